This is an optimization exercise on Yosys and OpenROAD, whose aim is small area, not a production implementation. At most, simulation tests tie the RTL to the original design; equivalence was not proved. The runs stand in the order in which they began. Some may have run side by side, so a run need not build on the results above it, and the first need not be the original design. Not every run is shown, and edits may drop behaviour that the tests do not exercise. Function not checked in runs 2 to 4, 6, 7, 11, 12, 24 and 25: the RTL went through the layout flow alone. No activity file was given, so power comes from the tool's default toggle rates.

### flow/config.mk
export PLATFORM = sky130hd
export DESIGN_NAME = pss_detector
export DESIGN_NICKNAME = pss_detector
export VERILOG_FILES = /design/flow/design.v
export SDC_FILE = /design/flow/constraint.sdc
export NUM_CORES = 4
export LEC_CHECK = 0
export CAP_MARGIN = 20
export CORE_MARGIN = 2
export CORE_UTILIZATION = 40
export SLEW_MARGIN = 20
### flow/constraint.sdc
create_clock -name core_clock -period 11.0 [get_ports {clk_i}]
set_input_delay 2.2000 -clock core_clock [delete_from_list [all_inputs] [get_ports {clk_i}]]
set_output_delay 2.2000 -clock core_clock [all_outputs]
set_load 0.01 [all_outputs]
### flow/design.v
`timescale 1ns/1ps
module pss_sample_window (
    input  logic         clk_i,
    input  logic         reset_ni,
    input  logic [15:0]  sample_i,
    input  logic         sample_valid_i,
    input  logic         window_en_i,
    output logic [255:0] window_o,
    output logic         window_valid_o
);
    logic [15:0]  sample_q;
    logic         accept_q;
    logic [255:0] window_q;
    logic         window_valid_q;
    always_ff @(posedge clk_i) begin
        if (sample_valid_i && window_en_i) begin
            sample_q <= sample_i;
        end
    end
    always_ff @(posedge clk_i) begin
        if (!reset_ni) begin
            accept_q <= 1'b0;
        end else begin
            accept_q <= sample_valid_i && window_en_i;
        end
    end
    always_ff @(posedge clk_i) begin
        if (!reset_ni) begin
            window_q       <= '0;
            window_valid_q <= 1'b0;
        end else begin
            window_valid_q <= accept_q;
            if (accept_q) begin
                window_q <= {window_q[239:0], sample_q};
            end
        end
    end
    assign window_o       = window_q;
    assign window_valid_o = window_valid_q;
endmodule
`timescale 1ns/1ps
module pss_correlator_lane #(
    parameter logic [15:0] TAPS = 16'h0000
) (
    input  logic         clk_i,
    input  logic         reset_ni,
    input  logic [255:0] window_i,
    input  logic         window_valid_i,
    output logic [13:0]  metric_o,
    output logic         metric_valid_o,
    output logic         peak_o
);
    localparam int          PSS_LEN        = 16;
    localparam int          ACC_DW         = 13;
    localparam logic [13:0] PEAK_THRESHOLD = 14'd1200;
    logic signed [ACC_DW-1:0] sum_re;
    logic signed [ACC_DW-1:0] sum_im;
    logic [ACC_DW-1:0]        abs_re;
    logic [ACC_DW-1:0]        abs_im;
    logic [13:0]              metric_q;
    logic                     metric_valid_q;
    logic [13:0]              prev_metric_q;
    logic                     peak_q;
    always_comb begin
        sum_re = '0;
        sum_im = '0;
        for (int i = 0; i < PSS_LEN; i++) begin
            if (TAPS[i]) begin
                sum_re = sum_re + ACC_DW'($signed(window_i[16*(PSS_LEN-1-i)+8 +: 8]));
                sum_im = sum_im + ACC_DW'($signed(window_i[16*(PSS_LEN-1-i)   +: 8]));
            end else begin
                sum_re = sum_re - ACC_DW'($signed(window_i[16*(PSS_LEN-1-i)+8 +: 8]));
                sum_im = sum_im - ACC_DW'($signed(window_i[16*(PSS_LEN-1-i)   +: 8]));
            end
        end
    end
    always_comb begin
        abs_re = sum_re[ACC_DW-1] ? -sum_re : sum_re;
        abs_im = sum_im[ACC_DW-1] ? -sum_im : sum_im;
    end
    always_ff @(posedge clk_i) begin
        if (window_valid_i) begin
            metric_q <= 14'(abs_re) + 14'(abs_im);
        end
    end
    always_ff @(posedge clk_i) begin
        if (!reset_ni) begin
            metric_valid_q <= 1'b0;
        end else begin
            metric_valid_q <= window_valid_i;
        end
    end
    always_ff @(posedge clk_i) begin
        if (!reset_ni) begin
            prev_metric_q <= '0;
            peak_q        <= 1'b0;
        end else begin
            peak_q <= 1'b0;
            if (metric_valid_q) begin
                prev_metric_q <= metric_q;
                peak_q        <= (metric_q >= PEAK_THRESHOLD) &&
                                 (prev_metric_q < PEAK_THRESHOLD);
            end
        end
    end
    assign metric_o       = metric_q;
    assign metric_valid_o = metric_valid_q;
    assign peak_o         = peak_q;
endmodule
`timescale 1ns/1ps
module pss_nid2_decider (
    input  logic       clk_i,
    input  logic       reset_ni,
    input  logic [2:0] peaks_i,
    input  logic [1:0] mode_i,
    input  logic [1:0] requested_nid2_i,
    output logic       window_en_o,
    output logic [2:0] result_o
);
    localparam logic [1:0] SEARCH = 2'd0;
    localparam logic [1:0] FIND   = 2'd1;
    localparam logic [1:0] PAUSE  = 2'd2;
    logic [1:0] peak_cnt;
    logic [1:0] peak_idx;
    logic       single_peak;
    logic       req_hit;
    logic       result_valid_q;
    logic [1:0] result_nid2_q;
    logic       window_en_q;
    always_comb begin
        peak_cnt = '0;
        peak_idx = '0;
        for (int k = 0; k < 3; k++) begin
            if (peaks_i[k]) begin
                peak_cnt = peak_cnt + 2'd1;
                peak_idx = 2'(k);
            end
        end
    end
    assign single_peak = (peak_cnt == 2'd1);
    assign req_hit = single_peak && (peak_idx == requested_nid2_i);
    always_ff @(posedge clk_i) begin
        if (!reset_ni) begin
            result_valid_q <= 1'b0;
            result_nid2_q  <= '0;
            window_en_q    <= 1'b0;
        end else begin
            result_valid_q <= 1'b0;
            case (mode_i)
                SEARCH: begin
                    window_en_q <= 1'b1;
                    if (single_peak) begin
                        result_valid_q <= 1'b1;
                        result_nid2_q  <= peak_idx;
                    end
                end
                FIND: begin
                    window_en_q <= 1'b1;
                    if (req_hit) begin
                        result_valid_q <= 1'b1;
                        result_nid2_q  <= requested_nid2_i;
                    end
                end
                default: begin
                    window_en_q <= 1'b0;
                end
            endcase
        end
    end
    assign window_en_o = window_en_q;
    assign result_o    = {result_valid_q, result_nid2_q};
endmodule
`timescale 1ns/1ps
module pss_detector (
    input  logic        clk_i,
    input  logic        reset_ni,
    input  logic [15:0] sample_i,           
    input  logic        sample_valid_i,
    input  logic [1:0]  mode_i,             
    input  logic [1:0]  requested_nid2_i,
    output logic [2:0]  result_o            
);
    logic [255:0] window;
    logic         window_valid;
    logic         window_en;
    logic [2:0]   peaks;
    pss_sample_window i_sample_window (
        .clk_i          (clk_i),
        .reset_ni       (reset_ni),
        .sample_i       (sample_i),
        .sample_valid_i (sample_valid_i),
        .window_en_i    (window_en),
        .window_o       (window),
        .window_valid_o (window_valid)
    );
    localparam logic [47:0] PSS_TAPS = {16'hC659, 16'h63A5, 16'h1ACF};
    for (genvar n = 0; n < 3; n++) begin : g_lane
        pss_correlator_lane #(
            .TAPS (PSS_TAPS[16*n +: 16])
        ) i_lane (
            .clk_i          (clk_i),
            .reset_ni       (reset_ni),
            .window_i       (window),
            .window_valid_i (window_valid),
            .metric_o       (),
            .metric_valid_o (),
            .peak_o         (peaks[n])
        );
    end
    pss_nid2_decider i_nid2_decider (
        .clk_i            (clk_i),
        .reset_ni         (reset_ni),
        .peaks_i          (peaks),
        .mode_i           (mode_i),
        .requested_nid2_i (requested_nid2_i),
        .window_en_o      (window_en),
        .result_o         (result_o)
    );
endmodule
### flow/run.sh
#!/bin/bash
# synth_recipe.tcl (not shown) runs the flow's synth.tcl, then flattens the netlist and writes it again
# the make line also repeats each setting of config.mk as NAME=value (left out here)
make -C /OpenROAD-flow-scripts/flow DESIGN_CONFIG=/design/flow/config.mk WORK_HOME=/design/flow/orfs CLKGATE_MAP_FILE= SYNTH_SCRIPT=/design/flow/synth_recipe.tcl finish
==> results of run 1 <==
-- final timing paths --
check	depth (start not counted)	end	startpoint	slack, ps
max	36	g_lane[2].i_lane.metric_q[13]	i_sample_window.window_q[233]	1280
min	1	g_lane[0].i_lane.peak_q	g_lane[0].i_lane.prev_metric_q[10]	480
max reg2reg	36	g_lane[2].i_lane.metric_q[13]	i_sample_window.window_q[233]	1280
min reg2reg	1	g_lane[0].i_lane.peak_q	g_lane[0].i_lane.prev_metric_q[10]	480
-- registers in the layout, summed over array words and instances, names as in the netlist --
signal and flops:
g_lane.i_lane.peak_q 3, i_sample_window.accept_q 1, i_nid2_decider.result_nid2_q 2, g_lane.i_lane.metric_valid_q 1
i_sample_window.sample_q 16, i_sample_window.window_valid_q 1, i_sample_window.window_q 256, i_nid2_decider.window_en_q 1
g_lane.i_lane.metric_q 30, g_lane.i_lane.prev_metric_q 30, i_nid2_decider.result_valid_q 1
-- placed cells by master, fill, tap and decap left out, drive strengths merged, types with 7 or more instances in the layout --
master         instances
o21bai                19
clkinv                10
a21o                  50
fa                   675
mux2                   8
o21ai                 60
nand2                 54
a21oi                100
buf                   13
a21boi                10
nor4                  11
nand3                 15
and3                  11
ha                   227
mux2i                288
edfxtp                46
a211o                  8
nor2b                 24
xor2                  73
a211oi                17
a31oi                  7
o21a                  21
inv                  735
clkdlybuf4s50         25
clkbuf                53
nor2                 399
dfxtp                296
a31o                   7
xnor2                137
nand2b                23
nor3                  16
-- layer usage --
metal | track usage, % | wire length, um
met1 | 25.4 | 37600
met4 | 4.16 | 1700
met5 | 0 | 0
met2 | 28.8 | 36400
met3 | 2.07 | 2720
-- power breakdown --
part / internal, W / switching (W)
Sequential: 0.00138 / 0.0000145
Clock: 0.000932 / 0.000652
Combinational: 0.000806 / 0.00108
Total: 0.00312 / 0.00174
-- worst max-delay path: cells and delay by family, from the launching register on --
kind / cells / cell delay (ps)
DFF: 1 / 450
buffers and inverters: 4 / 220
AOI/OAI and AO/OA: 18 / 3800
adders and majority gates: 9 / 3790
and+or+nand+nor: 3 / 370
xor gates and xnor gates: 2 / 870
-- stage by stage --
stage / hold slack (ps) / area (um2) / util [%] / cells
4_1_cts: 479 / 39400 / 43.8 / 4691
3_3_place_gp: 461 / 37800 / 42.0 / 4607
3_5_place_dp: 471 / 37800 / 42.0 / 4607
2_1_floorplan: 410 / 36200 / - / 3466
6_report: 484 / 39400 / 43.8 / 4691
5_1_grt: 498 / 39400 / 43.8 / 4691
-- area by class of cell --
class / count / area [um2]
clock buffers: 53 / 1200
well taps: 1176 / 1470
inverters: 726 / 2730
fillers: 8547 / 50500
clock inverters: 31 / 375
repair buffers: 38 / 360
multi-input cells: 2325 / 25900
flip-flops and latches: 342 / 7310
-- cells by family after synthesis --
| family | after synthesis | synth area share [%] |
|---|---|---|
| buffers and inverters | 799 | 8.36 |
| XOR/XNOR | 210 | 5.17 |
| adder cells (fa/ha/maj) | 902 | 45.1 |
| flip-flops | 342 | 20.2 |
| multiplexers | 296 | 8.21 |
| AND/OR/NAND/NOR | 582 | 6.91 |
| AO/OA/AOI/OAI | 335 | 6.07 |
==> notes.md, run 1 <==
# TYPE chip_impl_metric gauge
chip_impl_info{name="yosysMostFrequentCell",value="sky130_fd_sc_hd__inv_1"} 1
chip_impl_metric{name="layout_worst_path_cycle_share",unit="%"} 88.4
chip_impl_metric{name="synthesis_stage_register_bit_count",unit=""} 342
chip_impl_metric{name="timing.critical_path.fanout_max",unit=""} 13
chip_impl_metric{name="fin_ws",unit="ps"} 1280
chip_impl_info{name="cell_type_with_the_highest_occurrence_count_on_the_critical_path",value="sky130_fd_sc_hd__fa_1"} 1
chip_impl_metric{name="effective_utilization_at_floorplan",unit="%"} 40.3
chip_impl_metric{name="floorplan.io_pins",unit=""} 26
chip_impl_metric{name="detailedPlacementHpwl",unit="um"} 65300
chip_impl_metric{name="reported_leakage_power",unit="nW"} 17.7
chip_impl_metric{name="worst_clock_skew",unit="ps"} 28.2
chip_impl_metric{name="final_hold_viol_count",unit=""} 0
chip_impl_info{name="worst-setup-path-type",value="register to register"} 1
chip_impl_metric{name="drc_errors",unit=""} 0
chip_impl_metric{name="count_of_flip_flops_with_a_built_in_enable_after_synthesis",unit=""} 46
chip_impl_info{name="critical-path-slowest-cell",value="sky130_fd_sc_hd__xnor2_1"} 1
chip_impl_metric{name="area_growth_syn_to_layout",unit="%"} 8.58
chip_impl_metric{name="synth.avg_cell_area",unit="um2"} 10.5
chip_impl_metric{name="post-cts-setup-buffers",unit=""} 0
chip_impl_metric{name="cp_arrival",unit="ps"} 10090
chip_impl_metric{name="vdd.ir_drop.worst",unit="uV"} 142
chip_impl_info{name="synth_area_leader_cell",value="sky130_fd_sc_hd__fa_1"} 1
chip_impl_metric{name="syn_nets",unit=""} 4391
chip_impl_metric{name="clock_insertion_delay_worst_skew",unit="ps"} 620
chip_impl_metric{name="clkTransAtPathRegs",unit="ps"} 60
chip_impl_metric{name="grt_first_pass_wirelength",unit="um"} 130000
chip_impl_metric{name="max_cap_violations",unit=""} 0
chip_impl_metric{name="detailedRoute.firstIterationViolations",unit=""} 1141
chip_impl_info{name="netlist_top_cells_area",value="sky130_fd_sc_hd__fa_1 37%, sky130_fd_sc_hd__dfxtp_1 16%, sky130_fd_sc_hd__mux2i_1 8.0%"} 1
chip_impl_metric{name="cp.required",unit="ps"} 11370
chip_impl_metric{name="grt_max_degree",unit=""} 177
chip_impl_metric{name="synth_cell_types",unit=""} 73
chip_impl_metric{name="timing.slew.headroom",unit="%"} 27.4
chip_impl_metric{name="number_of_instances_in_the_synthesized_netlist",unit=""} 3466
chip_impl_info{name="cts-root-buf",value="sky130_fd_sc_hd__clkbuf_16"} 1
chip_impl_metric{name="tritoncts.num_buffers",unit=""} 45
chip_impl_metric{name="power.density_cell_area",unit="nW/um2"} 124
chip_impl_info{name="crit_path_end_kind",value="register"} 1
chip_impl_metric{name="first_global_vias",unit=""} 23800
chip_impl_metric{name="postRouteWirelength",unit="um"} 78400
chip_impl_metric{name="post_synthesis_cell_area",unit="um2"} 36200
chip_impl_metric{name="detailedRoute.firstPassIterationCount",unit=""} 5
chip_impl_metric{name="grt.total_usage",unit="%"} 17.7
chip_impl_metric{name="yosysTopAreaCellShare",unit="%"} 37.3
chip_impl_metric{name="via_count",unit=""} 22300
chip_impl_metric{name="design.die.area",unit="um2"} 93000
chip_impl_metric{name="post_route_cells_drive_above_1_share",unit="%"} 3.47
chip_impl_info{name="rsz0062_at_grt",value="no"} 1
chip_impl_metric{name="yosys_warnings",unit=""} 5
chip_impl_metric{name="dieWidth",unit="um"} 305
chip_impl_metric{name="antenna_found_initial",unit=""} 1
chip_impl_metric{name="worst_margin_pin_slew",unit="ps"} 1090
chip_impl_metric{name="ant_nets",unit=""} 0
chip_impl_metric{name="routed_via_density",unit=""} 4.76
chip_impl_metric{name="place_congestion",unit=""} 0.846
chip_impl_info{name="worstSetupStartpointType",value="register"} 1
chip_impl_info{name="tritoncts",value="built"} 1
chip_impl_metric{name="core.rowCount",unit=""} 110
chip_impl_metric{name="floorplan.die.height",unit="um"} 305
chip_impl_metric{name="async_reset_ff_share",unit="%"} 0
chip_impl_metric{name="setup_viol",unit=""} 0
chip_impl_metric{name="highest_attainable_clock_frequency",unit="MHz"} 103
chip_impl_metric{name="antenna_cells",unit=""} 0
chip_impl_metric{name="ctsResizeCount",unit=""} 0
chip_impl_info{name="post_synth_top_cells",value="725 x sky130_fd_sc_hd__inv_1, 675 x sky130_fd_sc_hd__fa_1, 399 x sky130_fd_sc_hd__nor2_1"} 1
chip_impl_metric{name="cts.hold.buffers_added",unit=""} 0
chip_impl_metric{name="cts_sinks",unit=""} 342
chip_impl_metric{name="detail_route.wl_per_cell",unit="um"} 16.7
chip_impl_metric{name="worst_path_largest_cell_delay",unit="ps"} 710
chip_impl_info{name="synth_flop_cell",value="sky130_fd_sc_hd__dfxtp_1"} 1
chip_impl_metric{name="cts_max_path_buffers",unit=""} 3
chip_impl_metric{name="overflow",unit=""} 0
chip_impl_metric{name="finalNetCount",unit=""} 4403
chip_impl_metric{name="fin_setup_tns",unit="ps"} 0
chip_impl_metric{name="synth_seq_area_share",unit="%"} 20.2
chip_impl_metric{name="design_power_total",unit="W"} 0.00486
chip_impl_metric{name="place.port_buffers",unit=""} 25
chip_impl_metric{name="dpl_worst_slack",unit="ps"} 1350
chip_impl_metric{name="ctsHtreeMaxLevel",unit=""} 2
chip_impl_metric{name="min_period",unit="ps"} 9720
chip_impl_metric{name="slew_violations",unit=""} 0
chip_impl_info{name="worstHoldPathType",value="register to register"} 1
chip_impl_metric{name="core_region_area",unit="um2"} 89900
chip_impl_info{name="status",value="no timing/DRC/antenna violations"} 1
==> inputs of run 2 (changes only) <==
==> flow/design.v (replaced) <==
`timescale 1ns/1ps
module pss_sample_window (
    input  logic [239:0] hist_i,
    input  logic [15:0]  sample_i,
    input  logic         shift_i,
    input  logic         hold_i,
    output logic [239:0] hist_o
);
    assign hist_o = ({240{shift_i}} & {hist_i[223:0], sample_i}) |
                    ({240{hold_i}}  & hist_i);
endmodule
`timescale 1ns/1ps
module pss_correlator_lane (
    input  logic [255:0] window_i,
    output logic [2:0]   ge_o
);
    wire s1, c2, s3, c4, s5, c6, s7, c8, s9, c10, s11, c12, s13, c14, s15, c16;
    wire s17, c18, s19, c20, s21, c22, s23, c24, s25, c26, s27, c28, s29, c30, s31, c32;
    wire s33, c34, s35, c36, s37, c38, s39, c40, s41, c42, s43, c44, s45, c46, s47, c48;
    wire s49, c50, s51, c52, s53, c54, s55, c56, s57, c58, s59, c60, s61, c62, s63, c64;
    wire s65, c66, s67, c68, s69, c70, s71, c72, s73, c74, s75, c76, s77, c78, s79, c80;
    wire s81, c82, s83, c84, s85, c86, s87, c88, s89, c90, s91, c92, s93, c94, s95, c96;
    wire s97, c98, s99, c100, s101, c102, s103, c104, s105, c106, s107, c108, s109, c110, s111, c112;
    wire s113, c114, s115, c116, s117, c118, s119, c120, s121, c122, s123, c124, s125, c126, s127, c128;
    wire s129, c130, s131, c132, s133, c134, s135, c136, s137, c138, s139, c140, s141, c142, s143, c144;
    wire s145, c146, s147, c148, s149, c150, s151, c152, s153, c154, s155, c156, s157, c158, s159, c160;
    wire s161, c162, s163, c164, s165, c166, s167, c168, s169, c170, s171, c172, s173, c174, s175, c176;
    wire s177, c178, s179, c180, s181, c182, s183, c184, s185, c186, s187, c188, s189, c190, s191, c192;
    wire s193, c194, s195, c196, s197, c198, s199, c200, s201, c202, s203, c204, s205, c206, s207, c208;
    wire s209, c210, s211, c212, s213, c214, s215, c216, s217, c218, s219, c220, s221, c222, s223, c224;
    wire s225, c226, s227, c228, s229, c230, s231, c232, s233, c234, s235, c236, s237, c238, s239, c240;
    wire s241, c242, s243, c244, s245, c246, s247, c248, s249, c250, s251, c252, s253, c254, s255, c256;
    wire s257, c258, s259, c260, s261, c262, s263, c264, s265, c266, s267, c268, s269, c270, s271, c272;
    wire s273, c274, s275, c276, s277, c278, s279, c280, s281, c282, s283, c284, s285, c286, s287, c288;
    wire s289, c290, s291, c292, s293, c294, s295, c296, s297, c298, s299, c300, s301, c302, s303, s305;
    wire c306, s307, c308, s309, c310, s311, c312, s313, c314, s315, c316, s317, c318, s319, c320, s321;
    wire c322, s323, c324, s325, c326, s327, c328, s329, c330, s331, c332, s333, c334, s335, s337, c338;
    wire s339, c340, s341, c342, s343, c344, s345, c346, s347, c348, s349, c350, s351, c352, s353, c354;
    wire s355, c356, s357, c358, s359, c360, s361, c362, s363, c364, s365, c366, s367, s369, c370, s371;
    wire c372, s373, c374, s375, c376, s377, c378, s379, c380, s381, c382, s383, c384, s385, c386, s387;
    wire c388, s389, c390, s391, c392, s393, c394, s395, c396, s397, c398, s399, c400, s401, c402, s403;
    wire c404, s405, c406, s407, c408, s409, c410, s411, c412, s413, c414, s415, c416, s417, c418, s419;
    wire c420, s421, c422, s423, c424, s425, c426, s427, c428, s429, c430, s431, c432, s433, c434, s435;
    wire c436, s437, c438, s439, c440, s441, c442, s443, c444, s445, c446, s447, c448, s449, c450, s451;
    wire c452, s453, c454, s455, c456, s457, c458, s459, c460, s461, c462, s463, c464, s465, c466, s467;
    wire c468, s469, c470, s471, c472, s473, c474, s475, c476, s477, c478, s479, c480, s481, c482, s483;
    wire c484, s485, c486, s487, c488, s489, c490, s491, c492, s493, c494, s495, c496, s497, c498, s499;
    wire c500, s501, c502, s503, c504, s505, c506, s507, c508, s509, c510, s511, c512, s513, c514, s515;
    wire c516, s517, c518, s519, c520, s521, c522, s523, c524, s525, c526, s527, c528, s529, c530, s531;
    wire c532, s533, c534, s535, c536, s537, c538, s539, c540, s541, c542, s543, c544, s545, c546, s547;
    wire c548, s549, c550, s551, c552, s553, c554, s555, c556, s557, c558, s559, c560, s561, c562, s563;
    wire c564, s565, c566, s567, c568, s569, c570, s571, c572, s573, c574, s575, c576, s577, c578, s579;
    wire c580, s581, c582, s583, c584, s585, c586, s587, c588, s589, c590, s591, c592, s593, c594, s595;
    wire c596, s597, c598, s599, c600, s601, c602, s603, c604, s605, c606, s607, c608, s609, c610, s611;
    wire c612, s613, c614, s615, c616, s617, c618, s619, c620, s621, c622, s623, c624, s625, c626, s627;
    wire c628, s629, c630, s631, c632, s633, c634, s635, c636, s637, c638, s639, c640, s641, c642, s643;
    wire c644, s645, c646, s647, c648, s649, c650, s651, c652, s653, c654, s655, c656, s657, c658, s659;
    wire c660, s661, c662, s663, c664, s665, c666, s667, c668, s669, c670, s671, s673, c674, s675, c676;
    wire s677, c678, s679, c680, s681, c682, s683, c684, s685, c686, s687, c688, s689, c690, s691, c692;
    wire s693, c694, s695, c696, s697, c698, s699, c700, s701, c702, s703, s705, c706, s707, c708, s709;
    wire c710, s711, c712, s713, c714, s715, c716, s717, c718, s719, c720, s721, c722, s723, c724, s725;
    wire c726, s727, c728, s729, c730, s731, c732, s733, c734, s735, x737, x738, x739, x740, x741, x742;
    wire x743, x744, x745, x746, x747, x748, x749, x750, x751, x752, x753, x754, x755, x756, x757, x758;
    wire x759, x760, s761, c762, c764, s765, c766, c768, s769, c770, c772, s773, c774, c776, s777, c778;
    wire c780, s781, c782, c784, s785, c786, c788, s789, c790, c792, s793, c794, c796, s797, c798, c800;
    wire s801, c802, c804, s805, c806, c808, s809, x811, x812, x813, x814, x815, x816, x817, x818, x819;
    wire x820, x821, x822, x823, x824, x825, x826, x827, x828, x829, x830, x831, x832, x833, x834, s835;
    wire c836, c838, s839, c840, c842, s843, c844, c846, s847, c848, c850, s851, c852, c854, s855, c856;
    wire c858, s859, c860, c862, s863, c864, c866, s867, c868, c870, s871, c872, c874, s875, c876, c878;
    wire s879, c880, c882, s883, x885, x886, x887, x888, x889, x890, x891, x892, x893, x894, x895, x896;
    wire x897, x898, x899, x900, x901, x902, x903, x904, x905, x906, x907, x908, s909, c910, c912, s913;
    wire c914, c916, s917, c918, c920, s921, c922, c924, s925, c926, c928, s929, c930, c932, s933, c934;
    wire c936, s937, c938, c940, s941, c942, c944, s945, c946, c948, s949, c950, c952, s953, c954, c956;
    wire s957;
    pss_ha u_s1 (.a(window_i[248]), .b(window_i[104]), .s(s1), .co(c2));
    pss_fa u_s3 (.a(window_i[249]), .b(window_i[105]), .c(c2), .s(s3), .co(c4));
    pss_fa u_s5 (.a(window_i[250]), .b(window_i[106]), .c(c4), .s(s5), .co(c6));
    pss_fa u_s7 (.a(window_i[251]), .b(window_i[107]), .c(c6), .s(s7), .co(c8));
    pss_fa u_s9 (.a(window_i[252]), .b(window_i[108]), .c(c8), .s(s9), .co(c10));
    pss_fa u_s11 (.a(window_i[253]), .b(window_i[109]), .c(c10), .s(s11), .co(c12));
    pss_fa u_s13 (.a(window_i[254]), .b(window_i[110]), .c(c12), .s(s13), .co(c14));
    pss_fa u_s15 (.a(window_i[255]), .b(window_i[111]), .c(~c14), .s(s15), .co(c16));
    pss_fa u_s17 (.a(window_i[184]), .b(window_i[88]), .c(window_i[8]), .s(s17), .co(c18));
    pss_fa u_s19 (.a(window_i[216]), .b(window_i[136]), .c(~s17), .s(s19), .co(c20));
    pss_fa u_s21 (.a(window_i[185]), .b(window_i[89]), .c(window_i[9]), .s(s21), .co(c22));
    pss_fa u_s23 (.a(window_i[217]), .b(window_i[137]), .c(~c18), .s(s23), .co(c24));
    pss_fa u_s25 (.a(~s21), .b(c20), .c(s23), .s(s25), .co(c26));
    pss_fa u_s27 (.a(window_i[186]), .b(window_i[90]), .c(window_i[10]), .s(s27), .co(c28));
    pss_fa u_s29 (.a(window_i[218]), .b(window_i[138]), .c(~c22), .s(s29), .co(c30));
    pss_fa u_s31 (.a(~s27), .b(c24), .c(s29), .s(s31), .co(c32));
    assign s33 = c26 ^ s31;
    assign c34 = c26 | s31;
    pss_fa u_s35 (.a(window_i[187]), .b(window_i[91]), .c(window_i[11]), .s(s35), .co(c36));
    pss_fa u_s37 (.a(window_i[219]), .b(window_i[139]), .c(~c28), .s(s37), .co(c38));
    pss_fa u_s39 (.a(~s35), .b(c30), .c(s37), .s(s39), .co(c40));
    pss_fa u_s41 (.a(c32), .b(s39), .c(c34), .s(s41), .co(c42));
    pss_fa u_s43 (.a(window_i[188]), .b(window_i[92]), .c(window_i[12]), .s(s43), .co(c44));
    pss_fa u_s45 (.a(window_i[220]), .b(window_i[140]), .c(~c36), .s(s45), .co(c46));
    pss_fa u_s47 (.a(~s43), .b(c38), .c(s45), .s(s47), .co(c48));
    pss_fa u_s49 (.a(c40), .b(s47), .c(c42), .s(s49), .co(c50));
    pss_fa u_s51 (.a(window_i[189]), .b(window_i[93]), .c(window_i[13]), .s(s51), .co(c52));
    pss_fa u_s53 (.a(window_i[221]), .b(window_i[141]), .c(~c44), .s(s53), .co(c54));
    pss_fa u_s55 (.a(~s51), .b(c46), .c(s53), .s(s55), .co(c56));
    pss_fa u_s57 (.a(c48), .b(s55), .c(c50), .s(s57), .co(c58));
    pss_fa u_s59 (.a(window_i[190]), .b(window_i[94]), .c(window_i[14]), .s(s59), .co(c60));
    pss_fa u_s61 (.a(window_i[222]), .b(window_i[142]), .c(~c52), .s(s61), .co(c62));
    pss_fa u_s63 (.a(~s59), .b(c54), .c(s61), .s(s63), .co(c64));
    pss_fa u_s65 (.a(c56), .b(s63), .c(c58), .s(s65), .co(c66));
    pss_fa u_s67 (.a(window_i[191]), .b(window_i[95]), .c(window_i[15]), .s(s67), .co(c68));
    pss_fa u_s69 (.a(window_i[223]), .b(window_i[143]), .c(c60), .s(s69), .co(c70));
    pss_fa u_s71 (.a(s67), .b(c62), .c(~s69), .s(s71), .co(c72));
    pss_fa u_s73 (.a(c64), .b(s71), .c(c66), .s(s73), .co(c74));
    pss_fa u_s75 (.a(c68), .b(~c70), .c(c72), .s(s75), .co(c76));
    assign s77 = c74 ^ s75;
    assign c78 = c74 | s75;
    assign s79 = c76 ^ c78;
    assign c80 = c76 | c78;
    pss_fa u_s81 (.a(window_i[168]), .b(window_i[120]), .c(window_i[40]), .s(s81), .co(c82));
    pss_fa u_s83 (.a(window_i[200]), .b(window_i[152]), .c(~s81), .s(s83), .co(c84));
    pss_fa u_s85 (.a(window_i[169]), .b(window_i[121]), .c(window_i[41]), .s(s85), .co(c86));
    pss_fa u_s87 (.a(window_i[201]), .b(window_i[153]), .c(~c82), .s(s87), .co(c88));
    pss_fa u_s89 (.a(~s85), .b(c84), .c(s87), .s(s89), .co(c90));
    pss_fa u_s91 (.a(window_i[170]), .b(window_i[122]), .c(window_i[42]), .s(s91), .co(c92));
    pss_fa u_s93 (.a(window_i[202]), .b(window_i[154]), .c(~c86), .s(s93), .co(c94));
    pss_fa u_s95 (.a(~s91), .b(c88), .c(s93), .s(s95), .co(c96));
    assign s97 = c90 ^ s95;
    assign c98 = c90 | s95;
    pss_fa u_s99 (.a(window_i[171]), .b(window_i[123]), .c(window_i[43]), .s(s99), .co(c100));
    pss_fa u_s101 (.a(window_i[203]), .b(window_i[155]), .c(~c92), .s(s101), .co(c102));
    pss_fa u_s103 (.a(~s99), .b(c94), .c(s101), .s(s103), .co(c104));
    pss_fa u_s105 (.a(c96), .b(s103), .c(c98), .s(s105), .co(c106));
    pss_fa u_s107 (.a(window_i[172]), .b(window_i[124]), .c(window_i[44]), .s(s107), .co(c108));
    pss_fa u_s109 (.a(window_i[204]), .b(window_i[156]), .c(~c100), .s(s109), .co(c110));
    pss_fa u_s111 (.a(~s107), .b(c102), .c(s109), .s(s111), .co(c112));
    pss_fa u_s113 (.a(c104), .b(s111), .c(c106), .s(s113), .co(c114));
    pss_fa u_s115 (.a(window_i[173]), .b(window_i[125]), .c(window_i[45]), .s(s115), .co(c116));
    pss_fa u_s117 (.a(window_i[205]), .b(window_i[157]), .c(~c108), .s(s117), .co(c118));
    pss_fa u_s119 (.a(~s115), .b(c110), .c(s117), .s(s119), .co(c120));
    pss_fa u_s121 (.a(c112), .b(s119), .c(c114), .s(s121), .co(c122));
    pss_fa u_s123 (.a(window_i[174]), .b(window_i[126]), .c(window_i[46]), .s(s123), .co(c124));
    pss_fa u_s125 (.a(window_i[206]), .b(window_i[158]), .c(~c116), .s(s125), .co(c126));
    pss_fa u_s127 (.a(~s123), .b(c118), .c(s125), .s(s127), .co(c128));
    pss_fa u_s129 (.a(c120), .b(s127), .c(c122), .s(s129), .co(c130));
    pss_fa u_s131 (.a(window_i[175]), .b(window_i[127]), .c(window_i[47]), .s(s131), .co(c132));
    pss_fa u_s133 (.a(window_i[207]), .b(window_i[159]), .c(c124), .s(s133), .co(c134));
    pss_fa u_s135 (.a(s131), .b(c126), .c(~s133), .s(s135), .co(c136));
    pss_fa u_s137 (.a(c128), .b(s135), .c(c130), .s(s137), .co(c138));
    pss_fa u_s139 (.a(c132), .b(~c134), .c(c136), .s(s139), .co(c140));
    assign s141 = c138 ^ s139;
    assign c142 = c138 | s139;
    assign s143 = c140 ^ c142;
    assign c144 = c140 | c142;
    pss_fa u_s145 (.a(window_i[232]), .b(window_i[72]), .c(window_i[56]), .s(s145), .co(c146));
    pss_ha u_s147 (.a(~window_i[24]), .b(s145), .s(s147), .co(c148));
    pss_fa u_s149 (.a(window_i[233]), .b(window_i[73]), .c(window_i[57]), .s(s149), .co(c150));
    pss_fa u_s151 (.a(~window_i[25]), .b(c146), .c(s149), .s(s151), .co(c152));
    pss_ha u_s153 (.a(c148), .b(s151), .s(s153), .co(c154));
    pss_fa u_s155 (.a(window_i[234]), .b(window_i[74]), .c(window_i[58]), .s(s155), .co(c156));
    pss_fa u_s157 (.a(~window_i[26]), .b(c150), .c(s155), .s(s157), .co(c158));
    pss_fa u_s159 (.a(c152), .b(s157), .c(c154), .s(s159), .co(c160));
    pss_fa u_s161 (.a(window_i[235]), .b(window_i[75]), .c(window_i[59]), .s(s161), .co(c162));
    pss_fa u_s163 (.a(~window_i[27]), .b(c156), .c(s161), .s(s163), .co(c164));
    pss_fa u_s165 (.a(c158), .b(s163), .c(c160), .s(s165), .co(c166));
    pss_fa u_s167 (.a(window_i[236]), .b(window_i[76]), .c(window_i[60]), .s(s167), .co(c168));
    pss_fa u_s169 (.a(~window_i[28]), .b(c162), .c(s167), .s(s169), .co(c170));
    pss_fa u_s171 (.a(c164), .b(s169), .c(c166), .s(s171), .co(c172));
    pss_fa u_s173 (.a(window_i[237]), .b(window_i[77]), .c(window_i[61]), .s(s173), .co(c174));
    pss_fa u_s175 (.a(~window_i[29]), .b(c168), .c(s173), .s(s175), .co(c176));
    pss_fa u_s177 (.a(c170), .b(s175), .c(c172), .s(s177), .co(c178));
    pss_fa u_s179 (.a(window_i[238]), .b(window_i[78]), .c(window_i[62]), .s(s179), .co(c180));
    pss_fa u_s181 (.a(~window_i[30]), .b(c174), .c(s179), .s(s181), .co(c182));
    pss_fa u_s183 (.a(c176), .b(s181), .c(c178), .s(s183), .co(c184));
    pss_fa u_s185 (.a(window_i[239]), .b(window_i[79]), .c(window_i[63]), .s(s185), .co(c186));
    pss_fa u_s187 (.a(window_i[31]), .b(c180), .c(~s185), .s(s187), .co(c188));
    pss_fa u_s189 (.a(c182), .b(s187), .c(c184), .s(s189), .co(c190));
    pss_fa u_s191 (.a(~c186), .b(c188), .c(c190), .s(s191), .co(c192));
    pss_ha u_s193 (.a(s1), .b(s83), .s(s193), .co(c194));
    pss_fa u_s195 (.a(s3), .b(c194), .c(s89), .s(s195), .co(c196));
    pss_fa u_s197 (.a(s5), .b(~s97), .c(c196), .s(s197), .co(c198));
    pss_fa u_s199 (.a(s7), .b(s105), .c(c198), .s(s199), .co(c200));
    pss_fa u_s201 (.a(s9), .b(s113), .c(c200), .s(s201), .co(c202));
    pss_fa u_s203 (.a(s11), .b(s121), .c(c202), .s(s203), .co(c204));
    pss_fa u_s205 (.a(s13), .b(s129), .c(c204), .s(s205), .co(c206));
    pss_fa u_s207 (.a(~s15), .b(s137), .c(c206), .s(s207), .co(c208));
    pss_fa u_s209 (.a(c16), .b(s141), .c(~c208), .s(s209), .co(c210));
    assign s211 = s143 ^ c210;
    assign c212 = s143 | c210;
    pss_ha u_s213 (.a(c144), .b(~c212), .s(s213), .co(c214));
    pss_ha u_s215 (.a(s19), .b(s147), .s(s215), .co(c216));
    pss_fa u_s217 (.a(s153), .b(c216), .c(s25), .s(s217), .co(c218));
    pss_fa u_s219 (.a(~s33), .b(s159), .c(c218), .s(s219), .co(c220));
    pss_fa u_s221 (.a(s41), .b(s165), .c(c220), .s(s221), .co(c222));
    pss_fa u_s223 (.a(s49), .b(s171), .c(c222), .s(s223), .co(c224));
    pss_fa u_s225 (.a(s57), .b(s177), .c(c224), .s(s225), .co(c226));
    pss_fa u_s227 (.a(s65), .b(s183), .c(c226), .s(s227), .co(c228));
    pss_fa u_s229 (.a(s73), .b(s189), .c(c228), .s(s229), .co(c230));
    pss_fa u_s231 (.a(~s77), .b(s191), .c(c230), .s(s231), .co(c232));
    pss_fa u_s233 (.a(c192), .b(~s79), .c(c232), .s(s233), .co(c234));
    pss_ha u_s235 (.a(c80), .b(c234), .s(s235), .co(c236));
    pss_ha u_s237 (.a(s83), .b(s147), .s(s237), .co(c238));
    pss_fa u_s239 (.a(s153), .b(c238), .c(s89), .s(s239), .co(c240));
    pss_fa u_s241 (.a(~s97), .b(s159), .c(c240), .s(s241), .co(c242));
    pss_fa u_s243 (.a(s105), .b(s165), .c(c242), .s(s243), .co(c244));
    pss_fa u_s245 (.a(s113), .b(s171), .c(c244), .s(s245), .co(c246));
    pss_fa u_s247 (.a(s121), .b(s177), .c(c246), .s(s247), .co(c248));
    pss_fa u_s249 (.a(s129), .b(s183), .c(c248), .s(s249), .co(c250));
    pss_fa u_s251 (.a(s137), .b(s189), .c(c250), .s(s251), .co(c252));
    pss_fa u_s253 (.a(~s141), .b(s191), .c(c252), .s(s253), .co(c254));
    pss_fa u_s255 (.a(c192), .b(~s143), .c(c254), .s(s255), .co(c256));
    pss_ha u_s257 (.a(c144), .b(c256), .s(s257), .co(c258));
    assign s259 = s193 ^ s215;
    assign c260 = s193 | s215;
    pss_fa u_s261 (.a(c260), .b(s195), .c(s217), .s(s261), .co(c262));
    pss_fa u_s263 (.a(s197), .b(s219), .c(c262), .s(s263), .co(c264));
    assign s265 = s261 ^ s263;
    assign c266 = s261 | s263;
    pss_fa u_s267 (.a(s199), .b(s221), .c(c264), .s(s267), .co(c268));
    assign s269 = c266 ^ s267;
    assign c270 = c266 | s267;
    pss_fa u_s271 (.a(s201), .b(s223), .c(c268), .s(s271), .co(c272));
    assign s273 = c270 ^ s271;
    assign c274 = c270 | s271;
    pss_fa u_s275 (.a(s203), .b(s225), .c(c272), .s(s275), .co(c276));
    assign s277 = c274 ^ s275;
    assign c278 = c274 | s275;
    pss_fa u_s279 (.a(s205), .b(s227), .c(c276), .s(s279), .co(c280));
    assign s281 = c278 ^ s279;
    assign c282 = c278 | s279;
    pss_fa u_s283 (.a(s207), .b(s229), .c(c280), .s(s283), .co(c284));
    assign s285 = c282 ^ s283;
    assign c286 = c282 | s283;
    pss_fa u_s287 (.a(~s209), .b(s231), .c(c284), .s(s287), .co(c288));
    assign s289 = c286 ^ s287;
    assign c290 = c286 | s287;
    pss_fa u_s291 (.a(s211), .b(s233), .c(c288), .s(s291), .co(c292));
    pss_ha u_s293 (.a(c290), .b(s291), .s(s293), .co(c294));
    pss_fa u_s295 (.a(s213), .b(s235), .c(c292), .s(s295), .co(c296));
    pss_ha u_s297 (.a(c294), .b(s295), .s(s297), .co(c298));
    pss_fa u_s299 (.a(c214), .b(c236), .c(c296), .s(s299), .co(c300));
    pss_ha u_s301 (.a(c298), .b(s299), .s(s301), .co(c302));
    assign s303 = c300 ^ c302;
    pss_ha u_s305 (.a(s193), .b(~s215), .s(s305), .co(c306));
    pss_fa u_s307 (.a(c306), .b(s195), .c(~s217), .s(s307), .co(c308));
    pss_fa u_s309 (.a(s197), .b(~s219), .c(c308), .s(s309), .co(c310));
    pss_fa u_s311 (.a(s199), .b(~s221), .c(c310), .s(s311), .co(c312));
    pss_fa u_s313 (.a(s201), .b(~s223), .c(c312), .s(s313), .co(c314));
    pss_fa u_s315 (.a(s203), .b(~s225), .c(c314), .s(s315), .co(c316));
    pss_fa u_s317 (.a(s205), .b(~s227), .c(c316), .s(s317), .co(c318));
    pss_fa u_s319 (.a(s207), .b(~s229), .c(c318), .s(s319), .co(c320));
    pss_fa u_s321 (.a(s209), .b(s231), .c(~c320), .s(s321), .co(c322));
    pss_fa u_s323 (.a(s233), .b(c322), .c(s321), .s(s323), .co(c324));
    pss_ha u_s325 (.a(s211), .b(~s323), .s(s325), .co(c326));
    pss_fa u_s327 (.a(~s213), .b(s235), .c(c324), .s(s327), .co(c328));
    pss_ha u_s329 (.a(c326), .b(~s327), .s(s329), .co(c330));
    pss_fa u_s331 (.a(~c214), .b(c236), .c(c328), .s(s331), .co(c332));
    pss_ha u_s333 (.a(c330), .b(~s331), .s(s333), .co(c334));
    assign s335 = ~c332 ^ c334;
    assign s337 = s261 ^ s237;
    assign c338 = s261 & s237;
    pss_fa u_s339 (.a(s239), .b(c338), .c(s265), .s(s339), .co(c340));
    pss_fa u_s341 (.a(s241), .b(s269), .c(c340), .s(s341), .co(c342));
    pss_fa u_s343 (.a(s243), .b(s273), .c(c342), .s(s343), .co(c344));
    pss_fa u_s345 (.a(s245), .b(s277), .c(c344), .s(s345), .co(c346));
    pss_fa u_s347 (.a(s247), .b(s281), .c(c346), .s(s347), .co(c348));
    pss_fa u_s349 (.a(s249), .b(s285), .c(c348), .s(s349), .co(c350));
    pss_fa u_s351 (.a(s251), .b(s289), .c(c350), .s(s351), .co(c352));
    pss_fa u_s353 (.a(s253), .b(c352), .c(s351), .s(s353), .co(c354));
    assign s355 = s293 ^ ~s353;
    assign c356 = s293 | ~s353;
    pss_fa u_s357 (.a(s255), .b(~s297), .c(c354), .s(s357), .co(c358));
    assign s359 = c356 ^ ~s357;
    assign c360 = c356 | ~s357;
    pss_fa u_s361 (.a(s257), .b(~s301), .c(c358), .s(s361), .co(c362));
    assign s363 = c360 ^ ~s361;
    assign c364 = c360 | ~s361;
    pss_fa u_s365 (.a(c258), .b(~s303), .c(c362), .s(s365), .co(c366));
    assign s367 = c364 ^ ~s365;
    pss_ha u_s369 (.a(window_i[240]), .b(window_i[96]), .s(s369), .co(c370));
    pss_fa u_s371 (.a(window_i[241]), .b(window_i[97]), .c(c370), .s(s371), .co(c372));
    pss_fa u_s373 (.a(window_i[242]), .b(window_i[98]), .c(c372), .s(s373), .co(c374));
    pss_fa u_s375 (.a(window_i[243]), .b(window_i[99]), .c(c374), .s(s375), .co(c376));
    pss_fa u_s377 (.a(window_i[244]), .b(window_i[100]), .c(c376), .s(s377), .co(c378));
    pss_fa u_s379 (.a(window_i[245]), .b(window_i[101]), .c(c378), .s(s379), .co(c380));
    pss_fa u_s381 (.a(window_i[246]), .b(window_i[102]), .c(c380), .s(s381), .co(c382));
    pss_fa u_s383 (.a(window_i[247]), .b(window_i[103]), .c(~c382), .s(s383), .co(c384));
    pss_fa u_s385 (.a(window_i[176]), .b(window_i[80]), .c(window_i[0]), .s(s385), .co(c386));
    pss_fa u_s387 (.a(window_i[208]), .b(window_i[128]), .c(~s385), .s(s387), .co(c388));
    pss_fa u_s389 (.a(window_i[177]), .b(window_i[81]), .c(window_i[1]), .s(s389), .co(c390));
    pss_fa u_s391 (.a(window_i[209]), .b(window_i[129]), .c(~c386), .s(s391), .co(c392));
    pss_fa u_s393 (.a(~s389), .b(c388), .c(s391), .s(s393), .co(c394));
    pss_fa u_s395 (.a(window_i[178]), .b(window_i[82]), .c(window_i[2]), .s(s395), .co(c396));
    pss_fa u_s397 (.a(window_i[210]), .b(window_i[130]), .c(~c390), .s(s397), .co(c398));
    pss_fa u_s399 (.a(~s395), .b(c392), .c(s397), .s(s399), .co(c400));
    assign s401 = c394 ^ s399;
    assign c402 = c394 | s399;
    pss_fa u_s403 (.a(window_i[179]), .b(window_i[83]), .c(window_i[3]), .s(s403), .co(c404));
    pss_fa u_s405 (.a(window_i[211]), .b(window_i[131]), .c(~c396), .s(s405), .co(c406));
    pss_fa u_s407 (.a(~s403), .b(c398), .c(s405), .s(s407), .co(c408));
    pss_fa u_s409 (.a(c400), .b(s407), .c(c402), .s(s409), .co(c410));
    pss_fa u_s411 (.a(window_i[180]), .b(window_i[84]), .c(window_i[4]), .s(s411), .co(c412));
    pss_fa u_s413 (.a(window_i[212]), .b(window_i[132]), .c(~c404), .s(s413), .co(c414));
    pss_fa u_s415 (.a(~s411), .b(c406), .c(s413), .s(s415), .co(c416));
    pss_fa u_s417 (.a(c408), .b(s415), .c(c410), .s(s417), .co(c418));
    pss_fa u_s419 (.a(window_i[181]), .b(window_i[85]), .c(window_i[5]), .s(s419), .co(c420));
    pss_fa u_s421 (.a(window_i[213]), .b(window_i[133]), .c(~c412), .s(s421), .co(c422));
    pss_fa u_s423 (.a(~s419), .b(c414), .c(s421), .s(s423), .co(c424));
    pss_fa u_s425 (.a(c416), .b(s423), .c(c418), .s(s425), .co(c426));
    pss_fa u_s427 (.a(window_i[182]), .b(window_i[86]), .c(window_i[6]), .s(s427), .co(c428));
    pss_fa u_s429 (.a(window_i[214]), .b(window_i[134]), .c(~c420), .s(s429), .co(c430));
    pss_fa u_s431 (.a(~s427), .b(c422), .c(s429), .s(s431), .co(c432));
    pss_fa u_s433 (.a(c424), .b(s431), .c(c426), .s(s433), .co(c434));
    pss_fa u_s435 (.a(window_i[183]), .b(window_i[87]), .c(window_i[7]), .s(s435), .co(c436));
    pss_fa u_s437 (.a(window_i[215]), .b(window_i[135]), .c(c428), .s(s437), .co(c438));
    pss_fa u_s439 (.a(s435), .b(c430), .c(~s437), .s(s439), .co(c440));
    pss_fa u_s441 (.a(c432), .b(s439), .c(c434), .s(s441), .co(c442));
    pss_fa u_s443 (.a(c436), .b(~c438), .c(c440), .s(s443), .co(c444));
    assign s445 = c442 ^ s443;
    assign c446 = c442 | s443;
    assign s447 = c444 ^ c446;
    assign c448 = c444 | c446;
    pss_fa u_s449 (.a(window_i[160]), .b(window_i[112]), .c(window_i[32]), .s(s449), .co(c450));
    pss_fa u_s451 (.a(window_i[192]), .b(window_i[144]), .c(~s449), .s(s451), .co(c452));
    pss_fa u_s453 (.a(window_i[161]), .b(window_i[113]), .c(window_i[33]), .s(s453), .co(c454));
    pss_fa u_s455 (.a(window_i[193]), .b(window_i[145]), .c(~c450), .s(s455), .co(c456));
    pss_fa u_s457 (.a(~s453), .b(c452), .c(s455), .s(s457), .co(c458));
    pss_fa u_s459 (.a(window_i[162]), .b(window_i[114]), .c(window_i[34]), .s(s459), .co(c460));
    pss_fa u_s461 (.a(window_i[194]), .b(window_i[146]), .c(~c454), .s(s461), .co(c462));
    pss_fa u_s463 (.a(~s459), .b(c456), .c(s461), .s(s463), .co(c464));
    assign s465 = c458 ^ s463;
    assign c466 = c458 | s463;
    pss_fa u_s467 (.a(window_i[163]), .b(window_i[115]), .c(window_i[35]), .s(s467), .co(c468));
    pss_fa u_s469 (.a(window_i[195]), .b(window_i[147]), .c(~c460), .s(s469), .co(c470));
    pss_fa u_s471 (.a(~s467), .b(c462), .c(s469), .s(s471), .co(c472));
    pss_fa u_s473 (.a(c464), .b(s471), .c(c466), .s(s473), .co(c474));
    pss_fa u_s475 (.a(window_i[164]), .b(window_i[116]), .c(window_i[36]), .s(s475), .co(c476));
    pss_fa u_s477 (.a(window_i[196]), .b(window_i[148]), .c(~c468), .s(s477), .co(c478));
    pss_fa u_s479 (.a(~s475), .b(c470), .c(s477), .s(s479), .co(c480));
    pss_fa u_s481 (.a(c472), .b(s479), .c(c474), .s(s481), .co(c482));
    pss_fa u_s483 (.a(window_i[165]), .b(window_i[117]), .c(window_i[37]), .s(s483), .co(c484));
    pss_fa u_s485 (.a(window_i[197]), .b(window_i[149]), .c(~c476), .s(s485), .co(c486));
    pss_fa u_s487 (.a(~s483), .b(c478), .c(s485), .s(s487), .co(c488));
    pss_fa u_s489 (.a(c480), .b(s487), .c(c482), .s(s489), .co(c490));
    pss_fa u_s491 (.a(window_i[166]), .b(window_i[118]), .c(window_i[38]), .s(s491), .co(c492));
    pss_fa u_s493 (.a(window_i[198]), .b(window_i[150]), .c(~c484), .s(s493), .co(c494));
    pss_fa u_s495 (.a(~s491), .b(c486), .c(s493), .s(s495), .co(c496));
    pss_fa u_s497 (.a(c488), .b(s495), .c(c490), .s(s497), .co(c498));
    pss_fa u_s499 (.a(window_i[167]), .b(window_i[119]), .c(window_i[39]), .s(s499), .co(c500));
    pss_fa u_s501 (.a(window_i[199]), .b(window_i[151]), .c(c492), .s(s501), .co(c502));
    pss_fa u_s503 (.a(s499), .b(c494), .c(~s501), .s(s503), .co(c504));
    pss_fa u_s505 (.a(c496), .b(s503), .c(c498), .s(s505), .co(c506));
    pss_fa u_s507 (.a(c500), .b(~c502), .c(c504), .s(s507), .co(c508));
    assign s509 = c506 ^ s507;
    assign c510 = c506 | s507;
    assign s511 = c508 ^ c510;
    assign c512 = c508 | c510;
    pss_fa u_s513 (.a(window_i[224]), .b(window_i[64]), .c(window_i[48]), .s(s513), .co(c514));
    pss_ha u_s515 (.a(~window_i[16]), .b(s513), .s(s515), .co(c516));
    pss_fa u_s517 (.a(window_i[225]), .b(window_i[65]), .c(window_i[49]), .s(s517), .co(c518));
    pss_fa u_s519 (.a(~window_i[17]), .b(c514), .c(s517), .s(s519), .co(c520));
    pss_ha u_s521 (.a(c516), .b(s519), .s(s521), .co(c522));
    pss_fa u_s523 (.a(window_i[226]), .b(window_i[66]), .c(window_i[50]), .s(s523), .co(c524));
    pss_fa u_s525 (.a(~window_i[18]), .b(c518), .c(s523), .s(s525), .co(c526));
    pss_fa u_s527 (.a(c520), .b(s525), .c(c522), .s(s527), .co(c528));
    pss_fa u_s529 (.a(window_i[227]), .b(window_i[67]), .c(window_i[51]), .s(s529), .co(c530));
    pss_fa u_s531 (.a(~window_i[19]), .b(c524), .c(s529), .s(s531), .co(c532));
    pss_fa u_s533 (.a(c526), .b(s531), .c(c528), .s(s533), .co(c534));
    pss_fa u_s535 (.a(window_i[228]), .b(window_i[68]), .c(window_i[52]), .s(s535), .co(c536));
    pss_fa u_s537 (.a(~window_i[20]), .b(c530), .c(s535), .s(s537), .co(c538));
    pss_fa u_s539 (.a(c532), .b(s537), .c(c534), .s(s539), .co(c540));
    pss_fa u_s541 (.a(window_i[229]), .b(window_i[69]), .c(window_i[53]), .s(s541), .co(c542));
    pss_fa u_s543 (.a(~window_i[21]), .b(c536), .c(s541), .s(s543), .co(c544));
    pss_fa u_s545 (.a(c538), .b(s543), .c(c540), .s(s545), .co(c546));
    pss_fa u_s547 (.a(window_i[230]), .b(window_i[70]), .c(window_i[54]), .s(s547), .co(c548));
    pss_fa u_s549 (.a(~window_i[22]), .b(c542), .c(s547), .s(s549), .co(c550));
    pss_fa u_s551 (.a(c544), .b(s549), .c(c546), .s(s551), .co(c552));
    pss_fa u_s553 (.a(window_i[231]), .b(window_i[71]), .c(window_i[55]), .s(s553), .co(c554));
    pss_fa u_s555 (.a(window_i[23]), .b(c548), .c(~s553), .s(s555), .co(c556));
    pss_fa u_s557 (.a(c550), .b(s555), .c(c552), .s(s557), .co(c558));
    pss_fa u_s559 (.a(~c554), .b(c556), .c(c558), .s(s559), .co(c560));
    pss_ha u_s561 (.a(s369), .b(s451), .s(s561), .co(c562));
    pss_fa u_s563 (.a(s371), .b(c562), .c(s457), .s(s563), .co(c564));
    pss_fa u_s565 (.a(s373), .b(~s465), .c(c564), .s(s565), .co(c566));
    pss_fa u_s567 (.a(s375), .b(s473), .c(c566), .s(s567), .co(c568));
    pss_fa u_s569 (.a(s377), .b(s481), .c(c568), .s(s569), .co(c570));
    pss_fa u_s571 (.a(s379), .b(s489), .c(c570), .s(s571), .co(c572));
    pss_fa u_s573 (.a(s381), .b(s497), .c(c572), .s(s573), .co(c574));
    pss_fa u_s575 (.a(~s383), .b(s505), .c(c574), .s(s575), .co(c576));
    pss_fa u_s577 (.a(c384), .b(s509), .c(~c576), .s(s577), .co(c578));
    assign s579 = s511 ^ c578;
    assign c580 = s511 | c578;
    pss_ha u_s581 (.a(c512), .b(~c580), .s(s581), .co(c582));
    pss_ha u_s583 (.a(s387), .b(s515), .s(s583), .co(c584));
    pss_fa u_s585 (.a(s521), .b(c584), .c(s393), .s(s585), .co(c586));
    pss_fa u_s587 (.a(~s401), .b(s527), .c(c586), .s(s587), .co(c588));
    pss_fa u_s589 (.a(s409), .b(s533), .c(c588), .s(s589), .co(c590));
    pss_fa u_s591 (.a(s417), .b(s539), .c(c590), .s(s591), .co(c592));
    pss_fa u_s593 (.a(s425), .b(s545), .c(c592), .s(s593), .co(c594));
    pss_fa u_s595 (.a(s433), .b(s551), .c(c594), .s(s595), .co(c596));
    pss_fa u_s597 (.a(s441), .b(s557), .c(c596), .s(s597), .co(c598));
    pss_fa u_s599 (.a(~s445), .b(s559), .c(c598), .s(s599), .co(c600));
    pss_fa u_s601 (.a(c560), .b(~s447), .c(c600), .s(s601), .co(c602));
    pss_ha u_s603 (.a(c448), .b(c602), .s(s603), .co(c604));
    pss_ha u_s605 (.a(s451), .b(s515), .s(s605), .co(c606));
    pss_fa u_s607 (.a(s521), .b(c606), .c(s457), .s(s607), .co(c608));
    pss_fa u_s609 (.a(~s465), .b(s527), .c(c608), .s(s609), .co(c610));
    pss_fa u_s611 (.a(s473), .b(s533), .c(c610), .s(s611), .co(c612));
    pss_fa u_s613 (.a(s481), .b(s539), .c(c612), .s(s613), .co(c614));
    pss_fa u_s615 (.a(s489), .b(s545), .c(c614), .s(s615), .co(c616));
    pss_fa u_s617 (.a(s497), .b(s551), .c(c616), .s(s617), .co(c618));
    pss_fa u_s619 (.a(s505), .b(s557), .c(c618), .s(s619), .co(c620));
    pss_fa u_s621 (.a(~s509), .b(s559), .c(c620), .s(s621), .co(c622));
    pss_fa u_s623 (.a(c560), .b(~s511), .c(c622), .s(s623), .co(c624));
    pss_ha u_s625 (.a(c512), .b(c624), .s(s625), .co(c626));
    assign s627 = s561 ^ s583;
    assign c628 = s561 | s583;
    pss_fa u_s629 (.a(c628), .b(s563), .c(s585), .s(s629), .co(c630));
    pss_fa u_s631 (.a(s565), .b(s587), .c(c630), .s(s631), .co(c632));
    assign s633 = s629 ^ s631;
    assign c634 = s629 | s631;
    pss_fa u_s635 (.a(s567), .b(s589), .c(c632), .s(s635), .co(c636));
    assign s637 = c634 ^ s635;
    assign c638 = c634 | s635;
    pss_fa u_s639 (.a(s569), .b(s591), .c(c636), .s(s639), .co(c640));
    assign s641 = c638 ^ s639;
    assign c642 = c638 | s639;
    pss_fa u_s643 (.a(s571), .b(s593), .c(c640), .s(s643), .co(c644));
    assign s645 = c642 ^ s643;
    assign c646 = c642 | s643;
    pss_fa u_s647 (.a(s573), .b(s595), .c(c644), .s(s647), .co(c648));
    assign s649 = c646 ^ s647;
    assign c650 = c646 | s647;
    pss_fa u_s651 (.a(s575), .b(s597), .c(c648), .s(s651), .co(c652));
    assign s653 = c650 ^ s651;
    assign c654 = c650 | s651;
    pss_fa u_s655 (.a(~s577), .b(s599), .c(c652), .s(s655), .co(c656));
    assign s657 = c654 ^ s655;
    assign c658 = c654 | s655;
    pss_fa u_s659 (.a(s579), .b(s601), .c(c656), .s(s659), .co(c660));
    pss_ha u_s661 (.a(c658), .b(s659), .s(s661), .co(c662));
    pss_fa u_s663 (.a(s581), .b(s603), .c(c660), .s(s663), .co(c664));
    pss_ha u_s665 (.a(c662), .b(s663), .s(s665), .co(c666));
    pss_fa u_s667 (.a(c582), .b(c604), .c(c664), .s(s667), .co(c668));
    pss_ha u_s669 (.a(c666), .b(s667), .s(s669), .co(c670));
    assign s671 = c668 ^ c670;
    pss_ha u_s673 (.a(s561), .b(~s583), .s(s673), .co(c674));
    pss_fa u_s675 (.a(c674), .b(s563), .c(~s585), .s(s675), .co(c676));
    pss_fa u_s677 (.a(s565), .b(~s587), .c(c676), .s(s677), .co(c678));
    pss_fa u_s679 (.a(s567), .b(~s589), .c(c678), .s(s679), .co(c680));
    pss_fa u_s681 (.a(s569), .b(~s591), .c(c680), .s(s681), .co(c682));
    pss_fa u_s683 (.a(s571), .b(~s593), .c(c682), .s(s683), .co(c684));
    pss_fa u_s685 (.a(s573), .b(~s595), .c(c684), .s(s685), .co(c686));
    pss_fa u_s687 (.a(s575), .b(~s597), .c(c686), .s(s687), .co(c688));
    pss_fa u_s689 (.a(s577), .b(s599), .c(~c688), .s(s689), .co(c690));
    pss_fa u_s691 (.a(s601), .b(c690), .c(s689), .s(s691), .co(c692));
    pss_ha u_s693 (.a(s579), .b(~s691), .s(s693), .co(c694));
    pss_fa u_s695 (.a(~s581), .b(s603), .c(c692), .s(s695), .co(c696));
    pss_ha u_s697 (.a(c694), .b(~s695), .s(s697), .co(c698));
    pss_fa u_s699 (.a(~c582), .b(c604), .c(c696), .s(s699), .co(c700));
    pss_ha u_s701 (.a(c698), .b(~s699), .s(s701), .co(c702));
    assign s703 = ~c700 ^ c702;
    assign s705 = s629 ^ s605;
    assign c706 = s629 & s605;
    pss_fa u_s707 (.a(s607), .b(c706), .c(s633), .s(s707), .co(c708));
    pss_fa u_s709 (.a(s609), .b(s637), .c(c708), .s(s709), .co(c710));
    pss_fa u_s711 (.a(s611), .b(s641), .c(c710), .s(s711), .co(c712));
    pss_fa u_s713 (.a(s613), .b(s645), .c(c712), .s(s713), .co(c714));
    pss_fa u_s715 (.a(s615), .b(s649), .c(c714), .s(s715), .co(c716));
    pss_fa u_s717 (.a(s617), .b(s653), .c(c716), .s(s717), .co(c718));
    pss_fa u_s719 (.a(s619), .b(s657), .c(c718), .s(s719), .co(c720));
    pss_fa u_s721 (.a(s621), .b(c720), .c(s719), .s(s721), .co(c722));
    assign s723 = s661 ^ ~s721;
    assign c724 = s661 | ~s721;
    pss_fa u_s725 (.a(s623), .b(~s665), .c(c722), .s(s725), .co(c726));
    assign s727 = c724 ^ ~s725;
    assign c728 = c724 | ~s725;
    pss_fa u_s729 (.a(s625), .b(~s669), .c(c726), .s(s729), .co(c730));
    assign s731 = c728 ^ ~s729;
    assign c732 = c728 | ~s729;
    pss_fa u_s733 (.a(c626), .b(~s671), .c(c730), .s(s733), .co(c734));
    assign s735 = c732 ^ ~s733;
    assign x737 = s259 ^ s303;
    assign x738 = s261 ^ s303;
    assign x739 = s265 ^ s303;
    assign x740 = s269 ^ s303;
    assign x741 = s273 ^ s303;
    assign x742 = s277 ^ s303;
    assign x743 = s281 ^ s303;
    assign x744 = s285 ^ s303;
    assign x745 = s289 ^ s303;
    assign x746 = s293 ^ s303;
    assign x747 = s297 ^ s303;
    assign x748 = s301 ^ s303;
    assign x749 = s627 ^ s671;
    assign x750 = s629 ^ s671;
    assign x751 = s633 ^ s671;
    assign x752 = s637 ^ s671;
    assign x753 = s641 ^ s671;
    assign x754 = s645 ^ s671;
    assign x755 = s649 ^ s671;
    assign x756 = s653 ^ s671;
    assign x757 = s657 ^ s671;
    assign x758 = s661 ^ s671;
    assign x759 = s665 ^ s671;
    assign x760 = s669 ^ s671;
    pss_fa u_s761 (.a(s303), .b(s671), .c(~x737), .s(s761), .co(c762));
    assign c764 = x749 & ~s761;
    pss_fa u_s765 (.a(x738), .b(x750), .c(~c762), .s(s765), .co(c766));
    assign c768 = c764 & s765;
    pss_fa u_s769 (.a(x739), .b(x751), .c(c766), .s(s769), .co(c770));
    assign c772 = c768 & s769;
    pss_fa u_s773 (.a(x740), .b(x752), .c(c770), .s(s773), .co(c774));
    assign c776 = c772 & s773;
    pss_fa u_s777 (.a(x741), .b(x753), .c(c774), .s(s777), .co(c778));
    assign c780 = c776 | s777;
    pss_fa u_s781 (.a(x742), .b(x754), .c(c778), .s(s781), .co(c782));
    assign c784 = c780 & s781;
    pss_fa u_s785 (.a(x743), .b(x755), .c(c782), .s(s785), .co(c786));
    assign c788 = c784 | s785;
    pss_fa u_s789 (.a(x744), .b(x756), .c(c786), .s(s789), .co(c790));
    assign c792 = c788 & s789;
    pss_fa u_s793 (.a(x745), .b(x757), .c(c790), .s(s793), .co(c794));
    assign c796 = c792 | s793;
    pss_fa u_s797 (.a(x746), .b(x758), .c(~c794), .s(s797), .co(c798));
    assign c800 = c796 | ~s797;
    pss_fa u_s801 (.a(x747), .b(x759), .c(c798), .s(s801), .co(c802));
    assign c804 = c800 & ~s801;
    pss_fa u_s805 (.a(x748), .b(x760), .c(c802), .s(s805), .co(c806));
    assign c808 = c804 | ~s805;
    assign s809 = ~c806 ^ c808;
    assign x811 = s259 ^ s367;
    assign x812 = s337 ^ s367;
    assign x813 = s339 ^ s367;
    assign x814 = s341 ^ s367;
    assign x815 = s343 ^ s367;
    assign x816 = s345 ^ s367;
    assign x817 = s347 ^ s367;
    assign x818 = s349 ^ s367;
    assign x819 = s351 ^ s367;
    assign x820 = s355 ^ s367;
    assign x821 = s359 ^ s367;
    assign x822 = s363 ^ s367;
    assign x823 = s627 ^ s735;
    assign x824 = s705 ^ s735;
    assign x825 = s707 ^ s735;
    assign x826 = s709 ^ s735;
    assign x827 = s711 ^ s735;
    assign x828 = s713 ^ s735;
    assign x829 = s715 ^ s735;
    assign x830 = s717 ^ s735;
    assign x831 = s719 ^ s735;
    assign x832 = s723 ^ s735;
    assign x833 = s727 ^ s735;
    assign x834 = s731 ^ s735;
    pss_fa u_s835 (.a(s367), .b(s735), .c(~x811), .s(s835), .co(c836));
    assign c838 = x823 & ~s835;
    pss_fa u_s839 (.a(x812), .b(x824), .c(~c836), .s(s839), .co(c840));
    assign c842 = c838 & s839;
    pss_fa u_s843 (.a(x813), .b(x825), .c(c840), .s(s843), .co(c844));
    assign c846 = c842 & s843;
    pss_fa u_s847 (.a(x814), .b(x826), .c(c844), .s(s847), .co(c848));
    assign c850 = c846 & s847;
    pss_fa u_s851 (.a(x815), .b(x827), .c(c848), .s(s851), .co(c852));
    assign c854 = c850 | s851;
    pss_fa u_s855 (.a(x816), .b(x828), .c(c852), .s(s855), .co(c856));
    assign c858 = c854 & s855;
    pss_fa u_s859 (.a(x817), .b(x829), .c(c856), .s(s859), .co(c860));
    assign c862 = c858 | s859;
    pss_fa u_s863 (.a(x818), .b(x830), .c(c860), .s(s863), .co(c864));
    assign c866 = c862 & s863;
    pss_fa u_s867 (.a(x819), .b(x831), .c(~c864), .s(s867), .co(c868));
    assign c870 = c866 | ~s867;
    pss_fa u_s871 (.a(x820), .b(x832), .c(~c868), .s(s871), .co(c872));
    assign c874 = c870 | s871;
    pss_fa u_s875 (.a(x821), .b(x833), .c(c872), .s(s875), .co(c876));
    assign c878 = c874 & s875;
    pss_fa u_s879 (.a(x822), .b(x834), .c(c876), .s(s879), .co(c880));
    assign c882 = c878 | s879;
    assign s883 = c880 ^ c882;
    assign x885 = s305 ^ s335;
    assign x886 = s307 ^ s335;
    assign x887 = s309 ^ s335;
    assign x888 = s311 ^ s335;
    assign x889 = s313 ^ s335;
    assign x890 = s315 ^ s335;
    assign x891 = s317 ^ s335;
    assign x892 = s319 ^ s335;
    assign x893 = s321 ^ s335;
    assign x894 = s325 ^ s335;
    assign x895 = s329 ^ s335;
    assign x896 = s333 ^ s335;
    assign x897 = s673 ^ s703;
    assign x898 = s675 ^ s703;
    assign x899 = s677 ^ s703;
    assign x900 = s679 ^ s703;
    assign x901 = s681 ^ s703;
    assign x902 = s683 ^ s703;
    assign x903 = s685 ^ s703;
    assign x904 = s687 ^ s703;
    assign x905 = s689 ^ s703;
    assign x906 = s693 ^ s703;
    assign x907 = s697 ^ s703;
    assign x908 = s701 ^ s703;
    pss_fa u_s909 (.a(s335), .b(s703), .c(x885), .s(s909), .co(c910));
    assign c912 = x897 | s909;
    pss_fa u_s913 (.a(x886), .b(x898), .c(c910), .s(s913), .co(c914));
    assign c916 = c912 | s913;
    pss_fa u_s917 (.a(x887), .b(x899), .c(c914), .s(s917), .co(c918));
    assign c920 = c916 | s917;
    pss_fa u_s921 (.a(x888), .b(x900), .c(c918), .s(s921), .co(c922));
    assign c924 = c920 | s921;
    pss_fa u_s925 (.a(x889), .b(x901), .c(c922), .s(s925), .co(c926));
    assign c928 = c924 & s925;
    pss_fa u_s929 (.a(x890), .b(x902), .c(c926), .s(s929), .co(c930));
    assign c932 = c928 | s929;
    pss_fa u_s933 (.a(x891), .b(x903), .c(c930), .s(s933), .co(c934));
    assign c936 = c932 & s933;
    pss_fa u_s937 (.a(x892), .b(x904), .c(c934), .s(s937), .co(c938));
    assign c940 = c936 | s937;
    pss_fa u_s941 (.a(x893), .b(x905), .c(c938), .s(s941), .co(c942));
    assign c944 = c940 & s941;
    pss_fa u_s945 (.a(x894), .b(x906), .c(c942), .s(s945), .co(c946));
    assign c948 = c944 & s945;
    pss_fa u_s949 (.a(x895), .b(x907), .c(c946), .s(s949), .co(c950));
    assign c952 = c948 | s949;
    pss_fa u_s953 (.a(x896), .b(x908), .c(c950), .s(s953), .co(c954));
    assign c956 = c952 & s953;
    assign s957 = c954 ^ c956;
    assign ge_o = {s957, s883, s809};
endmodule
module pss_fa (
    input  logic a,
    input  logic b,
    input  logic c,
    output logic s,
    output logic co
);
    assign s  = a ^ b ^ c;
    assign co = (a & b) | (a & c) | (b & c);
endmodule
module pss_ha (
    input  logic a,
    input  logic b,
    output logic s,
    output logic co
);
    assign s  = a ^ b;
    assign co = a & b;
endmodule
`timescale 1ns/1ps
module pss_nid2_decider (
    input  logic [2:0] ge_i,                
    input  logic [2:0] prev_i,              
    input  logic [1:0] code_i,              
    input  logic [1:0] mode_i,
    input  logic [1:0] requested_nid2_i,
    output logic [1:0] code_o,              
    output logic       hit_o                
);
    logic [2:0] peaks;
    assign peaks = ge_i & ~prev_i;
    always_comb begin
        case (peaks)
            3'b001:  code_o = 2'd0;
            3'b010:  code_o = 2'd1;
            3'b100:  code_o = 2'd2;
            default: code_o = 2'd3;
        endcase
    end
    always_comb begin
        case (mode_i)
            2'd0:    hit_o = (code_i != 2'd3);
            2'd1:    hit_o = (code_i != 2'd3) && (code_i == requested_nid2_i);
            default: hit_o = 1'b0;
        endcase
    end
endmodule
`timescale 1ns/1ps
module pss_detector (
    input  logic        clk_i,
    input  logic        reset_ni,
    input  logic [15:0] sample_i,           
    input  logic        sample_valid_i,
    input  logic [1:0]  mode_i,             
    input  logic [1:0]  requested_nid2_i,
    output logic [2:0]  result_o            
);
    logic         en_q;
    logic [239:0] hist_q;
    logic [239:0] hist_d;
    logic [2:0]   prev_q;
    logic [1:0]   code0_q, code1_q, code2_q, code3_q;
    logic         result_valid_q;
    logic [1:0]   result_nid2_q;
    logic         accept;
    logic         hold;
    logic [2:0]   ge;
    logic [1:0]   code;
    logic         hit;
    assign accept = sample_valid_i && en_q && reset_ni;
    assign hold   = reset_ni && !accept;
    pss_sample_window i_sample_window (
        .hist_i   (hist_q),
        .sample_i (sample_i),
        .shift_i  (accept),
        .hold_i   (hold),
        .hist_o   (hist_d)
    );
    always_ff @(posedge clk_i) begin
        hist_q <= hist_d;
    end
    pss_correlator_lane i_corr (
        .window_i ({hist_q, sample_i}),
        .ge_o     (ge)
    );
    pss_nid2_decider i_nid2_decider (
        .ge_i             (ge),
        .prev_i           (prev_q),
        .code_i           (code3_q),
        .mode_i           (mode_i),
        .requested_nid2_i (requested_nid2_i),
        .code_o           (code),
        .hit_o            (hit)
    );
    always_ff @(posedge clk_i) begin
        if (!reset_ni) begin
            en_q           <= 1'b0;
            prev_q         <= '0;
            code0_q        <= 2'd3;
            code1_q        <= 2'd3;
            code2_q        <= 2'd3;
            code3_q        <= 2'd3;
            result_valid_q <= 1'b0;
            result_nid2_q  <= '0;
        end else begin
            en_q           <= !mode_i[1];
            if (accept) prev_q <= ge;
            code0_q        <= accept ? code : 2'd3;
            code1_q        <= code0_q;
            code2_q        <= code1_q;
            code3_q        <= code2_q;
            result_valid_q <= hit;
            if (hit) result_nid2_q <= code3_q;
        end
    end
    assign result_o = {result_valid_q, result_nid2_q};
endmodule
--- a/flow/config.mk
+++ b/flow/config.mk
@@ -8,4 +8,5 @@
 export CAP_MARGIN = 20
 export CORE_MARGIN = 2
-export CORE_UTILIZATION = 40
+export CORE_UTILIZATION = 60
 export SLEW_MARGIN = 20
+export SYNTH_HIERARCHICAL = 1
==> run 2 against run 1 <==
The layout now fails its checks (setup timing). Non-clock buffer count is 336 higher. Fmax is 35% lower. Area after synthesis is 52% lower. Critical endpoint is now code0_q[1]. Die area is 68% lower. Sequential share of layout area is 5.1 points higher. Clock skew is 17 ps lower. First-iteration DRC count is 57% lower. Critical path type is now primary input to register. Count of clock-buffer cells in the layout is 8 lower. Global-route usage is 7.1 points higher.
==> notes.md, run 2 <==
# TYPE chip_impl_metric gauge
chip_impl_metric{name="clkTransAtPathRegs",unit="ps"} 60
chip_impl_metric{name="max_cap_violations",unit=""} 0
chip_impl_metric{name="cts_max_path_buffers",unit=""} 3
chip_impl_metric{name="worst_margin_pin_slew",unit="ps"} 1030
chip_impl_metric{name="antenna_found_initial",unit=""} 1
chip_impl_metric{name="layout_worst_path_cycle_share",unit="%"} 136
chip_impl_metric{name="postRouteWirelength",unit="um"} 35000
chip_impl_info{name="tritoncts",value="built"} 1
chip_impl_metric{name="final_hold_viol_count",unit=""} 0
chip_impl_metric{name="fillCellCount",unit=""} 1948
chip_impl_metric{name="ctsHtreeMaxLevel",unit=""} 1
chip_impl_metric{name="worst_clock_skew",unit="ps"} 11.0
chip_impl_info{name="post_synth_top_cells",value="328 x sky130_fd_sc_hd__fa_1, 255 x sky130_fd_sc_hd__dfxtp_1, 240 x sky130_fd_sc_hd__a22o_1"} 1
chip_impl_metric{name="dpl-instance-area",unit="um2"} 20100
chip_impl_metric{name="regToRegSetupSlack",unit="ps"} -3010
chip_impl_metric{name="fin_ws",unit="ps"} -4000
chip_impl_metric{name="slew_violations",unit=""} 0
chip_impl_metric{name="setup_viol",unit=""} 5
chip_impl_metric{name="count_of_flip_flops_with_a_built_in_enable_after_synthesis",unit=""} 0
chip_impl_metric{name="post_synthesis_cell_area",unit="um2"} 17200
chip_impl_info{name="worst-setup-path-type",value="primary input to register"} 1
chip_impl_info{name="netlist_top_cells_area",value="sky130_fd_sc_hd__fa_1 38%, sky130_fd_sc_hd__dfxtp_1 30%, sky130_fd_sc_hd__a22o_1 12%"} 1
chip_impl_metric{name="routed_via_density",unit=""} 5.13
chip_impl_metric{name="yosys_warnings",unit=""} 8
chip_impl_metric{name="worst_path_largest_cell_delay",unit="ps"} 540
chip_impl_metric{name="detail_route.wl_per_cell",unit="um"} 17.0
chip_impl_metric{name="drc_errors",unit=""} 0
chip_impl_metric{name="synthesis_stage_register_bit_count",unit=""} 255
chip_impl_metric{name="async_reset_ff_share",unit="%"} 0
chip_impl_metric{name="min_period",unit="ps"} 15000
chip_impl_info{name="worstSetupStartpointType",value="primary input"} 1
chip_impl_metric{name="core_region_area",unit="um2"} 28500
chip_impl_metric{name="timing.critical_path.fanout_max",unit=""} 2
chip_impl_metric{name="antenna_cells",unit=""} 0
chip_impl_info{name="reg.largest.list",value="hist_q: 240 flops, prev_q: 3 flops"} 1
chip_impl_info{name="so_faults",value="setup timing"} 1
chip_impl_metric{name="syn_nets",unit=""} 1727
chip_impl_metric{name="floorplan.io_pins",unit=""} 26
chip_impl_info{name="synth_flop_cell",value="sky130_fd_sc_hd__dfxtp_1"} 1
chip_impl_metric{name="cp.required",unit="ps"} 11400
chip_impl_metric{name="area_growth_syn_to_layout",unit="%"} 24.9
chip_impl_metric{name="yosysTopAreaCellShare",unit="%"} 38.1
chip_impl_metric{name="number_of_instances_in_the_synthesized_netlist",unit=""} 1306
chip_impl_metric{name="highest_attainable_clock_frequency",unit="MHz"} 66.7
chip_impl_info{name="cell_type_with_the_highest_occurrence_count_on_the_critical_path",value="sky130_fd_sc_hd__fa_2"} 1
chip_impl_metric{name="grt_max_degree",unit=""} 97
chip_impl_info{name="critical-path-slowest-cell",value="sky130_fd_sc_hd__fa_2"} 1
chip_impl_info{name="cts-root-buf",value="sky130_fd_sc_hd__clkbuf_16"} 1
chip_impl_metric{name="post_route_cell_area",unit="um2"} 21500
chip_impl_metric{name="post_route_cells_drive_above_1_share",unit="%"} 33.3
chip_impl_metric{name="cp_arrival",unit="ps"} 15410
chip_impl_metric{name="final_cell_count_no_fill",unit=""} 2050
chip_impl_info{name="crit_path_end_kind",value="register"} 1
chip_impl_metric{name="clock_insertion_delay_worst_skew",unit="ps"} 540
chip_impl_metric{name="synth_cell_types",unit=""} 42
chip_impl_metric{name="critPathBufInv",unit=""} 8
chip_impl_info{name="register_ranked_first_by_flip_flop_count",value="hist_q"} 1
chip_impl_metric{name="grt_first_pass_wirelength",unit="um"} 60000
chip_impl_metric{name="tritoncts.num_buffers",unit=""} 28
chip_impl_info{name="commonest_cells_after_routing_fill_and_taps_aside",value="345 x sky130_fd_sc_hd__buf_4, 255 x sky130_fd_sc_hd__dfxtp_1, 240 x sky130_fd_sc_hd__a22o_1, 226 x sky130_fd_sc_hd__fa_1, 180 x sky130_fd_sc_hd__inv_1"} 1
chip_impl_metric{name="grt.total_usage",unit="%"} 24.9
chip_impl_metric{name="synth.avg_cell_area",unit="um2"} 13.2
chip_impl_info{name="status",value="complete, but fails checks"} 1
chip_impl_metric{name="ant_nets",unit=""} 0
chip_impl_info{name="yosysMostFrequentCell",value="sky130_fd_sc_hd__fa_1"} 1
chip_impl_info{name="mostFrequentLayoutCell",value="sky130_fd_sc_hd__buf_4"} 1
chip_impl_metric{name="detailedPlacementHpwl",unit="um"} 27500
chip_impl_metric{name="floorplan.die.height",unit="um"} 173
chip_impl_metric{name="largest_register_ffs",unit=""} 240
chip_impl_metric{name="design.die.area",unit="um2"} 30100
chip_impl_metric{name="detailedRoute.firstIterationViolations",unit=""} 488
chip_impl_metric{name="cts_sinks",unit=""} 255
chip_impl_metric{name="detailedRoute.firstPassIterationCount",unit=""} 5
chip_impl_metric{name="overflow",unit=""} 0
chip_impl_info{name="worstHoldPathType",value="register to register"} 1
chip_impl_metric{name="place.port_buffers",unit=""} 25
chip_impl_info{name="cell_family_contributing_the_most_delay_on_the_critical_path",value="adder cells"} 1
chip_impl_metric{name="finalNetCount",unit=""} 2066
chip_impl_metric{name="dieWidth",unit="um"} 173
chip_impl_info{name="rsz0062_at_grt",value="yes"} 1
chip_impl_metric{name="synth_seq_area_share",unit="%"} 29.6
chip_impl_metric{name="place_congestion",unit=""} 0.806
chip_impl_metric{name="dpl.cell_count",unit=""} 1985
chip_impl_metric{name="timing.slew.headroom",unit="%"} 31.6
chip_impl_metric{name="via_count",unit=""} 10500
chip_impl_info{name="synth_area_leader_cell",value="sky130_fd_sc_hd__fa_1"} 1
chip_impl_metric{name="effective_utilization_at_floorplan",unit="%"} 60.5
chip_impl_metric{name="first_global_vias",unit=""} 11900
chip_impl_metric{name="core.rowCount",unit=""} 62
chip_impl_metric{name="dpl_worst_slack",unit="ps"} -5370
[run 2: changes by cell type after synthesis, moves of 46 or more]
cell / change
sky130_fd_sc_hd__a22o_1: +240
sky130_fd_sc_hd__mux2i_1: -286
sky130_fd_sc_hd__fa_1: -347
sky130_fd_sc_hd__a21o_1: -46
sky130_fd_sc_hd__inv_1: -525
sky130_fd_sc_hd__xor2_1: -69
sky130_fd_sc_hd__nand2_1: -47
sky130_fd_sc_hd__edfxtp_1: -46
sky130_fd_sc_hd__a21oi_1: -95
sky130_fd_sc_hd__xnor2_1: -60
sky130_fd_sc_hd__nor2_1: -396
sky130_fd_sc_hd__o21ai_0: -47
sky130_fd_sc_hd__ha_1: -157
[run 2: worst paths after layout]
kind / from / to / cells after the start
setup / recovery: sample_i[9] / code0_q[1] / 47
hold / removal: code0_q[0] / code1_q[0] / 1
hold reg to reg: code0_q[0] / code1_q[0] / 1
setup reg to reg: hist_q[152] / code0_q[1] / 44
[run 2: kinds of logic after synthesis]
family | count (synthesis) | synth area share (%)
buffers and inverters | 265 | 7.99
DFF | 255 | 29.6
muxes | 2 | 0.116
adders and majority gates | 398 | 43.2
xor gates and xnor gates | 81 | 4.36
AOI/OAI and AO/OA | 264 | 13.2
and+or+nand+nor | 41 | 1.46
[run 2: layer usage]
metal / GRT usage (%) / up-vias / share of wire, %
met2: 40.7 / 112 / 48
met1: 36.6 / 5372 / 47
met5: 0 / - / 0
met3: 2.50 / 44 / 2.8
met4: 5.26 / 0 / 1.6
li1: - / 4994 / -
[run 2: what timing repair did]
action                                  in CTS  in global routing
hold buffers                                 0                  0
setup buffers                                9                  5
gates resized for setup                     85                 54
endpoints found under the setup margin       5                  5
pin swaps                                   36                 40
[run 2: area by class of cell]
class                   count  area [um2]  area share, %
multi-input cells         786       11400           52.7
well taps                 384         480           2.23
repair buffers            374        2900           13.5
clock buffers              45         856           3.98
inverters                 200         751           3.49
clock inverters             6        82.6          0.384
flip-flops and latches    255        5100           23.7
[run 2: stage by stage]
step | util, % | TNS, ps | hold WS [ps]
6_report | 75.6 | -17650 | 402
5_1_grt | 75.6 | -19440 | 421
4_1_cts | 74.8 | -17530 | 407
3_5_place_dp | 70.5 | -24520 | 393
3_3_place_gp | 70.5 | -23410 | 390
2_1_floorplan | - | -18790 | 385
[run 2: Yosys stat by module, one instance, submodules excluded]
module / flops+latches / area (um2)
pss_fa: 0 / 20.0
pss_detector: 255 / 5300
pss_sample_window: 0 / 2650
pss_correlator_lane: 0 / 2220
pss_ha: 0 / 12.5
pss_nid2_decider: 0 / 85.1
[run 2: worst register-to-register path: cells and delay by family (launching register included)]
kind | cells | cell delay (ps)
fa+ha+maj | 30 | 11710
simple gates | 4 | 650
xor+xnor | 3 | 590
compound gates | 2 | 340
flops | 1 | 330
buf+inv | 5 | 250
Power of run 2 is left out: the tool's default activity adds up to more than one toggle a clock period on the data nets, which glitch-free logic cannot reach.
==> inputs of run 3 (changes only) <==
--- a/flow/design.v
+++ b/flow/design.v
@@ -1,12 +1,16 @@
 `timescale 1ns/1ps
 module pss_sample_window (
-    input  logic [239:0] hist_i,
+    input  logic [255:0] hist_i,
     input  logic [15:0]  sample_i,
     input  logic         shift_i,
     input  logic         hold_i,
-    output logic [239:0] hist_o
+    input  logic         clear_i,
+    output logic [255:0] hist_o
 );
-    assign hist_o = ({240{shift_i}} & {hist_i[223:0], sample_i}) |
-                    ({240{hold_i}}  & hist_i);
+    localparam logic [15:0]  MSB_ONE = 16'h8080;
+    localparam logic [255:0] MSBS    = {16{MSB_ONE}};
+    assign hist_o = ({256{shift_i}} & {hist_i[239:0], sample_i ^ MSB_ONE}) |
+                    ({256{hold_i}}  & hist_i) |
+                    ({256{clear_i}} & MSBS);
 endmodule
 `timescale 1ns/1ps
@@ -62,15 +66,21 @@
     wire c726, s727, c728, s729, c730, s731, c732, s733, c734, s735, x737, x738, x739, x740, x741, x742;
     wire x743, x744, x745, x746, x747, x748, x749, x750, x751, x752, x753, x754, x755, x756, x757, x758;
-    wire x759, x760, s761, c762, c764, s765, c766, c768, s769, c770, c772, s773, c774, c776, s777, c778;
-    wire c780, s781, c782, c784, s785, c786, c788, s789, c790, c792, s793, c794, c796, s797, c798, c800;
-    wire s801, c802, c804, s805, c806, c808, s809, x811, x812, x813, x814, x815, x816, x817, x818, x819;
-    wire x820, x821, x822, x823, x824, x825, x826, x827, x828, x829, x830, x831, x832, x833, x834, s835;
-    wire c836, c838, s839, c840, c842, s843, c844, c846, s847, c848, c850, s851, c852, c854, s855, c856;
-    wire c858, s859, c860, c862, s863, c864, c866, s867, c868, c870, s871, c872, c874, s875, c876, c878;
-    wire s879, c880, c882, s883, x885, x886, x887, x888, x889, x890, x891, x892, x893, x894, x895, x896;
-    wire x897, x898, x899, x900, x901, x902, x903, x904, x905, x906, x907, x908, s909, c910, c912, s913;
-    wire c914, c916, s917, c918, c920, s921, c922, c924, s925, c926, c928, s929, c930, c932, s933, c934;
-    wire c936, s937, c938, c940, s941, c942, c944, s945, c946, c948, s949, c950, c952, s953, c954, c956;
-    wire s957;
+    wire x759, x760, s761, c762, s763, c764, s765, c766, s767, c768, s769, c770, s771, c772, s773, c774;
+    wire s775, c776, s777, c778, s779, c780, s781, c782, s783, c784, x832, x833, x834, x835, x836, x837;
+    wire x838, x839, x840, x841, x842, x843, x844, x845, x846, x847, x848, x849, x850, x851, x852, x853;
+    wire x854, x855, s856, c857, s858, c859, s860, c861, s862, c863, s864, c865, s866, c867, s868, c869;
+    wire s870, c871, s872, c873, s874, c875, s876, c877, s878, c879, x927, x928, x929, x930, x931, x932;
+    wire x933, x934, x935, x936, x937, x938, x939, x940, x941, x942, x943, x944, x945, x946, x947, x948;
+    wire x949, x950, s951, c952, s953, c954, s955, c956, s957, c958, s959, c960, s961, c962, s963, c964;
+    wire s965, c966, s967, c968, s969, c970, s971, c972, s973, c974, g785, p786, g787, p788, g789, p790;
+    wire g791, p792, g793, p794, g795, p796, g797, p798, g799, p800, g801, p802, g803, p804, g805, p806;
+    wire g807, p808, bg809, bp810, bg811, bp812, bg813, bp814, cc815, bg816, bp817, bg818, bp819, bg820, bp821, cc822;
+    wire bg823, bp824, bg825, bp826, bg827, bp828, cc829, cc830, ge831, g880, p881, g882, p883, g884, p885, g886;
+    wire p887, g888, p889, g890, p891, g892, p893, g894, p895, g896, p897, g898, p899, g900, p901, g902;
+    wire p903, bg904, bp905, bg906, bp907, bg908, bp909, cc910, bg911, bp912, bg913, bp914, bg915, bp916, cc917, bg918;
+    wire bp919, bg920, bp921, bg922, bp923, cc924, cc925, ge926, g975, p976, g977, p978, g979, p980, g981, p982;
+    wire g983, p984, g985, p986, g987, p988, g989, p990, g991, p992, g993, p994, g995, p996, g997, p998;
+    wire bg999, bp1000, bg1001, bp1002, bg1003, bp1004, cc1005, bg1006, bp1007, bg1008, bp1009, bg1010, bp1011, cc1012, bg1013, bp1014;
+    wire bg1015, bp1016, bg1017, bp1018, cc1019, cc1020, ge1021;
     pss_ha u_s1 (.a(window_i[248]), .b(window_i[104]), .s(s1), .co(c2));
     pss_fa u_s3 (.a(window_i[249]), .b(window_i[105]), .c(c2), .s(s3), .co(c4));
@@ -80,5 +90,5 @@
     pss_fa u_s11 (.a(window_i[253]), .b(window_i[109]), .c(c10), .s(s11), .co(c12));
     pss_fa u_s13 (.a(window_i[254]), .b(window_i[110]), .c(c12), .s(s13), .co(c14));
-    pss_fa u_s15 (.a(window_i[255]), .b(window_i[111]), .c(~c14), .s(s15), .co(c16));
+    pss_fa u_s15 (.a(window_i[255]), .b(window_i[111]), .c(c14), .s(s15), .co(c16));
     pss_fa u_s17 (.a(window_i[184]), .b(window_i[88]), .c(window_i[8]), .s(s17), .co(c18));
     pss_fa u_s19 (.a(window_i[216]), .b(window_i[136]), .c(~s17), .s(s19), .co(c20));
@@ -108,8 +118,8 @@
     pss_fa u_s65 (.a(c56), .b(s63), .c(c58), .s(s65), .co(c66));
     pss_fa u_s67 (.a(window_i[191]), .b(window_i[95]), .c(window_i[15]), .s(s67), .co(c68));
-    pss_fa u_s69 (.a(window_i[223]), .b(window_i[143]), .c(c60), .s(s69), .co(c70));
-    pss_fa u_s71 (.a(s67), .b(c62), .c(~s69), .s(s71), .co(c72));
+    pss_fa u_s69 (.a(window_i[223]), .b(window_i[143]), .c(~c60), .s(s69), .co(c70));
+    pss_fa u_s71 (.a(~s67), .b(c62), .c(s69), .s(s71), .co(c72));
     pss_fa u_s73 (.a(c64), .b(s71), .c(c66), .s(s73), .co(c74));
-    pss_fa u_s75 (.a(c68), .b(~c70), .c(c72), .s(s75), .co(c76));
+    pss_fa u_s75 (.a(~c68), .b(c70), .c(c72), .s(s75), .co(c76));
     assign s77 = c74 ^ s75;
     assign c78 = c74 | s75;
@@ -143,8 +153,8 @@
     pss_fa u_s129 (.a(c120), .b(s127), .c(c122), .s(s129), .co(c130));
     pss_fa u_s131 (.a(window_i[175]), .b(window_i[127]), .c(window_i[47]), .s(s131), .co(c132));
-    pss_fa u_s133 (.a(window_i[207]), .b(window_i[159]), .c(c124), .s(s133), .co(c134));
-    pss_fa u_s135 (.a(s131), .b(c126), .c(~s133), .s(s135), .co(c136));
+    pss_fa u_s133 (.a(window_i[207]), .b(window_i[159]), .c(~c124), .s(s133), .co(c134));
+    pss_fa u_s135 (.a(~s131), .b(c126), .c(s133), .s(s135), .co(c136));
     pss_fa u_s137 (.a(c128), .b(s135), .c(c130), .s(s137), .co(c138));
-    pss_fa u_s139 (.a(c132), .b(~c134), .c(c136), .s(s139), .co(c140));
+    pss_fa u_s139 (.a(~c132), .b(c134), .c(c136), .s(s139), .co(c140));
     assign s141 = c138 ^ s139;
     assign c142 = c138 | s139;
@@ -172,7 +182,7 @@
     pss_fa u_s183 (.a(c176), .b(s181), .c(c178), .s(s183), .co(c184));
     pss_fa u_s185 (.a(window_i[239]), .b(window_i[79]), .c(window_i[63]), .s(s185), .co(c186));
-    pss_fa u_s187 (.a(window_i[31]), .b(c180), .c(~s185), .s(s187), .co(c188));
+    pss_fa u_s187 (.a(~window_i[31]), .b(c180), .c(s185), .s(s187), .co(c188));
     pss_fa u_s189 (.a(c182), .b(s187), .c(c184), .s(s189), .co(c190));
-    pss_fa u_s191 (.a(~c186), .b(c188), .c(c190), .s(s191), .co(c192));
+    pss_fa u_s191 (.a(c186), .b(c188), .c(c190), .s(s191), .co(c192));
     pss_ha u_s193 (.a(s1), .b(s83), .s(s193), .co(c194));
     pss_fa u_s195 (.a(s3), .b(c194), .c(s89), .s(s195), .co(c196));
@@ -182,9 +192,8 @@
     pss_fa u_s203 (.a(s11), .b(s121), .c(c202), .s(s203), .co(c204));
     pss_fa u_s205 (.a(s13), .b(s129), .c(c204), .s(s205), .co(c206));
-    pss_fa u_s207 (.a(~s15), .b(s137), .c(c206), .s(s207), .co(c208));
-    pss_fa u_s209 (.a(c16), .b(s141), .c(~c208), .s(s209), .co(c210));
-    assign s211 = s143 ^ c210;
-    assign c212 = s143 | c210;
-    pss_ha u_s213 (.a(c144), .b(~c212), .s(s213), .co(c214));
+    pss_fa u_s207 (.a(s15), .b(s137), .c(c206), .s(s207), .co(c208));
+    pss_fa u_s209 (.a(c16), .b(~s141), .c(c208), .s(s209), .co(c210));
+    pss_ha u_s211 (.a(~s143), .b(c210), .s(s211), .co(c212));
+    pss_ha u_s213 (.a(c144), .b(c212), .s(s213), .co(c214));
     pss_ha u_s215 (.a(s19), .b(s147), .s(s215), .co(c216));
     pss_fa u_s217 (.a(s153), .b(c216), .c(s25), .s(s217), .co(c218));
@@ -230,5 +239,5 @@
     assign s285 = c282 ^ s283;
     assign c286 = c282 | s283;
-    pss_fa u_s287 (.a(~s209), .b(s231), .c(c284), .s(s287), .co(c288));
+    pss_fa u_s287 (.a(s209), .b(s231), .c(c284), .s(s287), .co(c288));
     assign s289 = c286 ^ s287;
     assign c290 = c286 | s287;
@@ -248,12 +257,12 @@
     pss_fa u_s317 (.a(s205), .b(~s227), .c(c316), .s(s317), .co(c318));
     pss_fa u_s319 (.a(s207), .b(~s229), .c(c318), .s(s319), .co(c320));
-    pss_fa u_s321 (.a(s209), .b(s231), .c(~c320), .s(s321), .co(c322));
-    pss_fa u_s323 (.a(s233), .b(c322), .c(s321), .s(s323), .co(c324));
-    pss_ha u_s325 (.a(s211), .b(~s323), .s(s325), .co(c326));
-    pss_fa u_s327 (.a(~s213), .b(s235), .c(c324), .s(s327), .co(c328));
-    pss_ha u_s329 (.a(c326), .b(~s327), .s(s329), .co(c330));
-    pss_fa u_s331 (.a(~c214), .b(c236), .c(c328), .s(s331), .co(c332));
-    pss_ha u_s333 (.a(c330), .b(~s331), .s(s333), .co(c334));
-    assign s335 = ~c332 ^ c334;
+    pss_fa u_s321 (.a(s209), .b(~s231), .c(c320), .s(s321), .co(c322));
+    pss_fa u_s323 (.a(s211), .b(c322), .c(s321), .s(s323), .co(c324));
+    pss_ha u_s325 (.a(~s233), .b(s323), .s(s325), .co(c326));
+    pss_fa u_s327 (.a(s213), .b(~s235), .c(c324), .s(s327), .co(c328));
+    pss_ha u_s329 (.a(c326), .b(s327), .s(s329), .co(c330));
+    pss_fa u_s331 (.a(c214), .b(~c236), .c(c328), .s(s331), .co(c332));
+    pss_ha u_s333 (.a(c330), .b(s331), .s(s333), .co(c334));
+    assign s335 = c332 ^ c334;
     assign s337 = s261 ^ s237;
     assign c338 = s261 & s237;
@@ -283,5 +292,5 @@
     pss_fa u_s379 (.a(window_i[245]), .b(window_i[101]), .c(c378), .s(s379), .co(c380));
     pss_fa u_s381 (.a(window_i[246]), .b(window_i[102]), .c(c380), .s(s381), .co(c382));
-    pss_fa u_s383 (.a(window_i[247]), .b(window_i[103]), .c(~c382), .s(s383), .co(c384));
+    pss_fa u_s383 (.a(window_i[247]), .b(window_i[103]), .c(c382), .s(s383), .co(c384));
     pss_fa u_s385 (.a(window_i[176]), .b(window_i[80]), .c(window_i[0]), .s(s385), .co(c386));
     pss_fa u_s387 (.a(window_i[208]), .b(window_i[128]), .c(~s385), .s(s387), .co(c388));
@@ -311,8 +320,8 @@
     pss_fa u_s433 (.a(c424), .b(s431), .c(c426), .s(s433), .co(c434));
     pss_fa u_s435 (.a(window_i[183]), .b(window_i[87]), .c(window_i[7]), .s(s435), .co(c436));
-    pss_fa u_s437 (.a(window_i[215]), .b(window_i[135]), .c(c428), .s(s437), .co(c438));
-    pss_fa u_s439 (.a(s435), .b(c430), .c(~s437), .s(s439), .co(c440));
+    pss_fa u_s437 (.a(window_i[215]), .b(window_i[135]), .c(~c428), .s(s437), .co(c438));
+    pss_fa u_s439 (.a(~s435), .b(c430), .c(s437), .s(s439), .co(c440));
     pss_fa u_s441 (.a(c432), .b(s439), .c(c434), .s(s441), .co(c442));
-    pss_fa u_s443 (.a(c436), .b(~c438), .c(c440), .s(s443), .co(c444));
+    pss_fa u_s443 (.a(~c436), .b(c438), .c(c440), .s(s443), .co(c444));
     assign s445 = c442 ^ s443;
     assign c446 = c442 | s443;
@@ -346,8 +355,8 @@
     pss_fa u_s497 (.a(c488), .b(s495), .c(c490), .s(s497), .co(c498));
     pss_fa u_s499 (.a(window_i[167]), .b(window_i[119]), .c(window_i[39]), .s(s499), .co(c500));
-    pss_fa u_s501 (.a(window_i[199]), .b(window_i[151]), .c(c492), .s(s501), .co(c502));
-    pss_fa u_s503 (.a(s499), .b(c494), .c(~s501), .s(s503), .co(c504));
+    pss_fa u_s501 (.a(window_i[199]), .b(window_i[151]), .c(~c492), .s(s501), .co(c502));
+    pss_fa u_s503 (.a(~s499), .b(c494), .c(s501), .s(s503), .co(c504));
     pss_fa u_s505 (.a(c496), .b(s503), .c(c498), .s(s505), .co(c506));
-    pss_fa u_s507 (.a(c500), .b(~c502), .c(c504), .s(s507), .co(c508));
+    pss_fa u_s507 (.a(~c500), .b(c502), .c(c504), .s(s507), .co(c508));
     assign s509 = c506 ^ s507;
     assign c510 = c506 | s507;
@@ -375,7 +384,7 @@
     pss_fa u_s551 (.a(c544), .b(s549), .c(c546), .s(s551), .co(c552));
     pss_fa u_s553 (.a(window_i[231]), .b(window_i[71]), .c(window_i[55]), .s(s553), .co(c554));
-    pss_fa u_s555 (.a(window_i[23]), .b(c548), .c(~s553), .s(s555), .co(c556));
+    pss_fa u_s555 (.a(~window_i[23]), .b(c548), .c(s553), .s(s555), .co(c556));
     pss_fa u_s557 (.a(c550), .b(s555), .c(c552), .s(s557), .co(c558));
-    pss_fa u_s559 (.a(~c554), .b(c556), .c(c558), .s(s559), .co(c560));
+    pss_fa u_s559 (.a(c554), .b(c556), .c(c558), .s(s559), .co(c560));
     pss_ha u_s561 (.a(s369), .b(s451), .s(s561), .co(c562));
     pss_fa u_s563 (.a(s371), .b(c562), .c(s457), .s(s563), .co(c564));
@@ -385,9 +394,8 @@
     pss_fa u_s571 (.a(s379), .b(s489), .c(c570), .s(s571), .co(c572));
     pss_fa u_s573 (.a(s381), .b(s497), .c(c572), .s(s573), .co(c574));
-    pss_fa u_s575 (.a(~s383), .b(s505), .c(c574), .s(s575), .co(c576));
-    pss_fa u_s577 (.a(c384), .b(s509), .c(~c576), .s(s577), .co(c578));
-    assign s579 = s511 ^ c578;
-    assign c580 = s511 | c578;
-    pss_ha u_s581 (.a(c512), .b(~c580), .s(s581), .co(c582));
+    pss_fa u_s575 (.a(s383), .b(s505), .c(c574), .s(s575), .co(c576));
+    pss_fa u_s577 (.a(c384), .b(~s509), .c(c576), .s(s577), .co(c578));
+    pss_ha u_s579 (.a(~s511), .b(c578), .s(s579), .co(c580));
+    pss_ha u_s581 (.a(c512), .b(c580), .s(s581), .co(c582));
     pss_ha u_s583 (.a(s387), .b(s515), .s(s583), .co(c584));
     pss_fa u_s585 (.a(s521), .b(c584), .c(s393), .s(s585), .co(c586));
@@ -433,5 +441,5 @@
     assign s653 = c650 ^ s651;
     assign c654 = c650 | s651;
-    pss_fa u_s655 (.a(~s577), .b(s599), .c(c652), .s(s655), .co(c656));
+    pss_fa u_s655 (.a(s577), .b(s599), .c(c652), .s(s655), .co(c656));
     assign s657 = c654 ^ s655;
     assign c658 = c654 | s655;
@@ -451,12 +459,12 @@
     pss_fa u_s685 (.a(s573), .b(~s595), .c(c684), .s(s685), .co(c686));
     pss_fa u_s687 (.a(s575), .b(~s597), .c(c686), .s(s687), .co(c688));
-    pss_fa u_s689 (.a(s577), .b(s599), .c(~c688), .s(s689), .co(c690));
-    pss_fa u_s691 (.a(s601), .b(c690), .c(s689), .s(s691), .co(c692));
-    pss_ha u_s693 (.a(s579), .b(~s691), .s(s693), .co(c694));
-    pss_fa u_s695 (.a(~s581), .b(s603), .c(c692), .s(s695), .co(c696));
-    pss_ha u_s697 (.a(c694), .b(~s695), .s(s697), .co(c698));
-    pss_fa u_s699 (.a(~c582), .b(c604), .c(c696), .s(s699), .co(c700));
-    pss_ha u_s701 (.a(c698), .b(~s699), .s(s701), .co(c702));
-    assign s703 = ~c700 ^ c702;
+    pss_fa u_s689 (.a(s577), .b(~s599), .c(c688), .s(s689), .co(c690));
+    pss_fa u_s691 (.a(s579), .b(c690), .c(s689), .s(s691), .co(c692));
+    pss_ha u_s693 (.a(~s601), .b(s691), .s(s693), .co(c694));
+    pss_fa u_s695 (.a(s581), .b(~s603), .c(c692), .s(s695), .co(c696));
+    pss_ha u_s697 (.a(c694), .b(s695), .s(s697), .co(c698));
+    pss_fa u_s699 (.a(c582), .b(~c604), .c(c696), .s(s699), .co(c700));
+    pss_ha u_s701 (.a(c698), .b(s699), .s(s701), .co(c702));
+    assign s703 = c700 ^ c702;
     assign s705 = s629 ^ s605;
     assign c706 = s629 & s605;
@@ -504,127 +512,251 @@
     assign x760 = s669 ^ s671;
     pss_fa u_s761 (.a(s303), .b(s671), .c(~x737), .s(s761), .co(c762));
-    assign c764 = x749 & ~s761;
-    pss_fa u_s765 (.a(x738), .b(x750), .c(~c762), .s(s765), .co(c766));
-    assign c768 = c764 & s765;
-    pss_fa u_s769 (.a(x739), .b(x751), .c(c766), .s(s769), .co(c770));
-    assign c772 = c768 & s769;
-    pss_fa u_s773 (.a(x740), .b(x752), .c(c770), .s(s773), .co(c774));
-    assign c776 = c772 & s773;
-    pss_fa u_s777 (.a(x741), .b(x753), .c(c774), .s(s777), .co(c778));
-    assign c780 = c776 | s777;
-    pss_fa u_s781 (.a(x742), .b(x754), .c(c778), .s(s781), .co(c782));
-    assign c784 = c780 & s781;
-    pss_fa u_s785 (.a(x743), .b(x755), .c(c782), .s(s785), .co(c786));
-    assign c788 = c784 | s785;
-    pss_fa u_s789 (.a(x744), .b(x756), .c(c786), .s(s789), .co(c790));
-    assign c792 = c788 & s789;
-    pss_fa u_s793 (.a(x745), .b(x757), .c(c790), .s(s793), .co(c794));
-    assign c796 = c792 | s793;
-    pss_fa u_s797 (.a(x746), .b(x758), .c(~c794), .s(s797), .co(c798));
-    assign c800 = c796 | ~s797;
-    pss_fa u_s801 (.a(x747), .b(x759), .c(c798), .s(s801), .co(c802));
-    assign c804 = c800 & ~s801;
-    pss_fa u_s805 (.a(x748), .b(x760), .c(c802), .s(s805), .co(c806));
-    assign c808 = c804 | ~s805;
-    assign s809 = ~c806 ^ c808;
-    assign x811 = s259 ^ s367;
-    assign x812 = s337 ^ s367;
-    assign x813 = s339 ^ s367;
-    assign x814 = s341 ^ s367;
-    assign x815 = s343 ^ s367;
-    assign x816 = s345 ^ s367;
-    assign x817 = s347 ^ s367;
-    assign x818 = s349 ^ s367;
-    assign x819 = s351 ^ s367;
-    assign x820 = s355 ^ s367;
-    assign x821 = s359 ^ s367;
-    assign x822 = s363 ^ s367;
-    assign x823 = s627 ^ s735;
-    assign x824 = s705 ^ s735;
-    assign x825 = s707 ^ s735;
-    assign x826 = s709 ^ s735;
-    assign x827 = s711 ^ s735;
-    assign x828 = s713 ^ s735;
-    assign x829 = s715 ^ s735;
-    assign x830 = s717 ^ s735;
-    assign x831 = s719 ^ s735;
-    assign x832 = s723 ^ s735;
-    assign x833 = s727 ^ s735;
-    assign x834 = s731 ^ s735;
-    pss_fa u_s835 (.a(s367), .b(s735), .c(~x811), .s(s835), .co(c836));
-    assign c838 = x823 & ~s835;
-    pss_fa u_s839 (.a(x812), .b(x824), .c(~c836), .s(s839), .co(c840));
-    assign c842 = c838 & s839;
-    pss_fa u_s843 (.a(x813), .b(x825), .c(c840), .s(s843), .co(c844));
-    assign c846 = c842 & s843;
-    pss_fa u_s847 (.a(x814), .b(x826), .c(c844), .s(s847), .co(c848));
-    assign c850 = c846 & s847;
-    pss_fa u_s851 (.a(x815), .b(x827), .c(c848), .s(s851), .co(c852));
-    assign c854 = c850 | s851;
-    pss_fa u_s855 (.a(x816), .b(x828), .c(c852), .s(s855), .co(c856));
-    assign c858 = c854 & s855;
-    pss_fa u_s859 (.a(x817), .b(x829), .c(c856), .s(s859), .co(c860));
-    assign c862 = c858 | s859;
-    pss_fa u_s863 (.a(x818), .b(x830), .c(c860), .s(s863), .co(c864));
-    assign c866 = c862 & s863;
-    pss_fa u_s867 (.a(x819), .b(x831), .c(~c864), .s(s867), .co(c868));
-    assign c870 = c866 | ~s867;
-    pss_fa u_s871 (.a(x820), .b(x832), .c(~c868), .s(s871), .co(c872));
-    assign c874 = c870 | s871;
-    pss_fa u_s875 (.a(x821), .b(x833), .c(c872), .s(s875), .co(c876));
-    assign c878 = c874 & s875;
-    pss_fa u_s879 (.a(x822), .b(x834), .c(c876), .s(s879), .co(c880));
-    assign c882 = c878 | s879;
-    assign s883 = c880 ^ c882;
-    assign x885 = s305 ^ s335;
-    assign x886 = s307 ^ s335;
-    assign x887 = s309 ^ s335;
-    assign x888 = s311 ^ s335;
-    assign x889 = s313 ^ s335;
-    assign x890 = s315 ^ s335;
-    assign x891 = s317 ^ s335;
-    assign x892 = s319 ^ s335;
-    assign x893 = s321 ^ s335;
-    assign x894 = s325 ^ s335;
-    assign x895 = s329 ^ s335;
-    assign x896 = s333 ^ s335;
-    assign x897 = s673 ^ s703;
-    assign x898 = s675 ^ s703;
-    assign x899 = s677 ^ s703;
-    assign x900 = s679 ^ s703;
-    assign x901 = s681 ^ s703;
-    assign x902 = s683 ^ s703;
-    assign x903 = s685 ^ s703;
-    assign x904 = s687 ^ s703;
-    assign x905 = s689 ^ s703;
-    assign x906 = s693 ^ s703;
-    assign x907 = s697 ^ s703;
-    assign x908 = s701 ^ s703;
-    pss_fa u_s909 (.a(s335), .b(s703), .c(x885), .s(s909), .co(c910));
-    assign c912 = x897 | s909;
-    pss_fa u_s913 (.a(x886), .b(x898), .c(c910), .s(s913), .co(c914));
-    assign c916 = c912 | s913;
-    pss_fa u_s917 (.a(x887), .b(x899), .c(c914), .s(s917), .co(c918));
-    assign c920 = c916 | s917;
-    pss_fa u_s921 (.a(x888), .b(x900), .c(c918), .s(s921), .co(c922));
-    assign c924 = c920 | s921;
-    pss_fa u_s925 (.a(x889), .b(x901), .c(c922), .s(s925), .co(c926));
-    assign c928 = c924 & s925;
-    pss_fa u_s929 (.a(x890), .b(x902), .c(c926), .s(s929), .co(c930));
-    assign c932 = c928 | s929;
-    pss_fa u_s933 (.a(x891), .b(x903), .c(c930), .s(s933), .co(c934));
-    assign c936 = c932 & s933;
-    pss_fa u_s937 (.a(x892), .b(x904), .c(c934), .s(s937), .co(c938));
-    assign c940 = c936 | s937;
-    pss_fa u_s941 (.a(x893), .b(x905), .c(c938), .s(s941), .co(c942));
-    assign c944 = c940 & s941;
-    pss_fa u_s945 (.a(x894), .b(x906), .c(c942), .s(s945), .co(c946));
-    assign c948 = c944 & s945;
-    pss_fa u_s949 (.a(x895), .b(x907), .c(c946), .s(s949), .co(c950));
-    assign c952 = c948 | s949;
-    pss_fa u_s953 (.a(x896), .b(x908), .c(c950), .s(s953), .co(c954));
-    assign c956 = c952 & s953;
-    assign s957 = c954 ^ c956;
-    assign ge_o = {s957, s883, s809};
+    pss_ha u_s763 (.a(x738), .b(x750), .s(s763), .co(c764));
+    pss_ha u_s765 (.a(x739), .b(x751), .s(s765), .co(c766));
+    pss_ha u_s767 (.a(x740), .b(x752), .s(s767), .co(c768));
+    assign s769 = x741 ^ x753;
+    assign c770 = x741 | x753;
+    pss_ha u_s771 (.a(x742), .b(x754), .s(s771), .co(c772));
+    assign s773 = x743 ^ x755;
+    assign c774 = x743 | x755;
+    pss_ha u_s775 (.a(x744), .b(x756), .s(s775), .co(c776));
+    assign s777 = x745 ^ x757;
+    assign c778 = x745 | x757;
+    assign s779 = x746 ^ x758;
+    assign c780 = x746 & x758;
+    assign s781 = x747 ^ x759;
+    assign c782 = x747 | x759;
+    assign s783 = x748 ^ x760;
+    assign c784 = x748 & x760;
+    assign x832 = s259 ^ s367;
+    assign x833 = s337 ^ s367;
+    assign x834 = s339 ^ s367;
+    assign x835 = s341 ^ s367;
+    assign x836 = s343 ^ s367;
+    assign x837 = s345 ^ s367;
+    assign x838 = s347 ^ s367;
+    assign x839 = s349 ^ s367;
+    assign x840 = s351 ^ s367;
+    assign x841 = s355 ^ s367;
+    assign x842 = s359 ^ s367;
+    assign x843 = s363 ^ s367;
+    assign x844 = s627 ^ s735;
+    assign x845 = s705 ^ s735;
+    assign x846 = s707 ^ s735;
+    assign x847 = s709 ^ s735;
+    assign x848 = s711 ^ s735;
+    assign x849 = s713 ^ s735;
+    assign x850 = s715 ^ s735;
+    assign x851 = s717 ^ s735;
+    assign x852 = s719 ^ s735;
+    assign x853 = s723 ^ s735;
+    assign x854 = s727 ^ s735;
+    assign x855 = s731 ^ s735;
+    pss_fa u_s856 (.a(s367), .b(s735), .c(~x832), .s(s856), .co(c857));
+    pss_ha u_s858 (.a(x833), .b(x845), .s(s858), .co(c859));
+    pss_ha u_s860 (.a(x834), .b(x846), .s(s860), .co(c861));
+    pss_ha u_s862 (.a(x835), .b(x847), .s(s862), .co(c863));
+    assign s864 = x836 ^ x848;
+    assign c865 = x836 | x848;
+    pss_ha u_s866 (.a(x837), .b(x849), .s(s866), .co(c867));
+    assign s868 = x838 ^ x850;
+    assign c869 = x838 | x850;
+    pss_ha u_s870 (.a(x839), .b(x851), .s(s870), .co(c871));
+    assign s872 = x840 ^ x852;
+    assign c873 = x840 & x852;
+    assign s874 = x841 ^ x853;
+    assign c875 = x841 | x853;
+    pss_ha u_s876 (.a(x842), .b(x854), .s(s876), .co(c877));
+    assign s878 = x843 ^ x855;
+    assign c879 = x843 | x855;
+    assign x927 = s305 ^ s335;
+    assign x928 = s307 ^ s335;
+    assign x929 = s309 ^ s335;
+    assign x930 = s311 ^ s335;
+    assign x931 = s313 ^ s335;
+    assign x932 = s315 ^ s335;
+    assign x933 = s317 ^ s335;
+    assign x934 = s319 ^ s335;
+    assign x935 = s321 ^ s335;
+    assign x936 = s325 ^ s335;
+    assign x937 = s329 ^ s335;
+    assign x938 = s333 ^ s335;
+    assign x939 = s673 ^ s703;
+    assign x940 = s675 ^ s703;
+    assign x941 = s677 ^ s703;
+    assign x942 = s679 ^ s703;
+    assign x943 = s681 ^ s703;
+    assign x944 = s683 ^ s703;
+    assign x945 = s685 ^ s703;
+    assign x946 = s687 ^ s703;
+    assign x947 = s689 ^ s703;
+    assign x948 = s693 ^ s703;
+    assign x949 = s697 ^ s703;
+    assign x950 = s701 ^ s703;
+    pss_fa u_s951 (.a(s335), .b(s703), .c(x927), .s(s951), .co(c952));
+    assign s953 = x928 ^ x940;
+    assign c954 = x928 | x940;
+    assign s955 = x929 ^ x941;
+    assign c956 = x929 | x941;
+    assign s957 = x930 ^ x942;
+    assign c958 = x930 | x942;
+    assign s959 = x931 ^ x943;
+    assign c960 = x931 & x943;
+    assign s961 = x932 ^ x944;
+    assign c962 = x932 | x944;
+    assign s963 = x933 ^ x945;
+    assign c964 = x933 & x945;
+    assign s965 = x934 ^ x946;
+    assign c966 = x934 | x946;
+    assign s967 = x935 ^ x947;
+    assign c968 = x935 | x947;
+    assign s969 = x936 ^ x948;
+    assign c970 = x936 & x948;
+    assign s971 = x937 ^ x949;
+    assign c972 = x937 | x949;
+    assign s973 = x938 ^ x950;
+    assign c974 = x938 & x950;
+    assign g785 = x749 & ~s761;
+    assign p786 = x749 | ~s761;
+    assign g787 = ~c762 & s763;
+    assign p788 = ~c762 | s763;
+    assign g789 = c764 & s765;
+    assign p790 = c764 | s765;
+    assign g791 = c766 & s767;
+    assign p792 = c766 | s767;
+    assign g793 = c768 & ~s769;
+    assign p794 = c768 | ~s769;
+    assign g795 = c770 & s771;
+    assign p796 = c770 | s771;
+    assign g797 = c772 & ~s773;
+    assign p798 = c772 | ~s773;
+    assign g799 = c774 & s775;
+    assign p800 = c774 | s775;
+    assign g801 = c776 & ~s777;
+    assign p802 = c776 | ~s777;
+    assign g803 = c778 & ~s779;
+    assign p804 = c778 | ~s779;
+    assign g805 = ~c780 & s781;
+    assign p806 = ~c780 | s781;
+    assign g807 = ~c782 & ~s783;
+    assign p808 = ~c782 | ~s783;
+    assign bg809 = g787 | (p788 & g785);
+    assign bp810 = p788 & p786;
+    assign bg811 = g789 | (p790 & bg809);
+    assign bp812 = p790 & bp810;
+    assign bg813 = g791 | (p792 & bg811);
+    assign bp814 = p792 & bp812;
+    assign cc815 = bg813 | (bp814 & 1'b0);
+    assign bg816 = g795 | (p796 & g793);
+    assign bp817 = p796 & p794;
+    assign bg818 = g797 | (p798 & bg816);
+    assign bp819 = p798 & bp817;
+    assign bg820 = g799 | (p800 & bg818);
+    assign bp821 = p800 & bp819;
+    assign cc822 = bg820 | (bp821 & cc815);
+    assign bg823 = g803 | (p804 & g801);
+    assign bp824 = p804 & p802;
+    assign bg825 = g805 | (p806 & bg823);
+    assign bp826 = p806 & bp824;
+    assign bg827 = g807 | (p808 & bg825);
+    assign bp828 = p808 & bp826;
+    assign cc829 = bg827 | (bp828 & cc822);
+    assign cc830 = ~c784 | (1'b1 & cc829);
+    assign ge831 = cc830;
+    assign g880 = x844 & ~s856;
+    assign p881 = x844 | ~s856;
+    assign g882 = ~c857 & s858;
+    assign p883 = ~c857 | s858;
+    assign g884 = c859 & s860;
+    assign p885 = c859 | s860;
+    assign g886 = c861 & s862;
+    assign p887 = c861 | s862;
+    assign g888 = c863 & ~s864;
+    assign p889 = c863 | ~s864;
+    assign g890 = c865 & s866;
+    assign p891 = c865 | s866;
+    assign g892 = c867 & ~s868;
+    assign p893 = c867 | ~s868;
+    assign g894 = c869 & s870;
+    assign p895 = c869 | s870;
+    assign g896 = c871 & ~s872;
+    assign p897 = c871 | ~s872;
+    assign g898 = ~c873 & ~s874;
+    assign p899 = ~c873 | ~s874;
+    assign g900 = c875 & s876;
+    assign p901 = c875 | s876;
+    assign g902 = c877 & ~s878;
+    assign p903 = c877 | ~s878;
+    assign bg904 = g882 | (p883 & g880);
+    assign bp905 = p883 & p881;
+    assign bg906 = g884 | (p885 & bg904);
+    assign bp907 = p885 & bp905;
+    assign bg908 = g886 | (p887 & bg906);
+    assign bp909 = p887 & bp907;
+    assign cc910 = bg908 | (bp909 & 1'b0);
+    assign bg911 = g890 | (p891 & g888);
+    assign bp912 = p891 & p889;
+    assign bg913 = g892 | (p893 & bg911);
+    assign bp914 = p893 & bp912;
+    assign bg915 = g894 | (p895 & bg913);
+    assign bp916 = p895 & bp914;
+    assign cc917 = bg915 | (bp916 & cc910);
+    assign bg918 = g898 | (p899 & g896);
+    assign bp919 = p899 & p897;
+    assign bg920 = g900 | (p901 & bg918);
+    assign bp921 = p901 & bp919;
+    assign bg922 = g902 | (p903 & bg920);
+    assign bp923 = p903 & bp921;
+    assign cc924 = bg922 | (bp923 & cc917);
+    assign cc925 = c879 | (1'b1 & cc924);
+    assign ge926 = cc925;
+    assign g975 = ~x939 & ~s951;
+    assign p976 = ~x939 | ~s951;
+    assign g977 = ~c952 & s953;
+    assign p978 = ~c952 | s953;
+    assign g979 = ~c954 & s955;
+    assign p980 = ~c954 | s955;
+    assign g981 = ~c956 & s957;
+    assign p982 = ~c956 | s957;
+    assign g983 = ~c958 & ~s959;
+    assign p984 = ~c958 | ~s959;
+    assign g985 = ~c960 & s961;
+    assign p986 = ~c960 | s961;
+    assign g987 = ~c962 & ~s963;
+    assign p988 = ~c962 | ~s963;
+    assign g989 = ~c964 & s965;
+    assign p990 = ~c964 | s965;
+    assign g991 = ~c966 & ~s967;
+    assign p992 = ~c966 | ~s967;
+    assign g993 = c968 & ~s969;
+    assign p994 = c968 | ~s969;
+    assign g995 = ~c970 & s971;
+    assign p996 = ~c970 | s971;
+    assign g997 = ~c972 & ~s973;
+    assign p998 = ~c972 | ~s973;
+    assign bg999 = g977 | (p978 & g975);
+    assign bp1000 = p978 & p976;
+    assign bg1001 = g979 | (p980 & bg999);
+    assign bp1002 = p980 & bp1000;
+    assign bg1003 = g981 | (p982 & bg1001);
+    assign bp1004 = p982 & bp1002;
+    assign cc1005 = bg1003 | (bp1004 & 1'b0);
+    assign bg1006 = g985 | (p986 & g983);
+    assign bp1007 = p986 & p984;
+    assign bg1008 = g987 | (p988 & bg1006);
+    assign bp1009 = p988 & bp1007;
+    assign bg1010 = g989 | (p990 & bg1008);
+    assign bp1011 = p990 & bp1009;
+    assign cc1012 = bg1010 | (bp1011 & cc1005);
+    assign bg1013 = g993 | (p994 & g991);
+    assign bp1014 = p994 & p992;
+    assign bg1015 = g995 | (p996 & bg1013);
+    assign bp1016 = p996 & bp1014;
+    assign bg1017 = g997 | (p998 & bg1015);
+    assign bp1018 = p998 & bp1016;
+    assign cc1019 = bg1017 | (bp1018 & cc1012);
+    assign cc1020 = ~c974 | (1'b1 & cc1019);
+    assign ge1021 = cc1020;
+    assign ge_o = {ge1021, ge926, ge831};
 endmodule
 module pss_fa (
@@ -686,8 +818,9 @@
 );
     logic         en_q;
-    logic [239:0] hist_q;
-    logic [239:0] hist_d;
+    logic         accept_q;
+    logic [255:0] window_q;
+    logic [255:0] window_d;
     logic [2:0]   prev_q;
-    logic [1:0]   code0_q, code1_q, code2_q, code3_q;
+    logic [1:0]   code0_q, code1_q, code2_q;
     logic         result_valid_q;
     logic [1:0]   result_nid2_q;
@@ -700,15 +833,16 @@
     assign hold   = reset_ni && !accept;
     pss_sample_window i_sample_window (
-        .hist_i   (hist_q),
+        .hist_i   (window_q),
         .sample_i (sample_i),
         .shift_i  (accept),
         .hold_i   (hold),
-        .hist_o   (hist_d)
+        .clear_i  (!reset_ni),
+        .hist_o   (window_d)
     );
     always_ff @(posedge clk_i) begin
-        hist_q <= hist_d;
+        window_q <= window_d;
     end
     pss_correlator_lane i_corr (
-        .window_i ({hist_q, sample_i}),
+        .window_i (window_q),
         .ge_o     (ge)
     );
@@ -716,5 +850,5 @@
         .ge_i             (ge),
         .prev_i           (prev_q),
-        .code_i           (code3_q),
+        .code_i           (code2_q),
         .mode_i           (mode_i),
         .requested_nid2_i (requested_nid2_i),
@@ -725,20 +859,20 @@
         if (!reset_ni) begin
             en_q           <= 1'b0;
+            accept_q       <= 1'b0;
             prev_q         <= '0;
             code0_q        <= 2'd3;
             code1_q        <= 2'd3;
             code2_q        <= 2'd3;
-            code3_q        <= 2'd3;
             result_valid_q <= 1'b0;
             result_nid2_q  <= '0;
         end else begin
             en_q           <= !mode_i[1];
-            if (accept) prev_q <= ge;
-            code0_q        <= accept ? code : 2'd3;
+            accept_q       <= accept;
+            if (accept_q) prev_q <= ge;
+            code0_q        <= accept_q ? code : 2'd3;
             code1_q        <= code0_q;
             code2_q        <= code1_q;
-            code3_q        <= code2_q;
             result_valid_q <= hit;
-            if (hit) result_nid2_q <= code3_q;
+            if (hit) result_nid2_q <= code2_q;
         end
     end
==> run 3 against run 2 <==
Now clean on timing, DRC and antenna. Flip-flop and latch count up 15. Via count down 5.2%. Largest cell class unchanged. Area after synthesis up 1.1%. Critical endpoint unchanged. Critical path depth down 15. Worst setup slack better by 4300 ps. Global-route usage down 0.75 points. Non-clock buffer count down 324. Sequential share of layout area up 4.7 points. Register-to-register slack better by 3300 ps.
==> notes.md, run 3 <==
# TYPE chip_impl_metric gauge
chip_impl_info{name="status",value="no timing/DRC/antenna violations"} 1
chip_impl_metric{name="postRouteWirelength",unit="um"} 34900
chip_impl_metric{name="core.rowCount",unit=""} 62
chip_impl_metric{name="timing.critical_path.fanout_max",unit=""} 5
chip_impl_metric{name="grt_first_pass_wirelength",unit="um"} 57500
chip_impl_metric{name="slew_violations",unit=""} 0
chip_impl_metric{name="overflow",unit=""} 0
chip_impl_metric{name="post_route_cell_area",unit="um2"} 19000
chip_impl_metric{name="count_of_flip_flops_with_a_built_in_enable_after_synthesis",unit=""} 0
chip_impl_metric{name="final.hold.worst_slack",unit="ps"} 417
chip_impl_metric{name="place.port_buffers",unit=""} 25
chip_impl_metric{name="effective_utilization_at_floorplan",unit="%"} 60.8
chip_impl_info{name="cell_type_with_the_highest_occurrence_count_on_the_critical_path",value="sky130_fd_sc_hd__fa_1"} 1
chip_impl_metric{name="yosys_warnings",unit=""} 8
chip_impl_metric{name="dpl.cell_count",unit=""} 1730
chip_impl_metric{name="largest_register_ffs",unit=""} 256
chip_impl_info{name="mostFrequentLayoutCell",value="sky130_fd_sc_hd__dfxtp_1"} 1
chip_impl_metric{name="area_growth_syn_to_layout",unit="%"} 9.20
chip_impl_info{name="synth_flop_cell",value="sky130_fd_sc_hd__dfxtp_1"} 1
chip_impl_metric{name="synth.avg_cell_area",unit="um2"} 12.7
chip_impl_info{name="worst-setup-path-type",value="register to register"} 1
chip_impl_info{name="crit_path_end_kind",value="register"} 1
chip_impl_metric{name="ant_nets",unit=""} 0
chip_impl_metric{name="detailedRoute.firstIterationViolations",unit=""} 630
chip_impl_metric{name="clkTransAtPathRegs",unit="ps"} 60
chip_impl_metric{name="cp.required",unit="ps"} 11410
chip_impl_metric{name="worst_margin_pin_slew",unit="ps"} 1090
chip_impl_info{name="worstHoldPathType",value="register to register"} 1
chip_impl_metric{name="layout_worst_path_cycle_share",unit="%"} 96.9
chip_impl_info{name="yosysMostFrequentCell",value="sky130_fd_sc_hd__fa_1"} 1
chip_impl_metric{name="min_period",unit="ps"} 10660
chip_impl_info{name="cts-root-buf",value="sky130_fd_sc_hd__clkbuf_16"} 1
chip_impl_info{name="worstSetupStartpointType",value="register"} 1
chip_impl_metric{name="grt_max_degree",unit=""} 106
chip_impl_metric{name="floorplan.io_pins",unit=""} 26
chip_impl_metric{name="final_cell_count_no_fill",unit=""} 1790
chip_impl_metric{name="timing.reg2reg.worst_path_depth",unit=""} 32
chip_impl_metric{name="post_synthesis_cell_area",unit="um2"} 17400
chip_impl_metric{name="synth_cell_types",unit=""} 44
chip_impl_metric{name="tritoncts.num_buffers",unit=""} 29
chip_impl_info{name="tritoncts",value="built"} 1
chip_impl_metric{name="syn_nets",unit=""} 1796
chip_impl_info{name="synth_area_leader_cell",value="sky130_fd_sc_hd__fa_1"} 1
chip_impl_metric{name="routed_via_density",unit=""} 5.58
chip_impl_metric{name="worst_clock_skew",unit="ps"} 7.59
chip_impl_metric{name="yosysTopAreaCellShare",unit="%"} 33.9
chip_impl_metric{name="detail_route.wl_per_cell",unit="um"} 19.5
chip_impl_metric{name="synthesis_stage_register_bit_count",unit=""} 270
chip_impl_metric{name="cts_max_path_buffers",unit=""} 3
chip_impl_metric{name="cp_arrival",unit="ps"} 11080
chip_impl_metric{name="drc_errors",unit=""} 0
chip_impl_metric{name="post_route_cells_drive_above_1_share",unit="%"} 7.89
chip_impl_metric{name="antenna_cells",unit=""} 0
chip_impl_metric{name="synth_seq_area_share",unit="%"} 31.0
chip_impl_info{name="commonest_cells_after_routing_fill_and_taps_aside",value="270 x sky130_fd_sc_hd__dfxtp_1, 266 x sky130_fd_sc_hd__fa_1, 225 x sky130_fd_sc_hd__a22o_1, 201 x sky130_fd_sc_hd__inv_1, 100 x sky130_fd_sc_hd__ha_1"} 1
chip_impl_metric{name="grt.total_usage",unit="%"} 24.1
chip_impl_metric{name="detailedRoute.firstPassIterationCount",unit=""} 7
chip_impl_metric{name="worst_path_largest_cell_delay",unit="ps"} 640
chip_impl_metric{name="place_congestion",unit=""} 0.947
chip_impl_metric{name="antenna_found_initial",unit=""} 0
chip_impl_metric{name="number_of_instances_in_the_synthesized_netlist",unit=""} 1375
chip_impl_info{name="critical-path-slowest-cell",value="sky130_fd_sc_hd__fa_2"} 1
chip_impl_metric{name="detailedPlacementHpwl",unit="um"} 27400
chip_impl_metric{name="post-route-util",unit="%"} 66.4
chip_impl_metric{name="setup_viol",unit=""} 0
chip_impl_metric{name="cts_sinks",unit=""} 270
chip_impl_metric{name="finalNetCount",unit=""} 1806
chip_impl_metric{name="ctsHtreeMaxLevel",unit=""} 1
chip_impl_metric{name="max_cap_violations",unit=""} 0
chip_impl_metric{name="via_count",unit=""} 9980
chip_impl_metric{name="first_global_vias",unit=""} 10800
chip_impl_metric{name="core_region_area",unit="um2"} 28600
chip_impl_info{name="netlist_top_cells_area",value="sky130_fd_sc_hd__fa_1 34%, sky130_fd_sc_hd__dfxtp_1 31%, sky130_fd_sc_hd__a22o_1 11%"} 1
chip_impl_metric{name="clock_insertion_delay_worst_skew",unit="ps"} 540
chip_impl_metric{name="floorplan.die.height",unit="um"} 174
chip_impl_metric{name="final_hold_viol_count",unit=""} 0
chip_impl_info{name="post_synth_top_cells",value="295 x sky130_fd_sc_hd__fa_1, 270 x sky130_fd_sc_hd__dfxtp_1, 225 x sky130_fd_sc_hd__a22o_1"} 1
chip_impl_metric{name="timing.slew.headroom",unit="%"} 27.2
chip_impl_metric{name="design.die.area",unit="um2"} 30400
chip_impl_metric{name="dpl-instance-area",unit="um2"} 17900
chip_impl_metric{name="timing.hold.worst_path_depth",unit=""} 1
chip_impl_metric{name="async_reset_ff_share",unit="%"} 0
chip_impl_metric{name="highest_attainable_clock_frequency",unit="MHz"} 93.8
chip_impl_info{name="reg.largest.list",value="window_q: 256 flops, prev_q: 3 flops"} 1
chip_impl_info{name="register_ranked_first_by_flip_flop_count",value="window_q"} 1
chip_impl_metric{name="dieWidth",unit="um"} 174
run 3: changes by cell type after synthesis, sizes merged, moves of 15 or more:
cell,change
a221o,+33
a22o,-15
dfxtp,+15
fa,-33
ha,+33
xnor2,-21
xor2,+24
run 3: worst max-delay path, delay by kind of cell (launching register included):
kind | cells | cell delay (ps)
adder cells (fa/ha/maj) | 21 | 8960
flip-flops | 1 | 350
AND/OR/NAND/NOR | 4 | 410
buffers and inverters | 2 | 90
XOR/XNOR | 3 | 430
AO/OA/AOI/OAI | 2 | 320
run 3: kinds of logic after synthesis:
| logic type | Yosys count | share of synthesized area, % |
|---|---|---|
| AO/OA/AOI/OAI | 295 | 14.7 |
| XOR/XNOR | 81 | 4.16 |
| adder cells (fa/ha/maj) | 407 | 41.8 |
| buffers and inverters | 275 | 6.67 |
| flip-flops | 270 | 31.0 |
| multiplexers | 5 | 0.287 |
| AND/OR/NAND/NOR | 42 | 1.28 |
run 3: stage by stage:
step	setup TNS (ps)	setup slack, ps
floorplan	0	323
global placement	-37.5	-37.5
detailed placement	-247	-220
CTS	0	30.2
global route	-28.1	-28.1
finish	0	337
run 3: modules after synthesis (local to each module, per instance):
module,cells inside,area [um2],flip-flops and latches,copies in the design
pss_detector,295,5570,270,1
pss_correlator_lane,411,2680,0,1
pss_sample_window,317,2600,0,1
pss_nid2_decider,12,85.1,0,1
pss_fa,1,20.0,0,295
pss_ha,1,12.5,0,45
run 3: layout make-up:
| class | count | area, um2 |
|---|---|---|
| inverter | 204 | 768 |
| clock buffer | 47 | 863 |
| clock inverter | 5 | 27.5 |
| timing repair buffer | 50 | 442 |
| fill | 2210 | 9610 |
| multi-input combinational | 830 | 11000 |
| tap | 384 | 480 |
| sequential | 270 | 5410 |
run 3: what timing repair did:
action                                  4_1_cts  5_1_grt
pin swaps                                     0       12
hold buffers                                  0        0
hold endpoints to repair                      0        0
gates resized for setup                       2       39
endpoints found under the setup margin        2        3
setup buffers                                 0        8
run 3: path summary, 6_finish.rpt:
kind | start | end | slack (ps)
worst max-delay path | window_q[176] | code0_q[1] | 340
worst min-delay path | code1_q[1] | code2_q[1] | 420
worst max register to register | window_q[176] | code0_q[1] | 340
worst min register to register | code1_q[1] | code2_q[1] | 420
run 3: routing by layer:
metal / wire length (um) / GRT usage, %
met1: 15300 / 33.1
met2: 17400 / 40.6
met3: 923 / 2.47
met4: 1300 / 7.81
met5: 0 / 0
Power of run 3 is left out for the same reason.
==> inputs of run 4 (changes only) <==
--- a/flow/config.mk
+++ b/flow/config.mk
@@ -8,5 +8,6 @@
 export CAP_MARGIN = 20
 export CORE_MARGIN = 2
-export CORE_UTILIZATION = 60
+export CORE_UTILIZATION = 75
+export CTS_BUF_LIST = sky130_fd_sc_hd__clkbuf_4 sky130_fd_sc_hd__clkbuf_8
 export SLEW_MARGIN = 20
 export SYNTH_HIERARCHICAL = 1
==> run 4 against run 3 <==
Sequential share of layout area grew 0.35 points. Cell count shrank 4.9%. Fmax shrank 0.22%. Die area shrank 20%. Still clean on timing, DRC and antenna.
==> notes.md, run 4 <==
# TYPE chip_impl_metric gauge
chip_impl_info{name="status",value="no timing/DRC/antenna violations"} 1
chip_impl_metric{name="fin_ws",unit="ps"} 314
chip_impl_metric{name="detailedRoute.firstIterationViolations",unit=""} 619
chip_impl_metric{name="core.rowCount",unit=""} 55
chip_impl_metric{name="routed_via_density",unit=""} 5.99
chip_impl_metric{name="yosysTopAreaCellShare",unit="%"} 33.9
chip_impl_metric{name="antenna_found_initial",unit=""} 0
chip_impl_metric{name="worst_margin_pin_slew",unit="ps"} 1020
chip_impl_metric{name="dieWidth",unit="um"} 156
chip_impl_metric{name="antenna_cells",unit=""} 0
chip_impl_metric{name="overflow",unit=""} 0
chip_impl_metric{name="number_of_instances_in_the_synthesized_netlist",unit=""} 1375
chip_impl_info{name="synth_area_leader_cell",value="sky130_fd_sc_hd__fa_1"} 1
chip_impl_metric{name="detailedRoute.firstPassIterationCount",unit=""} 5
chip_impl_info{name="critical-path-slowest-cell",value="sky130_fd_sc_hd__fa_1"} 1
chip_impl_metric{name="detailedPlacementHpwl",unit="um"} 25600
chip_impl_metric{name="core_region_area",unit="um2"} 22700
chip_impl_metric{name="cp.required",unit="ps"} 11410
chip_impl_metric{name="drc_errors",unit=""} 0
chip_impl_info{name="yosysMostFrequentCell",value="sky130_fd_sc_hd__fa_1"} 1
chip_impl_metric{name="critPathBufInv",unit=""} 3
chip_impl_metric{name="grt_first_pass_wirelength",unit="um"} 55500
chip_impl_metric{name="effective_utilization_at_floorplan",unit="%"} 76.7
chip_impl_metric{name="cts_max_path_buffers",unit=""} 3
chip_impl_metric{name="area_growth_syn_to_layout",unit="%"} 7.88
chip_impl_metric{name="ant_nets",unit=""} 0
chip_impl_metric{name="clkTransAtPathRegs",unit="ps"} 60
chip_impl_metric{name="min_period",unit="ps"} 10690
chip_impl_metric{name="async_reset_ff_share",unit="%"} 0
chip_impl_metric{name="first_global_vias",unit=""} 11200
chip_impl_metric{name="worst_path_largest_cell_delay",unit="ps"} 540
chip_impl_metric{name="postRouteWirelength",unit="um"} 33500
chip_impl_metric{name="via_count",unit=""} 10200
chip_impl_metric{name="place.port_buffers",unit=""} 25
chip_impl_info{name="cts-root-buf",value="sky130_fd_sc_hd__clkbuf_8"} 1
chip_impl_metric{name="grt.total_usage",unit="%"} 28.9
chip_impl_metric{name="synth_cell_types",unit=""} 44
chip_impl_metric{name="highest_attainable_clock_frequency",unit="MHz"} 93.6
chip_impl_metric{name="synth.avg_cell_area",unit="um2"} 12.7
chip_impl_metric{name="count_of_flip_flops_with_a_built_in_enable_after_synthesis",unit=""} 0
chip_impl_info{name="synth_flop_cell",value="sky130_fd_sc_hd__dfxtp_1"} 1
chip_impl_metric{name="fillCellCount",unit=""} 1281
chip_impl_metric{name="cp_arrival",unit="ps"} 11090
chip_impl_metric{name="cts_sinks",unit=""} 270
chip_impl_metric{name="place_congestion",unit=""} 0.852
chip_impl_metric{name="yosys_warnings",unit=""} 8
chip_impl_metric{name="final_hold_viol_count",unit=""} 0
chip_impl_info{name="crit_path_end_kind",value="register"} 1
chip_impl_metric{name="worst_clock_skew",unit="ps"} 22.8
chip_impl_info{name="worstHoldPathType",value="register to register"} 1
chip_impl_metric{name="synth_seq_area_share",unit="%"} 31.0
chip_impl_metric{name="finalNetCount",unit=""} 1812
chip_impl_info{name="reg.largest.list",value="window_q: 256 flops, prev_q: 3 flops"} 1
chip_impl_metric{name="cts.hold.buffers_added",unit=""} 0
chip_impl_info{name="post_synth_top_cells",value="295 x sky130_fd_sc_hd__fa_1, 270 x sky130_fd_sc_hd__dfxtp_1, 225 x sky130_fd_sc_hd__a22o_1"} 1
chip_impl_info{name="commonest_cells_after_routing_fill_and_taps_aside",value="270 x sky130_fd_sc_hd__fa_1, 270 x sky130_fd_sc_hd__dfxtp_1, 225 x sky130_fd_sc_hd__a22o_1, 201 x sky130_fd_sc_hd__inv_1, 103 x sky130_fd_sc_hd__ha_1"} 1
chip_impl_metric{name="detail_route.wl_per_cell",unit="um"} 19.7
chip_impl_info{name="netlist_top_cells_area",value="sky130_fd_sc_hd__fa_1 34%, sky130_fd_sc_hd__dfxtp_1 31%, sky130_fd_sc_hd__a22o_1 11%"} 1
chip_impl_metric{name="timing.slew.headroom",unit="%"} 32.0
chip_impl_metric{name="dpl_worst_slack",unit="ps"} -216
chip_impl_metric{name="multi_input_area",unit="um2"} 11000
chip_impl_metric{name="syn_nets",unit=""} 1796
chip_impl_metric{name="floorplan.io_pins",unit=""} 26
chip_impl_metric{name="synthesis_stage_register_bit_count",unit=""} 270
chip_impl_metric{name="ctsHtreeMaxLevel",unit=""} 2
chip_impl_info{name="tritoncts",value="built"} 1
chip_impl_metric{name="post_route_cells_drive_above_1_share",unit="%"} 8.89
chip_impl_metric{name="layout_worst_path_cycle_share",unit="%"} 97.1
chip_impl_metric{name="largest_register_ffs",unit=""} 256
chip_impl_metric{name="post_synthesis_cell_area",unit="um2"} 17400
chip_impl_info{name="cell_family_contributing_the_most_delay_on_the_critical_path",value="adder cells"} 1
chip_impl_info{name="register_ranked_first_by_flip_flop_count",value="window_q"} 1
chip_impl_metric{name="setup_viol",unit=""} 0
chip_impl_info{name="worst-setup-path-type",value="register to register"} 1
chip_impl_metric{name="tritoncts.num_buffers",unit=""} 43
chip_impl_metric{name="grt_max_degree",unit=""} 102
chip_impl_info{name="worstSetupStartpointType",value="register"} 1
chip_impl_metric{name="floorplan.die.height",unit="um"} 156
chip_impl_metric{name="timing.critical_path.fanout_max",unit=""} 6
chip_impl_metric{name="design.die.area",unit="um2"} 24500
chip_impl_metric{name="register_area",unit="um2"} 5410
chip_impl_info{name="cell_type_with_the_highest_occurrence_count_on_the_critical_path",value="sky130_fd_sc_hd__fa_1"} 1
chip_impl_metric{name="clock_insertion_delay_worst_skew",unit="ps"} 540
chip_impl_metric{name="slew_violations",unit=""} 0
chip_impl_metric{name="max_cap_violations",unit=""} 0
==> run 4: through the flow <==
step           hold slack, ps  util (%)  cells  TNS (ps)  cell area [um2]
2_1_floorplan             386         -   1375         0            17400
6_report                  427      82.7   1702         0            18800
5_1_grt                   440      82.7   1702     -38.1            18800
4_1_cts                   435      82.1   1697         0            18600
3_5_place_dp              416      78.1   1626      -318            17700
3_3_place_gp              421      78.1   1626         0            17700
==> run 4: timing repair <==
action / in CTS / in global routing
gates resized for setup: 2 / 33
setup buffers: 0 / 5
pin swaps: 0 / 7
setup endpoints to repair: 2 / 3
==> run 4: logic make-up (layout without fill, tap and decap cells) <==
group	Yosys count	count (layout)	share of synthesized area, %
buffers and inverters	275	317	6.67
multiplexers	5	5	0.287
AND/OR/NAND/NOR	42	42	1.28
adder cells (fa/ha/maj)	407	407	41.8
XOR/XNOR	81	81	4.16
flip-flops	270	270	31.0
AO/OA/AOI/OAI	295	295	14.7
==> run 4: per-module statistics from Yosys, one instance, submodules excluded <==
module               area (um2)  flip-flops and latches  cells inside
pss_sample_window          2600                       0           317
pss_fa                     20.0                       0             1
pss_correlator_lane        2680                       0           411
pss_detector               5570                     270           295
pss_nid2_decider           85.1                       0            12
pss_ha                     12.5                       0             1
==> run 4: area by class of cell <==
cell class	instances	share of cell area [%]
Clock buffer	64	4.39
Clock inverter	7	0.346
Inverter	204	4.09
Multi-Input combinational cell	830	58.5
Sequential cell	270	28.8
Tap cell	285	1.90
Timing Repair Buffer	42	2.05
==> run 4: worst paths after layout <==
| kind | start | endpoint | slack, ps | depth (start not counted) |
|---|---|---|---|---|
| setup reg to reg | window_q[184] | code0_q[1] | 310 | 32 |
| hold / removal | code1_q[0] | code2_q[0] | 430 | 1 |
| setup / recovery | window_q[184] | code0_q[1] | 310 | 32 |
| hold reg to reg | code1_q[0] | code2_q[0] | 430 | 1 |
==> run 4: layer usage <==
layer / global-route usage (%) / vias up / share of wire (%)
met5: 0 / - / 0
met4: 9.13 / 0 / 3.0
met3: 4.07 / 72 / 3.5
met2: 47.2 / 204 / 49
met1: 40.8 / 5233 / 44
li1: - / 4693 / -
Power of run 4 is left out for the same reason.
==> inputs of run 5 (changes only) <==
--- a/flow/design.v
+++ b/flow/design.v
@@ -265,6 +265,5 @@
     pss_ha u_s333 (.a(c330), .b(s331), .s(s333), .co(c334));
     assign s335 = c332 ^ c334;
-    assign s337 = s261 ^ s237;
-    assign c338 = s261 & s237;
+    pss_ha u_s337 (.a(s261), .b(s237), .s(s337), .co(c338));
     pss_fa u_s339 (.a(s239), .b(c338), .c(s265), .s(s339), .co(c340));
     pss_fa u_s341 (.a(s241), .b(s269), .c(c340), .s(s341), .co(c342));
@@ -467,6 +466,5 @@
     pss_ha u_s701 (.a(c698), .b(s699), .s(s701), .co(c702));
     assign s703 = c700 ^ c702;
-    assign s705 = s629 ^ s605;
-    assign c706 = s629 & s605;
+    pss_ha u_s705 (.a(s629), .b(s605), .s(s705), .co(c706));
     pss_fa u_s707 (.a(s607), .b(c706), .c(s633), .s(s707), .co(c708));
     pss_fa u_s709 (.a(s609), .b(s637), .c(c708), .s(s709), .co(c710));
@@ -523,10 +521,8 @@
     assign s777 = x745 ^ x757;
     assign c778 = x745 | x757;
-    assign s779 = x746 ^ x758;
-    assign c780 = x746 & x758;
+    pss_ha u_s779 (.a(x746), .b(x758), .s(s779), .co(c780));
     assign s781 = x747 ^ x759;
     assign c782 = x747 | x759;
-    assign s783 = x748 ^ x760;
-    assign c784 = x748 & x760;
+    pss_ha u_s783 (.a(x748), .b(x760), .s(s783), .co(c784));
     assign x832 = s259 ^ s367;
     assign x833 = s337 ^ s367;
@@ -563,6 +559,5 @@
     assign c869 = x838 | x850;
     pss_ha u_s870 (.a(x839), .b(x851), .s(s870), .co(c871));
-    assign s872 = x840 ^ x852;
-    assign c873 = x840 & x852;
+    pss_ha u_s872 (.a(x840), .b(x852), .s(s872), .co(c873));
     assign s874 = x841 ^ x853;
     assign c875 = x841 | x853;
@@ -601,20 +596,16 @@
     assign s957 = x930 ^ x942;
     assign c958 = x930 | x942;
-    assign s959 = x931 ^ x943;
-    assign c960 = x931 & x943;
+    pss_ha u_s959 (.a(x931), .b(x943), .s(s959), .co(c960));
     assign s961 = x932 ^ x944;
     assign c962 = x932 | x944;
-    assign s963 = x933 ^ x945;
-    assign c964 = x933 & x945;
+    pss_ha u_s963 (.a(x933), .b(x945), .s(s963), .co(c964));
     assign s965 = x934 ^ x946;
     assign c966 = x934 | x946;
     assign s967 = x935 ^ x947;
     assign c968 = x935 | x947;
-    assign s969 = x936 ^ x948;
-    assign c970 = x936 & x948;
+    pss_ha u_s969 (.a(x936), .b(x948), .s(s969), .co(c970));
     assign s971 = x937 ^ x949;
     assign c972 = x937 | x949;
-    assign s973 = x938 ^ x950;
-    assign c974 = x938 & x950;
+    pss_ha u_s973 (.a(x938), .b(x950), .s(s973), .co(c974));
     assign g785 = x749 & ~s761;
     assign p786 = x749 | ~s761;
--- a/flow/config.mk
+++ b/flow/config.mk
@@ -8,6 +8,5 @@
 export CAP_MARGIN = 20
 export CORE_MARGIN = 2
-export CORE_UTILIZATION = 75
-export CTS_BUF_LIST = sky130_fd_sc_hd__clkbuf_4 sky130_fd_sc_hd__clkbuf_8
+export CORE_UTILIZATION = 60
 export SLEW_MARGIN = 20
 export SYNTH_HIERARCHICAL = 1
==> run 5 against run 4 <==
Cell area increased by 1.4%. Global-route usage is 5.2 points lower. Area after synthesis about the same. Die area up 24%. Worst setup slack improved by 51 ps. Via count fell by 2.4%. Non-clock buffer count is 3 higher. Count of clock-buffer cells in the layout down 20. Critical path depth unchanged. Flip-flop and latch count unchanged. Critical endpoint unchanged. Routed wire length is 2.4% higher.
==> notes.md, run 5 <==
# TYPE chip_impl_metric gauge
chip_impl_metric{name="antenna_found_initial",unit=""} 0
chip_impl_info{name="reg.largest.list",value="window_q: 256 flops, prev_q: 3 flops"} 1
chip_impl_metric{name="dpl_worst_slack",unit="ps"} -9.79
chip_impl_metric{name="synth_seq_area_share",unit="%"} 31.1
chip_impl_metric{name="timing.critical_path.fanout_max",unit=""} 7
chip_impl_metric{name="clock_insertion_delay_worst_skew",unit="ps"} 550
chip_impl_metric{name="overflow",unit=""} 0
chip_impl_metric{name="timing.slew.headroom",unit="%"} 28.4
chip_impl_info{name="post_synth_top_cells",value="295 x sky130_fd_sc_hd__fa_1, 270 x sky130_fd_sc_hd__dfxtp_1, 225 x sky130_fd_sc_hd__a22o_1"} 1
chip_impl_metric{name="synth_cell_types",unit=""} 40
chip_impl_metric{name="syn_nets",unit=""} 1796
chip_impl_metric{name="fin_setup_tns",unit="ps"} 0
chip_impl_metric{name="multi_input_area",unit="um2"} 11100
chip_impl_metric{name="routed_via_density",unit=""} 5.59
chip_impl_metric{name="register_area",unit="um2"} 5410
chip_impl_info{name="commonest_cells_after_routing_fill_and_taps_aside",value="270 x sky130_fd_sc_hd__dfxtp_1, 254 x sky130_fd_sc_hd__fa_1, 225 x sky130_fd_sc_hd__a22o_1, 198 x sky130_fd_sc_hd__inv_1, 97 x sky130_fd_sc_hd__ha_1"} 1
chip_impl_metric{name="setup_viol",unit=""} 0
chip_impl_metric{name="largest_register_ffs",unit=""} 256
chip_impl_info{name="holdCritStartpoint",value="code1_q[0]"} 1
chip_impl_metric{name="first_global_vias",unit=""} 10800
chip_impl_info{name="synth_flop_cell",value="sky130_fd_sc_hd__dfxtp_1"} 1
chip_impl_metric{name="detailedPlacementHpwl",unit="um"} 26600
chip_impl_metric{name="postRouteWirelength",unit="um"} 34300
chip_impl_info{name="status",value="no timing/DRC/antenna violations"} 1
chip_impl_info{name="synth_area_leader_cell",value="sky130_fd_sc_hd__fa_1"} 1
chip_impl_metric{name="floorplan.io_pins",unit=""} 26
chip_impl_metric{name="cts_max_path_buffers",unit=""} 3
chip_impl_metric{name="floorplan.die.height",unit="um"} 174
chip_impl_metric{name="worst_path_largest_cell_delay",unit="ps"} 590
chip_impl_info{name="worst-setup-path-type",value="register to register"} 1
chip_impl_info{name="cts-root-buf",value="sky130_fd_sc_hd__clkbuf_16"} 1
chip_impl_metric{name="post_synthesis_cell_area",unit="um2"} 17400
chip_impl_info{name="critical-path-slowest-cell",value="sky130_fd_sc_hd__fa_1"} 1
chip_impl_metric{name="cp_arrival",unit="ps"} 11050
chip_impl_metric{name="grt_first_pass_wirelength",unit="um"} 56900
chip_impl_info{name="crit_path_end_kind",value="register"} 1
chip_impl_metric{name="post_route_cells_drive_above_1_share",unit="%"} 8.51
chip_impl_info{name="cell_type_with_the_highest_occurrence_count_on_the_critical_path",value="sky130_fd_sc_hd__fa_1"} 1
chip_impl_info{name="tritoncts",value="built"} 1
chip_impl_metric{name="finalNetCount",unit=""} 1801
chip_impl_metric{name="cp.required",unit="ps"} 11410
chip_impl_metric{name="synthesis_stage_register_bit_count",unit=""} 270
chip_impl_info{name="hold_path_end",value="code2_q[0]"} 1
chip_impl_info{name="worstHoldPathType",value="register to register"} 1
chip_impl_metric{name="fillCellCount",unit=""} 2184
chip_impl_metric{name="clkTransAtPathRegs",unit="ps"} 60
chip_impl_metric{name="detailedRoute.firstPassIterationCount",unit=""} 9
chip_impl_metric{name="via_count",unit=""} 9960
chip_impl_metric{name="place_congestion",unit=""} 0.835
chip_impl_metric{name="final_hold_viol_count",unit=""} 0
chip_impl_info{name="netlist_top_cells_area",value="sky130_fd_sc_hd__fa_1 34%, sky130_fd_sc_hd__dfxtp_1 31%, sky130_fd_sc_hd__a22o_1 11%"} 1
chip_impl_metric{name="ant_nets",unit=""} 0
chip_impl_info{name="r2r-start",value="window_q[233]"} 1
chip_impl_metric{name="min_period",unit="ps"} 10640
chip_impl_metric{name="regToRegSetupSlack",unit="ps"} 360
chip_impl_metric{name="timing.hold.worst_path_depth",unit=""} 1
chip_impl_metric{name="tritoncts.num_buffers",unit=""} 29
chip_impl_metric{name="layout_worst_path_cycle_share",unit="%"} 96.7
chip_impl_metric{name="effective_utilization_at_floorplan",unit="%"} 60.8
chip_impl_metric{name="fin_ws",unit="ps"} 365
chip_impl_metric{name="detail_route.wl_per_cell",unit="um"} 19.2
chip_impl_metric{name="grt_max_degree",unit=""} 192
chip_impl_info{name="register_ranked_first_by_flip_flop_count",value="window_q"} 1
chip_impl_metric{name="place.port_buffers",unit=""} 25
chip_impl_metric{name="timing.reg2reg.worst_path_depth",unit=""} 32
chip_impl_metric{name="drc_errors",unit=""} 0
chip_impl_metric{name="final.hold.worst_slack",unit="ps"} 417
chip_impl_metric{name="number_of_instances_in_the_synthesized_netlist",unit=""} 1375
chip_impl_metric{name="dieWidth",unit="um"} 174
chip_impl_metric{name="yosys_warnings",unit=""} 8
chip_impl_metric{name="post-route-util",unit="%"} 66.6
chip_impl_metric{name="worst_clock_skew",unit="ps"} 16.8
chip_impl_info{name="worstSetupStartpointType",value="register"} 1
chip_impl_metric{name="worst_margin_pin_slew",unit="ps"} 1070
chip_impl_metric{name="async_reset_ff_share",unit="%"} 0
chip_impl_metric{name="highest_attainable_clock_frequency",unit="MHz"} 94.0
chip_impl_info{name="reg2reg_to",value="code0_q[1]"} 1
chip_impl_metric{name="cts_sinks",unit=""} 270
chip_impl_metric{name="slew_violations",unit=""} 0
chip_impl_metric{name="yosysTopAreaCellShare",unit="%"} 33.9
chip_impl_metric{name="synth.avg_cell_area",unit="um2"} 12.7
chip_impl_metric{name="detailedRoute.firstIterationViolations",unit=""} 480
chip_impl_metric{name="ctsHtreeMaxLevel",unit=""} 1
chip_impl_info{name="yosysMostFrequentCell",value="sky130_fd_sc_hd__fa_1"} 1
chip_impl_info{name="mostFrequentLayoutCell",value="sky130_fd_sc_hd__dfxtp_1"} 1
chip_impl_metric{name="core_region_area",unit="um2"} 28600
chip_impl_metric{name="core.rowCount",unit=""} 62
chip_impl_metric{name="antenna_cells",unit=""} 0
chip_impl_metric{name="grt.total_usage",unit="%"} 23.7
chip_impl_metric{name="area_growth_syn_to_layout",unit="%"} 9.50
chip_impl_metric{name="max_cap_violations",unit=""} 0
chip_impl_metric{name="design.die.area",unit="um2"} 30400
chip_impl_metric{name="count_of_flip_flops_with_a_built_in_enable_after_synthesis",unit=""} 0
==> run 5: cells by family after synthesis <==
group / synth area share [%]
adder cells (fa/ha/maj): 41.6
AND/OR/NAND/NOR: 1.54
AO/OA/AOI/OAI: 14.7
flip-flops: 31.1
buffers and inverters: 6.61
multiplexers: 0.288
XOR/XNOR: 4.12
==> run 5: repair_timing <==
action,in CTS,in global routing
pin swaps,0,16
endpoints found under the setup margin,1,3
setup buffers,0,9
hold buffers,0,0
resized for setup,3,53
==> run 5: layout make-up <==
cell class / count / share of cell area [%]
flip-flops and latches: 270 / 28.4
well taps: 384 / 2.52
inverters: 201 / 3.97
multi-input cells: 833 / 58.1
clock buffers: 44 / 4.37
clock inverters: 6 / 0.433
repair buffers: 45 / 2.21
==> run 5: how the worst max path moves through the flow <==
stage                     slack [ps]           from  cells past startpoint          to
after CTS                          8  window_q[168]                     33  code0_q[1]
final                            360  window_q[233]                     32  code0_q[1]
after floorplan                  170  window_q[168]                     34  code0_q[1]
after global routing             -20  window_q[169]                     35  code0_q[1]
after global placement           210  window_q[184]                     33  code0_q[1]
after detailed placement         -10  window_q[168]                     33  code0_q[1]
==> run 5: layer usage <==
layer | wire length [um] | part of all wire [%] | global-route usage, % | up-vias
met1 | 14900 | 43 | 32.4 | 5116
met4 | 691 | 2.0 | 4.97 | 0
met2 | 17800 | 52 | 41.4 | 127
met5 | 0 | 0 | 0 | -
li1 | - | - | - | 4674
met3 | 971 | 2.8 | 2.38 | 43
==> run 5: stage by stage <==
| stage | std cells | area [um2] |
|---|---|---|
| 6_report | 1783 | 19100 |
| 5_1_grt | 1783 | 19100 |
| 4_1_cts | 1774 | 18800 |
| 3_5_place_dp | 1724 | 17900 |
| 3_3_place_gp | 1724 | 17900 |
| 2_1_floorplan | 1375 | 17400 |
==> run 5: per-module statistics from Yosys, one instance, submodules excluded <==
module	flops+latches	cells	cell area (um2)
pss_nid2_decider	0	12	85.1
pss_ha	0	1	12.5
pss_fa	0	1	20.0
pss_sample_window	0	317	2600
pss_detector	270	295	5570
pss_correlator_lane	0	402	2550
==> run 5: critical path, delay by kind of cell, from the launching register on <==
kind / cells / cell delay [ps]
adders and majority gates: 20 / 8360
AOI/OAI and AO/OA: 2 / 630
and+or+nand+nor: 4 / 430
xor gates and xnor gates: 3 / 410
DFF: 1 / 360
buffers and inverters: 3 / 330
Power of run 5 is left out for the same reason.
==> inputs of run 6 (changes only) <==
--- a/flow/design.v
+++ b/flow/design.v
@@ -99,5 +99,5 @@
     pss_fa u_s29 (.a(window_i[218]), .b(window_i[138]), .c(~c22), .s(s29), .co(c30));
     pss_fa u_s31 (.a(~s27), .b(c24), .c(s29), .s(s31), .co(c32));
-    assign s33 = c26 ^ s31;
+    pss_xor2 u_s33 (.a(c26), .b(s31), .y(s33));
     assign c34 = c26 | s31;
     pss_fa u_s35 (.a(window_i[187]), .b(window_i[91]), .c(window_i[11]), .s(s35), .co(c36));
@@ -122,7 +122,7 @@
     pss_fa u_s73 (.a(c64), .b(s71), .c(c66), .s(s73), .co(c74));
     pss_fa u_s75 (.a(~c68), .b(c70), .c(c72), .s(s75), .co(c76));
-    assign s77 = c74 ^ s75;
+    pss_xor2 u_s77 (.a(c74), .b(s75), .y(s77));
     assign c78 = c74 | s75;
-    assign s79 = c76 ^ c78;
+    pss_xor2 u_s79 (.a(c76), .b(c78), .y(s79));
     assign c80 = c76 | c78;
     pss_fa u_s81 (.a(window_i[168]), .b(window_i[120]), .c(window_i[40]), .s(s81), .co(c82));
@@ -134,5 +134,5 @@
     pss_fa u_s93 (.a(window_i[202]), .b(window_i[154]), .c(~c86), .s(s93), .co(c94));
     pss_fa u_s95 (.a(~s91), .b(c88), .c(s93), .s(s95), .co(c96));
-    assign s97 = c90 ^ s95;
+    pss_xor2 u_s97 (.a(c90), .b(s95), .y(s97));
     assign c98 = c90 | s95;
     pss_fa u_s99 (.a(window_i[171]), .b(window_i[123]), .c(window_i[43]), .s(s99), .co(c100));
@@ -157,7 +157,7 @@
     pss_fa u_s137 (.a(c128), .b(s135), .c(c130), .s(s137), .co(c138));
     pss_fa u_s139 (.a(~c132), .b(c134), .c(c136), .s(s139), .co(c140));
-    assign s141 = c138 ^ s139;
+    pss_xor2 u_s141 (.a(c138), .b(s139), .y(s141));
     assign c142 = c138 | s139;
-    assign s143 = c140 ^ c142;
+    pss_xor2 u_s143 (.a(c140), .b(c142), .y(s143));
     assign c144 = c140 | c142;
     pss_fa u_s145 (.a(window_i[232]), .b(window_i[72]), .c(window_i[56]), .s(s145), .co(c146));
@@ -218,27 +218,27 @@
     pss_fa u_s255 (.a(c192), .b(~s143), .c(c254), .s(s255), .co(c256));
     pss_ha u_s257 (.a(c144), .b(c256), .s(s257), .co(c258));
-    assign s259 = s193 ^ s215;
+    pss_xor2 u_s259 (.a(s193), .b(s215), .y(s259));
     assign c260 = s193 | s215;
     pss_fa u_s261 (.a(c260), .b(s195), .c(s217), .s(s261), .co(c262));
     pss_fa u_s263 (.a(s197), .b(s219), .c(c262), .s(s263), .co(c264));
-    assign s265 = s261 ^ s263;
+    pss_xor2 u_s265 (.a(s261), .b(s263), .y(s265));
     assign c266 = s261 | s263;
     pss_fa u_s267 (.a(s199), .b(s221), .c(c264), .s(s267), .co(c268));
-    assign s269 = c266 ^ s267;
+    pss_xor2 u_s269 (.a(c266), .b(s267), .y(s269));
     assign c270 = c266 | s267;
     pss_fa u_s271 (.a(s201), .b(s223), .c(c268), .s(s271), .co(c272));
-    assign s273 = c270 ^ s271;
+    pss_xor2 u_s273 (.a(c270), .b(s271), .y(s273));
     assign c274 = c270 | s271;
     pss_fa u_s275 (.a(s203), .b(s225), .c(c272), .s(s275), .co(c276));
-    assign s277 = c274 ^ s275;
+    pss_xor2 u_s277 (.a(c274), .b(s275), .y(s277));
     assign c278 = c274 | s275;
     pss_fa u_s279 (.a(s205), .b(s227), .c(c276), .s(s279), .co(c280));
-    assign s281 = c278 ^ s279;
+    pss_xor2 u_s281 (.a(c278), .b(s279), .y(s281));
     assign c282 = c278 | s279;
     pss_fa u_s283 (.a(s207), .b(s229), .c(c280), .s(s283), .co(c284));
-    assign s285 = c282 ^ s283;
+    pss_xor2 u_s285 (.a(c282), .b(s283), .y(s285));
     assign c286 = c282 | s283;
     pss_fa u_s287 (.a(s209), .b(s231), .c(c284), .s(s287), .co(c288));
-    assign s289 = c286 ^ s287;
+    pss_xor2 u_s289 (.a(c286), .b(s287), .y(s289));
     assign c290 = c286 | s287;
     pss_fa u_s291 (.a(s211), .b(s233), .c(c288), .s(s291), .co(c292));
@@ -248,5 +248,5 @@
     pss_fa u_s299 (.a(c214), .b(c236), .c(c296), .s(s299), .co(c300));
     pss_ha u_s301 (.a(c298), .b(s299), .s(s301), .co(c302));
-    assign s303 = c300 ^ c302;
+    pss_xor2 u_s303 (.a(c300), .b(c302), .y(s303));
     pss_ha u_s305 (.a(s193), .b(~s215), .s(s305), .co(c306));
     pss_fa u_s307 (.a(c306), .b(s195), .c(~s217), .s(s307), .co(c308));
@@ -264,5 +264,5 @@
     pss_fa u_s331 (.a(c214), .b(~c236), .c(c328), .s(s331), .co(c332));
     pss_ha u_s333 (.a(c330), .b(s331), .s(s333), .co(c334));
-    assign s335 = c332 ^ c334;
+    pss_xor2 u_s335 (.a(c332), .b(c334), .y(s335));
     pss_ha u_s337 (.a(s261), .b(s237), .s(s337), .co(c338));
     pss_fa u_s339 (.a(s239), .b(c338), .c(s265), .s(s339), .co(c340));
@@ -274,14 +274,14 @@
     pss_fa u_s351 (.a(s251), .b(s289), .c(c350), .s(s351), .co(c352));
     pss_fa u_s353 (.a(s253), .b(c352), .c(s351), .s(s353), .co(c354));
-    assign s355 = s293 ^ ~s353;
+    pss_xor2 u_s355 (.a(s293), .b(~s353), .y(s355));
     assign c356 = s293 | ~s353;
     pss_fa u_s357 (.a(s255), .b(~s297), .c(c354), .s(s357), .co(c358));
-    assign s359 = c356 ^ ~s357;
+    pss_xor2 u_s359 (.a(c356), .b(~s357), .y(s359));
     assign c360 = c356 | ~s357;
     pss_fa u_s361 (.a(s257), .b(~s301), .c(c358), .s(s361), .co(c362));
-    assign s363 = c360 ^ ~s361;
+    pss_xor2 u_s363 (.a(c360), .b(~s361), .y(s363));
     assign c364 = c360 | ~s361;
     pss_fa u_s365 (.a(c258), .b(~s303), .c(c362), .s(s365), .co(c366));
-    assign s367 = c364 ^ ~s365;
+    pss_xor2 u_s367 (.a(c364), .b(~s365), .y(s367));
     pss_ha u_s369 (.a(window_i[240]), .b(window_i[96]), .s(s369), .co(c370));
     pss_fa u_s371 (.a(window_i[241]), .b(window_i[97]), .c(c370), .s(s371), .co(c372));
@@ -300,5 +300,5 @@
     pss_fa u_s397 (.a(window_i[210]), .b(window_i[130]), .c(~c390), .s(s397), .co(c398));
     pss_fa u_s399 (.a(~s395), .b(c392), .c(s397), .s(s399), .co(c400));
-    assign s401 = c394 ^ s399;
+    pss_xor2 u_s401 (.a(c394), .b(s399), .y(s401));
     assign c402 = c394 | s399;
     pss_fa u_s403 (.a(window_i[179]), .b(window_i[83]), .c(window_i[3]), .s(s403), .co(c404));
@@ -323,7 +323,7 @@
     pss_fa u_s441 (.a(c432), .b(s439), .c(c434), .s(s441), .co(c442));
     pss_fa u_s443 (.a(~c436), .b(c438), .c(c440), .s(s443), .co(c444));
-    assign s445 = c442 ^ s443;
+    pss_xor2 u_s445 (.a(c442), .b(s443), .y(s445));
     assign c446 = c442 | s443;
-    assign s447 = c444 ^ c446;
+    pss_xor2 u_s447 (.a(c444), .b(c446), .y(s447));
     assign c448 = c444 | c446;
     pss_fa u_s449 (.a(window_i[160]), .b(window_i[112]), .c(window_i[32]), .s(s449), .co(c450));
@@ -335,5 +335,5 @@
     pss_fa u_s461 (.a(window_i[194]), .b(window_i[146]), .c(~c454), .s(s461), .co(c462));
     pss_fa u_s463 (.a(~s459), .b(c456), .c(s461), .s(s463), .co(c464));
-    assign s465 = c458 ^ s463;
+    pss_xor2 u_s465 (.a(c458), .b(s463), .y(s465));
     assign c466 = c458 | s463;
     pss_fa u_s467 (.a(window_i[163]), .b(window_i[115]), .c(window_i[35]), .s(s467), .co(c468));
@@ -358,7 +358,7 @@
     pss_fa u_s505 (.a(c496), .b(s503), .c(c498), .s(s505), .co(c506));
     pss_fa u_s507 (.a(~c500), .b(c502), .c(c504), .s(s507), .co(c508));
-    assign s509 = c506 ^ s507;
+    pss_xor2 u_s509 (.a(c506), .b(s507), .y(s509));
     assign c510 = c506 | s507;
-    assign s511 = c508 ^ c510;
+    pss_xor2 u_s511 (.a(c508), .b(c510), .y(s511));
     assign c512 = c508 | c510;
     pss_fa u_s513 (.a(window_i[224]), .b(window_i[64]), .c(window_i[48]), .s(s513), .co(c514));
@@ -419,27 +419,27 @@
     pss_fa u_s623 (.a(c560), .b(~s511), .c(c622), .s(s623), .co(c624));
     pss_ha u_s625 (.a(c512), .b(c624), .s(s625), .co(c626));
-    assign s627 = s561 ^ s583;
+    pss_xor2 u_s627 (.a(s561), .b(s583), .y(s627));
     assign c628 = s561 | s583;
     pss_fa u_s629 (.a(c628), .b(s563), .c(s585), .s(s629), .co(c630));
     pss_fa u_s631 (.a(s565), .b(s587), .c(c630), .s(s631), .co(c632));
-    assign s633 = s629 ^ s631;
+    pss_xor2 u_s633 (.a(s629), .b(s631), .y(s633));
     assign c634 = s629 | s631;
     pss_fa u_s635 (.a(s567), .b(s589), .c(c632), .s(s635), .co(c636));
-    assign s637 = c634 ^ s635;
+    pss_xor2 u_s637 (.a(c634), .b(s635), .y(s637));
     assign c638 = c634 | s635;
     pss_fa u_s639 (.a(s569), .b(s591), .c(c636), .s(s639), .co(c640));
-    assign s641 = c638 ^ s639;
+    pss_xor2 u_s641 (.a(c638), .b(s639), .y(s641));
     assign c642 = c638 | s639;
     pss_fa u_s643 (.a(s571), .b(s593), .c(c640), .s(s643), .co(c644));
-    assign s645 = c642 ^ s643;
+    pss_xor2 u_s645 (.a(c642), .b(s643), .y(s645));
     assign c646 = c642 | s643;
     pss_fa u_s647 (.a(s573), .b(s595), .c(c644), .s(s647), .co(c648));
-    assign s649 = c646 ^ s647;
+    pss_xor2 u_s649 (.a(c646), .b(s647), .y(s649));
     assign c650 = c646 | s647;
     pss_fa u_s651 (.a(s575), .b(s597), .c(c648), .s(s651), .co(c652));
-    assign s653 = c650 ^ s651;
+    pss_xor2 u_s653 (.a(c650), .b(s651), .y(s653));
     assign c654 = c650 | s651;
     pss_fa u_s655 (.a(s577), .b(s599), .c(c652), .s(s655), .co(c656));
-    assign s657 = c654 ^ s655;
+    pss_xor2 u_s657 (.a(c654), .b(s655), .y(s657));
     assign c658 = c654 | s655;
     pss_fa u_s659 (.a(s579), .b(s601), .c(c656), .s(s659), .co(c660));
@@ -449,5 +449,5 @@
     pss_fa u_s667 (.a(c582), .b(c604), .c(c664), .s(s667), .co(c668));
     pss_ha u_s669 (.a(c666), .b(s667), .s(s669), .co(c670));
-    assign s671 = c668 ^ c670;
+    pss_xor2 u_s671 (.a(c668), .b(c670), .y(s671));
     pss_ha u_s673 (.a(s561), .b(~s583), .s(s673), .co(c674));
     pss_fa u_s675 (.a(c674), .b(s563), .c(~s585), .s(s675), .co(c676));
@@ -465,5 +465,5 @@
     pss_fa u_s699 (.a(c582), .b(~c604), .c(c696), .s(s699), .co(c700));
     pss_ha u_s701 (.a(c698), .b(s699), .s(s701), .co(c702));
-    assign s703 = c700 ^ c702;
+    pss_xor2 u_s703 (.a(c700), .b(c702), .y(s703));
     pss_ha u_s705 (.a(s629), .b(s605), .s(s705), .co(c706));
     pss_fa u_s707 (.a(s607), .b(c706), .c(s633), .s(s707), .co(c708));
@@ -475,135 +475,135 @@
     pss_fa u_s719 (.a(s619), .b(s657), .c(c718), .s(s719), .co(c720));
     pss_fa u_s721 (.a(s621), .b(c720), .c(s719), .s(s721), .co(c722));
-    assign s723 = s661 ^ ~s721;
+    pss_xor2 u_s723 (.a(s661), .b(~s721), .y(s723));
     assign c724 = s661 | ~s721;
     pss_fa u_s725 (.a(s623), .b(~s665), .c(c722), .s(s725), .co(c726));
-    assign s727 = c724 ^ ~s725;
+    pss_xor2 u_s727 (.a(c724), .b(~s725), .y(s727));
     assign c728 = c724 | ~s725;
     pss_fa u_s729 (.a(s625), .b(~s669), .c(c726), .s(s729), .co(c730));
-    assign s731 = c728 ^ ~s729;
+    pss_xor2 u_s731 (.a(c728), .b(~s729), .y(s731));
     assign c732 = c728 | ~s729;
     pss_fa u_s733 (.a(c626), .b(~s671), .c(c730), .s(s733), .co(c734));
-    assign s735 = c732 ^ ~s733;
-    assign x737 = s259 ^ s303;
-    assign x738 = s261 ^ s303;
-    assign x739 = s265 ^ s303;
-    assign x740 = s269 ^ s303;
-    assign x741 = s273 ^ s303;
-    assign x742 = s277 ^ s303;
-    assign x743 = s281 ^ s303;
-    assign x744 = s285 ^ s303;
-    assign x745 = s289 ^ s303;
-    assign x746 = s293 ^ s303;
-    assign x747 = s297 ^ s303;
-    assign x748 = s301 ^ s303;
-    assign x749 = s627 ^ s671;
-    assign x750 = s629 ^ s671;
-    assign x751 = s633 ^ s671;
-    assign x752 = s637 ^ s671;
-    assign x753 = s641 ^ s671;
-    assign x754 = s645 ^ s671;
-    assign x755 = s649 ^ s671;
-    assign x756 = s653 ^ s671;
-    assign x757 = s657 ^ s671;
-    assign x758 = s661 ^ s671;
-    assign x759 = s665 ^ s671;
-    assign x760 = s669 ^ s671;
+    pss_xor2 u_s735 (.a(c732), .b(~s733), .y(s735));
+    pss_xor2 u_x737 (.a(s259), .b(s303), .y(x737));
+    pss_xor2 u_x738 (.a(s261), .b(s303), .y(x738));
+    pss_xor2 u_x739 (.a(s265), .b(s303), .y(x739));
+    pss_xor2 u_x740 (.a(s269), .b(s303), .y(x740));
+    pss_xor2 u_x741 (.a(s273), .b(s303), .y(x741));
+    pss_xor2 u_x742 (.a(s277), .b(s303), .y(x742));
+    pss_xor2 u_x743 (.a(s281), .b(s303), .y(x743));
+    pss_xor2 u_x744 (.a(s285), .b(s303), .y(x744));
+    pss_xor2 u_x745 (.a(s289), .b(s303), .y(x745));
+    pss_xor2 u_x746 (.a(s293), .b(s303), .y(x746));
+    pss_xor2 u_x747 (.a(s297), .b(s303), .y(x747));
+    pss_xor2 u_x748 (.a(s301), .b(s303), .y(x748));
+    pss_xor2 u_x749 (.a(s627), .b(s671), .y(x749));
+    pss_xor2 u_x750 (.a(s629), .b(s671), .y(x750));
+    pss_xor2 u_x751 (.a(s633), .b(s671), .y(x751));
+    pss_xor2 u_x752 (.a(s637), .b(s671), .y(x752));
+    pss_xor2 u_x753 (.a(s641), .b(s671), .y(x753));
+    pss_xor2 u_x754 (.a(s645), .b(s671), .y(x754));
+    pss_xor2 u_x755 (.a(s649), .b(s671), .y(x755));
+    pss_xor2 u_x756 (.a(s653), .b(s671), .y(x756));
+    pss_xor2 u_x757 (.a(s657), .b(s671), .y(x757));
+    pss_xor2 u_x758 (.a(s661), .b(s671), .y(x758));
+    pss_xor2 u_x759 (.a(s665), .b(s671), .y(x759));
+    pss_xor2 u_x760 (.a(s669), .b(s671), .y(x760));
     pss_fa u_s761 (.a(s303), .b(s671), .c(~x737), .s(s761), .co(c762));
     pss_ha u_s763 (.a(x738), .b(x750), .s(s763), .co(c764));
     pss_ha u_s765 (.a(x739), .b(x751), .s(s765), .co(c766));
     pss_ha u_s767 (.a(x740), .b(x752), .s(s767), .co(c768));
-    assign s769 = x741 ^ x753;
+    pss_xor2 u_s769 (.a(x741), .b(x753), .y(s769));
     assign c770 = x741 | x753;
     pss_ha u_s771 (.a(x742), .b(x754), .s(s771), .co(c772));
-    assign s773 = x743 ^ x755;
+    pss_xor2 u_s773 (.a(x743), .b(x755), .y(s773));
     assign c774 = x743 | x755;
     pss_ha u_s775 (.a(x744), .b(x756), .s(s775), .co(c776));
-    assign s777 = x745 ^ x757;
+    pss_xor2 u_s777 (.a(x745), .b(x757), .y(s777));
     assign c778 = x745 | x757;
     pss_ha u_s779 (.a(x746), .b(x758), .s(s779), .co(c780));
-    assign s781 = x747 ^ x759;
+    pss_xor2 u_s781 (.a(x747), .b(x759), .y(s781));
     assign c782 = x747 | x759;
     pss_ha u_s783 (.a(x748), .b(x760), .s(s783), .co(c784));
-    assign x832 = s259 ^ s367;
-    assign x833 = s337 ^ s367;
-    assign x834 = s339 ^ s367;
-    assign x835 = s341 ^ s367;
-    assign x836 = s343 ^ s367;
-    assign x837 = s345 ^ s367;
-    assign x838 = s347 ^ s367;
-    assign x839 = s349 ^ s367;
-    assign x840 = s351 ^ s367;
-    assign x841 = s355 ^ s367;
-    assign x842 = s359 ^ s367;
-    assign x843 = s363 ^ s367;
-    assign x844 = s627 ^ s735;
-    assign x845 = s705 ^ s735;
-    assign x846 = s707 ^ s735;
-    assign x847 = s709 ^ s735;
-    assign x848 = s711 ^ s735;
-    assign x849 = s713 ^ s735;
-    assign x850 = s715 ^ s735;
-    assign x851 = s717 ^ s735;
-    assign x852 = s719 ^ s735;
-    assign x853 = s723 ^ s735;
-    assign x854 = s727 ^ s735;
-    assign x855 = s731 ^ s735;
+    pss_xor2 u_x832 (.a(s259), .b(s367), .y(x832));
+    pss_xor2 u_x833 (.a(s337), .b(s367), .y(x833));
+    pss_xor2 u_x834 (.a(s339), .b(s367), .y(x834));
+    pss_xor2 u_x835 (.a(s341), .b(s367), .y(x835));
+    pss_xor2 u_x836 (.a(s343), .b(s367), .y(x836));
+    pss_xor2 u_x837 (.a(s345), .b(s367), .y(x837));
+    pss_xor2 u_x838 (.a(s347), .b(s367), .y(x838));
+    pss_xor2 u_x839 (.a(s349), .b(s367), .y(x839));
+    pss_xor2 u_x840 (.a(s351), .b(s367), .y(x840));
+    pss_xor2 u_x841 (.a(s355), .b(s367), .y(x841));
+    pss_xor2 u_x842 (.a(s359), .b(s367), .y(x842));
+    pss_xor2 u_x843 (.a(s363), .b(s367), .y(x843));
+    pss_xor2 u_x844 (.a(s627), .b(s735), .y(x844));
+    pss_xor2 u_x845 (.a(s705), .b(s735), .y(x845));
+    pss_xor2 u_x846 (.a(s707), .b(s735), .y(x846));
+    pss_xor2 u_x847 (.a(s709), .b(s735), .y(x847));
+    pss_xor2 u_x848 (.a(s711), .b(s735), .y(x848));
+    pss_xor2 u_x849 (.a(s713), .b(s735), .y(x849));
+    pss_xor2 u_x850 (.a(s715), .b(s735), .y(x850));
+    pss_xor2 u_x851 (.a(s717), .b(s735), .y(x851));
+    pss_xor2 u_x852 (.a(s719), .b(s735), .y(x852));
+    pss_xor2 u_x853 (.a(s723), .b(s735), .y(x853));
+    pss_xor2 u_x854 (.a(s727), .b(s735), .y(x854));
+    pss_xor2 u_x855 (.a(s731), .b(s735), .y(x855));
     pss_fa u_s856 (.a(s367), .b(s735), .c(~x832), .s(s856), .co(c857));
     pss_ha u_s858 (.a(x833), .b(x845), .s(s858), .co(c859));
     pss_ha u_s860 (.a(x834), .b(x846), .s(s860), .co(c861));
     pss_ha u_s862 (.a(x835), .b(x847), .s(s862), .co(c863));
-    assign s864 = x836 ^ x848;
+    pss_xor2 u_s864 (.a(x836), .b(x848), .y(s864));
     assign c865 = x836 | x848;
     pss_ha u_s866 (.a(x837), .b(x849), .s(s866), .co(c867));
-    assign s868 = x838 ^ x850;
+    pss_xor2 u_s868 (.a(x838), .b(x850), .y(s868));
     assign c869 = x838 | x850;
     pss_ha u_s870 (.a(x839), .b(x851), .s(s870), .co(c871));
     pss_ha u_s872 (.a(x840), .b(x852), .s(s872), .co(c873));
-    assign s874 = x841 ^ x853;
+    pss_xor2 u_s874 (.a(x841), .b(x853), .y(s874));
     assign c875 = x841 | x853;
     pss_ha u_s876 (.a(x842), .b(x854), .s(s876), .co(c877));
-    assign s878 = x843 ^ x855;
+    pss_xor2 u_s878 (.a(x843), .b(x855), .y(s878));
     assign c879 = x843 | x855;
-    assign x927 = s305 ^ s335;
-    assign x928 = s307 ^ s335;
-    assign x929 = s309 ^ s335;
-    assign x930 = s311 ^ s335;
-    assign x931 = s313 ^ s335;
-    assign x932 = s315 ^ s335;
-    assign x933 = s317 ^ s335;
-    assign x934 = s319 ^ s335;
-    assign x935 = s321 ^ s335;
-    assign x936 = s325 ^ s335;
-    assign x937 = s329 ^ s335;
-    assign x938 = s333 ^ s335;
-    assign x939 = s673 ^ s703;
-    assign x940 = s675 ^ s703;
-    assign x941 = s677 ^ s703;
-    assign x942 = s679 ^ s703;
-    assign x943 = s681 ^ s703;
-    assign x944 = s683 ^ s703;
-    assign x945 = s685 ^ s703;
-    assign x946 = s687 ^ s703;
-    assign x947 = s689 ^ s703;
-    assign x948 = s693 ^ s703;
-    assign x949 = s697 ^ s703;
-    assign x950 = s701 ^ s703;
+    pss_xor2 u_x927 (.a(s305), .b(s335), .y(x927));
+    pss_xor2 u_x928 (.a(s307), .b(s335), .y(x928));
+    pss_xor2 u_x929 (.a(s309), .b(s335), .y(x929));
+    pss_xor2 u_x930 (.a(s311), .b(s335), .y(x930));
+    pss_xor2 u_x931 (.a(s313), .b(s335), .y(x931));
+    pss_xor2 u_x932 (.a(s315), .b(s335), .y(x932));
+    pss_xor2 u_x933 (.a(s317), .b(s335), .y(x933));
+    pss_xor2 u_x934 (.a(s319), .b(s335), .y(x934));
+    pss_xor2 u_x935 (.a(s321), .b(s335), .y(x935));
+    pss_xor2 u_x936 (.a(s325), .b(s335), .y(x936));
+    pss_xor2 u_x937 (.a(s329), .b(s335), .y(x937));
+    pss_xor2 u_x938 (.a(s333), .b(s335), .y(x938));
+    pss_xor2 u_x939 (.a(s673), .b(s703), .y(x939));
+    pss_xor2 u_x940 (.a(s675), .b(s703), .y(x940));
+    pss_xor2 u_x941 (.a(s677), .b(s703), .y(x941));
+    pss_xor2 u_x942 (.a(s679), .b(s703), .y(x942));
+    pss_xor2 u_x943 (.a(s681), .b(s703), .y(x943));
+    pss_xor2 u_x944 (.a(s683), .b(s703), .y(x944));
+    pss_xor2 u_x945 (.a(s685), .b(s703), .y(x945));
+    pss_xor2 u_x946 (.a(s687), .b(s703), .y(x946));
+    pss_xor2 u_x947 (.a(s689), .b(s703), .y(x947));
+    pss_xor2 u_x948 (.a(s693), .b(s703), .y(x948));
+    pss_xor2 u_x949 (.a(s697), .b(s703), .y(x949));
+    pss_xor2 u_x950 (.a(s701), .b(s703), .y(x950));
     pss_fa u_s951 (.a(s335), .b(s703), .c(x927), .s(s951), .co(c952));
-    assign s953 = x928 ^ x940;
+    pss_xor2 u_s953 (.a(x928), .b(x940), .y(s953));
     assign c954 = x928 | x940;
-    assign s955 = x929 ^ x941;
+    pss_xor2 u_s955 (.a(x929), .b(x941), .y(s955));
     assign c956 = x929 | x941;
-    assign s957 = x930 ^ x942;
+    pss_xor2 u_s957 (.a(x930), .b(x942), .y(s957));
     assign c958 = x930 | x942;
     pss_ha u_s959 (.a(x931), .b(x943), .s(s959), .co(c960));
-    assign s961 = x932 ^ x944;
+    pss_xor2 u_s961 (.a(x932), .b(x944), .y(s961));
     assign c962 = x932 | x944;
     pss_ha u_s963 (.a(x933), .b(x945), .s(s963), .co(c964));
-    assign s965 = x934 ^ x946;
+    pss_xor2 u_s965 (.a(x934), .b(x946), .y(s965));
     assign c966 = x934 | x946;
-    assign s967 = x935 ^ x947;
+    pss_xor2 u_s967 (.a(x935), .b(x947), .y(s967));
     assign c968 = x935 | x947;
     pss_ha u_s969 (.a(x936), .b(x948), .s(s969), .co(c970));
-    assign s971 = x937 ^ x949;
+    pss_xor2 u_s971 (.a(x937), .b(x949), .y(s971));
     assign c972 = x937 | x949;
     pss_ha u_s973 (.a(x938), .b(x950), .s(s973), .co(c974));
@@ -761,4 +761,18 @@
     assign co = (a & b) | (a & c) | (b & c);
 endmodule
+module pss_xor2 (
+    input  logic a,
+    input  logic b,
+    output logic y
+);
+    assign y = a ^ b;
+endmodule
+module pss_xnor2 (
+    input  logic a,
+    input  logic b,
+    output logic y
+);
+    assign y = ~(a ^ b);
+endmodule
 module pss_ha (
     input  logic a,
--- a/flow/config.mk
+++ b/flow/config.mk
@@ -9,4 +9,6 @@
 export CORE_MARGIN = 2
 export CORE_UTILIZATION = 60
+export CTS_CLUSTER_DIAMETER = 100
+export CTS_CLUSTER_SIZE = 30
 export SLEW_MARGIN = 20
 export SYNTH_HIERARCHICAL = 1
==> run 6 against run 5 <==
Worst setup slack worse by 18 ps. Cell area fell by 0.98%. Still clean. Area after synthesis decreased by 0.52%. Synthesized cell count shrank 0.87%. Fmax is 0.17% lower.
==> notes.md, run 6 <==
# TYPE chip_impl_metric gauge
chip_impl_info{name="status",value="no timing/DRC/antenna violations"} 1
chip_impl_metric{name="highest_attainable_clock_frequency",unit="MHz"} 93.9
chip_impl_metric{name="core.rowCount",unit=""} 62
chip_impl_metric{name="design.die.area",unit="um2"} 30200
chip_impl_metric{name="final_hold_viol_count",unit=""} 0
chip_impl_metric{name="min_period",unit="ps"} 10650
chip_impl_metric{name="detailedRoute.firstIterationViolations",unit=""} 511
chip_impl_metric{name="cts_sinks",unit=""} 270
chip_impl_metric{name="grt_max_degree",unit=""} 257
chip_impl_metric{name="cp_arrival",unit="ps"} 11050
chip_impl_metric{name="dieWidth",unit="um"} 174
chip_impl_metric{name="finalNetCount",unit=""} 1778
chip_impl_metric{name="routed_via_density",unit=""} 5.62
chip_impl_info{name="register_ranked_first_by_flip_flop_count",value="window_q"} 1
chip_impl_metric{name="grt.total_usage",unit="%"} 24.0
chip_impl_metric{name="first_global_vias",unit=""} 10800
chip_impl_metric{name="slew_violations",unit=""} 0
chip_impl_metric{name="floorplan.io_pins",unit=""} 26
chip_impl_metric{name="tritoncts.num_buffers",unit=""} 14
chip_impl_metric{name="number_of_instances_in_the_synthesized_netlist",unit=""} 1363
chip_impl_metric{name="synthSimpleGateAreaFrac",unit="%"} 3.01
chip_impl_metric{name="worst_clock_skew",unit="ps"} 32.7
chip_impl_info{name="yosysMostFrequentCell",value="sky130_fd_sc_hd__fa_1"} 1
chip_impl_metric{name="floorplan.die.height",unit="um"} 174
chip_impl_metric{name="drc_errors",unit=""} 0
chip_impl_info{name="reg.largest.list",value="window_q: 256 flops, prev_q: 3 flops"} 1
chip_impl_metric{name="synth.avg_cell_area",unit="um2"} 12.7
chip_impl_metric{name="setup_viol",unit=""} 0
chip_impl_metric{name="ant_nets",unit=""} 0
chip_impl_metric{name="synth_seq_area_share",unit="%"} 31.2
chip_impl_metric{name="critPathBufInv",unit=""} 5
chip_impl_metric{name="effective_utilization_at_floorplan",unit="%"} 60.6
chip_impl_info{name="cell_type_with_the_highest_occurrence_count_on_the_critical_path",value="sky130_fd_sc_hd__fa_1"} 1
chip_impl_metric{name="met2_length",unit="um"} 18600
chip_impl_metric{name="detail_route.wl_per_cell",unit="um"} 19.7
chip_impl_metric{name="max_cap_violations",unit=""} 0
chip_impl_metric{name="adder_cell_share_of_the_synthesized_area",unit="%"} 38.7
chip_impl_metric{name="cp.required",unit="ps"} 11390
chip_impl_info{name="worst-setup-path-type",value="register to register"} 1
chip_impl_metric{name="syn_nets",unit=""} 1735
chip_impl_metric{name="worst_path_largest_cell_delay",unit="ps"} 530
chip_impl_metric{name="layout_worst_path_cycle_share",unit="%"} 96.8
chip_impl_metric{name="clkTransAtPathRegs",unit="ps"} 110
chip_impl_metric{name="count_of_flip_flops_with_a_built_in_enable_after_synthesis",unit=""} 0
chip_impl_info{name="cell_family_contributing_the_most_delay_on_the_critical_path",value="adder cells"} 1
chip_impl_metric{name="area_growth_syn_to_layout",unit="%"} 8.99
chip_impl_metric{name="yosys_warnings",unit=""} 8
chip_impl_metric{name="timing.critical_path.fanout_max",unit=""} 5
chip_impl_metric{name="mux_contribution_to_synthesized_area",unit="%"} 0.289
chip_impl_metric{name="ctsHtreeMaxLevel",unit=""} 1
chip_impl_metric{name="worst_margin_pin_slew",unit="ps"} 973
chip_impl_metric{name="yosysTopAreaCellShare",unit="%"} 34.1
chip_impl_metric{name="fillCellCount",unit=""} 2253
chip_impl_metric{name="largest_register_ffs",unit=""} 256
chip_impl_metric{name="detailedPlacementHpwl",unit="um"} 28000
chip_impl_info{name="worstHoldPathType",value="register to register"} 1
chip_impl_metric{name="post_route_cells_drive_above_1_share",unit="%"} 10.6
chip_impl_metric{name="clock_insertion_delay_worst_skew",unit="ps"} 510
chip_impl_metric{name="place.port_buffers",unit=""} 25
chip_impl_metric{name="synth-compound-area-share",unit="%"} 14.9
chip_impl_metric{name="grt_first_pass_wirelength",unit="um"} 56700
chip_impl_metric{name="antenna_found_initial",unit=""} 0
chip_impl_info{name="post_synth_top_cells",value="295 x sky130_fd_sc_hd__fa_1, 270 x sky130_fd_sc_hd__dfxtp_1, 224 x sky130_fd_sc_hd__a22o_1"} 1
chip_impl_metric{name="async_reset_ff_share",unit="%"} 0
chip_impl_info{name="worstSetupStartpointType",value="register"} 1
chip_impl_info{name="commonest_cells_after_routing_fill_and_taps_aside",value="275 x sky130_fd_sc_hd__fa_1, 270 x sky130_fd_sc_hd__dfxtp_1, 224 x sky130_fd_sc_hd__a22o_1, 147 x sky130_fd_sc_hd__inv_1, 118 x sky130_fd_sc_hd__xor2_1"} 1
chip_impl_metric{name="detailedRoute.firstPassIterationCount",unit=""} 5
chip_impl_metric{name="dpl-instance-area",unit="um2"} 18100
chip_impl_info{name="synth_area_leader_cell",value="sky130_fd_sc_hd__fa_1"} 1
chip_impl_metric{name="postRouteWirelength",unit="um"} 35300
chip_impl_metric{name="wl_met3",unit="um"} 952
chip_impl_info{name="cts-root-buf",value="sky130_fd_sc_hd__clkbuf_16"} 1
chip_impl_metric{name="post_synthesis_cell_area",unit="um2"} 17300
chip_impl_metric{name="via_count",unit=""} 10100
chip_impl_metric{name="fin_setup_tns",unit="ps"} 0
chip_impl_metric{name="synthesis_stage_register_bit_count",unit=""} 270
chip_impl_info{name="mostFrequentLayoutCell",value="sky130_fd_sc_hd__fa_1"} 1
chip_impl_info{name="netlist_top_cells_area",value="sky130_fd_sc_hd__fa_1 34%, sky130_fd_sc_hd__dfxtp_1 31%, sky130_fd_sc_hd__a22o_1 11%"} 1
chip_impl_metric{name="antenna_cells",unit=""} 0
chip_impl_info{name="synth_flop_cell",value="sky130_fd_sc_hd__dfxtp_1"} 1
chip_impl_metric{name="post_route_cell_area",unit="um2"} 18900
chip_impl_metric{name="place_congestion",unit=""} 0.895
chip_impl_metric{name="drt-met1-wl",unit="um"} 14600
chip_impl_info{name="combinational_family_with_the_most_area_after_synthesis",value="adder cells"} 1
chip_impl_metric{name="dpl_worst_slack",unit="ps"} -261
chip_impl_metric{name="xor_xnor_cell_area_share_of_the_yosys_netlist",unit="%"} 6.58
chip_impl_info{name="crit_path_end_kind",value="register"} 1
chip_impl_metric{name="cts_max_path_buffers",unit=""} 3
chip_impl_metric{name="overflow",unit=""} 0
chip_impl_metric{name="core_region_area",unit="um2"} 28500
chip_impl_info{name="top_signal_layer_used",value="met4"} 1
chip_impl_metric{name="fin_ws",unit="ps"} 347
chip_impl_metric{name="synth_cell_types",unit=""} 53
chip_impl_metric{name="timing.slew.headroom",unit="%"} 35.1
chip_impl_info{name="critical-path-slowest-cell",value="sky130_fd_sc_hd__fa_1"} 1
chip_impl_info{name="tritoncts",value="built"} 1
## run 6: changes by cell type in the layout (fill, tap and decap cells not counted), sizes merged, moves of 29 or more
| cell | change |
|---|---|
| buf | +47 |
| xor2 | +99 |
| ha | -49 |
| clkbuf | -29 |
| inv | -49 |
| xnor2 | -50 |
## run 6: stage by stage
| stage | cells | hold slack (ps) | util, % |
|---|---|---|---|
| 6_report | 1793 | 434 | 66.1 |
| 5_1_grt | 1793 | 470 | 66.1 |
| 4_1_cts | 1782 | 441 | 65.2 |
| 3_5_place_dp | 1760 | 404 | 63.5 |
| 3_3_place_gp | 1760 | 393 | 63.5 |
| 2_1_floorplan | 1363 | 386 | - |
## run 6: per-layer routing
layer | GRT usage (%) | vias up
met5 | 0 | -
met2 | 43.2 | 106
met4 | 6.90 | 0
li1 | - | 4726
met3 | 3.25 | 53
met1 | 30.5 | 5199
## run 6: cells by family (layout without fill, tap and decap cells)
family                     count (synthesis)  after routing
adders and majority gates                360            360
AOI/OAI and AO/OA                        298            298
DFF                                      270            270
buffers and inverters                    213            259
xor gates and xnor gates                 130            130
and+or+nand+nor                           87             87
muxes                                      5              5
## run 6: path summary, 6_finish.rpt
kind                endpoint  slack [ps]  depth (start not counted)           from
setup / recovery  code0_q[1]         350                         35  window_q[161]
hold / removal    code2_q[0]         430                          1     code1_q[0]
setup reg to reg  code0_q[1]         350                         35  window_q[161]
hold reg to reg   code2_q[0]         430                          1     code1_q[0]
## run 6: layout make-up
type / instances / area, um2 / area share, %
Clock buffer: 15 / 375 / 1.99
Inverter: 148 / 558 / 2.96
Tap cell: 384 / 480 / 2.55
Clock inverter: 4 / 65.1 / 0.345
Multi-Input combinational cell: 880 / 11200 / 59.2
Sequential cell: 270 / 5410 / 28.7
Timing Repair Buffer: 92 / 815 / 4.32
## run 6: worst reg2reg max path, delay by kind of cell (launching register included)
family / cells / cell delay [ps]
buf+inv: 5 / 480
xor+xnor: 3 / 500
compound gates: 1 / 140
flops: 1 / 350
simple gates: 6 / 960
fa+ha+maj: 20 / 8110
## run 6: repair_timing
action | 4_1_cts | 5_1_grt
pin swaps | 1 | 18
setup buffers | 3 | 10
resized for setup | 2 | 31
hold buffers | 0 | 0
endpoints found under the setup margin | 3 | 3
cloned | 0 | 0
## run 6: per-module statistics from Yosys, one instance, submodules excluded
| module | flip-flops and latches | area [um2] | times used | cells inside |
|---|---|---|---|---|
| pss_xor2 | 0 | 8.76 | 127 | 1 |
| pss_correlator_lane | 0 | 1350 | 1 | 263 |
| pss_sample_window | 0 | 2600 | 1 | 317 |
| pss_nid2_decider | 0 | 85.1 | 1 | 12 |
| pss_fa | 0 | 20.0 | 295 | 1 |
| pss_ha | 0 | 12.5 | 54 | 1 |
| pss_detector | 270 | 5570 | 1 | 295 |
Power of run 6 is left out for the same reason.
==> inputs of run 7 (changes only) <==
--- a/flow/config.mk
+++ b/flow/config.mk
@@ -9,6 +9,6 @@
 export CORE_MARGIN = 2
 export CORE_UTILIZATION = 60
-export CTS_CLUSTER_DIAMETER = 100
-export CTS_CLUSTER_SIZE = 30
+export CTS_CLUSTER_DIAMETER = 80
+export CTS_CLUSTER_SIZE = 24
 export SLEW_MARGIN = 20
 export SYNTH_HIERARCHICAL = 1
==> run 7 against run 6 <==
Flip-flop and latch count stayed put. First-iteration DRC count is 2.9% higher. Area after synthesis stayed put. Sequential share of layout area is 0.13 points lower. Die area stayed put. Global-route usage is 0.092 points higher. Routed wire length is 0.39% higher. Cell area is 0.47% higher. Highest routed layer unchanged.
==> notes.md, run 7 <==
# TYPE chip_impl_metric gauge
chip_impl_metric{name="detailedPlacementHpwl",unit="um"} 28000
chip_impl_metric{name="number_of_instances_in_the_synthesized_netlist",unit=""} 1363
chip_impl_metric{name="overflow",unit=""} 0
chip_impl_metric{name="first_global_vias",unit=""} 10900
chip_impl_info{name="mostFrequentLayoutCell",value="sky130_fd_sc_hd__dfxtp_1"} 1
chip_impl_metric{name="synthesis_stage_register_bit_count",unit=""} 270
chip_impl_metric{name="detailedRoute.firstPassIterationCount",unit=""} 5
chip_impl_metric{name="fin_setup_tns",unit="ps"} 0
chip_impl_info{name="cts-root-buf",value="sky130_fd_sc_hd__clkbuf_16"} 1
chip_impl_info{name="cell_type_with_the_highest_occurrence_count_on_the_critical_path",value="sky130_fd_sc_hd__fa_1"} 1
chip_impl_metric{name="floorplan.io_pins",unit=""} 26
chip_impl_info{name="post_synth_top_cells",value="295 x sky130_fd_sc_hd__fa_1, 270 x sky130_fd_sc_hd__dfxtp_1, 224 x sky130_fd_sc_hd__a22o_1"} 1
chip_impl_metric{name="drc_errors",unit=""} 0
chip_impl_metric{name="grt.total_usage",unit="%"} 24.1
chip_impl_info{name="r2r-start",value="window_q[160]"} 1
chip_impl_metric{name="antenna_found_initial",unit=""} 0
chip_impl_metric{name="yosys_warnings",unit=""} 8
chip_impl_metric{name="ctsHtreeMaxLevel",unit=""} 1
chip_impl_metric{name="synth.avg_cell_area",unit="um2"} 12.7
chip_impl_info{name="critical-path-slowest-cell",value="sky130_fd_sc_hd__fa_2"} 1
chip_impl_metric{name="floorplan.die.height",unit="um"} 174
chip_impl_info{name="synth_area_leader_cell",value="sky130_fd_sc_hd__fa_1"} 1
chip_impl_metric{name="post_route_cells_drive_above_1_share",unit="%"} 11.3
chip_impl_metric{name="clkTransAtPathRegs",unit="ps"} 90
chip_impl_metric{name="detailedRoute.firstIterationViolations",unit=""} 526
chip_impl_info{name="synth_flop_cell",value="sky130_fd_sc_hd__dfxtp_1"} 1
chip_impl_metric{name="routed_via_density",unit=""} 5.65
chip_impl_info{name="cell_family_contributing_the_most_delay_on_the_critical_path",value="adder cells"} 1
chip_impl_metric{name="cp.required",unit="ps"} 11360
chip_impl_info{name="netlist_top_cells_area",value="sky130_fd_sc_hd__fa_1 34%, sky130_fd_sc_hd__dfxtp_1 31%, sky130_fd_sc_hd__a22o_1 11%"} 1
chip_impl_metric{name="count_of_flip_flops_with_a_built_in_enable_after_synthesis",unit=""} 0
chip_impl_metric{name="design.die.area",unit="um2"} 30200
chip_impl_metric{name="place.port_buffers",unit=""} 25
chip_impl_metric{name="layout_worst_path_cycle_share",unit="%"} 96.9
chip_impl_metric{name="cts_max_path_buffers",unit=""} 3
chip_impl_metric{name="ant_nets",unit=""} 0
chip_impl_metric{name="core_region_area",unit="um2"} 28500
chip_impl_metric{name="finalNetCount",unit=""} 1781
chip_impl_info{name="worstSetupStartpointType",value="register"} 1
chip_impl_metric{name="critPathBufInv",unit=""} 4
chip_impl_info{name="crit_path_end_kind",value="register"} 1
chip_impl_info{name="yosysMostFrequentCell",value="sky130_fd_sc_hd__fa_1"} 1
chip_impl_metric{name="timing.slew.headroom",unit="%"} 36.0
chip_impl_metric{name="slew_violations",unit=""} 0
chip_impl_metric{name="grt_first_pass_wirelength",unit="um"} 57000
chip_impl_metric{name="place_congestion",unit=""} 0.895
chip_impl_metric{name="dieWidth",unit="um"} 174
chip_impl_metric{name="setup_viol",unit=""} 0
chip_impl_metric{name="synth_seq_area_share",unit="%"} 31.2
chip_impl_info{name="status",value="no timing/DRC/antenna violations"} 1
chip_impl_metric{name="highest_attainable_clock_frequency",unit="MHz"} 93.8
chip_impl_metric{name="timing.critical_path.fanout_max",unit=""} 5
chip_impl_metric{name="via_count",unit=""} 10200
chip_impl_metric{name="min_period",unit="ps"} 10660
chip_impl_metric{name="clock_insertion_delay_worst_skew",unit="ps"} 510
chip_impl_metric{name="tritoncts.num_buffers",unit=""} 17
chip_impl_info{name="worstHoldPathType",value="register to register"} 1
chip_impl_metric{name="worst_margin_pin_slew",unit="ps"} 959
chip_impl_metric{name="final_hold_viol_count",unit=""} 0
chip_impl_metric{name="antenna_cells",unit=""} 0
chip_impl_metric{name="effective_utilization_at_floorplan",unit="%"} 60.6
chip_impl_metric{name="yosysTopAreaCellShare",unit="%"} 34.1
chip_impl_metric{name="synth_cell_types",unit=""} 53
chip_impl_metric{name="max_cap_violations",unit=""} 0
chip_impl_metric{name="worst_clock_skew",unit="ps"} 23.3
chip_impl_info{name="commonest_cells_after_routing_fill_and_taps_aside",value="270 x sky130_fd_sc_hd__dfxtp_1, 269 x sky130_fd_sc_hd__fa_1, 224 x sky130_fd_sc_hd__a22o_1, 147 x sky130_fd_sc_hd__inv_1, 118 x sky130_fd_sc_hd__xor2_1"} 1
chip_impl_metric{name="area_growth_syn_to_layout",unit="%"} 9.51
chip_impl_metric{name="postRouteWirelength",unit="um"} 35400
chip_impl_metric{name="worst_path_largest_cell_delay",unit="ps"} 570
chip_impl_metric{name="core.rowCount",unit=""} 62
chip_impl_metric{name="largest_register_ffs",unit=""} 256
chip_impl_info{name="reg.largest.list",value="window_q: 256 flops, prev_q: 3 flops"} 1
chip_impl_info{name="tritoncts",value="built"} 1
chip_impl_info{name="holdCritStartpoint",value="code1_q[0]"} 1
chip_impl_metric{name="cts_sinks",unit=""} 270
chip_impl_metric{name="grt_max_degree",unit=""} 257
chip_impl_metric{name="post_synthesis_cell_area",unit="um2"} 17300
chip_impl_metric{name="dpl-instance-area",unit="um2"} 18100
chip_impl_metric{name="async_reset_ff_share",unit="%"} 0
chip_impl_metric{name="syn_nets",unit=""} 1735
chip_impl_metric{name="cp_arrival",unit="ps"} 11020
chip_impl_info{name="worst_setup_path_startpoint",value="window_q[160]"} 1
chip_impl_info{name="register_ranked_first_by_flip_flop_count",value="window_q"} 1
chip_impl_metric{name="post_route_cell_area",unit="um2"} 19000
chip_impl_metric{name="detail_route.wl_per_cell",unit="um"} 19.7
chip_impl_info{name="worst-setup-path-type",value="register to register"} 1
[run 7: cell counts after synthesis]
No cell type changed its count.
[run 7: what timing repair did]
action,CTS,global route
setup buffers,3,10
gates cloned,0,0
endpoints found under the setup margin,3,3
hold buffers,0,0
pin swaps,1,18
resized for setup,3,36
[run 7: Yosys stat by module (local to each module, per instance)]
module,times used,area (um2),cells,flops+latches
pss_sample_window,1,2600,317,0
pss_fa,295,20.0,1,0
pss_correlator_lane,1,1350,263,0
pss_detector,1,5570,295,270
pss_nid2_decider,1,85.1,12,0
pss_xor2,127,8.76,1,0
pss_ha,54,12.5,1,0
[run 7: cell type report]
cell class                 count  area (um2)
clock inverter                 5        75.1
sequential                   270        5410
timing repair buffer          92         815
inverter                     148         558
tap                          384         480
fill                        2246        9590
multi-input combinational    880       11200
clock buffer                  18         439
[run 7: cell families after synthesis]
logic type      Yosys count  synth area share (%)
buf+inv                 213                  5.32
xor+xnor                130                  6.58
flops                   270                  31.2
simple gates             87                  3.01
compound gates          298                  14.9
fa+ha+maj               360                  38.7
mux                       5                 0.289
[run 7: layer usage]
layer / vias up / track usage [%] / wire, um
met2: 123 / 44.2 / 18900
met3: 41 / 3.03 / 978
li1: 4728 / - / -
met4: 0 / 5.74 / 927
met5: - / 0 / 0
met1: 5259 / 30.5 / 14600
[run 7: through the flow]
stage	setup slack [ps]	utilization [%]	hold WS, ps	instances
2_1_floorplan	59.3	-	386	1363
3_3_place_gp	-87.0	63.5	393	1760
3_5_place_dp	-261	63.5	404	1760
4_1_cts	11.8	65.5	438	1786
5_1_grt	-33.6	66.4	465	1797
6_report	341	66.4	434	1797
[run 7: final timing paths]
kind	slack [ps]	to	cells past startpoint
setup / recovery	340	code0_q[1]	34
hold / removal	430	code2_q[0]	1
hold reg to reg	430	code2_q[0]	1
setup reg to reg	340	code0_q[1]	34
Power of run 7 is left out for the same reason.
--- run 8: outline of the changes from run 7 ---
flow/design.v: 885 -> 868 lines; modules unchanged: 7
  pss_correlator_lane: edited, 736 -> 719 lines, shown in part
==> module pss_correlator_lane as of run 8, first 21 of 719 lines <==
module pss_correlator_lane (
    input  logic [255:0] window_i,
    output logic [2:0]   ge_o
);
    wire s1, c2, s3, c4, s5, c6, s7, c8, s9, c10, s11, c12, s13, c14, s15, c16;
    wire s17, c18, s19, c20, s21, c22, s23, c24, s25, c26, s27, c28, s29, c30, s31, c32;
    wire s33, c34, s35, c36, s37, c38, s39, c40, s41, c42, s43, c44, s45, c46, s47, c48;
    wire s49, c50, s51, c52, s53, c54, s55, c56, s57, c58, s59, c60, s61, c62, s63, c64;
    wire s65, c66, s67, c68, s69, c70, s71, c72, s73, c74, s75, c76, s77, c78, s79, c80;
    wire s81, c82, s83, c84, s85, c86, s87, c88, s89, c90, s91, c92, s93, c94, s95, c96;
    wire s97, c98, s99, c100, s101, c102, s103, c104, s105, c106, s107, c108, s109, c110, s111, c112;
    wire s113, c114, s115, c116, s117, c118, s119, c120, s121, c122, s123, c124, s125, c126, s127, c128;
    wire s129, c130, s131, c132, s133, c134, s135, c136, s137, c138, s139, c140, s141, c142, s143, c144;
    wire s145, c146, s147, c148, s149, c150, s151, c152, s153, c154, s155, c156, s157, c158, s159, c160;
    wire s161, c162, s163, c164, s165, c166, s167, c168, s169, c170, s171, c172, s173, c174, s175, c176;
    wire s177, c178, s179, c180, s181, c182, s183, c184, s185, c186, s187, c188, s189, c190, s191, c192;
    wire s193, c194, s195, c196, s197, c198, s199, c200, s201, c202, s203, c204, s205, c206, s207, c208;
    wire s209, c210, s211, c212, s213, c214, s215, c216, s217, c218, s219, c220, s221, c222, s223, c224;
    wire s225, c226, s227, c228, s229, c230, s231, c232, s233, c234, s235, c236, s237, c238, s239, c240;
    wire s241, c242, s243, c244, s245, c246, s247, c248, s249, c250, s251, c252, s253, c254, s255, s257;
    wire c258, s259, c260, s261, c262, s263, c264, s265, c266, s267, c268, s269, c270, s271, c272, s273;
--- a/flow/config.mk
+++ b/flow/config.mk
@@ -9,6 +9,4 @@
 export CORE_MARGIN = 2
 export CORE_UTILIZATION = 60
-export CTS_CLUSTER_DIAMETER = 80
-export CTS_CLUSTER_SIZE = 24
 export SLEW_MARGIN = 20
 export SYNTH_HIERARCHICAL = 1
==> run 8 against run 7 <==
Flip-flop and latch count did not move. Cell count fell by 2.2%. Critical path depth did not move. Critical endpoint unchanged. Sequential share of layout area barely moved.
==> notes.md, run 8 <==
# TYPE chip_impl_metric gauge
chip_impl_info{name="status",value="no timing/DRC/antenna violations"} 1
chip_impl_metric{name="place.port_buffers",unit=""} 25
chip_impl_metric{name="grt_max_degree",unit=""} 101
chip_impl_metric{name="largest_register_ffs",unit=""} 256
chip_impl_metric{name="detailedPlacementHpwl",unit="um"} 24300
chip_impl_metric{name="cts_max_path_buffers",unit=""} 3
chip_impl_metric{name="detail_route.wl_per_cell",unit="um"} 17.9
chip_impl_metric{name="dieWidth",unit="um"} 173
chip_impl_metric{name="cp_arrival",unit="ps"} 11120
chip_impl_metric{name="cts.hold.buffers_added",unit=""} 0
chip_impl_metric{name="fillCellCount",unit=""} 2161
chip_impl_metric{name="timing.critical_path.fanout_max",unit=""} 4
chip_impl_metric{name="clock_insertion_delay_worst_skew",unit="ps"} 550
chip_impl_metric{name="synth_cell_types",unit=""} 52
chip_impl_metric{name="worst_path_largest_cell_delay",unit="ps"} 600
chip_impl_info{name="post_synth_top_cells",value="293 x sky130_fd_sc_hd__fa_1, 270 x sky130_fd_sc_hd__dfxtp_1, 224 x sky130_fd_sc_hd__a22o_1"} 1
chip_impl_metric{name="grt.total_usage",unit="%"} 22.1
chip_impl_metric{name="first_global_vias",unit=""} 10500
chip_impl_info{name="critical-path-slowest-cell",value="sky130_fd_sc_hd__fa_2"} 1
chip_impl_info{name="commonest_cells_after_routing_fill_and_taps_aside",value="269 x sky130_fd_sc_hd__dfxtp_1, 244 x sky130_fd_sc_hd__fa_1, 224 x sky130_fd_sc_hd__a22o_1, 137 x sky130_fd_sc_hd__inv_1, 114 x sky130_fd_sc_hd__xor2_1"} 1
chip_impl_info{name="yosysMostFrequentCell",value="sky130_fd_sc_hd__fa_1"} 1
chip_impl_metric{name="dpl-instance-area",unit="um2"} 17700
chip_impl_metric{name="floorplan.io_pins",unit=""} 26
chip_impl_metric{name="max_cap_violations",unit=""} 0
chip_impl_metric{name="clkTransAtPathRegs",unit="ps"} 60
chip_impl_metric{name="highest_attainable_clock_frequency",unit="MHz"} 93.5
chip_impl_metric{name="final_hold_viol_count",unit=""} 0
chip_impl_metric{name="antenna_found_initial",unit=""} 0
chip_impl_metric{name="synthesis_stage_register_bit_count",unit=""} 270
chip_impl_metric{name="number_of_instances_in_the_synthesized_netlist",unit=""} 1337
chip_impl_metric{name="dpl_worst_slack",unit="ps"} -127
chip_impl_info{name="worstHoldPathType",value="register to register"} 1
chip_impl_metric{name="yosysTopAreaCellShare",unit="%"} 34.3
chip_impl_metric{name="floorplan.die.height",unit="um"} 173
chip_impl_metric{name="fin_ws",unit="ps"} 308
chip_impl_metric{name="count_of_flip_flops_with_a_built_in_enable_after_synthesis",unit=""} 0
chip_impl_metric{name="fin_setup_tns",unit="ps"} 0
chip_impl_info{name="crit_path_end_kind",value="register"} 1
chip_impl_info{name="cell_type_with_the_highest_occurrence_count_on_the_critical_path",value="sky130_fd_sc_hd__fa_2"} 1
chip_impl_metric{name="detailedRoute.firstIterationViolations",unit=""} 451
chip_impl_metric{name="grt_first_pass_wirelength",unit="um"} 53800
chip_impl_metric{name="core.rowCount",unit=""} 61
chip_impl_info{name="synth_flop_cell",value="sky130_fd_sc_hd__dfxtp_1"} 1
chip_impl_metric{name="postRouteWirelength",unit="um"} 31400
chip_impl_metric{name="cp.required",unit="ps"} 11420
chip_impl_metric{name="post_synthesis_cell_area",unit="um2"} 17100
chip_impl_metric{name="finalNetCount",unit=""} 1730
chip_impl_info{name="tritoncts",value="built"} 1
chip_impl_metric{name="post_route_cells_drive_above_1_share",unit="%"} 12.1
chip_impl_info{name="reg.largest.list",value="window_q: 256 flops, prev_q: 3 flops"} 1
chip_impl_metric{name="syn_nets",unit=""} 1709
chip_impl_metric{name="antenna_cells",unit=""} 0
chip_impl_metric{name="detailedRoute.firstPassIterationCount",unit=""} 6
chip_impl_info{name="synth_area_leader_cell",value="sky130_fd_sc_hd__fa_1"} 1
chip_impl_info{name="netlist_top_cells_area",value="sky130_fd_sc_hd__fa_1 34%, sky130_fd_sc_hd__dfxtp_1 32%, sky130_fd_sc_hd__a22o_1 11%"} 1
chip_impl_metric{name="slew_violations",unit=""} 0
chip_impl_metric{name="ant_nets",unit=""} 0
chip_impl_metric{name="ctsHtreeMaxLevel",unit=""} 1
chip_impl_info{name="worstSetupStartpointType",value="register"} 1
chip_impl_metric{name="tritoncts.num_buffers",unit=""} 28
chip_impl_metric{name="cts_sinks",unit=""} 270
chip_impl_metric{name="core_region_area",unit="um2"} 27900
chip_impl_info{name="register_ranked_first_by_flip_flop_count",value="window_q"} 1
chip_impl_metric{name="place_congestion",unit=""} 0.772
chip_impl_metric{name="min_period",unit="ps"} 10690
chip_impl_info{name="cts-root-buf",value="sky130_fd_sc_hd__clkbuf_16"} 1
chip_impl_metric{name="layout_worst_path_cycle_share",unit="%"} 97.2
chip_impl_metric{name="via_count",unit=""} 9758
chip_impl_metric{name="routed_via_density",unit=""} 5.55
chip_impl_metric{name="synth_seq_area_share",unit="%"} 31.6
chip_impl_metric{name="design.die.area",unit="um2"} 29800
chip_impl_info{name="worst-setup-path-type",value="register to register"} 1
chip_impl_metric{name="effective_utilization_at_floorplan",unit="%"} 61.1
chip_impl_metric{name="area_growth_syn_to_layout",unit="%"} 10.9
chip_impl_metric{name="synth.avg_cell_area",unit="um2"} 12.8
chip_impl_metric{name="drc_errors",unit=""} 0
chip_impl_metric{name="async_reset_ff_share",unit="%"} 0
chip_impl_metric{name="worst_clock_skew",unit="ps"} 5.87
chip_impl_metric{name="worst_margin_pin_slew",unit="ps"} 1010
chip_impl_metric{name="yosys_warnings",unit=""} 8
chip_impl_metric{name="post_route_cell_area",unit="um2"} 18900
chip_impl_info{name="mostFrequentLayoutCell",value="sky130_fd_sc_hd__dfxtp_1"} 1
chip_impl_metric{name="setup_viol",unit=""} 0
chip_impl_metric{name="overflow",unit=""} 0
chip_impl_metric{name="timing.slew.headroom",unit="%"} 32.5
[run 8: cell count changes after synthesis, moves of 3 or more]
cell                       delta
sky130_fd_sc_hd__xnor2_1      +4
sky130_fd_sc_hd__or3_4        -4
sky130_fd_sc_hd__o311ai_0     -3
sky130_fd_sc_hd__nor3_1       -3
sky130_fd_sc_hd__inv_1        -8
sky130_fd_sc_hd__xor2_1      -11
sky130_fd_sc_hd__maj3_1       -7
sky130_fd_sc_hd__o22ai_1      +4
[run 8: final timing paths]
path,start,to,slack (ps),cells after the start
worst min register to register,code1_q[1],code2_q[1],420,1
worst min-delay path,code1_q[1],code2_q[1],420,1
worst max-delay path,window_q[169],code0_q[1],310,34
worst max register to register,window_q[169],code0_q[1],310,34
[run 8: per-module statistics from Yosys, one instance, submodules excluded]
module	flip-flops and latches	cells inside
pss_sample_window	0	317
pss_xor2	0	1
pss_detector	270	295
pss_correlator_lane	0	250
pss_nid2_decider	0	12
pss_ha	0	1
pss_fa	0	1
[run 8: area by class of cell]
cell class	instances	area (um2)	area share (%)
clock buffer	44	852	4.50
clock inverter	8	97.6	0.515
inverter	140	528	2.79
multi-input combinational	862	11100	58.6
sequential	270	5410	28.5
tap	378	473	2.50
timing repair buffer	56	487	2.57
[run 8: through the flow]
| step | hold slack, ps | std cells | utilization, % |
|---|---|---|---|
| after floorplan | 386 | 1337 | - |
| after global placement | 408 | 1692 | 63.2 |
| after detailed placement | 406 | 1692 | 63.2 |
| after CTS | 427 | 1744 | 66.7 |
| after global routing | 435 | 1758 | 67.8 |
| final | 418 | 1758 | 67.8 |
[run 8: critical path: cells and delay by family, from the launching register on]
family / cells / cell delay (ps)
buffers and inverters: 4 / 350
adder cells (fa/ha/maj): 19 / 7930
XOR/XNOR: 4 / 640
AO/OA/AOI/OAI: 3 / 670
AND/OR/NAND/NOR: 4 / 630
flip-flops: 1 / 340
[run 8: repair_timing]
| item | CTS | global route |
|---|---|---|
| resized for setup | 5 | 62 |
| setup buffers | 0 | 14 |
| pin swaps | 5 | 45 |
| endpoints found under the setup margin | 1 | 3 |
[run 8: logic make-up (layout without fill, tap and decap cells)]
logic type	Yosys count	count (layout)	share of synthesized area [%]
adders and majority gates	353	353	38.7
and+or+nand+nor	78	78	2.55
xor gates and xnor gates	123	123	6.31
AOI/OAI and AO/OA	303	303	15.3
buffers and inverters	205	248	5.22
muxes	5	5	0.293
DFF	270	270	31.6
[run 8: metal layers]
layer  up-vias  wire [um]  track usage [%]
met4         0        645             4.59
met5         -          0                0
met2       107      14800             34.9
met1      4995      15000             32.8
met3        35        972             3.23
li1       4621          -                -
Power of run 8 is left out for the same reason.
==> inputs of run 9 (changes only) <==
--- a/flow/config.mk
+++ b/flow/config.mk
@@ -8,5 +8,7 @@
 export CAP_MARGIN = 20
 export CORE_MARGIN = 2
-export CORE_UTILIZATION = 60
+export CORE_UTILIZATION = 75
+export CTS_CLUSTER_DIAMETER = 100
+export CTS_CLUSTER_SIZE = 30
 export SLEW_MARGIN = 20
 export SYNTH_HIERARCHICAL = 1
==> run 9 against run 8 <==
Still clean. Die area shrank 20%. Core utilization grew 14 points. Fmax is 0.77% lower. Count of clock-buffer cells in the layout decreased by 31. Via count grew 2.9%. Routed wire length is 5.5% higher. Cell area fell by 3.3%. Critical path depth decreased by 2. Flip-flop and latch count unchanged.
==> notes.md, run 9 <==
# TYPE chip_impl_metric gauge
chip_impl_info{name="worstSetupStartpointType",value="register"} 1
chip_impl_metric{name="worst_clock_skew",unit="ps"} 11.2
chip_impl_metric{name="timing.slew.headroom",unit="%"} 9.98
chip_impl_metric{name="area_growth_syn_to_layout",unit="%"} 7.18
chip_impl_metric{name="postRouteWirelength",unit="um"} 33200
chip_impl_metric{name="number_of_instances_in_the_synthesized_netlist",unit=""} 1337
chip_impl_metric{name="ctsHtreeMaxLevel",unit=""} 1
chip_impl_metric{name="grt_max_degree",unit=""} 257
chip_impl_metric{name="post-route-util",unit="%"} 81.3
chip_impl_metric{name="design.die.area",unit="um2"} 24000
chip_impl_metric{name="floorplan.die.height",unit="um"} 155
chip_impl_metric{name="cts_max_path_buffers",unit=""} 3
chip_impl_metric{name="timing.critical_path.fanout_max",unit=""} 10
chip_impl_info{name="holdCritStartpoint",value="code0_q[0]"} 1
chip_impl_metric{name="grt.total_usage",unit="%"} 28.1
chip_impl_metric{name="synth_cell_types",unit=""} 52
chip_impl_metric{name="async_reset_ff_share",unit="%"} 0
chip_impl_metric{name="cp.required",unit="ps"} 11370
chip_impl_metric{name="dieWidth",unit="um"} 155
chip_impl_info{name="critical-path-slowest-cell",value="sky130_fd_sc_hd__fa_2"} 1
chip_impl_metric{name="dpl_worst_slack",unit="ps"} -220
chip_impl_metric{name="first_global_vias",unit=""} 10800
chip_impl_metric{name="highest_attainable_clock_frequency",unit="MHz"} 92.8
chip_impl_metric{name="fin_ws",unit="ps"} 225
chip_impl_info{name="status",value="no timing/DRC/antenna violations"} 1
chip_impl_info{name="worstHoldPathType",value="register to register"} 1
chip_impl_info{name="crit_path_end_kind",value="register"} 1
chip_impl_info{name="hold_path_end",value="code1_q[0]"} 1
chip_impl_metric{name="cp_arrival",unit="ps"} 11150
chip_impl_info{name="yosysMostFrequentCell",value="sky130_fd_sc_hd__fa_1"} 1
chip_impl_metric{name="detailedRoute.firstIterationViolations",unit=""} 649
chip_impl_info{name="mostFrequentLayoutCell",value="sky130_fd_sc_hd__dfxtp_1"} 1
chip_impl_metric{name="detailedPlacementHpwl",unit="um"} 24500
chip_impl_metric{name="core_region_area",unit="um2"} 22500
chip_impl_info{name="reg.largest.list",value="window_q: 256 flops, prev_q: 3 flops"} 1
chip_impl_info{name="register_ranked_first_by_flip_flop_count",value="window_q"} 1
chip_impl_metric{name="routed_via_density",unit=""} 6.13
chip_impl_info{name="r2r-start",value="window_q[161]"} 1
chip_impl_metric{name="effective_utilization_at_floorplan",unit="%"} 75.9
chip_impl_info{name="synth_area_leader_cell",value="sky130_fd_sc_hd__fa_1"} 1
chip_impl_info{name="tritoncts",value="built"} 1
chip_impl_metric{name="cts_sinks",unit=""} 270
chip_impl_metric{name="fillCellCount",unit=""} 1299
chip_impl_metric{name="layout_worst_path_cycle_share",unit="%"} 98.0
chip_impl_metric{name="synth_seq_area_share",unit="%"} 31.6
chip_impl_metric{name="slew_violations",unit=""} 0
chip_impl_metric{name="yosysTopAreaCellShare",unit="%"} 34.3
chip_impl_metric{name="finalNetCount",unit=""} 1726
chip_impl_metric{name="via_count",unit=""} 10000
chip_impl_info{name="netlist_top_cells_area",value="sky130_fd_sc_hd__fa_1 34%, sky130_fd_sc_hd__dfxtp_1 32%, sky130_fd_sc_hd__a22o_1 11%"} 1
chip_impl_metric{name="tritoncts.num_buffers",unit=""} 12
chip_impl_metric{name="post_route_cells_drive_above_1_share",unit="%"} 11.3
chip_impl_metric{name="final.hold.worst_slack",unit="ps"} 420
chip_impl_metric{name="setup_viol",unit=""} 0
chip_impl_metric{name="clock_insertion_delay_worst_skew",unit="ps"} 490
chip_impl_metric{name="timing.reg2reg.worst_path_depth",unit=""} 32
chip_impl_metric{name="detailedRoute.firstPassIterationCount",unit=""} 5
chip_impl_metric{name="worst_margin_pin_slew",unit="ps"} 1350
chip_impl_metric{name="clkTransAtPathRegs",unit="ps"} 110
chip_impl_metric{name="place_congestion",unit=""} 0.836
chip_impl_metric{name="worst_path_largest_cell_delay",unit="ps"} 620
chip_impl_metric{name="detail_route.wl_per_cell",unit="um"} 20.2
chip_impl_metric{name="antenna_cells",unit=""} 0
chip_impl_metric{name="count_of_flip_flops_with_a_built_in_enable_after_synthesis",unit=""} 0
chip_impl_metric{name="max_cap_violations",unit=""} 0
chip_impl_metric{name="yosys_warnings",unit=""} 8
chip_impl_info{name="synth_flop_cell",value="sky130_fd_sc_hd__dfxtp_1"} 1
chip_impl_metric{name="antenna_found_initial",unit=""} 0
chip_impl_metric{name="regToRegSetupSlack",unit="ps"} 220
chip_impl_metric{name="post_synthesis_cell_area",unit="um2"} 17100
chip_impl_metric{name="core.rowCount",unit=""} 55
chip_impl_metric{name="drc_errors",unit=""} 0
chip_impl_metric{name="min_period",unit="ps"} 10780
chip_impl_info{name="commonest_cells_after_routing_fill_and_taps_aside",value="265 x sky130_fd_sc_hd__dfxtp_1, 242 x sky130_fd_sc_hd__fa_1, 224 x sky130_fd_sc_hd__a22o_1, 138 x sky130_fd_sc_hd__inv_1, 114 x sky130_fd_sc_hd__xor2_1"} 1
chip_impl_metric{name="ant_nets",unit=""} 0
chip_impl_metric{name="synthesis_stage_register_bit_count",unit=""} 270
chip_impl_info{name="reg2reg_to",value="code0_q[1]"} 1
chip_impl_metric{name="place.port_buffers",unit=""} 25
chip_impl_metric{name="largest_register_ffs",unit=""} 256
chip_impl_metric{name="overflow",unit=""} 0
chip_impl_metric{name="timing.hold.worst_path_depth",unit=""} 1
chip_impl_metric{name="final_hold_viol_count",unit=""} 0
chip_impl_metric{name="floorplan.io_pins",unit=""} 26
chip_impl_info{name="cell_type_with_the_highest_occurrence_count_on_the_critical_path",value="sky130_fd_sc_hd__fa_2"} 1
chip_impl_info{name="post_synth_top_cells",value="293 x sky130_fd_sc_hd__fa_1, 270 x sky130_fd_sc_hd__dfxtp_1, 224 x sky130_fd_sc_hd__a22o_1"} 1
chip_impl_metric{name="grt_first_pass_wirelength",unit="um"} 54300
chip_impl_metric{name="syn_nets",unit=""} 1709
chip_impl_metric{name="synth.avg_cell_area",unit="um2"} 12.8
chip_impl_info{name="worst-setup-path-type",value="register to register"} 1
chip_impl_info{name="cts-root-buf",value="sky130_fd_sc_hd__clkbuf_16"} 1
run 9: cell counts after synthesis:
No cell type changed its count.
run 9: cell families after synthesis:
| family | share of synthesized area (%) |
|---|---|
| compound gates | 15.3 |
| xor+xnor | 6.31 |
| fa+ha+maj | 38.7 |
| buf+inv | 5.22 |
| flops | 31.6 |
| mux | 0.293 |
| simple gates | 2.55 |
run 9: routing by layer:
metal	vias up	share of wire (%)	global-route usage, %	routed length [um]
met5	-	0	0	0
met4	0	2.5	6.92	831
met3	57	3.3	3.40	1080
met2	173	51	46.1	16800
met1	5223	43	40.8	14400
li1	4588	-	-	-
run 9: what timing repair did:
| action | in CTS | in global routing |
|---|---|---|
| cloned | 0 | 0 |
| endpoints found under the hold margin | 0 | 0 |
| setup buffers | 14 | 16 |
| hold buffers | 0 | 0 |
| endpoints found under the setup margin | 2 | 3 |
| pin swaps | 23 | 41 |
| gates resized for setup | 25 | 46 |
run 9: metrics by stage:
stage	cells	area, um2	setup TNS (ps)
3_3_place_gp	1595	17500	0
2_1_floorplan	1337	17200	0
6_report	1638	18300	0
3_5_place_dp	1595	17500	-311
4_1_cts	1622	18000	0
5_1_grt	1638	18300	-103
run 9: Yosys stat by module (local to each module, per instance):
module | copies in the design | area [um2] | flip-flops and latches
pss_fa | 293 | 20.0 | 0
pss_detector | 1 | 5570 | 270
pss_xor2 | 114 | 8.76 | 0
pss_correlator_lane | 1 | 1250 | 0
pss_ha | 56 | 12.5 | 0
pss_nid2_decider | 1 | 85.1 | 0
pss_sample_window | 1 | 2600 | 0
run 9: area by class of cell:
| cell class | instances | area, um2 | share of cell area, % |
|---|---|---|---|
| Clock buffer | 13 | 325 | 1.78 |
| Inverter | 140 | 528 | 2.88 |
| Sequential cell | 270 | 5410 | 29.6 |
| Tap cell | 285 | 357 | 1.95 |
| Multi-Input combinational cell | 862 | 11100 | 60.6 |
| Timing Repair Buffer | 68 | 586 | 3.20 |
run 9: worst max path at each step:
stage | to | depth (start not counted) | slack [ps] | startpoint
after floorplan | code0_q[1] | 33 | 9 | window_q[169]
after global placement | code0_q[1] | 33 | 110 | window_q[168]
after detailed placement | code0_q[1] | 33 | -220 | window_q[168]
after CTS | code0_q[1] | 32 | 10 | window_q[161]
after global routing | code0_q[1] | 33 | -100 | window_q[161]
final | code0_q[1] | 32 | 220 | window_q[161]
run 9: worst max-delay path, delay by kind of cell, from the launching register on:
| family | cells | cell delay, ps |
|---|---|---|
| compound gates | 3 | 690 |
| xor+xnor | 3 | 440 |
| fa+ha+maj | 18 | 7790 |
| buf+inv | 3 | 370 |
| flops | 1 | 360 |
| simple gates | 5 | 1000 |
Power of run 9 is left out for the same reason.
==> inputs of run 10 (changes only) <==
--- a/flow/config.mk
+++ b/flow/config.mk
@@ -6,9 +6,9 @@
 export NUM_CORES = 4
 export LEC_CHECK = 0
-export CAP_MARGIN = 20
+export CAP_MARGIN = 5
 export CORE_MARGIN = 2
-export CORE_UTILIZATION = 75
+export CORE_UTILIZATION = 85
 export CTS_CLUSTER_DIAMETER = 100
 export CTS_CLUSTER_SIZE = 30
-export SLEW_MARGIN = 20
+export SLEW_MARGIN = 5
 export SYNTH_HIERARCHICAL = 1
==> run 10 against run 9 <==
The flow now stops in global routing (5_1_grt). Synthesized cell count unchanged. Area after synthesis unchanged.
==> notes.md, run 10 <==
# TYPE chip_impl_metric gauge
chip_impl_info{name="status",value="stopped before the end"} 1
chip_impl_info{name="outcome.stop_stage",value="global routing (5_1_grt)"} 1
chip_impl_info{name="error",value="[ERROR GRT-0232] Routing congestion too high. Check the congestion heatmap in the GUI."} 1
chip_impl_info{name="synth_area_leader_cell",value="sky130_fd_sc_hd__fa_1"} 1
chip_impl_metric{name="cts_max_path_buffers",unit=""} 3
chip_impl_metric{name="dieWidth",unit="um"} 146
chip_impl_metric{name="synth_cell_types",unit=""} 52
chip_impl_metric{name="post_synthesis_cell_area",unit="um2"} 17100
chip_impl_metric{name="place_congestion",unit=""} 0.866
chip_impl_metric{name="yosysTopAreaCellShare",unit="%"} 34.3
chip_impl_metric{name="grt_max_degree",unit=""} 113
chip_impl_metric{name="dpl-instance-area",unit="um2"} 17500
chip_impl_info{name="timing.worst_endpoint.kind",value="register input"} 1
chip_impl_metric{name="ctsHtreeMaxLevel",unit=""} 1
chip_impl_metric{name="synth_seq_area_share",unit="%"} 31.6
chip_impl_metric{name="core.rowCount",unit=""} 51
chip_impl_metric{name="detailedPlacementHpwl",unit="um"} 29300
chip_impl_metric{name="async_reset_ff_share",unit="%"} 0
chip_impl_metric{name="synth.avg_cell_area",unit="um2"} 12.8
chip_impl_metric{name="floorplan.io_pins",unit=""} 26
chip_impl_info{name="post_synth_top_cells",value="293 x sky130_fd_sc_hd__fa_1, 270 x sky130_fd_sc_hd__dfxtp_1, 224 x sky130_fd_sc_hd__a22o_1"} 1
chip_impl_metric{name="number_of_instances_in_the_synthesized_netlist",unit=""} 1337
chip_impl_metric{name="grt.total_usage",unit="%"} 68.6
chip_impl_metric{name="cts.hold.buffers_added",unit=""} 0
chip_impl_info{name="netlist_top_cells_area",value="sky130_fd_sc_hd__fa_1 34%, sky130_fd_sc_hd__dfxtp_1 32%, sky130_fd_sc_hd__a22o_1 11%"} 1
chip_impl_info{name="crit_endpoint",value="code0_q[1]$_SDFF_PN1_/D"} 1
chip_impl_metric{name="dpl.cell_count",unit=""} 1573
chip_impl_metric{name="yosys_warnings",unit=""} 8
chip_impl_metric{name="count_of_flip_flops_with_a_built_in_enable_after_synthesis",unit=""} 0
chip_impl_metric{name="effective_utilization_at_floorplan",unit="%"} 87.2
chip_impl_metric{name="overflow",unit=""} 67
chip_impl_metric{name="cts_sinks",unit=""} 270
chip_impl_metric{name="floorplan.die.height",unit="um"} 146
chip_impl_info{name="cts-root-buf",value="sky130_fd_sc_hd__clkbuf_16"} 1
chip_impl_metric{name="tritoncts.num_buffers",unit=""} 12
chip_impl_info{name="yosysMostFrequentCell",value="sky130_fd_sc_hd__fa_1"} 1
chip_impl_metric{name="synthesis_stage_register_bit_count",unit=""} 270
chip_impl_metric{name="place.port_buffers",unit=""} 25
chip_impl_info{name="synth_flop_cell",value="sky130_fd_sc_hd__dfxtp_1"} 1
chip_impl_metric{name="syn_nets",unit=""} 1709
==> run 10: cell counts after synthesis <==
No cell type changed its count.
==> run 10: per-layer routing <==
layer | GRT overflow | global-route usage (%)
met1 | 0 | 68.5
met2 | 35 | 89.4
met3 | 0 | 47.9
met4 | 32 | 69.3
met5 | 0 | 15.5
==> run 10: cell families after synthesis <==
family	share of synthesized area (%)
AOI/OAI and AO/OA	15.3
xor gates and xnor gates	6.31
adders and majority gates	38.7
buffers and inverters	5.22
DFF	31.6
muxes	0.293
and+or+nand+nor	2.55
==> run 10: per-stage QoR <==
step	worst slack, ps	hold slack (ps)
after floorplan	8.90	386
after global placement	144	395
after detailed placement	-397	406
after CTS	3.24	440
==> run 10: worst min path at each step <==
| stage | slack, ps | cells past startpoint | start | endpoint |
|---|---|---|---|---|
| 3_3_place_gp | 390 | 1 | code0_q[0] | code1_q[0] |
| 2_1_floorplan | 390 | 1 | code0_q[0] | code1_q[0] |
| 3_5_place_dp | 410 | 1 | code1_q[0] | code2_q[0] |
| 4_1_cts | 440 | 1 | code0_q[0] | code1_q[0] |
==> run 10: modules after synthesis, one instance, submodules excluded <==
| module | area, um2 | flops+latches | cells | times used |
|---|---|---|---|---|
| pss_fa | 20.0 | 0 | 1 | 293 |
| pss_correlator_lane | 1250 | 0 | 250 | 1 |
| pss_nid2_decider | 85.1 | 0 | 12 | 1 |
| pss_ha | 12.5 | 0 | 1 | 56 |
| pss_sample_window | 2600 | 0 | 317 | 1 |
| pss_detector | 5570 | 270 | 295 | 1 |
| pss_xor2 | 8.76 | 0 | 1 | 114 |
==> run 10: repair_timing <==
| action | 4_1_cts |
|---|---|
| pin swaps | 24 |
| gates resized for setup | 53 |
| setup endpoints to repair | 3 |
| setup buffers | 8 |
==> inputs of run 11 (changes only) <==
--- a/flow/design.v
+++ b/flow/design.v
@@ -91,9 +91,9 @@
     pss_fa u_s15 (.a(~s11), .b(c8), .c(s13), .s(s15), .co(c16));
     pss_xor2 u_s17 (.a(c10), .b(s15), .y(s17));
-    assign c18 = c10 | s15;
+    assign c18 = ~(c10 | s15);
     pss_fa u_s19 (.a(window_i[171]), .b(window_i[123]), .c(window_i[43]), .s(s19), .co(c20));
     pss_fa u_s21 (.a(window_i[203]), .b(window_i[155]), .c(~c12), .s(s21), .co(c22));
     pss_fa u_s23 (.a(~s19), .b(c14), .c(s21), .s(s23), .co(c24));
-    pss_fa u_s25 (.a(c16), .b(s23), .c(c18), .s(s25), .co(c26));
+    pss_fa u_s25 (.a(c16), .b(s23), .c(~c18), .s(s25), .co(c26));
     pss_fa u_s27 (.a(window_i[172]), .b(window_i[124]), .c(window_i[44]), .s(s27), .co(c28));
     pss_fa u_s29 (.a(window_i[204]), .b(window_i[156]), .c(~c20), .s(s29), .co(c30));
@@ -114,7 +114,6 @@
     pss_fa u_s59 (.a(~c52), .b(c54), .c(c56), .s(s59), .co(c60));
     pss_xor2 u_s61 (.a(c58), .b(s59), .y(s61));
-    assign c62 = c58 | s59;
-    pss_xor2 u_s63 (.a(c60), .b(c62), .y(s63));
-    assign c64 = c60 | c62;
+    assign c62 = ~(c58 | s59);
+    pss_ha u_s63 (.a(~c60), .b(c62), .s(s63), .co(c64));
     pss_fa u_s65 (.a(window_i[232]), .b(window_i[72]), .c(window_i[56]), .s(s65), .co(c66));
     pss_ha u_s67 (.a(~window_i[24]), .b(s65), .s(s67), .co(c68));
@@ -158,5 +157,5 @@
     pss_fa u_s143 (.a(~s61), .b(c140), .c(c142), .s(s143), .co(c144));
     pss_ha u_s145 (.a(~s63), .b(c144), .s(s145), .co(c146));
-    pss_ha u_s147 (.a(c64), .b(c146), .s(s147), .co(c148));
+    pss_ha u_s147 (.a(~c64), .b(c146), .s(s147), .co(c148));
     pss_fa u_s149 (.a(window_i[184]), .b(window_i[88]), .c(window_i[8]), .s(s149), .co(c150));
     pss_fa u_s151 (.a(window_i[216]), .b(window_i[136]), .c(~s149), .s(s151), .co(c152));
@@ -212,5 +211,5 @@
     pss_fa u_s251 (.a(~s61), .b(s111), .c(c250), .s(s251), .co(c252));
     pss_fa u_s253 (.a(c112), .b(~s63), .c(c252), .s(s253), .co(c254));
-    assign s255 = c64 ^ c254;
+    assign s255 = ~c64 ^ c254;
     pss_xor2 u_s257 (.a(s113), .b(s153), .y(s257));
     assign c258 = s113 | s153;
@@ -291,9 +290,9 @@
     pss_fa u_s385 (.a(~s381), .b(c378), .c(s383), .s(s385), .co(c386));
     pss_xor2 u_s387 (.a(c380), .b(s385), .y(s387));
-    assign c388 = c380 | s385;
+    assign c388 = ~(c380 | s385);
     pss_fa u_s389 (.a(window_i[163]), .b(window_i[115]), .c(window_i[35]), .s(s389), .co(c390));
     pss_fa u_s391 (.a(window_i[195]), .b(window_i[147]), .c(~c382), .s(s391), .co(c392));
     pss_fa u_s393 (.a(~s389), .b(c384), .c(s391), .s(s393), .co(c394));
-    pss_fa u_s395 (.a(c386), .b(s393), .c(c388), .s(s395), .co(c396));
+    pss_fa u_s395 (.a(c386), .b(s393), .c(~c388), .s(s395), .co(c396));
     pss_fa u_s397 (.a(window_i[164]), .b(window_i[116]), .c(window_i[36]), .s(s397), .co(c398));
     pss_fa u_s399 (.a(window_i[196]), .b(window_i[148]), .c(~c390), .s(s399), .co(c400));
@@ -314,7 +313,6 @@
     pss_fa u_s429 (.a(~c422), .b(c424), .c(c426), .s(s429), .co(c430));
     pss_xor2 u_s431 (.a(c428), .b(s429), .y(s431));
-    assign c432 = c428 | s429;
-    pss_xor2 u_s433 (.a(c430), .b(c432), .y(s433));
-    assign c434 = c430 | c432;
+    assign c432 = ~(c428 | s429);
+    pss_ha u_s433 (.a(~c430), .b(c432), .s(s433), .co(c434));
     pss_fa u_s435 (.a(window_i[224]), .b(window_i[64]), .c(window_i[48]), .s(s435), .co(c436));
     pss_ha u_s437 (.a(~window_i[16]), .b(s435), .s(s437), .co(c438));
@@ -358,5 +356,5 @@
     pss_fa u_s513 (.a(~s431), .b(c510), .c(c512), .s(s513), .co(c514));
     pss_ha u_s515 (.a(~s433), .b(c514), .s(s515), .co(c516));
-    pss_ha u_s517 (.a(c434), .b(c516), .s(s517), .co(c518));
+    pss_ha u_s517 (.a(~c434), .b(c516), .s(s517), .co(c518));
     pss_fa u_s519 (.a(window_i[176]), .b(window_i[80]), .c(window_i[0]), .s(s519), .co(c520));
     pss_fa u_s521 (.a(window_i[208]), .b(window_i[128]), .c(~s519), .s(s521), .co(c522));
@@ -412,5 +410,5 @@
     pss_fa u_s621 (.a(~s431), .b(s481), .c(c620), .s(s621), .co(c622));
     pss_fa u_s623 (.a(c482), .b(~s433), .c(c622), .s(s623), .co(c624));
-    assign s625 = c434 ^ c624;
+    assign s625 = ~c434 ^ c624;
     pss_xor2 u_s627 (.a(s483), .b(s523), .y(s627));
     assign c628 = s483 | s523;
@@ -506,5 +504,5 @@
     pss_fa u_s763 (.a(s299), .b(s669), .c(~x741), .s(s763), .co(c764));
     pss_xor2 u_s765 (.a(x742), .b(x753), .y(s765));
-    assign c766 = x742 | x753;
+    assign c766 = ~(x742 | x753);
     pss_ha u_s767 (.a(x743), .b(x754), .s(s767), .co(c768));
     pss_ha u_s769 (.a(x744), .b(x755), .s(s769), .co(c770));
@@ -519,5 +517,5 @@
     assign c782 = x750 | x761;
     pss_xor2 u_s783 (.a(x751), .b(x762), .y(s783));
-    assign c784 = x751 | x762;
+    assign c784 = ~(x751 | x762);
     pss_xor2 u_x830 (.a(s257), .b(s369), .y(x830));
     pss_xor2 u_x831 (.a(s343), .b(s369), .y(x831));
@@ -544,20 +542,20 @@
     pss_fa u_s852 (.a(s369), .b(s739), .c(~x830), .s(s852), .co(c853));
     pss_xor2 u_s854 (.a(x831), .b(x842), .y(s854));
-    assign c855 = x831 | x842;
+    assign c855 = ~(x831 | x842);
     pss_xor2 u_s856 (.a(x832), .b(x843), .y(s856));
-    assign c857 = x832 | x843;
+    assign c857 = ~(x832 | x843);
     pss_xor2 u_s858 (.a(x833), .b(x844), .y(s858));
-    assign c859 = x833 | x844;
+    assign c859 = ~(x833 | x844);
     pss_ha u_s860 (.a(x834), .b(x845), .s(s860), .co(c861));
     pss_xor2 u_s862 (.a(x835), .b(x846), .y(s862));
-    assign c863 = x835 | x846;
+    assign c863 = ~(x835 | x846);
     pss_ha u_s864 (.a(x836), .b(x847), .s(s864), .co(c865));
     pss_xor2 u_s866 (.a(x837), .b(x848), .y(s866));
-    assign c867 = x837 | x848;
+    assign c867 = ~(x837 | x848);
     pss_xor2 u_s868 (.a(x838), .b(x849), .y(s868));
     assign c869 = x838 | x849;
     pss_ha u_s870 (.a(x839), .b(x850), .s(s870), .co(c871));
     pss_xor2 u_s872 (.a(x840), .b(x851), .y(s872));
-    assign c873 = x840 | x851;
+    assign c873 = ~(x840 | x851);
     pss_xor2 u_x919 (.a(s301), .b(s341), .y(x919));
     pss_xor2 u_x920 (.a(s303), .b(s341), .y(x920));
@@ -584,5 +582,5 @@
     pss_fa u_s941 (.a(s341), .b(s711), .c(x919), .s(s941), .co(c942));
     pss_xor2 u_s943 (.a(x920), .b(x931), .y(s943));
-    assign c944 = x920 | x931;
+    assign c944 = ~(x920 | x931);
     pss_ha u_s945 (.a(x921), .b(x932), .s(s945), .co(c946));
     pss_ha u_s947 (.a(x922), .b(x933), .s(s947), .co(c948));
@@ -601,6 +599,6 @@
     assign g787 = c764 & s765;
     assign p788 = c764 | s765;
-    assign g789 = ~c766 & s767;
-    assign p790 = ~c766 | s767;
+    assign g789 = c766 & s767;
+    assign p790 = c766 | s767;
     assign g791 = c768 & s769;
     assign p792 = c768 | s769;
@@ -637,5 +635,5 @@
     assign bg823 = g805 | (p806 & bg821);
     assign bp824 = p806 & bp822;
-    assign bg825 = ~c784 | (1'b1 & bg823);
+    assign bg825 = c784 | (1'b1 & bg823);
     assign bp826 = 1'b1 & bp824;
     assign cc827 = bg825 | (bp826 & cc820);
@@ -646,18 +644,18 @@
     assign g876 = c853 & s854;
     assign p877 = c853 | s854;
-    assign g878 = ~c855 & s856;
-    assign p879 = ~c855 | s856;
-    assign g880 = ~c857 & s858;
-    assign p881 = ~c857 | s858;
-    assign g882 = ~c859 & ~s860;
-    assign p883 = ~c859 | ~s860;
+    assign g878 = c855 & s856;
+    assign p879 = c855 | s856;
+    assign g880 = c857 & s858;
+    assign p881 = c857 | s858;
+    assign g882 = c859 & ~s860;
+    assign p883 = c859 | ~s860;
     assign g884 = ~c861 & s862;
     assign p885 = ~c861 | s862;
-    assign g886 = ~c863 & ~s864;
-    assign p887 = ~c863 | ~s864;
+    assign g886 = c863 & ~s864;
+    assign p887 = c863 | ~s864;
     assign g888 = ~c865 & s866;
     assign p889 = ~c865 | s866;
-    assign g890 = ~c867 & ~s868;
-    assign p891 = ~c867 | ~s868;
+    assign g890 = c867 & ~s868;
+    assign p891 = c867 | ~s868;
     assign g892 = c869 & ~s870;
     assign p893 = c869 | ~s870;
@@ -682,5 +680,5 @@
     assign bg912 = g894 | (p895 & bg910);
     assign bp913 = p895 & bp911;
-    assign bg914 = ~c873 | (1'b1 & bg912);
+    assign bg914 = c873 | (1'b1 & bg912);
     assign bp915 = 1'b1 & bp913;
     assign cc916 = bg914 | (bp915 & cc909);
@@ -691,6 +689,6 @@
     assign g965 = ~c942 & s943;
     assign p966 = ~c942 | s943;
-    assign g967 = ~c944 & s945;
-    assign p968 = ~c944 | s945;
+    assign g967 = c944 & s945;
+    assign p968 = c944 | s945;
     assign g969 = c946 & s947;
     assign p970 = c946 | s947;
--- a/flow/config.mk
+++ b/flow/config.mk
@@ -8,5 +8,5 @@
 export CAP_MARGIN = 5
 export CORE_MARGIN = 2
-export CORE_UTILIZATION = 85
+export CORE_UTILIZATION = 75
 export CTS_CLUSTER_DIAMETER = 100
 export CTS_CLUSTER_SIZE = 30
==> run 11 against run 10 <==
Area after synthesis is essentially flat. Now clean on timing, DRC and antenna. Synthesized cell count grew 0.15%.
==> notes.md, run 11 <==
# TYPE chip_impl_metric gauge
chip_impl_info{name="status",value="no timing/DRC/antenna violations"} 1
chip_impl_info{name="netlist_top_cells_area",value="sky130_fd_sc_hd__fa_1 34%, sky130_fd_sc_hd__dfxtp_1 32%, sky130_fd_sc_hd__a22o_1 11%"} 1
chip_impl_metric{name="core.rowCount",unit=""} 55
chip_impl_info{name="worstHoldPathType",value="register to register"} 1
chip_impl_info{name="combinational_family_with_the_most_area_after_synthesis",value="adder cells"} 1
chip_impl_metric{name="final.hold.worst_slack",unit="ps"} 421
chip_impl_metric{name="floorplan.die.height",unit="um"} 155
chip_impl_metric{name="area_growth_syn_to_layout",unit="%"} 6.55
chip_impl_info{name="cell_family_contributing_the_most_delay_on_the_critical_path",value="adder cells"} 1
chip_impl_metric{name="finalNetCount",unit=""} 1719
chip_impl_metric{name="mux_contribution_to_synthesized_area",unit="%"} 0.293
chip_impl_metric{name="synthSimpleGateAreaFrac",unit="%"} 2.45
chip_impl_metric{name="post-route-util",unit="%"} 80.9
chip_impl_info{name="reg.largest.list",value="window_q: 256 flops, prev_q: 3 flops"} 1
chip_impl_metric{name="first_global_vias",unit=""} 10500
chip_impl_metric{name="cp.required",unit="ps"} 11380
chip_impl_metric{name="worst_path_largest_cell_delay",unit="ps"} 610
chip_impl_metric{name="via_count",unit=""} 9874
chip_impl_metric{name="fin_ws",unit="ps"} 197
chip_impl_metric{name="tritoncts.num_buffers",unit=""} 12
chip_impl_metric{name="layout_worst_path_cycle_share",unit="%"} 98.2
chip_impl_metric{name="fillCellCount",unit=""} 1304
chip_impl_metric{name="synth_seq_area_share",unit="%"} 31.6
chip_impl_metric{name="min_period",unit="ps"} 10800
chip_impl_metric{name="post_route_cells_drive_above_1_share",unit="%"} 9.45
chip_impl_metric{name="largest_register_ffs",unit=""} 256
chip_impl_metric{name="worst_margin_pin_slew",unit="ps"} 1120
chip_impl_info{name="mostFrequentLayoutCell",value="sky130_fd_sc_hd__dfxtp_1"} 1
chip_impl_metric{name="ctsHtreeMaxLevel",unit=""} 1
chip_impl_info{name="crit_path_end_kind",value="register"} 1
chip_impl_info{name="tritoncts",value="built"} 1
chip_impl_info{name="cell_type_with_the_highest_occurrence_count_on_the_critical_path",value="sky130_fd_sc_hd__fa_1"} 1
chip_impl_metric{name="post_route_cell_area",unit="um2"} 18200
chip_impl_metric{name="number_of_instances_in_the_synthesized_netlist",unit=""} 1339
chip_impl_metric{name="setup_viol",unit=""} 0
chip_impl_metric{name="post_synthesis_cell_area",unit="um2"} 17100
chip_impl_metric{name="async_reset_ff_share",unit="%"} 0
chip_impl_metric{name="dpl_worst_slack",unit="ps"} -227
chip_impl_metric{name="grt_first_pass_wirelength",unit="um"} 53200
chip_impl_metric{name="dpl-instance-area",unit="um2"} 17600
chip_impl_metric{name="synth_cell_types",unit=""} 52
chip_impl_metric{name="postRouteWirelength",unit="um"} 31400
chip_impl_info{name="commonest_cells_after_routing_fill_and_taps_aside",value="268 x sky130_fd_sc_hd__dfxtp_1, 252 x sky130_fd_sc_hd__fa_1, 224 x sky130_fd_sc_hd__a22o_1, 142 x sky130_fd_sc_hd__inv_1, 110 x sky130_fd_sc_hd__xor2_1"} 1
chip_impl_metric{name="critPathBufInv",unit=""} 2
chip_impl_metric{name="max_cap_violations",unit=""} 0
chip_impl_metric{name="antenna_cells",unit=""} 0
chip_impl_metric{name="detail_route.wl_per_cell",unit="um"} 19.3
chip_impl_metric{name="detailedRoute.firstPassIterationCount",unit=""} 6
chip_impl_metric{name="clock_insertion_delay_worst_skew",unit="ps"} 500
chip_impl_metric{name="syn_nets",unit=""} 1713
chip_impl_info{name="yosysMostFrequentCell",value="sky130_fd_sc_hd__fa_1"} 1
chip_impl_metric{name="core_region_area",unit="um2"} 22500
chip_impl_metric{name="timing.critical_path.fanout_max",unit=""} 3
chip_impl_metric{name="place_congestion",unit=""} 0.824
chip_impl_metric{name="slew_violations",unit=""} 0
chip_impl_metric{name="detailedRoute.firstIterationViolations",unit=""} 521
chip_impl_metric{name="cp_arrival",unit="ps"} 11180
chip_impl_metric{name="xor_xnor_cell_area_share_of_the_yosys_netlist",unit="%"} 6.20
chip_impl_metric{name="ant_nets",unit=""} 0
chip_impl_metric{name="final_hold_viol_count",unit=""} 0
chip_impl_metric{name="grt_max_degree",unit=""} 113
chip_impl_info{name="cts-root-buf",value="sky130_fd_sc_hd__clkbuf_16"} 1
chip_impl_metric{name="floorplan.io_pins",unit=""} 26
chip_impl_metric{name="worst_clock_skew",unit="ps"} 18.0
chip_impl_info{name="critical-path-slowest-cell",value="sky130_fd_sc_hd__fa_2"} 1
chip_impl_metric{name="drc_errors",unit=""} 0
chip_impl_info{name="rsz0062_at_grt",value="yes"} 1
chip_impl_metric{name="count_of_flip_flops_with_a_built_in_enable_after_synthesis",unit=""} 0
chip_impl_metric{name="synth.avg_cell_area",unit="um2"} 12.8
chip_impl_info{name="worstSetupStartpointType",value="register"} 1
chip_impl_metric{name="cts_sinks",unit=""} 270
chip_impl_metric{name="synthesis_stage_register_bit_count",unit=""} 270
chip_impl_metric{name="clkTransAtPathRegs",unit="ps"} 110
chip_impl_metric{name="timing.slew.headroom",unit="%"} 25.3
chip_impl_metric{name="synth-compound-area-share",unit="%"} 15.3
chip_impl_metric{name="grt.total_usage",unit="%"} 27.7
chip_impl_metric{name="design.die.area",unit="um2"} 24000
chip_impl_metric{name="yosys_warnings",unit=""} 8
chip_impl_info{name="post_synth_top_cells",value="293 x sky130_fd_sc_hd__fa_1, 270 x sky130_fd_sc_hd__dfxtp_1, 224 x sky130_fd_sc_hd__a22o_1"} 1
chip_impl_metric{name="antenna_found_initial",unit=""} 0
chip_impl_metric{name="adder_cell_share_of_the_synthesized_area",unit="%"} 38.8
chip_impl_metric{name="overflow",unit=""} 0
chip_impl_metric{name="cts_max_path_buffers",unit=""} 3
chip_impl_info{name="worst-setup-path-type",value="register to register"} 1
chip_impl_info{name="register_ranked_first_by_flip_flop_count",value="window_q"} 1
chip_impl_metric{name="yosysTopAreaCellShare",unit="%"} 34.3
chip_impl_metric{name="dieWidth",unit="um"} 155
chip_impl_metric{name="place.port_buffers",unit=""} 25
chip_impl_metric{name="highest_attainable_clock_frequency",unit="MHz"} 92.6
chip_impl_info{name="synth_flop_cell",value="sky130_fd_sc_hd__dfxtp_1"} 1
chip_impl_metric{name="detailedPlacementHpwl",unit="um"} 24600
chip_impl_metric{name="routed_via_density",unit=""} 6.06
chip_impl_info{name="synth_area_leader_cell",value="sky130_fd_sc_hd__fa_1"} 1
chip_impl_metric{name="effective_utilization_at_floorplan",unit="%"} 75.9
run 11: cell types whose count changed after synthesis, sizes merged:
cell	change
ha	+2
inv	+4
nor2	+2
or2	-2
or3	-2
xnor2	+2
xor2	-4
run 11: through the flow:
step                setup TNS [ps]  cells
global route                  -179   1629
finish                           0   1629
global placement                 0   1602
detailed placement            -322   1602
CTS                              0   1617
floorplan                        0   1339
run 11: worst paths after layout:
path	start	endpoint	slack, ps	cells after the start
hold reg to reg	code1_q[1]	code2_q[1]	420	1
setup / recovery	window_q[161]	code0_q[1]	200	32
setup reg to reg	window_q[161]	code0_q[1]	200	32
hold / removal	code1_q[1]	code2_q[1]	420	1
run 11: area by class of cell:
cell class                      instances  area [um2]  area share (%)
Timing Repair Buffer                   57         498            2.74
Inverter                              144         543            2.98
Sequential cell                       270        5410            29.7
Clock buffer                           13         325            1.79
Multi-Input combinational cell        860       11100            60.8
Tap cell                              285         357            1.96
run 11: metal layers:
layer  GRT usage (%)  share of wire, %
met5               0                 0
met4            5.38               2.0
met3            2.70               2.9
met2            46.7                51
met1            40.1                44
run 11: Yosys stat by module (local to each module, per instance):
module               flip-flops and latches  copies in the design  cells inside
pss_correlator_lane                       0                     1           252
pss_nid2_decider                          0                     1            12
pss_xor2                                  0                   112             1
pss_sample_window                         0                     1           317
pss_detector                            270                     1           295
pss_ha                                    0                    58             1
pss_fa                                    0                   293             1
run 11: kinds of logic after synthesis:
kind of cell | count (synthesis)
compound gates | 303
xor+xnor | 121
fa+ha+maj | 355
buf+inv | 209
flops | 270
mux | 5
simple gates | 76
run 11: repair_timing:
item / CTS / global route
setup buffers: 2 / 12
setup endpoints to repair: 2 / 3
hold buffers: 0 / 0
pin swaps: 7 / 33
resized for setup: 8 / 51
endpoints found under the hold margin: 0 / 0
Power of run 11 is left out for the same reason.
==> inputs of run 12 (changes only) <==
==> flow/flow/run.sh (new file) <==
#!/bin/bash
cp standard.sh standard_sh_copy.log
export BUFFER_PORTS_ARGS="-buffer_cell sky130_fd_sc_hd__buf_1"
bash standard.sh > standard_flow.log 2>&1
==> flow/standard.sh (new file) <==
#!/bin/bash
# synth_recipe.tcl (not shown) runs the flow's synth.tcl, then flattens the netlist and writes it again
# the make line also repeats each setting of config.mk as NAME=value (left out here)
make -C /OpenROAD-flow-scripts/flow DESIGN_CONFIG=/design/flow/config.mk WORK_HOME=/design/flow/orfs CLKGATE_MAP_FILE= SYNTH_SCRIPT=/design/flow/synth_recipe.tcl "${@:-finish}"
removed: flow/run.sh
==> run 12 against run 11 <==
Die area unchanged. Fmax rose by 0.36%. Still clean on timing, DRC and antenna. Area after synthesis is the same. Via count shrank 1.1%. Synthesized cell count is the same. Core utilization shrank 0.79 points. Worst setup slack gained 39 ps. Global-route usage is 0.14 points lower. Non-clock buffer count shrank 4. Flip-flop and latch count did not move. Hold slack hardly changed. Cell count fell by 0.25%. Largest cell class unchanged.
==> notes.md, run 12 <==
# TYPE chip_impl_metric gauge
chip_impl_info{name="reg2reg_to",value="code0_q[1]"} 1
chip_impl_metric{name="detailedRoute.firstIterationViolations",unit=""} 536
chip_impl_metric{name="drc_errors",unit=""} 0
chip_impl_metric{name="multi_input_area",unit="um2"} 11100
chip_impl_metric{name="floorplan.io_pins",unit=""} 26
chip_impl_metric{name="cp.required",unit="ps"} 11370
chip_impl_metric{name="worst_margin_pin_slew",unit="ps"} 1120
chip_impl_metric{name="synth.avg_cell_area",unit="um2"} 12.8
chip_impl_metric{name="worst_path_largest_cell_delay",unit="ps"} 570
chip_impl_metric{name="via_count",unit=""} 9767
chip_impl_info{name="post_synth_top_cells",value="293 x sky130_fd_sc_hd__fa_1, 270 x sky130_fd_sc_hd__dfxtp_1, 224 x sky130_fd_sc_hd__a22o_1"} 1
chip_impl_metric{name="post-route-util",unit="%"} 80.1
chip_impl_info{name="r2r-start",value="window_q[161]"} 1
chip_impl_metric{name="finalNetCount",unit=""} 1715
chip_impl_info{name="mostFrequentLayoutCell",value="sky130_fd_sc_hd__dfxtp_1"} 1
chip_impl_metric{name="worst_clock_skew",unit="ps"} 25.8
chip_impl_metric{name="min_period",unit="ps"} 10760
chip_impl_info{name="tritoncts",value="built"} 1
chip_impl_metric{name="yosysTopAreaCellShare",unit="%"} 34.3
chip_impl_metric{name="yosys_warnings",unit=""} 8
chip_impl_metric{name="async_reset_ff_share",unit="%"} 0
chip_impl_metric{name="core.rowCount",unit=""} 55
chip_impl_metric{name="number_of_instances_in_the_synthesized_netlist",unit=""} 1339
chip_impl_metric{name="slew_violations",unit=""} 0
chip_impl_metric{name="postRouteWirelength",unit="um"} 31400
chip_impl_metric{name="first_global_vias",unit=""} 10500
chip_impl_metric{name="routed_via_density",unit=""} 6.01
chip_impl_metric{name="post_synthesis_cell_area",unit="um2"} 17100
chip_impl_metric{name="fillCellCount",unit=""} 1361
chip_impl_info{name="synth_area_leader_cell",value="sky130_fd_sc_hd__fa_1"} 1
chip_impl_metric{name="grt_first_pass_wirelength",unit="um"} 53100
chip_impl_metric{name="post_route_cells_drive_above_1_share",unit="%"} 9.40
chip_impl_metric{name="register_area",unit="um2"} 5410
chip_impl_metric{name="grt_max_degree",unit=""} 112
chip_impl_metric{name="cp_arrival",unit="ps"} 11140
chip_impl_metric{name="timing.critical_path.fanout_max",unit=""} 3
chip_impl_metric{name="setup_viol",unit=""} 0
chip_impl_metric{name="antenna_cells",unit=""} 0
chip_impl_metric{name="grt.total_usage",unit="%"} 27.5
chip_impl_info{name="worst-setup-path-type",value="register to register"} 1
chip_impl_metric{name="synth_seq_area_share",unit="%"} 31.6
chip_impl_metric{name="overflow",unit=""} 0
chip_impl_metric{name="synthesis_stage_register_bit_count",unit=""} 270
chip_impl_metric{name="layout_worst_path_cycle_share",unit="%"} 97.9
chip_impl_metric{name="core_region_area",unit="um2"} 22500
chip_impl_metric{name="count_of_flip_flops_with_a_built_in_enable_after_synthesis",unit=""} 0
chip_impl_info{name="yosysMostFrequentCell",value="sky130_fd_sc_hd__fa_1"} 1
chip_impl_metric{name="clock_insertion_delay_worst_skew",unit="ps"} 500
chip_impl_info{name="commonest_cells_after_routing_fill_and_taps_aside",value="267 x sky130_fd_sc_hd__dfxtp_1, 249 x sky130_fd_sc_hd__fa_1, 224 x sky130_fd_sc_hd__a22o_1, 143 x sky130_fd_sc_hd__inv_1, 110 x sky130_fd_sc_hd__xor2_1"} 1
chip_impl_info{name="crit_path_end_kind",value="register"} 1
chip_impl_info{name="register_ranked_first_by_flip_flop_count",value="window_q"} 1
chip_impl_metric{name="timing.slew.headroom",unit="%"} 25.2
chip_impl_metric{name="tritoncts.num_buffers",unit=""} 12
chip_impl_metric{name="highest_attainable_clock_frequency",unit="MHz"} 92.9
chip_impl_metric{name="area_growth_syn_to_layout",unit="%"} 5.51
chip_impl_metric{name="cts_sinks",unit=""} 270
chip_impl_info{name="holdCritStartpoint",value="code0_q[0]"} 1
chip_impl_metric{name="clkTransAtPathRegs",unit="ps"} 110
chip_impl_metric{name="antenna_found_initial",unit=""} 0
chip_impl_metric{name="cts.hold.buffers_added",unit=""} 0
chip_impl_info{name="critical-path-slowest-cell",value="sky130_fd_sc_hd__fa_2"} 1
chip_impl_info{name="hold_path_end",value="code1_q[0]"} 1
chip_impl_metric{name="design.die.area",unit="um2"} 24000
chip_impl_metric{name="place_congestion",unit=""} 0.830
chip_impl_info{name="cell_type_with_the_highest_occurrence_count_on_the_critical_path",value="sky130_fd_sc_hd__fa_1"} 1
chip_impl_metric{name="cts_max_path_buffers",unit=""} 3
chip_impl_info{name="worstSetupStartpointType",value="register"} 1
chip_impl_info{name="netlist_top_cells_area",value="sky130_fd_sc_hd__fa_1 34%, sky130_fd_sc_hd__dfxtp_1 32%, sky130_fd_sc_hd__a22o_1 11%"} 1
chip_impl_metric{name="detailedPlacementHpwl",unit="um"} 24300
chip_impl_metric{name="ctsHtreeMaxLevel",unit=""} 1
chip_impl_metric{name="effective_utilization_at_floorplan",unit="%"} 75.9
chip_impl_metric{name="timing.hold.worst_path_depth",unit=""} 1
chip_impl_metric{name="detail_route.wl_per_cell",unit="um"} 19.3
chip_impl_metric{name="ant_nets",unit=""} 0
chip_impl_metric{name="place.port_buffers",unit=""} 25
chip_impl_info{name="worstHoldPathType",value="register to register"} 1
chip_impl_info{name="cts-root-buf",value="sky130_fd_sc_hd__clkbuf_16"} 1
chip_impl_info{name="rsz0062_at_grt",value="yes"} 1
chip_impl_metric{name="detailedRoute.firstPassIterationCount",unit=""} 5
chip_impl_metric{name="timing.reg2reg.worst_path_depth",unit=""} 33
chip_impl_metric{name="largest_register_ffs",unit=""} 256
chip_impl_metric{name="regToRegSetupSlack",unit="ps"} 240
chip_impl_metric{name="syn_nets",unit=""} 1713
chip_impl_info{name="reg.largest.list",value="window_q: 256 flops, prev_q: 3 flops"} 1
chip_impl_metric{name="floorplan.die.height",unit="um"} 155
chip_impl_metric{name="max_cap_violations",unit=""} 0
chip_impl_metric{name="final_hold_viol_count",unit=""} 0
chip_impl_info{name="status",value="no timing/DRC/antenna violations"} 1
chip_impl_metric{name="dieWidth",unit="um"} 155
chip_impl_metric{name="synth_cell_types",unit=""} 52
chip_impl_info{name="synth_flop_cell",value="sky130_fd_sc_hd__dfxtp_1"} 1
[run 12: what timing repair did]
item / 4_1_cts / 5_1_grt
setup buffers: 4 / 10
endpoints found under the setup margin: 2 / 3
pin swaps: 6 / 26
gates resized for setup: 8 / 54
[run 12: cell type report]
type | instances | share of cell area (%)
clock buffer | 13 | 1.80
inverter | 144 | 3.01
multi-input combinational | 860 | 61.5
sequential | 270 | 30.0
tap | 285 | 1.98
timing repair buffer | 53 | 1.71
[run 12: cells by family after synthesis]
kind of cell	count (synthesis)	synth area share, %
fa+ha+maj	355	38.8
buf+inv	209	5.30
xor+xnor	121	6.20
flops	270	31.6
mux	5	0.293
compound gates	303	15.3
simple gates	76	2.45
[run 12: worst max-delay path: cells and delay by family (launching register included)]
family | cells | cell delay (ps)
fa+ha+maj | 18 | 7560
simple gates | 6 | 1320
compound gates | 3 | 650
xor+xnor | 3 | 540
flops | 1 | 350
buf+inv | 3 | 200
[run 12: per-layer routing]
| metal | part of all wire, % | GRT usage [%] |
|---|---|---|
| met5 | 0 | 0 |
| met4 | 1.9 | 4.85 |
| met3 | 2.2 | 2.45 |
| met2 | 50 | 46.1 |
| met1 | 46 | 40.7 |
[run 12: worst max-delay path by stage]
stage | startpoint | cells past startpoint | endpoint | slack (ps)
after floorplan | window_q[169] | 33 | code0_q[1] | 9
final | window_q[161] | 33 | code0_q[1] | 240
after detailed placement | window_q[169] | 33 | code0_q[1] | -220
after global routing | window_q[161] | 33 | code0_q[1] | -110
after CTS | window_q[160] | 32 | code0_q[1] | 3
after global placement | window_q[168] | 33 | code0_q[1] | 100
[run 12: metrics by stage]
stage	instances	setup slack, ps	area (um2)	hold slack [ps]	setup TNS, ps
floorplan	1339	8.90	17200	386	0
global placement	1598	102	17400	393	0
detailed placement	1598	-223	17400	396	-320
CTS	1615	2.97	17700	425	0
global route	1625	-114	18000	450	-161
finish	1625	236	18000	421	0
[run 12: per-module statistics from Yosys (local to each module, per instance)]
module	copies in the design	flip-flops and latches	cells	area, um2
pss_correlator_lane	1	0	252	1250
pss_detector	1	270	295	5570
pss_fa	293	0	1	20.0
pss_ha	58	0	1	12.5
pss_nid2_decider	1	0	12	85.1
pss_sample_window	1	0	317	2600
pss_xor2	112	0	1	8.76
Power of run 12 is left out for the same reason.
==> inputs of run 13 (changes only) <==
--- a/flow/design.v
+++ b/flow/design.v
@@ -767,6 +767,5 @@
 `timescale 1ns/1ps
 module pss_nid2_decider (
-    input  logic [2:0] ge_i,                
-    input  logic [2:0] prev_i,              
+    input  logic [2:0] peaks_i,             
     input  logic [1:0] code_i,              
     input  logic [1:0] mode_i,
@@ -775,8 +774,6 @@
     output logic       hit_o                
 );
-    logic [2:0] peaks;
-    assign peaks = ge_i & ~prev_i;
     always_comb begin
-        case (peaks)
+        case (peaks_i)
             3'b001:  code_o = 2'd0;
             3'b010:  code_o = 2'd1;
@@ -808,5 +805,6 @@
     logic [255:0] window_d;
     logic [2:0]   prev_q;
-    logic [1:0]   code0_q, code1_q, code2_q;
+    logic [2:0]   peaks_q;
+    logic [1:0]   code1_q, code2_q;
     logic         result_valid_q;
     logic [1:0]   result_nid2_q;
@@ -834,6 +832,5 @@
     );
     pss_nid2_decider i_nid2_decider (
-        .ge_i             (ge),
-        .prev_i           (prev_q),
+        .peaks_i          (peaks_q),
         .code_i           (code2_q),
         .mode_i           (mode_i),
@@ -847,5 +844,5 @@
             accept_q       <= 1'b0;
             prev_q         <= '0;
-            code0_q        <= 2'd3;
+            peaks_q        <= '0;
             code1_q        <= 2'd3;
             code2_q        <= 2'd3;
@@ -856,6 +853,6 @@
             accept_q       <= accept;
             if (accept_q) prev_q <= ge;
-            code0_q        <= accept_q ? code : 2'd3;
-            code1_q        <= code0_q;
+            peaks_q        <= accept_q ? (ge & ~prev_q) : 3'b000;
+            code1_q        <= code;
             code2_q        <= code1_q;
             result_valid_q <= hit;
==> run 13 against run 12 <==
Still clean on timing, DRC and antenna. Die area up 0.11%. Global-route usage down 0.21 points. Highest routed layer unchanged. Area after synthesis up 0.11%. Via count down 0.15%. First-iteration DRC count up 0.19%. Largest cell class unchanged. Cell count about the same.
==> notes.md, run 13 <==
# TYPE chip_impl_metric gauge
chip_impl_metric{name="timing.slew.headroom",unit="%"} 27.7
chip_impl_metric{name="post_route_cells_drive_above_1_share",unit="%"} 7.31
chip_impl_info{name="register_ranked_first_by_flip_flop_count",value="window_q"} 1
chip_impl_info{name="synth_flop_cell",value="sky130_fd_sc_hd__dfxtp_1"} 1
chip_impl_metric{name="multi_input_area",unit="um2"} 10900
chip_impl_metric{name="yosys_warnings",unit=""} 8
chip_impl_metric{name="regToRegSetupSlack",unit="ps"} 390
chip_impl_metric{name="highest_attainable_clock_frequency",unit="MHz"} 94.3
chip_impl_metric{name="detailedPlacementHpwl",unit="um"} 23800
chip_impl_metric{name="dieWidth",unit="um"} 155
chip_impl_metric{name="antenna_found_initial",unit=""} 0
chip_impl_metric{name="cp_arrival",unit="ps"} 10990
chip_impl_metric{name="finalNetCount",unit=""} 1714
chip_impl_metric{name="place.port_buffers",unit=""} 25
chip_impl_metric{name="slew_violations",unit=""} 0
chip_impl_metric{name="effective_utilization_at_floorplan",unit="%"} 76.0
chip_impl_metric{name="post_synthesis_cell_area",unit="um2"} 17100
chip_impl_metric{name="area_growth_syn_to_layout",unit="%"} 4.89
chip_impl_metric{name="ctsHtreeMaxLevel",unit=""} 1
chip_impl_metric{name="timing.reg2reg.worst_path_depth",unit=""} 31
chip_impl_metric{name="floorplan.io_pins",unit=""} 26
chip_impl_metric{name="synth.avg_cell_area",unit="um2"} 12.8
chip_impl_info{name="synth_area_leader_cell",value="sky130_fd_sc_hd__fa_1"} 1
chip_impl_metric{name="dpl.cell_count",unit=""} 1594
chip_impl_metric{name="final_hold_viol_count",unit=""} 0
chip_impl_metric{name="timing.hold.worst_path_depth",unit=""} 1
chip_impl_metric{name="core.rowCount",unit=""} 55
chip_impl_metric{name="syn_nets",unit=""} 1711
chip_impl_metric{name="grt_max_degree",unit=""} 257
chip_impl_metric{name="synth_cell_types",unit=""} 54
chip_impl_info{name="post_synth_top_cells",value="293 x sky130_fd_sc_hd__fa_1, 271 x sky130_fd_sc_hd__dfxtp_1, 224 x sky130_fd_sc_hd__a22o_1"} 1
chip_impl_metric{name="detail_route.wl_per_cell",unit="um"} 19.2
chip_impl_metric{name="yosysTopAreaCellShare",unit="%"} 34.3
chip_impl_info{name="crit_path_end_kind",value="register"} 1
chip_impl_metric{name="design.die.area",unit="um2"} 24000
chip_impl_info{name="yosysMostFrequentCell",value="sky130_fd_sc_hd__fa_1"} 1
chip_impl_metric{name="number_of_instances_in_the_synthesized_netlist",unit=""} 1337
chip_impl_metric{name="detailedRoute.firstPassIterationCount",unit=""} 5
chip_impl_metric{name="antenna_cells",unit=""} 0
chip_impl_metric{name="first_global_vias",unit=""} 10400
chip_impl_metric{name="count_of_flip_flops_with_a_built_in_enable_after_synthesis",unit=""} 0
chip_impl_metric{name="clock_insertion_delay_worst_skew",unit="ps"} 510
chip_impl_metric{name="floorplan.die.height",unit="um"} 155
chip_impl_metric{name="worst_path_largest_cell_delay",unit="ps"} 600
chip_impl_metric{name="async_reset_ff_share",unit="%"} 0
chip_impl_metric{name="timing.critical_path.fanout_max",unit=""} 7
chip_impl_metric{name="detailedRoute.firstIterationViolations",unit=""} 537
chip_impl_metric{name="min_period",unit="ps"} 10610
chip_impl_metric{name="register_area",unit="um2"} 5430
chip_impl_metric{name="ant_nets",unit=""} 0
chip_impl_info{name="critical-path-slowest-cell",value="sky130_fd_sc_hd__fa_1"} 1
chip_impl_metric{name="max_cap_violations",unit=""} 0
chip_impl_metric{name="postRouteWirelength",unit="um"} 31200
chip_impl_info{name="mostFrequentLayoutCell",value="sky130_fd_sc_hd__fa_1"} 1
chip_impl_info{name="status",value="no timing/DRC/antenna violations"} 1
chip_impl_info{name="commonest_cells_after_routing_fill_and_taps_aside",value="272 x sky130_fd_sc_hd__fa_1, 271 x sky130_fd_sc_hd__dfxtp_1, 224 x sky130_fd_sc_hd__a22o_1, 143 x sky130_fd_sc_hd__inv_1, 112 x sky130_fd_sc_hd__xor2_1"} 1
chip_impl_metric{name="via_count",unit=""} 9752
chip_impl_metric{name="cp.required",unit="ps"} 11380
chip_impl_metric{name="cts_sinks",unit=""} 271
chip_impl_info{name="netlist_top_cells_area",value="sky130_fd_sc_hd__fa_1 34%, sky130_fd_sc_hd__dfxtp_1 32%, sky130_fd_sc_hd__a22o_1 11%"} 1
chip_impl_info{name="cell_type_with_the_highest_occurrence_count_on_the_critical_path",value="sky130_fd_sc_hd__fa_1"} 1
chip_impl_metric{name="routed_via_density",unit=""} 6.00
chip_impl_metric{name="worst_margin_pin_slew",unit="ps"} 1080
chip_impl_metric{name="tritoncts.num_buffers",unit=""} 13
chip_impl_metric{name="largest_register_ffs",unit=""} 256
chip_impl_metric{name="synthesis_stage_register_bit_count",unit=""} 271
chip_impl_metric{name="final.hold.worst_slack",unit="ps"} 391
chip_impl_metric{name="place_congestion",unit=""} 0.837
chip_impl_metric{name="drc_errors",unit=""} 0
chip_impl_metric{name="cts_max_path_buffers",unit=""} 3
chip_impl_info{name="worst-setup-path-type",value="register to register"} 1
chip_impl_info{name="r2r-start",value="window_q[168]"} 1
chip_impl_metric{name="cts.hold.buffers_added",unit=""} 0
chip_impl_info{name="tritoncts",value="built"} 1
chip_impl_info{name="reg.largest.list",value="window_q: 256 flops, peaks_q: 3 flops, prev_q: 3 flops"} 1
chip_impl_metric{name="synth_seq_area_share",unit="%"} 31.7
chip_impl_metric{name="grt_first_pass_wirelength",unit="um"} 52600
chip_impl_metric{name="final_cell_count_no_fill",unit=""} 1626
chip_impl_info{name="hold_path_end",value="code2_q[0]"} 1
chip_impl_info{name="holdCritStartpoint",value="code1_q[0]"} 1
chip_impl_metric{name="clkTransAtPathRegs",unit="ps"} 110
chip_impl_metric{name="grt.total_usage",unit="%"} 27.3
chip_impl_metric{name="core_region_area",unit="um2"} 22500
chip_impl_metric{name="fillCellCount",unit=""} 1360
chip_impl_metric{name="layout_worst_path_cycle_share",unit="%"} 96.4
chip_impl_info{name="worstSetupStartpointType",value="register"} 1
chip_impl_metric{name="setup_viol",unit=""} 0
chip_impl_info{name="reg2reg_to",value="prev_q[1]"} 1
chip_impl_info{name="worstHoldPathType",value="register to register"} 1
chip_impl_info{name="cts-root-buf",value="sky130_fd_sc_hd__clkbuf_16"} 1
chip_impl_metric{name="overflow",unit=""} 0
chip_impl_metric{name="worst_clock_skew",unit="ps"} 34.5
-- run 13: kinds of logic (layout without fill, tap and decap cells) --
kind of cell / count (synthesis) / after routing / share of synthesized area, %
adders and majority gates: 355 / 355 / 38.8
AOI/OAI and AO/OA: 303 / 303 / 15.3
DFF: 271 / 271 / 31.7
buffers and inverters: 207 / 211 / 5.17
xor gates and xnor gates: 121 / 121 / 6.20
and+or+nand+nor: 75 / 75 / 2.56
muxes: 5 / 5 / 0.293
-- run 13: layer usage --
layer | share of wire [%] | track usage [%]
met1 | 45 | 40.1
met2 | 50 | 45.5
met3 | 2.6 | 2.62
met4 | 2.1 | 5.47
met5 | 0 | 0
-- run 13: area by class of cell --
type                            count  share of cell area (%)
Clock buffer                       14                    1.83
Clock inverter                      2                   0.216
Inverter                          144                    3.01
Multi-Input combinational cell    859                    61.0
Sequential cell                   271                    30.2
Tap cell                          285                    1.99
Timing Repair Buffer               51                    1.70
-- run 13: worst max-delay path by stage --
stage | from | to | slack, ps
after floorplan | window_q[161] | prev_q[1] | 3
after global placement | window_q[169] | peaks_q[1] | 250
after detailed placement | window_q[168] | peaks_q[1] | 40
after CTS | window_q[168] | peaks_q[1] | 30
after global routing | window_q[168] | prev_q[1] | -4
final | window_q[168] | prev_q[1] | 390
-- run 13: through the flow --
stage	setup TNS [ps]	util (%)	cell area [um2]	setup slack, ps
2_1_floorplan	0	-	17100	2.57
3_3_place_gp	0	77.1	17400	254
3_5_place_dp	0	77.1	17400	44.3
4_1_cts	0	78.7	17700	28.7
5_1_grt	-3.99	79.7	17900	-3.99
6_report	0	79.7	17900	394
-- run 13: Yosys stat by module (local to each module, per instance) --
module / area (um2) / cells / flip-flops and latches
pss_fa: 20.0 / 1 / 0
pss_sample_window: 2600 / 317 / 0
pss_detector: 5610 / 296 / 271
pss_ha: 12.5 / 1 / 0
pss_correlator_lane: 1250 / 252 / 0
pss_xor2: 8.76 / 1 / 0
pss_nid2_decider: 70.1 / 9 / 0
-- run 13: worst max-delay path, delay by kind of cell, from the launching register on --
kind / cells / cell delay (ps)
flip-flops: 1 / 350
buffers and inverters: 4 / 410
adder cells (fa/ha/maj): 19 / 8280
multiplexers: 1 / 140
XOR/XNOR: 1 / 180
AND/OR/NAND/NOR: 3 / 510
AO/OA/AOI/OAI: 3 / 630
-- run 13: repair_timing --
action,CTS,global route
gates resized for setup,0,28
endpoints found under the setup margin,0,2
setup buffers,0,16
Power of run 13 is left out for the same reason.
==> inputs of run 14 (changes only) <==
==> flow/run.sh (new file) <==
#!/bin/bash
# synth_recipe.tcl (not shown) runs the flow's synth.tcl, then flattens the netlist and writes it again
# the make line also repeats each setting of config.mk as NAME=value (left out here)
make -C /OpenROAD-flow-scripts/flow DESIGN_CONFIG=/design/flow/config.mk WORK_HOME=/design/flow/orfs CLKGATE_MAP_FILE= SYNTH_SCRIPT=/design/flow/synth_recipe.tcl finish
removed: flow/flow/run.sh
removed: flow/standard.sh
==> run 14 against run 13 <==
Still clean on timing, DRC and antenna. Hold slack gained 32 ps. Critical path depth rose by 1. First-iteration DRC count down 1.1%. Global-route usage is 0.30 points higher. Largest cell class unchanged. Critical endpoint unchanged.
==> notes.md, run 14 <==
# TYPE chip_impl_metric gauge
chip_impl_info{name="status",value="no timing/DRC/antenna violations"} 1
chip_impl_metric{name="timing.critical_path.fanout_max",unit=""} 3
chip_impl_metric{name="floorplan.io_pins",unit=""} 26
chip_impl_metric{name="via_count",unit=""} 9765
chip_impl_info{name="worstHoldPathType",value="register to register"} 1
chip_impl_metric{name="design.die.area",unit="um2"} 24000
chip_impl_metric{name="drc_errors",unit=""} 0
chip_impl_metric{name="effective_utilization_at_floorplan",unit="%"} 76.0
chip_impl_metric{name="core.rowCount",unit=""} 55
chip_impl_metric{name="area_growth_syn_to_layout",unit="%"} 5.27
chip_impl_info{name="register_ranked_first_by_flip_flop_count",value="window_q"} 1
chip_impl_metric{name="first_global_vias",unit=""} 10700
chip_impl_metric{name="synth_seq_area_share",unit="%"} 31.7
chip_impl_metric{name="worst_clock_skew",unit="ps"} 33.7
chip_impl_info{name="cts-root-buf",value="sky130_fd_sc_hd__clkbuf_16"} 1
chip_impl_metric{name="count_of_flip_flops_with_a_built_in_enable_after_synthesis",unit=""} 0
chip_impl_info{name="synth_flop_cell",value="sky130_fd_sc_hd__dfxtp_1"} 1
chip_impl_metric{name="place.port_buffers",unit=""} 25
chip_impl_metric{name="cts_sinks",unit=""} 271
chip_impl_metric{name="place_congestion",unit=""} 0.877
chip_impl_metric{name="setup_viol",unit=""} 0
chip_impl_metric{name="synth_cell_types",unit=""} 54
chip_impl_metric{name="syn_nets",unit=""} 1711
chip_impl_info{name="cell_family_contributing_the_most_delay_on_the_critical_path",value="adder cells"} 1
chip_impl_metric{name="post-route-util",unit="%"} 80.0
chip_impl_metric{name="yosys_warnings",unit=""} 8
chip_impl_metric{name="clock_insertion_delay_worst_skew",unit="ps"} 490
chip_impl_metric{name="number_of_instances_in_the_synthesized_netlist",unit=""} 1337
chip_impl_metric{name="overflow",unit=""} 0
chip_impl_info{name="tritoncts",value="built"} 1
chip_impl_metric{name="fillCellCount",unit=""} 1365
chip_impl_metric{name="grt.total_usage",unit="%"} 27.6
chip_impl_info{name="worst-setup-path-type",value="register to register"} 1
chip_impl_metric{name="worst_margin_pin_slew",unit="ps"} 1400
chip_impl_metric{name="tritoncts.num_buffers",unit=""} 13
chip_impl_metric{name="postRouteWirelength",unit="um"} 31000
chip_impl_metric{name="critPathBufInv",unit=""} 4
chip_impl_metric{name="cp.required",unit="ps"} 11360
chip_impl_metric{name="grt_max_degree",unit=""} 257
chip_impl_metric{name="largest_register_ffs",unit=""} 256
chip_impl_info{name="post_synth_top_cells",value="293 x sky130_fd_sc_hd__fa_1, 271 x sky130_fd_sc_hd__dfxtp_1, 224 x sky130_fd_sc_hd__a22o_1"} 1
chip_impl_metric{name="grt_first_pass_wirelength",unit="um"} 53700
chip_impl_metric{name="worst_path_largest_cell_delay",unit="ps"} 580
chip_impl_metric{name="post_synthesis_cell_area",unit="um2"} 17100
chip_impl_metric{name="dieWidth",unit="um"} 155
chip_impl_metric{name="antenna_cells",unit=""} 0
chip_impl_metric{name="highest_attainable_clock_frequency",unit="MHz"} 93.4
chip_impl_info{name="critical-path-slowest-cell",value="sky130_fd_sc_hd__fa_2"} 1
chip_impl_metric{name="final_hold_viol_count",unit=""} 0
chip_impl_info{name="netlist_top_cells_area",value="sky130_fd_sc_hd__fa_1 34%, sky130_fd_sc_hd__dfxtp_1 32%, sky130_fd_sc_hd__a22o_1 11%"} 1
chip_impl_info{name="crit_path_end_kind",value="register"} 1
chip_impl_metric{name="post_route_cell_area",unit="um2"} 18000
chip_impl_metric{name="ctsHtreeMaxLevel",unit=""} 1
chip_impl_metric{name="cts_max_path_buffers",unit=""} 3
chip_impl_info{name="reg.largest.list",value="window_q: 256 flops, peaks_q: 3 flops, prev_q: 3 flops"} 1
chip_impl_info{name="cell_type_with_the_highest_occurrence_count_on_the_critical_path",value="sky130_fd_sc_hd__fa_1"} 1
chip_impl_metric{name="detailedRoute.firstPassIterationCount",unit=""} 5
chip_impl_info{name="mostFrequentLayoutCell",value="sky130_fd_sc_hd__fa_1"} 1
chip_impl_metric{name="detailedRoute.firstIterationViolations",unit=""} 531
chip_impl_metric{name="finalNetCount",unit=""} 1702
chip_impl_metric{name="ant_nets",unit=""} 0
chip_impl_info{name="synth_area_leader_cell",value="sky130_fd_sc_hd__fa_1"} 1
chip_impl_metric{name="yosysTopAreaCellShare",unit="%"} 34.3
chip_impl_metric{name="register_area",unit="um2"} 5430
chip_impl_metric{name="detailedPlacementHpwl",unit="um"} 23900
chip_impl_metric{name="layout_worst_path_cycle_share",unit="%"} 97.4
chip_impl_info{name="commonest_cells_after_routing_fill_and_taps_aside",value="273 x sky130_fd_sc_hd__fa_1, 270 x sky130_fd_sc_hd__dfxtp_1, 224 x sky130_fd_sc_hd__a22o_1, 143 x sky130_fd_sc_hd__inv_1, 113 x sky130_fd_sc_hd__xor2_1"} 1
chip_impl_metric{name="clkTransAtPathRegs",unit="ps"} 110
chip_impl_metric{name="detail_route.wl_per_cell",unit="um"} 19.2
chip_impl_metric{name="max_cap_violations",unit=""} 0
chip_impl_metric{name="min_period",unit="ps"} 10710
chip_impl_metric{name="cts.hold.buffers_added",unit=""} 0
chip_impl_metric{name="synthesis_stage_register_bit_count",unit=""} 271
chip_impl_metric{name="antenna_found_initial",unit=""} 0
chip_impl_metric{name="slew_violations",unit=""} 0
chip_impl_metric{name="post_route_cells_drive_above_1_share",unit="%"} 6.48
chip_impl_metric{name="routed_via_density",unit=""} 6.05
chip_impl_metric{name="core_region_area",unit="um2"} 22500
chip_impl_metric{name="async_reset_ff_share",unit="%"} 0
chip_impl_info{name="worstSetupStartpointType",value="register"} 1
chip_impl_metric{name="timing.slew.headroom",unit="%"} 6.64
chip_impl_metric{name="regToRegSetupSlack",unit="ps"} 290
chip_impl_metric{name="dpl-instance-area",unit="um2"} 17500
chip_impl_info{name="yosysMostFrequentCell",value="sky130_fd_sc_hd__fa_1"} 1
chip_impl_metric{name="synth.avg_cell_area",unit="um2"} 12.8
chip_impl_metric{name="floorplan.die.height",unit="um"} 155
chip_impl_metric{name="cp_arrival",unit="ps"} 11070
chip_impl_metric{name="multi_input_area",unit="um2"} 10900
run 14: cell counts after synthesis:
No cell type changed its count.
run 14: metal layers:
| layer | GRT usage, % | share of wire [%] | up-vias |
|---|---|---|---|
| li1 | - | - | 4534 |
| met1 | 40.3 | 45 | 5030 |
| met2 | 46.3 | 50 | 163 |
| met3 | 2.95 | 2.8 | 38 |
| met4 | 4.76 | 1.7 | 0 |
| met5 | 0 | 0 | - |
run 14: final cells by class:
class                           instances  area share, %
Clock buffer                           14           1.83
Clock inverter                          1          0.167
Sequential cell                       271           30.1
Tap cell                              285           1.98
Multi-Input combinational cell        859           60.8
Timing Repair Buffer                   39           2.08
Inverter                              144           3.00
run 14: per-module statistics from Yosys, one instance, submodules excluded:
| module | cells | times used | cell area [um2] |
|---|---|---|---|
| pss_fa | 1 | 293 | 20.0 |
| pss_sample_window | 317 | 1 | 2600 |
| pss_ha | 1 | 58 | 12.5 |
| pss_correlator_lane | 252 | 1 | 1250 |
| pss_nid2_decider | 9 | 1 | 70.1 |
| pss_detector | 296 | 1 | 5610 |
| pss_xor2 | 1 | 112 | 8.76 |
run 14: path summary, 6_finish.rpt:
| kind | start | to | cells past startpoint |
|---|---|---|---|
| setup / recovery | window_q[169] | prev_q[1] | 32 |
| hold / removal | code1_q[1] | code2_q[1] | 1 |
| setup reg to reg | window_q[169] | prev_q[1] | 32 |
| hold reg to reg | code1_q[1] | code2_q[1] | 1 |
run 14: timing repair:
| action | 4_1_cts | 5_1_grt |
|---|---|---|
| endpoints found under the setup margin | 0 | 2 |
| setup buffers | 0 | 5 |
| hold endpoints to repair | 0 | 0 |
| gates resized for setup | 0 | 29 |
run 14: stage by stage:
step	worst slack, ps	setup TNS, ps	std cells	hold WS [ps]
2_1_floorplan	2.57	0	1337	385
3_3_place_gp	394	0	1593	398
3_5_place_dp	122	0	1593	401
4_1_cts	67.8	0	1608	430
5_1_grt	-90.9	-121	1613	446
6_report	289	0	1613	423
run 14: logic make-up (layout without fill, tap and decap cells):
| kind of cell | Yosys count | count (layout) | synth area share [%] |
|---|---|---|---|
| AOI/OAI and AO/OA | 303 | 303 | 15.3 |
| adders and majority gates | 355 | 355 | 38.8 |
| muxes | 5 | 5 | 0.293 |
| xor gates and xnor gates | 121 | 121 | 6.20 |
| and+or+nand+nor | 75 | 75 | 2.56 |
| DFF | 271 | 271 | 31.7 |
| buffers and inverters | 207 | 198 | 5.17 |
Power of run 14 is left out for the same reason.
--- run 15: outline of the changes from run 14 ---
flow/design.v: 863 -> 819 lines; modules unchanged: 7
  pss_correlator_lane: edited, 717 -> 673 lines, shown in part
==> module pss_correlator_lane, changes in run 15, first 18 of 1152 lines <==
@@ -20,10 +20,10 @@
     wire s241, c242, s243, c244, s245, c246, s247, c248, s249, c250, s251, c252, s253, c254, s255, s257;
     wire c258, s259, c260, s261, c262, s263, c264, s265, c266, s267, c268, s269, c270, s271, c272, s273;
-    wire c274, s275, c276, s277, c278, s279, c280, s281, c282, s283, c284, s285, c286, s287, c288, s289;
-    wire c290, s291, c292, s293, c294, s295, c296, s297, c298, s299, s301, c302, s303, c304, s305, c306;
-    wire s307, c308, s309, c310, s311, c312, s313, c314, s315, c316, s317, c318, s319, c320, s321, c322;
-    wire s323, c324, s325, c326, s327, c328, s329, c330, s331, c332, s333, c334, s335, c336, s337, c338;
-    wire s339, c340, s341, s343, c344, s345, c346, s347, c348, s349, c350, s351, c352, s353, c354, s355;
-    wire c356, s357, c358, s359, c360, s361, c362, s363, c364, s365, c366, s367, c368, s369, s371, c372;
+    wire c274, s275, c276, s277, c278, s279, c280, s281, c282, s283, s285, c286, s287, c288, s289, c290;
+    wire s291, c292, s293, c294, s295, c296, s297, c298, s299, c300, s301, c302, s303, c304, s305, c306;
+    wire s307, c308, s309, c310, s311, c312, s313, s315, c316, s317, c318, s319, c320, s321, c322, s323;
+    wire c324, s325, c326, s327, c328, s329, c330, s331, c332, s333, c334, s335, c336, s337, c338, s339;
+    wire c340, s341, s343, c344, s345, c346, s347, c348, s349, c350, s351, c352, s353, c354, s355, c356;
+    wire s357, c358, s359, c360, s361, c362, s363, c364, s365, c366, s367, c368, s369, c370, s371, c372;
     wire s373, c374, s375, c376, s377, c378, s379, c380, s381, c382, s383, c384, s385, c386, s387, c388;
     wire s389, c390, s391, c392, s393, c394, s395, c396, s397, c398, s399, c400, s401, c402, s403, c404;
@@ -40,30 +40,26 @@
removed: flow/run.sh
==> flow/flow/run.sh (new file) <==
#!/bin/bash
cp standard.sh standard_sh_copy.log
export BUFFER_PORTS_ARGS="-buffer_cell sky130_fd_sc_hd__buf_1"
bash standard.sh > standard_flow.log 2>&1
==> flow/standard.sh (new file) <==
#!/bin/bash
# synth_recipe.tcl (not shown) runs the flow's synth.tcl, then flattens the netlist and writes it again
# the make line also repeats each setting of config.mk as NAME=value (left out here)
make -C /OpenROAD-flow-scripts/flow DESIGN_CONFIG=/design/flow/config.mk WORK_HOME=/design/flow/orfs CLKGATE_MAP_FILE= SYNTH_SCRIPT=/design/flow/synth_recipe.tcl "${@:-finish}"
==> run 15 against run 14 <==
Still clean. Flip-flop and latch count stayed put. Core utilization fell by 0.53 points. Area after synthesis fell by 2.1%. Count of clock-buffer cells in the layout stayed put. Die area down 2.0%. Cell area decreased by 3.4%. Critical endpoint unchanged. Highest routed layer unchanged.
==> notes.md, run 15 <==
# TYPE chip_impl_metric gauge
chip_impl_info{name="worstSetupStartpointType",value="register"} 1
chip_impl_metric{name="tritoncts.num_buffers",unit=""} 13
chip_impl_metric{name="core_region_area",unit="um2"} 21900
chip_impl_metric{name="antenna_cells",unit=""} 0
chip_impl_metric{name="timing.reg2reg.worst_path_depth",unit=""} 30
chip_impl_metric{name="regToRegSetupSlack",unit="ps"} 430
chip_impl_metric{name="detailedRoute.firstIterationViolations",unit=""} 542
chip_impl_metric{name="detailedRoute.firstPassIterationCount",unit=""} 5
chip_impl_info{name="r2r-start",value="window_q[168]"} 1
chip_impl_metric{name="floorplan.die.height",unit="um"} 153
chip_impl_metric{name="clkTransAtPathRegs",unit="ps"} 110
chip_impl_metric{name="timing.slew.headroom",unit="%"} 27.7
chip_impl_metric{name="cts_max_path_buffers",unit=""} 3
chip_impl_metric{name="cts_sinks",unit=""} 271
chip_impl_metric{name="place_congestion",unit=""} 0.841
chip_impl_metric{name="max_cap_violations",unit=""} 0
chip_impl_info{name="worstHoldPathType",value="register to register"} 1
chip_impl_metric{name="cp.required",unit="ps"} 11360
chip_impl_metric{name="setup_viol",unit=""} 0
chip_impl_info{name="worst-setup-path-type",value="register to register"} 1
chip_impl_info{name="worst_setup_path_startpoint",value="window_q[168]"} 1
chip_impl_metric{name="drc_errors",unit=""} 0
chip_impl_info{name="cts-root-buf",value="sky130_fd_sc_hd__clkbuf_16"} 1
chip_impl_info{name="crit_path_end",value="prev_q[1]"} 1
chip_impl_metric{name="overflow",unit=""} 0
chip_impl_metric{name="number_of_instances_in_the_synthesized_netlist",unit=""} 1308
chip_impl_metric{name="largest_register_ffs",unit=""} 256
chip_impl_metric{name="slew_violations",unit=""} 0
chip_impl_metric{name="synth.avg_cell_area",unit="um2"} 12.8
chip_impl_metric{name="timing.hold.worst_path_depth",unit=""} 1
chip_impl_metric{name="via_count",unit=""} 9489
chip_impl_metric{name="area_growth_syn_to_layout",unit="%"} 3.89
chip_impl_metric{name="highest_attainable_clock_frequency",unit="MHz"} 94.6
chip_impl_metric{name="final_cell_count_no_fill",unit=""} 1579
chip_impl_metric{name="worst_path_largest_cell_delay",unit="ps"} 620
chip_impl_metric{name="final_hold_viol_count",unit=""} 0
chip_impl_metric{name="floorplan.io_pins",unit=""} 26
chip_impl_info{name="netlist_top_cells_area",value="sky130_fd_sc_hd__fa_1 35%, sky130_fd_sc_hd__dfxtp_1 32%, sky130_fd_sc_hd__a22o_1 12%"} 1
chip_impl_metric{name="clock_insertion_delay_worst_skew",unit="ps"} 490
chip_impl_metric{name="synth_cell_types",unit=""} 52
chip_impl_metric{name="yosys_warnings",unit=""} 8
chip_impl_metric{name="detail_route.wl_per_cell",unit="um"} 19.0
chip_impl_metric{name="design.die.area",unit="um2"} 23500
chip_impl_metric{name="worst_margin_pin_slew",unit="ps"} 1080
chip_impl_metric{name="post_synthesis_cell_area",unit="um2"} 16700
chip_impl_metric{name="dpl.cell_count",unit=""} 1562
chip_impl_metric{name="first_global_vias",unit=""} 10300
chip_impl_metric{name="min_period",unit="ps"} 10570
chip_impl_metric{name="detailedPlacementHpwl",unit="um"} 23300
chip_impl_metric{name="worst_clock_skew",unit="ps"} 37.0
chip_impl_metric{name="effective_utilization_at_floorplan",unit="%"} 76.5
chip_impl_metric{name="postRouteWirelength",unit="um"} 30000
chip_impl_metric{name="antenna_found_initial",unit=""} 0
chip_impl_info{name="synth_area_leader_cell",value="sky130_fd_sc_hd__fa_1"} 1
chip_impl_metric{name="cp_arrival",unit="ps"} 10930
chip_impl_metric{name="finalNetCount",unit=""} 1657
chip_impl_metric{name="place.port_buffers",unit=""} 25
chip_impl_info{name="crit_path_end_kind",value="register"} 1
chip_impl_metric{name="grt_max_degree",unit=""} 112
chip_impl_metric{name="timing.critical_path.fanout_max",unit=""} 4
chip_impl_info{name="post_synth_top_cells",value="293 x sky130_fd_sc_hd__fa_1, 271 x sky130_fd_sc_hd__dfxtp_1, 224 x sky130_fd_sc_hd__a22o_1"} 1
chip_impl_metric{name="ctsHtreeMaxLevel",unit=""} 1
chip_impl_metric{name="async_reset_ff_share",unit="%"} 0
chip_impl_metric{name="yosysTopAreaCellShare",unit="%"} 35.0
chip_impl_info{name="register_ranked_first_by_flip_flop_count",value="window_q"} 1
chip_impl_metric{name="count_of_flip_flops_with_a_built_in_enable_after_synthesis",unit=""} 0
chip_impl_metric{name="post_route_cells_drive_above_1_share",unit="%"} 4.77
chip_impl_metric{name="routed_via_density",unit=""} 6.01
chip_impl_info{name="reg.largest.list",value="window_q: 256 flops, peaks_q: 3 flops, prev_q: 3 flops"} 1
chip_impl_metric{name="synth_seq_area_share",unit="%"} 32.4
chip_impl_info{name="reg2reg_to",value="prev_q[1]"} 1
chip_impl_info{name="yosysMostFrequentCell",value="sky130_fd_sc_hd__fa_1"} 1
chip_impl_info{name="critical-path-slowest-cell",value="sky130_fd_sc_hd__fa_1"} 1
chip_impl_metric{name="dieWidth",unit="um"} 153
chip_impl_info{name="synth_flop_cell",value="sky130_fd_sc_hd__dfxtp_1"} 1
chip_impl_metric{name="grt_first_pass_wirelength",unit="um"} 51600
chip_impl_info{name="tritoncts",value="built"} 1
chip_impl_metric{name="syn_nets",unit=""} 1666
chip_impl_metric{name="core.rowCount",unit=""} 54
chip_impl_info{name="mostFrequentLayoutCell",value="sky130_fd_sc_hd__fa_1"} 1
chip_impl_metric{name="synthesis_stage_register_bit_count",unit=""} 271
chip_impl_metric{name="grt.total_usage",unit="%"} 27.0
chip_impl_info{name="commonest_cells_after_routing_fill_and_taps_aside",value="285 x sky130_fd_sc_hd__fa_1, 271 x sky130_fd_sc_hd__dfxtp_1, 224 x sky130_fd_sc_hd__a22o_1, 146 x sky130_fd_sc_hd__inv_1, 102 x sky130_fd_sc_hd__xor2_1"} 1
chip_impl_info{name="status",value="no timing/DRC/antenna violations"} 1
chip_impl_metric{name="ant_nets",unit=""} 0
chip_impl_info{name="cell_type_with_the_highest_occurrence_count_on_the_critical_path",value="sky130_fd_sc_hd__fa_1"} 1
chip_impl_metric{name="cts.hold.buffers_added",unit=""} 0
chip_impl_metric{name="layout_worst_path_cycle_share",unit="%"} 96.1
## run 15: changes by cell type after synthesis, sizes merged, moves of 4 or more
cell / change
ha: -16
or2: -8
xor2: -8
or3: -6
a21oi: +5
nor2: +5
o21ai: +4
xnor2: -4
## run 15: worst min-delay path by stage
stage                    start         end  slack [ps]
floorplan           code1_q[0]  code2_q[0]         380
global placement    code1_q[0]  code2_q[0]         400
detailed placement  code1_q[0]  code2_q[0]         400
CTS                 code1_q[0]  code2_q[0]         430
global route        code1_q[0]  code2_q[0]         440
finish              code1_q[0]  code2_q[0]         430
## run 15: critical path: cells and delay by family (launching register included)
family          cells  cell delay, ps
fa+ha+maj          18            8090
simple gates        4             760
compound gates      3             580
xor+xnor            2             380
flops               1             360
mux                 1             140
buf+inv             2             130
## run 15: per-stage QoR
stage	cell area, um2	setup TNS (ps)	setup WS, ps	util (%)	hold slack [ps]
after global routing	17400	-36.8	-36.8	79.5	441
after floorplan	16800	0	69.5	-	385
after global placement	17000	0	441	77.7	401
after detailed placement	17000	0	243	77.7	401
after CTS	17400	0	219	79.3	431
final	17400	0	430	79.5	427
## run 15: cells by family after synthesis
group                    Yosys count  synth area share (%)
buffers and inverters            210                  5.35
multiplexers                       5                 0.299
AO/OA/AOI/OAI                    296                  15.2
XOR/XNOR                         109                  5.70
flip-flops                       271                  32.4
AND/OR/NAND/NOR                   76                  2.56
adder cells (fa/ha/maj)          341                  38.5
## run 15: cell type report
cell class | count | area, um2
Timing Repair Buffer | 39 | 199
Multi-Input combinational cell | 827 | 10500
Inverter | 147 | 552
Tap cell | 280 | 350
Clock buffer | 14 | 329
Fill cell | 1323 | 4490
Clock inverter | 1 | 30.0
Sequential cell | 271 | 5430
## run 15: Yosys stat by module, one instance, submodules excluded
module	copies in the design	cells inside	flops+latches	cell area [um2]
pss_detector	1	296	271	5610
pss_ha	42	1	0	12.5
pss_sample_window	1	317	0	2600
pss_fa	293	1	0	20.0
pss_nid2_decider	1	9	0	70.1
pss_xor2	102	1	0	8.76
pss_correlator_lane	1	249	0	1180
## run 15: what timing repair did
item,4_1_cts,5_1_grt
resized for setup,0,8
setup endpoints to repair,0,2
setup buffers,0,2
## run 15: per-layer routing
layer	vias to the layer above	part of all wire (%)	wire (um)	global-route usage (%)
met3	40	2.7	819	2.72
li1	4407	-	-	-
met5	-	0	0	0
met2	165	50	14900	44.9
met4	0	2.2	673	6.03
met1	4877	45	13600	39.6
Power of run 15 is left out for the same reason.
==> inputs of run 16 (changes only) <==
--- a/flow/config.mk
+++ b/flow/config.mk
@@ -9,6 +9,7 @@
 export CORE_MARGIN = 2
 export CORE_UTILIZATION = 75
-export CTS_CLUSTER_DIAMETER = 100
-export CTS_CLUSTER_SIZE = 30
+export CTS_BUF_LIST = sky130_fd_sc_hd__clkbuf_8
+export CTS_CLUSTER_DIAMETER = 60
+export CTS_CLUSTER_SIZE = 16
 export SLEW_MARGIN = 5
 export SYNTH_HIERARCHICAL = 1
==> run 16 against run 15 <==
Cell area down 0.24%. Core utilization down 0.19 points. Highest routed layer unchanged. Non-clock buffer count down 1. Routed wire length down 1.5%. Synthesized cell count unchanged. Cell count up 0.63%. First-iteration DRC count down 2.8%. Fmax up 0.63%. Critical endpoint unchanged. Area after synthesis unchanged. Global-route usage down 0.069 points. Flip-flop and latch count unchanged.
==> notes.md, run 16 <==
# TYPE chip_impl_metric gauge
chip_impl_metric{name="multi_input_area",unit="um2"} 10500
chip_impl_metric{name="synthesis_stage_register_bit_count",unit=""} 271
chip_impl_metric{name="cts_sinks",unit=""} 271
chip_impl_metric{name="regToRegSetupSlack",unit="ps"} 500
chip_impl_info{name="register_ranked_first_by_flip_flop_count",value="window_q"} 1
chip_impl_info{name="worst_setup_path_startpoint",value="window_q[168]"} 1
chip_impl_metric{name="worst_path_largest_cell_delay",unit="ps"} 610
chip_impl_metric{name="via_count",unit=""} 9492
chip_impl_metric{name="post-route-util",unit="%"} 79.3
chip_impl_info{name="crit_path_end",value="prev_q[1]"} 1
chip_impl_info{name="post_synth_top_cells",value="293 x sky130_fd_sc_hd__fa_1, 271 x sky130_fd_sc_hd__dfxtp_1, 224 x sky130_fd_sc_hd__a22o_1"} 1
chip_impl_metric{name="largest_register_ffs",unit=""} 256
chip_impl_metric{name="async_reset_ff_share",unit="%"} 0
chip_impl_info{name="synth_flop_cell",value="sky130_fd_sc_hd__dfxtp_1"} 1
chip_impl_info{name="mostFrequentLayoutCell",value="sky130_fd_sc_hd__fa_1"} 1
chip_impl_info{name="netlist_top_cells_area",value="sky130_fd_sc_hd__fa_1 35%, sky130_fd_sc_hd__dfxtp_1 32%, sky130_fd_sc_hd__a22o_1 12%"} 1
chip_impl_info{name="cts-root-buf",value="sky130_fd_sc_hd__clkbuf_8"} 1
chip_impl_metric{name="overflow",unit=""} 0
chip_impl_metric{name="timing.slew.headroom",unit="%"} 26.2
chip_impl_metric{name="number_of_instances_in_the_synthesized_netlist",unit=""} 1308
chip_impl_metric{name="place.port_buffers",unit=""} 25
chip_impl_info{name="worst-setup-path-type",value="register to register"} 1
chip_impl_metric{name="syn_nets",unit=""} 1666
chip_impl_metric{name="layout_worst_path_cycle_share",unit="%"} 95.5
chip_impl_metric{name="cts_max_path_buffers",unit=""} 3
chip_impl_metric{name="yosys_warnings",unit=""} 8
chip_impl_metric{name="setup_viol",unit=""} 0
chip_impl_info{name="cell_type_with_the_highest_occurrence_count_on_the_critical_path",value="sky130_fd_sc_hd__fa_1"} 1
chip_impl_metric{name="postRouteWirelength",unit="um"} 29500
chip_impl_metric{name="cp_arrival",unit="ps"} 10940
chip_impl_info{name="r2r-start",value="window_q[168]"} 1
chip_impl_metric{name="place_congestion",unit=""} 0.841
chip_impl_info{name="worstHoldPathType",value="register to register"} 1
chip_impl_info{name="tritoncts",value="built"} 1
chip_impl_info{name="critical-path-slowest-cell",value="sky130_fd_sc_hd__fa_1"} 1
chip_impl_metric{name="final_cell_count_no_fill",unit=""} 1589
chip_impl_metric{name="final.hold.worst_slack",unit="ps"} 422
chip_impl_metric{name="detailedRoute.firstIterationViolations",unit=""} 527
chip_impl_metric{name="register_area",unit="um2"} 5430
chip_impl_metric{name="timing.reg2reg.worst_path_depth",unit=""} 30
chip_impl_metric{name="clkTransAtPathRegs",unit="ps"} 90
chip_impl_metric{name="fin_setup_tns",unit="ps"} 0
chip_impl_metric{name="cp.required",unit="ps"} 11440
chip_impl_metric{name="max_cap_violations",unit=""} 0
chip_impl_metric{name="synth_cell_types",unit=""} 52
chip_impl_metric{name="grt_max_degree",unit=""} 112
chip_impl_info{name="reg2reg_to",value="prev_q[1]"} 1
chip_impl_metric{name="ant_nets",unit=""} 0
chip_impl_metric{name="grt.total_usage",unit="%"} 27.0
chip_impl_info{name="status",value="no timing/DRC/antenna violations"} 1
chip_impl_info{name="crit_path_end_kind",value="register"} 1
chip_impl_metric{name="highest_attainable_clock_frequency",unit="MHz"} 95.2
chip_impl_metric{name="synth_seq_area_share",unit="%"} 32.4
chip_impl_metric{name="core_region_area",unit="um2"} 21900
chip_impl_metric{name="min_period",unit="ps"} 10500
chip_impl_metric{name="timing.hold.worst_path_depth",unit=""} 1
chip_impl_metric{name="design.die.area",unit="um2"} 23500
chip_impl_metric{name="synth.avg_cell_area",unit="um2"} 12.8
chip_impl_metric{name="antenna_cells",unit=""} 0
chip_impl_metric{name="core.rowCount",unit=""} 54
chip_impl_metric{name="clock_insertion_delay_worst_skew",unit="ps"} 570
chip_impl_info{name="rsz0062_at_grt",value="no"} 1
chip_impl_metric{name="antenna_found_initial",unit=""} 0
chip_impl_info{name="worstSetupStartpointType",value="register"} 1
chip_impl_metric{name="dpl.cell_count",unit=""} 1562
chip_impl_metric{name="dieWidth",unit="um"} 153
chip_impl_info{name="commonest_cells_after_routing_fill_and_taps_aside",value="288 x sky130_fd_sc_hd__fa_1, 271 x sky130_fd_sc_hd__dfxtp_1, 224 x sky130_fd_sc_hd__a22o_1, 146 x sky130_fd_sc_hd__inv_1, 102 x sky130_fd_sc_hd__xor2_1"} 1
chip_impl_metric{name="ctsHtreeMaxLevel",unit=""} 1
chip_impl_metric{name="detail_route.wl_per_cell",unit="um"} 18.6
chip_impl_metric{name="detailedPlacementHpwl",unit="um"} 23300
chip_impl_metric{name="slew_violations",unit=""} 0
chip_impl_metric{name="tritoncts.num_buffers",unit=""} 21
chip_impl_info{name="synth_area_leader_cell",value="sky130_fd_sc_hd__fa_1"} 1
chip_impl_metric{name="fillCellCount",unit=""} 1340
chip_impl_metric{name="post_route_cells_drive_above_1_share",unit="%"} 5.35
chip_impl_metric{name="area_growth_syn_to_layout",unit="%"} 3.64
chip_impl_metric{name="floorplan.die.height",unit="um"} 153
chip_impl_metric{name="floorplan.io_pins",unit=""} 26
chip_impl_metric{name="drc_errors",unit=""} 0
chip_impl_info{name="reg.largest.list",value="window_q: 256 flops, peaks_q: 3 flops, prev_q: 3 flops"} 1
chip_impl_info{name="yosysMostFrequentCell",value="sky130_fd_sc_hd__fa_1"} 1
chip_impl_metric{name="effective_utilization_at_floorplan",unit="%"} 76.5
chip_impl_metric{name="worst_clock_skew",unit="ps"} 37.0
chip_impl_metric{name="yosysTopAreaCellShare",unit="%"} 35.0
chip_impl_metric{name="count_of_flip_flops_with_a_built_in_enable_after_synthesis",unit=""} 0
chip_impl_metric{name="worst_margin_pin_slew",unit="ps"} 1110
chip_impl_metric{name="timing.critical_path.fanout_max",unit=""} 4
chip_impl_metric{name="grt_first_pass_wirelength",unit="um"} 51600
chip_impl_metric{name="routed_via_density",unit=""} 5.97
chip_impl_metric{name="post_synthesis_cell_area",unit="um2"} 16700
chip_impl_metric{name="final_hold_viol_count",unit=""} 0
chip_impl_metric{name="finalNetCount",unit=""} 1664
chip_impl_metric{name="first_global_vias",unit=""} 10300
chip_impl_metric{name="detailedRoute.firstPassIterationCount",unit=""} 5
run 16: cell counts after synthesis:
Identical to the previous run, type by type.
run 16: cells by family (layout without fill, tap and decap cells):
group | after synthesis | count (layout) | share of synthesized area [%]
and+or+nand+nor | 76 | 76 | 2.56
buffers and inverters | 210 | 211 | 5.35
muxes | 5 | 5 | 0.299
xor gates and xnor gates | 109 | 109 | 5.70
DFF | 271 | 271 | 32.4
AOI/OAI and AO/OA | 296 | 296 | 15.2
adders and majority gates | 341 | 341 | 38.5
run 16: timing repair:
item                                    4_1_cts  5_1_grt
hold buffers                                  0        0
resized for setup                             0        5
endpoints found under the setup margin        0        2
setup buffers                                 0        1
run 16: layout make-up:
| type | instances | share of cell area (%) |
|---|---|---|
| Clock inverter | 4 | 0.166 |
| Inverter | 147 | 3.18 |
| Sequential cell | 271 | 31.3 |
| Tap cell | 280 | 2.02 |
| Clock buffer | 22 | 1.74 |
| Multi-Input combinational cell | 827 | 60.5 |
| Timing Repair Buffer | 38 | 1.10 |
run 16: per-layer routing:
layer	up-vias	wire (um)	GRT usage, %
met1	4858	13600	39.8
met3	48	834	2.75
met2	155	14400	44.2
li1	4431	-	-
met4	0	717	6.20
met5	-	0	0
run 16: worst max-delay path: cells and delay by family, from the launching register on:
kind            cells  cell delay [ps]
compound gates      3              580
xor+xnor            2              370
fa+ha+maj          18             8050
buf+inv             2              130
flops               1              350
mux                 1              140
simple gates        4              760
run 16: worst min-delay path by stage:
| stage | startpoint | end | slack (ps) |
|---|---|---|---|
| 4_1_cts | code1_q[0] | code2_q[0] | 430 |
| 2_1_floorplan | code1_q[0] | code2_q[0] | 380 |
| 6_report | code1_q[0] | code2_q[0] | 420 |
| 5_1_grt | code1_q[0] | code2_q[0] | 440 |
| 3_3_place_gp | code1_q[0] | code2_q[0] | 400 |
| 3_5_place_dp | code1_q[0] | code2_q[0] | 400 |
run 16: per-module statistics from Yosys, one instance, submodules excluded:
module | flops+latches | times used
pss_detector | 271 | 1
pss_sample_window | 0 | 1
pss_correlator_lane | 0 | 1
pss_nid2_decider | 0 | 1
pss_fa | 0 | 293
pss_ha | 0 | 42
pss_xor2 | 0 | 102
run 16: stage by stage:
step                instance area (um2)  worst slack [ps]
floorplan                         16800              69.5
global placement                  17000               441
detailed placement                17000               243
CTS                               17300               232
global route                      17400              13.0
finish                            17400               497
Power of run 16 is left out for the same reason.
==> inputs of run 17 (changes only) <==
--- a/flow/config.mk
+++ b/flow/config.mk
@@ -10,6 +10,6 @@
 export CORE_UTILIZATION = 75
 export CTS_BUF_LIST = sky130_fd_sc_hd__clkbuf_8
-export CTS_CLUSTER_DIAMETER = 60
-export CTS_CLUSTER_SIZE = 16
+export CTS_CLUSTER_DIAMETER = 80
+export CTS_CLUSTER_SIZE = 20
 export SLEW_MARGIN = 5
 export SYNTH_HIERARCHICAL = 1
==> run 17 against run 16 <==
Area after synthesis is the same. Hold slack gained 7.9 ps. Global-route usage shrank 0.16 points. Register-to-register slack is essentially flat.
==> notes.md, run 17 <==
# TYPE chip_impl_metric gauge
chip_impl_info{name="status",value="no timing/DRC/antenna violations"} 1
chip_impl_info{name="cts-root-buf",value="sky130_fd_sc_hd__clkbuf_8"} 1
chip_impl_metric{name="grt_util_met2",unit="%"} 44.3
chip_impl_info{name="reg.largest.list",value="window_q: 256 flops, peaks_q: 3 flops, prev_q: 3 flops"} 1
chip_impl_metric{name="clkTransAtPathRegs",unit="ps"} 120
chip_impl_metric{name="design.die.area",unit="um2"} 23500
chip_impl_metric{name="final_cell_count_no_fill",unit=""} 1583
chip_impl_metric{name="cp.required",unit="ps"} 11420
chip_impl_metric{name="via_count",unit=""} 9443
chip_impl_metric{name="timing.slew.headroom",unit="%"} 26.8
chip_impl_metric{name="floorplan.die.height",unit="um"} 153
chip_impl_metric{name="routed_via_density",unit=""} 5.97
chip_impl_metric{name="final_hold_viol_count",unit=""} 0
chip_impl_metric{name="place_congestion",unit=""} 0.841
chip_impl_info{name="synth_area_leader_cell",value="sky130_fd_sc_hd__fa_1"} 1
chip_impl_metric{name="largest_register_ffs",unit=""} 256
chip_impl_metric{name="ant_nets",unit=""} 0
chip_impl_info{name="post_synth_top_cells",value="293 x sky130_fd_sc_hd__fa_1, 271 x sky130_fd_sc_hd__dfxtp_1, 224 x sky130_fd_sc_hd__a22o_1"} 1
chip_impl_metric{name="max_cap_violations",unit=""} 0
chip_impl_metric{name="clock_insertion_delay_worst_skew",unit="ps"} 540
chip_impl_metric{name="timing.critical_path.fanout_max",unit=""} 4
chip_impl_info{name="crit_path_end_kind",value="register"} 1
chip_impl_metric{name="detailedPlacementHpwl",unit="um"} 23300
chip_impl_info{name="worstHoldPathType",value="register to register"} 1
chip_impl_info{name="register_ranked_first_by_flip_flop_count",value="window_q"} 1
chip_impl_info{name="critical-path-slowest-cell",value="sky130_fd_sc_hd__fa_1"} 1
chip_impl_metric{name="number_of_instances_in_the_synthesized_netlist",unit=""} 1308
chip_impl_metric{name="cts_sinks",unit=""} 271
chip_impl_metric{name="effective_utilization_at_floorplan",unit="%"} 76.5
chip_impl_info{name="commonest_cells_after_routing_fill_and_taps_aside",value="285 x sky130_fd_sc_hd__fa_1, 271 x sky130_fd_sc_hd__dfxtp_1, 224 x sky130_fd_sc_hd__a22o_1, 146 x sky130_fd_sc_hd__inv_1, 102 x sky130_fd_sc_hd__xor2_1"} 1
chip_impl_metric{name="drc_errors",unit=""} 0
chip_impl_metric{name="syn_nets",unit=""} 1666
chip_impl_metric{name="tritoncts.num_buffers",unit=""} 17
chip_impl_info{name="grt_most_used_layer",value="met2"} 1
chip_impl_metric{name="dpl.cell_count",unit=""} 1562
chip_impl_metric{name="critPathBufInv",unit=""} 2
chip_impl_metric{name="synthesis_stage_register_bit_count",unit=""} 271
chip_impl_metric{name="floorplan.io_pins",unit=""} 26
chip_impl_metric{name="layout_worst_path_cycle_share",unit="%"} 95.6
chip_impl_metric{name="detail_route.wl_per_cell",unit="um"} 18.6
chip_impl_metric{name="first_global_vias",unit=""} 10300
chip_impl_info{name="mostFrequentLayoutCell",value="sky130_fd_sc_hd__fa_1"} 1
chip_impl_info{name="synth_flop_cell",value="sky130_fd_sc_hd__dfxtp_1"} 1
chip_impl_metric{name="setup_viol",unit=""} 0
chip_impl_metric{name="count_of_flip_flops_with_a_built_in_enable_after_synthesis",unit=""} 0
chip_impl_metric{name="highest_attainable_clock_frequency",unit="MHz"} 95.1
chip_impl_metric{name="cts.hold.buffers_added",unit=""} 0
chip_impl_info{name="yosysMostFrequentCell",value="sky130_fd_sc_hd__fa_1"} 1
chip_impl_info{name="cell_family_contributing_the_most_delay_on_the_critical_path",value="adder cells"} 1
chip_impl_metric{name="antenna_found_initial",unit=""} 0
chip_impl_metric{name="detailedRoute.firstIterationViolations",unit=""} 525
chip_impl_metric{name="ctsHtreeMaxLevel",unit=""} 1
chip_impl_metric{name="overflow",unit=""} 0
chip_impl_metric{name="worst_clock_skew",unit="ps"} 16.4
chip_impl_metric{name="synth_seq_area_share",unit="%"} 32.4
chip_impl_metric{name="worst_path_largest_cell_delay",unit="ps"} 610
chip_impl_metric{name="use_met3",unit="%"} 2.55
chip_impl_metric{name="grt_max_degree",unit=""} 112
chip_impl_metric{name="dieWidth",unit="um"} 153
chip_impl_metric{name="min_period",unit="ps"} 10510
chip_impl_metric{name="post_synthesis_cell_area",unit="um2"} 16700
chip_impl_metric{name="core.rowCount",unit=""} 54
chip_impl_metric{name="finalNetCount",unit=""} 1662
chip_impl_metric{name="cp_arrival",unit="ps"} 10930
chip_impl_info{name="worstSetupStartpointType",value="register"} 1
chip_impl_metric{name="cts_max_path_buffers",unit=""} 3
chip_impl_metric{name="routing_usage_on_met1",unit="%"} 39.3
chip_impl_metric{name="yosys_warnings",unit=""} 8
chip_impl_info{name="cell_type_with_the_highest_occurrence_count_on_the_critical_path",value="sky130_fd_sc_hd__fa_1"} 1
chip_impl_metric{name="antenna_cells",unit=""} 0
chip_impl_metric{name="postRouteWirelength",unit="um"} 29500
chip_impl_metric{name="worst_margin_pin_slew",unit="ps"} 1100
chip_impl_metric{name="slew_violations",unit=""} 0
chip_impl_metric{name="synth.avg_cell_area",unit="um2"} 12.8
chip_impl_metric{name="synth_cell_types",unit=""} 52
chip_impl_info{name="netlist_top_cells_area",value="sky130_fd_sc_hd__fa_1 35%, sky130_fd_sc_hd__dfxtp_1 32%, sky130_fd_sc_hd__a22o_1 12%"} 1
chip_impl_metric{name="place.port_buffers",unit=""} 25
chip_impl_metric{name="grt.total_usage",unit="%"} 26.8
chip_impl_metric{name="async_reset_ff_share",unit="%"} 0
chip_impl_metric{name="core_region_area",unit="um2"} 21900
chip_impl_metric{name="yosysTopAreaCellShare",unit="%"} 35.0
chip_impl_info{name="worst-setup-path-type",value="register to register"} 1
chip_impl_metric{name="grt_first_pass_wirelength",unit="um"} 51400
chip_impl_metric{name="post_route_cells_drive_above_1_share",unit="%"} 5.14
chip_impl_info{name="tritoncts",value="built"} 1
chip_impl_metric{name="area_growth_syn_to_layout",unit="%"} 3.26
chip_impl_metric{name="detailedRoute.firstPassIterationCount",unit=""} 6
## run 17: cell counts after synthesis
No cell type changed its count.
## run 17: area by class of cell
type / count / area, um2
Timing Repair Buffer: 40 / 206
Clock buffer: 17 / 234
Tap cell: 280 / 350
Inverter: 147 / 552
Clock inverter: 1 / 11.3
Sequential cell: 271 / 5430
Fill cell: 1333 / 4600
Multi-Input combinational cell: 827 / 10500
## run 17: modules after synthesis, one instance, submodules excluded
| module | flops+latches | area [um2] | cells |
|---|---|---|---|
| pss_correlator_lane | 0 | 1180 | 249 |
| pss_detector | 271 | 5610 | 296 |
| pss_fa | 0 | 20.0 | 1 |
| pss_ha | 0 | 12.5 | 1 |
| pss_nid2_decider | 0 | 70.1 | 9 |
| pss_sample_window | 0 | 2600 | 317 |
| pss_xor2 | 0 | 8.76 | 1 |
## run 17: routing by layer
layer,share of wire (%),wire length [um]
met1,46,13500
met2,49,14500
met3,2.5,735
met4,2.5,743
met5,0,0
## run 17: cells by family after synthesis
family / count (synthesis) / synth area share, %
muxes: 5 / 0.299
adders and majority gates: 341 / 38.5
xor gates and xnor gates: 109 / 5.70
buffers and inverters: 210 / 5.35
DFF: 271 / 32.4
AOI/OAI and AO/OA: 296 / 15.2
and+or+nand+nor: 76 / 2.56
## run 17: through the flow
stage / util, % / hold WS [ps] / instance area [um2] / setup TNS (ps) / setup WS (ps)
6_report: 79.0 / 430 / 17300 / 0 / 488
5_1_grt: 79.0 / 443 / 17300 / -12.4 / -12.4
4_1_cts: 78.8 / 434 / 17300 / 0 / 226
3_5_place_dp: 77.7 / 401 / 17000 / 0 / 243
3_3_place_gp: 77.7 / 401 / 17000 / 0 / 441
2_1_floorplan: - / 385 / 16800 / 0 / 69.5
## run 17: path summary, 6_finish.rpt
| check | endpoint | cells past startpoint | slack, ps | from |
|---|---|---|---|---|
| min reg2reg | code2_q[0] | 1 | 430 | code1_q[0] |
| min | code2_q[0] | 1 | 430 | code1_q[0] |
| max | prev_q[1] | 30 | 490 | window_q[168] |
| max reg2reg | prev_q[1] | 30 | 490 | window_q[168] |
## run 17: what timing repair did
action | in CTS | in global routing
setup buffers | 0 | 3
gates resized for setup | 0 | 8
setup endpoints to repair | 0 | 2
Power of run 17 is left out for the same reason.
==> inputs of run 18 (changes only) <==
--- a/flow/config.mk
+++ b/flow/config.mk
@@ -9,7 +9,7 @@
 export CORE_MARGIN = 2
 export CORE_UTILIZATION = 75
-export CTS_BUF_LIST = sky130_fd_sc_hd__clkbuf_8
-export CTS_CLUSTER_DIAMETER = 80
-export CTS_CLUSTER_SIZE = 20
+export CTS_BUF_LIST = sky130_fd_sc_hd__clkbuf_4
+export CTS_CLUSTER_DIAMETER = 50
+export CTS_CLUSTER_SIZE = 10
 export SLEW_MARGIN = 5
 export SYNTH_HIERARCHICAL = 1
==> run 18 against run 17 <==
Cell count grew 1.0%. Non-clock buffer count shrank 2. Flip-flop and latch count is the same. Hold slack lost 7.0 ps. Sequential share of layout area is essentially flat. Routed wire length grew 0.54%. Global-route usage grew 0.18 points. Worst setup slack lost 77 ps. Via count grew 1.2%. Cell area grew 0.10%. Core utilization grew 0.080 points. Critical endpoint unchanged.
==> notes.md, run 18 <==
# TYPE chip_impl_metric gauge
chip_impl_info{name="status",value="no timing/DRC/antenna violations"} 1
chip_impl_metric{name="cts_sinks",unit=""} 271
chip_impl_info{name="synth_flop_cell",value="sky130_fd_sc_hd__dfxtp_1"} 1
chip_impl_info{name="netlist_top_cells_area",value="sky130_fd_sc_hd__fa_1 35%, sky130_fd_sc_hd__dfxtp_1 32%, sky130_fd_sc_hd__a22o_1 12%"} 1
chip_impl_metric{name="syn_nets",unit=""} 1666
chip_impl_metric{name="ctsHtreeMaxLevel",unit=""} 1
chip_impl_metric{name="async_reset_ff_share",unit="%"} 0
chip_impl_metric{name="synthesis_stage_register_bit_count",unit=""} 271
chip_impl_metric{name="timing.slew.headroom",unit="%"} 27.1
chip_impl_info{name="reg.largest.list",value="window_q: 256 flops, peaks_q: 3 flops, prev_q: 3 flops"} 1
chip_impl_metric{name="first_global_vias",unit=""} 10400
chip_impl_metric{name="clock_insertion_delay_worst_skew",unit="ps"} 720
chip_impl_info{name="synth_area_leader_cell",value="sky130_fd_sc_hd__fa_1"} 1
chip_impl_metric{name="dpl-instance-area",unit="um2"} 17000
chip_impl_metric{name="slew_violations",unit=""} 0
chip_impl_metric{name="yosys_warnings",unit=""} 8
chip_impl_metric{name="worst_path_largest_cell_delay",unit="ps"} 610
chip_impl_metric{name="detailedPlacementHpwl",unit="um"} 23300
chip_impl_metric{name="setup_viol",unit=""} 0
chip_impl_metric{name="layout_worst_path_cycle_share",unit="%"} 96.3
chip_impl_metric{name="antenna_found_initial",unit=""} 1
chip_impl_metric{name="dpl.cell_count",unit=""} 1562
chip_impl_metric{name="final_cell_count_no_fill",unit=""} 1599
chip_impl_metric{name="ant_nets",unit=""} 0
chip_impl_metric{name="cp.required",unit="ps"} 11560
chip_impl_info{name="critical-path-slowest-cell",value="sky130_fd_sc_hd__fa_1"} 1
chip_impl_metric{name="grt.total_usage",unit="%"} 27.0
chip_impl_metric{name="place.port_buffers",unit=""} 25
chip_impl_metric{name="design.die.area",unit="um2"} 23500
chip_impl_metric{name="detailedRoute.firstPassIterationCount",unit=""} 6
chip_impl_metric{name="worst_clock_skew",unit="ps"} 38.9
chip_impl_metric{name="floorplan.die.height",unit="um"} 153
chip_impl_metric{name="synth.avg_cell_area",unit="um2"} 12.8
chip_impl_info{name="mostFrequentLayoutCell",value="sky130_fd_sc_hd__fa_1"} 1
chip_impl_metric{name="post_route_cell_area",unit="um2"} 17300
chip_impl_metric{name="timing.critical_path.fanout_max",unit=""} 4
chip_impl_info{name="worstHoldPathType",value="register to register"} 1
chip_impl_info{name="cts-root-buf",value="sky130_fd_sc_hd__clkbuf_4"} 1
chip_impl_metric{name="drc_errors",unit=""} 0
chip_impl_metric{name="clkTransAtPathRegs",unit="ps"} 100
chip_impl_metric{name="grt_max_degree",unit=""} 112
chip_impl_metric{name="tritoncts.num_buffers",unit=""} 31
chip_impl_info{name="yosysMostFrequentCell",value="sky130_fd_sc_hd__fa_1"} 1
chip_impl_info{name="tritoncts",value="built"} 1
chip_impl_metric{name="final_hold_viol_count",unit=""} 0
chip_impl_metric{name="routed_via_density",unit=""} 5.98
chip_impl_metric{name="dpl_worst_slack",unit="ps"} 243
chip_impl_metric{name="area_growth_syn_to_layout",unit="%"} 3.36
chip_impl_metric{name="dieWidth",unit="um"} 153
chip_impl_metric{name="grt_first_pass_wirelength",unit="um"} 51500
chip_impl_metric{name="yosysTopAreaCellShare",unit="%"} 35.0
chip_impl_metric{name="core_region_area",unit="um2"} 21900
chip_impl_metric{name="core.rowCount",unit=""} 54
chip_impl_info{name="worstSetupStartpointType",value="register"} 1
chip_impl_info{name="register_ranked_first_by_flip_flop_count",value="window_q"} 1
chip_impl_metric{name="synth_seq_area_share",unit="%"} 32.4
chip_impl_metric{name="cts_max_path_buffers",unit=""} 3
chip_impl_info{name="cell_type_with_the_highest_occurrence_count_on_the_critical_path",value="sky130_fd_sc_hd__fa_1"} 1
chip_impl_metric{name="overflow",unit=""} 0
chip_impl_metric{name="postRouteWirelength",unit="um"} 29600
chip_impl_metric{name="number_of_instances_in_the_synthesized_netlist",unit=""} 1308
chip_impl_metric{name="detailedRoute.firstIterationViolations",unit=""} 463
chip_impl_metric{name="via_count",unit=""} 9561
chip_impl_metric{name="place_congestion",unit=""} 0.841
chip_impl_metric{name="highest_attainable_clock_frequency",unit="MHz"} 94.4
chip_impl_metric{name="max_cap_violations",unit=""} 0
chip_impl_metric{name="largest_register_ffs",unit=""} 256
chip_impl_metric{name="cts.hold.buffers_added",unit=""} 0
chip_impl_metric{name="post_route_cells_drive_above_1_share",unit="%"} 5.99
chip_impl_metric{name="finalNetCount",unit=""} 1674
chip_impl_info{name="crit_path_end_kind",value="register"} 1
chip_impl_info{name="post_synth_top_cells",value="293 x sky130_fd_sc_hd__fa_1, 271 x sky130_fd_sc_hd__dfxtp_1, 224 x sky130_fd_sc_hd__a22o_1"} 1
chip_impl_metric{name="effective_utilization_at_floorplan",unit="%"} 76.5
chip_impl_metric{name="cp_arrival",unit="ps"} 11150
chip_impl_info{name="commonest_cells_after_routing_fill_and_taps_aside",value="286 x sky130_fd_sc_hd__fa_1, 271 x sky130_fd_sc_hd__dfxtp_1, 224 x sky130_fd_sc_hd__a22o_1, 146 x sky130_fd_sc_hd__inv_1, 102 x sky130_fd_sc_hd__xor2_1"} 1
chip_impl_metric{name="detail_route.wl_per_cell",unit="um"} 18.5
chip_impl_metric{name="floorplan.io_pins",unit=""} 26
chip_impl_info{name="worst-setup-path-type",value="register to register"} 1
chip_impl_metric{name="synth_cell_types",unit=""} 52
chip_impl_metric{name="count_of_flip_flops_with_a_built_in_enable_after_synthesis",unit=""} 0
chip_impl_metric{name="final.hold.worst_slack",unit="ps"} 423
chip_impl_metric{name="post_synthesis_cell_area",unit="um2"} 16700
chip_impl_metric{name="fin_ws",unit="ps"} 411
chip_impl_metric{name="worst_margin_pin_slew",unit="ps"} 1090
chip_impl_metric{name="min_period",unit="ps"} 10590
run 18: cells by family after synthesis:
| family | after synthesis | synth area share, % |
|---|---|---|
| fa+ha+maj | 341 | 38.5 |
| compound gates | 296 | 15.2 |
| flops | 271 | 32.4 |
| buf+inv | 210 | 5.35 |
| xor+xnor | 109 | 5.70 |
| simple gates | 76 | 2.56 |
| mux | 5 | 0.299 |
run 18: layout make-up:
class,count,area (um2)
Multi-Input combinational cell,827,10500
Timing Repair Buffer,38,191
Sequential cell,271,5430
Clock buffer,32,240
Clock inverter,3,37.5
Antenna cell,1,2.50
Tap cell,280,350
Inverter,147,552
Fill cell,1338,4580
run 18: modules after synthesis, one instance, submodules excluded:
module,cells,cell area [um2],flip-flops and latches
pss_detector,296,5610,271
pss_sample_window,317,2600,0
pss_correlator_lane,249,1180,0
pss_nid2_decider,9,70.1,0
pss_fa,1,20.0,0
pss_ha,1,12.5,0
pss_xor2,1,8.76,0
run 18: path summary, 6_finish.rpt:
check | from | endpoint | slack [ps] | cells after the start
min reg2reg | code1_q[0] | code2_q[0] | 420 | 1
max | window_q[168] | prev_q[1] | 410 | 30
max reg2reg | window_q[168] | prev_q[1] | 410 | 30
min | code1_q[0] | code2_q[0] | 420 | 1
run 18: timing repair:
item	CTS	global route
setup buffers	0	1
setup endpoints to repair	0	2
gates resized for setup	0	7
run 18: through the flow:
step	TNS, ps	util, %
floorplan	0	-
global placement	0	77.7
detailed placement	0	77.7
CTS	0	78.9
global route	-14.8	79.1
finish	0	79.1
run 18: critical path: cells and delay by family (launching register included):
| kind | cells | cell delay (ps) |
|---|---|---|
| adders and majority gates | 19 | 8400 |
| DFF | 1 | 360 |
| xor gates and xnor gates | 2 | 390 |
| buffers and inverters | 2 | 130 |
| and+or+nand+nor | 3 | 420 |
| muxes | 1 | 140 |
| AOI/OAI and AO/OA | 3 | 580 |
run 18: layer usage:
metal | vias up | track usage, % | part of all wire, %
met5 | - | 0 | 0
met4 | 0 | 6.03 | 2.2
met3 | 47 | 3.23 | 3.1
met2 | 150 | 44.7 | 50
met1 | 4907 | 39.2 | 45
li1 | 4457 | - | -
Power of run 18 is left out for the same reason.
==> inputs of run 19 (changes only) <==
--- a/flow/design.v
+++ b/flow/design.v
@@ -137,7 +137,7 @@
     pss_fa u_s115 (.a(window_i[249]), .b(window_i[105]), .c(s9), .s(s115), .co(c116));
     pss_xor2 u_s117 (.a(c114), .b(s115), .y(s117));
-    assign c118 = ~(c114 | s115);
+    assign c118 = ~(~(c114 | s115));
     pss_fa u_s119 (.a(window_i[250]), .b(window_i[106]), .c(s17), .s(s119), .co(c120));
-    pss_fa u_s121 (.a(c116), .b(~c118), .c(s119), .s(s121), .co(c122));
+    pss_fa u_s121 (.a(c116), .b(c118), .c(s119), .s(s121), .co(c122));
     pss_fa u_s123 (.a(window_i[251]), .b(window_i[107]), .c(s25), .s(s123), .co(c124));
     pss_fa u_s125 (.a(c120), .b(c122), .c(s123), .s(s125), .co(c126));
@@ -151,7 +151,8 @@
     pss_fa u_s141 (.a(c136), .b(c138), .c(s139), .s(s141), .co(c142));
     pss_fa u_s143 (.a(s61), .b(c140), .c(c142), .s(s143), .co(c144));
-    pss_xor2 u_s145 (.a(s63), .b(c144), .y(s145));
-    assign c146 = ~(s63 | c144);
-    pss_ha u_s147 (.a(~c64), .b(c146), .s(s147), .co(c148));
+    pss_xnor2 u_s145 (.a(s63), .b(c144), .y(s145));
+    assign c146 = ~(~(s63 | c144));
+    pss_xor2 u_s147 (.a(c64), .b(c146), .y(s147));
+    assign c148 = ~(c64 | c146);
     pss_fa u_s149 (.a(window_i[184]), .b(window_i[88]), .c(window_i[8]), .s(s149), .co(c150));
     pss_fa u_s151 (.a(window_i[216]), .b(window_i[136]), .c(~s149), .s(s151), .co(c152));
@@ -207,9 +208,9 @@
     pss_fa u_s251 (.a(s61), .b(s111), .c(c250), .s(s251), .co(c252));
     pss_fa u_s253 (.a(c112), .b(s63), .c(c252), .s(s253), .co(c254));
-    assign s255 = c64 ^ c254;
+    pss_xor2 u_s255 (.a(c64), .b(c254), .y(s255));
     pss_xor2 u_s257 (.a(s113), .b(s153), .y(s257));
-    assign c258 = ~(s113 | s153);
-    pss_fa u_s259 (.a(c258), .b(~s161), .c(s117), .s(s259), .co(c260));
-    pss_fa u_s261 (.a(s171), .b(s121), .c(~c260), .s(s261), .co(c262));
+    assign c258 = ~(~(s113 | s153));
+    pss_fa u_s259 (.a(c258), .b(s161), .c(~s117), .s(s259), .co(c260));
+    pss_fa u_s261 (.a(s171), .b(s121), .c(c260), .s(s261), .co(c262));
     pss_fa u_s263 (.a(s125), .b(s181), .c(c262), .s(s263), .co(c264));
     pss_fa u_s265 (.a(s129), .b(s191), .c(c264), .s(s265), .co(c266));
@@ -218,12 +219,12 @@
     pss_fa u_s271 (.a(s141), .b(s221), .c(c270), .s(s271), .co(c272));
     pss_fa u_s273 (.a(s227), .b(s143), .c(c272), .s(s273), .co(c274));
-    pss_fa u_s275 (.a(~s145), .b(s231), .c(c274), .s(s275), .co(c276));
+    pss_fa u_s275 (.a(s145), .b(s231), .c(c274), .s(s275), .co(c276));
     pss_fa u_s277 (.a(s233), .b(c276), .c(s275), .s(s277), .co(c278));
-    pss_xor2 u_s279 (.a(s147), .b(~s277), .y(s279));
-    assign c280 = s147 | ~s277;
+    pss_xnor2 u_s279 (.a(s147), .b(s277), .y(s279));
+    assign c280 = (s147 | ~s277);
     pss_fa u_s281 (.a(~c148), .b(c234), .c(c278), .s(s281), .co(c282));
-    pss_xor2 u_s283 (.a(c280), .b(~s281), .y(s283));
-    pss_xor2 u_s285 (.a(~s113), .b(s153), .y(s285));
-    assign c286 = ~s113 | s153;
+    pss_xnor2 u_s283 (.a(c280), .b(s281), .y(s283));
+    pss_xor2 u_s285 (.a(s113), .b(s153), .y(s285));
+    assign c286 = (~s113 | s153);
     pss_fa u_s287 (.a(c286), .b(s161), .c(s117), .s(s287), .co(c288));
     pss_fa u_s289 (.a(s171), .b(~s121), .c(c288), .s(s289), .co(c290));
@@ -234,13 +235,13 @@
     pss_fa u_s299 (.a(~s141), .b(s221), .c(c298), .s(s299), .co(c300));
     pss_fa u_s301 (.a(s227), .b(~s143), .c(c300), .s(s301), .co(c302));
-    pss_fa u_s303 (.a(s145), .b(s231), .c(c302), .s(s303), .co(c304));
+    pss_fa u_s303 (.a(~s145), .b(s231), .c(c302), .s(s303), .co(c304));
     pss_ha u_s305 (.a(s301), .b(s303), .s(s305), .co(c306));
     pss_fa u_s307 (.a(s147), .b(s233), .c(c304), .s(s307), .co(c308));
-    pss_xor2 u_s309 (.a(c306), .b(s307), .y(s309));
-    assign c310 = c306 | s307;
+    pss_xnor2 u_s309 (.a(c306), .b(s307), .y(s309));
+    assign c310 = (c306 | s307);
     pss_fa u_s311 (.a(c148), .b(c234), .c(c308), .s(s311), .co(c312));
-    assign s313 = c310 ^ s311;
-    pss_xor2 u_s315 (.a(s259), .b(s235), .y(s315));
-    assign c316 = s259 | s235;
+    pss_xor2 u_s313 (.a(c310), .b(s311), .y(s313));
+    pss_xnor2 u_s315 (.a(s259), .b(s235), .y(s315));
+    assign c316 = (~s259 | s235);
     pss_fa u_s317 (.a(s237), .b(c316), .c(~s261), .s(s317), .co(c318));
     pss_fa u_s319 (.a(s239), .b(~s263), .c(c318), .s(s319), .co(c320));
@@ -252,10 +253,10 @@
     pss_fa u_s331 (.a(s251), .b(s275), .c(c330), .s(s331), .co(c332));
     pss_xor2 u_s333 (.a(s329), .b(s331), .y(s333));
-    assign c334 = s329 | s331;
+    assign c334 = (s329 | s331);
     pss_fa u_s335 (.a(s253), .b(c332), .c(c334), .s(s335), .co(c336));
-    pss_xor2 u_s337 (.a(~s279), .b(s335), .y(s337));
-    assign c338 = ~s279 | s335;
+    pss_xor2 u_s337 (.a(s279), .b(s335), .y(s337));
+    assign c338 = ~(~s279 | s335);
     pss_fa u_s339 (.a(s255), .b(s283), .c(c336), .s(s339), .co(c340));
-    pss_xor2 u_s341 (.a(c338), .b(s339), .y(s341));
+    pss_xnor2 u_s341 (.a(c338), .b(s339), .y(s341));
     pss_fa u_s343 (.a(window_i[160]), .b(window_i[112]), .c(window_i[32]), .s(s343), .co(c344));
     pss_fa u_s345 (.a(window_i[192]), .b(window_i[144]), .c(~s343), .s(s345), .co(c346));
@@ -316,8 +317,8 @@
     pss_fa u_s455 (.a(window_i[240]), .b(window_i[96]), .c(s345), .s(s455), .co(c456));
     pss_fa u_s457 (.a(window_i[241]), .b(window_i[97]), .c(s351), .s(s457), .co(c458));
-    pss_xor2 u_s459 (.a(c456), .b(s457), .y(s459));
-    assign c460 = ~(c456 | s457);
+    pss_xnor2 u_s459 (.a(c456), .b(s457), .y(s459));
+    assign c460 = ~(~(c456 | s457));
     pss_fa u_s461 (.a(window_i[242]), .b(window_i[98]), .c(s359), .s(s461), .co(c462));
-    pss_fa u_s463 (.a(c458), .b(~c460), .c(s461), .s(s463), .co(c464));
+    pss_fa u_s463 (.a(c458), .b(c460), .c(s461), .s(s463), .co(c464));
     pss_fa u_s465 (.a(window_i[243]), .b(window_i[99]), .c(s367), .s(s465), .co(c466));
     pss_fa u_s467 (.a(c462), .b(c464), .c(s465), .s(s467), .co(c468));
@@ -331,7 +332,8 @@
     pss_fa u_s483 (.a(c478), .b(c480), .c(s481), .s(s483), .co(c484));
     pss_fa u_s485 (.a(s403), .b(c482), .c(c484), .s(s485), .co(c486));
-    pss_xor2 u_s487 (.a(s405), .b(c486), .y(s487));
-    assign c488 = ~(s405 | c486);
-    pss_ha u_s489 (.a(~c406), .b(c488), .s(s489), .co(c490));
+    pss_xnor2 u_s487 (.a(s405), .b(c486), .y(s487));
+    assign c488 = ~(~(s405 | c486));
+    pss_xor2 u_s489 (.a(c406), .b(c488), .y(s489));
+    assign c490 = ~(c406 | c488);
     pss_fa u_s491 (.a(window_i[176]), .b(window_i[80]), .c(window_i[0]), .s(s491), .co(c492));
     pss_fa u_s493 (.a(window_i[208]), .b(window_i[128]), .c(~s491), .s(s493), .co(c494));
@@ -387,9 +389,9 @@
     pss_fa u_s593 (.a(s403), .b(s453), .c(c592), .s(s593), .co(c594));
     pss_fa u_s595 (.a(c454), .b(s405), .c(c594), .s(s595), .co(c596));
-    assign s597 = c406 ^ c596;
+    pss_xor2 u_s597 (.a(c406), .b(c596), .y(s597));
     pss_xor2 u_s599 (.a(s455), .b(s495), .y(s599));
-    assign c600 = ~(s455 | s495);
-    pss_fa u_s601 (.a(c600), .b(~s503), .c(s459), .s(s601), .co(c602));
-    pss_fa u_s603 (.a(s513), .b(s463), .c(~c602), .s(s603), .co(c604));
+    assign c600 = ~(~(s455 | s495));
+    pss_fa u_s601 (.a(c600), .b(s503), .c(s459), .s(s601), .co(c602));
+    pss_fa u_s603 (.a(s513), .b(s463), .c(c602), .s(s603), .co(c604));
     pss_fa u_s605 (.a(s467), .b(s523), .c(c604), .s(s605), .co(c606));
     pss_fa u_s607 (.a(s471), .b(s533), .c(c606), .s(s607), .co(c608));
@@ -398,13 +400,13 @@
     pss_fa u_s613 (.a(s483), .b(s563), .c(c612), .s(s613), .co(c614));
     pss_fa u_s615 (.a(s569), .b(s485), .c(c614), .s(s615), .co(c616));
-    pss_fa u_s617 (.a(~s487), .b(s573), .c(c616), .s(s617), .co(c618));
+    pss_fa u_s617 (.a(s487), .b(s573), .c(c616), .s(s617), .co(c618));
     pss_fa u_s619 (.a(s575), .b(c618), .c(s617), .s(s619), .co(c620));
-    pss_xor2 u_s621 (.a(s489), .b(~s619), .y(s621));
-    assign c622 = s489 | ~s619;
+    pss_xnor2 u_s621 (.a(s489), .b(s619), .y(s621));
+    assign c622 = (s489 | ~s619);
     pss_fa u_s623 (.a(~c490), .b(c576), .c(c620), .s(s623), .co(c624));
-    pss_xor2 u_s625 (.a(c622), .b(~s623), .y(s625));
-    pss_xor2 u_s627 (.a(~s455), .b(s495), .y(s627));
-    assign c628 = ~s455 | s495;
-    pss_fa u_s629 (.a(c628), .b(s503), .c(s459), .s(s629), .co(c630));
+    pss_xnor2 u_s625 (.a(c622), .b(s623), .y(s625));
+    pss_xnor2 u_s627 (.a(s455), .b(s495), .y(s627));
+    assign c628 = (~s455 | s495);
+    pss_fa u_s629 (.a(c628), .b(s503), .c(~s459), .s(s629), .co(c630));
     pss_fa u_s631 (.a(s513), .b(~s463), .c(c630), .s(s631), .co(c632));
     pss_fa u_s633 (.a(~s467), .b(s523), .c(c632), .s(s633), .co(c634));
@@ -414,13 +416,13 @@
     pss_fa u_s641 (.a(~s483), .b(s563), .c(c640), .s(s641), .co(c642));
     pss_fa u_s643 (.a(s569), .b(~s485), .c(c642), .s(s643), .co(c644));
-    pss_fa u_s645 (.a(s487), .b(s573), .c(c644), .s(s645), .co(c646));
+    pss_fa u_s645 (.a(~s487), .b(s573), .c(c644), .s(s645), .co(c646));
     pss_ha u_s647 (.a(s643), .b(s645), .s(s647), .co(c648));
     pss_fa u_s649 (.a(s489), .b(s575), .c(c646), .s(s649), .co(c650));
     pss_xor2 u_s651 (.a(c648), .b(s649), .y(s651));
-    assign c652 = c648 | s649;
+    assign c652 = (c648 | s649);
     pss_fa u_s653 (.a(c490), .b(c576), .c(c650), .s(s653), .co(c654));
-    assign s655 = c652 ^ s653;
+    pss_xor2 u_s655 (.a(c652), .b(s653), .y(s655));
     pss_xor2 u_s657 (.a(s601), .b(s577), .y(s657));
-    assign c658 = s601 | s577;
+    assign c658 = (~s601 | s577);
     pss_fa u_s659 (.a(s579), .b(c658), .c(~s603), .s(s659), .co(c660));
     pss_fa u_s661 (.a(s581), .b(~s605), .c(c660), .s(s661), .co(c662));
@@ -431,16 +433,16 @@
     pss_fa u_s671 (.a(s591), .b(~s615), .c(c670), .s(s671), .co(c672));
     pss_fa u_s673 (.a(s593), .b(s617), .c(c672), .s(s673), .co(c674));
-    pss_xor2 u_s675 (.a(s671), .b(s673), .y(s675));
-    assign c676 = s671 | s673;
+    pss_xnor2 u_s675 (.a(s671), .b(s673), .y(s675));
+    assign c676 = (s671 | s673);
     pss_fa u_s677 (.a(s595), .b(c674), .c(c676), .s(s677), .co(c678));
-    pss_xor2 u_s679 (.a(~s621), .b(s677), .y(s679));
-    assign c680 = ~s621 | s677;
+    pss_xor2 u_s679 (.a(s621), .b(s677), .y(s679));
+    assign c680 = ~(~s621 | s677);
     pss_fa u_s681 (.a(s597), .b(s625), .c(c678), .s(s681), .co(c682));
-    pss_xor2 u_s683 (.a(c680), .b(s681), .y(s683));
+    pss_xnor2 u_s683 (.a(c680), .b(s681), .y(s683));
     pss_xor2 u_x685 (.a(s257), .b(s283), .y(x685));
-    pss_xor2 u_x686 (.a(s259), .b(s283), .y(x686));
+    pss_xnor2 u_x686 (.a(s259), .b(s283), .y(x686));
     pss_xor2 u_x687 (.a(s261), .b(s283), .y(x687));
     pss_xor2 u_x688 (.a(s263), .b(s283), .y(x688));
-    pss_xor2 u_x689 (.a(s265), .b(s283), .y(x689));
+    pss_xnor2 u_x689 (.a(s265), .b(s283), .y(x689));
     pss_xor2 u_x690 (.a(s267), .b(s283), .y(x690));
     pss_xor2 u_x691 (.a(s269), .b(s283), .y(x691));
@@ -455,22 +457,22 @@
     pss_xor2 u_x700 (.a(s607), .b(s625), .y(x700));
     pss_xor2 u_x701 (.a(s609), .b(s625), .y(x701));
-    pss_xor2 u_x702 (.a(s611), .b(s625), .y(x702));
+    pss_xnor2 u_x702 (.a(s611), .b(s625), .y(x702));
     pss_xor2 u_x703 (.a(s613), .b(s625), .y(x703));
-    pss_xor2 u_x704 (.a(s615), .b(s625), .y(x704));
+    pss_xnor2 u_x704 (.a(s615), .b(s625), .y(x704));
     pss_xor2 u_x705 (.a(s617), .b(s625), .y(x705));
     pss_xor2 u_x706 (.a(s621), .b(s625), .y(x706));
     pss_fa u_s707 (.a(s283), .b(s625), .c(x685), .s(s707), .co(c708));
-    pss_xor2 u_s709 (.a(x686), .b(x697), .y(s709));
-    assign c710 = ~(x686 | x697);
+    pss_xnor2 u_s709 (.a(x686), .b(x697), .y(s709));
+    assign c710 = ~(~(x686 | ~x697));
     pss_ha u_s711 (.a(x687), .b(x698), .s(s711), .co(c712));
     pss_ha u_s713 (.a(x688), .b(x699), .s(s713), .co(c714));
     pss_xor2 u_s715 (.a(x689), .b(x700), .y(s715));
-    assign c716 = x689 | x700;
+    assign c716 = (~x689 | x700);
     pss_ha u_s717 (.a(x690), .b(x701), .s(s717), .co(c718));
-    pss_xor2 u_s719 (.a(x691), .b(x702), .y(s719));
-    assign c720 = x691 | x702;
+    pss_xnor2 u_s719 (.a(x691), .b(x702), .y(s719));
+    assign c720 = (x691 | ~x702);
     pss_ha u_s721 (.a(x692), .b(x703), .s(s721), .co(c722));
-    pss_xor2 u_s723 (.a(x693), .b(x704), .y(s723));
-    assign c724 = x693 | x704;
+    pss_xnor2 u_s723 (.a(x693), .b(x704), .y(s723));
+    assign c724 = ~(x693 | ~x704);
     pss_ha u_s725 (.a(x694), .b(x705), .s(s725), .co(c726));
     pss_ha u_s727 (.a(x695), .b(x706), .s(s727), .co(c728));
@@ -478,39 +480,39 @@
     pss_xor2 u_x775 (.a(s315), .b(s341), .y(x775));
     pss_xor2 u_x776 (.a(s317), .b(s341), .y(x776));
-    pss_xor2 u_x777 (.a(s319), .b(s341), .y(x777));
+    pss_xnor2 u_x777 (.a(s319), .b(s341), .y(x777));
     pss_xor2 u_x778 (.a(s321), .b(s341), .y(x778));
-    pss_xor2 u_x779 (.a(s323), .b(s341), .y(x779));
+    pss_xnor2 u_x779 (.a(s323), .b(s341), .y(x779));
     pss_xor2 u_x780 (.a(s325), .b(s341), .y(x780));
     pss_xor2 u_x781 (.a(s327), .b(s341), .y(x781));
     pss_xor2 u_x782 (.a(s329), .b(s341), .y(x782));
-    pss_xor2 u_x783 (.a(s333), .b(s341), .y(x783));
-    pss_xor2 u_x784 (.a(s337), .b(s341), .y(x784));
-    pss_xor2 u_x785 (.a(s599), .b(s683), .y(x785));
-    pss_xor2 u_x786 (.a(s657), .b(s683), .y(x786));
-    pss_xor2 u_x787 (.a(s659), .b(s683), .y(x787));
-    pss_xor2 u_x788 (.a(s661), .b(s683), .y(x788));
+    pss_xnor2 u_x783 (.a(s333), .b(s341), .y(x783));
+    pss_xnor2 u_x784 (.a(s337), .b(s341), .y(x784));
+    pss_xnor2 u_x785 (.a(s599), .b(s683), .y(x785));
+    pss_xnor2 u_x786 (.a(s657), .b(s683), .y(x786));
+    pss_xnor2 u_x787 (.a(s659), .b(s683), .y(x787));
+    pss_xnor2 u_x788 (.a(s661), .b(s683), .y(x788));
     pss_xor2 u_x789 (.a(s663), .b(s683), .y(x789));
-    pss_xor2 u_x790 (.a(s665), .b(s683), .y(x790));
+    pss_xnor2 u_x790 (.a(s665), .b(s683), .y(x790));
     pss_xor2 u_x791 (.a(s667), .b(s683), .y(x791));
     pss_xor2 u_x792 (.a(s669), .b(s683), .y(x792));
-    pss_xor2 u_x793 (.a(s671), .b(s683), .y(x793));
+    pss_xnor2 u_x793 (.a(s671), .b(s683), .y(x793));
     pss_xor2 u_x794 (.a(s675), .b(s683), .y(x794));
-    pss_xor2 u_x795 (.a(s679), .b(s683), .y(x795));
+    pss_xnor2 u_x795 (.a(s679), .b(s683), .y(x795));
     pss_fa u_s796 (.a(s341), .b(s683), .c(x774), .s(s796), .co(c797));
     pss_ha u_s798 (.a(x775), .b(x786), .s(s798), .co(c799));
-    pss_xor2 u_s800 (.a(x776), .b(x787), .y(s800));
-    assign c801 = ~(x776 | x787);
+    pss_xnor2 u_s800 (.a(x776), .b(x787), .y(s800));
+    assign c801 = (~(x776 | ~x787));
     pss_xor2 u_s802 (.a(x777), .b(x788), .y(s802));
-    assign c803 = ~(x777 | x788);
+    assign c803 = (~(~x777 | ~x788));
     pss_ha u_s804 (.a(x778), .b(x789), .s(s804), .co(c805));
-    pss_xor2 u_s806 (.a(x779), .b(x790), .y(s806));
-    assign c807 = ~(x779 | x790);
+    pss_xnor2 u_s806 (.a(x779), .b(x790), .y(s806));
+    assign c807 = (~(~x779 | ~x790));
     pss_ha u_s808 (.a(x780), .b(x791), .s(s808), .co(c809));
     pss_xor2 u_s810 (.a(x781), .b(x792), .y(s810));
-    assign c811 = ~(x781 | x792);
-    pss_xor2 u_s812 (.a(x782), .b(x793), .y(s812));
-    assign c813 = x782 | x793;
-    pss_xor2 u_s814 (.a(x783), .b(x794), .y(s814));
-    assign c815 = x783 | x794;
+    assign c811 = (~(x781 | x792));
+    pss_xnor2 u_s812 (.a(x782), .b(x793), .y(s812));
+    assign c813 = ~(x782 | ~x793);
+    pss_xnor2 u_s814 (.a(x783), .b(x794), .y(s814));
+    assign c815 = (~x783 | ~x794);
     pss_ha u_s816 (.a(x784), .b(x795), .s(s816), .co(c817));
     pss_xor2 u_x863 (.a(s285), .b(s313), .y(x863));
@@ -524,5 +526,5 @@
     pss_xor2 u_x871 (.a(s301), .b(s313), .y(x871));
     pss_xor2 u_x872 (.a(s305), .b(s313), .y(x872));
-    pss_xor2 u_x873 (.a(s309), .b(s313), .y(x873));
+    pss_xnor2 u_x873 (.a(s309), .b(s313), .y(x873));
     pss_xor2 u_x874 (.a(s627), .b(s655), .y(x874));
     pss_xor2 u_x875 (.a(s629), .b(s655), .y(x875));
@@ -531,34 +533,34 @@
     pss_xor2 u_x878 (.a(s635), .b(s655), .y(x878));
     pss_xor2 u_x879 (.a(s637), .b(s655), .y(x879));
-    pss_xor2 u_x880 (.a(s639), .b(s655), .y(x880));
+    pss_xnor2 u_x880 (.a(s639), .b(s655), .y(x880));
     pss_xor2 u_x881 (.a(s641), .b(s655), .y(x881));
     pss_xor2 u_x882 (.a(s643), .b(s655), .y(x882));
     pss_xor2 u_x883 (.a(s647), .b(s655), .y(x883));
     pss_xor2 u_x884 (.a(s651), .b(s655), .y(x884));
-    pss_fa u_s885 (.a(s313), .b(s655), .c(~x863), .s(s885), .co(c886));
+    pss_fa u_s885 (.a(s313), .b(s655), .c(x863), .s(s885), .co(c886));
     pss_ha u_s887 (.a(x864), .b(x875), .s(s887), .co(c888));
     pss_ha u_s889 (.a(x865), .b(x876), .s(s889), .co(c890));
     pss_ha u_s891 (.a(x866), .b(x877), .s(s891), .co(c892));
     pss_xor2 u_s893 (.a(x867), .b(x878), .y(s893));
-    assign c894 = x867 | x878;
+    assign c894 = (x867 | x878);
     pss_ha u_s895 (.a(x868), .b(x879), .s(s895), .co(c896));
-    pss_xor2 u_s897 (.a(x869), .b(x880), .y(s897));
-    assign c898 = x869 | x880;
+    pss_xnor2 u_s897 (.a(x869), .b(x880), .y(s897));
+    assign c898 = (x869 | ~x880);
     pss_ha u_s899 (.a(x870), .b(x881), .s(s899), .co(c900));
     pss_ha u_s901 (.a(x871), .b(x882), .s(s901), .co(c902));
-    pss_xor2 u_s903 (.a(x872), .b(x883), .y(s903));
-    assign c904 = x872 | x883;
+    pss_xnor2 u_s903 (.a(x872), .b(x883), .y(s903));
+    assign c904 = (x872 | x883);
     pss_xor2 u_s905 (.a(x873), .b(x884), .y(s905));
-    assign c906 = ~(x873 | x884);
+    assign c906 = (~(x873 | x884));
     assign g729 = ~x696 & ~s707;
     assign p730 = ~x696 | ~s707;
     assign g731 = ~c708 & s709;
     assign p732 = ~c708 | s709;
-    assign g733 = c710 & s711;
-    assign p734 = c710 | s711;
+    assign g733 = ~c710 & s711;
+    assign p734 = ~c710 | s711;
     assign g735 = c712 & s713;
     assign p736 = c712 | s713;
-    assign g737 = c714 & ~s715;
-    assign p738 = c714 | ~s715;
+    assign g737 = c714 & s715;
+    assign p738 = c714 | s715;
     assign g739 = c716 & s717;
     assign p740 = c716 | s717;
@@ -569,6 +571,6 @@
     assign g745 = c722 & ~s723;
     assign p746 = c722 | ~s723;
-    assign g747 = c724 & ~s725;
-    assign p748 = c724 | ~s725;
+    assign g747 = ~c724 & ~s725;
+    assign p748 = ~c724 | ~s725;
     assign g749 = ~c726 & s727;
     assign p750 = ~c726 | s727;
@@ -596,6 +598,6 @@
     assign cc772 = 1'b0 | (1'b1 & cc771);
     assign ge773 = cc772;
-    assign g818 = ~x785 & ~s796;
-    assign p819 = ~x785 | ~s796;
+    assign g818 = x785 & ~s796;
+    assign p819 = x785 | ~s796;
     assign g820 = ~c797 & s798;
     assign p821 = ~c797 | s798;
@@ -606,6 +608,6 @@
     assign g826 = c803 & ~s804;
     assign p827 = c803 | ~s804;
-    assign g828 = ~c805 & s806;
-    assign p829 = ~c805 | s806;
+    assign g828 = ~c805 & ~s806;
+    assign p829 = ~c805 | ~s806;
     assign g830 = c807 & ~s808;
     assign p831 = c807 | ~s808;
@@ -614,6 +616,6 @@
     assign g834 = c811 & ~s812;
     assign p835 = c811 | ~s812;
-    assign g836 = c813 & ~s814;
-    assign p837 = c813 | ~s814;
+    assign g836 = ~c813 & s814;
+    assign p837 = ~c813 | s814;
     assign g838 = c815 & s816;
     assign p839 = c815 | s816;
@@ -659,6 +661,6 @@
     assign g923 = c900 & ~s901;
     assign p924 = c900 | ~s901;
-    assign g925 = ~c902 & ~s903;
-    assign p926 = ~c902 | ~s903;
+    assign g925 = ~c902 & s903;
+    assign p926 = ~c902 | s903;
     assign g927 = c904 & s905;
     assign p928 = c904 | s905;
==> run 19 against run 18 <==
Core utilization decreased by 0.29 points. Worst setup slack got worse by 47 ps. Fmax down 0.44%. Flip-flop and latch count did not move. Highest routed layer unchanged. Global-route usage decreased by 0.074 points. Synthesized cell count is 1.2% lower. First-iteration DRC count is 14% higher. Clock skew down 9.0 ps. Still clean.
==> notes.md, run 19 <==
# TYPE chip_impl_metric gauge
chip_impl_metric{name="grt_util_met2",unit="%"} 43.6
chip_impl_info{name="register_ranked_first_by_flip_flop_count",value="window_q"} 1
chip_impl_metric{name="setup_viol",unit=""} 0
chip_impl_metric{name="post-cts-setup-buffers",unit=""} 0
chip_impl_metric{name="final_cell_count_no_fill",unit=""} 1578
chip_impl_metric{name="register_area",unit="um2"} 5430
chip_impl_info{name="yosysMostFrequentCell",value="sky130_fd_sc_hd__fa_1"} 1
chip_impl_metric{name="clkTransAtPathRegs",unit="ps"} 110
chip_impl_metric{name="floorplan.die.height",unit="um"} 153
chip_impl_metric{name="place_congestion",unit=""} 0.867
chip_impl_metric{name="yosys_warnings",unit=""} 8
chip_impl_info{name="commonest_cells_after_routing_fill_and_taps_aside",value="293 x sky130_fd_sc_hd__fa_1, 271 x sky130_fd_sc_hd__dfxtp_1, 224 x sky130_fd_sc_hd__a22o_1, 130 x sky130_fd_sc_hd__inv_1, 71 x sky130_fd_sc_hd__xor2_1"} 1
chip_impl_metric{name="synth_cell_types",unit=""} 51
chip_impl_info{name="crit_path_end_kind",value="register"} 1
chip_impl_info{name="status",value="no timing/DRC/antenna violations"} 1
chip_impl_metric{name="ctsHtreeMaxLevel",unit=""} 1
chip_impl_metric{name="detailedPlacementHpwl",unit="um"} 22700
chip_impl_metric{name="floorplan.io_pins",unit=""} 26
chip_impl_metric{name="critPathBufInv",unit=""} 3
chip_impl_metric{name="cts_max_path_buffers",unit=""} 3
chip_impl_metric{name="dieWidth",unit="um"} 153
chip_impl_metric{name="detailedRoute.firstIterationViolations",unit=""} 530
chip_impl_metric{name="clock_insertion_delay_worst_skew",unit="ps"} 730
chip_impl_metric{name="cp.required",unit="ps"} 11650
chip_impl_metric{name="fin_setup_tns",unit="ps"} 0
chip_impl_metric{name="timing.critical_path.fanout_max",unit=""} 11
chip_impl_metric{name="post_route_cell_area",unit="um2"} 17200
chip_impl_info{name="worstHoldPathType",value="register to register"} 1
chip_impl_metric{name="ctsResizeCount",unit=""} 0
chip_impl_metric{name="routing_usage_on_met1",unit="%"} 39.6
chip_impl_info{name="synth_area_leader_cell",value="sky130_fd_sc_hd__fa_1"} 1
chip_impl_info{name="reg.largest.list",value="window_q: 256 flops, peaks_q: 3 flops, prev_q: 3 flops"} 1
chip_impl_metric{name="dpl.cell_count",unit=""} 1543
chip_impl_metric{name="async_reset_ff_share",unit="%"} 0
chip_impl_info{name="post_synth_top_cells",value="293 x sky130_fd_sc_hd__fa_1, 271 x sky130_fd_sc_hd__dfxtp_1, 224 x sky130_fd_sc_hd__a22o_1"} 1
chip_impl_metric{name="effective_utilization_at_floorplan",unit="%"} 76.6
chip_impl_metric{name="max_cap_violations",unit=""} 0
chip_impl_metric{name="grt_first_pass_wirelength",unit="um"} 51500
chip_impl_metric{name="drc_errors",unit=""} 0
chip_impl_metric{name="worst_clock_skew",unit="ps"} 29.9
chip_impl_metric{name="syn_nets",unit=""} 1648
chip_impl_metric{name="layout_worst_path_cycle_share",unit="%"} 96.7
chip_impl_metric{name="post_route_cells_drive_above_1_share",unit="%"} 5.40
chip_impl_metric{name="multi_input_area",unit="um2"} 10500
chip_impl_metric{name="first_global_vias",unit=""} 10300
chip_impl_metric{name="via_count",unit=""} 9391
chip_impl_metric{name="grt_max_degree",unit=""} 257
chip_impl_info{name="grt_most_used_layer",value="met2"} 1
chip_impl_info{name="worst-setup-path-type",value="register to register"} 1
chip_impl_metric{name="antenna_found_initial",unit=""} 1
chip_impl_metric{name="timing.slew.headroom",unit="%"} 17.0
chip_impl_metric{name="detail_route.wl_per_cell",unit="um"} 18.7
chip_impl_metric{name="worst_path_largest_cell_delay",unit="ps"} 580
chip_impl_metric{name="finalNetCount",unit=""} 1652
chip_impl_metric{name="largest_register_ffs",unit=""} 256
chip_impl_metric{name="routed_via_density",unit=""} 5.95
chip_impl_info{name="cts-root-buf",value="sky130_fd_sc_hd__clkbuf_4"} 1
chip_impl_metric{name="postRouteWirelength",unit="um"} 29500
chip_impl_metric{name="synth.avg_cell_area",unit="um2"} 12.9
chip_impl_info{name="synth_flop_cell",value="sky130_fd_sc_hd__dfxtp_1"} 1
chip_impl_metric{name="cp_arrival",unit="ps"} 11290
chip_impl_metric{name="highest_attainable_clock_frequency",unit="MHz"} 94.0
chip_impl_info{name="netlist_top_cells_area",value="sky130_fd_sc_hd__fa_1 35%, sky130_fd_sc_hd__dfxtp_1 32%, sky130_fd_sc_hd__a22o_1 12%"} 1
chip_impl_metric{name="detailedRoute.firstPassIterationCount",unit=""} 5
chip_impl_info{name="cell_type_with_the_highest_occurrence_count_on_the_critical_path",value="sky130_fd_sc_hd__fa_1"} 1
chip_impl_metric{name="place.port_buffers",unit=""} 25
chip_impl_metric{name="grt.total_usage",unit="%"} 26.9
chip_impl_metric{name="dpl-instance-area",unit="um2"} 16900
chip_impl_info{name="cell_family_contributing_the_most_delay_on_the_critical_path",value="adder cells"} 1
chip_impl_info{name="tritoncts",value="built"} 1
chip_impl_metric{name="synth_seq_area_share",unit="%"} 32.5
chip_impl_metric{name="use_met3",unit="%"} 3.20
chip_impl_metric{name="yosysTopAreaCellShare",unit="%"} 35.1
chip_impl_metric{name="tritoncts.num_buffers",unit=""} 31
chip_impl_metric{name="count_of_flip_flops_with_a_built_in_enable_after_synthesis",unit=""} 0
chip_impl_metric{name="worst_margin_pin_slew",unit="ps"} 1250
chip_impl_metric{name="cts.hold.buffers_added",unit=""} 0
chip_impl_metric{name="number_of_instances_in_the_synthesized_netlist",unit=""} 1292
chip_impl_metric{name="cts_sinks",unit=""} 271
chip_impl_metric{name="core.rowCount",unit=""} 54
chip_impl_metric{name="ant_nets",unit=""} 0
chip_impl_metric{name="final_hold_viol_count",unit=""} 0
chip_impl_metric{name="min_period",unit="ps"} 10640
chip_impl_metric{name="post_synthesis_cell_area",unit="um2"} 16700
chip_impl_info{name="mostFrequentLayoutCell",value="sky130_fd_sc_hd__fa_1"} 1
chip_impl_metric{name="synthesis_stage_register_bit_count",unit=""} 271
chip_impl_metric{name="core_region_area",unit="um2"} 21800
chip_impl_metric{name="overflow",unit=""} 0
chip_impl_metric{name="fillCellCount",unit=""} 1381
chip_impl_metric{name="area_growth_syn_to_layout",unit="%"} 2.87
chip_impl_info{name="critical-path-slowest-cell",value="sky130_fd_sc_hd__fa_1"} 1
chip_impl_info{name="worstSetupStartpointType",value="register"} 1
chip_impl_metric{name="design.die.area",unit="um2"} 23500
chip_impl_metric{name="slew_violations",unit=""} 0
==> run 19: changes by cell type in the layout (fill, tap and decap cells not counted), moves of 5 or more <==
cell / before / now
sky130_fd_sc_hd__xnor2_1: 3 / 36
sky130_fd_sc_hd__xor2_1: 102 / 71
sky130_fd_sc_hd__inv_1: 146 / 130
sky130_fd_sc_hd__nor2_1: 23 / 11
sky130_fd_sc_hd__fa_1: 286 / 293
sky130_fd_sc_hd__fa_2: 7 / 0
sky130_fd_sc_hd__nor2b_1: 2 / 8
sky130_fd_sc_hd__buf_4: 13 / 8
sky130_fd_sc_hd__o21ai_0: 13 / 8
==> run 19: cells by family after synthesis <==
family          Yosys count  synth area share [%]
compound gates          301                  15.4
fa+ha+maj               338                  38.4
flops                   271                  32.5
buf+inv                 197                  5.07
simple gates             69                  2.52
xor+xnor                111                  5.82
mux                       5                 0.299
==> run 19: layout make-up <==
| cell class | instances | area share [%] |
|---|---|---|
| inverter | 134 | 2.93 |
| antenna | 1 | 0.0146 |
| tap | 280 | 2.04 |
| clock inverter | 2 | 0.0728 |
| sequential | 271 | 31.6 |
| timing repair buffer | 34 | 1.01 |
| multi-input combinational | 824 | 61.0 |
| clock buffer | 32 | 1.40 |
==> run 19: worst reg2reg max path, delay by kind of cell, from the launching register on <==
kind            cells  cell delay [ps]
simple gates        4              890
compound gates      3              470
xor+xnor            1              220
buf+inv             3              370
fa+ha+maj          18             8160
flops               1              360
mux                 1              120
==> run 19: layer usage <==
metal / wire, um / up-vias
met5: 0 / -
met4: 711 / 0
met3: 1020 / 52
met2: 14400 / 158
met1: 13400 / 4770
li1: - / 4411
==> run 19: per-stage QoR <==
step / hold WS [ps] / setup slack [ps] / util, %
CTS: 435 / 340 / 78.8
global route: 444 / -4.66 / 78.8
global placement: 414 / 588 / 77.6
finish: 431 / 365 / 78.8
detailed placement: 406 / 333 / 77.6
floorplan: 385 / 10.8 / -
==> run 19: final timing paths <==
path	depth (start not counted)	slack [ps]	start	endpoint
setup / recovery	30	360	window_q[168]	prev_q[1]
hold / removal	1	430	code1_q[1]	code2_q[1]
setup reg to reg	30	360	window_q[168]	prev_q[1]
hold reg to reg	1	430	code1_q[1]	code2_q[1]
==> run 19: Yosys stat by module, one instance, submodules excluded, a selection <==
module / area, um2 / flip-flops and latches / times used / cells inside
pss_correlator_lane: 1120 / 0 / 1 / 229
pss_ha: 12.5 / 0 / 40 / 1
pss_detector: 5610 / 271 / 1 / 296
pss_nid2_decider: 70.1 / 0 / 1 / 9
pss_xnor2: 8.76 / 0 / 39 / 1
pss_fa: 20.0 / 0 / 293 / 1
pss_sample_window: 2600 / 0 / 1 / 317
Power of run 19 is left out for the same reason.
==> inputs of run 20 (changes only) <==
--- a/flow/config.mk
+++ b/flow/config.mk
@@ -8,5 +8,5 @@
 export CAP_MARGIN = 5
 export CORE_MARGIN = 2
-export CORE_UTILIZATION = 75
+export CORE_UTILIZATION = 80
 export CTS_BUF_LIST = sky130_fd_sc_hd__clkbuf_4
 export CTS_CLUSTER_DIAMETER = 50
==> run 20 against run 19 <==
Register-to-register slack better by 30 ps. Synthesized cell count stayed put. Routed wire length is 2.6% higher. Worst setup slack better by 33 ps. Fmax is 0.31% higher. Critical path type unchanged. Cell count is 0.19% lower. Global-route usage is 2.5 points higher. Highest routed layer unchanged. Largest cell class unchanged. Count of clock-buffer cells in the layout stayed put.
==> notes.md, run 20 <==
# TYPE chip_impl_metric gauge
chip_impl_metric{name="syn_nets",unit=""} 1648
chip_impl_info{name="combinational_family_with_the_most_area_after_synthesis",value="adder cells"} 1
chip_impl_metric{name="core.rowCount",unit=""} 52
chip_impl_metric{name="grt.total_usage",unit="%"} 29.5
chip_impl_metric{name="design.die.area",unit="um2"} 22100
chip_impl_info{name="critical-path-slowest-cell",value="sky130_fd_sc_hd__fa_1"} 1
chip_impl_metric{name="max_cap_violations",unit=""} 0
chip_impl_metric{name="mux_contribution_to_synthesized_area",unit="%"} 0.299
chip_impl_metric{name="grt_max_degree",unit=""} 114
chip_impl_metric{name="synth.avg_cell_area",unit="um2"} 12.9
chip_impl_metric{name="fillCellCount",unit=""} 1097
chip_impl_metric{name="dieWidth",unit="um"} 149
chip_impl_metric{name="finalNetCount",unit=""} 1659
chip_impl_metric{name="xor_xnor_cell_area_share_of_the_yosys_netlist",unit="%"} 5.82
chip_impl_metric{name="overflow",unit=""} 0
chip_impl_info{name="worstSetupStartpointType",value="register"} 1
chip_impl_info{name="worstHoldPathType",value="register to register"} 1
chip_impl_metric{name="first_global_vias",unit=""} 10500
chip_impl_metric{name="post_route_cells_drive_above_1_share",unit="%"} 6.13
chip_impl_metric{name="detailedRoute.firstPassIterationCount",unit=""} 6
chip_impl_info{name="mostFrequentLayoutCell",value="sky130_fd_sc_hd__fa_1"} 1
chip_impl_metric{name="place.port_buffers",unit=""} 25
chip_impl_info{name="yosysMostFrequentCell",value="sky130_fd_sc_hd__fa_1"} 1
chip_impl_info{name="status",value="no timing/DRC/antenna violations"} 1
chip_impl_metric{name="synth-compound-area-share",unit="%"} 15.4
chip_impl_metric{name="yosysTopAreaCellShare",unit="%"} 35.1
chip_impl_metric{name="number_of_instances_in_the_synthesized_netlist",unit=""} 1292
chip_impl_metric{name="drc_errors",unit=""} 0
chip_impl_metric{name="setup_viol",unit=""} 0
chip_impl_metric{name="yosys_warnings",unit=""} 8
chip_impl_metric{name="critPathBufInv",unit=""} 2
chip_impl_info{name="post_synth_top_cells",value="293 x sky130_fd_sc_hd__fa_1, 271 x sky130_fd_sc_hd__dfxtp_1, 224 x sky130_fd_sc_hd__a22o_1"} 1
chip_impl_metric{name="async_reset_ff_share",unit="%"} 0
chip_impl_metric{name="synth_seq_area_share",unit="%"} 32.5
chip_impl_info{name="crit_path_end_kind",value="register"} 1
chip_impl_metric{name="min_period",unit="ps"} 10600
chip_impl_metric{name="cts_max_path_buffers",unit=""} 3
chip_impl_metric{name="timing.critical_path.fanout_max",unit=""} 3
chip_impl_metric{name="routed_via_density",unit=""} 6.13
chip_impl_metric{name="floorplan.io_pins",unit=""} 26
chip_impl_metric{name="timing.slew.headroom",unit="%"} 26.4
chip_impl_info{name="synth_flop_cell",value="sky130_fd_sc_hd__dfxtp_1"} 1
chip_impl_metric{name="cp_arrival",unit="ps"} 11250
chip_impl_metric{name="largest_register_ffs",unit=""} 256
chip_impl_metric{name="antenna_found_initial",unit=""} 1
chip_impl_metric{name="worst_path_largest_cell_delay",unit="ps"} 580
chip_impl_metric{name="final.hold.worst_slack",unit="ps"} 434
chip_impl_metric{name="detailedPlacementHpwl",unit="um"} 23500
chip_impl_info{name="netlist_top_cells_area",value="sky130_fd_sc_hd__fa_1 35%, sky130_fd_sc_hd__dfxtp_1 32%, sky130_fd_sc_hd__a22o_1 12%"} 1
chip_impl_metric{name="synthesis_stage_register_bit_count",unit=""} 271
chip_impl_metric{name="synthSimpleGateAreaFrac",unit="%"} 2.52
chip_impl_info{name="cell_family_contributing_the_most_delay_on_the_critical_path",value="adder cells"} 1
chip_impl_metric{name="worst_clock_skew",unit="ps"} 24.1
chip_impl_metric{name="postRouteWirelength",unit="um"} 30200
chip_impl_info{name="reg.largest.list",value="window_q: 256 flops, peaks_q: 3 flops, prev_q: 3 flops"} 1
chip_impl_metric{name="effective_utilization_at_floorplan",unit="%"} 82.1
chip_impl_metric{name="clock_insertion_delay_worst_skew",unit="ps"} 720
chip_impl_info{name="cell_type_with_the_highest_occurrence_count_on_the_critical_path",value="sky130_fd_sc_hd__fa_1"} 1
chip_impl_info{name="register_ranked_first_by_flip_flop_count",value="window_q"} 1
chip_impl_metric{name="adder_cell_share_of_the_synthesized_area",unit="%"} 38.4
chip_impl_metric{name="tritoncts.num_buffers",unit=""} 31
chip_impl_metric{name="place_congestion",unit=""} 0.828
chip_impl_metric{name="grt_first_pass_wirelength",unit="um"} 51700
chip_impl_info{name="synth_area_leader_cell",value="sky130_fd_sc_hd__fa_1"} 1
chip_impl_info{name="commonest_cells_after_routing_fill_and_taps_aside",value="292 x sky130_fd_sc_hd__fa_1, 271 x sky130_fd_sc_hd__dfxtp_1, 224 x sky130_fd_sc_hd__a22o_1, 130 x sky130_fd_sc_hd__inv_1, 70 x sky130_fd_sc_hd__xor2_1"} 1
chip_impl_metric{name="clkTransAtPathRegs",unit="ps"} 110
chip_impl_metric{name="cts_sinks",unit=""} 271
chip_impl_metric{name="slew_violations",unit=""} 0
chip_impl_metric{name="floorplan.die.height",unit="um"} 149
chip_impl_metric{name="synth_cell_types",unit=""} 51
chip_impl_metric{name="area_growth_syn_to_layout",unit="%"} 3.22
chip_impl_metric{name="count_of_flip_flops_with_a_built_in_enable_after_synthesis",unit=""} 0
chip_impl_metric{name="ant_nets",unit=""} 0
chip_impl_metric{name="detail_route.wl_per_cell",unit="um"} 19.2
chip_impl_metric{name="worst_margin_pin_slew",unit="ps"} 1100
chip_impl_metric{name="highest_attainable_clock_frequency",unit="MHz"} 94.3
chip_impl_metric{name="via_count",unit=""} 9649
chip_impl_metric{name="core_region_area",unit="um2"} 20400
chip_impl_metric{name="final_hold_viol_count",unit=""} 0
chip_impl_metric{name="layout_worst_path_cycle_share",unit="%"} 96.4
chip_impl_info{name="worst-setup-path-type",value="register to register"} 1
chip_impl_metric{name="post_synthesis_cell_area",unit="um2"} 16700
chip_impl_metric{name="cp.required",unit="ps"} 11640
chip_impl_info{name="tritoncts",value="built"} 1
chip_impl_metric{name="detailedRoute.firstIterationViolations",unit=""} 405
chip_impl_info{name="cts-root-buf",value="sky130_fd_sc_hd__clkbuf_4"} 1
chip_impl_metric{name="ctsHtreeMaxLevel",unit=""} 1
run 20: cell counts after synthesis:
No cell type changed its count.
run 20: worst reg2reg max path, delay by kind of cell, from the launching register on:
kind | cells | cell delay, ps
simple gates | 4 | 1050
fa+ha+maj | 18 | 8050
xor+xnor | 2 | 410
compound gates | 3 | 550
flops | 1 | 360
buf+inv | 2 | 140
run 20: cells by family (layout without fill, tap and decap cells):
logic type	Yosys count	count (layout)
AOI/OAI and AO/OA	301	301
xor gates and xnor gates	111	111
adders and majority gates	338	338
buffers and inverters	197	209
DFF	271	271
muxes	5	5
other	0	1
and+or+nand+nor	69	69
run 20: final cells by class:
class,count,area (um2),area share [%]
multi-input combinational,824,10500,60.8
inverter,134,503,2.92
sequential,271,5430,31.4
antenna,1,2.50,0.0145
tap,270,338,1.96
clock buffer,32,240,1.39
timing repair buffer,41,234,1.36
clock inverter,2,12.5,0.0725
run 20: final timing paths:
kind	cells after the start	endpoint	startpoint	slack, ps
max reg2reg	29	peaks_q[1]	window_q[168]	400
min reg2reg	1	peaks_q[2]	prev_q[2]	430
max	29	peaks_q[1]	window_q[168]	400
min	1	peaks_q[2]	prev_q[2]	430
run 20: modules after synthesis, one instance, submodules excluded:
module,copies in the design,cells inside
pss_correlator_lane,1,229
pss_detector,1,296
pss_fa,293,1
pss_ha,40,1
pss_nid2_decider,1,9
pss_sample_window,1,317
pss_xnor2,39,1
pss_xor2,69,1
run 20: metrics by stage:
stage | cell area (um2) | TNS, ps | utilization [%] | cells | worst slack (ps)
floorplan | 16700 | 0 | - | 1292 | 10.8
global placement | 16900 | 0 | 83.1 | 1534 | 593
global route | 17300 | -63.8 | 84.7 | 1575 | -35.3
detailed placement | 16900 | 0 | 83.1 | 1534 | 205
CTS | 17200 | 0 | 84.3 | 1568 | 211
finish | 17300 | 0 | 84.7 | 1575 | 397
run 20: repair_timing:
action | CTS | global route
endpoints found under the setup margin | 0 | 2
setup buffers | 0 | 6
resized for setup | 0 | 4
hold buffers | 0 | 0
hold endpoints to repair | 0 | 0
run 20: layer usage:
layer | share of wire, % | vias up | global-route usage, %
met5 | 0 | - | 0
met4 | 2.8 | 0 | 8.00
met3 | 3.2 | 58 | 3.47
met2 | 51 | 219 | 49.5
met1 | 43 | 4946 | 41.7
li1 | - | 4426 | -
Power of run 20 is left out for the same reason.
## Run 21: large edit since run 20, in outline
flow/design.v: 821 -> 817 lines; modules unchanged: 7
  pss_correlator_lane: edited, 675 -> 671 lines, shown in part
==> module pss_correlator_lane as of run 21, first 21 of 671 lines <==
module pss_correlator_lane (
    input  logic [255:0] window_i,
    output logic [2:0]   ge_o
);
    wire s1, c2, s3, c4, s5, c6, s7, c8, s9, c10, s11, c12, s13, c14, s15, c16;
    wire s17, c18, s19, c20, s21, c22, s23, c24, s25, c26, s27, c28, s29, c30, s31, c32;
    wire s33, c34, s35, c36, s37, c38, s39, c40, s41, c42, s43, c44, s45, c46, s47, c48;
    wire s49, c50, s51, c52, s53, c54, s55, c56, s57, c58, s59, c60, s61, c62, s63, c64;
    wire s65, c66, s67, c68, s69, c70, s71, c72, s73, c74, s75, c76, s77, c78, s79, c80;
    wire s81, c82, s83, c84, s85, c86, s87, c88, s89, c90, s91, c92, s93, c94, s95, c96;
    wire s97, c98, s99, c100, s101, c102, s103, c104, s105, c106, s107, c108, s109, c110, s111, c112;
    wire s113, c114, s115, c116, s117, c118, s119, c120, s121, c122, s123, c124, s125, c126, s127, c128;
    wire s129, c130, s131, c132, s133, c134, s135, c136, s137, c138, s139, c140, s141, c142, s143, c144;
    wire s145, c146, s147, c148, s149, c150, s151, c152, s153, c154, s155, c156, s157, c158, s159, c160;
    wire s161, c162, s163, c164, s165, c166, s167, c168, s169, c170, s171, c172, s173, c174, s175, c176;
    wire s177, c178, s179, c180, s181, c182, s183, c184, s185, c186, s187, c188, s189, c190, s191, c192;
    wire s193, c194, s195, c196, s197, c198, s199, c200, s201, c202, s203, c204, s205, c206, s207, c208;
    wire s209, c210, s211, c212, s213, c214, s215, c216, s217, c218, s219, c220, s221, c222, s223, c224;
    wire s225, c226, s227, c228, s229, c230, s231, c232, s233, c234, s235, c236, s237, c238, s239, c240;
    wire s241, c242, s243, c244, s245, c246, s247, c248, s249, c250, s251, c252, s253, c254, s255, s257;
    wire c258, s259, c260, s261, c262, s263, c264, s265, c266, s267, c268, s269, c270, s271, c272, s273;
--- a/flow/config.mk
+++ b/flow/config.mk
@@ -8,5 +8,5 @@
 export CAP_MARGIN = 5
 export CORE_MARGIN = 2
-export CORE_UTILIZATION = 80
+export CORE_UTILIZATION = 75
 export CTS_BUF_LIST = sky130_fd_sc_hd__clkbuf_4
 export CTS_CLUSTER_DIAMETER = 50
==> run 21 against run 20 <==
Cell count increased by 1.5%. Clock skew up 2.8 ps. First-iteration DRC count rose by 28%. Register-to-register slack better by 30 ps. Die area rose by 6.3%. Worst setup slack gained 29 ps.
==> notes.md, run 21 <==
# TYPE chip_impl_metric gauge
chip_impl_metric{name="dpl.cell_count",unit=""} 1551
chip_impl_metric{name="final_hold_viol_count",unit=""} 0
chip_impl_metric{name="core.rowCount",unit=""} 54
chip_impl_metric{name="layout_worst_path_cycle_share",unit="%"} 96.1
chip_impl_metric{name="highest_attainable_clock_frequency",unit="MHz"} 94.6
chip_impl_metric{name="cp.required",unit="ps"} 11480
chip_impl_info{name="commonest_cells_after_routing_fill_and_taps_aside",value="293 x sky130_fd_sc_hd__fa_1, 271 x sky130_fd_sc_hd__dfxtp_1, 224 x sky130_fd_sc_hd__a22o_1, 130 x sky130_fd_sc_hd__inv_1, 51 x sky130_fd_sc_hd__xor2_1"} 1
chip_impl_metric{name="via_count",unit=""} 9522
chip_impl_metric{name="grt.total_usage",unit="%"} 27.1
chip_impl_metric{name="core_region_area",unit="um2"} 21800
chip_impl_metric{name="cts_max_path_buffers",unit=""} 3
chip_impl_info{name="cell_type_with_the_highest_occurrence_count_on_the_critical_path",value="sky130_fd_sc_hd__fa_1"} 1
chip_impl_info{name="netlist_top_cells_area",value="sky130_fd_sc_hd__fa_1 35%, sky130_fd_sc_hd__dfxtp_1 33%, sky130_fd_sc_hd__a22o_1 12%"} 1
chip_impl_info{name="synth_flop_cell",value="sky130_fd_sc_hd__dfxtp_1"} 1
chip_impl_info{name="r2r-start",value="window_q[168]"} 1
chip_impl_info{name="yosysMostFrequentCell",value="sky130_fd_sc_hd__fa_1"} 1
chip_impl_metric{name="count_of_flip_flops_with_a_built_in_enable_after_synthesis",unit=""} 0
chip_impl_metric{name="detailedRoute.firstIterationViolations",unit=""} 520
chip_impl_metric{name="floorplan.die.height",unit="um"} 153
chip_impl_metric{name="largest_register_ffs",unit=""} 256
chip_impl_metric{name="post_synthesis_cell_area",unit="um2"} 16700
chip_impl_metric{name="use_met3",unit="%"} 3.94
chip_impl_metric{name="syn_nets",unit=""} 1652
chip_impl_info{name="hold_path_end",value="peaks_q[1]"} 1
chip_impl_info{name="reg.largest.list",value="window_q: 256 flops, peaks_q: 3 flops, prev_q: 3 flops"} 1
chip_impl_metric{name="cp_arrival",unit="ps"} 11060
chip_impl_info{name="synth_area_leader_cell",value="sky130_fd_sc_hd__fa_1"} 1
chip_impl_metric{name="ant_nets",unit=""} 0
chip_impl_metric{name="grt_first_pass_wirelength",unit="um"} 51500
chip_impl_metric{name="overflow",unit=""} 0
chip_impl_info{name="worstSetupStartpointType",value="register"} 1
chip_impl_metric{name="effective_utilization_at_floorplan",unit="%"} 76.5
chip_impl_metric{name="grt_util_met2",unit="%"} 43.9
chip_impl_metric{name="worst_clock_skew",unit="ps"} 26.9
chip_impl_info{name="status",value="no timing/DRC/antenna violations"} 1
chip_impl_metric{name="worst_path_largest_cell_delay",unit="ps"} 590
chip_impl_info{name="holdCritStartpoint",value="prev_q[1]"} 1
chip_impl_metric{name="antenna_found_initial",unit=""} 1
chip_impl_metric{name="detailedPlacementHpwl",unit="um"} 23000
chip_impl_metric{name="drc_errors",unit=""} 0
chip_impl_metric{name="post_route_cells_drive_above_1_share",unit="%"} 6.53
chip_impl_metric{name="routed_via_density",unit=""} 5.95
chip_impl_metric{name="clkTransAtPathRegs",unit="ps"} 100
chip_impl_metric{name="register_area",unit="um2"} 5430
chip_impl_metric{name="final.hold.worst_slack",unit="ps"} 423
chip_impl_metric{name="floorplan.io_pins",unit=""} 26
chip_impl_metric{name="async_reset_ff_share",unit="%"} 0
chip_impl_metric{name="ctsHtreeMaxLevel",unit=""} 2
chip_impl_metric{name="max_cap_violations",unit=""} 0
chip_impl_info{name="reg2reg_to",value="prev_q[1]"} 1
chip_impl_info{name="critical-path-slowest-cell",value="sky130_fd_sc_hd__fa_1"} 1
chip_impl_metric{name="timing.critical_path.fanout_max",unit=""} 6
chip_impl_metric{name="number_of_instances_in_the_synthesized_netlist",unit=""} 1298
chip_impl_metric{name="regToRegSetupSlack",unit="ps"} 430
chip_impl_metric{name="cts_sinks",unit=""} 271
chip_impl_info{name="grt_most_used_layer",value="met2"} 1
chip_impl_metric{name="synth_cell_types",unit=""} 51
chip_impl_info{name="cts-root-buf",value="sky130_fd_sc_hd__clkbuf_4"} 1
chip_impl_info{name="worst-setup-path-type",value="register to register"} 1
chip_impl_info{name="worstHoldPathType",value="register to register"} 1
chip_impl_metric{name="yosys_warnings",unit=""} 8
chip_impl_info{name="tritoncts",value="built"} 1
chip_impl_metric{name="dieWidth",unit="um"} 153
chip_impl_metric{name="fillCellCount",unit=""} 1350
chip_impl_metric{name="timing.hold.worst_path_depth",unit=""} 1
chip_impl_metric{name="multi_input_area",unit="um2"} 10500
chip_impl_metric{name="first_global_vias",unit=""} 10400
chip_impl_metric{name="yosysTopAreaCellShare",unit="%"} 35.1
chip_impl_metric{name="grt_max_degree",unit=""} 107
chip_impl_metric{name="worst_margin_pin_slew",unit="ps"} 1070
chip_impl_info{name="mostFrequentLayoutCell",value="sky130_fd_sc_hd__fa_1"} 1
chip_impl_metric{name="tritoncts.num_buffers",unit=""} 35
chip_impl_metric{name="detail_route.wl_per_cell",unit="um"} 18.4
chip_impl_metric{name="design.die.area",unit="um2"} 23500
chip_impl_metric{name="synth.avg_cell_area",unit="um2"} 12.9
chip_impl_metric{name="area_growth_syn_to_layout",unit="%"} 3.87
chip_impl_metric{name="place.port_buffers",unit=""} 25
chip_impl_metric{name="setup_viol",unit=""} 0
chip_impl_info{name="register_ranked_first_by_flip_flop_count",value="window_q"} 1
chip_impl_metric{name="synth_seq_area_share",unit="%"} 32.5
chip_impl_metric{name="min_period",unit="ps"} 10570
chip_impl_metric{name="finalNetCount",unit=""} 1665
chip_impl_metric{name="timing.slew.headroom",unit="%"} 28.9
chip_impl_metric{name="postRouteWirelength",unit="um"} 29400
chip_impl_metric{name="fin_setup_tns",unit="ps"} 0
chip_impl_metric{name="final_cell_count_no_fill",unit=""} 1599
chip_impl_metric{name="timing.reg2reg.worst_path_depth",unit=""} 30
chip_impl_metric{name="detailedRoute.firstPassIterationCount",unit=""} 6
chip_impl_metric{name="clock_insertion_delay_worst_skew",unit="ps"} 640
chip_impl_metric{name="synthesis_stage_register_bit_count",unit=""} 271
chip_impl_metric{name="slew_violations",unit=""} 0
chip_impl_metric{name="routing_usage_on_met1",unit="%"} 39.0
chip_impl_info{name="crit_path_end_kind",value="register"} 1
chip_impl_metric{name="place_congestion",unit=""} 0.812
chip_impl_info{name="post_synth_top_cells",value="293 x sky130_fd_sc_hd__fa_1, 271 x sky130_fd_sc_hd__dfxtp_1, 224 x sky130_fd_sc_hd__a22o_1"} 1
==> run 21: cell count changes after synthesis, moves of 3 or more <==
cell	previous run	this run
sky130_fd_sc_hd__xor2_1	71	56
sky130_fd_sc_hd__nor2_1	11	22
sky130_fd_sc_hd__xnor2_1	40	48
sky130_fd_sc_hd__nand2_1	4	10
sky130_fd_sc_hd__a221oi_1	4	0
sky130_fd_sc_hd__a22oi_1	1	5
sky130_fd_sc_hd__nor3_1	4	0
sky130_fd_sc_hd__or2_1	0	4
sky130_fd_sc_hd__a21oi_1	9	12
sky130_fd_sc_hd__nand3_1	0	3
sky130_fd_sc_hd__o21ai_1	5	2
sky130_fd_sc_hd__or2_2	10	7
==> run 21: cell type report <==
cell class                      count  area share [%]
Antenna cell                        1          0.0144
Clock buffer                       39            1.69
Tap cell                          280            2.02
Clock inverter                      5           0.202
Inverter                          133            2.88
Timing Repair Buffer               39            1.19
Multi-Input combinational cell    831            60.7
Sequential cell                   271            31.3
==> run 21: logic make-up (layout without fill, tap and decap cells) <==
family	after synthesis	after routing	synth area share [%]
adders and majority gates	332	332	38.1
AOI/OAI and AO/OA	302	302	15.6
DFF	271	271	32.5
buffers and inverters	196	216	5.05
xor gates and xnor gates	104	104	5.46
and+or+nand+nor	88	88	3.04
muxes	5	5	0.300
other	0	1	0
==> run 21: routing by layer <==
| metal | vias up | wire (um) |
|---|---|---|
| li1 | 4445 | - |
| met1 | 4870 | 13100 |
| met2 | 152 | 14600 |
| met3 | 55 | 962 |
| met4 | 0 | 742 |
| met5 | - | 0 |
==> run 21: through the flow <==
| stage | util [%] | setup slack (ps) | area [um2] |
|---|---|---|---|
| final | 79.4 | 426 | 17300 |
| after global routing | 79.4 | -62.8 | 17300 |
| after CTS | 79.0 | 107 | 17200 |
| after detailed placement | 77.5 | 170 | 16900 |
| after global placement | 77.5 | 447 | 16900 |
| after floorplan | - | 13.9 | 16700 |
==> run 21: how the worst max path moves through the flow <==
| stage | from | to | slack [ps] | depth (start not counted) |
|---|---|---|---|---|
| floorplan | window_q[168] | prev_q[1] | 10 | 30 |
| global placement | window_q[160] | prev_q[1] | 450 | 30 |
| detailed placement | window_q[168] | peaks_q[1] | 170 | 30 |
| CTS | window_q[168] | prev_q[1] | 110 | 31 |
| global route | window_q[168] | prev_q[1] | -60 | 30 |
| finish | window_q[168] | prev_q[1] | 430 | 30 |
==> run 21: modules after synthesis, one instance, submodules excluded, excerpt <==
module / times used / flops+latches / cells / cell area, um2
pss_sample_window: 1 / 0 / 317 / 2600
pss_fa: 293 / 0 / 1 / 20.0
pss_detector: 1 / 271 / 296 / 5610
pss_nid2_decider: 1 / 0 / 9 / 70.1
pss_xor2: 54 / 0 / 1 / 8.76
pss_ha: 38 / 0 / 1 / 12.5
==> run 21: critical path, delay by kind of cell (launching register included) <==
| kind | cells | cell delay, ps |
|---|---|---|
| adders and majority gates | 17 | 7940 |
| and+or+nand+nor | 4 | 830 |
| AOI/OAI and AO/OA | 4 | 600 |
| xor gates and xnor gates | 2 | 440 |
| DFF | 1 | 350 |
| muxes | 1 | 140 |
| buffers and inverters | 2 | 130 |
==> run 21: timing repair <==
item / 4_1_cts / 5_1_grt
gates resized for setup: 0 / 10
setup buffers: 0 / 3
endpoints found under the setup margin: 0 / 2
endpoints found under the hold margin: 0 / 0
hold buffers: 0 / 0
Power of run 21 is left out for the same reason.
==> inputs of run 22 (changes only) <==
--- a/flow/config.mk
+++ b/flow/config.mk
@@ -12,4 +12,5 @@
 export CTS_CLUSTER_DIAMETER = 50
 export CTS_CLUSTER_SIZE = 10
+export GPL_TIMING_DRIVEN = 0
 export SLEW_MARGIN = 5
 export SYNTH_HIERARCHICAL = 1
==> run 22 against run 21 <==
Still clean on timing, DRC and antenna. Count of clock-buffer cells in the layout decreased by 3. Fmax decreased by 1.1%. Die area unchanged. Register-to-register slack got worse by 120 ps. Critical endpoint unchanged.
==> notes.md, run 22 <==
# TYPE chip_impl_metric gauge
chip_impl_metric{name="core.rowCount",unit=""} 54
chip_impl_metric{name="wl_met3",unit="um"} 4040
chip_impl_metric{name="count_of_flip_flops_with_a_built_in_enable_after_synthesis",unit=""} 0
chip_impl_metric{name="worst_clock_skew",unit="ps"} 37.0
chip_impl_metric{name="register_area",unit="um2"} 5430
chip_impl_metric{name="yosys_warnings",unit=""} 8
chip_impl_metric{name="worst_margin_pin_slew",unit="ps"} 870
chip_impl_metric{name="routed_via_density",unit=""} 6.53
chip_impl_metric{name="place.port_buffers",unit=""} 25
chip_impl_metric{name="tritoncts.num_buffers",unit=""} 34
chip_impl_metric{name="cts_max_path_buffers",unit=""} 3
chip_impl_metric{name="final.hold.worst_slack",unit="ps"} 421
chip_impl_metric{name="regToRegSetupSlack",unit="ps"} 310
chip_impl_info{name="commonest_cells_after_routing_fill_and_taps_aside",value="272 x sky130_fd_sc_hd__fa_1, 270 x sky130_fd_sc_hd__dfxtp_1, 224 x sky130_fd_sc_hd__a22o_1, 130 x sky130_fd_sc_hd__inv_1, 52 x sky130_fd_sc_hd__xor2_1"} 1
chip_impl_metric{name="clkTransAtPathRegs",unit="ps"} 110
chip_impl_info{name="top_signal_layer_used",value="met4"} 1
chip_impl_metric{name="timing.slew.headroom",unit="%"} 41.7
chip_impl_metric{name="drc_errors",unit=""} 0
chip_impl_metric{name="synth_cell_types",unit=""} 51
chip_impl_metric{name="async_reset_ff_share",unit="%"} 0
chip_impl_metric{name="post_synthesis_cell_area",unit="um2"} 16700
chip_impl_metric{name="dieWidth",unit="um"} 153
chip_impl_info{name="register_ranked_first_by_flip_flop_count",value="window_q"} 1
chip_impl_metric{name="largest_register_ffs",unit=""} 256
chip_impl_info{name="worstHoldPathType",value="register to register"} 1
chip_impl_info{name="yosysMostFrequentCell",value="sky130_fd_sc_hd__fa_1"} 1
chip_impl_info{name="worstSetupStartpointType",value="register"} 1
chip_impl_metric{name="cts_sinks",unit=""} 271
chip_impl_metric{name="overflow",unit=""} 0
chip_impl_info{name="status",value="no timing/DRC/antenna violations"} 1
chip_impl_metric{name="grt_max_degree",unit=""} 13
chip_impl_metric{name="drt-met1-wl",unit="um"} 16000
chip_impl_info{name="mostFrequentLayoutCell",value="sky130_fd_sc_hd__fa_1"} 1
chip_impl_info{name="worst-setup-path-type",value="register to register"} 1
chip_impl_metric{name="setup_viol",unit=""} 0
chip_impl_metric{name="final_hold_viol_count",unit=""} 0
chip_impl_metric{name="grt.total_usage",unit="%"} 37.7
chip_impl_metric{name="highest_attainable_clock_frequency",unit="MHz"} 93.5
chip_impl_metric{name="postRouteWirelength",unit="um"} 42500
chip_impl_metric{name="multi_input_area",unit="um2"} 10600
chip_impl_metric{name="detailedRoute.firstIterationViolations",unit=""} 974
chip_impl_metric{name="clock_insertion_delay_worst_skew",unit="ps"} 660
chip_impl_metric{name="worst_path_largest_cell_delay",unit="ps"} 590
chip_impl_metric{name="floorplan.die.height",unit="um"} 153
chip_impl_metric{name="met2_length",unit="um"} 19900
chip_impl_metric{name="finalNetCount",unit=""} 1722
chip_impl_metric{name="detailedPlacementHpwl",unit="um"} 33300
chip_impl_info{name="critical-path-slowest-cell",value="sky130_fd_sc_hd__fa_2"} 1
chip_impl_metric{name="first_global_vias",unit=""} 11700
chip_impl_metric{name="post_route_cells_drive_above_1_share",unit="%"} 11.6
chip_impl_metric{name="synth.avg_cell_area",unit="um2"} 12.9
chip_impl_info{name="reg.largest.list",value="window_q: 256 flops, peaks_q: 3 flops, prev_q: 3 flops"} 1
chip_impl_metric{name="max_cap_violations",unit=""} 0
chip_impl_metric{name="synthesis_stage_register_bit_count",unit=""} 271
chip_impl_metric{name="min_period",unit="ps"} 10690
chip_impl_metric{name="yosysTopAreaCellShare",unit="%"} 35.1
chip_impl_info{name="netlist_top_cells_area",value="sky130_fd_sc_hd__fa_1 35%, sky130_fd_sc_hd__dfxtp_1 33%, sky130_fd_sc_hd__a22o_1 12%"} 1
chip_impl_metric{name="syn_nets",unit=""} 1652
chip_impl_metric{name="via_count",unit=""} 10800
chip_impl_metric{name="cp.required",unit="ps"} 11520
chip_impl_metric{name="design.die.area",unit="um2"} 23500
chip_impl_info{name="cell_family_contributing_the_most_delay_on_the_critical_path",value="adder cells"} 1
chip_impl_info{name="synth_area_leader_cell",value="sky130_fd_sc_hd__fa_1"} 1
chip_impl_metric{name="antenna_found_initial",unit=""} 1
chip_impl_metric{name="place_congestion",unit=""} 0.915
chip_impl_metric{name="timing.critical_path.fanout_max",unit=""} 5
chip_impl_metric{name="fillCellCount",unit=""} 1295
chip_impl_metric{name="layout_worst_path_cycle_share",unit="%"} 97.2
chip_impl_info{name="synth_flop_cell",value="sky130_fd_sc_hd__dfxtp_1"} 1
chip_impl_metric{name="detailedRoute.firstPassIterationCount",unit=""} 5
chip_impl_metric{name="ant_nets",unit=""} 0
chip_impl_metric{name="slew_violations",unit=""} 0
chip_impl_metric{name="floorplan.io_pins",unit=""} 26
chip_impl_metric{name="area_growth_syn_to_layout",unit="%"} 6.35
chip_impl_info{name="tritoncts",value="built"} 1
chip_impl_info{name="crit_path_end_kind",value="register"} 1
chip_impl_info{name="cell_type_with_the_highest_occurrence_count_on_the_critical_path",value="sky130_fd_sc_hd__fa_1"} 1
chip_impl_info{name="cts-root-buf",value="sky130_fd_sc_hd__clkbuf_4"} 1
chip_impl_metric{name="core_region_area",unit="um2"} 21800
chip_impl_metric{name="grt_first_pass_wirelength",unit="um"} 65900
chip_impl_metric{name="ctsHtreeMaxLevel",unit=""} 2
chip_impl_metric{name="critPathBufInv",unit=""} 4
chip_impl_metric{name="number_of_instances_in_the_synthesized_netlist",unit=""} 1298
chip_impl_metric{name="detail_route.wl_per_cell",unit="um"} 25.7
chip_impl_metric{name="cp_arrival",unit="ps"} 11210
chip_impl_info{name="post_synth_top_cells",value="293 x sky130_fd_sc_hd__fa_1, 271 x sky130_fd_sc_hd__dfxtp_1, 224 x sky130_fd_sc_hd__a22o_1"} 1
chip_impl_metric{name="effective_utilization_at_floorplan",unit="%"} 76.5
chip_impl_metric{name="synth_seq_area_share",unit="%"} 32.5
## run 22: modules after synthesis (local to each module, per instance)
| module | cells | copies in the design |
|---|---|---|
| pss_xor2 | 1 | 54 |
| pss_fa | 1 | 293 |
| pss_correlator_lane | 244 | 1 |
| pss_xnor2 | 1 | 47 |
| pss_nid2_decider | 9 | 1 |
| pss_ha | 1 | 38 |
| pss_detector | 296 | 1 |
| pss_sample_window | 317 | 1 |
## run 22: final timing paths
path / startpoint / to / cells past startpoint
hold reg to reg: code1_q[1] / code2_q[1] / 1
setup reg to reg: window_q[225] / prev_q[1] / 32
setup / recovery: window_q[225] / prev_q[1] / 32
hold / removal: code1_q[1] / code2_q[1] / 1
## run 22: cell families after synthesis
| logic type | Yosys count | share of synthesized area (%) |
|---|---|---|
| flip-flops | 271 | 32.5 |
| multiplexers | 5 | 0.300 |
| AO/OA/AOI/OAI | 302 | 15.6 |
| buffers and inverters | 196 | 5.05 |
| XOR/XNOR | 104 | 5.46 |
| AND/OR/NAND/NOR | 88 | 3.04 |
| adder cells (fa/ha/maj) | 332 | 38.1 |
## run 22: cell type report
cell class | count | share of cell area, %
inverters | 133 | 2.81
clock buffers | 36 | 1.52
plain buffers | 63 | 1.94
diodes | 1 | 0.0141
repair buffers | 34 | 0.980
multi-input cells | 831 | 59.7
flip-flops and latches | 271 | 30.6
clock inverters | 6 | 0.479
well taps | 280 | 1.97
## run 22: through the flow
stage / std cells / setup slack, ps / area [um2] / utilization (%) / setup TNS, ps
2_1_floorplan: 1298 / 13.9 / 16700 / - / 0
3_3_place_gp: 1603 / -1040 / 17200 / 78.6 / -2070
3_5_place_dp: 1603 / -1310 / 17200 / 78.6 / -2570
4_1_cts: 1651 / 45.2 / 17600 / 80.8 / 0
5_1_grt: 1655 / -6.36 / 17700 / 81.3 / -6.36
6_report: 1655 / 306 / 17700 / 81.3 / 0
## run 22: repair_timing
item                                    CTS  global route
gates resized for setup                   7            25
setup buffers                             6             3
hold buffers                              0             0
endpoints found under the setup margin    2             2
pin swaps                                 4            18
## run 22: worst register-to-register path, delay by kind of cell (launching register included)
family	cells	cell delay, ps
AOI/OAI and AO/OA	4	670
xor gates and xnor gates	1	320
adders and majority gates	18	8050
buffers and inverters	4	330
DFF	1	370
muxes	1	130
and+or+nand+nor	4	720
## run 22: routing by layer
layer	vias to the layer above	track usage [%]
li1	4563	-
met1	5503	51.0
met2	607	58.5
met3	132	8.19
met4	0	19.2
met5	-	0
Power of run 22 is left out for the same reason.
==> inputs of run 23 (changes only) <==
--- a/flow/design.v
+++ b/flow/design.v
@@ -1,16 +1,16 @@
 `timescale 1ns/1ps
 module pss_sample_window (
-    input  logic [255:0] hist_i,
-    input  logic [15:0]  sample_i,
+    input  logic [239:0] hist_i,
+    input  logic [15:0]  sample_i,           
     input  logic         shift_i,
     input  logic         hold_i,
     input  logic         clear_i,
-    output logic [255:0] hist_o
+    output logic [239:0] hist_o
 );
     localparam logic [15:0]  MSB_ONE = 16'h8080;
-    localparam logic [255:0] MSBS    = {16{MSB_ONE}};
-    assign hist_o = ({256{shift_i}} & {hist_i[239:0], sample_i ^ MSB_ONE}) |
-                    ({256{hold_i}}  & hist_i) |
-                    ({256{clear_i}} & MSBS);
+    localparam logic [239:0] MSBS    = {15{MSB_ONE}};
+    assign hist_o = ({240{shift_i}} & {hist_i[223:0], sample_i}) |
+                    ({240{hold_i}}  & hist_i) |
+                    ({240{clear_i}} & MSBS);
 endmodule
 `timescale 1ns/1ps
@@ -756,6 +756,7 @@
     logic         en_q;
     logic         accept_q;
-    logic [255:0] window_q;
-    logic [255:0] window_d;
+    logic [15:0]  sample_q;
+    logic [239:0] hist_q;
+    logic [239:0] hist_d;
     logic [2:0]   prev_q;
     logic [2:0]   peaks_q;
@@ -769,18 +770,21 @@
     logic         hit;
     assign accept = sample_valid_i && en_q && reset_ni;
-    assign hold   = reset_ni && !accept;
+    assign hold   = reset_ni && !accept_q;
+    always_ff @(posedge clk_i) begin
+        sample_q <= sample_i ^ 16'h8080;
+    end
     pss_sample_window i_sample_window (
-        .hist_i   (window_q),
-        .sample_i (sample_i),
-        .shift_i  (accept),
+        .hist_i   (hist_q),
+        .sample_i (sample_q),
+        .shift_i  (accept_q && reset_ni),
         .hold_i   (hold),
         .clear_i  (!reset_ni),
-        .hist_o   (window_d)
+        .hist_o   (hist_d)
     );
     always_ff @(posedge clk_i) begin
-        window_q <= window_d;
+        hist_q <= hist_d;
     end
     pss_correlator_lane i_corr (
-        .window_i (window_q),
+        .window_i ({hist_q, sample_q}),
         .ge_o     (ge)
     );
--- a/flow/config.mk
+++ b/flow/config.mk
@@ -12,5 +12,4 @@
 export CTS_CLUSTER_DIAMETER = 50
 export CTS_CLUSTER_SIZE = 10
-export GPL_TIMING_DRIVEN = 0
 export SLEW_MARGIN = 5
 export SYNTH_HIERARCHICAL = 1
==> run 23 against run 22 <==
Cell count is 4.7% lower. Clock skew is 16 ps lower. Still clean on timing, DRC and antenna. Highest routed layer unchanged. Critical endpoint unchanged. Sequential share of layout area is 1.1 points higher.
==> notes.md, run 23 <==
# TYPE chip_impl_metric gauge
chip_impl_info{name="status",value="no timing/DRC/antenna violations"} 1
chip_impl_metric{name="wl_met3",unit="um"} 960
chip_impl_metric{name="core.rowCount",unit=""} 54
chip_impl_metric{name="timing.slew.headroom",unit="%"} 27.0
chip_impl_metric{name="final_hold_viol_count",unit=""} 0
chip_impl_metric{name="antenna_found_initial",unit=""} 1
chip_impl_metric{name="grt.total_usage",unit="%"} 26.5
chip_impl_metric{name="grt_first_pass_wirelength",unit="um"} 50900
chip_impl_info{name="synth_area_leader_cell",value="sky130_fd_sc_hd__fa_1"} 1
chip_impl_metric{name="yosys_warnings",unit=""} 8
chip_impl_metric{name="highest_attainable_clock_frequency",unit="MHz"} 94.5
chip_impl_metric{name="worst_clock_skew",unit="ps"} 21.0
chip_impl_metric{name="postRouteWirelength",unit="um"} 28800
chip_impl_metric{name="met2_length",unit="um"} 14200
chip_impl_info{name="netlist_top_cells_area",value="sky130_fd_sc_hd__fa_1 35%, sky130_fd_sc_hd__dfxtp_1 32%, sky130_fd_sc_hd__a22o_1 11%"} 1
chip_impl_info{name="register_ranked_first_by_flip_flop_count",value="hist_q"} 1
chip_impl_info{name="worstHoldPathType",value="register to register"} 1
chip_impl_metric{name="syn_nets",unit=""} 1635
chip_impl_metric{name="drc_errors",unit=""} 0
chip_impl_metric{name="overflow",unit=""} 0
chip_impl_info{name="worst-setup-path-type",value="register to register"} 1
chip_impl_metric{name="drt-met1-wl",unit="um"} 13200
chip_impl_metric{name="worst_path_largest_cell_delay",unit="ps"} 590
chip_impl_metric{name="max_cap_violations",unit=""} 0
chip_impl_info{name="crit_path_end_kind",value="register"} 1
chip_impl_info{name="post_synth_top_cells",value="293 x sky130_fd_sc_hd__fa_1, 271 x sky130_fd_sc_hd__dfxtp_1, 210 x sky130_fd_sc_hd__a22o_1"} 1
chip_impl_metric{name="detail_route.wl_per_cell",unit="um"} 18.2
chip_impl_info{name="commonest_cells_after_routing_fill_and_taps_aside",value="290 x sky130_fd_sc_hd__fa_1, 271 x sky130_fd_sc_hd__dfxtp_1, 210 x sky130_fd_sc_hd__a22o_1, 130 x sky130_fd_sc_hd__inv_1, 52 x sky130_fd_sc_hd__xor2_1"} 1
chip_impl_metric{name="fin_setup_tns",unit="ps"} 0
chip_impl_metric{name="cp_arrival",unit="ps"} 11070
chip_impl_metric{name="cp.required",unit="ps"} 11490
chip_impl_metric{name="floorplan.io_pins",unit=""} 26
chip_impl_metric{name="synth_cell_types",unit=""} 50
chip_impl_metric{name="routed_via_density",unit=""} 5.90
chip_impl_metric{name="post_synthesis_cell_area",unit="um2"} 16800
chip_impl_metric{name="setup_viol",unit=""} 0
chip_impl_info{name="cell_type_with_the_highest_occurrence_count_on_the_critical_path",value="sky130_fd_sc_hd__fa_1"} 1
chip_impl_info{name="critical-path-slowest-cell",value="sky130_fd_sc_hd__fa_1"} 1
chip_impl_metric{name="floorplan.die.height",unit="um"} 154
chip_impl_metric{name="detailedRoute.firstIterationViolations",unit=""} 442
chip_impl_metric{name="clkTransAtPathRegs",unit="ps"} 110
chip_impl_info{name="synth_flop_cell",value="sky130_fd_sc_hd__dfxtp_1"} 1
chip_impl_metric{name="worst_margin_pin_slew",unit="ps"} 1090
chip_impl_metric{name="timing.critical_path.fanout_max",unit=""} 10
chip_impl_info{name="cts-root-buf",value="sky130_fd_sc_hd__clkbuf_4"} 1
chip_impl_info{name="top_signal_layer_used",value="met4"} 1
chip_impl_metric{name="dieWidth",unit="um"} 154
chip_impl_metric{name="layout_worst_path_cycle_share",unit="%"} 96.2
chip_impl_metric{name="synth_seq_area_share",unit="%"} 32.3
chip_impl_metric{name="post_route_cells_drive_above_1_share",unit="%"} 6.25
chip_impl_info{name="yosysMostFrequentCell",value="sky130_fd_sc_hd__fa_1"} 1
chip_impl_info{name="mostFrequentLayoutCell",value="sky130_fd_sc_hd__fa_1"} 1
chip_impl_metric{name="detailedPlacementHpwl",unit="um"} 22600
chip_impl_metric{name="detailedRoute.firstPassIterationCount",unit=""} 5
chip_impl_metric{name="number_of_instances_in_the_synthesized_netlist",unit=""} 1281
chip_impl_metric{name="area_growth_syn_to_layout",unit="%"} 2.13
chip_impl_metric{name="place.port_buffers",unit=""} 25
chip_impl_info{name="cell_family_contributing_the_most_delay_on_the_critical_path",value="adder cells"} 1
chip_impl_metric{name="ant_nets",unit=""} 0
chip_impl_metric{name="min_period",unit="ps"} 10590
chip_impl_metric{name="tritoncts.num_buffers",unit=""} 34
chip_impl_metric{name="largest_register_ffs",unit=""} 240
chip_impl_metric{name="async_reset_ff_share",unit="%"} 0
chip_impl_metric{name="ctsHtreeMaxLevel",unit=""} 2
chip_impl_metric{name="fillCellCount",unit=""} 1416
chip_impl_metric{name="core_region_area",unit="um2"} 21900
chip_impl_info{name="tritoncts",value="built"} 1
chip_impl_metric{name="effective_utilization_at_floorplan",unit="%"} 76.6
chip_impl_metric{name="cts_sinks",unit=""} 271
chip_impl_metric{name="yosysTopAreaCellShare",unit="%"} 35.0
chip_impl_info{name="worstSetupStartpointType",value="register"} 1
chip_impl_metric{name="design.die.area",unit="um2"} 23600
chip_impl_metric{name="finalNetCount",unit=""} 1644
chip_impl_metric{name="count_of_flip_flops_with_a_built_in_enable_after_synthesis",unit=""} 0
chip_impl_metric{name="slew_violations",unit=""} 0
chip_impl_metric{name="synth.avg_cell_area",unit="um2"} 13.1
chip_impl_metric{name="synthesis_stage_register_bit_count",unit=""} 271
chip_impl_metric{name="place_congestion",unit=""} 0.821
chip_impl_info{name="reg.largest.list",value="hist_q: 240 flops, sample_q: 16 flops"} 1
chip_impl_metric{name="via_count",unit=""} 9310
chip_impl_metric{name="critPathBufInv",unit=""} 3
chip_impl_metric{name="first_global_vias",unit=""} 10300
chip_impl_metric{name="cts_max_path_buffers",unit=""} 3
chip_impl_metric{name="grt_max_degree",unit=""} 136
chip_impl_metric{name="clock_insertion_delay_worst_skew",unit="ps"} 630
chip_impl_info{name="rsz0062_at_grt",value="no"} 1
[run 23: kinds of logic (layout without fill, tap and decap cells)]
family	count (synthesis)	in the layout	share of synthesized area, %
buf+inv	196	212	6.54
flops	271	271	32.3
simple gates	88	88	2.91
xor+xnor	104	104	5.43
mux	5	5	0.298
compound gates	285	285	14.6
fa+ha+maj	332	332	37.9
other cells	0	1	0
[run 23: final cells by class]
| type | instances | area (um2) | share of cell area [%] |
|---|---|---|---|
| sequential | 271 | 5430 | 31.7 |
| timing repair buffer | 35 | 173 | 1.01 |
| multi-input combinational | 814 | 10300 | 60.3 |
| antenna | 1 | 2.50 | 0.0146 |
| clock buffer | 37 | 278 | 1.62 |
| inverter | 134 | 508 | 2.96 |
| tap | 280 | 350 | 2.04 |
| clock inverter | 6 | 60.1 | 0.351 |
[run 23: stage by stage]
stage          std cells  hold WS [ps]  setup WS [ps]  instance area [um2]  utilization (%)
6_report            1578           420            414                17100             78.3
5_1_grt             1578           452           18.3                17100             78.3
4_1_cts             1576           421            177                17100             78.0
3_5_place_dp        1533           416            202                16700             76.4
3_3_place_gp        1533           405            466                16700             76.4
2_1_floorplan       1281           385           13.4                16800                -
[run 23: final timing paths]
path,start,end,slack [ps],cells after the start
max,hist_q[144],prev_q[1],410,30
min,prev_q[0],peaks_q[0],420,1
max reg2reg,hist_q[144],prev_q[1],410,30
min reg2reg,prev_q[0],peaks_q[0],420,1
[run 23: repair_timing]
action | in CTS | in global routing
hold buffers | 0 | 0
gates resized for setup | 0 | 10
setup buffers | 0 | 1
endpoints found under the setup margin | 0 | 2
[run 23: routing by layer]
layer	up-vias	global-route usage, %
li1	4360	-
met1	4753	39.1
met2	162	43.2
met3	35	3.41
met4	0	5.29
met5	-	0
[run 23: modules after synthesis, one instance, submodules excluded]
| module | flip-flops and latches | cells inside |
|---|---|---|
| pss_fa | 0 | 1 |
| pss_xor2 | 0 | 1 |
| pss_correlator_lane | 0 | 244 |
| pss_xnor2 | 0 | 1 |
| pss_detector | 271 | 299 |
| pss_sample_window | 0 | 297 |
| pss_nid2_decider | 0 | 9 |
| pss_ha | 0 | 1 |
Power of run 23 is left out for the same reason.
==> inputs of run 24 (changes only) <==
--- a/flow/design.v
+++ b/flow/design.v
@@ -760,6 +760,5 @@
     logic [239:0] hist_d;
     logic [2:0]   prev_q;
-    logic [2:0]   peaks_q;
-    logic [1:0]   code1_q, code2_q;
+    logic [1:0]   code0_q, code1_q, code2_q;
     logic         result_valid_q;
     logic [1:0]   result_nid2_q;
@@ -790,5 +789,5 @@
     );
     pss_nid2_decider i_nid2_decider (
-        .peaks_i          (peaks_q),
+        .peaks_i          (accept_q ? (ge & ~prev_q) : 3'b000),
         .code_i           (code2_q),
         .mode_i           (mode_i),
@@ -802,5 +801,5 @@
             accept_q       <= 1'b0;
             prev_q         <= '0;
-            peaks_q        <= '0;
+            code0_q        <= 2'd3;
             code1_q        <= 2'd3;
             code2_q        <= 2'd3;
@@ -811,6 +810,6 @@
             accept_q       <= accept;
             if (accept_q) prev_q <= ge;
-            peaks_q        <= accept_q ? (ge & ~prev_q) : 3'b000;
-            code1_q        <= code;
+            code0_q        <= code;
+            code1_q        <= code0_q;
             code2_q        <= code1_q;
             result_valid_q <= hit;
==> run 24 against run 23 <==
Still clean. Highest routed layer unchanged. Critical endpoint is now code0_q[1]. First-iteration DRC count up 33%. Sequential share of layout area decreased by 0.51 points. Via count rose by 0.72%. Count of clock-buffer cells in the layout is 4 higher. Flip-flop and latch count down 1.
==> notes.md, run 24 <==
# TYPE chip_impl_metric gauge
chip_impl_metric{name="met2_length",unit="um"} 14100
chip_impl_info{name="cell_family_contributing_the_most_delay_on_the_critical_path",value="adder cells"} 1
chip_impl_info{name="tritoncts",value="built"} 1
chip_impl_metric{name="final_hold_viol_count",unit=""} 0
chip_impl_metric{name="floorplan.io_pins",unit=""} 26
chip_impl_metric{name="worst_path_largest_cell_delay",unit="ps"} 600
chip_impl_info{name="yosysMostFrequentCell",value="sky130_fd_sc_hd__fa_1"} 1
chip_impl_metric{name="detailedRoute.firstIterationViolations",unit=""} 589
chip_impl_metric{name="critPathBufInv",unit=""} 3
chip_impl_metric{name="highest_attainable_clock_frequency",unit="MHz"} 93.6
chip_impl_metric{name="slew_violations",unit=""} 0
chip_impl_info{name="worstSetupStartpointType",value="register"} 1
chip_impl_metric{name="setup_viol",unit=""} 0
chip_impl_info{name="top_signal_layer_used",value="met4"} 1
chip_impl_metric{name="core.rowCount",unit=""} 54
chip_impl_metric{name="synthesis_stage_register_bit_count",unit=""} 270
chip_impl_metric{name="post_synthesis_cell_area",unit="um2"} 16800
chip_impl_metric{name="area_growth_syn_to_layout",unit="%"} 3.57
chip_impl_metric{name="timing.reg2reg.worst_path_depth",unit=""} 32
chip_impl_metric{name="grt_first_pass_wirelength",unit="um"} 50900
chip_impl_metric{name="core_region_area",unit="um2"} 21900
chip_impl_metric{name="detailedPlacementHpwl",unit="um"} 22600
chip_impl_metric{name="largest_register_ffs",unit=""} 240
chip_impl_metric{name="finalNetCount",unit=""} 1657
chip_impl_metric{name="min_period",unit="ps"} 10680
chip_impl_info{name="commonest_cells_after_routing_fill_and_taps_aside",value="270 x sky130_fd_sc_hd__fa_1, 269 x sky130_fd_sc_hd__dfxtp_1, 210 x sky130_fd_sc_hd__a22o_1, 130 x sky130_fd_sc_hd__inv_1, 48 x sky130_fd_sc_hd__xor2_1"} 1
chip_impl_metric{name="cp_arrival",unit="ps"} 11190
chip_impl_metric{name="synth.avg_cell_area",unit="um2"} 13.1
chip_impl_metric{name="timing.hold.worst_path_depth",unit=""} 1
chip_impl_metric{name="grt.total_usage",unit="%"} 26.7
chip_impl_metric{name="synth_seq_area_share",unit="%"} 32.3
chip_impl_metric{name="count_of_flip_flops_with_a_built_in_enable_after_synthesis",unit=""} 0
chip_impl_info{name="hold_path_end",value="code1_q[1]"} 1
chip_impl_metric{name="detailedRoute.firstPassIterationCount",unit=""} 5
chip_impl_metric{name="first_global_vias",unit=""} 10400
chip_impl_info{name="register_ranked_first_by_flip_flop_count",value="hist_q"} 1
chip_impl_info{name="reg2reg_to",value="code0_q[1]"} 1
chip_impl_info{name="reg.largest.list",value="hist_q: 240 flops, sample_q: 16 flops, prev_q: 3 flops"} 1
chip_impl_metric{name="clkTransAtPathRegs",unit="ps"} 110
chip_impl_metric{name="cts.hold.buffers_added",unit=""} 0
chip_impl_info{name="synth_area_leader_cell",value="sky130_fd_sc_hd__fa_1"} 1
chip_impl_metric{name="layout_worst_path_cycle_share",unit="%"} 97.1
chip_impl_info{name="crit_path_end_kind",value="register"} 1
chip_impl_info{name="critical-path-slowest-cell",value="sky130_fd_sc_hd__fa_2"} 1
chip_impl_metric{name="max_cap_violations",unit=""} 0
chip_impl_metric{name="async_reset_ff_share",unit="%"} 0
chip_impl_metric{name="overflow",unit=""} 0
chip_impl_metric{name="place.port_buffers",unit=""} 25
chip_impl_metric{name="design.die.area",unit="um2"} 23600
chip_impl_metric{name="yosys_warnings",unit=""} 8
chip_impl_info{name="netlist_top_cells_area",value="sky130_fd_sc_hd__fa_1 35%, sky130_fd_sc_hd__dfxtp_1 32%, sky130_fd_sc_hd__a22o_1 11%"} 1
chip_impl_metric{name="ctsHtreeMaxLevel",unit=""} 2
chip_impl_metric{name="synth_cell_types",unit=""} 47
chip_impl_metric{name="post_route_cells_drive_above_1_share",unit="%"} 9.53
chip_impl_metric{name="place_congestion",unit=""} 0.802
chip_impl_metric{name="clock_insertion_delay_worst_skew",unit="ps"} 630
chip_impl_metric{name="cp.required",unit="ps"} 11510
chip_impl_metric{name="final.hold.worst_slack",unit="ps"} 447
chip_impl_info{name="cts-root-buf",value="sky130_fd_sc_hd__clkbuf_4"} 1
chip_impl_metric{name="drt-met1-wl",unit="um"} 13300
chip_impl_info{name="status",value="no timing/DRC/antenna violations"} 1
chip_impl_metric{name="timing.slew.headroom",unit="%"} 25.3
chip_impl_metric{name="detail_route.wl_per_cell",unit="um"} 18.3
chip_impl_metric{name="tritoncts.num_buffers",unit=""} 34
chip_impl_info{name="post_synth_top_cells",value="293 x sky130_fd_sc_hd__fa_1, 270 x sky130_fd_sc_hd__dfxtp_1, 210 x sky130_fd_sc_hd__a22o_1"} 1
chip_impl_metric{name="syn_nets",unit=""} 1636
chip_impl_info{name="cell_type_with_the_highest_occurrence_count_on_the_critical_path",value="sky130_fd_sc_hd__fa_1"} 1
chip_impl_metric{name="worst_clock_skew",unit="ps"} 25.8
chip_impl_info{name="mostFrequentLayoutCell",value="sky130_fd_sc_hd__fa_1"} 1
chip_impl_metric{name="antenna_found_initial",unit=""} 1
chip_impl_metric{name="routed_via_density",unit=""} 5.89
chip_impl_info{name="holdCritStartpoint",value="code0_q[1]"} 1
chip_impl_info{name="worst-setup-path-type",value="register to register"} 1
chip_impl_info{name="r2r-start",value="hist_q[153]"} 1
chip_impl_metric{name="cts_max_path_buffers",unit=""} 3
chip_impl_metric{name="wl_met3",unit="um"} 946
chip_impl_metric{name="drc_errors",unit=""} 0
chip_impl_info{name="worstHoldPathType",value="register to register"} 1
chip_impl_metric{name="yosysTopAreaCellShare",unit="%"} 35.0
chip_impl_metric{name="ant_nets",unit=""} 0
chip_impl_metric{name="effective_utilization_at_floorplan",unit="%"} 76.6
chip_impl_metric{name="cts_sinks",unit=""} 270
chip_impl_metric{name="dieWidth",unit="um"} 153
chip_impl_metric{name="floorplan.die.height",unit="um"} 153
chip_impl_metric{name="number_of_instances_in_the_synthesized_netlist",unit=""} 1282
chip_impl_info{name="synth_flop_cell",value="sky130_fd_sc_hd__dfxtp_1"} 1
chip_impl_metric{name="worst_margin_pin_slew",unit="ps"} 1120
chip_impl_metric{name="timing.critical_path.fanout_max",unit=""} 6
chip_impl_metric{name="grt_max_degree",unit=""} 109
chip_impl_metric{name="via_count",unit=""} 9377
chip_impl_metric{name="postRouteWirelength",unit="um"} 29100
chip_impl_metric{name="regToRegSetupSlack",unit="ps"} 320
==> run 24: cell families after synthesis <==
| family | count (synthesis) | share of synthesized area (%) |
|---|---|---|
| DFF | 270 | 32.3 |
| and+or+nand+nor | 91 | 2.99 |
| AOI/OAI and AO/OA | 286 | 14.7 |
| adders and majority gates | 332 | 37.9 |
| buffers and inverters | 195 | 6.51 |
| muxes | 4 | 0.239 |
| xor gates and xnor gates | 104 | 5.44 |
==> run 24: layer usage <==
metal	GRT usage, %	vias up
met5	0	-
met4	7.08	0
met3	3.57	54
met2	42.6	170
met1	39.3	4776
li1	-	4377
==> run 24: modules after synthesis (local to each module, per instance) <==
module	flops+latches	cells inside
pss_correlator_lane	0	244
pss_detector	270	300
pss_fa	0	1
pss_ha	0	1
pss_nid2_decider	0	9
pss_sample_window	0	297
pss_xnor2	0	1
pss_xor2	0	1
==> run 24: final cells by class <==
class | instances | area (um2)
fillers | 1383 | 4530
well taps | 280 | 350
multi-input cells | 817 | 10500
inverters | 133 | 499
diodes | 2 | 5.00
flip-flops and latches | 270 | 5410
repair buffers | 47 | 267
clock inverters | 3 | 21.3
clock buffers | 41 | 308
==> run 24: worst max-delay path by stage <==
stage                      startpoint          to  cells after the start
after floorplan           hist_q[144]  code0_q[1]                     32
after global placement    hist_q[144]  code0_q[1]                     32
after detailed placement  hist_q[144]  code0_q[1]                     32
after CTS                 hist_q[152]  code0_q[1]                     32
after global routing      hist_q[152]  code0_q[1]                     32
final                     hist_q[153]  code0_q[1]                     32
==> run 24: repair_timing <==
item,CTS,global route
pin swaps,3,22
resized for setup,4,40
endpoints found under the setup margin,2,3
hold endpoints to repair,0,0
setup buffers,4,8
==> run 24: per-stage QoR <==
step           area [um2]  std cells  setup WS [ps]  utilization, %  setup TNS [ps]
2_1_floorplan       16800       1282            112               -               0
3_3_place_gp        16700       1535          -7.71            76.5           -7.71
3_5_place_dp        16700       1535           -207            76.5            -355
4_1_cts             17100       1583           15.4            78.3               0
5_1_grt             17400       1593          -91.7            79.3           -91.7
6_report            17400       1593            320            79.3               0
Power of run 24 is left out for the same reason.
==> inputs of run 25 (changes only) <==
--- a/flow/design.v
+++ b/flow/design.v
@@ -63,19 +63,19 @@
     wire c680, s681, c682, s683, n685, x686, x687, x688, x689, x690, x691, x692, x693, x694, x695, n696;
     wire x697, x698, x699, x700, x701, x702, x703, x704, x705, x706, s707, c708, s709, c710, s711, c712;
-    wire s713, c714, s715, c716, s717, c718, s719, c720, s721, c722, s723, c724, s725, c726, n772, x773;
-    wire x774, x775, x776, x777, x778, x779, x780, x781, x782, n783, x784, x785, x786, x787, x788, x789;
-    wire x790, x791, x792, x793, s794, c795, s796, c797, s798, c799, s800, c801, s802, c803, s804, c805;
-    wire s806, c807, s808, c809, s810, c811, s812, c813, n859, x860, x861, x862, x863, x864, x865, x866;
-    wire x867, x868, x869, n870, x871, x872, x873, x874, x875, x876, x877, x878, x879, x880, s881, c882;
-    wire s883, c884, s885, c886, s887, c888, s889, c890, s891, c892, s893, c894, s895, c896, s897, c898;
-    wire s899, c900, g727, p728, g729, p730, g731, p732, g733, p734, g735, p736, g737, p738, g739, p740;
-    wire g741, p742, g743, p744, g745, p746, g747, p748, bg749, bp750, bg751, bp752, bg753, bp754, cc755, bg756;
-    wire bp757, bg758, bp759, bg760, bp761, cc762, bg763, bp764, bg765, bp766, bg767, bp768, cc769, cc770, ge771, g814;
-    wire p815, g816, p817, g818, p819, g820, p821, g822, p823, g824, p825, g826, p827, g828, p829, g830;
-    wire p831, g832, p833, g834, p835, bg836, bp837, bg838, bp839, bg840, bp841, cc842, bg843, bp844, bg845, bp846;
-    wire bg847, bp848, cc849, bg850, bp851, bg852, bp853, bg854, bp855, cc856, cc857, ge858, g901, p902, g903, p904;
+    wire s713, c714, s715, c716, s717, c718, s719, c720, s721, c722, s723, c724, s725, c726, n771, x772;
+    wire x773, x774, x775, x776, x777, x778, x779, x780, x781, n782, x783, x784, x785, x786, x787, x788;
+    wire x789, x790, x791, x792, s793, c794, s795, c796, s797, c798, s799, c800, s801, c802, s803, c804;
+    wire s805, c806, s807, c808, s809, c810, s811, c812, n857, x858, x859, x860, x861, x862, x863, x864;
+    wire x865, x866, x867, n868, x869, x870, x871, x872, x873, x874, x875, x876, x877, x878, s879, c880;
+    wire s881, c882, s883, c884, s885, c886, s887, c888, s889, c890, s891, c892, s893, c894, s895, c896;
+    wire s897, c898, g727, p728, g729, p730, g731, p732, g733, p734, g735, p736, g737, p738, g739, p740;
+    wire g741, p742, g743, p744, g745, p746, g747, p748, bg749, bp750, bg751, bp752, cc753, bg754, bp755, bg756;
+    wire bp757, cc758, bg759, bp760, bg761, bp762, cc763, bg764, bp765, bg766, bp767, cc768, cc769, ge770, g813, p814;
+    wire g815, p816, g817, p818, g819, p820, g821, p822, g823, p824, g825, p826, g827, p828, g829, p830;
+    wire g831, p832, g833, p834, bg835, bp836, bg837, bp838, cc839, bg840, bp841, bg842, bp843, cc844, bg845, bp846;
+    wire bg847, bp848, cc849, bg850, bp851, bg852, bp853, cc854, cc855, ge856, g899, p900, g901, p902, g903, p904;
     wire g905, p906, g907, p908, g909, p910, g911, p912, g913, p914, g915, p916, g917, p918, g919, p920;
-    wire g921, p922, bg923, bp924, bg925, bp926, bg927, bp928, cc929, bg930, bp931, bg932, bp933, bg934, bp935, cc936;
-    wire bg937, bp938, bg939, bp940, bg941, bp942, cc943, cc944, ge945;
+    wire bg921, bp922, bg923, bp924, cc925, bg926, bp927, bg928, bp929, cc930, bg931, bp932, bg933, bp934, cc935, bg936;
+    wire bp937, bg938, bp939, cc940, cc941, ge942;
     pss_fa u_s1 (.a(window_i[168]), .b(window_i[120]), .c(window_i[40]), .s(s1), .co(c2));
     pss_fa u_s3 (.a(window_i[200]), .b(window_i[152]), .c(~s1), .s(s3), .co(c4));
@@ -475,78 +475,78 @@
     pss_ha u_s723 (.a(x694), .b(x705), .s(s723), .co(c724));
     pss_ha u_s725 (.a(x695), .b(x706), .s(s725), .co(c726));
-    assign n772 = (~s341 & ~s257);
-    pss_xnor2 u_x773 (.a(s315), .b(s341), .y(x773));
-    pss_xnor2 u_x774 (.a(s317), .b(s341), .y(x774));
-    pss_xor2 u_x775 (.a(s319), .b(s341), .y(x775));
-    pss_xor2 u_x776 (.a(s321), .b(s341), .y(x776));
-    pss_xnor2 u_x777 (.a(s323), .b(s341), .y(x777));
-    pss_xor2 u_x778 (.a(s325), .b(s341), .y(x778));
-    pss_xor2 u_x779 (.a(s327), .b(s341), .y(x779));
-    pss_xor2 u_x780 (.a(s329), .b(s341), .y(x780));
-    pss_xor2 u_x781 (.a(s333), .b(s341), .y(x781));
-    pss_xnor2 u_x782 (.a(s337), .b(s341), .y(x782));
-    assign n783 = (s683 & s599);
-    pss_xor2 u_x784 (.a(s657), .b(s683), .y(x784));
-    pss_xor2 u_x785 (.a(s659), .b(s683), .y(x785));
-    pss_xnor2 u_x786 (.a(s661), .b(s683), .y(x786));
-    pss_xnor2 u_x787 (.a(s663), .b(s683), .y(x787));
-    pss_xor2 u_x788 (.a(s665), .b(s683), .y(x788));
-    pss_xnor2 u_x789 (.a(s667), .b(s683), .y(x789));
-    pss_xor2 u_x790 (.a(s669), .b(s683), .y(x790));
-    pss_xor2 u_x791 (.a(s671), .b(s683), .y(x791));
-    pss_xnor2 u_x792 (.a(s675), .b(s683), .y(x792));
-    pss_xor2 u_x793 (.a(s679), .b(s683), .y(x793));
-    pss_fa u_s794 (.a(n772), .b(x773), .c(n783), .s(s794), .co(c795));
-    pss_xnor2 u_s796 (.a(x774), .b(x785), .y(s796));
-    assign c797 = ~(~(~x774 | ~x785));
-    pss_xnor2 u_s798 (.a(x775), .b(x786), .y(s798));
-    assign c799 = ~(~(x775 | x786));
-    pss_ha u_s800 (.a(x776), .b(x787), .s(s800), .co(c801));
-    pss_xnor2 u_s802 (.a(x777), .b(x788), .y(s802));
-    assign c803 = (~(~x777 | ~x788));
-    pss_ha u_s804 (.a(x778), .b(x789), .s(s804), .co(c805));
-    pss_xnor2 u_s806 (.a(x779), .b(x790), .y(s806));
-    assign c807 = (~(x779 | ~x790));
-    pss_xnor2 u_s808 (.a(x780), .b(x791), .y(s808));
-    assign c809 = (x780 | ~x791);
-    pss_xor2 u_s810 (.a(x781), .b(x792), .y(s810));
-    assign c811 = ~(~x781 | x792);
-    pss_ha u_s812 (.a(x782), .b(x793), .s(s812), .co(c813));
-    assign n859 = (~s313 & ~s285);
-    pss_xnor2 u_x860 (.a(s287), .b(s313), .y(x860));
-    pss_xnor2 u_x861 (.a(s289), .b(s313), .y(x861));
-    pss_xnor2 u_x862 (.a(s291), .b(s313), .y(x862));
-    pss_xor2 u_x863 (.a(s293), .b(s313), .y(x863));
-    pss_xnor2 u_x864 (.a(s295), .b(s313), .y(x864));
-    pss_xnor2 u_x865 (.a(s297), .b(s313), .y(x865));
-    pss_xnor2 u_x866 (.a(s299), .b(s313), .y(x866));
-    pss_xnor2 u_x867 (.a(s301), .b(s313), .y(x867));
-    pss_xor2 u_x868 (.a(s305), .b(s313), .y(x868));
-    pss_xnor2 u_x869 (.a(s309), .b(s313), .y(x869));
-    assign n870 = (~s655 & ~s627);
-    pss_xnor2 u_x871 (.a(s629), .b(s655), .y(x871));
-    pss_xnor2 u_x872 (.a(s631), .b(s655), .y(x872));
-    pss_xnor2 u_x873 (.a(s633), .b(s655), .y(x873));
-    pss_xnor2 u_x874 (.a(s635), .b(s655), .y(x874));
-    pss_xnor2 u_x875 (.a(s637), .b(s655), .y(x875));
-    pss_xor2 u_x876 (.a(s639), .b(s655), .y(x876));
-    pss_xnor2 u_x877 (.a(s641), .b(s655), .y(x877));
-    pss_xnor2 u_x878 (.a(s643), .b(s655), .y(x878));
-    pss_xor2 u_x879 (.a(s647), .b(s655), .y(x879));
-    pss_xor2 u_x880 (.a(s651), .b(s655), .y(x880));
-    pss_fa u_s881 (.a(n859), .b(x860), .c(n870), .s(s881), .co(c882));
-    pss_ha u_s883 (.a(x861), .b(x872), .s(s883), .co(c884));
-    pss_ha u_s885 (.a(x862), .b(x873), .s(s885), .co(c886));
-    pss_xor2 u_s887 (.a(x863), .b(x874), .y(s887));
-    assign c888 = (~x863 | x874);
-    pss_ha u_s889 (.a(x864), .b(x875), .s(s889), .co(c890));
-    pss_xor2 u_s891 (.a(x865), .b(x876), .y(s891));
-    assign c892 = ~(x865 | ~x876);
-    pss_ha u_s893 (.a(x866), .b(x877), .s(s893), .co(c894));
-    pss_ha u_s895 (.a(x867), .b(x878), .s(s895), .co(c896));
-    pss_xor2 u_s897 (.a(x868), .b(x879), .y(s897));
-    assign c898 = ~(~x868 | ~x879);
-    pss_xnor2 u_s899 (.a(x869), .b(x880), .y(s899));
-    assign c900 = ~(~(~x869 | ~x880));
+    assign n771 = (~s341 & ~s257);
+    pss_xnor2 u_x772 (.a(s315), .b(s341), .y(x772));
+    pss_xnor2 u_x773 (.a(s317), .b(s341), .y(x773));
+    pss_xor2 u_x774 (.a(s319), .b(s341), .y(x774));
+    pss_xor2 u_x775 (.a(s321), .b(s341), .y(x775));
+    pss_xnor2 u_x776 (.a(s323), .b(s341), .y(x776));
+    pss_xor2 u_x777 (.a(s325), .b(s341), .y(x777));
+    pss_xor2 u_x778 (.a(s327), .b(s341), .y(x778));
+    pss_xor2 u_x779 (.a(s329), .b(s341), .y(x779));
+    pss_xor2 u_x780 (.a(s333), .b(s341), .y(x780));
+    pss_xnor2 u_x781 (.a(s337), .b(s341), .y(x781));
+    assign n782 = (s683 & s599);
+    pss_xor2 u_x783 (.a(s657), .b(s683), .y(x783));
+    pss_xor2 u_x784 (.a(s659), .b(s683), .y(x784));
+    pss_xnor2 u_x785 (.a(s661), .b(s683), .y(x785));
+    pss_xnor2 u_x786 (.a(s663), .b(s683), .y(x786));
+    pss_xor2 u_x787 (.a(s665), .b(s683), .y(x787));
+    pss_xnor2 u_x788 (.a(s667), .b(s683), .y(x788));
+    pss_xor2 u_x789 (.a(s669), .b(s683), .y(x789));
+    pss_xor2 u_x790 (.a(s671), .b(s683), .y(x790));
+    pss_xnor2 u_x791 (.a(s675), .b(s683), .y(x791));
+    pss_xor2 u_x792 (.a(s679), .b(s683), .y(x792));
+    pss_fa u_s793 (.a(n771), .b(x772), .c(n782), .s(s793), .co(c794));
+    pss_xnor2 u_s795 (.a(x773), .b(x784), .y(s795));
+    assign c796 = ~(~(~x773 | ~x784));
+    pss_xnor2 u_s797 (.a(x774), .b(x785), .y(s797));
+    assign c798 = ~(~(x774 | x785));
+    pss_ha u_s799 (.a(x775), .b(x786), .s(s799), .co(c800));
+    pss_xnor2 u_s801 (.a(x776), .b(x787), .y(s801));
+    assign c802 = (~(~x776 | ~x787));
+    pss_ha u_s803 (.a(x777), .b(x788), .s(s803), .co(c804));
+    pss_xnor2 u_s805 (.a(x778), .b(x789), .y(s805));
+    assign c806 = (~(x778 | ~x789));
+    pss_xnor2 u_s807 (.a(x779), .b(x790), .y(s807));
+    assign c808 = (x779 | ~x790);
+    pss_xor2 u_s809 (.a(x780), .b(x791), .y(s809));
+    assign c810 = ~(~x780 | x791);
+    pss_ha u_s811 (.a(x781), .b(x792), .s(s811), .co(c812));
+    assign n857 = (~s313 & ~s285);
+    pss_xnor2 u_x858 (.a(s287), .b(s313), .y(x858));
+    pss_xnor2 u_x859 (.a(s289), .b(s313), .y(x859));
+    pss_xnor2 u_x860 (.a(s291), .b(s313), .y(x860));
+    pss_xor2 u_x861 (.a(s293), .b(s313), .y(x861));
+    pss_xnor2 u_x862 (.a(s295), .b(s313), .y(x862));
+    pss_xnor2 u_x863 (.a(s297), .b(s313), .y(x863));
+    pss_xnor2 u_x864 (.a(s299), .b(s313), .y(x864));
+    pss_xnor2 u_x865 (.a(s301), .b(s313), .y(x865));
+    pss_xor2 u_x866 (.a(s305), .b(s313), .y(x866));
+    pss_xnor2 u_x867 (.a(s309), .b(s313), .y(x867));
+    assign n868 = (~s655 & ~s627);
+    pss_xnor2 u_x869 (.a(s629), .b(s655), .y(x869));
+    pss_xnor2 u_x870 (.a(s631), .b(s655), .y(x870));
+    pss_xnor2 u_x871 (.a(s633), .b(s655), .y(x871));
+    pss_xnor2 u_x872 (.a(s635), .b(s655), .y(x872));
+    pss_xnor2 u_x873 (.a(s637), .b(s655), .y(x873));
+    pss_xor2 u_x874 (.a(s639), .b(s655), .y(x874));
+    pss_xnor2 u_x875 (.a(s641), .b(s655), .y(x875));
+    pss_xnor2 u_x876 (.a(s643), .b(s655), .y(x876));
+    pss_xor2 u_x877 (.a(s647), .b(s655), .y(x877));
+    pss_xor2 u_x878 (.a(s651), .b(s655), .y(x878));
+    pss_fa u_s879 (.a(n857), .b(x858), .c(n868), .s(s879), .co(c880));
+    pss_ha u_s881 (.a(x859), .b(x870), .s(s881), .co(c882));
+    pss_ha u_s883 (.a(x860), .b(x871), .s(s883), .co(c884));
+    pss_xor2 u_s885 (.a(x861), .b(x872), .y(s885));
+    assign c886 = (~x861 | x872);
+    pss_ha u_s887 (.a(x862), .b(x873), .s(s887), .co(c888));
+    pss_xor2 u_s889 (.a(x863), .b(x874), .y(s889));
+    assign c890 = ~(x863 | ~x874);
+    pss_ha u_s891 (.a(x864), .b(x875), .s(s891), .co(c892));
+    pss_ha u_s893 (.a(x865), .b(x876), .s(s893), .co(c894));
+    pss_xor2 u_s895 (.a(x866), .b(x877), .y(s895));
+    assign c896 = ~(~x866 | ~x877);
+    pss_xnor2 u_s897 (.a(x867), .b(x878), .y(s897));
+    assign c898 = ~(~(~x867 | ~x878));
     assign g727 = s257 & ~s599;
     assign p728 = s257 | ~s599;
@@ -575,72 +575,72 @@
     assign bg751 = g731 | (p732 & bg749);
     assign bp752 = p732 & bp750;
-    assign bg753 = g733 | (p734 & bg751);
-    assign bp754 = p734 & bp752;
-    assign cc755 = bg753 | (bp754 & 1'b0);
-    assign bg756 = g737 | (p738 & g735);
-    assign bp757 = p738 & p736;
-    assign bg758 = g739 | (p740 & bg756);
-    assign bp759 = p740 & bp757;
-    assign bg760 = g741 | (p742 & bg758);
-    assign bp761 = p742 & bp759;
-    assign cc762 = bg760 | (bp761 & cc755);
-    assign bg763 = g745 | (p746 & g743);
-    assign bp764 = p746 & p744;
-    assign bg765 = g747 | (p748 & bg763);
-    assign bp766 = p748 & bp764;
-    assign bg767 = c726 | (1'b1 & bg765);
-    assign bp768 = 1'b1 & bp766;
-    assign cc769 = bg767 | (bp768 & cc762);
-    assign cc770 = 1'b0 | (1'b1 & cc769);
-    assign ge771 = cc770;
-    assign g814 = s257 & ~s599;
-    assign p815 = s257 | ~s599;
-    assign g816 = x784 & s794;
-    assign p817 = x784 | s794;
-    assign g818 = c795 & ~s796;
-    assign p819 = c795 | ~s796;
-    assign g820 = ~c797 & ~s798;
-    assign p821 = ~c797 | ~s798;
-    assign g822 = ~c799 & ~s800;
-    assign p823 = ~c799 | ~s800;
-    assign g824 = ~c801 & ~s802;
-    assign p825 = ~c801 | ~s802;
-    assign g826 = c803 & ~s804;
-    assign p827 = c803 | ~s804;
-    assign g828 = ~c805 & s806;
-    assign p829 = ~c805 | s806;
-    assign g830 = c807 & ~s808;
-    assign p831 = c807 | ~s808;
-    assign g832 = c809 & s810;
-    assign p833 = c809 | s810;
-    assign g834 = ~c811 & s812;
-    assign p835 = ~c811 | s812;
-    assign bg836 = g816 | (p817 & g814);
-    assign bp837 = p817 & p815;
-    assign bg838 = g818 | (p819 & bg836);
-    assign bp839 = p819 & bp837;
-    assign bg840 = g820 | (p821 & bg838);
-    assign bp841 = p821 & bp839;
-    assign cc842 = bg840 | (bp841 & 1'b0);
-    assign bg843 = g824 | (p825 & g822);
-    assign bp844 = p825 & p823;
-    assign bg845 = g826 | (p827 & bg843);
-    assign bp846 = p827 & bp844;
-    assign bg847 = g828 | (p829 & bg845);
-    assign bp848 = p829 & bp846;
-    assign cc849 = bg847 | (bp848 & cc842);
-    assign bg850 = g832 | (p833 & g830);
-    assign bp851 = p833 & p831;
-    assign bg852 = g834 | (p835 & bg850);
-    assign bp853 = p835 & bp851;
-    assign bg854 = c813 | (1'b1 & bg852);
-    assign bp855 = 1'b1 & bp853;
-    assign cc856 = bg854 | (bp855 & cc849);
-    assign cc857 = 1'b0 | (1'b1 & cc856);
-    assign ge858 = cc857;
-    assign g901 = s285 & s627;
-    assign p902 = s285 | s627;
-    assign g903 = x871 & s881;
-    assign p904 = x871 | s881;
+    assign cc753 = bg751 | (bp752 & 1'b0);
+    assign bg754 = g735 | (p736 & g733);
+    assign bp755 = p736 & p734;
+    assign bg756 = g737 | (p738 & bg754);
+    assign bp757 = p738 & bp755;
+    assign cc758 = bg756 | (bp757 & cc753);
+    assign bg759 = g741 | (p742 & g739);
+    assign bp760 = p742 & p740;
+    assign bg761 = g743 | (p744 & bg759);
+    assign bp762 = p744 & bp760;
+    assign cc763 = bg761 | (bp762 & cc758);
+    assign bg764 = g747 | (p748 & g745);
+    assign bp765 = p748 & p746;
+    assign bg766 = c726 | (1'b1 & bg764);
+    assign bp767 = 1'b1 & bp765;
+    assign cc768 = bg766 | (bp767 & cc763);
+    assign cc769 = 1'b0 | (1'b1 & cc768);
+    assign ge770 = cc769;
+    assign g813 = s257 & ~s599;
+    assign p814 = s257 | ~s599;
+    assign g815 = x783 & s793;
+    assign p816 = x783 | s793;
+    assign g817 = c794 & ~s795;
+    assign p818 = c794 | ~s795;
+    assign g819 = ~c796 & ~s797;
+    assign p820 = ~c796 | ~s797;
+    assign g821 = ~c798 & ~s799;
+    assign p822 = ~c798 | ~s799;
+    assign g823 = ~c800 & ~s801;
+    assign p824 = ~c800 | ~s801;
+    assign g825 = c802 & ~s803;
+    assign p826 = c802 | ~s803;
+    assign g827 = ~c804 & s805;
+    assign p828 = ~c804 | s805;
+    assign g829 = c806 & ~s807;
+    assign p830 = c806 | ~s807;
+    assign g831 = c808 & s809;
+    assign p832 = c808 | s809;
+    assign g833 = ~c810 & s811;
+    assign p834 = ~c810 | s811;
+    assign bg835 = g815 | (p816 & g813);
+    assign bp836 = p816 & p814;
+    assign bg837 = g817 | (p818 & bg835);
+    assign bp838 = p818 & bp836;
+    assign cc839 = bg837 | (bp838 & 1'b0);
+    assign bg840 = g821 | (p822 & g819);
+    assign bp841 = p822 & p820;
+    assign bg842 = g823 | (p824 & bg840);
+    assign bp843 = p824 & bp841;
+    assign cc844 = bg842 | (bp843 & cc839);
+    assign bg845 = g827 | (p828 & g825);
+    assign bp846 = p828 & p826;
+    assign bg847 = g829 | (p830 & bg845);
+    assign bp848 = p830 & bp846;
+    assign cc849 = bg847 | (bp848 & cc844);
+    assign bg850 = g833 | (p834 & g831);
+    assign bp851 = p834 & p832;
+    assign bg852 = c812 | (1'b1 & bg850);
+    assign bp853 = 1'b1 & bp851;
+    assign cc854 = bg852 | (bp853 & cc849);
+    assign cc855 = 1'b0 | (1'b1 & cc854);
+    assign ge856 = cc855;
+    assign g899 = s285 & s627;
+    assign p900 = s285 | s627;
+    assign g901 = x869 & s879;
+    assign p902 = x869 | s879;
+    assign g903 = c880 & s881;
+    assign p904 = c880 | s881;
     assign g905 = c882 & s883;
     assign p906 = c882 | s883;
@@ -651,38 +651,35 @@
     assign g911 = c888 & s889;
     assign p912 = c888 | s889;
-    assign g913 = c890 & s891;
-    assign p914 = c890 | s891;
-    assign g915 = ~c892 & s893;
-    assign p916 = ~c892 | s893;
-    assign g917 = c894 & ~s895;
-    assign p918 = c894 | ~s895;
+    assign g913 = ~c890 & s891;
+    assign p914 = ~c890 | s891;
+    assign g915 = c892 & ~s893;
+    assign p916 = c892 | ~s893;
+    assign g917 = ~c894 & ~s895;
+    assign p918 = ~c894 | ~s895;
     assign g919 = ~c896 & ~s897;
     assign p920 = ~c896 | ~s897;
-    assign g921 = ~c898 & ~s899;
-    assign p922 = ~c898 | ~s899;
-    assign bg923 = g903 | (p904 & g901);
-    assign bp924 = p904 & p902;
-    assign bg925 = g905 | (p906 & bg923);
-    assign bp926 = p906 & bp924;
-    assign bg927 = g907 | (p908 & bg925);
-    assign bp928 = p908 & bp926;
-    assign cc929 = bg927 | (bp928 & 1'b0);
-    assign bg930 = g911 | (p912 & g909);
-    assign bp931 = p912 & p910;
-    assign bg932 = g913 | (p914 & bg930);
-    assign bp933 = p914 & bp931;
-    assign bg934 = g915 | (p916 & bg932);
-    assign bp935 = p916 & bp933;
-    assign cc936 = bg934 | (bp935 & cc929);
-    assign bg937 = g919 | (p920 & g917);
-    assign bp938 = p920 & p918;
-    assign bg939 = g921 | (p922 & bg937);
-    assign bp940 = p922 & bp938;
-    assign bg941 = ~c900 | (1'b1 & bg939);
-    assign bp942 = 1'b1 & bp940;
-    assign cc943 = bg941 | (bp942 & cc936);
-    assign cc944 = 1'b0 | (1'b1 & cc943);
-    assign ge945 = cc944;
-    assign ge_o = {ge945, ge858, ge771};
+    assign bg921 = g901 | (p902 & g899);
+    assign bp922 = p902 & p900;
+    assign bg923 = g903 | (p904 & bg921);
+    assign bp924 = p904 & bp922;
+    assign cc925 = bg923 | (bp924 & 1'b0);
+    assign bg926 = g907 | (p908 & g905);
+    assign bp927 = p908 & p906;
+    assign bg928 = g909 | (p910 & bg926);
+    assign bp929 = p910 & bp927;
+    assign cc930 = bg928 | (bp929 & cc925);
+    assign bg931 = g913 | (p914 & g911);
+    assign bp932 = p914 & p912;
+    assign bg933 = g915 | (p916 & bg931);
+    assign bp934 = p916 & bp932;
+    assign cc935 = bg933 | (bp934 & cc930);
+    assign bg936 = g919 | (p920 & g917);
+    assign bp937 = p920 & p918;
+    assign bg938 = ~c898 | (1'b1 & bg936);
+    assign bp939 = 1'b1 & bp937;
+    assign cc940 = bg938 | (bp939 & cc935);
+    assign cc941 = 1'b0 | (1'b1 & cc940);
+    assign ge942 = cc941;
+    assign ge_o = {ge942, ge856, ge770};
 endmodule
 module pss_fa (
@@ -760,5 +757,6 @@
     logic [239:0] hist_d;
     logic [2:0]   prev_q;
-    logic [1:0]   code0_q, code1_q, code2_q;
+    logic [2:0]   peaks_q;
+    logic [1:0]   code1_q, code2_q;
     logic         result_valid_q;
     logic [1:0]   result_nid2_q;
@@ -789,5 +787,5 @@
     );
     pss_nid2_decider i_nid2_decider (
-        .peaks_i          (accept_q ? (ge & ~prev_q) : 3'b000),
+        .peaks_i          (peaks_q),
         .code_i           (code2_q),
         .mode_i           (mode_i),
@@ -801,5 +799,5 @@
             accept_q       <= 1'b0;
             prev_q         <= '0;
-            code0_q        <= 2'd3;
+            peaks_q        <= '0;
             code1_q        <= 2'd3;
             code2_q        <= 2'd3;
@@ -810,6 +808,6 @@
             accept_q       <= accept;
             if (accept_q) prev_q <= ge;
-            code0_q        <= code;
-            code1_q        <= code0_q;
+            peaks_q        <= accept_q ? (ge & ~prev_q) : 3'b000;
+            code1_q        <= code;
             code2_q        <= code1_q;
             result_valid_q <= hit;
==> run 25 against run 24 <==
Still clean. Area after synthesis about the same. Cell area fell by 0.93%. First-iteration DRC count fell by 7.0%. Core utilization down 0.74 points. Die area barely moved. Cell count fell by 1.3%. Routed wire length shrank 2.7%. Non-clock buffer count down 6. Hold slack lost 9.6 ps.
==> notes.md, run 25 <==
# TYPE chip_impl_metric gauge
chip_impl_metric{name="xor_xnor_cell_area_share_of_the_yosys_netlist",unit="%"} 5.44
chip_impl_metric{name="timing.hold.worst_path_depth",unit=""} 1
chip_impl_info{name="post_synth_top_cells",value="293 x sky130_fd_sc_hd__fa_1, 271 x sky130_fd_sc_hd__dfxtp_1, 210 x sky130_fd_sc_hd__a22o_1"} 1
chip_impl_info{name="tritoncts",value="built"} 1
chip_impl_metric{name="synth_seq_area_share",unit="%"} 32.4
chip_impl_info{name="crit_path_end_kind",value="register"} 1
chip_impl_metric{name="post-route-util",unit="%"} 78.5
chip_impl_metric{name="overflow",unit=""} 0
chip_impl_metric{name="grt_max_degree",unit=""} 128
chip_impl_metric{name="area_growth_syn_to_layout",unit="%"} 2.67
chip_impl_metric{name="fillCellCount",unit=""} 1381
chip_impl_metric{name="synthesis_stage_register_bit_count",unit=""} 271
chip_impl_metric{name="grt.total_usage",unit="%"} 25.8
chip_impl_metric{name="final_hold_viol_count",unit=""} 0
chip_impl_metric{name="place.port_buffers",unit=""} 25
chip_impl_metric{name="synthSimpleGateAreaFrac",unit="%"} 2.38
chip_impl_info{name="mostFrequentLayoutCell",value="sky130_fd_sc_hd__fa_1"} 1
chip_impl_info{name="status",value="no timing/DRC/antenna violations"} 1
chip_impl_metric{name="effective_utilization_at_floorplan",unit="%"} 76.5
chip_impl_metric{name="ctsHtreeMaxLevel",unit=""} 2
chip_impl_metric{name="dpl-instance-area",unit="um2"} 16700
chip_impl_metric{name="async_reset_ff_share",unit="%"} 0
chip_impl_metric{name="antenna_found_initial",unit=""} 1
chip_impl_metric{name="cp.depth",unit=""} 29
chip_impl_metric{name="slew_violations",unit=""} 0
chip_impl_metric{name="clkTransAtPathRegs",unit="ps"} 110
chip_impl_metric{name="setup_viol",unit=""} 0
chip_impl_metric{name="grt_first_pass_wirelength",unit="um"} 49800
chip_impl_info{name="commonest_cells_after_routing_fill_and_taps_aside",value="286 x sky130_fd_sc_hd__fa_1, 271 x sky130_fd_sc_hd__dfxtp_1, 210 x sky130_fd_sc_hd__a22o_1, 132 x sky130_fd_sc_hd__inv_1, 52 x sky130_fd_sc_hd__xor2_1"} 1
chip_impl_metric{name="worst_path_largest_cell_delay",unit="ps"} 600
chip_impl_info{name="reg.largest.list",value="hist_q: 240 flops, sample_q: 16 flops"} 1
chip_impl_metric{name="cts_sinks",unit=""} 271
chip_impl_metric{name="postRouteWirelength",unit="um"} 28300
chip_impl_metric{name="synth-compound-area-share",unit="%"} 14.7
chip_impl_metric{name="core_region_area",unit="um2"} 21900
chip_impl_info{name="worst-setup-path-type",value="register to register"} 1
chip_impl_metric{name="place_congestion",unit=""} 0.816
chip_impl_metric{name="detailedRoute.firstIterationViolations",unit=""} 548
chip_impl_metric{name="ant_nets",unit=""} 0
chip_impl_metric{name="cp.required",unit="ps"} 11500
chip_impl_info{name="register_ranked_first_by_flip_flop_count",value="hist_q"} 1
chip_impl_metric{name="cp_arrival",unit="ps"} 11120
chip_impl_metric{name="clock_insertion_delay_worst_skew",unit="ps"} 640
chip_impl_metric{name="detailedRoute.firstPassIterationCount",unit=""} 5
chip_impl_metric{name="floorplan.die.height",unit="um"} 153
chip_impl_info{name="yosysMostFrequentCell",value="sky130_fd_sc_hd__fa_1"} 1
chip_impl_info{name="netlist_top_cells_area",value="sky130_fd_sc_hd__fa_1 35%, sky130_fd_sc_hd__dfxtp_1 32%, sky130_fd_sc_hd__a22o_1 11%"} 1
chip_impl_info{name="cts-root-buf",value="sky130_fd_sc_hd__clkbuf_4"} 1
chip_impl_metric{name="mux_contribution_to_synthesized_area",unit="%"} 0.299
chip_impl_metric{name="timing.reg2reg.worst_path_depth",unit=""} 29
chip_impl_metric{name="detail_route.wl_per_cell",unit="um"} 18.0
chip_impl_metric{name="multi_input_area",unit="um2"} 10300
chip_impl_metric{name="via_count",unit=""} 9269
chip_impl_metric{name="floorplan.io_pins",unit=""} 26
chip_impl_info{name="synth_area_leader_cell",value="sky130_fd_sc_hd__fa_1"} 1
chip_impl_metric{name="first_global_vias",unit=""} 10100
chip_impl_metric{name="post_route_cells_drive_above_1_share",unit="%"} 7.13
chip_impl_metric{name="layout_worst_path_cycle_share",unit="%"} 96.6
chip_impl_metric{name="cts.hold.buffers_added",unit=""} 0
chip_impl_metric{name="number_of_instances_in_the_synthesized_netlist",unit=""} 1268
chip_impl_metric{name="dieWidth",unit="um"} 153
chip_impl_metric{name="count_of_flip_flops_with_a_built_in_enable_after_synthesis",unit=""} 0
chip_impl_metric{name="tritoncts.num_buffers",unit=""} 35
chip_impl_metric{name="synth_cell_types",unit=""} 49
chip_impl_metric{name="final.hold.worst_slack",unit="ps"} 437
chip_impl_metric{name="yosys_warnings",unit=""} 8
chip_impl_metric{name="routed_via_density",unit=""} 5.89
chip_impl_info{name="worstSetupStartpointType",value="register"} 1
chip_impl_metric{name="timing.critical_path.fanout_max",unit=""} 7
chip_impl_metric{name="cts_max_path_buffers",unit=""} 3
chip_impl_metric{name="synth.avg_cell_area",unit="um2"} 13.2
chip_impl_metric{name="finalNetCount",unit=""} 1638
chip_impl_metric{name="adder_cell_share_of_the_synthesized_area",unit="%"} 38.2
chip_impl_info{name="cell_family_contributing_the_most_delay_on_the_critical_path",value="adder cells"} 1
chip_impl_metric{name="syn_nets",unit=""} 1622
chip_impl_metric{name="highest_attainable_clock_frequency",unit="MHz"} 94.1
chip_impl_info{name="worstHoldPathType",value="register to register"} 1
chip_impl_metric{name="timing.slew.headroom",unit="%"} 22.7
chip_impl_metric{name="post_route_cell_area",unit="um2"} 17200
chip_impl_metric{name="max_cap_violations",unit=""} 0
chip_impl_metric{name="detailedPlacementHpwl",unit="um"} 21900
chip_impl_metric{name="drc_errors",unit=""} 0
chip_impl_info{name="critical-path-slowest-cell",value="sky130_fd_sc_hd__fa_2"} 1
chip_impl_info{name="synth_flop_cell",value="sky130_fd_sc_hd__dfxtp_1"} 1
chip_impl_metric{name="worst_margin_pin_slew",unit="ps"} 1160
chip_impl_metric{name="register_area",unit="um2"} 5430
chip_impl_metric{name="yosysTopAreaCellShare",unit="%"} 35.0
chip_impl_info{name="combinational_family_with_the_most_area_after_synthesis",value="adder cells"} 1
chip_impl_metric{name="core.rowCount",unit=""} 54
chip_impl_metric{name="min_period",unit="ps"} 10620
chip_impl_metric{name="largest_register_ffs",unit=""} 240
chip_impl_info{name="cell_type_with_the_highest_occurrence_count_on_the_critical_path",value="sky130_fd_sc_hd__fa_1"} 1
chip_impl_metric{name="post_synthesis_cell_area",unit="um2"} 16700
chip_impl_metric{name="critPathBufInv",unit=""} 3
chip_impl_metric{name="worst_clock_skew",unit="ps"} 42.4
chip_impl_metric{name="design.die.area",unit="um2"} 23500
[run 25: per-stage QoR]
step	cells	setup TNS (ps)	setup WS, ps
final	1573	0	378
after global placement	1520	0	232
after floorplan	1268	0	40.1
after detailed placement	1520	-4.60	-4.60
after global routing	1573	-7.51	-7.51
after CTS	1564	0	19.2
[run 25: per-layer routing]
metal	global-route usage [%]	up-vias	part of all wire (%)
li1	-	4337	-
met1	38.5	4705	46
met2	40.8	167	48
met3	3.91	60	3.6
met4	6.51	0	2.5
met5	0	-	0
[run 25: cells by family after synthesis]
kind of cell | after synthesis
AO/OA/AOI/OAI | 284
XOR/XNOR | 104
adder cells (fa/ha/maj) | 337
buffers and inverters | 196
flip-flops | 271
multiplexers | 5
AND/OR/NAND/NOR | 71
[run 25: modules after synthesis, one instance, submodules excluded]
| module | times used | cells | cell area (um2) | flops+latches |
|---|---|---|---|---|
| pss_xnor2 | 47 | 1 | 8.76 | 0 |
| pss_sample_window | 1 | 297 | 2700 | 0 |
| pss_ha | 38 | 1 | 12.5 | 0 |
| pss_nid2_decider | 1 | 9 | 70.1 | 0 |
| pss_detector | 1 | 299 | 5600 | 271 |
| pss_xor2 | 54 | 1 | 8.76 | 0 |
| pss_correlator_lane | 1 | 231 | 1150 | 0 |
| pss_fa | 293 | 1 | 20.0 | 0 |
[run 25: layout make-up]
class,instances,area share (%)
diodes,2,0.0291
well taps,280,2.04
repair buffers,41,1.27
clock inverters,5,0.357
multi-input cells,801,60.1
flip-flops and latches,271,31.6
inverters,134,2.95
clock buffers,39,1.70
[run 25: worst register-to-register path: cells and delay by family, from the launching register on]
kind / cells / cell delay (ps)
muxes: 1 / 150
adders and majority gates: 19 / 8170
and+or+nand+nor: 3 / 870
DFF: 1 / 350
AOI/OAI and AO/OA: 1 / 240
buffers and inverters: 3 / 300
xor gates and xnor gates: 2 / 410
[run 25: repair_timing]
item	4_1_cts	5_1_grt
resized for setup	1	12
endpoints found under the setup margin	1	2
setup buffers	0	7
pin swaps	0	10
[run 25: final timing paths]
path / slack (ps) / start / endpoint
min reg2reg: 440 / code1_q[1] / code2_q[1]
max reg2reg: 380 / hist_q[152] / prev_q[1]
min: 440 / code1_q[1] / code2_q[1]
max: 380 / hist_q[152] / prev_q[1]
Power of run 25 is left out for the same reason.
==> inputs of run 26 (changes only) <==
--- a/flow/design.v
+++ b/flow/design.v
@@ -63,19 +63,19 @@
     wire c680, s681, c682, s683, n685, x686, x687, x688, x689, x690, x691, x692, x693, x694, x695, n696;
     wire x697, x698, x699, x700, x701, x702, x703, x704, x705, x706, s707, c708, s709, c710, s711, c712;
-    wire s713, c714, s715, c716, s717, c718, s719, c720, s721, c722, s723, c724, s725, c726, n771, x772;
-    wire x773, x774, x775, x776, x777, x778, x779, x780, x781, n782, x783, x784, x785, x786, x787, x788;
-    wire x789, x790, x791, x792, s793, c794, s795, c796, s797, c798, s799, c800, s801, c802, s803, c804;
-    wire s805, c806, s807, c808, s809, c810, s811, c812, n857, x858, x859, x860, x861, x862, x863, x864;
-    wire x865, x866, x867, n868, x869, x870, x871, x872, x873, x874, x875, x876, x877, x878, s879, c880;
-    wire s881, c882, s883, c884, s885, c886, s887, c888, s889, c890, s891, c892, s893, c894, s895, c896;
-    wire s897, c898, g727, p728, g729, p730, g731, p732, g733, p734, g735, p736, g737, p738, g739, p740;
-    wire g741, p742, g743, p744, g745, p746, g747, p748, bg749, bp750, bg751, bp752, cc753, bg754, bp755, bg756;
-    wire bp757, cc758, bg759, bp760, bg761, bp762, cc763, bg764, bp765, bg766, bp767, cc768, cc769, ge770, g813, p814;
-    wire g815, p816, g817, p818, g819, p820, g821, p822, g823, p824, g825, p826, g827, p828, g829, p830;
-    wire g831, p832, g833, p834, bg835, bp836, bg837, bp838, cc839, bg840, bp841, bg842, bp843, cc844, bg845, bp846;
-    wire bg847, bp848, cc849, bg850, bp851, bg852, bp853, cc854, cc855, ge856, g899, p900, g901, p902, g903, p904;
+    wire s713, c714, s715, c716, s717, c718, s719, c720, s721, c722, s723, c724, s725, c726, n772, x773;
+    wire x774, x775, x776, x777, x778, x779, x780, x781, x782, n783, x784, x785, x786, x787, x788, x789;
+    wire x790, x791, x792, x793, s794, c795, s796, c797, s798, c799, s800, c801, s802, c803, s804, c805;
+    wire s806, c807, s808, c809, s810, c811, s812, c813, n859, x860, x861, x862, x863, x864, x865, x866;
+    wire x867, x868, x869, n870, x871, x872, x873, x874, x875, x876, x877, x878, x879, x880, s881, c882;
+    wire s883, c884, s885, c886, s887, c888, s889, c890, s891, c892, s893, c894, s895, c896, s897, c898;
+    wire s899, c900, g727, p728, g729, p730, g731, p732, g733, p734, g735, p736, g737, p738, g739, p740;
+    wire g741, p742, g743, p744, g745, p746, g747, p748, bg749, bp750, bg751, bp752, bg753, bp754, cc755, bg756;
+    wire bp757, bg758, bp759, bg760, bp761, cc762, bg763, bp764, bg765, bp766, bg767, bp768, cc769, cc770, ge771, g814;
+    wire p815, g816, p817, g818, p819, g820, p821, g822, p823, g824, p825, g826, p827, g828, p829, g830;
+    wire p831, g832, p833, g834, p835, bg836, bp837, bg838, bp839, bg840, bp841, cc842, bg843, bp844, bg845, bp846;
+    wire bg847, bp848, cc849, bg850, bp851, bg852, bp853, bg854, bp855, cc856, cc857, ge858, g901, p902, g903, p904;
     wire g905, p906, g907, p908, g909, p910, g911, p912, g913, p914, g915, p916, g917, p918, g919, p920;
-    wire bg921, bp922, bg923, bp924, cc925, bg926, bp927, bg928, bp929, cc930, bg931, bp932, bg933, bp934, cc935, bg936;
-    wire bp937, bg938, bp939, cc940, cc941, ge942;
+    wire g921, p922, bg923, bp924, bg925, bp926, bg927, bp928, cc929, bg930, bp931, bg932, bp933, bg934, bp935, cc936;
+    wire bg937, bp938, bg939, bp940, bg941, bp942, cc943, cc944, ge945;
     pss_fa u_s1 (.a(window_i[168]), .b(window_i[120]), .c(window_i[40]), .s(s1), .co(c2));
     pss_fa u_s3 (.a(window_i[200]), .b(window_i[152]), .c(~s1), .s(s3), .co(c4));
@@ -136,5 +136,5 @@
     pss_fa u_s113 (.a(window_i[248]), .b(window_i[104]), .c(s3), .s(s113), .co(c114));
     pss_fa u_s115 (.a(window_i[249]), .b(window_i[105]), .c(s9), .s(s115), .co(c116));
-    pss_xnor2 u_s117 (.a(c114), .b(s115), .y(s117));
+    pss_xor2 u_s117 (.a(c114), .b(s115), .y(s117));
     assign c118 = ~(~(c114 | s115));
     pss_fa u_s119 (.a(window_i[250]), .b(window_i[106]), .c(s17), .s(s119), .co(c120));
@@ -151,5 +151,5 @@
     pss_fa u_s141 (.a(c136), .b(c138), .c(s139), .s(s141), .co(c142));
     pss_fa u_s143 (.a(s61), .b(c140), .c(c142), .s(s143), .co(c144));
-    pss_xor2 u_s145 (.a(s63), .b(c144), .y(s145));
+    pss_xnor2 u_s145 (.a(s63), .b(c144), .y(s145));
     assign c146 = ~(~(s63 | c144));
     pss_xor2 u_s147 (.a(c64), .b(c146), .y(s147));
@@ -211,5 +211,5 @@
     pss_xor2 u_s257 (.a(s113), .b(s153), .y(s257));
     assign c258 = ~(~(s113 | s153));
-    pss_fa u_s259 (.a(c258), .b(s161), .c(s117), .s(s259), .co(c260));
+    pss_fa u_s259 (.a(c258), .b(s161), .c(~s117), .s(s259), .co(c260));
     pss_fa u_s261 (.a(s171), .b(s121), .c(c260), .s(s261), .co(c262));
     pss_fa u_s263 (.a(s125), .b(s181), .c(c262), .s(s263), .co(c264));
@@ -219,13 +219,13 @@
     pss_fa u_s271 (.a(s141), .b(s221), .c(c270), .s(s271), .co(c272));
     pss_fa u_s273 (.a(s227), .b(s143), .c(c272), .s(s273), .co(c274));
-    pss_fa u_s275 (.a(~s145), .b(s231), .c(c274), .s(s275), .co(c276));
+    pss_fa u_s275 (.a(s145), .b(s231), .c(c274), .s(s275), .co(c276));
     pss_fa u_s277 (.a(s233), .b(c276), .c(s275), .s(s277), .co(c278));
-    pss_xor2 u_s279 (.a(s147), .b(s277), .y(s279));
-    assign c280 = (s147 | ~s277);
+    pss_xnor2 u_s279 (.a(s147), .b(s277), .y(s279));
+    assign c280 = ~(s147 | ~s277);
     pss_fa u_s281 (.a(~c148), .b(c234), .c(c278), .s(s281), .co(c282));
-    pss_xnor2 u_s283 (.a(c280), .b(s281), .y(s283));
+    pss_xor2 u_s283 (.a(c280), .b(s281), .y(s283));
     pss_xor2 u_s285 (.a(s113), .b(s153), .y(s285));
     assign c286 = (~s113 | s153);
-    pss_fa u_s287 (.a(c286), .b(s161), .c(~s117), .s(s287), .co(c288));
+    pss_fa u_s287 (.a(c286), .b(s161), .c(s117), .s(s287), .co(c288));
     pss_fa u_s289 (.a(s171), .b(~s121), .c(c288), .s(s289), .co(c290));
     pss_fa u_s291 (.a(~s125), .b(s181), .c(c290), .s(s291), .co(c292));
@@ -235,12 +235,12 @@
     pss_fa u_s299 (.a(~s141), .b(s221), .c(c298), .s(s299), .co(c300));
     pss_fa u_s301 (.a(s227), .b(~s143), .c(c300), .s(s301), .co(c302));
-    pss_fa u_s303 (.a(s145), .b(s231), .c(c302), .s(s303), .co(c304));
+    pss_fa u_s303 (.a(~s145), .b(s231), .c(c302), .s(s303), .co(c304));
     pss_ha u_s305 (.a(s301), .b(s303), .s(s305), .co(c306));
     pss_fa u_s307 (.a(s147), .b(s233), .c(c304), .s(s307), .co(c308));
-    pss_xnor2 u_s309 (.a(c306), .b(s307), .y(s309));
-    assign c310 = (c306 | s307);
+    pss_xor2 u_s309 (.a(c306), .b(s307), .y(s309));
+    assign c310 = ~(c306 | s307);
     pss_fa u_s311 (.a(c148), .b(c234), .c(c308), .s(s311), .co(c312));
     pss_xnor2 u_s313 (.a(c310), .b(s311), .y(s313));
-    pss_xor2 u_s315 (.a(s259), .b(s235), .y(s315));
+    pss_xnor2 u_s315 (.a(s259), .b(s235), .y(s315));
     assign c316 = (~s259 | s235);
     pss_fa u_s317 (.a(s237), .b(c316), .c(~s261), .s(s317), .co(c318));
@@ -255,6 +255,6 @@
     assign c334 = (s329 | s331);
     pss_fa u_s335 (.a(s253), .b(c332), .c(c334), .s(s335), .co(c336));
-    pss_xnor2 u_s337 (.a(s279), .b(s335), .y(s337));
-    assign c338 = (s279 | s335);
+    pss_xor2 u_s337 (.a(s279), .b(s335), .y(s337));
+    assign c338 = ~(~s279 | s335);
     pss_fa u_s339 (.a(s255), .b(s283), .c(c336), .s(s339), .co(c340));
     pss_xor2 u_s341 (.a(c338), .b(s339), .y(s341));
@@ -332,5 +332,5 @@
     pss_fa u_s483 (.a(c478), .b(c480), .c(s481), .s(s483), .co(c484));
     pss_fa u_s485 (.a(s403), .b(c482), .c(c484), .s(s485), .co(c486));
-    pss_xor2 u_s487 (.a(s405), .b(c486), .y(s487));
+    pss_xnor2 u_s487 (.a(s405), .b(c486), .y(s487));
     assign c488 = ~(~(s405 | c486));
     pss_xor2 u_s489 (.a(c406), .b(c488), .y(s489));
@@ -390,5 +390,5 @@
     pss_fa u_s595 (.a(c454), .b(s405), .c(c594), .s(s595), .co(c596));
     pss_xor2 u_s597 (.a(c406), .b(c596), .y(s597));
-    pss_xnor2 u_s599 (.a(s455), .b(s495), .y(s599));
+    pss_xor2 u_s599 (.a(s455), .b(s495), .y(s599));
     assign c600 = ~(~(s455 | s495));
     pss_fa u_s601 (.a(c600), .b(s503), .c(s459), .s(s601), .co(c602));
@@ -400,11 +400,11 @@
     pss_fa u_s613 (.a(s483), .b(s563), .c(c612), .s(s613), .co(c614));
     pss_fa u_s615 (.a(s569), .b(s485), .c(c614), .s(s615), .co(c616));
-    pss_fa u_s617 (.a(~s487), .b(s573), .c(c616), .s(s617), .co(c618));
+    pss_fa u_s617 (.a(s487), .b(s573), .c(c616), .s(s617), .co(c618));
     pss_fa u_s619 (.a(s575), .b(c618), .c(s617), .s(s619), .co(c620));
-    pss_xor2 u_s621 (.a(s489), .b(s619), .y(s621));
+    pss_xnor2 u_s621 (.a(s489), .b(s619), .y(s621));
     assign c622 = ~(s489 | ~s619);
     pss_fa u_s623 (.a(~c490), .b(c576), .c(c620), .s(s623), .co(c624));
     pss_xor2 u_s625 (.a(c622), .b(s623), .y(s625));
-    pss_xor2 u_s627 (.a(s455), .b(s495), .y(s627));
+    pss_xnor2 u_s627 (.a(s455), .b(s495), .y(s627));
     assign c628 = (~s455 | s495);
     pss_fa u_s629 (.a(c628), .b(s503), .c(~s459), .s(s629), .co(c630));
@@ -416,5 +416,5 @@
     pss_fa u_s641 (.a(~s483), .b(s563), .c(c640), .s(s641), .co(c642));
     pss_fa u_s643 (.a(s569), .b(~s485), .c(c642), .s(s643), .co(c644));
-    pss_fa u_s645 (.a(s487), .b(s573), .c(c644), .s(s645), .co(c646));
+    pss_fa u_s645 (.a(~s487), .b(s573), .c(c644), .s(s645), .co(c646));
     pss_ha u_s647 (.a(s643), .b(s645), .s(s647), .co(c648));
     pss_fa u_s649 (.a(s489), .b(s575), .c(c646), .s(s649), .co(c650));
@@ -422,5 +422,5 @@
     assign c652 = ~(c648 | s649);
     pss_fa u_s653 (.a(c490), .b(c576), .c(c650), .s(s653), .co(c654));
-    pss_xor2 u_s655 (.a(c652), .b(s653), .y(s655));
+    pss_xnor2 u_s655 (.a(c652), .b(s653), .y(s655));
     pss_xor2 u_s657 (.a(s601), .b(s577), .y(s657));
     assign c658 = (~s601 | s577);
@@ -433,23 +433,23 @@
     pss_fa u_s671 (.a(s591), .b(~s615), .c(c670), .s(s671), .co(c672));
     pss_fa u_s673 (.a(s593), .b(s617), .c(c672), .s(s673), .co(c674));
-    pss_xor2 u_s675 (.a(s671), .b(s673), .y(s675));
+    pss_xnor2 u_s675 (.a(s671), .b(s673), .y(s675));
     assign c676 = (s671 | s673);
     pss_fa u_s677 (.a(s595), .b(c674), .c(c676), .s(s677), .co(c678));
     pss_xnor2 u_s679 (.a(s621), .b(s677), .y(s679));
-    assign c680 = (s621 | s677);
+    assign c680 = ~(~s621 | s677);
     pss_fa u_s681 (.a(s597), .b(s625), .c(c678), .s(s681), .co(c682));
-    pss_xnor2 u_s683 (.a(c680), .b(s681), .y(s683));
+    pss_xor2 u_s683 (.a(c680), .b(s681), .y(s683));
     assign n685 = (~s283 & ~s257);
     pss_xor2 u_x686 (.a(s259), .b(s283), .y(x686));
     pss_xor2 u_x687 (.a(s261), .b(s283), .y(x687));
     pss_xor2 u_x688 (.a(s263), .b(s283), .y(x688));
-    pss_xnor2 u_x689 (.a(s265), .b(s283), .y(x689));
+    pss_xor2 u_x689 (.a(s265), .b(s283), .y(x689));
     pss_xor2 u_x690 (.a(s267), .b(s283), .y(x690));
     pss_xor2 u_x691 (.a(s269), .b(s283), .y(x691));
     pss_xor2 u_x692 (.a(s271), .b(s283), .y(x692));
-    pss_xnor2 u_x693 (.a(s273), .b(s283), .y(x693));
+    pss_xor2 u_x693 (.a(s273), .b(s283), .y(x693));
     pss_xor2 u_x694 (.a(s275), .b(s283), .y(x694));
-    pss_xnor2 u_x695 (.a(s279), .b(s283), .y(x695));
-    assign n696 = (~s625 & s599);
+    pss_xor2 u_x695 (.a(s279), .b(s283), .y(x695));
+    assign n696 = (~s625 & ~s599);
     pss_xor2 u_x697 (.a(s601), .b(s625), .y(x697));
     pss_xor2 u_x698 (.a(s603), .b(s625), .y(x698));
@@ -461,94 +461,94 @@
     pss_xor2 u_x704 (.a(s615), .b(s625), .y(x704));
     pss_xor2 u_x705 (.a(s617), .b(s625), .y(x705));
-    pss_xnor2 u_x706 (.a(s621), .b(s625), .y(x706));
+    pss_xor2 u_x706 (.a(s621), .b(s625), .y(x706));
     pss_fa u_s707 (.a(n685), .b(x686), .c(n696), .s(s707), .co(c708));
     pss_ha u_s709 (.a(x687), .b(x698), .s(s709), .co(c710));
     pss_ha u_s711 (.a(x688), .b(x699), .s(s711), .co(c712));
     pss_xnor2 u_s713 (.a(x689), .b(x700), .y(s713));
-    assign c714 = (~x689 | ~x700);
+    assign c714 = ~(x689 | ~x700);
     pss_ha u_s715 (.a(x690), .b(x701), .s(s715), .co(c716));
-    pss_xor2 u_s717 (.a(x691), .b(x702), .y(s717));
-    assign c718 = (x691 | ~x702);
+    pss_xnor2 u_s717 (.a(x691), .b(x702), .y(s717));
+    assign c718 = ~(x691 | ~x702);
     pss_ha u_s719 (.a(x692), .b(x703), .s(s719), .co(c720));
     pss_xnor2 u_s721 (.a(x693), .b(x704), .y(s721));
-    assign c722 = (~x693 | x704);
+    assign c722 = ~(x693 | x704);
     pss_ha u_s723 (.a(x694), .b(x705), .s(s723), .co(c724));
     pss_ha u_s725 (.a(x695), .b(x706), .s(s725), .co(c726));
-    assign n771 = (~s341 & ~s257);
-    pss_xnor2 u_x772 (.a(s315), .b(s341), .y(x772));
-    pss_xnor2 u_x773 (.a(s317), .b(s341), .y(x773));
-    pss_xor2 u_x774 (.a(s319), .b(s341), .y(x774));
-    pss_xor2 u_x775 (.a(s321), .b(s341), .y(x775));
-    pss_xnor2 u_x776 (.a(s323), .b(s341), .y(x776));
-    pss_xor2 u_x777 (.a(s325), .b(s341), .y(x777));
-    pss_xor2 u_x778 (.a(s327), .b(s341), .y(x778));
-    pss_xor2 u_x779 (.a(s329), .b(s341), .y(x779));
-    pss_xor2 u_x780 (.a(s333), .b(s341), .y(x780));
-    pss_xnor2 u_x781 (.a(s337), .b(s341), .y(x781));
-    assign n782 = (s683 & s599);
-    pss_xor2 u_x783 (.a(s657), .b(s683), .y(x783));
-    pss_xor2 u_x784 (.a(s659), .b(s683), .y(x784));
-    pss_xnor2 u_x785 (.a(s661), .b(s683), .y(x785));
-    pss_xnor2 u_x786 (.a(s663), .b(s683), .y(x786));
-    pss_xor2 u_x787 (.a(s665), .b(s683), .y(x787));
-    pss_xnor2 u_x788 (.a(s667), .b(s683), .y(x788));
-    pss_xor2 u_x789 (.a(s669), .b(s683), .y(x789));
-    pss_xor2 u_x790 (.a(s671), .b(s683), .y(x790));
-    pss_xnor2 u_x791 (.a(s675), .b(s683), .y(x791));
-    pss_xor2 u_x792 (.a(s679), .b(s683), .y(x792));
-    pss_fa u_s793 (.a(n771), .b(x772), .c(n782), .s(s793), .co(c794));
-    pss_xnor2 u_s795 (.a(x773), .b(x784), .y(s795));
-    assign c796 = ~(~(~x773 | ~x784));
-    pss_xnor2 u_s797 (.a(x774), .b(x785), .y(s797));
-    assign c798 = ~(~(x774 | x785));
-    pss_ha u_s799 (.a(x775), .b(x786), .s(s799), .co(c800));
-    pss_xnor2 u_s801 (.a(x776), .b(x787), .y(s801));
-    assign c802 = (~(~x776 | ~x787));
-    pss_ha u_s803 (.a(x777), .b(x788), .s(s803), .co(c804));
-    pss_xnor2 u_s805 (.a(x778), .b(x789), .y(s805));
-    assign c806 = (~(x778 | ~x789));
-    pss_xnor2 u_s807 (.a(x779), .b(x790), .y(s807));
-    assign c808 = (x779 | ~x790);
-    pss_xor2 u_s809 (.a(x780), .b(x791), .y(s809));
-    assign c810 = ~(~x780 | x791);
-    pss_ha u_s811 (.a(x781), .b(x792), .s(s811), .co(c812));
-    assign n857 = (~s313 & ~s285);
-    pss_xnor2 u_x858 (.a(s287), .b(s313), .y(x858));
-    pss_xnor2 u_x859 (.a(s289), .b(s313), .y(x859));
-    pss_xnor2 u_x860 (.a(s291), .b(s313), .y(x860));
-    pss_xor2 u_x861 (.a(s293), .b(s313), .y(x861));
-    pss_xnor2 u_x862 (.a(s295), .b(s313), .y(x862));
-    pss_xnor2 u_x863 (.a(s297), .b(s313), .y(x863));
-    pss_xnor2 u_x864 (.a(s299), .b(s313), .y(x864));
-    pss_xnor2 u_x865 (.a(s301), .b(s313), .y(x865));
-    pss_xor2 u_x866 (.a(s305), .b(s313), .y(x866));
-    pss_xnor2 u_x867 (.a(s309), .b(s313), .y(x867));
-    assign n868 = (~s655 & ~s627);
-    pss_xnor2 u_x869 (.a(s629), .b(s655), .y(x869));
-    pss_xnor2 u_x870 (.a(s631), .b(s655), .y(x870));
-    pss_xnor2 u_x871 (.a(s633), .b(s655), .y(x871));
-    pss_xnor2 u_x872 (.a(s635), .b(s655), .y(x872));
-    pss_xnor2 u_x873 (.a(s637), .b(s655), .y(x873));
-    pss_xor2 u_x874 (.a(s639), .b(s655), .y(x874));
-    pss_xnor2 u_x875 (.a(s641), .b(s655), .y(x875));
-    pss_xnor2 u_x876 (.a(s643), .b(s655), .y(x876));
-    pss_xor2 u_x877 (.a(s647), .b(s655), .y(x877));
-    pss_xor2 u_x878 (.a(s651), .b(s655), .y(x878));
-    pss_fa u_s879 (.a(n857), .b(x858), .c(n868), .s(s879), .co(c880));
-    pss_ha u_s881 (.a(x859), .b(x870), .s(s881), .co(c882));
-    pss_ha u_s883 (.a(x860), .b(x871), .s(s883), .co(c884));
-    pss_xor2 u_s885 (.a(x861), .b(x872), .y(s885));
-    assign c886 = (~x861 | x872);
-    pss_ha u_s887 (.a(x862), .b(x873), .s(s887), .co(c888));
-    pss_xor2 u_s889 (.a(x863), .b(x874), .y(s889));
-    assign c890 = ~(x863 | ~x874);
-    pss_ha u_s891 (.a(x864), .b(x875), .s(s891), .co(c892));
-    pss_ha u_s893 (.a(x865), .b(x876), .s(s893), .co(c894));
-    pss_xor2 u_s895 (.a(x866), .b(x877), .y(s895));
-    assign c896 = ~(~x866 | ~x877);
-    pss_xnor2 u_s897 (.a(x867), .b(x878), .y(s897));
-    assign c898 = ~(~(~x867 | ~x878));
-    assign g727 = s257 & ~s599;
-    assign p728 = s257 | ~s599;
+    assign n772 = (s341 & ~s257);
+    pss_xnor2 u_x773 (.a(s315), .b(s341), .y(x773));
+    pss_xnor2 u_x774 (.a(s317), .b(s341), .y(x774));
+    pss_xnor2 u_x775 (.a(s319), .b(s341), .y(x775));
+    pss_xnor2 u_x776 (.a(s321), .b(s341), .y(x776));
+    pss_xnor2 u_x777 (.a(s323), .b(s341), .y(x777));
+    pss_xnor2 u_x778 (.a(s325), .b(s341), .y(x778));
+    pss_xnor2 u_x779 (.a(s327), .b(s341), .y(x779));
+    pss_xor2 u_x780 (.a(s329), .b(s341), .y(x780));
+    pss_xor2 u_x781 (.a(s333), .b(s341), .y(x781));
+    pss_xor2 u_x782 (.a(s337), .b(s341), .y(x782));
+    assign n783 = (s683 & ~s599);
+    pss_xor2 u_x784 (.a(s657), .b(s683), .y(x784));
+    pss_xor2 u_x785 (.a(s659), .b(s683), .y(x785));
+    pss_xnor2 u_x786 (.a(s661), .b(s683), .y(x786));
+    pss_xnor2 u_x787 (.a(s663), .b(s683), .y(x787));
+    pss_xnor2 u_x788 (.a(s665), .b(s683), .y(x788));
+    pss_xnor2 u_x789 (.a(s667), .b(s683), .y(x789));
+    pss_xor2 u_x790 (.a(s669), .b(s683), .y(x790));
+    pss_xnor2 u_x791 (.a(s671), .b(s683), .y(x791));
+    pss_xnor2 u_x792 (.a(s675), .b(s683), .y(x792));
+    pss_xnor2 u_x793 (.a(s679), .b(s683), .y(x793));
+    pss_fa u_s794 (.a(n772), .b(x773), .c(n783), .s(s794), .co(c795));
+    pss_xnor2 u_s796 (.a(x774), .b(x785), .y(s796));
+    assign c797 = (~(x774 | ~x785));
+    pss_xnor2 u_s798 (.a(x775), .b(x786), .y(s798));
+    assign c799 = (~(x775 | x786));
+    pss_ha u_s800 (.a(x776), .b(x787), .s(s800), .co(c801));
+    pss_xnor2 u_s802 (.a(x777), .b(x788), .y(s802));
+    assign c803 = (~(x777 | x788));
+    pss_ha u_s804 (.a(x778), .b(x789), .s(s804), .co(c805));
+    pss_xnor2 u_s806 (.a(x779), .b(x790), .y(s806));
+    assign c807 = (~(x779 | ~x790));
+    pss_xor2 u_s808 (.a(x780), .b(x791), .y(s808));
+    assign c809 = ~(~x780 | x791);
+    pss_xor2 u_s810 (.a(x781), .b(x792), .y(s810));
+    assign c811 = ~(x781 | ~x792);
+    pss_ha u_s812 (.a(x782), .b(x793), .s(s812), .co(c813));
+    assign n859 = (s313 & ~s285);
+    pss_xor2 u_x860 (.a(s287), .b(s313), .y(x860));
+    pss_xor2 u_x861 (.a(s289), .b(s313), .y(x861));
+    pss_xor2 u_x862 (.a(s291), .b(s313), .y(x862));
+    pss_xor2 u_x863 (.a(s293), .b(s313), .y(x863));
+    pss_xor2 u_x864 (.a(s295), .b(s313), .y(x864));
+    pss_xor2 u_x865 (.a(s297), .b(s313), .y(x865));
+    pss_xor2 u_x866 (.a(s299), .b(s313), .y(x866));
+    pss_xor2 u_x867 (.a(s301), .b(s313), .y(x867));
+    pss_xor2 u_x868 (.a(s305), .b(s313), .y(x868));
+    pss_xnor2 u_x869 (.a(s309), .b(s313), .y(x869));
+    assign n870 = (s655 & s627);
+    pss_xor2 u_x871 (.a(s629), .b(s655), .y(x871));
+    pss_xor2 u_x872 (.a(s631), .b(s655), .y(x872));
+    pss_xor2 u_x873 (.a(s633), .b(s655), .y(x873));
+    pss_xor2 u_x874 (.a(s635), .b(s655), .y(x874));
+    pss_xor2 u_x875 (.a(s637), .b(s655), .y(x875));
+    pss_xnor2 u_x876 (.a(s639), .b(s655), .y(x876));
+    pss_xor2 u_x877 (.a(s641), .b(s655), .y(x877));
+    pss_xor2 u_x878 (.a(s643), .b(s655), .y(x878));
+    pss_xor2 u_x879 (.a(s647), .b(s655), .y(x879));
+    pss_xnor2 u_x880 (.a(s651), .b(s655), .y(x880));
+    pss_fa u_s881 (.a(n859), .b(x860), .c(n870), .s(s881), .co(c882));
+    pss_ha u_s883 (.a(x861), .b(x872), .s(s883), .co(c884));
+    pss_ha u_s885 (.a(x862), .b(x873), .s(s885), .co(c886));
+    pss_xnor2 u_s887 (.a(x863), .b(x874), .y(s887));
+    assign c888 = ~(x863 | x874);
+    pss_ha u_s889 (.a(x864), .b(x875), .s(s889), .co(c890));
+    pss_xnor2 u_s891 (.a(x865), .b(x876), .y(s891));
+    assign c892 = ~(x865 | ~x876);
+    pss_ha u_s893 (.a(x866), .b(x877), .s(s893), .co(c894));
+    pss_ha u_s895 (.a(x867), .b(x878), .s(s895), .co(c896));
+    pss_xor2 u_s897 (.a(x868), .b(x879), .y(s897));
+    assign c898 = ~(x868 | x879);
+    pss_xor2 u_s899 (.a(x869), .b(x880), .y(s899));
+    assign c900 = (~(~x869 | ~x880));
+    assign g727 = s257 & s599;
+    assign p728 = s257 | s599;
     assign g729 = x697 & s707;
     assign p730 = x697 | s707;
@@ -557,16 +557,16 @@
     assign g733 = c710 & s711;
     assign p734 = c710 | s711;
-    assign g735 = c712 & s713;
-    assign p736 = c712 | s713;
-    assign g737 = c714 & s715;
-    assign p738 = c714 | s715;
-    assign g739 = c716 & s717;
-    assign p740 = c716 | s717;
-    assign g741 = c718 & s719;
-    assign p742 = c718 | s719;
-    assign g743 = c720 & ~s721;
-    assign p744 = c720 | ~s721;
-    assign g745 = c722 & ~s723;
-    assign p746 = c722 | ~s723;
+    assign g735 = c712 & ~s713;
+    assign p736 = c712 | ~s713;
+    assign g737 = ~c714 & s715;
+    assign p738 = ~c714 | s715;
+    assign g739 = c716 & ~s717;
+    assign p740 = c716 | ~s717;
+    assign g741 = ~c718 & s719;
+    assign p742 = ~c718 | s719;
+    assign g743 = c720 & s721;
+    assign p744 = c720 | s721;
+    assign g745 = ~c722 & ~s723;
+    assign p746 = ~c722 | ~s723;
     assign g747 = ~c724 & s725;
     assign p748 = ~c724 | s725;
@@ -575,72 +575,72 @@
     assign bg751 = g731 | (p732 & bg749);
     assign bp752 = p732 & bp750;
-    assign cc753 = bg751 | (bp752 & 1'b0);
-    assign bg754 = g735 | (p736 & g733);
-    assign bp755 = p736 & p734;
-    assign bg756 = g737 | (p738 & bg754);
-    assign bp757 = p738 & bp755;
-    assign cc758 = bg756 | (bp757 & cc753);
-    assign bg759 = g741 | (p742 & g739);
-    assign bp760 = p742 & p740;
-    assign bg761 = g743 | (p744 & bg759);
-    assign bp762 = p744 & bp760;
-    assign cc763 = bg761 | (bp762 & cc758);
-    assign bg764 = g747 | (p748 & g745);
-    assign bp765 = p748 & p746;
-    assign bg766 = c726 | (1'b1 & bg764);
-    assign bp767 = 1'b1 & bp765;
-    assign cc768 = bg766 | (bp767 & cc763);
-    assign cc769 = 1'b0 | (1'b1 & cc768);
-    assign ge770 = cc769;
-    assign g813 = s257 & ~s599;
-    assign p814 = s257 | ~s599;
-    assign g815 = x783 & s793;
-    assign p816 = x783 | s793;
-    assign g817 = c794 & ~s795;
-    assign p818 = c794 | ~s795;
-    assign g819 = ~c796 & ~s797;
-    assign p820 = ~c796 | ~s797;
-    assign g821 = ~c798 & ~s799;
-    assign p822 = ~c798 | ~s799;
-    assign g823 = ~c800 & ~s801;
-    assign p824 = ~c800 | ~s801;
-    assign g825 = c802 & ~s803;
-    assign p826 = c802 | ~s803;
-    assign g827 = ~c804 & s805;
-    assign p828 = ~c804 | s805;
-    assign g829 = c806 & ~s807;
-    assign p830 = c806 | ~s807;
-    assign g831 = c808 & s809;
-    assign p832 = c808 | s809;
-    assign g833 = ~c810 & s811;
-    assign p834 = ~c810 | s811;
-    assign bg835 = g815 | (p816 & g813);
-    assign bp836 = p816 & p814;
-    assign bg837 = g817 | (p818 & bg835);
-    assign bp838 = p818 & bp836;
-    assign cc839 = bg837 | (bp838 & 1'b0);
-    assign bg840 = g821 | (p822 & g819);
-    assign bp841 = p822 & p820;
-    assign bg842 = g823 | (p824 & bg840);
-    assign bp843 = p824 & bp841;
-    assign cc844 = bg842 | (bp843 & cc839);
-    assign bg845 = g827 | (p828 & g825);
-    assign bp846 = p828 & p826;
-    assign bg847 = g829 | (p830 & bg845);
-    assign bp848 = p830 & bp846;
-    assign cc849 = bg847 | (bp848 & cc844);
-    assign bg850 = g833 | (p834 & g831);
-    assign bp851 = p834 & p832;
-    assign bg852 = c812 | (1'b1 & bg850);
-    assign bp853 = 1'b1 & bp851;
-    assign cc854 = bg852 | (bp853 & cc849);
-    assign cc855 = 1'b0 | (1'b1 & cc854);
-    assign ge856 = cc855;
-    assign g899 = s285 & s627;
-    assign p900 = s285 | s627;
-    assign g901 = x869 & s879;
-    assign p902 = x869 | s879;
-    assign g903 = c880 & s881;
-    assign p904 = c880 | s881;
+    assign bg753 = g733 | (p734 & bg751);
+    assign bp754 = p734 & bp752;
+    assign cc755 = bg753 | (bp754 & 1'b0);
+    assign bg756 = g737 | (p738 & g735);
+    assign bp757 = p738 & p736;
+    assign bg758 = g739 | (p740 & bg756);
+    assign bp759 = p740 & bp757;
+    assign bg760 = g741 | (p742 & bg758);
+    assign bp761 = p742 & bp759;
+    assign cc762 = bg760 | (bp761 & cc755);
+    assign bg763 = g745 | (p746 & g743);
+    assign bp764 = p746 & p744;
+    assign bg765 = g747 | (p748 & bg763);
+    assign bp766 = p748 & bp764;
+    assign bg767 = c726 | (1'b1 & bg765);
+    assign bp768 = 1'b1 & bp766;
+    assign cc769 = bg767 | (bp768 & cc762);
+    assign cc770 = 1'b0 | (1'b1 & cc769);
+    assign ge771 = cc770;
+    assign g814 = s257 & s599;
+    assign p815 = s257 | s599;
+    assign g816 = x784 & s794;
+    assign p817 = x784 | s794;
+    assign g818 = c795 & s796;
+    assign p819 = c795 | s796;
+    assign g820 = c797 & ~s798;
+    assign p821 = c797 | ~s798;
+    assign g822 = c799 & ~s800;
+    assign p823 = c799 | ~s800;
+    assign g824 = ~c801 & ~s802;
+    assign p825 = ~c801 | ~s802;
+    assign g826 = c803 & ~s804;
+    assign p827 = c803 | ~s804;
+    assign g828 = ~c805 & s806;
+    assign p829 = ~c805 | s806;
+    assign g830 = c807 & s808;
+    assign p831 = c807 | s808;
+    assign g832 = ~c809 & s810;
+    assign p833 = ~c809 | s810;
+    assign g834 = ~c811 & s812;
+    assign p835 = ~c811 | s812;
+    assign bg836 = g816 | (p817 & g814);
+    assign bp837 = p817 & p815;
+    assign bg838 = g818 | (p819 & bg836);
+    assign bp839 = p819 & bp837;
+    assign bg840 = g820 | (p821 & bg838);
+    assign bp841 = p821 & bp839;
+    assign cc842 = bg840 | (bp841 & 1'b0);
+    assign bg843 = g824 | (p825 & g822);
+    assign bp844 = p825 & p823;
+    assign bg845 = g826 | (p827 & bg843);
+    assign bp846 = p827 & bp844;
+    assign bg847 = g828 | (p829 & bg845);
+    assign bp848 = p829 & bp846;
+    assign cc849 = bg847 | (bp848 & cc842);
+    assign bg850 = g832 | (p833 & g830);
+    assign bp851 = p833 & p831;
+    assign bg852 = g834 | (p835 & bg850);
+    assign bp853 = p835 & bp851;
+    assign bg854 = c813 | (1'b1 & bg852);
+    assign bp855 = 1'b1 & bp853;
+    assign cc856 = bg854 | (bp855 & cc849);
+    assign cc857 = 1'b0 | (1'b1 & cc856);
+    assign ge858 = cc857;
+    assign g901 = s285 & ~s627;
+    assign p902 = s285 | ~s627;
+    assign g903 = x871 & s881;
+    assign p904 = x871 | s881;
     assign g905 = c882 & s883;
     assign p906 = c882 | s883;
@@ -649,37 +649,40 @@
     assign g909 = c886 & s887;
     assign p910 = c886 | s887;
-    assign g911 = c888 & s889;
-    assign p912 = c888 | s889;
-    assign g913 = ~c890 & s891;
-    assign p914 = ~c890 | s891;
-    assign g915 = c892 & ~s893;
-    assign p916 = c892 | ~s893;
-    assign g917 = ~c894 & ~s895;
-    assign p918 = ~c894 | ~s895;
+    assign g911 = ~c888 & s889;
+    assign p912 = ~c888 | s889;
+    assign g913 = c890 & ~s891;
+    assign p914 = c890 | ~s891;
+    assign g915 = ~c892 & s893;
+    assign p916 = ~c892 | s893;
+    assign g917 = c894 & ~s895;
+    assign p918 = c894 | ~s895;
     assign g919 = ~c896 & ~s897;
     assign p920 = ~c896 | ~s897;
-    assign bg921 = g901 | (p902 & g899);
-    assign bp922 = p902 & p900;
-    assign bg923 = g903 | (p904 & bg921);
-    assign bp924 = p904 & bp922;
-    assign cc925 = bg923 | (bp924 & 1'b0);
-    assign bg926 = g907 | (p908 & g905);
-    assign bp927 = p908 & p906;
-    assign bg928 = g909 | (p910 & bg926);
-    assign bp929 = p910 & bp927;
-    assign cc930 = bg928 | (bp929 & cc925);
-    assign bg931 = g913 | (p914 & g911);
-    assign bp932 = p914 & p912;
-    assign bg933 = g915 | (p916 & bg931);
-    assign bp934 = p916 & bp932;
-    assign cc935 = bg933 | (bp934 & cc930);
-    assign bg936 = g919 | (p920 & g917);
-    assign bp937 = p920 & p918;
-    assign bg938 = ~c898 | (1'b1 & bg936);
-    assign bp939 = 1'b1 & bp937;
-    assign cc940 = bg938 | (bp939 & cc935);
-    assign cc941 = 1'b0 | (1'b1 & cc940);
-    assign ge942 = cc941;
-    assign ge_o = {ge942, ge856, ge770};
+    assign g921 = ~c898 & s899;
+    assign p922 = ~c898 | s899;
+    assign bg923 = g903 | (p904 & g901);
+    assign bp924 = p904 & p902;
+    assign bg925 = g905 | (p906 & bg923);
+    assign bp926 = p906 & bp924;
+    assign bg927 = g907 | (p908 & bg925);
+    assign bp928 = p908 & bp926;
+    assign cc929 = bg927 | (bp928 & 1'b0);
+    assign bg930 = g911 | (p912 & g909);
+    assign bp931 = p912 & p910;
+    assign bg932 = g913 | (p914 & bg930);
+    assign bp933 = p914 & bp931;
+    assign bg934 = g915 | (p916 & bg932);
+    assign bp935 = p916 & bp933;
+    assign cc936 = bg934 | (bp935 & cc929);
+    assign bg937 = g919 | (p920 & g917);
+    assign bp938 = p920 & p918;
+    assign bg939 = g921 | (p922 & bg937);
+    assign bp940 = p922 & bp938;
+    assign bg941 = c900 | (1'b1 & bg939);
+    assign bp942 = 1'b1 & bp940;
+    assign cc943 = bg941 | (bp942 & cc936);
+    assign cc944 = 1'b0 | (1'b1 & cc943);
+    assign ge945 = cc944;
+    assign ge_o = {ge945, ge858, ge771};
 endmodule
 module pss_fa (
==> run 26 against run 25 <==
Synthesized cell count grew 0.47%. Core utilization shrank 0.49 points. Cell count shrank 0.19%. Routed wire length grew 0.57%. Worst setup slack gained 120 ps. Count of clock-buffer cells in the layout shrank 1. First-iteration DRC count shrank 1.8%. Critical endpoint unchanged. Highest routed layer unchanged.
==> notes.md, run 26 <==
# TYPE chip_impl_metric gauge
chip_impl_info{name="status",value="no timing/DRC/antenna violations"} 1
chip_impl_info{name="synth_area_leader_cell",value="sky130_fd_sc_hd__fa_1"} 1
chip_impl_info{name="register_ranked_first_by_flip_flop_count",value="hist_q"} 1
chip_impl_metric{name="routed_via_density",unit=""} 5.90
chip_impl_metric{name="core.rowCount",unit=""} 54
chip_impl_metric{name="detailedPlacementHpwl",unit="um"} 22100
chip_impl_metric{name="clock_insertion_delay_worst_skew",unit="ps"} 650
chip_impl_info{name="reg.largest.list",value="hist_q: 240 flops, sample_q: 16 flops"} 1
chip_impl_metric{name="via_count",unit=""} 9263
chip_impl_metric{name="count_of_flip_flops_with_a_built_in_enable_after_synthesis",unit=""} 0
chip_impl_metric{name="max_cap_violations",unit=""} 0
chip_impl_metric{name="post_route_cells_drive_above_1_share",unit="%"} 5.66
chip_impl_metric{name="dieWidth",unit="um"} 153
chip_impl_metric{name="grt_first_pass_wirelength",unit="um"} 49800
chip_impl_metric{name="area_growth_syn_to_layout",unit="%"} 2.09
chip_impl_metric{name="dpl_worst_slack",unit="ps"} 298
chip_impl_metric{name="design.die.area",unit="um2"} 23500
chip_impl_metric{name="slew_violations",unit=""} 0
chip_impl_metric{name="regToRegSetupSlack",unit="ps"} 490
chip_impl_metric{name="cts.hold.buffers_added",unit=""} 0
chip_impl_metric{name="synth.avg_cell_area",unit="um2"} 13.1
chip_impl_metric{name="overflow",unit=""} 0
chip_impl_metric{name="cp.required",unit="ps"} 11550
chip_impl_metric{name="syn_nets",unit=""} 1628
chip_impl_metric{name="grt.total_usage",unit="%"} 26.1
chip_impl_metric{name="cts_sinks",unit=""} 271
chip_impl_metric{name="finalNetCount",unit=""} 1637
chip_impl_metric{name="post_synthesis_cell_area",unit="um2"} 16700
chip_impl_metric{name="async_reset_ff_share",unit="%"} 0
chip_impl_metric{name="fin_ws",unit="ps"} 495
chip_impl_metric{name="cp_arrival",unit="ps"} 11050
chip_impl_metric{name="tritoncts.num_buffers",unit=""} 34
chip_impl_metric{name="core_region_area",unit="um2"} 21900
chip_impl_metric{name="critPathBufInv",unit=""} 2
chip_impl_info{name="tritoncts",value="built"} 1
chip_impl_metric{name="worst_margin_pin_slew",unit="ps"} 1120
chip_impl_metric{name="effective_utilization_at_floorplan",unit="%"} 76.5
chip_impl_metric{name="postRouteWirelength",unit="um"} 28500
chip_impl_info{name="crit_path_end_kind",value="register"} 1
chip_impl_metric{name="drc_errors",unit=""} 0
chip_impl_metric{name="floorplan.io_pins",unit=""} 26
chip_impl_metric{name="number_of_instances_in_the_synthesized_netlist",unit=""} 1274
chip_impl_metric{name="place_congestion",unit=""} 0.827
chip_impl_metric{name="ctsHtreeMaxLevel",unit=""} 2
chip_impl_metric{name="grt_max_degree",unit=""} 135
chip_impl_info{name="cts-root-buf",value="sky130_fd_sc_hd__clkbuf_4"} 1
chip_impl_metric{name="ant_nets",unit=""} 0
chip_impl_metric{name="yosys_warnings",unit=""} 8
chip_impl_metric{name="worst_clock_skew",unit="ps"} 27.9
chip_impl_metric{name="routing_usage_on_met1",unit="%"} 39.0
chip_impl_metric{name="timing.critical_path.fanout_max",unit=""} 3
chip_impl_metric{name="detailedRoute.firstPassIterationCount",unit=""} 5
chip_impl_metric{name="yosysTopAreaCellShare",unit="%"} 35.0
chip_impl_info{name="grt_most_used_layer",value="met2"} 1
chip_impl_metric{name="place.port_buffers",unit=""} 25
chip_impl_metric{name="use_met3",unit="%"} 3.57
chip_impl_metric{name="final_hold_viol_count",unit=""} 0
chip_impl_metric{name="cts_max_path_buffers",unit=""} 3
chip_impl_metric{name="worst_path_largest_cell_delay",unit="ps"} 580
chip_impl_info{name="cell_family_contributing_the_most_delay_on_the_critical_path",value="adder cells"} 1
chip_impl_metric{name="clkTransAtPathRegs",unit="ps"} 110
chip_impl_metric{name="floorplan.die.height",unit="um"} 153
chip_impl_metric{name="largest_register_ffs",unit=""} 240
chip_impl_info{name="commonest_cells_after_routing_fill_and_taps_aside",value="293 x sky130_fd_sc_hd__fa_1, 271 x sky130_fd_sc_hd__dfxtp_1, 211 x sky130_fd_sc_hd__a22o_1, 134 x sky130_fd_sc_hd__inv_1, 59 x sky130_fd_sc_hd__xor2_1"} 1
chip_impl_info{name="post_synth_top_cells",value="293 x sky130_fd_sc_hd__fa_1, 271 x sky130_fd_sc_hd__dfxtp_1, 211 x sky130_fd_sc_hd__a22o_1"} 1
chip_impl_metric{name="detailedRoute.firstIterationViolations",unit=""} 538
chip_impl_metric{name="synthesis_stage_register_bit_count",unit=""} 271
chip_impl_info{name="cell_type_with_the_highest_occurrence_count_on_the_critical_path",value="sky130_fd_sc_hd__fa_1"} 1
chip_impl_metric{name="first_global_vias",unit=""} 10100
chip_impl_metric{name="detail_route.wl_per_cell",unit="um"} 18.1
chip_impl_info{name="worstSetupStartpointType",value="register"} 1
chip_impl_metric{name="layout_worst_path_cycle_share",unit="%"} 95.5
chip_impl_metric{name="highest_attainable_clock_frequency",unit="MHz"} 95.2
chip_impl_metric{name="timing.slew.headroom",unit="%"} 25.2
chip_impl_info{name="worst-setup-path-type",value="register to register"} 1
chip_impl_info{name="yosysMostFrequentCell",value="sky130_fd_sc_hd__fa_1"} 1
chip_impl_metric{name="synth_cell_types",unit=""} 53
chip_impl_info{name="worstHoldPathType",value="register to register"} 1
chip_impl_info{name="mostFrequentLayoutCell",value="sky130_fd_sc_hd__fa_1"} 1
chip_impl_metric{name="synth_seq_area_share",unit="%"} 32.4
chip_impl_metric{name="setup_viol",unit=""} 0
chip_impl_info{name="synth_flop_cell",value="sky130_fd_sc_hd__dfxtp_1"} 1
chip_impl_metric{name="grt_util_met2",unit="%"} 41.6
chip_impl_metric{name="antenna_found_initial",unit=""} 1
chip_impl_info{name="netlist_top_cells_area",value="sky130_fd_sc_hd__fa_1 35%, sky130_fd_sc_hd__dfxtp_1 32%, sky130_fd_sc_hd__a22o_1 11%"} 1
chip_impl_info{name="critical-path-slowest-cell",value="sky130_fd_sc_hd__fa_1"} 1
chip_impl_metric{name="min_period",unit="ps"} 10510
chip_impl_info{name="rsz0062_at_grt",value="no"} 1
-- run 26: changes by cell type after synthesis, moves of 4 or more --
cell	before	now
sky130_fd_sc_hd__nand2_1	6	13
sky130_fd_sc_hd__nor2b_1	4	8
sky130_fd_sc_hd__a222oi_1	5	0
sky130_fd_sc_hd__xnor2_1	48	41
sky130_fd_sc_hd__xor2_1	56	63
sky130_fd_sc_hd__maj3_1	5	1
-- run 26: repair_timing --
| action | 4_1_cts | 5_1_grt |
|---|---|---|
| endpoints found under the hold margin | 0 | 0 |
| resized for setup | 0 | 7 |
| endpoints found under the setup margin | 0 | 2 |
| setup buffers | 0 | 1 |
-- run 26: area by class of cell --
class,count,area (um2)
Antenna cell,1,2.50
Clock buffer,38,285
Clock inverter,4,72.6
Fill cell,1418,4800
Inverter,136,515
Multi-Input combinational cell,805,10300
Sequential cell,271,5430
Tap cell,280,350
Timing Repair Buffer,35,176
-- run 26: modules after synthesis (local to each module, per instance) --
| module | times used | area, um2 | flip-flops and latches | cells inside |
|---|---|---|---|---|
| pss_detector | 1 | 5600 | 271 | 299 |
| pss_xnor2 | 40 | 8.76 | 0 | 1 |
| pss_nid2_decider | 1 | 70.1 | 0 | 9 |
| pss_sample_window | 1 | 2700 | 0 | 297 |
| pss_correlator_lane | 1 | 1140 | 0 | 237 |
| pss_xor2 | 61 | 8.76 | 0 | 1 |
| pss_fa | 293 | 20.0 | 0 | 1 |
| pss_ha | 38 | 12.5 | 0 | 1 |
-- run 26: final timing paths --
path               startpoint    endpoint  cells past startpoint
hold / removal      prev_q[0]  peaks_q[0]                      1
hold reg to reg     prev_q[0]  peaks_q[0]                      1
setup / recovery  hist_q[144]   prev_q[1]                     30
setup reg to reg  hist_q[144]   prev_q[1]                     30
-- run 26: logic make-up (layout without fill, tap and decap cells) --
logic type | count (synthesis) | count (layout) | synth area share, %
fa+ha+maj | 332 | 332 | 37.9
compound gates | 283 | 283 | 14.6
flops | 271 | 271 | 32.4
buf+inv | 198 | 213 | 6.60
xor+xnor | 104 | 104 | 5.44
simple gates | 81 | 81 | 2.67
mux | 5 | 5 | 0.299
other cells | 0 | 1 | 0
-- run 26: worst reg2reg max path, delay by kind of cell, from the launching register on --
family,cells,cell delay [ps]
fa+ha+maj,17,7940
buf+inv,2,120
simple gates,4,910
mux,1,120
compound gates,5,810
flops,1,350
xor+xnor,1,200
-- run 26: per-layer routing --
metal / wire, um / vias to the layer above
met3: 880 / 45
li1: - / 4342
met1: 13200 / 4737
met2: 13800 / 139
met5: 0 / -
met4: 517 / 0
-- run 26: metrics by stage --
stage / hold WS, ps / utilization (%) / setup TNS [ps] / cell area, um2 / std cells
6_report: 446 / 78.1 / 0 / 17100 / 1570
5_1_grt: 466 / 78.1 / 0 / 17100 / 1570
4_1_cts: 433 / 77.8 / 0 / 17000 / 1568
3_5_place_dp: 413 / 76.2 / 0 / 16700 / 1526
3_3_place_gp: 405 / 76.2 / 0 / 16700 / 1526
2_1_floorplan: 385 / - / -11.0 / 16800 / 1274
Power of run 26 is left out for the same reason.
--- run 27: outline of the changes from run 26 ---
flow/design.v: 821 -> 827 lines; modules unchanged: 7
  pss_correlator_lane: edited, 671 -> 677 lines, shown in part
==> module pss_correlator_lane, changes in run 27, first 18 of 378 lines <==
@@ -20,9 +20,9 @@
     wire s241, c242, s243, c244, s245, c246, s247, c248, s249, c250, s251, c252, s253, c254, s255, s257;
     wire c258, s259, c260, s261, c262, s263, c264, s265, c266, s267, c268, s269, c270, s271, c272, s273;
-    wire c274, s275, c276, s277, c278, s279, c280, s281, c282, s283, s285, c286, s287, c288, s289, c290;
+    wire c274, s275, c276, s277, c278, s279, c280, s281, s281x, s283, s285, c286, s287, c288, s289, c290;
     wire s291, c292, s293, c294, s295, c296, s297, c298, s299, c300, s301, c302, s303, c304, s305, c306;
-    wire s307, c308, s309, c310, s311, c312, s313, s315, c316, s317, c318, s319, c320, s321, c322, s323;
+    wire s307, c308, s309, c310, s311, s311x, s313, s315, c316, s317, c318, s319, c320, s321, c322, s323;
     wire c324, s325, c326, s327, c328, s329, c330, s331, c332, s333, c334, s335, c336, s337, c338, s339;
-    wire c340, s341, s343, c344, s345, c346, s347, c348, s349, c350, s351, c352, s353, c354, s355, c356;
+    wire s339x, s341, s343, c344, s345, c346, s347, c348, s349, c350, s351, c352, s353, c354, s355, c356;
     wire s357, c358, s359, c360, s361, c362, s363, c364, s365, c366, s367, c368, s369, c370, s371, c372;
     wire s373, c374, s375, c376, s377, c378, s379, c380, s381, c382, s383, c384, s385, c386, s387, c388;
@@ -41,9 +41,9 @@
     wire s581, c582, s583, c584, s585, c586, s587, c588, s589, c590, s591, c592, s593, c594, s595, c596;
     wire s597, s599, c600, s601, c602, s603, c604, s605, c606, s607, c608, s609, c610, s611, c612, s613;
-    wire c614, s615, c616, s617, c618, s619, c620, s621, c622, s623, c624, s625, s627, c628, s629, c630;
+    wire c614, s615, c616, s617, c618, s619, c620, s621, c622, s623, s623x, s625, s627, c628, s629, c630;
==> run 27 against run 26 <==
Still clean on timing, DRC and antenna. Cell count grew 0.32%. Cell area is 0.43% lower. Count of clock-buffer cells in the layout rose by 2. Core utilization down 0.097 points. Hold slack got worse by 12 ps. Fmax is 0.50% higher. Die area decreased by 0.16%. Largest cell class unchanged.
==> notes.md, run 27 <==
# TYPE chip_impl_metric gauge
chip_impl_info{name="status",value="no timing/DRC/antenna violations"} 1
chip_impl_info{name="mostFrequentLayoutCell",value="sky130_fd_sc_hd__fa_1"} 1
chip_impl_info{name="register_ranked_first_by_flip_flop_count",value="hist_q"} 1
chip_impl_info{name="r2r-start",value="hist_q[152]"} 1
chip_impl_metric{name="finalNetCount",unit=""} 1633
chip_impl_info{name="worstSetupStartpointType",value="register"} 1
chip_impl_metric{name="syn_nets",unit=""} 1624
chip_impl_info{name="cts-root-buf",value="sky130_fd_sc_hd__clkbuf_4"} 1
chip_impl_metric{name="synth_seq_area_share",unit="%"} 32.5
chip_impl_metric{name="place.port_buffers",unit=""} 25
chip_impl_metric{name="yosys_warnings",unit=""} 8
chip_impl_info{name="yosysMostFrequentCell",value="sky130_fd_sc_hd__fa_1"} 1
chip_impl_metric{name="core_region_area",unit="um2"} 21800
chip_impl_metric{name="timing.slew.headroom",unit="%"} 27.1
chip_impl_metric{name="multi_input_area",unit="um2"} 10200
chip_impl_metric{name="largest_register_ffs",unit=""} 240
chip_impl_metric{name="final.hold.worst_slack",unit="ps"} 434
chip_impl_metric{name="worst_path_largest_cell_delay",unit="ps"} 580
chip_impl_info{name="tritoncts",value="built"} 1
chip_impl_metric{name="detailedRoute.firstPassIterationCount",unit=""} 5
chip_impl_info{name="cell_type_with_the_highest_occurrence_count_on_the_critical_path",value="sky130_fd_sc_hd__fa_1"} 1
chip_impl_metric{name="slew_violations",unit=""} 0
chip_impl_metric{name="worst_clock_skew",unit="ps"} 27.4
chip_impl_metric{name="post_route_cells_drive_above_1_share",unit="%"} 5.49
chip_impl_metric{name="via_count",unit=""} 9269
chip_impl_info{name="holdCritStartpoint",value="prev_q[1]"} 1
chip_impl_metric{name="cts_max_path_buffers",unit=""} 3
chip_impl_metric{name="detail_route.wl_per_cell",unit="um"} 18.1
chip_impl_metric{name="postRouteWirelength",unit="um"} 28500
chip_impl_metric{name="synthesis_stage_register_bit_count",unit=""} 271
chip_impl_metric{name="count_of_flip_flops_with_a_built_in_enable_after_synthesis",unit=""} 0
chip_impl_metric{name="overflow",unit=""} 0
chip_impl_metric{name="fin_ws",unit="ps"} 547
chip_impl_info{name="post_synth_top_cells",value="287 x sky130_fd_sc_hd__fa_1, 271 x sky130_fd_sc_hd__dfxtp_1, 210 x sky130_fd_sc_hd__a22o_1"} 1
chip_impl_info{name="worstHoldPathType",value="register to register"} 1
chip_impl_info{name="critical-path-slowest-cell",value="sky130_fd_sc_hd__fa_1"} 1
chip_impl_metric{name="dieWidth",unit="um"} 153
chip_impl_info{name="worst_setup_path_startpoint",value="hist_q[152]"} 1
chip_impl_metric{name="clock_insertion_delay_worst_skew",unit="ps"} 630
chip_impl_metric{name="grt_first_pass_wirelength",unit="um"} 50200
chip_impl_metric{name="fin_setup_tns",unit="ps"} 0
chip_impl_info{name="worst-setup-path-type",value="register to register"} 1
chip_impl_metric{name="tritoncts.num_buffers",unit=""} 35
chip_impl_metric{name="number_of_instances_in_the_synthesized_netlist",unit=""} 1276
chip_impl_metric{name="place_congestion",unit=""} 0.831
chip_impl_metric{name="grt_max_degree",unit=""} 132
chip_impl_info{name="reg.largest.list",value="hist_q: 240 flops, sample_q: 16 flops"} 1
chip_impl_info{name="rsz0062_at_grt",value="no"} 1
chip_impl_metric{name="post_synthesis_cell_area",unit="um2"} 16700
chip_impl_info{name="synth_flop_cell",value="sky130_fd_sc_hd__dfxtp_1"} 1
chip_impl_metric{name="synth_cell_types",unit=""} 53
chip_impl_metric{name="min_period",unit="ps"} 10450
chip_impl_metric{name="clkTransAtPathRegs",unit="ps"} 100
chip_impl_metric{name="highest_attainable_clock_frequency",unit="MHz"} 95.7
chip_impl_metric{name="cts_sinks",unit=""} 271
chip_impl_metric{name="cp.required",unit="ps"} 11500
chip_impl_metric{name="register_area",unit="um2"} 5430
chip_impl_metric{name="grt.total_usage",unit="%"} 26.3
chip_impl_info{name="synth_area_leader_cell",value="sky130_fd_sc_hd__fa_1"} 1
chip_impl_metric{name="synth.avg_cell_area",unit="um2"} 13.1
chip_impl_metric{name="final_hold_viol_count",unit=""} 0
chip_impl_metric{name="antenna_found_initial",unit=""} 1
chip_impl_metric{name="dpl_worst_slack",unit="ps"} 408
chip_impl_metric{name="max_cap_violations",unit=""} 0
chip_impl_metric{name="timing.hold.worst_path_depth",unit=""} 1
chip_impl_metric{name="first_global_vias",unit=""} 10300
chip_impl_info{name="netlist_top_cells_area",value="sky130_fd_sc_hd__fa_1 34%, sky130_fd_sc_hd__dfxtp_1 32%, sky130_fd_sc_hd__a22o_1 11%"} 1
chip_impl_metric{name="post-route-util",unit="%"} 78.0
chip_impl_metric{name="effective_utilization_at_floorplan",unit="%"} 76.6
chip_impl_metric{name="setup_viol",unit=""} 0
chip_impl_metric{name="async_reset_ff_share",unit="%"} 0
chip_impl_metric{name="layout_worst_path_cycle_share",unit="%"} 95.0
chip_impl_metric{name="drc_errors",unit=""} 0
chip_impl_metric{name="detailedPlacementHpwl",unit="um"} 22200
chip_impl_metric{name="cts.hold.buffers_added",unit=""} 0
chip_impl_metric{name="detailedRoute.firstIterationViolations",unit=""} 561
chip_impl_metric{name="ctsHtreeMaxLevel",unit=""} 2
chip_impl_metric{name="worst_margin_pin_slew",unit="ps"} 1090
chip_impl_metric{name="core.rowCount",unit=""} 54
chip_impl_metric{name="timing.critical_path.fanout_max",unit=""} 11
chip_impl_metric{name="floorplan.die.height",unit="um"} 153
chip_impl_metric{name="design.die.area",unit="um2"} 23500
chip_impl_metric{name="ant_nets",unit=""} 0
chip_impl_info{name="commonest_cells_after_routing_fill_and_taps_aside",value="286 x sky130_fd_sc_hd__fa_1, 271 x sky130_fd_sc_hd__dfxtp_1, 210 x sky130_fd_sc_hd__a22o_1, 131 x sky130_fd_sc_hd__inv_1, 58 x sky130_fd_sc_hd__xnor2_1"} 1
chip_impl_metric{name="cp_arrival",unit="ps"} 10960
chip_impl_info{name="crit_path_end_kind",value="register"} 1
chip_impl_metric{name="fillCellCount",unit=""} 1400
chip_impl_metric{name="timing.reg2reg.worst_path_depth",unit=""} 30
chip_impl_metric{name="floorplan.io_pins",unit=""} 26
chip_impl_metric{name="yosysTopAreaCellShare",unit="%"} 34.4
chip_impl_metric{name="routed_via_density",unit=""} 5.89
chip_impl_metric{name="area_growth_syn_to_layout",unit="%"} 1.83
==> run 27: cell count changes after synthesis, sizes merged, moves of 4 or more <==
cell / delta
a21oi: +4
xnor2: +18
xor2: -6
maj3: +4
o22ai: -4
fa: -6
nor2: +6
==> run 27: kinds of logic after synthesis <==
| family | count (synthesis) | share of synthesized area, % |
|---|---|---|
| and+or+nand+nor | 81 | 2.61 |
| buffers and inverters | 195 | 6.54 |
| muxes | 5 | 0.300 |
| AOI/OAI and AO/OA | 278 | 14.5 |
| adders and majority gates | 330 | 37.5 |
| DFF | 271 | 32.5 |
| xor gates and xnor gates | 116 | 6.08 |
==> run 27: worst paths after layout <==
path                                   end  slack, ps
worst max-delay path             prev_q[1]        550
worst min-delay path            peaks_q[1]        430
worst max register to register   prev_q[1]        550
worst min register to register  peaks_q[1]        430
==> run 27: layout make-up <==
| cell class | count | share of cell area, % |
|---|---|---|
| Multi-Input combinational cell | 810 | 60.0 |
| Sequential cell | 271 | 31.9 |
| Inverter | 133 | 2.96 |
| Tap cell | 280 | 2.06 |
| Clock buffer | 40 | 1.76 |
| Timing Repair Buffer | 34 | 0.971 |
| Clock inverter | 6 | 0.346 |
| Antenna cell | 1 | 0.0147 |
==> run 27: what timing repair did <==
| item | in CTS | in global routing |
|---|---|---|
| endpoints found under the setup margin | 0 | 2 |
| setup buffers | 0 | 0 |
| gates resized for setup | 0 | 3 |
==> run 27: critical path: cells and delay by family (launching register included) <==
| family | cells | cell delay [ps] |
|---|---|---|
| buffers and inverters | 3 | 310 |
| muxes | 1 | 190 |
| and+or+nand+nor | 4 | 870 |
| DFF | 1 | 350 |
| xor gates and xnor gates | 2 | 400 |
| AOI/OAI and AO/OA | 3 | 470 |
| adders and majority gates | 17 | 7760 |
==> run 27: per-module statistics from Yosys, one instance, submodules excluded <==
| module | times used | area (um2) |
|---|---|---|
| pss_detector | 1 | 5600 |
| pss_sample_window | 1 | 2700 |
| pss_correlator_lane | 1 | 1130 |
| pss_nid2_decider | 1 | 70.1 |
| pss_fa | 287 | 20.0 |
| pss_ha | 38 | 12.5 |
| pss_xnor2 | 58 | 8.76 |
| pss_xor2 | 55 | 8.76 |
==> run 27: layer usage <==
| metal | share of wire [%] | vias up | global-route usage, % |
|---|---|---|---|
| met2 | 50 | 137 | 42.8 |
| met4 | 1.4 | 0 | 5.34 |
| met5 | 0 | - | 0 |
| met3 | 2.9 | 39 | 3.54 |
| met1 | 46 | 4743 | 38.6 |
| li1 | - | 4350 | - |
==> run 27: stage by stage <==
stage	cells	area [um2]
finish	1575	17000
global route	1575	17000
CTS	1574	17000
detailed placement	1528	16600
global placement	1528	16600
floorplan	1276	16700
Power of run 27 is left out for the same reason.

[what the ideal ports hide]
No port has a modelled driver above. Below, the same layouts with a new extraction and two added sets of constraints.
Step 1 sets driving cells, clkbuf_16 on the clock port and buf_2 on the other inputs (assumed; they add their load-dependent delay and slew).
Step 2 also shifts input and output timing later by t, the mid clock arrival at the registers, as if the neighbouring blocks saw the same clock.
Slacks: ideal ports / drivers / drivers and shift; pairs: ideal ports / drivers.
run	shift t [ns]	setup slack, ns	clock arrival spread, ns
run 1	0.667	1.279 / 1.279 / 1.279	0.032 / 0.032
run 2	0.589	-4.002 / -4.000 / -4.590	0.011 / 0.011
run 3	0.591	0.337 / 0.337 / 0.337	0.011 / 0.011
run 4	0.575	0.314 / 0.314 / 0.314	0.023 / 0.024
run 5	0.592	0.365 / 0.365 / 0.365	0.018 / 0.018
run 6	0.548	0.347 / 0.347 / 0.347	0.034 / 0.033
run 7	0.551	0.341 / 0.341 / 0.341	0.024 / 0.024
run 8	0.597	0.308 / 0.308 / 0.308	0.006 / 0.007
run 9	0.535	0.225 / 0.225 / 0.225	0.015 / 0.014
run 11	0.538	0.197 / 0.197 / 0.197	0.020 / 0.019
run 12	0.535	0.236 / 0.236 / 0.236	0.029 / 0.028
run 13	0.540	0.394 / 0.394 / 0.394	0.040 / 0.041
run 14	0.526	0.289 / 0.289 / 0.289	0.041 / 0.041
run 15	0.525	0.430 / 0.430 / 0.430	0.046 / 0.046
run 16	0.601	0.497 / 0.497 / 0.497	0.038 / 0.039
run 17	0.583	0.488 / 0.488 / 0.488	0.017 / 0.017
run 18	0.736	0.411 / 0.411 / 0.411	0.042 / 0.042
run 19	0.761	0.365 / 0.365 / 0.365	0.033 / 0.032
run 20	0.754	0.397 / 0.397 / 0.397	0.031 / 0.030
run 21	0.671	0.426 / 0.426 / 0.426	0.030 / 0.030
run 22	0.677	0.306 / 0.306 / 0.306	0.045 / 0.045
run 23	0.659	0.414 / 0.414 / 0.414	0.024 / 0.024
run 24	0.663	0.320 / 0.320 / 0.320	0.037 / 0.037
run 25	0.663	0.378 / 0.378 / 0.378	0.050 / 0.050
run 26	0.669	0.495 / 0.495 / 0.495	0.034 / 0.034
run 27	0.665	0.547 / 0.547 / 0.547	0.031 / 0.030
For run 2, which loses most, drivers alone change the setup slack by +0.002 ns; drivers and shift together by -0.588 ns.
